Source: an optimization exercise on an open RTL-to-GDS flow (aim: small area, a short achievable clock period and few clock cycles per item). Production flows keep margins and buffers that such runs may drop.
RTL that was checked went through simulation tests only; none was proved equivalent to the original.
The runs stand in the order in which they began. Some may have run side by side, so a run need not build on the results above it, and the first need not be the original design.
Not every run is shown, and edits may drop behaviour that the tests do not exercise.
For runs 10, 16, 17, 23, 24, 26, 29 and 33 to 35, only the layout was checked, not whether the RTL still works.

==> flow/design.v <==
package arr_mult_pkg;
  localparam int DEF_INPUT_BIT_SIZE = 32;
  localparam int DEF_STAGES         = 4;
  function automatic integer rank_row(input integer k, input integer rows, input integer stages);
    rank_row = (k * rows + stages - 1) / stages;
  endfunction
  function automatic logic is_rank_pos(input integer p, input integer rows, input integer stages);
    is_rank_pos = 1'b0;
    for (integer k = 1; k < stages; k = k + 1) begin
      if (rank_row(k, rows, stages) == p) is_rank_pos = 1'b1;
    end
  endfunction
endpackage
module arr_multiplier_pipe #(
  parameter int INPUT_BIT_SIZE = 32,
  parameter int STAGES         = 4
) (
  input  logic                          Clk,
  input  logic                          Reset,
  input  logic                          InValid,
  output logic                          InReady,
  input  logic [INPUT_BIT_SIZE-1:0]     InA,
  input  logic [INPUT_BIT_SIZE-1:0]     InB,
  input  logic                          Signed,
  output logic                          OutValid,
  input  logic                          OutReady,
  output logic [2*INPUT_BIT_SIZE-1:0]   Out
);
  logic        k_vl, r_vl, o_vl;
  logic [31:0] k_a, k_b, a, b;
  logic        k_s, s;
  logic        o_en, r_en;
  logic [63:0] prod, o_q;
  assign o_en    = !o_vl || OutReady;    
  assign r_en    = !r_vl || o_en;        
  assign InReady = !k_vl;
  always_ff @(posedge Clk or negedge Reset) begin
    if (!Reset) begin
      k_vl <= 1'b0;
      r_vl <= 1'b0;
      o_vl <= 1'b0;
    end else begin
      if (o_en) o_vl <= r_vl;
      if (r_en) r_vl <= k_vl || InValid;
      k_vl <= !r_en && (k_vl || InValid);
    end
  end
  always_ff @(posedge Clk) begin
    if (!k_vl) begin
      k_a <= InA;
      k_b <= InB;
      k_s <= Signed;
    end
    if (r_en) begin
      a <= k_vl ? k_a : InA;
      b <= k_vl ? k_b : InB;
      s <= k_vl ? k_s : Signed;
    end
    if (o_en) o_q <= prod;
  end
  assign Out      = o_q;
  assign OutValid = o_vl;
  logic [32:0] a33;
  logic [33:0] b34;
  logic [15:0] bone, btwo, bneg;
  logic        b16;
  assign a33 = {s & a[31], a};
  assign b34 = {s & b[31], b, 1'b0};
  for (genvar i = 0; i < 16; i++) begin : g_enc
    assign bone[i] = b34[2*i+1] ^ b34[2*i];
    assign btwo[i] = (b34[2*i+2] & ~b34[2*i+1] & ~b34[2*i]) | (~b34[2*i+2] & b34[2*i+1] & b34[2*i]);
    assign bneg[i] = b34[2*i+2];
  end
  assign b16 = b[31] & ~s;
  logic pp0_0;
  logic pp0_1;
  logic pp0_2;
  logic pp0_3;
  logic pp0_4;
  logic pp0_5;
  logic pp0_6;
  logic pp0_7;
  logic pp0_8;
  logic pp0_9;
  logic pp0_10;
  logic pp0_11;
  logic pp0_12;
  logic pp0_13;
  logic pp0_14;
  logic pp0_15;
  logic pp0_16;
  logic pp0_17;
  logic pp0_18;
  logic pp0_19;
  logic pp0_20;
  logic pp0_21;
  logic pp0_22;
  logic pp0_23;
  logic pp0_24;
  logic pp0_25;
  logic pp0_26;
  logic pp0_27;
  logic pp0_28;
  logic pp0_29;
  logic pp0_30;
  logic pp0_31;
  logic pp0_32;
  logic pp0_33;
  logic pp1_0;
  logic pp1_1;
  logic pp1_2;
  logic pp1_3;
  logic pp1_4;
  logic pp1_5;
  logic pp1_6;
  logic pp1_7;
  logic pp1_8;
  logic pp1_9;
  logic pp1_10;
  logic pp1_11;
  logic pp1_12;
  logic pp1_13;
  logic pp1_14;
  logic pp1_15;
  logic pp1_16;
  logic pp1_17;
  logic pp1_18;
  logic pp1_19;
  logic pp1_20;
  logic pp1_21;
  logic pp1_22;
  logic pp1_23;
  logic pp1_24;
  logic pp1_25;
  logic pp1_26;
  logic pp1_27;
  logic pp1_28;
  logic pp1_29;
  logic pp1_30;
  logic pp1_31;
  logic pp1_32;
  logic pp1_33;
  logic pp2_0;
  logic pp2_1;
  logic pp2_2;
  logic pp2_3;
  logic pp2_4;
  logic pp2_5;
  logic pp2_6;
  logic pp2_7;
  logic pp2_8;
  logic pp2_9;
  logic pp2_10;
  logic pp2_11;
  logic pp2_12;
  logic pp2_13;
  logic pp2_14;
  logic pp2_15;
  logic pp2_16;
  logic pp2_17;
  logic pp2_18;
  logic pp2_19;
  logic pp2_20;
  logic pp2_21;
  logic pp2_22;
  logic pp2_23;
  logic pp2_24;
  logic pp2_25;
  logic pp2_26;
  logic pp2_27;
  logic pp2_28;
  logic pp2_29;
  logic pp2_30;
  logic pp2_31;
  logic pp2_32;
  logic pp2_33;
  logic pp3_0;
  logic pp3_1;
  logic pp3_2;
  logic pp3_3;
  logic pp3_4;
  logic pp3_5;
  logic pp3_6;
  logic pp3_7;
  logic pp3_8;
  logic pp3_9;
  logic pp3_10;
  logic pp3_11;
  logic pp3_12;
  logic pp3_13;
  logic pp3_14;
  logic pp3_15;
  logic pp3_16;
  logic pp3_17;
  logic pp3_18;
  logic pp3_19;
  logic pp3_20;
  logic pp3_21;
  logic pp3_22;
  logic pp3_23;
  logic pp3_24;
  logic pp3_25;
  logic pp3_26;
  logic pp3_27;
  logic pp3_28;
  logic pp3_29;
  logic pp3_30;
  logic pp3_31;
  logic pp3_32;
  logic pp3_33;
  logic pp4_0;
  logic pp4_1;
  logic pp4_2;
  logic pp4_3;
  logic pp4_4;
  logic pp4_5;
  logic pp4_6;
  logic pp4_7;
  logic pp4_8;
  logic pp4_9;
  logic pp4_10;
  logic pp4_11;
  logic pp4_12;
  logic pp4_13;
  logic pp4_14;
  logic pp4_15;
  logic pp4_16;
  logic pp4_17;
  logic pp4_18;
  logic pp4_19;
  logic pp4_20;
  logic pp4_21;
  logic pp4_22;
  logic pp4_23;
  logic pp4_24;
  logic pp4_25;
  logic pp4_26;
  logic pp4_27;
  logic pp4_28;
  logic pp4_29;
  logic pp4_30;
  logic pp4_31;
  logic pp4_32;
  logic pp4_33;
  logic pp5_0;
  logic pp5_1;
  logic pp5_2;
  logic pp5_3;
  logic pp5_4;
  logic pp5_5;
  logic pp5_6;
  logic pp5_7;
  logic pp5_8;
  logic pp5_9;
  logic pp5_10;
  logic pp5_11;
  logic pp5_12;
  logic pp5_13;
  logic pp5_14;
  logic pp5_15;
  logic pp5_16;
  logic pp5_17;
  logic pp5_18;
  logic pp5_19;
  logic pp5_20;
  logic pp5_21;
  logic pp5_22;
  logic pp5_23;
  logic pp5_24;
  logic pp5_25;
  logic pp5_26;
  logic pp5_27;
  logic pp5_28;
  logic pp5_29;
  logic pp5_30;
  logic pp5_31;
  logic pp5_32;
  logic pp5_33;
  logic pp6_0;
  logic pp6_1;
  logic pp6_2;
  logic pp6_3;
  logic pp6_4;
  logic pp6_5;
  logic pp6_6;
  logic pp6_7;
  logic pp6_8;
  logic pp6_9;
  logic pp6_10;
  logic pp6_11;
  logic pp6_12;
  logic pp6_13;
  logic pp6_14;
  logic pp6_15;
  logic pp6_16;
  logic pp6_17;
  logic pp6_18;
  logic pp6_19;
  logic pp6_20;
  logic pp6_21;
  logic pp6_22;
  logic pp6_23;
  logic pp6_24;
  logic pp6_25;
  logic pp6_26;
  logic pp6_27;
  logic pp6_28;
  logic pp6_29;
  logic pp6_30;
  logic pp6_31;
  logic pp6_32;
  logic pp6_33;
  logic pp7_0;
  logic pp7_1;
  logic pp7_2;
  logic pp7_3;
  logic pp7_4;
  logic pp7_5;
  logic pp7_6;
  logic pp7_7;
  logic pp7_8;
  logic pp7_9;
  logic pp7_10;
  logic pp7_11;
  logic pp7_12;
  logic pp7_13;
  logic pp7_14;
  logic pp7_15;
  logic pp7_16;
  logic pp7_17;
  logic pp7_18;
  logic pp7_19;
  logic pp7_20;
  logic pp7_21;
  logic pp7_22;
  logic pp7_23;
  logic pp7_24;
  logic pp7_25;
  logic pp7_26;
  logic pp7_27;
  logic pp7_28;
  logic pp7_29;
  logic pp7_30;
  logic pp7_31;
  logic pp7_32;
  logic pp7_33;
  logic pp8_0;
  logic pp8_1;
  logic pp8_2;
  logic pp8_3;
  logic pp8_4;
  logic pp8_5;
  logic pp8_6;
  logic pp8_7;
  logic pp8_8;
  logic pp8_9;
  logic pp8_10;
  logic pp8_11;
  logic pp8_12;
  logic pp8_13;
  logic pp8_14;
  logic pp8_15;
  logic pp8_16;
  logic pp8_17;
  logic pp8_18;
  logic pp8_19;
  logic pp8_20;
  logic pp8_21;
  logic pp8_22;
  logic pp8_23;
  logic pp8_24;
  logic pp8_25;
  logic pp8_26;
  logic pp8_27;
  logic pp8_28;
  logic pp8_29;
  logic pp8_30;
  logic pp8_31;
  logic pp8_32;
  logic pp8_33;
  logic pp9_0;
  logic pp9_1;
  logic pp9_2;
  logic pp9_3;
  logic pp9_4;
  logic pp9_5;
  logic pp9_6;
  logic pp9_7;
  logic pp9_8;
  logic pp9_9;
  logic pp9_10;
  logic pp9_11;
  logic pp9_12;
  logic pp9_13;
  logic pp9_14;
  logic pp9_15;
  logic pp9_16;
  logic pp9_17;
  logic pp9_18;
  logic pp9_19;
  logic pp9_20;
  logic pp9_21;
  logic pp9_22;
  logic pp9_23;
  logic pp9_24;
  logic pp9_25;
  logic pp9_26;
  logic pp9_27;
  logic pp9_28;
  logic pp9_29;
  logic pp9_30;
  logic pp9_31;
  logic pp9_32;
  logic pp9_33;
  logic pp10_0;
  logic pp10_1;
  logic pp10_2;
  logic pp10_3;
  logic pp10_4;
  logic pp10_5;
  logic pp10_6;
  logic pp10_7;
  logic pp10_8;
  logic pp10_9;
  logic pp10_10;
  logic pp10_11;
  logic pp10_12;
  logic pp10_13;
  logic pp10_14;
  logic pp10_15;
  logic pp10_16;
  logic pp10_17;
  logic pp10_18;
  logic pp10_19;
  logic pp10_20;
  logic pp10_21;
  logic pp10_22;
  logic pp10_23;
  logic pp10_24;
  logic pp10_25;
  logic pp10_26;
  logic pp10_27;
  logic pp10_28;
  logic pp10_29;
  logic pp10_30;
  logic pp10_31;
  logic pp10_32;
  logic pp10_33;
  logic pp11_0;
  logic pp11_1;
  logic pp11_2;
  logic pp11_3;
  logic pp11_4;
  logic pp11_5;
  logic pp11_6;
  logic pp11_7;
  logic pp11_8;
  logic pp11_9;
  logic pp11_10;
  logic pp11_11;
  logic pp11_12;
  logic pp11_13;
  logic pp11_14;
  logic pp11_15;
  logic pp11_16;
  logic pp11_17;
  logic pp11_18;
  logic pp11_19;
  logic pp11_20;
  logic pp11_21;
  logic pp11_22;
  logic pp11_23;
  logic pp11_24;
  logic pp11_25;
  logic pp11_26;
  logic pp11_27;
  logic pp11_28;
  logic pp11_29;
  logic pp11_30;
  logic pp11_31;
  logic pp11_32;
  logic pp11_33;
  logic pp12_0;
  logic pp12_1;
  logic pp12_2;
  logic pp12_3;
  logic pp12_4;
  logic pp12_5;
  logic pp12_6;
  logic pp12_7;
  logic pp12_8;
  logic pp12_9;
  logic pp12_10;
  logic pp12_11;
  logic pp12_12;
  logic pp12_13;
  logic pp12_14;
  logic pp12_15;
  logic pp12_16;
  logic pp12_17;
  logic pp12_18;
  logic pp12_19;
  logic pp12_20;
  logic pp12_21;
  logic pp12_22;
  logic pp12_23;
  logic pp12_24;
  logic pp12_25;
  logic pp12_26;
  logic pp12_27;
  logic pp12_28;
  logic pp12_29;
  logic pp12_30;
  logic pp12_31;
  logic pp12_32;
  logic pp12_33;
  logic pp13_0;
  logic pp13_1;
  logic pp13_2;
  logic pp13_3;
  logic pp13_4;
  logic pp13_5;
  logic pp13_6;
  logic pp13_7;
  logic pp13_8;
  logic pp13_9;
  logic pp13_10;
  logic pp13_11;
  logic pp13_12;
  logic pp13_13;
  logic pp13_14;
  logic pp13_15;
  logic pp13_16;
  logic pp13_17;
  logic pp13_18;
  logic pp13_19;
  logic pp13_20;
  logic pp13_21;
  logic pp13_22;
  logic pp13_23;
  logic pp13_24;
  logic pp13_25;
  logic pp13_26;
  logic pp13_27;
  logic pp13_28;
  logic pp13_29;
  logic pp13_30;
  logic pp13_31;
  logic pp13_32;
  logic pp13_33;
  logic pp14_0;
  logic pp14_1;
  logic pp14_2;
  logic pp14_3;
  logic pp14_4;
  logic pp14_5;
  logic pp14_6;
  logic pp14_7;
  logic pp14_8;
  logic pp14_9;
  logic pp14_10;
  logic pp14_11;
  logic pp14_12;
  logic pp14_13;
  logic pp14_14;
  logic pp14_15;
  logic pp14_16;
  logic pp14_17;
  logic pp14_18;
  logic pp14_19;
  logic pp14_20;
  logic pp14_21;
  logic pp14_22;
  logic pp14_23;
  logic pp14_24;
  logic pp14_25;
  logic pp14_26;
  logic pp14_27;
  logic pp14_28;
  logic pp14_29;
  logic pp14_30;
  logic pp14_31;
  logic pp14_32;
  logic pp14_33;
  logic pp15_0;
  logic pp15_1;
  logic pp15_2;
  logic pp15_3;
  logic pp15_4;
  logic pp15_5;
  logic pp15_6;
  logic pp15_7;
  logic pp15_8;
  logic pp15_9;
  logic pp15_10;
  logic pp15_11;
  logic pp15_12;
  logic pp15_13;
  logic pp15_14;
  logic pp15_15;
  logic pp15_16;
  logic pp15_17;
  logic pp15_18;
  logic pp15_19;
  logic pp15_20;
  logic pp15_21;
  logic pp15_22;
  logic pp15_23;
  logic pp15_24;
  logic pp15_25;
  logic pp15_26;
  logic pp15_27;
  logic pp15_28;
  logic pp15_29;
  logic pp15_30;
  logic pp15_31;
  logic pp15_32;
  logic pp15_33;
  logic pp16_0;
  logic pp16_1;
  logic pp16_2;
  logic pp16_3;
  logic pp16_4;
  logic pp16_5;
  logic pp16_6;
  logic pp16_7;
  logic pp16_8;
  logic pp16_9;
  logic pp16_10;
  logic pp16_11;
  logic pp16_12;
  logic pp16_13;
  logic pp16_14;
  logic pp16_15;
  logic pp16_16;
  logic pp16_17;
  logic pp16_18;
  logic pp16_19;
  logic pp16_20;
  logic pp16_21;
  logic pp16_22;
  logic pp16_23;
  logic pp16_24;
  logic pp16_25;
  logic pp16_26;
  logic pp16_27;
  logic pp16_28;
  logic pp16_29;
  logic pp16_30;
  logic pp16_31;
  logic s1;
  logic c2;
  logic s3;
  logic c4;
  logic s5;
  logic c6;
  logic s7;
  logic c8;
  logic s9;
  logic c10;
  logic s11;
  logic c12;
  logic s13;
  logic c14;
  logic s15;
  logic c16;
  logic s17;
  logic c18;
  logic s19;
  logic c20;
  logic s21;
  logic c22;
  logic s23;
  logic c24;
  logic s25;
  logic c26;
  logic s27;
  logic c28;
  logic s29;
  logic c30;
  logic s31;
  logic c32;
  logic s33;
  logic c34;
  logic s35;
  logic c36;
  logic s37;
  logic c38;
  logic s39;
  logic c40;
  logic s41;
  logic c42;
  logic s43;
  logic c44;
  logic s45;
  logic c46;
  logic s47;
  logic c48;
  logic s49;
  logic c50;
  logic s51;
  logic c52;
  logic s53;
  logic c54;
  logic s55;
  logic c56;
  logic s57;
  logic c58;
  logic s59;
  logic c60;
  logic s61;
  logic c62;
  logic s63;
  logic c64;
  logic s65;
  logic c66;
  logic s67;
  logic c68;
  logic s69;
  logic c70;
  logic s71;
  logic c72;
  logic s73;
  logic c74;
  logic s75;
  logic c76;
  logic s77;
  logic c78;
  logic s79;
  logic c80;
  logic s81;
  logic c82;
  logic s83;
  logic c84;
  logic s85;
  logic c86;
  logic s87;
  logic c88;
  logic s89;
  logic c90;
  logic s91;
  logic c92;
  logic s93;
  logic c94;
  logic s95;
  logic c96;
  logic s97;
  logic c98;
  logic s99;
  logic c100;
  logic s101;
  logic c102;
  logic s103;
  logic c104;
  logic s105;
  logic c106;
  logic s107;
  logic c108;
  logic s109;
  logic c110;
  logic s111;
  logic c112;
  logic s113;
  logic c114;
  logic s115;
  logic c116;
  logic s117;
  logic c118;
  logic s119;
  logic c120;
  logic s121;
  logic c122;
  logic s123;
  logic c124;
  logic s125;
  logic c126;
  logic s127;
  logic c128;
  logic s129;
  logic c130;
  logic s131;
  logic c132;
  logic s133;
  logic c134;
  logic s135;
  logic c136;
  logic s137;
  logic c138;
  logic s139;
  logic c140;
  logic s141;
  logic c142;
  logic s143;
  logic c144;
  logic s145;
  logic c146;
  logic s147;
  logic c148;
  logic s149;
  logic c150;
  logic s151;
  logic c152;
  logic s153;
  logic c154;
  logic s155;
  logic c156;
  logic s157;
  logic c158;
  logic s159;
  logic c160;
  logic s161;
  logic c162;
  logic s163;
  logic c164;
  logic s165;
  logic c166;
  logic s167;
  logic c168;
  logic s169;
  logic c170;
  logic s171;
  logic c172;
  logic s173;
  logic c174;
  logic s175;
  logic c176;
  logic s177;
  logic c178;
  logic s179;
  logic c180;
  logic s181;
  logic c182;
  logic s183;
  logic c184;
  logic s185;
  logic c186;
  logic s187;
  logic c188;
  logic s189;
  logic c190;
  logic s191;
  logic c192;
  logic s193;
  logic c194;
  logic s195;
  logic c196;
  logic s197;
  logic c198;
  logic s199;
  logic c200;
  logic s201;
  logic c202;
  logic s203;
  logic c204;
  logic s205;
  logic c206;
  logic s207;
  logic c208;
  logic s209;
  logic c210;
  logic s211;
  logic c212;
  logic s213;
  logic c214;
  logic s215;
  logic c216;
  logic s217;
  logic c218;
  logic s219;
  logic c220;
  logic s221;
  logic c222;
  logic s223;
  logic c224;
  logic s225;
  logic c226;
  logic s227;
  logic c228;
  logic s229;
  logic c230;
  logic s231;
  logic c232;
  logic s233;
  logic c234;
  logic s235;
  logic c236;
  logic s237;
  logic c238;
  logic s239;
  logic c240;
  logic s241;
  logic c242;
  logic s243;
  logic c244;
  logic s245;
  logic c246;
  logic s247;
  logic c248;
  logic s249;
  logic c250;
  logic s251;
  logic c252;
  logic s253;
  logic c254;
  logic s255;
  logic c256;
  logic s257;
  logic c258;
  logic s259;
  logic c260;
  logic s261;
  logic c262;
  logic s263;
  logic c264;
  logic s265;
  logic c266;
  logic s267;
  logic c268;
  logic s269;
  logic c270;
  logic s271;
  logic c272;
  logic s273;
  logic c274;
  logic s275;
  logic c276;
  logic s277;
  logic c278;
  logic s279;
  logic c280;
  logic s281;
  logic c282;
  logic s283;
  logic c284;
  logic s285;
  logic c286;
  logic s287;
  logic c288;
  logic s289;
  logic c290;
  logic s291;
  logic c292;
  logic s293;
  logic c294;
  logic s295;
  logic c296;
  logic s297;
  logic c298;
  logic s299;
  logic c300;
  logic s301;
  logic c302;
  logic s303;
  logic c304;
  logic s305;
  logic c306;
  logic s307;
  logic c308;
  logic s309;
  logic c310;
  logic s311;
  logic c312;
  logic s313;
  logic c314;
  logic s315;
  logic c316;
  logic s317;
  logic c318;
  logic s319;
  logic c320;
  logic s321;
  logic c322;
  logic s323;
  logic c324;
  logic s325;
  logic c326;
  logic s327;
  logic c328;
  logic s329;
  logic c330;
  logic s331;
  logic c332;
  logic s333;
  logic c334;
  logic s335;
  logic c336;
  logic s337;
  logic c338;
  logic s339;
  logic c340;
  logic s341;
  logic c342;
  logic s343;
  logic c344;
  logic s345;
  logic c346;
  logic s347;
  logic c348;
  logic s349;
  logic c350;
  logic s351;
  logic c352;
  logic s353;
  logic c354;
  logic s355;
  logic c356;
  logic s357;
  logic c358;
  logic s359;
  logic c360;
  logic s361;
  logic c362;
  logic s363;
  logic c364;
  logic s365;
  logic c366;
  logic s367;
  logic c368;
  logic s369;
  logic c370;
  logic s371;
  logic c372;
  logic s373;
  logic c374;
  logic s375;
  logic c376;
  logic s377;
  logic c378;
  logic s379;
  logic c380;
  logic s381;
  logic c382;
  logic s383;
  logic c384;
  logic s385;
  logic c386;
  logic s387;
  logic c388;
  logic s389;
  logic c390;
  logic s391;
  logic c392;
  logic s393;
  logic c394;
  logic s395;
  logic c396;
  logic s397;
  logic c398;
  logic s399;
  logic c400;
  logic s401;
  logic c402;
  logic s403;
  logic c404;
  logic s405;
  logic c406;
  logic s407;
  logic c408;
  logic s409;
  logic c410;
  logic s411;
  logic c412;
  logic s413;
  logic c414;
  logic s415;
  logic c416;
  logic s417;
  logic c418;
  logic s419;
  logic c420;
  logic s421;
  logic c422;
  logic s423;
  logic c424;
  logic s425;
  logic c426;
  logic s427;
  logic c428;
  logic s429;
  logic c430;
  logic s431;
  logic c432;
  logic s433;
  logic c434;
  logic s435;
  logic c436;
  logic s437;
  logic c438;
  logic s439;
  logic c440;
  logic s441;
  logic c442;
  logic s443;
  logic c444;
  logic s445;
  logic c446;
  logic s447;
  logic c448;
  logic s449;
  logic c450;
  logic s451;
  logic c452;
  logic s453;
  logic c454;
  logic s455;
  logic c456;
  logic s457;
  logic c458;
  logic s459;
  logic c460;
  logic s461;
  logic c462;
  logic s463;
  logic c464;
  logic s465;
  logic c466;
  logic s467;
  logic c468;
  logic s469;
  logic c470;
  logic s471;
  logic c472;
  logic s473;
  logic c474;
  logic s475;
  logic c476;
  logic s477;
  logic c478;
  logic s479;
  logic c480;
  logic s481;
  logic c482;
  logic s483;
  logic c484;
  logic s485;
  logic c486;
  logic s487;
  logic c488;
  logic s489;
  logic c490;
  logic s491;
  logic c492;
  logic s493;
  logic c494;
  logic s495;
  logic c496;
  logic s497;
  logic c498;
  logic s499;
  logic c500;
  logic s501;
  logic c502;
  logic s503;
  logic c504;
  logic s505;
  logic c506;
  logic s507;
  logic c508;
  logic s509;
  logic c510;
  logic s511;
  logic c512;
  logic s513;
  logic c514;
  logic s515;
  logic c516;
  logic s517;
  logic c518;
  logic s519;
  logic c520;
  logic s521;
  logic c522;
  logic s523;
  logic c524;
  logic s525;
  logic c526;
  logic s527;
  logic c528;
  logic s529;
  logic c530;
  logic s531;
  logic c532;
  logic s533;
  logic c534;
  logic s535;
  logic c536;
  logic s537;
  logic c538;
  logic s539;
  logic c540;
  logic s541;
  logic c542;
  logic s543;
  logic c544;
  logic s545;
  logic c546;
  logic s547;
  logic c548;
  logic s549;
  logic c550;
  logic s551;
  logic c552;
  logic s553;
  logic c554;
  logic s555;
  logic c556;
  logic s557;
  logic c558;
  logic s559;
  logic c560;
  logic s561;
  logic c562;
  logic s563;
  logic c564;
  logic s565;
  logic c566;
  logic s567;
  logic c568;
  logic s569;
  logic c570;
  logic s571;
  logic c572;
  logic s573;
  logic c574;
  logic s575;
  logic c576;
  logic s577;
  logic c578;
  logic s579;
  logic c580;
  logic s581;
  logic c582;
  logic s583;
  logic c584;
  logic s585;
  logic c586;
  logic s587;
  logic c588;
  logic s589;
  logic c590;
  logic s591;
  logic c592;
  logic s593;
  logic c594;
  logic s595;
  logic c596;
  logic s597;
  logic c598;
  logic s599;
  logic c600;
  logic s601;
  logic c602;
  logic s603;
  logic c604;
  logic s605;
  logic c606;
  logic s607;
  logic c608;
  logic s609;
  logic c610;
  logic s611;
  logic c612;
  logic s613;
  logic c614;
  logic s615;
  logic c616;
  logic s617;
  logic c618;
  logic s619;
  logic c620;
  logic s621;
  logic c622;
  logic s623;
  logic c624;
  logic s625;
  logic c626;
  logic s627;
  logic c628;
  logic s629;
  logic c630;
  logic s631;
  logic c632;
  logic s633;
  logic c634;
  logic s635;
  logic c636;
  logic s637;
  logic c638;
  logic s639;
  logic c640;
  logic s641;
  logic c642;
  logic s643;
  logic c644;
  logic s645;
  logic c646;
  logic s647;
  logic c648;
  logic s649;
  logic c650;
  logic s651;
  logic c652;
  logic s653;
  logic c654;
  logic s655;
  logic c656;
  logic s657;
  logic c658;
  logic s659;
  logic c660;
  logic s661;
  logic c662;
  logic s663;
  logic c664;
  logic s665;
  logic c666;
  logic s667;
  logic c668;
  logic s669;
  logic c670;
  logic s671;
  logic c672;
  logic s673;
  logic c674;
  logic s675;
  logic c676;
  logic s677;
  logic c678;
  logic s679;
  logic c680;
  logic s681;
  logic c682;
  logic s683;
  logic c684;
  logic s685;
  logic c686;
  logic s687;
  logic c688;
  logic s689;
  logic c690;
  logic s691;
  logic c692;
  logic s693;
  logic c694;
  logic s695;
  logic c696;
  logic s697;
  logic c698;
  logic s699;
  logic c700;
  logic s701;
  logic c702;
  logic s703;
  logic c704;
  logic s705;
  logic c706;
  logic s707;
  logic c708;
  logic s709;
  logic c710;
  logic s711;
  logic c712;
  logic s713;
  logic c714;
  logic s715;
  logic c716;
  logic s717;
  logic c718;
  logic s719;
  logic c720;
  logic s721;
  logic c722;
  logic s723;
  logic c724;
  logic s725;
  logic c726;
  logic s727;
  logic c728;
  logic s729;
  logic c730;
  logic s731;
  logic c732;
  logic s733;
  logic c734;
  logic s735;
  logic c736;
  logic s737;
  logic c738;
  logic s739;
  logic c740;
  logic s741;
  logic c742;
  logic s743;
  logic c744;
  logic s745;
  logic c746;
  logic s747;
  logic c748;
  logic s749;
  logic c750;
  logic s751;
  logic c752;
  logic s753;
  logic c754;
  logic s755;
  logic c756;
  logic s757;
  logic c758;
  logic s759;
  logic c760;
  logic s761;
  logic c762;
  logic s763;
  logic c764;
  logic s765;
  logic c766;
  logic s767;
  logic c768;
  logic s769;
  logic c770;
  logic s771;
  logic c772;
  logic s773;
  logic c774;
  logic s775;
  logic c776;
  logic s777;
  logic c778;
  logic s779;
  logic c780;
  logic s781;
  logic c782;
  logic s783;
  logic c784;
  logic s785;
  logic c786;
  logic s787;
  logic c788;
  logic s789;
  logic c790;
  logic s791;
  logic c792;
  logic s793;
  logic c794;
  logic s795;
  logic c796;
  logic s797;
  logic c798;
  logic s799;
  logic c800;
  logic s801;
  logic c802;
  logic s803;
  logic c804;
  logic s805;
  logic c806;
  logic s807;
  logic c808;
  logic s809;
  logic c810;
  logic s811;
  logic c812;
  logic s813;
  logic c814;
  logic s815;
  logic c816;
  logic s817;
  logic c818;
  logic s819;
  logic c820;
  logic s821;
  logic c822;
  logic s823;
  logic c824;
  logic s825;
  logic c826;
  logic s827;
  logic c828;
  logic s829;
  logic c830;
  logic s831;
  logic c832;
  logic s833;
  logic c834;
  logic s835;
  logic c836;
  logic s837;
  logic c838;
  logic s839;
  logic c840;
  logic s841;
  logic c842;
  logic s843;
  logic c844;
  logic s845;
  logic c846;
  logic s847;
  logic c848;
  logic s849;
  logic c850;
  logic s851;
  logic c852;
  logic s853;
  logic c854;
  logic s855;
  logic c856;
  logic s857;
  logic c858;
  logic s859;
  logic c860;
  logic s861;
  logic c862;
  logic s863;
  logic c864;
  logic s865;
  logic c866;
  logic s867;
  logic c868;
  logic s869;
  logic c870;
  logic s871;
  logic c872;
  logic s873;
  logic c874;
  logic s875;
  logic c876;
  logic s877;
  logic c878;
  logic s879;
  logic c880;
  logic s881;
  logic c882;
  logic s883;
  logic c884;
  logic s885;
  logic c886;
  logic s887;
  logic c888;
  logic s889;
  logic c890;
  logic s891;
  logic c892;
  logic s893;
  logic c894;
  logic s895;
  logic c896;
  logic s897;
  logic c898;
  logic s899;
  logic c900;
  logic s901;
  logic c902;
  logic s903;
  logic c904;
  logic s905;
  logic c906;
  logic s907;
  logic c908;
  logic s909;
  logic c910;
  logic s911;
  logic c912;
  logic s913;
  logic c914;
  logic s915;
  logic c916;
  logic s917;
  logic c918;
  logic s919;
  logic c920;
  logic s921;
  logic c922;
  logic s923;
  logic c924;
  logic s925;
  logic c926;
  logic s927;
  logic c928;
  logic s929;
  logic c930;
  logic s931;
  logic c932;
  logic s933;
  logic c934;
  logic s935;
  logic c936;
  logic s937;
  logic c938;
  logic s939;
  logic c940;
  logic s941;
  logic c942;
  logic s943;
  logic c944;
  logic s945;
  logic c946;
  logic s947;
  logic c948;
  logic s949;
  logic c950;
  logic s951;
  logic c952;
  logic s953;
  logic c954;
  logic s955;
  logic c956;
  logic s957;
  logic c958;
  logic s959;
  logic c960;
  logic s961;
  logic c962;
  logic s963;
  logic c964;
  logic s965;
  logic c966;
  logic s967;
  logic c968;
  logic s969;
  logic c970;
  logic s971;
  logic c972;
  logic s973;
  logic c974;
  logic s975;
  logic c976;
  logic s977;
  logic c978;
  logic s979;
  logic c980;
  logic s981;
  logic c982;
  logic s983;
  logic c984;
  logic s985;
  logic c986;
  logic s987;
  logic c988;
  logic s989;
  logic c990;
  logic s991;
  logic c992;
  logic s993;
  logic c994;
  logic s995;
  logic c996;
  logic s997;
  logic c998;
  logic s999;
  logic c1000;
  logic s1001;
  logic c1002;
  logic s1003;
  logic c1004;
  logic s1005;
  logic c1006;
  logic s1007;
  logic c1008;
  logic s1009;
  logic c1010;
  logic s1011;
  logic c1012;
  logic s1013;
  logic c1014;
  logic s1015;
  logic c1016;
  logic s1017;
  logic c1018;
  logic s1019;
  logic c1020;
  logic s1021;
  logic c1022;
  logic s1023;
  logic c1024;
  logic s1025;
  logic c1026;
  logic s1027;
  logic c1028;
  logic s1029;
  logic c1030;
  logic s1031;
  logic c1032;
  logic s1033;
  logic c1034;
  logic s1035;
  logic c1036;
  logic s1037;
  logic c1038;
  logic s1039;
  logic c1040;
  logic s1041;
  logic c1042;
  logic s1043;
  logic c1044;
  logic s1045;
  logic c1046;
  logic s1047;
  logic c1048;
  logic s1049;
  logic c1050;
  logic s1051;
  logic c1052;
  assign pp0_0 = ((bone[0] & a33[0]) | (btwo[0] & 1'b0)) ^ bneg[0];
  assign pp0_1 = ((bone[0] & a33[1]) | (btwo[0] & a33[0])) ^ bneg[0];
  assign pp0_2 = ((bone[0] & a33[2]) | (btwo[0] & a33[1])) ^ bneg[0];
  assign pp0_3 = ((bone[0] & a33[3]) | (btwo[0] & a33[2])) ^ bneg[0];
  assign pp0_4 = ((bone[0] & a33[4]) | (btwo[0] & a33[3])) ^ bneg[0];
  assign pp0_5 = ((bone[0] & a33[5]) | (btwo[0] & a33[4])) ^ bneg[0];
  assign pp0_6 = ((bone[0] & a33[6]) | (btwo[0] & a33[5])) ^ bneg[0];
  assign pp0_7 = ((bone[0] & a33[7]) | (btwo[0] & a33[6])) ^ bneg[0];
  assign pp0_8 = ((bone[0] & a33[8]) | (btwo[0] & a33[7])) ^ bneg[0];
  assign pp0_9 = ((bone[0] & a33[9]) | (btwo[0] & a33[8])) ^ bneg[0];
  assign pp0_10 = ((bone[0] & a33[10]) | (btwo[0] & a33[9])) ^ bneg[0];
  assign pp0_11 = ((bone[0] & a33[11]) | (btwo[0] & a33[10])) ^ bneg[0];
  assign pp0_12 = ((bone[0] & a33[12]) | (btwo[0] & a33[11])) ^ bneg[0];
  assign pp0_13 = ((bone[0] & a33[13]) | (btwo[0] & a33[12])) ^ bneg[0];
  assign pp0_14 = ((bone[0] & a33[14]) | (btwo[0] & a33[13])) ^ bneg[0];
  assign pp0_15 = ((bone[0] & a33[15]) | (btwo[0] & a33[14])) ^ bneg[0];
  assign pp0_16 = ((bone[0] & a33[16]) | (btwo[0] & a33[15])) ^ bneg[0];
  assign pp0_17 = ((bone[0] & a33[17]) | (btwo[0] & a33[16])) ^ bneg[0];
  assign pp0_18 = ((bone[0] & a33[18]) | (btwo[0] & a33[17])) ^ bneg[0];
  assign pp0_19 = ((bone[0] & a33[19]) | (btwo[0] & a33[18])) ^ bneg[0];
  assign pp0_20 = ((bone[0] & a33[20]) | (btwo[0] & a33[19])) ^ bneg[0];
  assign pp0_21 = ((bone[0] & a33[21]) | (btwo[0] & a33[20])) ^ bneg[0];
  assign pp0_22 = ((bone[0] & a33[22]) | (btwo[0] & a33[21])) ^ bneg[0];
  assign pp0_23 = ((bone[0] & a33[23]) | (btwo[0] & a33[22])) ^ bneg[0];
  assign pp0_24 = ((bone[0] & a33[24]) | (btwo[0] & a33[23])) ^ bneg[0];
  assign pp0_25 = ((bone[0] & a33[25]) | (btwo[0] & a33[24])) ^ bneg[0];
  assign pp0_26 = ((bone[0] & a33[26]) | (btwo[0] & a33[25])) ^ bneg[0];
  assign pp0_27 = ((bone[0] & a33[27]) | (btwo[0] & a33[26])) ^ bneg[0];
  assign pp0_28 = ((bone[0] & a33[28]) | (btwo[0] & a33[27])) ^ bneg[0];
  assign pp0_29 = ((bone[0] & a33[29]) | (btwo[0] & a33[28])) ^ bneg[0];
  assign pp0_30 = ((bone[0] & a33[30]) | (btwo[0] & a33[29])) ^ bneg[0];
  assign pp0_31 = ((bone[0] & a33[31]) | (btwo[0] & a33[30])) ^ bneg[0];
  assign pp0_32 = ((bone[0] & a33[32]) | (btwo[0] & a33[31])) ^ bneg[0];
  assign pp0_33 = ~(((bone[0] | btwo[0]) & a33[32]) ^ bneg[0]);
  assign pp1_0 = ((bone[1] & a33[0]) | (btwo[1] & 1'b0)) ^ bneg[1];
  assign pp1_1 = ((bone[1] & a33[1]) | (btwo[1] & a33[0])) ^ bneg[1];
  assign pp1_2 = ((bone[1] & a33[2]) | (btwo[1] & a33[1])) ^ bneg[1];
  assign pp1_3 = ((bone[1] & a33[3]) | (btwo[1] & a33[2])) ^ bneg[1];
  assign pp1_4 = ((bone[1] & a33[4]) | (btwo[1] & a33[3])) ^ bneg[1];
  assign pp1_5 = ((bone[1] & a33[5]) | (btwo[1] & a33[4])) ^ bneg[1];
  assign pp1_6 = ((bone[1] & a33[6]) | (btwo[1] & a33[5])) ^ bneg[1];
  assign pp1_7 = ((bone[1] & a33[7]) | (btwo[1] & a33[6])) ^ bneg[1];
  assign pp1_8 = ((bone[1] & a33[8]) | (btwo[1] & a33[7])) ^ bneg[1];
  assign pp1_9 = ((bone[1] & a33[9]) | (btwo[1] & a33[8])) ^ bneg[1];
  assign pp1_10 = ((bone[1] & a33[10]) | (btwo[1] & a33[9])) ^ bneg[1];
  assign pp1_11 = ((bone[1] & a33[11]) | (btwo[1] & a33[10])) ^ bneg[1];
  assign pp1_12 = ((bone[1] & a33[12]) | (btwo[1] & a33[11])) ^ bneg[1];
  assign pp1_13 = ((bone[1] & a33[13]) | (btwo[1] & a33[12])) ^ bneg[1];
  assign pp1_14 = ((bone[1] & a33[14]) | (btwo[1] & a33[13])) ^ bneg[1];
  assign pp1_15 = ((bone[1] & a33[15]) | (btwo[1] & a33[14])) ^ bneg[1];
  assign pp1_16 = ((bone[1] & a33[16]) | (btwo[1] & a33[15])) ^ bneg[1];
  assign pp1_17 = ((bone[1] & a33[17]) | (btwo[1] & a33[16])) ^ bneg[1];
  assign pp1_18 = ((bone[1] & a33[18]) | (btwo[1] & a33[17])) ^ bneg[1];
  assign pp1_19 = ((bone[1] & a33[19]) | (btwo[1] & a33[18])) ^ bneg[1];
  assign pp1_20 = ((bone[1] & a33[20]) | (btwo[1] & a33[19])) ^ bneg[1];
  assign pp1_21 = ((bone[1] & a33[21]) | (btwo[1] & a33[20])) ^ bneg[1];
  assign pp1_22 = ((bone[1] & a33[22]) | (btwo[1] & a33[21])) ^ bneg[1];
  assign pp1_23 = ((bone[1] & a33[23]) | (btwo[1] & a33[22])) ^ bneg[1];
  assign pp1_24 = ((bone[1] & a33[24]) | (btwo[1] & a33[23])) ^ bneg[1];
  assign pp1_25 = ((bone[1] & a33[25]) | (btwo[1] & a33[24])) ^ bneg[1];
  assign pp1_26 = ((bone[1] & a33[26]) | (btwo[1] & a33[25])) ^ bneg[1];
  assign pp1_27 = ((bone[1] & a33[27]) | (btwo[1] & a33[26])) ^ bneg[1];
  assign pp1_28 = ((bone[1] & a33[28]) | (btwo[1] & a33[27])) ^ bneg[1];
  assign pp1_29 = ((bone[1] & a33[29]) | (btwo[1] & a33[28])) ^ bneg[1];
  assign pp1_30 = ((bone[1] & a33[30]) | (btwo[1] & a33[29])) ^ bneg[1];
  assign pp1_31 = ((bone[1] & a33[31]) | (btwo[1] & a33[30])) ^ bneg[1];
  assign pp1_32 = ((bone[1] & a33[32]) | (btwo[1] & a33[31])) ^ bneg[1];
  assign pp1_33 = ~(((bone[1] | btwo[1]) & a33[32]) ^ bneg[1]);
  assign pp2_0 = ((bone[2] & a33[0]) | (btwo[2] & 1'b0)) ^ bneg[2];
  assign pp2_1 = ((bone[2] & a33[1]) | (btwo[2] & a33[0])) ^ bneg[2];
  assign pp2_2 = ((bone[2] & a33[2]) | (btwo[2] & a33[1])) ^ bneg[2];
  assign pp2_3 = ((bone[2] & a33[3]) | (btwo[2] & a33[2])) ^ bneg[2];
  assign pp2_4 = ((bone[2] & a33[4]) | (btwo[2] & a33[3])) ^ bneg[2];
  assign pp2_5 = ((bone[2] & a33[5]) | (btwo[2] & a33[4])) ^ bneg[2];
  assign pp2_6 = ((bone[2] & a33[6]) | (btwo[2] & a33[5])) ^ bneg[2];
  assign pp2_7 = ((bone[2] & a33[7]) | (btwo[2] & a33[6])) ^ bneg[2];
  assign pp2_8 = ((bone[2] & a33[8]) | (btwo[2] & a33[7])) ^ bneg[2];
  assign pp2_9 = ((bone[2] & a33[9]) | (btwo[2] & a33[8])) ^ bneg[2];
  assign pp2_10 = ((bone[2] & a33[10]) | (btwo[2] & a33[9])) ^ bneg[2];
  assign pp2_11 = ((bone[2] & a33[11]) | (btwo[2] & a33[10])) ^ bneg[2];
  assign pp2_12 = ((bone[2] & a33[12]) | (btwo[2] & a33[11])) ^ bneg[2];
  assign pp2_13 = ((bone[2] & a33[13]) | (btwo[2] & a33[12])) ^ bneg[2];
  assign pp2_14 = ((bone[2] & a33[14]) | (btwo[2] & a33[13])) ^ bneg[2];
  assign pp2_15 = ((bone[2] & a33[15]) | (btwo[2] & a33[14])) ^ bneg[2];
  assign pp2_16 = ((bone[2] & a33[16]) | (btwo[2] & a33[15])) ^ bneg[2];
  assign pp2_17 = ((bone[2] & a33[17]) | (btwo[2] & a33[16])) ^ bneg[2];
  assign pp2_18 = ((bone[2] & a33[18]) | (btwo[2] & a33[17])) ^ bneg[2];
  assign pp2_19 = ((bone[2] & a33[19]) | (btwo[2] & a33[18])) ^ bneg[2];
  assign pp2_20 = ((bone[2] & a33[20]) | (btwo[2] & a33[19])) ^ bneg[2];
  assign pp2_21 = ((bone[2] & a33[21]) | (btwo[2] & a33[20])) ^ bneg[2];
  assign pp2_22 = ((bone[2] & a33[22]) | (btwo[2] & a33[21])) ^ bneg[2];
  assign pp2_23 = ((bone[2] & a33[23]) | (btwo[2] & a33[22])) ^ bneg[2];
  assign pp2_24 = ((bone[2] & a33[24]) | (btwo[2] & a33[23])) ^ bneg[2];
  assign pp2_25 = ((bone[2] & a33[25]) | (btwo[2] & a33[24])) ^ bneg[2];
  assign pp2_26 = ((bone[2] & a33[26]) | (btwo[2] & a33[25])) ^ bneg[2];
  assign pp2_27 = ((bone[2] & a33[27]) | (btwo[2] & a33[26])) ^ bneg[2];
  assign pp2_28 = ((bone[2] & a33[28]) | (btwo[2] & a33[27])) ^ bneg[2];
  assign pp2_29 = ((bone[2] & a33[29]) | (btwo[2] & a33[28])) ^ bneg[2];
  assign pp2_30 = ((bone[2] & a33[30]) | (btwo[2] & a33[29])) ^ bneg[2];
  assign pp2_31 = ((bone[2] & a33[31]) | (btwo[2] & a33[30])) ^ bneg[2];
  assign pp2_32 = ((bone[2] & a33[32]) | (btwo[2] & a33[31])) ^ bneg[2];
  assign pp2_33 = ~(((bone[2] | btwo[2]) & a33[32]) ^ bneg[2]);
  assign pp3_0 = ((bone[3] & a33[0]) | (btwo[3] & 1'b0)) ^ bneg[3];
  assign pp3_1 = ((bone[3] & a33[1]) | (btwo[3] & a33[0])) ^ bneg[3];
  assign pp3_2 = ((bone[3] & a33[2]) | (btwo[3] & a33[1])) ^ bneg[3];
  assign pp3_3 = ((bone[3] & a33[3]) | (btwo[3] & a33[2])) ^ bneg[3];
  assign pp3_4 = ((bone[3] & a33[4]) | (btwo[3] & a33[3])) ^ bneg[3];
  assign pp3_5 = ((bone[3] & a33[5]) | (btwo[3] & a33[4])) ^ bneg[3];
  assign pp3_6 = ((bone[3] & a33[6]) | (btwo[3] & a33[5])) ^ bneg[3];
  assign pp3_7 = ((bone[3] & a33[7]) | (btwo[3] & a33[6])) ^ bneg[3];
  assign pp3_8 = ((bone[3] & a33[8]) | (btwo[3] & a33[7])) ^ bneg[3];
  assign pp3_9 = ((bone[3] & a33[9]) | (btwo[3] & a33[8])) ^ bneg[3];
  assign pp3_10 = ((bone[3] & a33[10]) | (btwo[3] & a33[9])) ^ bneg[3];
  assign pp3_11 = ((bone[3] & a33[11]) | (btwo[3] & a33[10])) ^ bneg[3];
  assign pp3_12 = ((bone[3] & a33[12]) | (btwo[3] & a33[11])) ^ bneg[3];
  assign pp3_13 = ((bone[3] & a33[13]) | (btwo[3] & a33[12])) ^ bneg[3];
  assign pp3_14 = ((bone[3] & a33[14]) | (btwo[3] & a33[13])) ^ bneg[3];
  assign pp3_15 = ((bone[3] & a33[15]) | (btwo[3] & a33[14])) ^ bneg[3];
  assign pp3_16 = ((bone[3] & a33[16]) | (btwo[3] & a33[15])) ^ bneg[3];
  assign pp3_17 = ((bone[3] & a33[17]) | (btwo[3] & a33[16])) ^ bneg[3];
  assign pp3_18 = ((bone[3] & a33[18]) | (btwo[3] & a33[17])) ^ bneg[3];
  assign pp3_19 = ((bone[3] & a33[19]) | (btwo[3] & a33[18])) ^ bneg[3];
  assign pp3_20 = ((bone[3] & a33[20]) | (btwo[3] & a33[19])) ^ bneg[3];
  assign pp3_21 = ((bone[3] & a33[21]) | (btwo[3] & a33[20])) ^ bneg[3];
  assign pp3_22 = ((bone[3] & a33[22]) | (btwo[3] & a33[21])) ^ bneg[3];
  assign pp3_23 = ((bone[3] & a33[23]) | (btwo[3] & a33[22])) ^ bneg[3];
  assign pp3_24 = ((bone[3] & a33[24]) | (btwo[3] & a33[23])) ^ bneg[3];
  assign pp3_25 = ((bone[3] & a33[25]) | (btwo[3] & a33[24])) ^ bneg[3];
  assign pp3_26 = ((bone[3] & a33[26]) | (btwo[3] & a33[25])) ^ bneg[3];
  assign pp3_27 = ((bone[3] & a33[27]) | (btwo[3] & a33[26])) ^ bneg[3];
  assign pp3_28 = ((bone[3] & a33[28]) | (btwo[3] & a33[27])) ^ bneg[3];
  assign pp3_29 = ((bone[3] & a33[29]) | (btwo[3] & a33[28])) ^ bneg[3];
  assign pp3_30 = ((bone[3] & a33[30]) | (btwo[3] & a33[29])) ^ bneg[3];
  assign pp3_31 = ((bone[3] & a33[31]) | (btwo[3] & a33[30])) ^ bneg[3];
  assign pp3_32 = ((bone[3] & a33[32]) | (btwo[3] & a33[31])) ^ bneg[3];
  assign pp3_33 = ~(((bone[3] | btwo[3]) & a33[32]) ^ bneg[3]);
  assign pp4_0 = ((bone[4] & a33[0]) | (btwo[4] & 1'b0)) ^ bneg[4];
  assign pp4_1 = ((bone[4] & a33[1]) | (btwo[4] & a33[0])) ^ bneg[4];
  assign pp4_2 = ((bone[4] & a33[2]) | (btwo[4] & a33[1])) ^ bneg[4];
  assign pp4_3 = ((bone[4] & a33[3]) | (btwo[4] & a33[2])) ^ bneg[4];
  assign pp4_4 = ((bone[4] & a33[4]) | (btwo[4] & a33[3])) ^ bneg[4];
  assign pp4_5 = ((bone[4] & a33[5]) | (btwo[4] & a33[4])) ^ bneg[4];
  assign pp4_6 = ((bone[4] & a33[6]) | (btwo[4] & a33[5])) ^ bneg[4];
  assign pp4_7 = ((bone[4] & a33[7]) | (btwo[4] & a33[6])) ^ bneg[4];
  assign pp4_8 = ((bone[4] & a33[8]) | (btwo[4] & a33[7])) ^ bneg[4];
  assign pp4_9 = ((bone[4] & a33[9]) | (btwo[4] & a33[8])) ^ bneg[4];
  assign pp4_10 = ((bone[4] & a33[10]) | (btwo[4] & a33[9])) ^ bneg[4];
  assign pp4_11 = ((bone[4] & a33[11]) | (btwo[4] & a33[10])) ^ bneg[4];
  assign pp4_12 = ((bone[4] & a33[12]) | (btwo[4] & a33[11])) ^ bneg[4];
  assign pp4_13 = ((bone[4] & a33[13]) | (btwo[4] & a33[12])) ^ bneg[4];
  assign pp4_14 = ((bone[4] & a33[14]) | (btwo[4] & a33[13])) ^ bneg[4];
  assign pp4_15 = ((bone[4] & a33[15]) | (btwo[4] & a33[14])) ^ bneg[4];
  assign pp4_16 = ((bone[4] & a33[16]) | (btwo[4] & a33[15])) ^ bneg[4];
  assign pp4_17 = ((bone[4] & a33[17]) | (btwo[4] & a33[16])) ^ bneg[4];
  assign pp4_18 = ((bone[4] & a33[18]) | (btwo[4] & a33[17])) ^ bneg[4];
  assign pp4_19 = ((bone[4] & a33[19]) | (btwo[4] & a33[18])) ^ bneg[4];
  assign pp4_20 = ((bone[4] & a33[20]) | (btwo[4] & a33[19])) ^ bneg[4];
  assign pp4_21 = ((bone[4] & a33[21]) | (btwo[4] & a33[20])) ^ bneg[4];
  assign pp4_22 = ((bone[4] & a33[22]) | (btwo[4] & a33[21])) ^ bneg[4];
  assign pp4_23 = ((bone[4] & a33[23]) | (btwo[4] & a33[22])) ^ bneg[4];
  assign pp4_24 = ((bone[4] & a33[24]) | (btwo[4] & a33[23])) ^ bneg[4];
  assign pp4_25 = ((bone[4] & a33[25]) | (btwo[4] & a33[24])) ^ bneg[4];
  assign pp4_26 = ((bone[4] & a33[26]) | (btwo[4] & a33[25])) ^ bneg[4];
  assign pp4_27 = ((bone[4] & a33[27]) | (btwo[4] & a33[26])) ^ bneg[4];
  assign pp4_28 = ((bone[4] & a33[28]) | (btwo[4] & a33[27])) ^ bneg[4];
  assign pp4_29 = ((bone[4] & a33[29]) | (btwo[4] & a33[28])) ^ bneg[4];
  assign pp4_30 = ((bone[4] & a33[30]) | (btwo[4] & a33[29])) ^ bneg[4];
  assign pp4_31 = ((bone[4] & a33[31]) | (btwo[4] & a33[30])) ^ bneg[4];
  assign pp4_32 = ((bone[4] & a33[32]) | (btwo[4] & a33[31])) ^ bneg[4];
  assign pp4_33 = ~(((bone[4] | btwo[4]) & a33[32]) ^ bneg[4]);
  assign pp5_0 = ((bone[5] & a33[0]) | (btwo[5] & 1'b0)) ^ bneg[5];
  assign pp5_1 = ((bone[5] & a33[1]) | (btwo[5] & a33[0])) ^ bneg[5];
  assign pp5_2 = ((bone[5] & a33[2]) | (btwo[5] & a33[1])) ^ bneg[5];
  assign pp5_3 = ((bone[5] & a33[3]) | (btwo[5] & a33[2])) ^ bneg[5];
  assign pp5_4 = ((bone[5] & a33[4]) | (btwo[5] & a33[3])) ^ bneg[5];
  assign pp5_5 = ((bone[5] & a33[5]) | (btwo[5] & a33[4])) ^ bneg[5];
  assign pp5_6 = ((bone[5] & a33[6]) | (btwo[5] & a33[5])) ^ bneg[5];
  assign pp5_7 = ((bone[5] & a33[7]) | (btwo[5] & a33[6])) ^ bneg[5];
  assign pp5_8 = ((bone[5] & a33[8]) | (btwo[5] & a33[7])) ^ bneg[5];
  assign pp5_9 = ((bone[5] & a33[9]) | (btwo[5] & a33[8])) ^ bneg[5];
  assign pp5_10 = ((bone[5] & a33[10]) | (btwo[5] & a33[9])) ^ bneg[5];
  assign pp5_11 = ((bone[5] & a33[11]) | (btwo[5] & a33[10])) ^ bneg[5];
  assign pp5_12 = ((bone[5] & a33[12]) | (btwo[5] & a33[11])) ^ bneg[5];
  assign pp5_13 = ((bone[5] & a33[13]) | (btwo[5] & a33[12])) ^ bneg[5];
  assign pp5_14 = ((bone[5] & a33[14]) | (btwo[5] & a33[13])) ^ bneg[5];
  assign pp5_15 = ((bone[5] & a33[15]) | (btwo[5] & a33[14])) ^ bneg[5];
  assign pp5_16 = ((bone[5] & a33[16]) | (btwo[5] & a33[15])) ^ bneg[5];
  assign pp5_17 = ((bone[5] & a33[17]) | (btwo[5] & a33[16])) ^ bneg[5];
  assign pp5_18 = ((bone[5] & a33[18]) | (btwo[5] & a33[17])) ^ bneg[5];
  assign pp5_19 = ((bone[5] & a33[19]) | (btwo[5] & a33[18])) ^ bneg[5];
  assign pp5_20 = ((bone[5] & a33[20]) | (btwo[5] & a33[19])) ^ bneg[5];
  assign pp5_21 = ((bone[5] & a33[21]) | (btwo[5] & a33[20])) ^ bneg[5];
  assign pp5_22 = ((bone[5] & a33[22]) | (btwo[5] & a33[21])) ^ bneg[5];
  assign pp5_23 = ((bone[5] & a33[23]) | (btwo[5] & a33[22])) ^ bneg[5];
  assign pp5_24 = ((bone[5] & a33[24]) | (btwo[5] & a33[23])) ^ bneg[5];
  assign pp5_25 = ((bone[5] & a33[25]) | (btwo[5] & a33[24])) ^ bneg[5];
  assign pp5_26 = ((bone[5] & a33[26]) | (btwo[5] & a33[25])) ^ bneg[5];
  assign pp5_27 = ((bone[5] & a33[27]) | (btwo[5] & a33[26])) ^ bneg[5];
  assign pp5_28 = ((bone[5] & a33[28]) | (btwo[5] & a33[27])) ^ bneg[5];
  assign pp5_29 = ((bone[5] & a33[29]) | (btwo[5] & a33[28])) ^ bneg[5];
  assign pp5_30 = ((bone[5] & a33[30]) | (btwo[5] & a33[29])) ^ bneg[5];
  assign pp5_31 = ((bone[5] & a33[31]) | (btwo[5] & a33[30])) ^ bneg[5];
  assign pp5_32 = ((bone[5] & a33[32]) | (btwo[5] & a33[31])) ^ bneg[5];
  assign pp5_33 = ~(((bone[5] | btwo[5]) & a33[32]) ^ bneg[5]);
  assign pp6_0 = ((bone[6] & a33[0]) | (btwo[6] & 1'b0)) ^ bneg[6];
  assign pp6_1 = ((bone[6] & a33[1]) | (btwo[6] & a33[0])) ^ bneg[6];
  assign pp6_2 = ((bone[6] & a33[2]) | (btwo[6] & a33[1])) ^ bneg[6];
  assign pp6_3 = ((bone[6] & a33[3]) | (btwo[6] & a33[2])) ^ bneg[6];
  assign pp6_4 = ((bone[6] & a33[4]) | (btwo[6] & a33[3])) ^ bneg[6];
  assign pp6_5 = ((bone[6] & a33[5]) | (btwo[6] & a33[4])) ^ bneg[6];
  assign pp6_6 = ((bone[6] & a33[6]) | (btwo[6] & a33[5])) ^ bneg[6];
  assign pp6_7 = ((bone[6] & a33[7]) | (btwo[6] & a33[6])) ^ bneg[6];
  assign pp6_8 = ((bone[6] & a33[8]) | (btwo[6] & a33[7])) ^ bneg[6];
  assign pp6_9 = ((bone[6] & a33[9]) | (btwo[6] & a33[8])) ^ bneg[6];
  assign pp6_10 = ((bone[6] & a33[10]) | (btwo[6] & a33[9])) ^ bneg[6];
  assign pp6_11 = ((bone[6] & a33[11]) | (btwo[6] & a33[10])) ^ bneg[6];
  assign pp6_12 = ((bone[6] & a33[12]) | (btwo[6] & a33[11])) ^ bneg[6];
  assign pp6_13 = ((bone[6] & a33[13]) | (btwo[6] & a33[12])) ^ bneg[6];
  assign pp6_14 = ((bone[6] & a33[14]) | (btwo[6] & a33[13])) ^ bneg[6];
  assign pp6_15 = ((bone[6] & a33[15]) | (btwo[6] & a33[14])) ^ bneg[6];
  assign pp6_16 = ((bone[6] & a33[16]) | (btwo[6] & a33[15])) ^ bneg[6];
  assign pp6_17 = ((bone[6] & a33[17]) | (btwo[6] & a33[16])) ^ bneg[6];
  assign pp6_18 = ((bone[6] & a33[18]) | (btwo[6] & a33[17])) ^ bneg[6];
  assign pp6_19 = ((bone[6] & a33[19]) | (btwo[6] & a33[18])) ^ bneg[6];
  assign pp6_20 = ((bone[6] & a33[20]) | (btwo[6] & a33[19])) ^ bneg[6];
  assign pp6_21 = ((bone[6] & a33[21]) | (btwo[6] & a33[20])) ^ bneg[6];
  assign pp6_22 = ((bone[6] & a33[22]) | (btwo[6] & a33[21])) ^ bneg[6];
  assign pp6_23 = ((bone[6] & a33[23]) | (btwo[6] & a33[22])) ^ bneg[6];
  assign pp6_24 = ((bone[6] & a33[24]) | (btwo[6] & a33[23])) ^ bneg[6];
  assign pp6_25 = ((bone[6] & a33[25]) | (btwo[6] & a33[24])) ^ bneg[6];
  assign pp6_26 = ((bone[6] & a33[26]) | (btwo[6] & a33[25])) ^ bneg[6];
  assign pp6_27 = ((bone[6] & a33[27]) | (btwo[6] & a33[26])) ^ bneg[6];
  assign pp6_28 = ((bone[6] & a33[28]) | (btwo[6] & a33[27])) ^ bneg[6];
  assign pp6_29 = ((bone[6] & a33[29]) | (btwo[6] & a33[28])) ^ bneg[6];
  assign pp6_30 = ((bone[6] & a33[30]) | (btwo[6] & a33[29])) ^ bneg[6];
  assign pp6_31 = ((bone[6] & a33[31]) | (btwo[6] & a33[30])) ^ bneg[6];
  assign pp6_32 = ((bone[6] & a33[32]) | (btwo[6] & a33[31])) ^ bneg[6];
  assign pp6_33 = ~(((bone[6] | btwo[6]) & a33[32]) ^ bneg[6]);
  assign pp7_0 = ((bone[7] & a33[0]) | (btwo[7] & 1'b0)) ^ bneg[7];
  assign pp7_1 = ((bone[7] & a33[1]) | (btwo[7] & a33[0])) ^ bneg[7];
  assign pp7_2 = ((bone[7] & a33[2]) | (btwo[7] & a33[1])) ^ bneg[7];
  assign pp7_3 = ((bone[7] & a33[3]) | (btwo[7] & a33[2])) ^ bneg[7];
  assign pp7_4 = ((bone[7] & a33[4]) | (btwo[7] & a33[3])) ^ bneg[7];
  assign pp7_5 = ((bone[7] & a33[5]) | (btwo[7] & a33[4])) ^ bneg[7];
  assign pp7_6 = ((bone[7] & a33[6]) | (btwo[7] & a33[5])) ^ bneg[7];
  assign pp7_7 = ((bone[7] & a33[7]) | (btwo[7] & a33[6])) ^ bneg[7];
  assign pp7_8 = ((bone[7] & a33[8]) | (btwo[7] & a33[7])) ^ bneg[7];
  assign pp7_9 = ((bone[7] & a33[9]) | (btwo[7] & a33[8])) ^ bneg[7];
  assign pp7_10 = ((bone[7] & a33[10]) | (btwo[7] & a33[9])) ^ bneg[7];
  assign pp7_11 = ((bone[7] & a33[11]) | (btwo[7] & a33[10])) ^ bneg[7];
  assign pp7_12 = ((bone[7] & a33[12]) | (btwo[7] & a33[11])) ^ bneg[7];
  assign pp7_13 = ((bone[7] & a33[13]) | (btwo[7] & a33[12])) ^ bneg[7];
  assign pp7_14 = ((bone[7] & a33[14]) | (btwo[7] & a33[13])) ^ bneg[7];
  assign pp7_15 = ((bone[7] & a33[15]) | (btwo[7] & a33[14])) ^ bneg[7];
  assign pp7_16 = ((bone[7] & a33[16]) | (btwo[7] & a33[15])) ^ bneg[7];
  assign pp7_17 = ((bone[7] & a33[17]) | (btwo[7] & a33[16])) ^ bneg[7];
  assign pp7_18 = ((bone[7] & a33[18]) | (btwo[7] & a33[17])) ^ bneg[7];
  assign pp7_19 = ((bone[7] & a33[19]) | (btwo[7] & a33[18])) ^ bneg[7];
  assign pp7_20 = ((bone[7] & a33[20]) | (btwo[7] & a33[19])) ^ bneg[7];
  assign pp7_21 = ((bone[7] & a33[21]) | (btwo[7] & a33[20])) ^ bneg[7];
  assign pp7_22 = ((bone[7] & a33[22]) | (btwo[7] & a33[21])) ^ bneg[7];
  assign pp7_23 = ((bone[7] & a33[23]) | (btwo[7] & a33[22])) ^ bneg[7];
  assign pp7_24 = ((bone[7] & a33[24]) | (btwo[7] & a33[23])) ^ bneg[7];
  assign pp7_25 = ((bone[7] & a33[25]) | (btwo[7] & a33[24])) ^ bneg[7];
  assign pp7_26 = ((bone[7] & a33[26]) | (btwo[7] & a33[25])) ^ bneg[7];
  assign pp7_27 = ((bone[7] & a33[27]) | (btwo[7] & a33[26])) ^ bneg[7];
  assign pp7_28 = ((bone[7] & a33[28]) | (btwo[7] & a33[27])) ^ bneg[7];
  assign pp7_29 = ((bone[7] & a33[29]) | (btwo[7] & a33[28])) ^ bneg[7];
  assign pp7_30 = ((bone[7] & a33[30]) | (btwo[7] & a33[29])) ^ bneg[7];
  assign pp7_31 = ((bone[7] & a33[31]) | (btwo[7] & a33[30])) ^ bneg[7];
  assign pp7_32 = ((bone[7] & a33[32]) | (btwo[7] & a33[31])) ^ bneg[7];
  assign pp7_33 = ~(((bone[7] | btwo[7]) & a33[32]) ^ bneg[7]);
  assign pp8_0 = ((bone[8] & a33[0]) | (btwo[8] & 1'b0)) ^ bneg[8];
  assign pp8_1 = ((bone[8] & a33[1]) | (btwo[8] & a33[0])) ^ bneg[8];
  assign pp8_2 = ((bone[8] & a33[2]) | (btwo[8] & a33[1])) ^ bneg[8];
  assign pp8_3 = ((bone[8] & a33[3]) | (btwo[8] & a33[2])) ^ bneg[8];
  assign pp8_4 = ((bone[8] & a33[4]) | (btwo[8] & a33[3])) ^ bneg[8];
  assign pp8_5 = ((bone[8] & a33[5]) | (btwo[8] & a33[4])) ^ bneg[8];
  assign pp8_6 = ((bone[8] & a33[6]) | (btwo[8] & a33[5])) ^ bneg[8];
  assign pp8_7 = ((bone[8] & a33[7]) | (btwo[8] & a33[6])) ^ bneg[8];
  assign pp8_8 = ((bone[8] & a33[8]) | (btwo[8] & a33[7])) ^ bneg[8];
  assign pp8_9 = ((bone[8] & a33[9]) | (btwo[8] & a33[8])) ^ bneg[8];
  assign pp8_10 = ((bone[8] & a33[10]) | (btwo[8] & a33[9])) ^ bneg[8];
  assign pp8_11 = ((bone[8] & a33[11]) | (btwo[8] & a33[10])) ^ bneg[8];
  assign pp8_12 = ((bone[8] & a33[12]) | (btwo[8] & a33[11])) ^ bneg[8];
  assign pp8_13 = ((bone[8] & a33[13]) | (btwo[8] & a33[12])) ^ bneg[8];
  assign pp8_14 = ((bone[8] & a33[14]) | (btwo[8] & a33[13])) ^ bneg[8];
  assign pp8_15 = ((bone[8] & a33[15]) | (btwo[8] & a33[14])) ^ bneg[8];
  assign pp8_16 = ((bone[8] & a33[16]) | (btwo[8] & a33[15])) ^ bneg[8];
  assign pp8_17 = ((bone[8] & a33[17]) | (btwo[8] & a33[16])) ^ bneg[8];
  assign pp8_18 = ((bone[8] & a33[18]) | (btwo[8] & a33[17])) ^ bneg[8];
  assign pp8_19 = ((bone[8] & a33[19]) | (btwo[8] & a33[18])) ^ bneg[8];
  assign pp8_20 = ((bone[8] & a33[20]) | (btwo[8] & a33[19])) ^ bneg[8];
  assign pp8_21 = ((bone[8] & a33[21]) | (btwo[8] & a33[20])) ^ bneg[8];
  assign pp8_22 = ((bone[8] & a33[22]) | (btwo[8] & a33[21])) ^ bneg[8];
  assign pp8_23 = ((bone[8] & a33[23]) | (btwo[8] & a33[22])) ^ bneg[8];
  assign pp8_24 = ((bone[8] & a33[24]) | (btwo[8] & a33[23])) ^ bneg[8];
  assign pp8_25 = ((bone[8] & a33[25]) | (btwo[8] & a33[24])) ^ bneg[8];
  assign pp8_26 = ((bone[8] & a33[26]) | (btwo[8] & a33[25])) ^ bneg[8];
  assign pp8_27 = ((bone[8] & a33[27]) | (btwo[8] & a33[26])) ^ bneg[8];
  assign pp8_28 = ((bone[8] & a33[28]) | (btwo[8] & a33[27])) ^ bneg[8];
  assign pp8_29 = ((bone[8] & a33[29]) | (btwo[8] & a33[28])) ^ bneg[8];
  assign pp8_30 = ((bone[8] & a33[30]) | (btwo[8] & a33[29])) ^ bneg[8];
  assign pp8_31 = ((bone[8] & a33[31]) | (btwo[8] & a33[30])) ^ bneg[8];
  assign pp8_32 = ((bone[8] & a33[32]) | (btwo[8] & a33[31])) ^ bneg[8];
  assign pp8_33 = ~(((bone[8] | btwo[8]) & a33[32]) ^ bneg[8]);
  assign pp9_0 = ((bone[9] & a33[0]) | (btwo[9] & 1'b0)) ^ bneg[9];
  assign pp9_1 = ((bone[9] & a33[1]) | (btwo[9] & a33[0])) ^ bneg[9];
  assign pp9_2 = ((bone[9] & a33[2]) | (btwo[9] & a33[1])) ^ bneg[9];
  assign pp9_3 = ((bone[9] & a33[3]) | (btwo[9] & a33[2])) ^ bneg[9];
  assign pp9_4 = ((bone[9] & a33[4]) | (btwo[9] & a33[3])) ^ bneg[9];
  assign pp9_5 = ((bone[9] & a33[5]) | (btwo[9] & a33[4])) ^ bneg[9];
  assign pp9_6 = ((bone[9] & a33[6]) | (btwo[9] & a33[5])) ^ bneg[9];
  assign pp9_7 = ((bone[9] & a33[7]) | (btwo[9] & a33[6])) ^ bneg[9];
  assign pp9_8 = ((bone[9] & a33[8]) | (btwo[9] & a33[7])) ^ bneg[9];
  assign pp9_9 = ((bone[9] & a33[9]) | (btwo[9] & a33[8])) ^ bneg[9];
  assign pp9_10 = ((bone[9] & a33[10]) | (btwo[9] & a33[9])) ^ bneg[9];
  assign pp9_11 = ((bone[9] & a33[11]) | (btwo[9] & a33[10])) ^ bneg[9];
  assign pp9_12 = ((bone[9] & a33[12]) | (btwo[9] & a33[11])) ^ bneg[9];
  assign pp9_13 = ((bone[9] & a33[13]) | (btwo[9] & a33[12])) ^ bneg[9];
  assign pp9_14 = ((bone[9] & a33[14]) | (btwo[9] & a33[13])) ^ bneg[9];
  assign pp9_15 = ((bone[9] & a33[15]) | (btwo[9] & a33[14])) ^ bneg[9];
  assign pp9_16 = ((bone[9] & a33[16]) | (btwo[9] & a33[15])) ^ bneg[9];
  assign pp9_17 = ((bone[9] & a33[17]) | (btwo[9] & a33[16])) ^ bneg[9];
  assign pp9_18 = ((bone[9] & a33[18]) | (btwo[9] & a33[17])) ^ bneg[9];
  assign pp9_19 = ((bone[9] & a33[19]) | (btwo[9] & a33[18])) ^ bneg[9];
  assign pp9_20 = ((bone[9] & a33[20]) | (btwo[9] & a33[19])) ^ bneg[9];
  assign pp9_21 = ((bone[9] & a33[21]) | (btwo[9] & a33[20])) ^ bneg[9];
  assign pp9_22 = ((bone[9] & a33[22]) | (btwo[9] & a33[21])) ^ bneg[9];
  assign pp9_23 = ((bone[9] & a33[23]) | (btwo[9] & a33[22])) ^ bneg[9];
  assign pp9_24 = ((bone[9] & a33[24]) | (btwo[9] & a33[23])) ^ bneg[9];
  assign pp9_25 = ((bone[9] & a33[25]) | (btwo[9] & a33[24])) ^ bneg[9];
  assign pp9_26 = ((bone[9] & a33[26]) | (btwo[9] & a33[25])) ^ bneg[9];
  assign pp9_27 = ((bone[9] & a33[27]) | (btwo[9] & a33[26])) ^ bneg[9];
  assign pp9_28 = ((bone[9] & a33[28]) | (btwo[9] & a33[27])) ^ bneg[9];
  assign pp9_29 = ((bone[9] & a33[29]) | (btwo[9] & a33[28])) ^ bneg[9];
  assign pp9_30 = ((bone[9] & a33[30]) | (btwo[9] & a33[29])) ^ bneg[9];
  assign pp9_31 = ((bone[9] & a33[31]) | (btwo[9] & a33[30])) ^ bneg[9];
  assign pp9_32 = ((bone[9] & a33[32]) | (btwo[9] & a33[31])) ^ bneg[9];
  assign pp9_33 = ~(((bone[9] | btwo[9]) & a33[32]) ^ bneg[9]);
  assign pp10_0 = ((bone[10] & a33[0]) | (btwo[10] & 1'b0)) ^ bneg[10];
  assign pp10_1 = ((bone[10] & a33[1]) | (btwo[10] & a33[0])) ^ bneg[10];
  assign pp10_2 = ((bone[10] & a33[2]) | (btwo[10] & a33[1])) ^ bneg[10];
  assign pp10_3 = ((bone[10] & a33[3]) | (btwo[10] & a33[2])) ^ bneg[10];
  assign pp10_4 = ((bone[10] & a33[4]) | (btwo[10] & a33[3])) ^ bneg[10];
  assign pp10_5 = ((bone[10] & a33[5]) | (btwo[10] & a33[4])) ^ bneg[10];
  assign pp10_6 = ((bone[10] & a33[6]) | (btwo[10] & a33[5])) ^ bneg[10];
  assign pp10_7 = ((bone[10] & a33[7]) | (btwo[10] & a33[6])) ^ bneg[10];
  assign pp10_8 = ((bone[10] & a33[8]) | (btwo[10] & a33[7])) ^ bneg[10];
  assign pp10_9 = ((bone[10] & a33[9]) | (btwo[10] & a33[8])) ^ bneg[10];
  assign pp10_10 = ((bone[10] & a33[10]) | (btwo[10] & a33[9])) ^ bneg[10];
  assign pp10_11 = ((bone[10] & a33[11]) | (btwo[10] & a33[10])) ^ bneg[10];
  assign pp10_12 = ((bone[10] & a33[12]) | (btwo[10] & a33[11])) ^ bneg[10];
  assign pp10_13 = ((bone[10] & a33[13]) | (btwo[10] & a33[12])) ^ bneg[10];
  assign pp10_14 = ((bone[10] & a33[14]) | (btwo[10] & a33[13])) ^ bneg[10];
  assign pp10_15 = ((bone[10] & a33[15]) | (btwo[10] & a33[14])) ^ bneg[10];
  assign pp10_16 = ((bone[10] & a33[16]) | (btwo[10] & a33[15])) ^ bneg[10];
  assign pp10_17 = ((bone[10] & a33[17]) | (btwo[10] & a33[16])) ^ bneg[10];
  assign pp10_18 = ((bone[10] & a33[18]) | (btwo[10] & a33[17])) ^ bneg[10];
  assign pp10_19 = ((bone[10] & a33[19]) | (btwo[10] & a33[18])) ^ bneg[10];
  assign pp10_20 = ((bone[10] & a33[20]) | (btwo[10] & a33[19])) ^ bneg[10];
  assign pp10_21 = ((bone[10] & a33[21]) | (btwo[10] & a33[20])) ^ bneg[10];
  assign pp10_22 = ((bone[10] & a33[22]) | (btwo[10] & a33[21])) ^ bneg[10];
  assign pp10_23 = ((bone[10] & a33[23]) | (btwo[10] & a33[22])) ^ bneg[10];
  assign pp10_24 = ((bone[10] & a33[24]) | (btwo[10] & a33[23])) ^ bneg[10];
  assign pp10_25 = ((bone[10] & a33[25]) | (btwo[10] & a33[24])) ^ bneg[10];
  assign pp10_26 = ((bone[10] & a33[26]) | (btwo[10] & a33[25])) ^ bneg[10];
  assign pp10_27 = ((bone[10] & a33[27]) | (btwo[10] & a33[26])) ^ bneg[10];
  assign pp10_28 = ((bone[10] & a33[28]) | (btwo[10] & a33[27])) ^ bneg[10];
  assign pp10_29 = ((bone[10] & a33[29]) | (btwo[10] & a33[28])) ^ bneg[10];
  assign pp10_30 = ((bone[10] & a33[30]) | (btwo[10] & a33[29])) ^ bneg[10];
  assign pp10_31 = ((bone[10] & a33[31]) | (btwo[10] & a33[30])) ^ bneg[10];
  assign pp10_32 = ((bone[10] & a33[32]) | (btwo[10] & a33[31])) ^ bneg[10];
  assign pp10_33 = ~(((bone[10] | btwo[10]) & a33[32]) ^ bneg[10]);
  assign pp11_0 = ((bone[11] & a33[0]) | (btwo[11] & 1'b0)) ^ bneg[11];
  assign pp11_1 = ((bone[11] & a33[1]) | (btwo[11] & a33[0])) ^ bneg[11];
  assign pp11_2 = ((bone[11] & a33[2]) | (btwo[11] & a33[1])) ^ bneg[11];
  assign pp11_3 = ((bone[11] & a33[3]) | (btwo[11] & a33[2])) ^ bneg[11];
  assign pp11_4 = ((bone[11] & a33[4]) | (btwo[11] & a33[3])) ^ bneg[11];
  assign pp11_5 = ((bone[11] & a33[5]) | (btwo[11] & a33[4])) ^ bneg[11];
  assign pp11_6 = ((bone[11] & a33[6]) | (btwo[11] & a33[5])) ^ bneg[11];
  assign pp11_7 = ((bone[11] & a33[7]) | (btwo[11] & a33[6])) ^ bneg[11];
  assign pp11_8 = ((bone[11] & a33[8]) | (btwo[11] & a33[7])) ^ bneg[11];
  assign pp11_9 = ((bone[11] & a33[9]) | (btwo[11] & a33[8])) ^ bneg[11];
  assign pp11_10 = ((bone[11] & a33[10]) | (btwo[11] & a33[9])) ^ bneg[11];
  assign pp11_11 = ((bone[11] & a33[11]) | (btwo[11] & a33[10])) ^ bneg[11];
  assign pp11_12 = ((bone[11] & a33[12]) | (btwo[11] & a33[11])) ^ bneg[11];
  assign pp11_13 = ((bone[11] & a33[13]) | (btwo[11] & a33[12])) ^ bneg[11];
  assign pp11_14 = ((bone[11] & a33[14]) | (btwo[11] & a33[13])) ^ bneg[11];
  assign pp11_15 = ((bone[11] & a33[15]) | (btwo[11] & a33[14])) ^ bneg[11];
  assign pp11_16 = ((bone[11] & a33[16]) | (btwo[11] & a33[15])) ^ bneg[11];
  assign pp11_17 = ((bone[11] & a33[17]) | (btwo[11] & a33[16])) ^ bneg[11];
  assign pp11_18 = ((bone[11] & a33[18]) | (btwo[11] & a33[17])) ^ bneg[11];
  assign pp11_19 = ((bone[11] & a33[19]) | (btwo[11] & a33[18])) ^ bneg[11];
  assign pp11_20 = ((bone[11] & a33[20]) | (btwo[11] & a33[19])) ^ bneg[11];
  assign pp11_21 = ((bone[11] & a33[21]) | (btwo[11] & a33[20])) ^ bneg[11];
  assign pp11_22 = ((bone[11] & a33[22]) | (btwo[11] & a33[21])) ^ bneg[11];
  assign pp11_23 = ((bone[11] & a33[23]) | (btwo[11] & a33[22])) ^ bneg[11];
  assign pp11_24 = ((bone[11] & a33[24]) | (btwo[11] & a33[23])) ^ bneg[11];
  assign pp11_25 = ((bone[11] & a33[25]) | (btwo[11] & a33[24])) ^ bneg[11];
  assign pp11_26 = ((bone[11] & a33[26]) | (btwo[11] & a33[25])) ^ bneg[11];
  assign pp11_27 = ((bone[11] & a33[27]) | (btwo[11] & a33[26])) ^ bneg[11];
  assign pp11_28 = ((bone[11] & a33[28]) | (btwo[11] & a33[27])) ^ bneg[11];
  assign pp11_29 = ((bone[11] & a33[29]) | (btwo[11] & a33[28])) ^ bneg[11];
  assign pp11_30 = ((bone[11] & a33[30]) | (btwo[11] & a33[29])) ^ bneg[11];
  assign pp11_31 = ((bone[11] & a33[31]) | (btwo[11] & a33[30])) ^ bneg[11];
  assign pp11_32 = ((bone[11] & a33[32]) | (btwo[11] & a33[31])) ^ bneg[11];
  assign pp11_33 = ~(((bone[11] | btwo[11]) & a33[32]) ^ bneg[11]);
  assign pp12_0 = ((bone[12] & a33[0]) | (btwo[12] & 1'b0)) ^ bneg[12];
  assign pp12_1 = ((bone[12] & a33[1]) | (btwo[12] & a33[0])) ^ bneg[12];
  assign pp12_2 = ((bone[12] & a33[2]) | (btwo[12] & a33[1])) ^ bneg[12];
  assign pp12_3 = ((bone[12] & a33[3]) | (btwo[12] & a33[2])) ^ bneg[12];
  assign pp12_4 = ((bone[12] & a33[4]) | (btwo[12] & a33[3])) ^ bneg[12];
  assign pp12_5 = ((bone[12] & a33[5]) | (btwo[12] & a33[4])) ^ bneg[12];
  assign pp12_6 = ((bone[12] & a33[6]) | (btwo[12] & a33[5])) ^ bneg[12];
  assign pp12_7 = ((bone[12] & a33[7]) | (btwo[12] & a33[6])) ^ bneg[12];
  assign pp12_8 = ((bone[12] & a33[8]) | (btwo[12] & a33[7])) ^ bneg[12];
  assign pp12_9 = ((bone[12] & a33[9]) | (btwo[12] & a33[8])) ^ bneg[12];
  assign pp12_10 = ((bone[12] & a33[10]) | (btwo[12] & a33[9])) ^ bneg[12];
  assign pp12_11 = ((bone[12] & a33[11]) | (btwo[12] & a33[10])) ^ bneg[12];
  assign pp12_12 = ((bone[12] & a33[12]) | (btwo[12] & a33[11])) ^ bneg[12];
  assign pp12_13 = ((bone[12] & a33[13]) | (btwo[12] & a33[12])) ^ bneg[12];
  assign pp12_14 = ((bone[12] & a33[14]) | (btwo[12] & a33[13])) ^ bneg[12];
  assign pp12_15 = ((bone[12] & a33[15]) | (btwo[12] & a33[14])) ^ bneg[12];
  assign pp12_16 = ((bone[12] & a33[16]) | (btwo[12] & a33[15])) ^ bneg[12];
  assign pp12_17 = ((bone[12] & a33[17]) | (btwo[12] & a33[16])) ^ bneg[12];
  assign pp12_18 = ((bone[12] & a33[18]) | (btwo[12] & a33[17])) ^ bneg[12];
  assign pp12_19 = ((bone[12] & a33[19]) | (btwo[12] & a33[18])) ^ bneg[12];
  assign pp12_20 = ((bone[12] & a33[20]) | (btwo[12] & a33[19])) ^ bneg[12];
  assign pp12_21 = ((bone[12] & a33[21]) | (btwo[12] & a33[20])) ^ bneg[12];
  assign pp12_22 = ((bone[12] & a33[22]) | (btwo[12] & a33[21])) ^ bneg[12];
  assign pp12_23 = ((bone[12] & a33[23]) | (btwo[12] & a33[22])) ^ bneg[12];
  assign pp12_24 = ((bone[12] & a33[24]) | (btwo[12] & a33[23])) ^ bneg[12];
  assign pp12_25 = ((bone[12] & a33[25]) | (btwo[12] & a33[24])) ^ bneg[12];
  assign pp12_26 = ((bone[12] & a33[26]) | (btwo[12] & a33[25])) ^ bneg[12];
  assign pp12_27 = ((bone[12] & a33[27]) | (btwo[12] & a33[26])) ^ bneg[12];
  assign pp12_28 = ((bone[12] & a33[28]) | (btwo[12] & a33[27])) ^ bneg[12];
  assign pp12_29 = ((bone[12] & a33[29]) | (btwo[12] & a33[28])) ^ bneg[12];
  assign pp12_30 = ((bone[12] & a33[30]) | (btwo[12] & a33[29])) ^ bneg[12];
  assign pp12_31 = ((bone[12] & a33[31]) | (btwo[12] & a33[30])) ^ bneg[12];
  assign pp12_32 = ((bone[12] & a33[32]) | (btwo[12] & a33[31])) ^ bneg[12];
  assign pp12_33 = ~(((bone[12] | btwo[12]) & a33[32]) ^ bneg[12]);
  assign pp13_0 = ((bone[13] & a33[0]) | (btwo[13] & 1'b0)) ^ bneg[13];
  assign pp13_1 = ((bone[13] & a33[1]) | (btwo[13] & a33[0])) ^ bneg[13];
  assign pp13_2 = ((bone[13] & a33[2]) | (btwo[13] & a33[1])) ^ bneg[13];
  assign pp13_3 = ((bone[13] & a33[3]) | (btwo[13] & a33[2])) ^ bneg[13];
  assign pp13_4 = ((bone[13] & a33[4]) | (btwo[13] & a33[3])) ^ bneg[13];
  assign pp13_5 = ((bone[13] & a33[5]) | (btwo[13] & a33[4])) ^ bneg[13];
  assign pp13_6 = ((bone[13] & a33[6]) | (btwo[13] & a33[5])) ^ bneg[13];
  assign pp13_7 = ((bone[13] & a33[7]) | (btwo[13] & a33[6])) ^ bneg[13];
  assign pp13_8 = ((bone[13] & a33[8]) | (btwo[13] & a33[7])) ^ bneg[13];
  assign pp13_9 = ((bone[13] & a33[9]) | (btwo[13] & a33[8])) ^ bneg[13];
  assign pp13_10 = ((bone[13] & a33[10]) | (btwo[13] & a33[9])) ^ bneg[13];
  assign pp13_11 = ((bone[13] & a33[11]) | (btwo[13] & a33[10])) ^ bneg[13];
  assign pp13_12 = ((bone[13] & a33[12]) | (btwo[13] & a33[11])) ^ bneg[13];
  assign pp13_13 = ((bone[13] & a33[13]) | (btwo[13] & a33[12])) ^ bneg[13];
  assign pp13_14 = ((bone[13] & a33[14]) | (btwo[13] & a33[13])) ^ bneg[13];
  assign pp13_15 = ((bone[13] & a33[15]) | (btwo[13] & a33[14])) ^ bneg[13];
  assign pp13_16 = ((bone[13] & a33[16]) | (btwo[13] & a33[15])) ^ bneg[13];
  assign pp13_17 = ((bone[13] & a33[17]) | (btwo[13] & a33[16])) ^ bneg[13];
  assign pp13_18 = ((bone[13] & a33[18]) | (btwo[13] & a33[17])) ^ bneg[13];
  assign pp13_19 = ((bone[13] & a33[19]) | (btwo[13] & a33[18])) ^ bneg[13];
  assign pp13_20 = ((bone[13] & a33[20]) | (btwo[13] & a33[19])) ^ bneg[13];
  assign pp13_21 = ((bone[13] & a33[21]) | (btwo[13] & a33[20])) ^ bneg[13];
  assign pp13_22 = ((bone[13] & a33[22]) | (btwo[13] & a33[21])) ^ bneg[13];
  assign pp13_23 = ((bone[13] & a33[23]) | (btwo[13] & a33[22])) ^ bneg[13];
  assign pp13_24 = ((bone[13] & a33[24]) | (btwo[13] & a33[23])) ^ bneg[13];
  assign pp13_25 = ((bone[13] & a33[25]) | (btwo[13] & a33[24])) ^ bneg[13];
  assign pp13_26 = ((bone[13] & a33[26]) | (btwo[13] & a33[25])) ^ bneg[13];
  assign pp13_27 = ((bone[13] & a33[27]) | (btwo[13] & a33[26])) ^ bneg[13];
  assign pp13_28 = ((bone[13] & a33[28]) | (btwo[13] & a33[27])) ^ bneg[13];
  assign pp13_29 = ((bone[13] & a33[29]) | (btwo[13] & a33[28])) ^ bneg[13];
  assign pp13_30 = ((bone[13] & a33[30]) | (btwo[13] & a33[29])) ^ bneg[13];
  assign pp13_31 = ((bone[13] & a33[31]) | (btwo[13] & a33[30])) ^ bneg[13];
  assign pp13_32 = ((bone[13] & a33[32]) | (btwo[13] & a33[31])) ^ bneg[13];
  assign pp13_33 = ~(((bone[13] | btwo[13]) & a33[32]) ^ bneg[13]);
  assign pp14_0 = ((bone[14] & a33[0]) | (btwo[14] & 1'b0)) ^ bneg[14];
  assign pp14_1 = ((bone[14] & a33[1]) | (btwo[14] & a33[0])) ^ bneg[14];
  assign pp14_2 = ((bone[14] & a33[2]) | (btwo[14] & a33[1])) ^ bneg[14];
  assign pp14_3 = ((bone[14] & a33[3]) | (btwo[14] & a33[2])) ^ bneg[14];
  assign pp14_4 = ((bone[14] & a33[4]) | (btwo[14] & a33[3])) ^ bneg[14];
  assign pp14_5 = ((bone[14] & a33[5]) | (btwo[14] & a33[4])) ^ bneg[14];
  assign pp14_6 = ((bone[14] & a33[6]) | (btwo[14] & a33[5])) ^ bneg[14];
  assign pp14_7 = ((bone[14] & a33[7]) | (btwo[14] & a33[6])) ^ bneg[14];
  assign pp14_8 = ((bone[14] & a33[8]) | (btwo[14] & a33[7])) ^ bneg[14];
  assign pp14_9 = ((bone[14] & a33[9]) | (btwo[14] & a33[8])) ^ bneg[14];
  assign pp14_10 = ((bone[14] & a33[10]) | (btwo[14] & a33[9])) ^ bneg[14];
  assign pp14_11 = ((bone[14] & a33[11]) | (btwo[14] & a33[10])) ^ bneg[14];
  assign pp14_12 = ((bone[14] & a33[12]) | (btwo[14] & a33[11])) ^ bneg[14];
  assign pp14_13 = ((bone[14] & a33[13]) | (btwo[14] & a33[12])) ^ bneg[14];
  assign pp14_14 = ((bone[14] & a33[14]) | (btwo[14] & a33[13])) ^ bneg[14];
  assign pp14_15 = ((bone[14] & a33[15]) | (btwo[14] & a33[14])) ^ bneg[14];
  assign pp14_16 = ((bone[14] & a33[16]) | (btwo[14] & a33[15])) ^ bneg[14];
  assign pp14_17 = ((bone[14] & a33[17]) | (btwo[14] & a33[16])) ^ bneg[14];
  assign pp14_18 = ((bone[14] & a33[18]) | (btwo[14] & a33[17])) ^ bneg[14];
  assign pp14_19 = ((bone[14] & a33[19]) | (btwo[14] & a33[18])) ^ bneg[14];
  assign pp14_20 = ((bone[14] & a33[20]) | (btwo[14] & a33[19])) ^ bneg[14];
  assign pp14_21 = ((bone[14] & a33[21]) | (btwo[14] & a33[20])) ^ bneg[14];
  assign pp14_22 = ((bone[14] & a33[22]) | (btwo[14] & a33[21])) ^ bneg[14];
  assign pp14_23 = ((bone[14] & a33[23]) | (btwo[14] & a33[22])) ^ bneg[14];
  assign pp14_24 = ((bone[14] & a33[24]) | (btwo[14] & a33[23])) ^ bneg[14];
  assign pp14_25 = ((bone[14] & a33[25]) | (btwo[14] & a33[24])) ^ bneg[14];
  assign pp14_26 = ((bone[14] & a33[26]) | (btwo[14] & a33[25])) ^ bneg[14];
  assign pp14_27 = ((bone[14] & a33[27]) | (btwo[14] & a33[26])) ^ bneg[14];
  assign pp14_28 = ((bone[14] & a33[28]) | (btwo[14] & a33[27])) ^ bneg[14];
  assign pp14_29 = ((bone[14] & a33[29]) | (btwo[14] & a33[28])) ^ bneg[14];
  assign pp14_30 = ((bone[14] & a33[30]) | (btwo[14] & a33[29])) ^ bneg[14];
  assign pp14_31 = ((bone[14] & a33[31]) | (btwo[14] & a33[30])) ^ bneg[14];
  assign pp14_32 = ((bone[14] & a33[32]) | (btwo[14] & a33[31])) ^ bneg[14];
  assign pp14_33 = ~(((bone[14] | btwo[14]) & a33[32]) ^ bneg[14]);
  assign pp15_0 = ((bone[15] & a33[0]) | (btwo[15] & 1'b0)) ^ bneg[15];
  assign pp15_1 = ((bone[15] & a33[1]) | (btwo[15] & a33[0])) ^ bneg[15];
  assign pp15_2 = ((bone[15] & a33[2]) | (btwo[15] & a33[1])) ^ bneg[15];
  assign pp15_3 = ((bone[15] & a33[3]) | (btwo[15] & a33[2])) ^ bneg[15];
  assign pp15_4 = ((bone[15] & a33[4]) | (btwo[15] & a33[3])) ^ bneg[15];
  assign pp15_5 = ((bone[15] & a33[5]) | (btwo[15] & a33[4])) ^ bneg[15];
  assign pp15_6 = ((bone[15] & a33[6]) | (btwo[15] & a33[5])) ^ bneg[15];
  assign pp15_7 = ((bone[15] & a33[7]) | (btwo[15] & a33[6])) ^ bneg[15];
  assign pp15_8 = ((bone[15] & a33[8]) | (btwo[15] & a33[7])) ^ bneg[15];
  assign pp15_9 = ((bone[15] & a33[9]) | (btwo[15] & a33[8])) ^ bneg[15];
  assign pp15_10 = ((bone[15] & a33[10]) | (btwo[15] & a33[9])) ^ bneg[15];
  assign pp15_11 = ((bone[15] & a33[11]) | (btwo[15] & a33[10])) ^ bneg[15];
  assign pp15_12 = ((bone[15] & a33[12]) | (btwo[15] & a33[11])) ^ bneg[15];
  assign pp15_13 = ((bone[15] & a33[13]) | (btwo[15] & a33[12])) ^ bneg[15];
  assign pp15_14 = ((bone[15] & a33[14]) | (btwo[15] & a33[13])) ^ bneg[15];
  assign pp15_15 = ((bone[15] & a33[15]) | (btwo[15] & a33[14])) ^ bneg[15];
  assign pp15_16 = ((bone[15] & a33[16]) | (btwo[15] & a33[15])) ^ bneg[15];
  assign pp15_17 = ((bone[15] & a33[17]) | (btwo[15] & a33[16])) ^ bneg[15];
  assign pp15_18 = ((bone[15] & a33[18]) | (btwo[15] & a33[17])) ^ bneg[15];
  assign pp15_19 = ((bone[15] & a33[19]) | (btwo[15] & a33[18])) ^ bneg[15];
  assign pp15_20 = ((bone[15] & a33[20]) | (btwo[15] & a33[19])) ^ bneg[15];
  assign pp15_21 = ((bone[15] & a33[21]) | (btwo[15] & a33[20])) ^ bneg[15];
  assign pp15_22 = ((bone[15] & a33[22]) | (btwo[15] & a33[21])) ^ bneg[15];
  assign pp15_23 = ((bone[15] & a33[23]) | (btwo[15] & a33[22])) ^ bneg[15];
  assign pp15_24 = ((bone[15] & a33[24]) | (btwo[15] & a33[23])) ^ bneg[15];
  assign pp15_25 = ((bone[15] & a33[25]) | (btwo[15] & a33[24])) ^ bneg[15];
  assign pp15_26 = ((bone[15] & a33[26]) | (btwo[15] & a33[25])) ^ bneg[15];
  assign pp15_27 = ((bone[15] & a33[27]) | (btwo[15] & a33[26])) ^ bneg[15];
  assign pp15_28 = ((bone[15] & a33[28]) | (btwo[15] & a33[27])) ^ bneg[15];
  assign pp15_29 = ((bone[15] & a33[29]) | (btwo[15] & a33[28])) ^ bneg[15];
  assign pp15_30 = ((bone[15] & a33[30]) | (btwo[15] & a33[29])) ^ bneg[15];
  assign pp15_31 = ((bone[15] & a33[31]) | (btwo[15] & a33[30])) ^ bneg[15];
  assign pp15_32 = ((bone[15] & a33[32]) | (btwo[15] & a33[31])) ^ bneg[15];
  assign pp15_33 = ~(((bone[15] | btwo[15]) & a33[32]) ^ bneg[15]);
  assign pp16_0 = a[0] & b16;
  assign pp16_1 = a[1] & b16;
  assign pp16_2 = a[2] & b16;
  assign pp16_3 = a[3] & b16;
  assign pp16_4 = a[4] & b16;
  assign pp16_5 = a[5] & b16;
  assign pp16_6 = a[6] & b16;
  assign pp16_7 = a[7] & b16;
  assign pp16_8 = a[8] & b16;
  assign pp16_9 = a[9] & b16;
  assign pp16_10 = a[10] & b16;
  assign pp16_11 = a[11] & b16;
  assign pp16_12 = a[12] & b16;
  assign pp16_13 = a[13] & b16;
  assign pp16_14 = a[14] & b16;
  assign pp16_15 = a[15] & b16;
  assign pp16_16 = a[16] & b16;
  assign pp16_17 = a[17] & b16;
  assign pp16_18 = a[18] & b16;
  assign pp16_19 = a[19] & b16;
  assign pp16_20 = a[20] & b16;
  assign pp16_21 = a[21] & b16;
  assign pp16_22 = a[22] & b16;
  assign pp16_23 = a[23] & b16;
  assign pp16_24 = a[24] & b16;
  assign pp16_25 = a[25] & b16;
  assign pp16_26 = a[26] & b16;
  assign pp16_27 = a[27] & b16;
  assign pp16_28 = a[28] & b16;
  assign pp16_29 = a[29] & b16;
  assign pp16_30 = a[30] & b16;
  assign pp16_31 = a[31] & b16;
  assign s1 = bneg[1] ^ pp0_2;
  assign c2 = bneg[1] & pp0_2;
  assign s3 = pp0_3 ^ pp1_1;
  assign c4 = pp0_3 & pp1_1;
  assign s5 = bneg[2] ^ pp0_4 ^ pp1_2;
  assign c6 = (bneg[2] & pp0_4) | (bneg[2] & pp1_2) | (pp0_4 & pp1_2);
  assign s7 = pp2_0 ^ c4;
  assign c8 = pp2_0 & c4;
  assign s9 = pp0_5 ^ pp1_3 ^ pp2_1;
  assign c10 = (pp0_5 & pp1_3) | (pp0_5 & pp2_1) | (pp1_3 & pp2_1);
  assign s11 = c8 ^ c6;
  assign c12 = c8 & c6;
  assign s13 = bneg[3] ^ pp0_6 ^ pp1_4;
  assign c14 = (bneg[3] & pp0_6) | (bneg[3] & pp1_4) | (pp0_6 & pp1_4);
  assign s15 = pp2_2 ^ pp3_0 ^ c10;
  assign c16 = (pp2_2 & pp3_0) | (pp2_2 & c10) | (pp3_0 & c10);
  assign s17 = s13 ^ c12;
  assign c18 = s13 & c12;
  assign s19 = pp0_7 ^ pp1_5 ^ pp2_3;
  assign c20 = (pp0_7 & pp1_5) | (pp0_7 & pp2_3) | (pp1_5 & pp2_3);
  assign s21 = pp3_1 ^ c14 ^ s19;
  assign c22 = (pp3_1 & c14) | (pp3_1 & s19) | (c14 & s19);
  assign s23 = c18 ^ c16;
  assign c24 = c18 & c16;
  assign s25 = bneg[4] ^ pp0_8 ^ pp1_6;
  assign c26 = (bneg[4] & pp0_8) | (bneg[4] & pp1_6) | (pp0_8 & pp1_6);
  assign s27 = pp2_4 ^ pp3_2 ^ pp4_0;
  assign c28 = (pp2_4 & pp3_2) | (pp2_4 & pp4_0) | (pp3_2 & pp4_0);
  assign s29 = c20 ^ s25 ^ s27;
  assign c30 = (c20 & s25) | (c20 & s27) | (s25 & s27);
  assign s31 = c22 ^ c24;
  assign c32 = c22 & c24;
  assign s33 = pp0_9 ^ pp1_7 ^ pp2_5;
  assign c34 = (pp0_9 & pp1_7) | (pp0_9 & pp2_5) | (pp1_7 & pp2_5);
  assign s35 = pp3_3 ^ pp4_1 ^ c26;
  assign c36 = (pp3_3 & pp4_1) | (pp3_3 & c26) | (pp4_1 & c26);
  assign s37 = c28 ^ s33 ^ c30;
  assign c38 = (c28 & s33) | (c28 & c30) | (s33 & c30);
  assign s39 = s35 ^ c32;
  assign c40 = s35 & c32;
  assign s41 = bneg[5] ^ pp0_10 ^ pp1_8;
  assign c42 = (bneg[5] & pp0_10) | (bneg[5] & pp1_8) | (pp0_10 & pp1_8);
  assign s43 = pp2_6 ^ pp3_4 ^ pp4_2;
  assign c44 = (pp2_6 & pp3_4) | (pp2_6 & pp4_2) | (pp3_4 & pp4_2);
  assign s45 = pp5_0 ^ c34 ^ s41;
  assign c46 = (pp5_0 & c34) | (pp5_0 & s41) | (c34 & s41);
  assign s47 = s43 ^ c36 ^ s45;
  assign c48 = (s43 & c36) | (s43 & s45) | (c36 & s45);
  assign s49 = c38 ^ c40;
  assign c50 = c38 & c40;
  assign s51 = pp0_11 ^ pp1_9 ^ pp2_7;
  assign c52 = (pp0_11 & pp1_9) | (pp0_11 & pp2_7) | (pp1_9 & pp2_7);
  assign s53 = pp3_5 ^ pp4_3 ^ pp5_1;
  assign c54 = (pp3_5 & pp4_3) | (pp3_5 & pp5_1) | (pp4_3 & pp5_1);
  assign s55 = c42 ^ c44 ^ s51;
  assign c56 = (c42 & c44) | (c42 & s51) | (c44 & s51);
  assign s57 = s53 ^ c46 ^ s55;
  assign c58 = (s53 & c46) | (s53 & s55) | (c46 & s55);
  assign s59 = c48 ^ s57;
  assign c60 = c48 & s57;
  assign s61 = bneg[6] ^ pp0_12 ^ pp1_10;
  assign c62 = (bneg[6] & pp0_12) | (bneg[6] & pp1_10) | (pp0_12 & pp1_10);
  assign s63 = pp2_8 ^ pp3_6 ^ pp4_4;
  assign c64 = (pp2_8 & pp3_6) | (pp2_8 & pp4_4) | (pp3_6 & pp4_4);
  assign s65 = pp5_2 ^ pp6_0 ^ c52;
  assign c66 = (pp5_2 & pp6_0) | (pp5_2 & c52) | (pp6_0 & c52);
  assign s67 = c54 ^ s61 ^ s63;
  assign c68 = (c54 & s61) | (c54 & s63) | (s61 & s63);
  assign s69 = c56 ^ s65 ^ s67;
  assign c70 = (c56 & s65) | (c56 & s67) | (s65 & s67);
  assign s71 = c58 ^ s69;
  assign c72 = c58 & s69;
  assign s73 = pp0_13 ^ pp1_11 ^ pp2_9;
  assign c74 = (pp0_13 & pp1_11) | (pp0_13 & pp2_9) | (pp1_11 & pp2_9);
  assign s75 = pp3_7 ^ pp4_5 ^ pp5_3;
  assign c76 = (pp3_7 & pp4_5) | (pp3_7 & pp5_3) | (pp4_5 & pp5_3);
  assign s77 = pp6_1 ^ c62 ^ c64;
  assign c78 = (pp6_1 & c62) | (pp6_1 & c64) | (c62 & c64);
  assign s79 = s73 ^ s75 ^ c66;
  assign c80 = (s73 & s75) | (s73 & c66) | (s75 & c66);
  assign s81 = c68 ^ s77 ^ s79;
  assign c82 = (c68 & s77) | (c68 & s79) | (s77 & s79);
  assign s83 = c70 ^ c72;
  assign c84 = c70 & c72;
  assign s85 = bneg[7] ^ pp0_14 ^ pp1_12;
  assign c86 = (bneg[7] & pp0_14) | (bneg[7] & pp1_12) | (pp0_14 & pp1_12);
  assign s87 = pp2_10 ^ pp3_8 ^ pp4_6;
  assign c88 = (pp2_10 & pp3_8) | (pp2_10 & pp4_6) | (pp3_8 & pp4_6);
  assign s89 = pp5_4 ^ pp6_2 ^ pp7_0;
  assign c90 = (pp5_4 & pp6_2) | (pp5_4 & pp7_0) | (pp6_2 & pp7_0);
  assign s91 = c74 ^ c76 ^ s85;
  assign c92 = (c74 & c76) | (c74 & s85) | (c76 & s85);
  assign s93 = s87 ^ s89 ^ c78;
  assign c94 = (s87 & s89) | (s87 & c78) | (s89 & c78);
  assign s95 = s91 ^ c80 ^ s93;
  assign c96 = (s91 & c80) | (s91 & s93) | (c80 & s93);
  assign s97 = c82 ^ s95;
  assign c98 = c82 & s95;
  assign s99 = pp0_15 ^ pp1_13 ^ pp2_11;
  assign c100 = (pp0_15 & pp1_13) | (pp0_15 & pp2_11) | (pp1_13 & pp2_11);
  assign s101 = pp3_9 ^ pp4_7 ^ pp5_5;
  assign c102 = (pp3_9 & pp4_7) | (pp3_9 & pp5_5) | (pp4_7 & pp5_5);
  assign s103 = pp6_3 ^ pp7_1 ^ c86;
  assign c104 = (pp6_3 & pp7_1) | (pp6_3 & c86) | (pp7_1 & c86);
  assign s105 = c88 ^ c90 ^ s99;
  assign c106 = (c88 & c90) | (c88 & s99) | (c90 & s99);
  assign s107 = s101 ^ c92 ^ s103;
  assign c108 = (s101 & c92) | (s101 & s103) | (c92 & s103);
  assign s109 = s105 ^ c94 ^ s107;
  assign c110 = (s105 & c94) | (s105 & s107) | (c94 & s107);
  assign s111 = c96 ^ s109;
  assign c112 = c96 & s109;
  assign s113 = bneg[8] ^ pp0_16 ^ pp1_14;
  assign c114 = (bneg[8] & pp0_16) | (bneg[8] & pp1_14) | (pp0_16 & pp1_14);
  assign s115 = pp2_12 ^ pp3_10 ^ pp4_8;
  assign c116 = (pp2_12 & pp3_10) | (pp2_12 & pp4_8) | (pp3_10 & pp4_8);
  assign s117 = pp5_6 ^ pp6_4 ^ pp7_2;
  assign c118 = (pp5_6 & pp6_4) | (pp5_6 & pp7_2) | (pp6_4 & pp7_2);
  assign s119 = pp8_0 ^ c100 ^ c102;
  assign c120 = (pp8_0 & c100) | (pp8_0 & c102) | (c100 & c102);
  assign s121 = s113 ^ s115 ^ s117;
  assign c122 = (s113 & s115) | (s113 & s117) | (s115 & s117);
  assign s123 = c104 ^ c106 ^ s119;
  assign c124 = (c104 & c106) | (c104 & s119) | (c106 & s119);
  assign s125 = s121 ^ c108 ^ s123;
  assign c126 = (s121 & c108) | (s121 & s123) | (c108 & s123);
  assign s127 = c110 ^ s125;
  assign c128 = c110 & s125;
  assign s129 = pp0_17 ^ pp1_15 ^ pp2_13;
  assign c130 = (pp0_17 & pp1_15) | (pp0_17 & pp2_13) | (pp1_15 & pp2_13);
  assign s131 = pp3_11 ^ pp4_9 ^ pp5_7;
  assign c132 = (pp3_11 & pp4_9) | (pp3_11 & pp5_7) | (pp4_9 & pp5_7);
  assign s133 = pp6_5 ^ pp7_3 ^ pp8_1;
  assign c134 = (pp6_5 & pp7_3) | (pp6_5 & pp8_1) | (pp7_3 & pp8_1);
  assign s135 = c114 ^ c116 ^ c118;
  assign c136 = (c114 & c116) | (c114 & c118) | (c116 & c118);
  assign s137 = s129 ^ s131 ^ s133;
  assign c138 = (s129 & s131) | (s129 & s133) | (s131 & s133);
  assign s139 = c120 ^ c122 ^ s135;
  assign c140 = (c120 & c122) | (c120 & s135) | (c122 & s135);
  assign s141 = s137 ^ c124 ^ s139;
  assign c142 = (s137 & c124) | (s137 & s139) | (c124 & s139);
  assign s143 = c126 ^ s141;
  assign c144 = c126 & s141;
  assign s145 = bneg[9] ^ pp0_18 ^ pp1_16;
  assign c146 = (bneg[9] & pp0_18) | (bneg[9] & pp1_16) | (pp0_18 & pp1_16);
  assign s147 = pp2_14 ^ pp3_12 ^ pp4_10;
  assign c148 = (pp2_14 & pp3_12) | (pp2_14 & pp4_10) | (pp3_12 & pp4_10);
  assign s149 = pp5_8 ^ pp6_6 ^ pp7_4;
  assign c150 = (pp5_8 & pp6_6) | (pp5_8 & pp7_4) | (pp6_6 & pp7_4);
  assign s151 = pp8_2 ^ pp9_0 ^ c130;
  assign c152 = (pp8_2 & pp9_0) | (pp8_2 & c130) | (pp9_0 & c130);
  assign s153 = c132 ^ c134 ^ s145;
  assign c154 = (c132 & c134) | (c132 & s145) | (c134 & s145);
  assign s155 = s147 ^ s149 ^ c136;
  assign c156 = (s147 & s149) | (s147 & c136) | (s149 & c136);
  assign s157 = c138 ^ s151 ^ s153;
  assign c158 = (c138 & s151) | (c138 & s153) | (s151 & s153);
  assign s159 = c140 ^ s155 ^ s157;
  assign c160 = (c140 & s155) | (c140 & s157) | (s155 & s157);
  assign s161 = c142 ^ s159;
  assign c162 = c142 & s159;
  assign s163 = pp0_19 ^ pp1_17 ^ pp2_15;
  assign c164 = (pp0_19 & pp1_17) | (pp0_19 & pp2_15) | (pp1_17 & pp2_15);
  assign s165 = pp3_13 ^ pp4_11 ^ pp5_9;
  assign c166 = (pp3_13 & pp4_11) | (pp3_13 & pp5_9) | (pp4_11 & pp5_9);
  assign s167 = pp6_7 ^ pp7_5 ^ pp8_3;
  assign c168 = (pp6_7 & pp7_5) | (pp6_7 & pp8_3) | (pp7_5 & pp8_3);
  assign s169 = pp9_1 ^ c146 ^ c148;
  assign c170 = (pp9_1 & c146) | (pp9_1 & c148) | (c146 & c148);
  assign s171 = c150 ^ s163 ^ s165;
  assign c172 = (c150 & s163) | (c150 & s165) | (s163 & s165);
  assign s173 = s167 ^ c152 ^ c154;
  assign c174 = (s167 & c152) | (s167 & c154) | (c152 & c154);
  assign s175 = s169 ^ s171 ^ c156;
  assign c176 = (s169 & s171) | (s169 & c156) | (s171 & c156);
  assign s177 = c158 ^ s173 ^ s175;
  assign c178 = (c158 & s173) | (c158 & s175) | (s173 & s175);
  assign s179 = c160 ^ c162;
  assign c180 = c160 & c162;
  assign s181 = bneg[10] ^ pp0_20 ^ pp1_18;
  assign c182 = (bneg[10] & pp0_20) | (bneg[10] & pp1_18) | (pp0_20 & pp1_18);
  assign s183 = pp2_16 ^ pp3_14 ^ pp4_12;
  assign c184 = (pp2_16 & pp3_14) | (pp2_16 & pp4_12) | (pp3_14 & pp4_12);
  assign s185 = pp5_10 ^ pp6_8 ^ pp7_6;
  assign c186 = (pp5_10 & pp6_8) | (pp5_10 & pp7_6) | (pp6_8 & pp7_6);
  assign s187 = pp8_4 ^ pp9_2 ^ pp10_0;
  assign c188 = (pp8_4 & pp9_2) | (pp8_4 & pp10_0) | (pp9_2 & pp10_0);
  assign s189 = c164 ^ c166 ^ c168;
  assign c190 = (c164 & c166) | (c164 & c168) | (c166 & c168);
  assign s191 = s181 ^ s183 ^ s185;
  assign c192 = (s181 & s183) | (s181 & s185) | (s183 & s185);
  assign s193 = s187 ^ c170 ^ c172;
  assign c194 = (s187 & c170) | (s187 & c172) | (c170 & c172);
  assign s195 = s189 ^ s191 ^ c174;
  assign c196 = (s189 & s191) | (s189 & c174) | (s191 & c174);
  assign s197 = s193 ^ c176 ^ s195;
  assign c198 = (s193 & c176) | (s193 & s195) | (c176 & s195);
  assign s199 = c178 ^ s197;
  assign c200 = c178 & s197;
  assign s201 = pp0_21 ^ pp1_19 ^ pp2_17;
  assign c202 = (pp0_21 & pp1_19) | (pp0_21 & pp2_17) | (pp1_19 & pp2_17);
  assign s203 = pp3_15 ^ pp4_13 ^ pp5_11;
  assign c204 = (pp3_15 & pp4_13) | (pp3_15 & pp5_11) | (pp4_13 & pp5_11);
  assign s205 = pp6_9 ^ pp7_7 ^ pp8_5;
  assign c206 = (pp6_9 & pp7_7) | (pp6_9 & pp8_5) | (pp7_7 & pp8_5);
  assign s207 = pp9_3 ^ pp10_1 ^ c182;
  assign c208 = (pp9_3 & pp10_1) | (pp9_3 & c182) | (pp10_1 & c182);
  assign s209 = c184 ^ c186 ^ c188;
  assign c210 = (c184 & c186) | (c184 & c188) | (c186 & c188);
  assign s211 = s201 ^ s203 ^ s205;
  assign c212 = (s201 & s203) | (s201 & s205) | (s203 & s205);
  assign s213 = c190 ^ c192 ^ s207;
  assign c214 = (c190 & c192) | (c190 & s207) | (c192 & s207);
  assign s215 = s209 ^ s211 ^ c194;
  assign c216 = (s209 & s211) | (s209 & c194) | (s211 & c194);
  assign s217 = s213 ^ c196 ^ s215;
  assign c218 = (s213 & c196) | (s213 & s215) | (c196 & s215);
  assign s219 = c198 ^ s217;
  assign c220 = c198 & s217;
  assign s221 = bneg[11] ^ pp0_22 ^ pp1_20;
  assign c222 = (bneg[11] & pp0_22) | (bneg[11] & pp1_20) | (pp0_22 & pp1_20);
  assign s223 = pp2_18 ^ pp3_16 ^ pp4_14;
  assign c224 = (pp2_18 & pp3_16) | (pp2_18 & pp4_14) | (pp3_16 & pp4_14);
  assign s225 = pp5_12 ^ pp6_10 ^ pp7_8;
  assign c226 = (pp5_12 & pp6_10) | (pp5_12 & pp7_8) | (pp6_10 & pp7_8);
  assign s227 = pp8_6 ^ pp9_4 ^ pp10_2;
  assign c228 = (pp8_6 & pp9_4) | (pp8_6 & pp10_2) | (pp9_4 & pp10_2);
  assign s229 = pp11_0 ^ c202 ^ c204;
  assign c230 = (pp11_0 & c202) | (pp11_0 & c204) | (c202 & c204);
  assign s231 = c206 ^ s221 ^ s223;
  assign c232 = (c206 & s221) | (c206 & s223) | (s221 & s223);
  assign s233 = s225 ^ s227 ^ c208;
  assign c234 = (s225 & s227) | (s225 & c208) | (s227 & c208);
  assign s235 = c210 ^ c212 ^ s229;
  assign c236 = (c210 & c212) | (c210 & s229) | (c212 & s229);
  assign s237 = s231 ^ c214 ^ s233;
  assign c238 = (s231 & c214) | (s231 & s233) | (c214 & s233);
  assign s239 = s235 ^ c216 ^ s237;
  assign c240 = (s235 & c216) | (s235 & s237) | (c216 & s237);
  assign s241 = c218 ^ s239;
  assign c242 = c218 & s239;
  assign s243 = pp0_23 ^ pp1_21 ^ pp2_19;
  assign c244 = (pp0_23 & pp1_21) | (pp0_23 & pp2_19) | (pp1_21 & pp2_19);
  assign s245 = pp3_17 ^ pp4_15 ^ pp5_13;
  assign c246 = (pp3_17 & pp4_15) | (pp3_17 & pp5_13) | (pp4_15 & pp5_13);
  assign s247 = pp6_11 ^ pp7_9 ^ pp8_7;
  assign c248 = (pp6_11 & pp7_9) | (pp6_11 & pp8_7) | (pp7_9 & pp8_7);
  assign s249 = pp9_5 ^ pp10_3 ^ pp11_1;
  assign c250 = (pp9_5 & pp10_3) | (pp9_5 & pp11_1) | (pp10_3 & pp11_1);
  assign s251 = c222 ^ c224 ^ c226;
  assign c252 = (c222 & c224) | (c222 & c226) | (c224 & c226);
  assign s253 = c228 ^ s243 ^ s245;
  assign c254 = (c228 & s243) | (c228 & s245) | (s243 & s245);
  assign s255 = s247 ^ s249 ^ c230;
  assign c256 = (s247 & s249) | (s247 & c230) | (s249 & c230);
  assign s257 = c232 ^ s251 ^ s253;
  assign c258 = (c232 & s251) | (c232 & s253) | (s251 & s253);
  assign s259 = c234 ^ c236 ^ s255;
  assign c260 = (c234 & c236) | (c234 & s255) | (c236 & s255);
  assign s261 = s257 ^ c238 ^ s259;
  assign c262 = (s257 & c238) | (s257 & s259) | (c238 & s259);
  assign s263 = c240 ^ s261;
  assign c264 = c240 & s261;
  assign s265 = bneg[12] ^ pp0_24 ^ pp1_22;
  assign c266 = (bneg[12] & pp0_24) | (bneg[12] & pp1_22) | (pp0_24 & pp1_22);
  assign s267 = pp2_20 ^ pp3_18 ^ pp4_16;
  assign c268 = (pp2_20 & pp3_18) | (pp2_20 & pp4_16) | (pp3_18 & pp4_16);
  assign s269 = pp5_14 ^ pp6_12 ^ pp7_10;
  assign c270 = (pp5_14 & pp6_12) | (pp5_14 & pp7_10) | (pp6_12 & pp7_10);
  assign s271 = pp8_8 ^ pp9_6 ^ pp10_4;
  assign c272 = (pp8_8 & pp9_6) | (pp8_8 & pp10_4) | (pp9_6 & pp10_4);
  assign s273 = pp11_2 ^ pp12_0 ^ c244;
  assign c274 = (pp11_2 & pp12_0) | (pp11_2 & c244) | (pp12_0 & c244);
  assign s275 = c246 ^ c248 ^ c250;
  assign c276 = (c246 & c248) | (c246 & c250) | (c248 & c250);
  assign s277 = s265 ^ s267 ^ s269;
  assign c278 = (s265 & s267) | (s265 & s269) | (s267 & s269);
  assign s279 = s271 ^ c252 ^ c254;
  assign c280 = (s271 & c252) | (s271 & c254) | (c252 & c254);
  assign s281 = s273 ^ s275 ^ s277;
  assign c282 = (s273 & s275) | (s273 & s277) | (s275 & s277);
  assign s283 = c256 ^ c258 ^ s279;
  assign c284 = (c256 & c258) | (c256 & s279) | (c258 & s279);
  assign s285 = s281 ^ c260 ^ s283;
  assign c286 = (s281 & c260) | (s281 & s283) | (c260 & s283);
  assign s287 = c262 ^ s285;
  assign c288 = c262 & s285;
  assign s289 = pp0_25 ^ pp1_23 ^ pp2_21;
  assign c290 = (pp0_25 & pp1_23) | (pp0_25 & pp2_21) | (pp1_23 & pp2_21);
  assign s291 = pp3_19 ^ pp4_17 ^ pp5_15;
  assign c292 = (pp3_19 & pp4_17) | (pp3_19 & pp5_15) | (pp4_17 & pp5_15);
  assign s293 = pp6_13 ^ pp7_11 ^ pp8_9;
  assign c294 = (pp6_13 & pp7_11) | (pp6_13 & pp8_9) | (pp7_11 & pp8_9);
  assign s295 = pp9_7 ^ pp10_5 ^ pp11_3;
  assign c296 = (pp9_7 & pp10_5) | (pp9_7 & pp11_3) | (pp10_5 & pp11_3);
  assign s297 = pp12_1 ^ c266 ^ c268;
  assign c298 = (pp12_1 & c266) | (pp12_1 & c268) | (c266 & c268);
  assign s299 = c270 ^ c272 ^ s289;
  assign c300 = (c270 & c272) | (c270 & s289) | (c272 & s289);
  assign s301 = s291 ^ s293 ^ s295;
  assign c302 = (s291 & s293) | (s291 & s295) | (s293 & s295);
  assign s303 = c274 ^ c276 ^ c278;
  assign c304 = (c274 & c276) | (c274 & c278) | (c276 & c278);
  assign s305 = s297 ^ s299 ^ s301;
  assign c306 = (s297 & s299) | (s297 & s301) | (s299 & s301);
  assign s307 = c280 ^ c282 ^ s303;
  assign c308 = (c280 & c282) | (c280 & s303) | (c282 & s303);
  assign s309 = s305 ^ c284 ^ s307;
  assign c310 = (s305 & c284) | (s305 & s307) | (c284 & s307);
  assign s311 = c286 ^ s309;
  assign c312 = c286 & s309;
  assign s313 = bneg[13] ^ pp0_26 ^ pp1_24;
  assign c314 = (bneg[13] & pp0_26) | (bneg[13] & pp1_24) | (pp0_26 & pp1_24);
  assign s315 = pp2_22 ^ pp3_20 ^ pp4_18;
  assign c316 = (pp2_22 & pp3_20) | (pp2_22 & pp4_18) | (pp3_20 & pp4_18);
  assign s317 = pp5_16 ^ pp6_14 ^ pp7_12;
  assign c318 = (pp5_16 & pp6_14) | (pp5_16 & pp7_12) | (pp6_14 & pp7_12);
  assign s319 = pp8_10 ^ pp9_8 ^ pp10_6;
  assign c320 = (pp8_10 & pp9_8) | (pp8_10 & pp10_6) | (pp9_8 & pp10_6);
  assign s321 = pp11_4 ^ pp12_2 ^ pp13_0;
  assign c322 = (pp11_4 & pp12_2) | (pp11_4 & pp13_0) | (pp12_2 & pp13_0);
  assign s323 = c290 ^ c292 ^ c294;
  assign c324 = (c290 & c292) | (c290 & c294) | (c292 & c294);
  assign s325 = c296 ^ s313 ^ s315;
  assign c326 = (c296 & s313) | (c296 & s315) | (s313 & s315);
  assign s327 = s317 ^ s319 ^ s321;
  assign c328 = (s317 & s319) | (s317 & s321) | (s319 & s321);
  assign s329 = c298 ^ c300 ^ c302;
  assign c330 = (c298 & c300) | (c298 & c302) | (c300 & c302);
  assign s331 = s323 ^ s325 ^ s327;
  assign c332 = (s323 & s325) | (s323 & s327) | (s325 & s327);
  assign s333 = c304 ^ c306 ^ s329;
  assign c334 = (c304 & c306) | (c304 & s329) | (c306 & s329);
  assign s335 = s331 ^ c308 ^ s333;
  assign c336 = (s331 & c308) | (s331 & s333) | (c308 & s333);
  assign s337 = c310 ^ s335;
  assign c338 = c310 & s335;
  assign s339 = pp0_27 ^ pp1_25 ^ pp2_23;
  assign c340 = (pp0_27 & pp1_25) | (pp0_27 & pp2_23) | (pp1_25 & pp2_23);
  assign s341 = pp3_21 ^ pp4_19 ^ pp5_17;
  assign c342 = (pp3_21 & pp4_19) | (pp3_21 & pp5_17) | (pp4_19 & pp5_17);
  assign s343 = pp6_15 ^ pp7_13 ^ pp8_11;
  assign c344 = (pp6_15 & pp7_13) | (pp6_15 & pp8_11) | (pp7_13 & pp8_11);
  assign s345 = pp9_9 ^ pp10_7 ^ pp11_5;
  assign c346 = (pp9_9 & pp10_7) | (pp9_9 & pp11_5) | (pp10_7 & pp11_5);
  assign s347 = pp12_3 ^ pp13_1 ^ c314;
  assign c348 = (pp12_3 & pp13_1) | (pp12_3 & c314) | (pp13_1 & c314);
  assign s349 = c316 ^ c318 ^ c320;
  assign c350 = (c316 & c318) | (c316 & c320) | (c318 & c320);
  assign s351 = c322 ^ s339 ^ s341;
  assign c352 = (c322 & s339) | (c322 & s341) | (s339 & s341);
  assign s353 = s343 ^ s345 ^ c324;
  assign c354 = (s343 & s345) | (s343 & c324) | (s345 & c324);
  assign s355 = c326 ^ c328 ^ s347;
  assign c356 = (c326 & c328) | (c326 & s347) | (c328 & s347);
  assign s357 = s349 ^ s351 ^ c330;
  assign c358 = (s349 & s351) | (s349 & c330) | (s351 & c330);
  assign s359 = s353 ^ c332 ^ s355;
  assign c360 = (s353 & c332) | (s353 & s355) | (c332 & s355);
  assign s361 = c334 ^ s357 ^ s359;
  assign c362 = (c334 & s357) | (c334 & s359) | (s357 & s359);
  assign s363 = c336 ^ s361;
  assign c364 = c336 & s361;
  assign s365 = bneg[14] ^ pp0_28 ^ pp1_26;
  assign c366 = (bneg[14] & pp0_28) | (bneg[14] & pp1_26) | (pp0_28 & pp1_26);
  assign s367 = pp2_24 ^ pp3_22 ^ pp4_20;
  assign c368 = (pp2_24 & pp3_22) | (pp2_24 & pp4_20) | (pp3_22 & pp4_20);
  assign s369 = pp5_18 ^ pp6_16 ^ pp7_14;
  assign c370 = (pp5_18 & pp6_16) | (pp5_18 & pp7_14) | (pp6_16 & pp7_14);
  assign s371 = pp8_12 ^ pp9_10 ^ pp10_8;
  assign c372 = (pp8_12 & pp9_10) | (pp8_12 & pp10_8) | (pp9_10 & pp10_8);
  assign s373 = pp11_6 ^ pp12_4 ^ pp13_2;
  assign c374 = (pp11_6 & pp12_4) | (pp11_6 & pp13_2) | (pp12_4 & pp13_2);
  assign s375 = pp14_0 ^ c340 ^ c342;
  assign c376 = (pp14_0 & c340) | (pp14_0 & c342) | (c340 & c342);
  assign s377 = c344 ^ c346 ^ s365;
  assign c378 = (c344 & c346) | (c344 & s365) | (c346 & s365);
  assign s379 = s367 ^ s369 ^ s371;
  assign c380 = (s367 & s369) | (s367 & s371) | (s369 & s371);
  assign s381 = s373 ^ c348 ^ c350;
  assign c382 = (s373 & c348) | (s373 & c350) | (c348 & c350);
  assign s383 = c352 ^ s375 ^ s377;
  assign c384 = (c352 & s375) | (c352 & s377) | (s375 & s377);
  assign s385 = s379 ^ c354 ^ c356;
  assign c386 = (s379 & c354) | (s379 & c356) | (c354 & c356);
  assign s387 = s381 ^ s383 ^ c358;
  assign c388 = (s381 & s383) | (s381 & c358) | (s383 & c358);
  assign s389 = c360 ^ s385 ^ s387;
  assign c390 = (c360 & s385) | (c360 & s387) | (s385 & s387);
  assign s391 = c362 ^ c364;
  assign c392 = c362 & c364;
  assign s393 = pp0_29 ^ pp1_27 ^ pp2_25;
  assign c394 = (pp0_29 & pp1_27) | (pp0_29 & pp2_25) | (pp1_27 & pp2_25);
  assign s395 = pp3_23 ^ pp4_21 ^ pp5_19;
  assign c396 = (pp3_23 & pp4_21) | (pp3_23 & pp5_19) | (pp4_21 & pp5_19);
  assign s397 = pp6_17 ^ pp7_15 ^ pp8_13;
  assign c398 = (pp6_17 & pp7_15) | (pp6_17 & pp8_13) | (pp7_15 & pp8_13);
  assign s399 = pp9_11 ^ pp10_9 ^ pp11_7;
  assign c400 = (pp9_11 & pp10_9) | (pp9_11 & pp11_7) | (pp10_9 & pp11_7);
  assign s401 = pp12_5 ^ pp13_3 ^ pp14_1;
  assign c402 = (pp12_5 & pp13_3) | (pp12_5 & pp14_1) | (pp13_3 & pp14_1);
  assign s403 = c366 ^ c368 ^ c370;
  assign c404 = (c366 & c368) | (c366 & c370) | (c368 & c370);
  assign s405 = c372 ^ c374 ^ s393;
  assign c406 = (c372 & c374) | (c372 & s393) | (c374 & s393);
  assign s407 = s395 ^ s397 ^ s399;
  assign c408 = (s395 & s397) | (s395 & s399) | (s397 & s399);
  assign s409 = s401 ^ c376 ^ c378;
  assign c410 = (s401 & c376) | (s401 & c378) | (c376 & c378);
  assign s411 = c380 ^ s403 ^ s405;
  assign c412 = (c380 & s403) | (c380 & s405) | (s403 & s405);
  assign s413 = s407 ^ c382 ^ c384;
  assign c414 = (s407 & c382) | (s407 & c384) | (c382 & c384);
  assign s415 = s409 ^ s411 ^ c386;
  assign c416 = (s409 & s411) | (s409 & c386) | (s411 & c386);
  assign s417 = s413 ^ c388 ^ s415;
  assign c418 = (s413 & c388) | (s413 & s415) | (c388 & s415);
  assign s419 = c390 ^ s417;
  assign c420 = c390 & s417;
  assign s421 = bneg[15] ^ pp0_30 ^ pp1_28;
  assign c422 = (bneg[15] & pp0_30) | (bneg[15] & pp1_28) | (pp0_30 & pp1_28);
  assign s423 = pp2_26 ^ pp3_24 ^ pp4_22;
  assign c424 = (pp2_26 & pp3_24) | (pp2_26 & pp4_22) | (pp3_24 & pp4_22);
  assign s425 = pp5_20 ^ pp6_18 ^ pp7_16;
  assign c426 = (pp5_20 & pp6_18) | (pp5_20 & pp7_16) | (pp6_18 & pp7_16);
  assign s427 = pp8_14 ^ pp9_12 ^ pp10_10;
  assign c428 = (pp8_14 & pp9_12) | (pp8_14 & pp10_10) | (pp9_12 & pp10_10);
  assign s429 = pp11_8 ^ pp12_6 ^ pp13_4;
  assign c430 = (pp11_8 & pp12_6) | (pp11_8 & pp13_4) | (pp12_6 & pp13_4);
  assign s431 = pp14_2 ^ pp15_0 ^ c394;
  assign c432 = (pp14_2 & pp15_0) | (pp14_2 & c394) | (pp15_0 & c394);
  assign s433 = c396 ^ c398 ^ c400;
  assign c434 = (c396 & c398) | (c396 & c400) | (c398 & c400);
  assign s435 = c402 ^ s421 ^ s423;
  assign c436 = (c402 & s421) | (c402 & s423) | (s421 & s423);
  assign s437 = s425 ^ s427 ^ s429;
  assign c438 = (s425 & s427) | (s425 & s429) | (s427 & s429);
  assign s439 = c404 ^ c406 ^ c408;
  assign c440 = (c404 & c406) | (c404 & c408) | (c406 & c408);
  assign s441 = s431 ^ s433 ^ s435;
  assign c442 = (s431 & s433) | (s431 & s435) | (s433 & s435);
  assign s443 = s437 ^ c410 ^ c412;
  assign c444 = (s437 & c410) | (s437 & c412) | (c410 & c412);
  assign s445 = s439 ^ s441 ^ c414;
  assign c446 = (s439 & s441) | (s439 & c414) | (s441 & c414);
  assign s447 = s443 ^ c416 ^ s445;
  assign c448 = (s443 & c416) | (s443 & s445) | (c416 & s445);
  assign s449 = c418 ^ s447;
  assign c450 = c418 & s447;
  assign s451 = pp0_31 ^ pp1_29 ^ pp2_27;
  assign c452 = (pp0_31 & pp1_29) | (pp0_31 & pp2_27) | (pp1_29 & pp2_27);
  assign s453 = pp3_25 ^ pp4_23 ^ pp5_21;
  assign c454 = (pp3_25 & pp4_23) | (pp3_25 & pp5_21) | (pp4_23 & pp5_21);
  assign s455 = pp6_19 ^ pp7_17 ^ pp8_15;
  assign c456 = (pp6_19 & pp7_17) | (pp6_19 & pp8_15) | (pp7_17 & pp8_15);
  assign s457 = pp9_13 ^ pp10_11 ^ pp11_9;
  assign c458 = (pp9_13 & pp10_11) | (pp9_13 & pp11_9) | (pp10_11 & pp11_9);
  assign s459 = pp12_7 ^ pp13_5 ^ pp14_3;
  assign c460 = (pp12_7 & pp13_5) | (pp12_7 & pp14_3) | (pp13_5 & pp14_3);
  assign s461 = pp15_1 ^ c422 ^ c424;
  assign c462 = (pp15_1 & c422) | (pp15_1 & c424) | (c422 & c424);
  assign s463 = c426 ^ c428 ^ c430;
  assign c464 = (c426 & c428) | (c426 & c430) | (c428 & c430);
  assign s465 = s451 ^ s453 ^ s455;
  assign c466 = (s451 & s453) | (s451 & s455) | (s453 & s455);
  assign s467 = s457 ^ s459 ^ c432;
  assign c468 = (s457 & s459) | (s457 & c432) | (s459 & c432);
  assign s469 = c434 ^ c436 ^ c438;
  assign c470 = (c434 & c436) | (c434 & c438) | (c436 & c438);
  assign s471 = s461 ^ s463 ^ s465;
  assign c472 = (s461 & s463) | (s461 & s465) | (s463 & s465);
  assign s473 = c440 ^ s467 ^ c442;
  assign c474 = (c440 & s467) | (c440 & c442) | (s467 & c442);
  assign s475 = s469 ^ s471 ^ c444;
  assign c476 = (s469 & s471) | (s469 & c444) | (s471 & c444);
  assign s477 = s473 ^ c446 ^ s475;
  assign c478 = (s473 & c446) | (s473 & s475) | (c446 & s475);
  assign s479 = c448 ^ s477;
  assign c480 = c448 & s477;
  assign s481 = pp16_0 ^ pp0_32 ^ pp1_30;
  assign c482 = (pp16_0 & pp0_32) | (pp16_0 & pp1_30) | (pp0_32 & pp1_30);
  assign s483 = pp2_28 ^ pp3_26 ^ pp4_24;
  assign c484 = (pp2_28 & pp3_26) | (pp2_28 & pp4_24) | (pp3_26 & pp4_24);
  assign s485 = pp5_22 ^ pp6_20 ^ pp7_18;
  assign c486 = (pp5_22 & pp6_20) | (pp5_22 & pp7_18) | (pp6_20 & pp7_18);
  assign s487 = pp8_16 ^ pp9_14 ^ pp10_12;
  assign c488 = (pp8_16 & pp9_14) | (pp8_16 & pp10_12) | (pp9_14 & pp10_12);
  assign s489 = pp11_10 ^ pp12_8 ^ pp13_6;
  assign c490 = (pp11_10 & pp12_8) | (pp11_10 & pp13_6) | (pp12_8 & pp13_6);
  assign s491 = pp14_4 ^ pp15_2 ^ c452;
  assign c492 = (pp14_4 & pp15_2) | (pp14_4 & c452) | (pp15_2 & c452);
  assign s493 = c454 ^ c456 ^ c458;
  assign c494 = (c454 & c456) | (c454 & c458) | (c456 & c458);
  assign s495 = c460 ^ s481 ^ s483;
  assign c496 = (c460 & s481) | (c460 & s483) | (s481 & s483);
  assign s497 = s485 ^ s487 ^ s489;
  assign c498 = (s485 & s487) | (s485 & s489) | (s487 & s489);
  assign s499 = c462 ^ c464 ^ c466;
  assign c500 = (c462 & c464) | (c462 & c466) | (c464 & c466);
  assign s501 = s491 ^ s493 ^ s495;
  assign c502 = (s491 & s493) | (s491 & s495) | (s493 & s495);
  assign s503 = s497 ^ c468 ^ c470;
  assign c504 = (s497 & c468) | (s497 & c470) | (c468 & c470);
  assign s505 = c472 ^ s499 ^ s501;
  assign c506 = (c472 & s499) | (c472 & s501) | (s499 & s501);
  assign s507 = c474 ^ s503 ^ s505;
  assign c508 = (c474 & s503) | (c474 & s505) | (s503 & s505);
  assign s509 = c476 ^ s507 ^ c478;
  assign c510 = (c476 & s507) | (c476 & c478) | (s507 & c478);
  assign s511 = 1'b1 ^ pp16_1 ^ pp0_33;
  assign c512 = (1'b1 & pp16_1) | (1'b1 & pp0_33) | (pp16_1 & pp0_33);
  assign s513 = pp1_31 ^ pp2_29 ^ pp3_27;
  assign c514 = (pp1_31 & pp2_29) | (pp1_31 & pp3_27) | (pp2_29 & pp3_27);
  assign s515 = pp4_25 ^ pp5_23 ^ pp6_21;
  assign c516 = (pp4_25 & pp5_23) | (pp4_25 & pp6_21) | (pp5_23 & pp6_21);
  assign s517 = pp7_19 ^ pp8_17 ^ pp9_15;
  assign c518 = (pp7_19 & pp8_17) | (pp7_19 & pp9_15) | (pp8_17 & pp9_15);
  assign s519 = pp10_13 ^ pp11_11 ^ pp12_9;
  assign c520 = (pp10_13 & pp11_11) | (pp10_13 & pp12_9) | (pp11_11 & pp12_9);
  assign s521 = pp13_7 ^ pp14_5 ^ pp15_3;
  assign c522 = (pp13_7 & pp14_5) | (pp13_7 & pp15_3) | (pp14_5 & pp15_3);
  assign s523 = c482 ^ c484 ^ c486;
  assign c524 = (c482 & c484) | (c482 & c486) | (c484 & c486);
  assign s525 = c488 ^ c490 ^ s511;
  assign c526 = (c488 & c490) | (c488 & s511) | (c490 & s511);
  assign s527 = s513 ^ s515 ^ s517;
  assign c528 = (s513 & s515) | (s513 & s517) | (s515 & s517);
  assign s529 = s519 ^ s521 ^ c492;
  assign c530 = (s519 & s521) | (s519 & c492) | (s521 & c492);
  assign s531 = c494 ^ c496 ^ c498;
  assign c532 = (c494 & c496) | (c494 & c498) | (c496 & c498);
  assign s533 = s523 ^ s525 ^ s527;
  assign c534 = (s523 & s525) | (s523 & s527) | (s525 & s527);
  assign s535 = c500 ^ s529 ^ c502;
  assign c536 = (c500 & s529) | (c500 & c502) | (s529 & c502);
  assign s537 = s531 ^ s533 ^ c504;
  assign c538 = (s531 & s533) | (s531 & c504) | (s533 & c504);
  assign s539 = c506 ^ s535 ^ s537;
  assign c540 = (c506 & s535) | (c506 & s537) | (s535 & s537);
  assign s541 = c508 ^ s539;
  assign c542 = c508 & s539;
  assign s543 = 1'b1 ^ pp16_2 ^ pp1_32;
  assign c544 = (1'b1 & pp16_2) | (1'b1 & pp1_32) | (pp16_2 & pp1_32);
  assign s545 = pp2_30 ^ pp3_28 ^ pp4_26;
  assign c546 = (pp2_30 & pp3_28) | (pp2_30 & pp4_26) | (pp3_28 & pp4_26);
  assign s547 = pp5_24 ^ pp6_22 ^ pp7_20;
  assign c548 = (pp5_24 & pp6_22) | (pp5_24 & pp7_20) | (pp6_22 & pp7_20);
  assign s549 = pp8_18 ^ pp9_16 ^ pp10_14;
  assign c550 = (pp8_18 & pp9_16) | (pp8_18 & pp10_14) | (pp9_16 & pp10_14);
  assign s551 = pp11_12 ^ pp12_10 ^ pp13_8;
  assign c552 = (pp11_12 & pp12_10) | (pp11_12 & pp13_8) | (pp12_10 & pp13_8);
  assign s553 = pp14_6 ^ pp15_4 ^ c512;
  assign c554 = (pp14_6 & pp15_4) | (pp14_6 & c512) | (pp15_4 & c512);
  assign s555 = c514 ^ c516 ^ c518;
  assign c556 = (c514 & c516) | (c514 & c518) | (c516 & c518);
  assign s557 = c520 ^ c522 ^ s543;
  assign c558 = (c520 & c522) | (c520 & s543) | (c522 & s543);
  assign s559 = s545 ^ s547 ^ s549;
  assign c560 = (s545 & s547) | (s545 & s549) | (s547 & s549);
  assign s561 = s551 ^ c524 ^ c526;
  assign c562 = (s551 & c524) | (s551 & c526) | (c524 & c526);
  assign s563 = c528 ^ s553 ^ s555;
  assign c564 = (c528 & s553) | (c528 & s555) | (s553 & s555);
  assign s565 = s557 ^ s559 ^ c530;
  assign c566 = (s557 & s559) | (s557 & c530) | (s559 & c530);
  assign s567 = c532 ^ c534 ^ s561;
  assign c568 = (c532 & c534) | (c532 & s561) | (c534 & s561);
  assign s569 = s563 ^ s565 ^ c536;
  assign c570 = (s563 & s565) | (s563 & c536) | (s565 & c536);
  assign s571 = s567 ^ c538 ^ s569;
  assign c572 = (s567 & c538) | (s567 & s569) | (c538 & s569);
  assign s573 = c540 ^ s571;
  assign c574 = c540 & s571;
  assign s575 = pp16_3 ^ pp1_33 ^ pp2_31;
  assign c576 = (pp16_3 & pp1_33) | (pp16_3 & pp2_31) | (pp1_33 & pp2_31);
  assign s577 = pp3_29 ^ pp4_27 ^ pp5_25;
  assign c578 = (pp3_29 & pp4_27) | (pp3_29 & pp5_25) | (pp4_27 & pp5_25);
  assign s579 = pp6_23 ^ pp7_21 ^ pp8_19;
  assign c580 = (pp6_23 & pp7_21) | (pp6_23 & pp8_19) | (pp7_21 & pp8_19);
  assign s581 = pp9_17 ^ pp10_15 ^ pp11_13;
  assign c582 = (pp9_17 & pp10_15) | (pp9_17 & pp11_13) | (pp10_15 & pp11_13);
  assign s583 = pp12_11 ^ pp13_9 ^ pp14_7;
  assign c584 = (pp12_11 & pp13_9) | (pp12_11 & pp14_7) | (pp13_9 & pp14_7);
  assign s585 = pp15_5 ^ c544 ^ c546;
  assign c586 = (pp15_5 & c544) | (pp15_5 & c546) | (c544 & c546);
  assign s587 = c548 ^ c550 ^ c552;
  assign c588 = (c548 & c550) | (c548 & c552) | (c550 & c552);
  assign s589 = s575 ^ s577 ^ s579;
  assign c590 = (s575 & s577) | (s575 & s579) | (s577 & s579);
  assign s591 = s581 ^ s583 ^ c554;
  assign c592 = (s581 & s583) | (s581 & c554) | (s583 & c554);
  assign s593 = c556 ^ c558 ^ c560;
  assign c594 = (c556 & c558) | (c556 & c560) | (c558 & c560);
  assign s595 = s585 ^ s587 ^ s589;
  assign c596 = (s585 & s587) | (s585 & s589) | (s587 & s589);
  assign s597 = c562 ^ c564 ^ s591;
  assign c598 = (c562 & c564) | (c562 & s591) | (c564 & s591);
  assign s599 = s593 ^ s595 ^ c566;
  assign c600 = (s593 & s595) | (s593 & c566) | (s595 & c566);
  assign s601 = c568 ^ s597 ^ s599;
  assign c602 = (c568 & s597) | (c568 & s599) | (s597 & s599);
  assign s603 = c570 ^ s601 ^ c572;
  assign c604 = (c570 & s601) | (c570 & c572) | (s601 & c572);
  assign s605 = 1'b1 ^ pp16_4 ^ pp2_32;
  assign c606 = (1'b1 & pp16_4) | (1'b1 & pp2_32) | (pp16_4 & pp2_32);
  assign s607 = pp3_30 ^ pp4_28 ^ pp5_26;
  assign c608 = (pp3_30 & pp4_28) | (pp3_30 & pp5_26) | (pp4_28 & pp5_26);
  assign s609 = pp6_24 ^ pp7_22 ^ pp8_20;
  assign c610 = (pp6_24 & pp7_22) | (pp6_24 & pp8_20) | (pp7_22 & pp8_20);
  assign s611 = pp9_18 ^ pp10_16 ^ pp11_14;
  assign c612 = (pp9_18 & pp10_16) | (pp9_18 & pp11_14) | (pp10_16 & pp11_14);
  assign s613 = pp12_12 ^ pp13_10 ^ pp14_8;
  assign c614 = (pp12_12 & pp13_10) | (pp12_12 & pp14_8) | (pp13_10 & pp14_8);
  assign s615 = pp15_6 ^ c576 ^ c578;
  assign c616 = (pp15_6 & c576) | (pp15_6 & c578) | (c576 & c578);
  assign s617 = c580 ^ c582 ^ c584;
  assign c618 = (c580 & c582) | (c580 & c584) | (c582 & c584);
  assign s619 = s605 ^ s607 ^ s609;
  assign c620 = (s605 & s607) | (s605 & s609) | (s607 & s609);
  assign s621 = s611 ^ s613 ^ c586;
  assign c622 = (s611 & s613) | (s611 & c586) | (s613 & c586);
  assign s623 = c588 ^ c590 ^ s615;
  assign c624 = (c588 & c590) | (c588 & s615) | (c590 & s615);
  assign s625 = s617 ^ s619 ^ c592;
  assign c626 = (s617 & s619) | (s617 & c592) | (s619 & c592);
  assign s627 = c594 ^ s621 ^ c596;
  assign c628 = (c594 & s621) | (c594 & c596) | (s621 & c596);
  assign s629 = s623 ^ c598 ^ s625;
  assign c630 = (s623 & c598) | (s623 & s625) | (c598 & s625);
  assign s631 = s627 ^ c600 ^ s629;
  assign c632 = (s627 & c600) | (s627 & s629) | (c600 & s629);
  assign s633 = c602 ^ s631;
  assign c634 = c602 & s631;
  assign s635 = pp16_5 ^ pp2_33 ^ pp3_31;
  assign c636 = (pp16_5 & pp2_33) | (pp16_5 & pp3_31) | (pp2_33 & pp3_31);
  assign s637 = pp4_29 ^ pp5_27 ^ pp6_25;
  assign c638 = (pp4_29 & pp5_27) | (pp4_29 & pp6_25) | (pp5_27 & pp6_25);
  assign s639 = pp7_23 ^ pp8_21 ^ pp9_19;
  assign c640 = (pp7_23 & pp8_21) | (pp7_23 & pp9_19) | (pp8_21 & pp9_19);
  assign s641 = pp10_17 ^ pp11_15 ^ pp12_13;
  assign c642 = (pp10_17 & pp11_15) | (pp10_17 & pp12_13) | (pp11_15 & pp12_13);
  assign s643 = pp13_11 ^ pp14_9 ^ pp15_7;
  assign c644 = (pp13_11 & pp14_9) | (pp13_11 & pp15_7) | (pp14_9 & pp15_7);
  assign s645 = c606 ^ c608 ^ c610;
  assign c646 = (c606 & c608) | (c606 & c610) | (c608 & c610);
  assign s647 = c612 ^ c614 ^ s635;
  assign c648 = (c612 & c614) | (c612 & s635) | (c614 & s635);
  assign s649 = s637 ^ s639 ^ s641;
  assign c650 = (s637 & s639) | (s637 & s641) | (s639 & s641);
  assign s651 = s643 ^ c616 ^ c618;
  assign c652 = (s643 & c616) | (s643 & c618) | (c616 & c618);
  assign s653 = c620 ^ s645 ^ s647;
  assign c654 = (c620 & s645) | (c620 & s647) | (s645 & s647);
  assign s655 = s649 ^ c622 ^ c624;
  assign c656 = (s649 & c622) | (s649 & c624) | (c622 & c624);
  assign s657 = s651 ^ s653 ^ c626;
  assign c658 = (s651 & s653) | (s651 & c626) | (s653 & c626);
  assign s659 = c628 ^ s655 ^ c630;
  assign c660 = (c628 & s655) | (c628 & c630) | (s655 & c630);
  assign s661 = s657 ^ c632 ^ s659;
  assign c662 = (s657 & c632) | (s657 & s659) | (c632 & s659);
  assign s663 = 1'b1 ^ pp16_6 ^ pp3_32;
  assign c664 = (1'b1 & pp16_6) | (1'b1 & pp3_32) | (pp16_6 & pp3_32);
  assign s665 = pp4_30 ^ pp5_28 ^ pp6_26;
  assign c666 = (pp4_30 & pp5_28) | (pp4_30 & pp6_26) | (pp5_28 & pp6_26);
  assign s667 = pp7_24 ^ pp8_22 ^ pp9_20;
  assign c668 = (pp7_24 & pp8_22) | (pp7_24 & pp9_20) | (pp8_22 & pp9_20);
  assign s669 = pp10_18 ^ pp11_16 ^ pp12_14;
  assign c670 = (pp10_18 & pp11_16) | (pp10_18 & pp12_14) | (pp11_16 & pp12_14);
  assign s671 = pp13_12 ^ pp14_10 ^ pp15_8;
  assign c672 = (pp13_12 & pp14_10) | (pp13_12 & pp15_8) | (pp14_10 & pp15_8);
  assign s673 = c636 ^ c638 ^ c640;
  assign c674 = (c636 & c638) | (c636 & c640) | (c638 & c640);
  assign s675 = c642 ^ c644 ^ s663;
  assign c676 = (c642 & c644) | (c642 & s663) | (c644 & s663);
  assign s677 = s665 ^ s667 ^ s669;
  assign c678 = (s665 & s667) | (s665 & s669) | (s667 & s669);
  assign s679 = s671 ^ c646 ^ c648;
  assign c680 = (s671 & c646) | (s671 & c648) | (c646 & c648);
  assign s681 = c650 ^ s673 ^ s675;
  assign c682 = (c650 & s673) | (c650 & s675) | (s673 & s675);
  assign s683 = s677 ^ c652 ^ c654;
  assign c684 = (s677 & c652) | (s677 & c654) | (c652 & c654);
  assign s685 = s679 ^ s681 ^ c656;
  assign c686 = (s679 & s681) | (s679 & c656) | (s681 & c656);
  assign s687 = s683 ^ c658 ^ s685;
  assign c688 = (s683 & c658) | (s683 & s685) | (c658 & s685);
  assign s689 = c660 ^ s687;
  assign c690 = c660 & s687;
  assign s691 = pp16_7 ^ pp3_33 ^ pp4_31;
  assign c692 = (pp16_7 & pp3_33) | (pp16_7 & pp4_31) | (pp3_33 & pp4_31);
  assign s693 = pp5_29 ^ pp6_27 ^ pp7_25;
  assign c694 = (pp5_29 & pp6_27) | (pp5_29 & pp7_25) | (pp6_27 & pp7_25);
  assign s695 = pp8_23 ^ pp9_21 ^ pp10_19;
  assign c696 = (pp8_23 & pp9_21) | (pp8_23 & pp10_19) | (pp9_21 & pp10_19);
  assign s697 = pp11_17 ^ pp12_15 ^ pp13_13;
  assign c698 = (pp11_17 & pp12_15) | (pp11_17 & pp13_13) | (pp12_15 & pp13_13);
  assign s699 = pp14_11 ^ pp15_9 ^ c664;
  assign c700 = (pp14_11 & pp15_9) | (pp14_11 & c664) | (pp15_9 & c664);
  assign s701 = c666 ^ c668 ^ c670;
  assign c702 = (c666 & c668) | (c666 & c670) | (c668 & c670);
  assign s703 = c672 ^ s691 ^ s693;
  assign c704 = (c672 & s691) | (c672 & s693) | (s691 & s693);
  assign s705 = s695 ^ s697 ^ c674;
  assign c706 = (s695 & s697) | (s695 & c674) | (s697 & c674);
  assign s707 = c676 ^ c678 ^ s699;
  assign c708 = (c676 & c678) | (c676 & s699) | (c678 & s699);
  assign s709 = s701 ^ s703 ^ c680;
  assign c710 = (s701 & s703) | (s701 & c680) | (s703 & c680);
  assign s711 = s705 ^ c682 ^ s707;
  assign c712 = (s705 & c682) | (s705 & s707) | (c682 & s707);
  assign s713 = c684 ^ s709 ^ s711;
  assign c714 = (c684 & s709) | (c684 & s711) | (s709 & s711);
  assign s715 = c686 ^ s713 ^ c688;
  assign c716 = (c686 & s713) | (c686 & c688) | (s713 & c688);
  assign s717 = 1'b1 ^ pp16_8 ^ pp4_32;
  assign c718 = (1'b1 & pp16_8) | (1'b1 & pp4_32) | (pp16_8 & pp4_32);
  assign s719 = pp5_30 ^ pp6_28 ^ pp7_26;
  assign c720 = (pp5_30 & pp6_28) | (pp5_30 & pp7_26) | (pp6_28 & pp7_26);
  assign s721 = pp8_24 ^ pp9_22 ^ pp10_20;
  assign c722 = (pp8_24 & pp9_22) | (pp8_24 & pp10_20) | (pp9_22 & pp10_20);
  assign s723 = pp11_18 ^ pp12_16 ^ pp13_14;
  assign c724 = (pp11_18 & pp12_16) | (pp11_18 & pp13_14) | (pp12_16 & pp13_14);
  assign s725 = pp14_12 ^ pp15_10 ^ c692;
  assign c726 = (pp14_12 & pp15_10) | (pp14_12 & c692) | (pp15_10 & c692);
  assign s727 = c694 ^ c696 ^ c698;
  assign c728 = (c694 & c696) | (c694 & c698) | (c696 & c698);
  assign s729 = s717 ^ s719 ^ s721;
  assign c730 = (s717 & s719) | (s717 & s721) | (s719 & s721);
  assign s731 = s723 ^ c700 ^ c702;
  assign c732 = (s723 & c700) | (s723 & c702) | (c700 & c702);
  assign s733 = c704 ^ s725 ^ s727;
  assign c734 = (c704 & s725) | (c704 & s727) | (s725 & s727);
  assign s735 = s729 ^ c706 ^ c708;
  assign c736 = (s729 & c706) | (s729 & c708) | (c706 & c708);
  assign s737 = s731 ^ s733 ^ c710;
  assign c738 = (s731 & s733) | (s731 & c710) | (s733 & c710);
  assign s739 = c712 ^ s735 ^ s737;
  assign c740 = (c712 & s735) | (c712 & s737) | (s735 & s737);
  assign s741 = c714 ^ s739;
  assign c742 = c714 & s739;
  assign s743 = pp16_9 ^ pp4_33 ^ pp5_31;
  assign c744 = (pp16_9 & pp4_33) | (pp16_9 & pp5_31) | (pp4_33 & pp5_31);
  assign s745 = pp6_29 ^ pp7_27 ^ pp8_25;
  assign c746 = (pp6_29 & pp7_27) | (pp6_29 & pp8_25) | (pp7_27 & pp8_25);
  assign s747 = pp9_23 ^ pp10_21 ^ pp11_19;
  assign c748 = (pp9_23 & pp10_21) | (pp9_23 & pp11_19) | (pp10_21 & pp11_19);
  assign s749 = pp12_17 ^ pp13_15 ^ pp14_13;
  assign c750 = (pp12_17 & pp13_15) | (pp12_17 & pp14_13) | (pp13_15 & pp14_13);
  assign s751 = pp15_11 ^ c718 ^ c720;
  assign c752 = (pp15_11 & c718) | (pp15_11 & c720) | (c718 & c720);
  assign s753 = c722 ^ c724 ^ s743;
  assign c754 = (c722 & c724) | (c722 & s743) | (c724 & s743);
  assign s755 = s745 ^ s747 ^ s749;
  assign c756 = (s745 & s747) | (s745 & s749) | (s747 & s749);
  assign s757 = c726 ^ c728 ^ c730;
  assign c758 = (c726 & c728) | (c726 & c730) | (c728 & c730);
  assign s759 = s751 ^ s753 ^ s755;
  assign c760 = (s751 & s753) | (s751 & s755) | (s753 & s755);
  assign s761 = c732 ^ c734 ^ s757;
  assign c762 = (c732 & c734) | (c732 & s757) | (c734 & s757);
  assign s763 = s759 ^ c736 ^ s761;
  assign c764 = (s759 & c736) | (s759 & s761) | (c736 & s761);
  assign s765 = c738 ^ s763 ^ c740;
  assign c766 = (c738 & s763) | (c738 & c740) | (s763 & c740);
  assign s767 = 1'b1 ^ pp16_10 ^ pp5_32;
  assign c768 = (1'b1 & pp16_10) | (1'b1 & pp5_32) | (pp16_10 & pp5_32);
  assign s769 = pp6_30 ^ pp7_28 ^ pp8_26;
  assign c770 = (pp6_30 & pp7_28) | (pp6_30 & pp8_26) | (pp7_28 & pp8_26);
  assign s771 = pp9_24 ^ pp10_22 ^ pp11_20;
  assign c772 = (pp9_24 & pp10_22) | (pp9_24 & pp11_20) | (pp10_22 & pp11_20);
  assign s773 = pp12_18 ^ pp13_16 ^ pp14_14;
  assign c774 = (pp12_18 & pp13_16) | (pp12_18 & pp14_14) | (pp13_16 & pp14_14);
  assign s775 = pp15_12 ^ c744 ^ c746;
  assign c776 = (pp15_12 & c744) | (pp15_12 & c746) | (c744 & c746);
  assign s777 = c748 ^ c750 ^ s767;
  assign c778 = (c748 & c750) | (c748 & s767) | (c750 & s767);
  assign s779 = s769 ^ s771 ^ s773;
  assign c780 = (s769 & s771) | (s769 & s773) | (s771 & s773);
  assign s781 = c752 ^ c754 ^ c756;
  assign c782 = (c752 & c754) | (c752 & c756) | (c754 & c756);
  assign s783 = s775 ^ s777 ^ s779;
  assign c784 = (s775 & s777) | (s775 & s779) | (s777 & s779);
  assign s785 = c758 ^ c760 ^ s781;
  assign c786 = (c758 & c760) | (c758 & s781) | (c760 & s781);
  assign s787 = s783 ^ c762 ^ s785;
  assign c788 = (s783 & c762) | (s783 & s785) | (c762 & s785);
  assign s789 = c764 ^ s787;
  assign c790 = c764 & s787;
  assign s791 = pp16_11 ^ pp5_33 ^ pp6_31;
  assign c792 = (pp16_11 & pp5_33) | (pp16_11 & pp6_31) | (pp5_33 & pp6_31);
  assign s793 = pp7_29 ^ pp8_27 ^ pp9_25;
  assign c794 = (pp7_29 & pp8_27) | (pp7_29 & pp9_25) | (pp8_27 & pp9_25);
  assign s795 = pp10_23 ^ pp11_21 ^ pp12_19;
  assign c796 = (pp10_23 & pp11_21) | (pp10_23 & pp12_19) | (pp11_21 & pp12_19);
  assign s797 = pp13_17 ^ pp14_15 ^ pp15_13;
  assign c798 = (pp13_17 & pp14_15) | (pp13_17 & pp15_13) | (pp14_15 & pp15_13);
  assign s799 = c768 ^ c770 ^ c772;
  assign c800 = (c768 & c770) | (c768 & c772) | (c770 & c772);
  assign s801 = c774 ^ s791 ^ s793;
  assign c802 = (c774 & s791) | (c774 & s793) | (s791 & s793);
  assign s803 = s795 ^ s797 ^ c776;
  assign c804 = (s795 & s797) | (s795 & c776) | (s797 & c776);
  assign s805 = c778 ^ c780 ^ s799;
  assign c806 = (c778 & c780) | (c778 & s799) | (c780 & s799);
  assign s807 = s801 ^ c782 ^ s803;
  assign c808 = (s801 & c782) | (s801 & s803) | (c782 & s803);
  assign s809 = c784 ^ s805 ^ c786;
  assign c810 = (c784 & s805) | (c784 & c786) | (s805 & c786);
  assign s811 = s807 ^ c788 ^ s809;
  assign c812 = (s807 & c788) | (s807 & s809) | (c788 & s809);
  assign s813 = 1'b1 ^ pp16_12 ^ pp6_32;
  assign c814 = (1'b1 & pp16_12) | (1'b1 & pp6_32) | (pp16_12 & pp6_32);
  assign s815 = pp7_30 ^ pp8_28 ^ pp9_26;
  assign c816 = (pp7_30 & pp8_28) | (pp7_30 & pp9_26) | (pp8_28 & pp9_26);
  assign s817 = pp10_24 ^ pp11_22 ^ pp12_20;
  assign c818 = (pp10_24 & pp11_22) | (pp10_24 & pp12_20) | (pp11_22 & pp12_20);
  assign s819 = pp13_18 ^ pp14_16 ^ pp15_14;
  assign c820 = (pp13_18 & pp14_16) | (pp13_18 & pp15_14) | (pp14_16 & pp15_14);
  assign s821 = c792 ^ c794 ^ c796;
  assign c822 = (c792 & c794) | (c792 & c796) | (c794 & c796);
  assign s823 = c798 ^ s813 ^ s815;
  assign c824 = (c798 & s813) | (c798 & s815) | (s813 & s815);
  assign s825 = s817 ^ s819 ^ c800;
  assign c826 = (s817 & s819) | (s817 & c800) | (s819 & c800);
  assign s827 = c802 ^ s821 ^ s823;
  assign c828 = (c802 & s821) | (c802 & s823) | (s821 & s823);
  assign s829 = c804 ^ c806 ^ s825;
  assign c830 = (c804 & c806) | (c804 & s825) | (c806 & s825);
  assign s831 = s827 ^ c808 ^ s829;
  assign c832 = (s827 & c808) | (s827 & s829) | (c808 & s829);
  assign s833 = c810 ^ s831;
  assign c834 = c810 & s831;
  assign s835 = pp16_13 ^ pp6_33 ^ pp7_31;
  assign c836 = (pp16_13 & pp6_33) | (pp16_13 & pp7_31) | (pp6_33 & pp7_31);
  assign s837 = pp8_29 ^ pp9_27 ^ pp10_25;
  assign c838 = (pp8_29 & pp9_27) | (pp8_29 & pp10_25) | (pp9_27 & pp10_25);
  assign s839 = pp11_23 ^ pp12_21 ^ pp13_19;
  assign c840 = (pp11_23 & pp12_21) | (pp11_23 & pp13_19) | (pp12_21 & pp13_19);
  assign s841 = pp14_17 ^ pp15_15 ^ c814;
  assign c842 = (pp14_17 & pp15_15) | (pp14_17 & c814) | (pp15_15 & c814);
  assign s843 = c816 ^ c818 ^ c820;
  assign c844 = (c816 & c818) | (c816 & c820) | (c818 & c820);
  assign s845 = s835 ^ s837 ^ s839;
  assign c846 = (s835 & s837) | (s835 & s839) | (s837 & s839);
  assign s847 = c822 ^ c824 ^ s841;
  assign c848 = (c822 & c824) | (c822 & s841) | (c824 & s841);
  assign s849 = s843 ^ s845 ^ c826;
  assign c850 = (s843 & s845) | (s843 & c826) | (s845 & c826);
  assign s851 = c828 ^ s847 ^ c830;
  assign c852 = (c828 & s847) | (c828 & c830) | (s847 & c830);
  assign s853 = s849 ^ c832 ^ s851;
  assign c854 = (s849 & c832) | (s849 & s851) | (c832 & s851);
  assign s855 = 1'b1 ^ pp16_14 ^ pp7_32;
  assign c856 = (1'b1 & pp16_14) | (1'b1 & pp7_32) | (pp16_14 & pp7_32);
  assign s857 = pp8_30 ^ pp9_28 ^ pp10_26;
  assign c858 = (pp8_30 & pp9_28) | (pp8_30 & pp10_26) | (pp9_28 & pp10_26);
  assign s859 = pp11_24 ^ pp12_22 ^ pp13_20;
  assign c860 = (pp11_24 & pp12_22) | (pp11_24 & pp13_20) | (pp12_22 & pp13_20);
  assign s861 = pp14_18 ^ pp15_16 ^ c836;
  assign c862 = (pp14_18 & pp15_16) | (pp14_18 & c836) | (pp15_16 & c836);
  assign s863 = c838 ^ c840 ^ s855;
  assign c864 = (c838 & c840) | (c838 & s855) | (c840 & s855);
  assign s865 = s857 ^ s859 ^ c842;
  assign c866 = (s857 & s859) | (s857 & c842) | (s859 & c842);
  assign s867 = c844 ^ c846 ^ s861;
  assign c868 = (c844 & c846) | (c844 & s861) | (c846 & s861);
  assign s869 = s863 ^ c848 ^ s865;
  assign c870 = (s863 & c848) | (s863 & s865) | (c848 & s865);
  assign s871 = s867 ^ c850 ^ s869;
  assign c872 = (s867 & c850) | (s867 & s869) | (c850 & s869);
  assign s873 = c852 ^ s871;
  assign c874 = c852 & s871;
  assign s875 = pp16_15 ^ pp7_33 ^ pp8_31;
  assign c876 = (pp16_15 & pp7_33) | (pp16_15 & pp8_31) | (pp7_33 & pp8_31);
  assign s877 = pp9_29 ^ pp10_27 ^ pp11_25;
  assign c878 = (pp9_29 & pp10_27) | (pp9_29 & pp11_25) | (pp10_27 & pp11_25);
  assign s879 = pp12_23 ^ pp13_21 ^ pp14_19;
  assign c880 = (pp12_23 & pp13_21) | (pp12_23 & pp14_19) | (pp13_21 & pp14_19);
  assign s881 = pp15_17 ^ c856 ^ c858;
  assign c882 = (pp15_17 & c856) | (pp15_17 & c858) | (c856 & c858);
  assign s883 = c860 ^ s875 ^ s877;
  assign c884 = (c860 & s875) | (c860 & s877) | (s875 & s877);
  assign s885 = s879 ^ c862 ^ c864;
  assign c886 = (s879 & c862) | (s879 & c864) | (c862 & c864);
  assign s887 = s881 ^ s883 ^ c866;
  assign c888 = (s881 & s883) | (s881 & c866) | (s883 & c866);
  assign s889 = c868 ^ s885 ^ c870;
  assign c890 = (c868 & s885) | (c868 & c870) | (s885 & c870);
  assign s891 = s887 ^ c872 ^ s889;
  assign c892 = (s887 & c872) | (s887 & s889) | (c872 & s889);
  assign s893 = 1'b1 ^ pp16_16 ^ pp8_32;
  assign c894 = (1'b1 & pp16_16) | (1'b1 & pp8_32) | (pp16_16 & pp8_32);
  assign s895 = pp9_30 ^ pp10_28 ^ pp11_26;
  assign c896 = (pp9_30 & pp10_28) | (pp9_30 & pp11_26) | (pp10_28 & pp11_26);
  assign s897 = pp12_24 ^ pp13_22 ^ pp14_20;
  assign c898 = (pp12_24 & pp13_22) | (pp12_24 & pp14_20) | (pp13_22 & pp14_20);
  assign s899 = pp15_18 ^ c876 ^ c878;
  assign c900 = (pp15_18 & c876) | (pp15_18 & c878) | (c876 & c878);
  assign s901 = c880 ^ s893 ^ s895;
  assign c902 = (c880 & s893) | (c880 & s895) | (s893 & s895);
  assign s903 = s897 ^ c882 ^ c884;
  assign c904 = (s897 & c882) | (s897 & c884) | (c882 & c884);
  assign s905 = s899 ^ s901 ^ c886;
  assign c906 = (s899 & s901) | (s899 & c886) | (s901 & c886);
  assign s907 = s903 ^ c888 ^ s905;
  assign c908 = (s903 & c888) | (s903 & s905) | (c888 & s905);
  assign s909 = c890 ^ s907;
  assign c910 = c890 & s907;
  assign s911 = pp16_17 ^ pp8_33 ^ pp9_31;
  assign c912 = (pp16_17 & pp8_33) | (pp16_17 & pp9_31) | (pp8_33 & pp9_31);
  assign s913 = pp10_29 ^ pp11_27 ^ pp12_25;
  assign c914 = (pp10_29 & pp11_27) | (pp10_29 & pp12_25) | (pp11_27 & pp12_25);
  assign s915 = pp13_23 ^ pp14_21 ^ pp15_19;
  assign c916 = (pp13_23 & pp14_21) | (pp13_23 & pp15_19) | (pp14_21 & pp15_19);
  assign s917 = c894 ^ c896 ^ c898;
  assign c918 = (c894 & c896) | (c894 & c898) | (c896 & c898);
  assign s919 = s911 ^ s913 ^ s915;
  assign c920 = (s911 & s913) | (s911 & s915) | (s913 & s915);
  assign s921 = c900 ^ c902 ^ s917;
  assign c922 = (c900 & c902) | (c900 & s917) | (c902 & s917);
  assign s923 = s919 ^ c904 ^ s921;
  assign c924 = (s919 & c904) | (s919 & s921) | (c904 & s921);
  assign s925 = c906 ^ s923 ^ c908;
  assign c926 = (c906 & s923) | (c906 & c908) | (s923 & c908);
  assign s927 = 1'b1 ^ pp16_18 ^ pp9_32;
  assign c928 = (1'b1 & pp16_18) | (1'b1 & pp9_32) | (pp16_18 & pp9_32);
  assign s929 = pp10_30 ^ pp11_28 ^ pp12_26;
  assign c930 = (pp10_30 & pp11_28) | (pp10_30 & pp12_26) | (pp11_28 & pp12_26);
  assign s931 = pp13_24 ^ pp14_22 ^ pp15_20;
  assign c932 = (pp13_24 & pp14_22) | (pp13_24 & pp15_20) | (pp14_22 & pp15_20);
  assign s933 = c912 ^ c914 ^ c916;
  assign c934 = (c912 & c914) | (c912 & c916) | (c914 & c916);
  assign s935 = s927 ^ s929 ^ s931;
  assign c936 = (s927 & s929) | (s927 & s931) | (s929 & s931);
  assign s937 = c918 ^ c920 ^ s933;
  assign c938 = (c918 & c920) | (c918 & s933) | (c920 & s933);
  assign s939 = s935 ^ c922 ^ s937;
  assign c940 = (s935 & c922) | (s935 & s937) | (c922 & s937);
  assign s941 = c924 ^ s939;
  assign c942 = c924 & s939;
  assign s943 = pp16_19 ^ pp9_33 ^ pp10_31;
  assign c944 = (pp16_19 & pp9_33) | (pp16_19 & pp10_31) | (pp9_33 & pp10_31);
  assign s945 = pp11_29 ^ pp12_27 ^ pp13_25;
  assign c946 = (pp11_29 & pp12_27) | (pp11_29 & pp13_25) | (pp12_27 & pp13_25);
  assign s947 = pp14_23 ^ pp15_21 ^ c928;
  assign c948 = (pp14_23 & pp15_21) | (pp14_23 & c928) | (pp15_21 & c928);
  assign s949 = c930 ^ c932 ^ s943;
  assign c950 = (c930 & c932) | (c930 & s943) | (c932 & s943);
  assign s951 = s945 ^ c934 ^ c936;
  assign c952 = (s945 & c934) | (s945 & c936) | (c934 & c936);
  assign s953 = s947 ^ s949 ^ c938;
  assign c954 = (s947 & s949) | (s947 & c938) | (s949 & c938);
  assign s955 = s951 ^ c940 ^ s953;
  assign c956 = (s951 & c940) | (s951 & s953) | (c940 & s953);
  assign s957 = 1'b1 ^ pp16_20 ^ pp10_32;
  assign c958 = (1'b1 & pp16_20) | (1'b1 & pp10_32) | (pp16_20 & pp10_32);
  assign s959 = pp11_30 ^ pp12_28 ^ pp13_26;
  assign c960 = (pp11_30 & pp12_28) | (pp11_30 & pp13_26) | (pp12_28 & pp13_26);
  assign s961 = pp14_24 ^ pp15_22 ^ c944;
  assign c962 = (pp14_24 & pp15_22) | (pp14_24 & c944) | (pp15_22 & c944);
  assign s963 = c946 ^ s957 ^ s959;
  assign c964 = (c946 & s957) | (c946 & s959) | (s957 & s959);
  assign s965 = c948 ^ c950 ^ s961;
  assign c966 = (c948 & c950) | (c948 & s961) | (c950 & s961);
  assign s967 = s963 ^ c952 ^ s965;
  assign c968 = (s963 & c952) | (s963 & s965) | (c952 & s965);
  assign s969 = c954 ^ s967;
  assign c970 = c954 & s967;
  assign s971 = pp16_21 ^ pp10_33 ^ pp11_31;
  assign c972 = (pp16_21 & pp10_33) | (pp16_21 & pp11_31) | (pp10_33 & pp11_31);
  assign s973 = pp12_29 ^ pp13_27 ^ pp14_25;
  assign c974 = (pp12_29 & pp13_27) | (pp12_29 & pp14_25) | (pp13_27 & pp14_25);
  assign s975 = pp15_23 ^ c958 ^ c960;
  assign c976 = (pp15_23 & c958) | (pp15_23 & c960) | (c958 & c960);
  assign s977 = s971 ^ s973 ^ c962;
  assign c978 = (s971 & s973) | (s971 & c962) | (s973 & c962);
  assign s979 = c964 ^ s975 ^ c966;
  assign c980 = (c964 & s975) | (c964 & c966) | (s975 & c966);
  assign s981 = s977 ^ c968 ^ s979;
  assign c982 = (s977 & c968) | (s977 & s979) | (c968 & s979);
  assign s983 = 1'b1 ^ pp16_22 ^ pp11_32;
  assign c984 = (1'b1 & pp16_22) | (1'b1 & pp11_32) | (pp16_22 & pp11_32);
  assign s985 = pp12_30 ^ pp13_28 ^ pp14_26;
  assign c986 = (pp12_30 & pp13_28) | (pp12_30 & pp14_26) | (pp13_28 & pp14_26);
  assign s987 = pp15_24 ^ c972 ^ c974;
  assign c988 = (pp15_24 & c972) | (pp15_24 & c974) | (c972 & c974);
  assign s989 = s983 ^ s985 ^ c976;
  assign c990 = (s983 & s985) | (s983 & c976) | (s985 & c976);
  assign s991 = s987 ^ c978 ^ s989;
  assign c992 = (s987 & c978) | (s987 & s989) | (c978 & s989);
  assign s993 = c980 ^ s991;
  assign c994 = c980 & s991;
  assign s995 = pp16_23 ^ pp11_33 ^ pp12_31;
  assign c996 = (pp16_23 & pp11_33) | (pp16_23 & pp12_31) | (pp11_33 & pp12_31);
  assign s997 = pp13_29 ^ pp14_27 ^ pp15_25;
  assign c998 = (pp13_29 & pp14_27) | (pp13_29 & pp15_25) | (pp14_27 & pp15_25);
  assign s999 = c984 ^ c986 ^ s995;
  assign c1000 = (c984 & c986) | (c984 & s995) | (c986 & s995);
  assign s1001 = s997 ^ c988 ^ s999;
  assign c1002 = (s997 & c988) | (s997 & s999) | (c988 & s999);
  assign s1003 = c990 ^ s1001 ^ c992;
  assign c1004 = (c990 & s1001) | (c990 & c992) | (s1001 & c992);
  assign s1005 = 1'b1 ^ pp16_24 ^ pp12_32;
  assign c1006 = (1'b1 & pp16_24) | (1'b1 & pp12_32) | (pp16_24 & pp12_32);
  assign s1007 = pp13_30 ^ pp14_28 ^ pp15_26;
  assign c1008 = (pp13_30 & pp14_28) | (pp13_30 & pp15_26) | (pp14_28 & pp15_26);
  assign s1009 = c996 ^ c998 ^ s1005;
  assign c1010 = (c996 & c998) | (c996 & s1005) | (c998 & s1005);
  assign s1011 = s1007 ^ c1000 ^ s1009;
  assign c1012 = (s1007 & c1000) | (s1007 & s1009) | (c1000 & s1009);
  assign s1013 = c1002 ^ s1011;
  assign c1014 = c1002 & s1011;
  assign s1015 = pp16_25 ^ pp12_33 ^ pp13_31;
  assign c1016 = (pp16_25 & pp12_33) | (pp16_25 & pp13_31) | (pp12_33 & pp13_31);
  assign s1017 = pp14_29 ^ pp15_27 ^ c1006;
  assign c1018 = (pp14_29 & pp15_27) | (pp14_29 & c1006) | (pp15_27 & c1006);
  assign s1019 = c1008 ^ s1015 ^ c1010;
  assign c1020 = (c1008 & s1015) | (c1008 & c1010) | (s1015 & c1010);
  assign s1021 = s1017 ^ c1012 ^ s1019;
  assign c1022 = (s1017 & c1012) | (s1017 & s1019) | (c1012 & s1019);
  assign s1023 = 1'b1 ^ pp16_26 ^ pp13_32;
  assign c1024 = (1'b1 & pp16_26) | (1'b1 & pp13_32) | (pp16_26 & pp13_32);
  assign s1025 = pp14_30 ^ pp15_28 ^ c1016;
  assign c1026 = (pp14_30 & pp15_28) | (pp14_30 & c1016) | (pp15_28 & c1016);
  assign s1027 = s1023 ^ c1018 ^ s1025;
  assign c1028 = (s1023 & c1018) | (s1023 & s1025) | (c1018 & s1025);
  assign s1029 = c1020 ^ s1027;
  assign c1030 = c1020 & s1027;
  assign s1031 = pp16_27 ^ pp13_33 ^ pp14_31;
  assign c1032 = (pp16_27 & pp13_33) | (pp16_27 & pp14_31) | (pp13_33 & pp14_31);
  assign s1033 = pp15_29 ^ c1024 ^ s1031;
  assign c1034 = (pp15_29 & c1024) | (pp15_29 & s1031) | (c1024 & s1031);
  assign s1035 = c1026 ^ s1033 ^ c1028;
  assign c1036 = (c1026 & s1033) | (c1026 & c1028) | (s1033 & c1028);
  assign s1037 = 1'b1 ^ pp16_28 ^ pp14_32;
  assign c1038 = (1'b1 & pp16_28) | (1'b1 & pp14_32) | (pp16_28 & pp14_32);
  assign s1039 = pp15_30 ^ c1032 ^ s1037;
  assign c1040 = (pp15_30 & c1032) | (pp15_30 & s1037) | (c1032 & s1037);
  assign s1041 = c1034 ^ s1039;
  assign c1042 = c1034 & s1039;
  assign s1043 = pp16_29 ^ pp14_33 ^ pp15_31;
  assign c1044 = (pp16_29 & pp14_33) | (pp16_29 & pp15_31) | (pp14_33 & pp15_31);
  assign s1045 = c1038 ^ s1043 ^ c1040;
  assign c1046 = (c1038 & s1043) | (c1038 & c1040) | (s1043 & c1040);
  assign s1047 = 1'b1 ^ pp16_30 ^ pp15_32;
  assign c1048 = (1'b1 & pp16_30) | (1'b1 & pp15_32) | (pp16_30 & pp15_32);
  assign s1049 = c1044 ^ s1047;
  assign c1050 = c1044 & s1047;
  assign s1051 = pp16_31 ^ pp15_33 ^ c1048;
  assign c1052 = (pp16_31 & pp15_33) | (pp16_31 & c1048) | (pp15_33 & c1048);
  logic [63:0] sx, sy;
  assign sx = {c1050, c1046, c1042, c1036, c1030, c1022, c1014, c1004, c994, c982, c970, c956, c942, c926, c910, c892, c874, c854, c834, c812, c790, c766, c742, c716, c690, c662, c634, c604, c574, c542, c510, c480, c450, c420, c392, s389, c338, c312, c288, c264, c242, c220, c200, c180, s177, c144, c128, c112, c98, c84, s81, c60, c50, s47, s37, s29, s21, s15, s9, s5, c2, pp1_0, pp0_1, pp0_0};
  assign sy = {s1051, s1049, s1045, s1041, s1035, s1029, s1021, s1013, s1003, s993, s981, s969, s955, s941, s925, s909, s891, s873, s853, s833, s811, s789, s765, s741, s715, s689, s661, s633, s603, s573, s541, s509, s479, s449, s419, s391, s363, s337, s311, s287, s263, s241, s219, s199, s179, s161, s143, s127, s111, s97, s83, s71, s59, s49, s39, s31, s23, s17, s11, s7, s3, s1, 1'b0, bneg[0]};
  assign prod = sx + sy;
endmodule
==> flow/run.sh <==
#!/bin/bash
# synth_recipe.tcl (not shown) runs the flow's synth.tcl, then flattens the netlist and writes it again
# the make line also repeats each setting of config.mk as NAME=value (left out here)
make -C /OpenROAD-flow-scripts/flow DESIGN_CONFIG=/design/flow/config.mk WORK_HOME=/design/flow/orfs CLKGATE_MAP_FILE= SYNTH_SCRIPT=/design/flow/synth_recipe.tcl finish
==> flow/config.mk <==
export PLATFORM = sky130hd
export DESIGN_NAME = arr_multiplier_pipe
export DESIGN_NICKNAME = arr_multiplier_pipe
export VERILOG_FILES = /design/flow/design.v
export SDC_FILE = /design/flow/constraint.sdc
export NUM_CORES = 4
export LEC_CHECK = 0
export ABC_AREA = 1
export CAP_MARGIN = 20
export CORE_MARGIN = 2
export CORE_UTILIZATION = 40
export SLEW_MARGIN = 20
==> flow/constraint.sdc <==
create_clock -name core_clock -period 24.0 [get_ports {Clk}]
set_input_delay 4.8000 -clock core_clock [delete_from_list [all_inputs] [get_ports {Clk}]]
set_output_delay 4.8000 -clock core_clock [all_outputs]
set_load 0.01 [all_outputs]
==> results of run 1 <==
[kinds of logic (layout without fill, tap and decap cells)]
group                    after synthesis  in the layout
buffers and inverters                978            962
AND/OR/NAND/NOR                      827            827
AO/OA/AOI/OAI                        744            744
adder cells (fa/ha/maj)              588            588
XOR/XNOR                             567            567
flip-flops                           197            197
[final cells by class]
cell class                      instances  area, um^2  share of cell area, %
Clock buffer                           17         425                   1.19
Clock inverter                         15         210                  0.590
Sequential cell                       197        5250                   14.7
Multi-Input combinational cell       2726       23700                   66.7
Timing Repair Buffer                  222        2000                   5.62
Inverter                              708        2660                   7.48
Tap cell                             1060        1330                   3.72
[worst paths after layout]
check,cells past startpoint,from,end,slack (ps)
setup / recovery,28,b[23],o_q[56],15430
setup reg to reg,28,b[23],o_q[56],15430
min in group asynchronous,1,Reset,k_vl,4440
hold / removal,2,k_b[26],k_b[26],450
hold reg to reg,2,k_b[26],k_b[26],450
max in group asynchronous,1,Reset,k_vl,19410
[metal layers]
layer | up-vias | GRT usage [%] | wire length [um]
li1 | 12400 | - | -
met1 | 13800 | 38.9 | 49300
met2 | 2068 | 45.0 | 54600
met3 | 552 | 10.9 | 17100
met4 | 6 | 17.2 | 8220
met5 | - | 0 | 46
[cells in the mapped netlist (25+ instances only)]
master,n,area share (%)
buf_1,58,0.67
o22ai_1,508,9.7
xor2_1,557,15
a21oi_1,92,1.4
nand3_1,46,0.70
dfxtp_1,65,4.0
o21ai_0,73,1.1
buf_2,92,1.4
fa_1,463,28
edfxtp_1,129,12
ha_1,125,4.8
clkbuf_1,113,1.3
nand2_1,516,5.9
nand2_2,25,0.48
nor2_1,209,2.4
inv_1,695,8.0
[critical path: cells and delay by family, from the launching register on]
kind | cells | cell delay (ps)
XOR/XNOR | 1 | 120
AND/OR/NAND/NOR | 7 | 1190
flip-flops | 1 | 340
adder cells (fa/ha/maj) | 8 | 3270
AO/OA/AOI/OAI | 5 | 1530
buffers and inverters | 7 | 1840
[registers in the layout, indices dropped and copies added (netlist names)]
name and cells:
k_s 1, r_vl 1, b 32, a 32, k_a 32, k_b 32, k_vl 1, o_q 64
s 1, o_vl 1
[layout by cell type, fill, tap and decap left out, types with 19 or more instances in the layout]
cell,netlist,final
o22ai_1,508,508
nor2_1,209,208
nand2_1,516,515
xor2_1,557,557
nand2_2,25,25
inv_1,695,669
fa_1,463,463
ha_1,125,125
buf_4,3,88
inv_2,11,19
clkdlybuf4s50_1,0,134
edfxtp_1,129,129
dfxtp_1,65,65
o21ai_0,73,73
a21oi_1,92,92
nand3_1,46,45
[metrics by stage]
| step | setup slack, ps | std cells | hold WS [ps] | area, um^2 |
|---|---|---|---|---|
| global placement | 15680 | 4913 | 430 | 35000 |
| global route | 15350 | 4945 | 478 | 35600 |
| finish | 15430 | 4945 | 452 | 35600 |
| CTS | 15670 | 4945 | 458 | 35600 |
| floorplan | 16780 | 3901 | 414 | 32700 |
| detailed placement | 15690 | 4913 | 435 | 35000 |
==> results_dict.tcl, run 1 <==
set metrics [dict create \
    outcome "timing/DRC/antenna clean" \
    port_buffers 134 \
    fin_crit_sh_pct 35.7 \
    cts_buffers 17 \
    grt_max_degree 68 \
    wl_per_cell_um 26.1 \
    synth_mux_area_share_pct 0 \
    insertion_delay_ps 530 \
    syn2layout_area_growth_pct 8.95 \
    setup_tns_ps 0 \
    synth_seq_area_share_pct 16.1 \
    ctsResizeCount 0 \
    clock_path_buffers 2 \
    antenna_left 0 \
    end_kind "flop" \
    avgSynthCellArea_um2 8.38 \
    drc 0 \
    die_area_mm2 0.0840 \
    path_clk_slew_ps 90 \
    globalRouteTotalUtil_pct 30.6 \
    syn_area_mm2 0.0327 \
    drv_cap 0 \
    yosysWarnings 1 \
    root_buffer "clkbuf_16" \
    setup_viol 0 \
    postCtsSetupRepairBufs 0 \
    crit_path_frequent_cell "fa_1" \
    htreeDepth 4 \
    fp.dieW_um 290 \
    core-area_mm2 0.0807 \
    worstPathRequired_ps 24290 \
    start_util_pct 40.5 \
    crit_type "reg -> reg" \
    synth_edf_count 129 \
    fmax_mhz 117 \
    overflow 0 \
    fillers 8099 \
    max_stage_delay_ps 740 \
    maxSlewViolCount 0 \
    hp-class "reg -> reg" \
    grt_pass1_wl_um 191000 \
    fin_util_pct 44.1 \
    hold_viol_final 0 \
    final_layout_size_suffix_gt1_share_pct 5.05 \
    clkSinkCount 197 \
    slowest_stage "clkinv_1" \
    viasPerCell 5.84 \
    synth_cell_types 42 \
    grt_pass1_vias 29400 \
    path_max_fanout 21 \
    yosys.area_share.simple_pct 10.1 \
    synth_comb_area_leader "adder cells" \
    io_pins 135 \
    ys.flop_type "edfxtp_1" \
    cp.arrival_ps 8860 \
    rows 104 \
    firstDrtPassIters 7 \
    maxSlewHeadroom_pct 21.8 \
    synth-compound-area-share_pct 13.8 \
    fin_skew_ps 26.1 \
    synth_seq_cells 197 \
    gp_congestion 0.966 \
    synthCells 3901 \
    drt_first_iter_violations 3196 \
    rsz0062_at_grt "false" \
    synth_xor_area_share_pct 15.2 \
    cts_tree "done" \
    vias 28900 \
    tightest_slew_ps 1160 \
    antenna_found_initial 3 \
    critPathLaunchType "flop" \
    synth-adder-area-share_pct 33.1 \
    drt_wl_total_um 129000 \
    n_antenna_cell 0 \
    fin_nets 4529 \
    dp_hpwl_um 89000 \
    min_period_ps 8570 \
    die_h_um 290 \
    synthArstFlopShare_pct 1.52 \
    cts_hold_buf 0 \
]
Testbench counts, summed over its fixed seeds: cycles 12,016, items 12,000.
Power of run 1 is left out: the tool's default activity adds up to more than one toggle a clock period on the data nets, which glitch-free logic cannot reach.
==> run 2: too many edits to list; what changed since run 1 <==
flow/design.v: 3335 -> 3256 lines; modules unchanged: 0
  arr_mult_fa: new, 10 lines
  arr_mult_ha: new, 9 lines
  arr_multiplier_pipe: edited, 3322 -> 3224 lines, shown in part
==> module arr_mult_fa as of run 2 <==
module arr_mult_fa (
  input  logic i_a,
  input  logic i_b,
  input  logic i_c,
  output logic o_s,
  output logic o_c
);
  assign o_s = i_a ^ i_b ^ i_c;
  assign o_c = (i_a & i_b) | (i_a & i_c) | (i_b & i_c);
endmodule
==> module arr_mult_ha as of run 2 <==
module arr_mult_ha (
  input  logic i_a,
  input  logic i_b,
  output logic o_s,
  output logic o_c
);
  assign o_s = i_a ^ i_b;
  assign o_c = i_a & i_b;
endmodule
==> module arr_multiplier_pipe as of run 2, first 16 of 3224 lines <==
module arr_multiplier_pipe #(
  parameter int INPUT_BIT_SIZE = 32,
  parameter int STAGES         = 4
) (
  input  logic                          Clk,
  input  logic                          Reset,
  input  logic                          InValid,
  output logic                          InReady,
  input  logic [INPUT_BIT_SIZE-1:0]     InA,
  input  logic [INPUT_BIT_SIZE-1:0]     InB,
  input  logic                          Signed,
  output logic                          OutValid,
  input  logic                          OutReady,
  output logic [2*INPUT_BIT_SIZE-1:0]   Out
);
  logic        k_vl, r_vl, o_vl;
--- a/flow/config.mk
+++ b/flow/config.mk
@@ -10,3 +10,5 @@
 export CORE_MARGIN = 2
 export CORE_UTILIZATION = 40
 export SLEW_MARGIN = 20
+export SYNTH_HIERARCHICAL = 1
+export SYNTH_MINIMUM_KEEP_SIZE = 0
==> results_dict.tcl, run 2 <==
set metrics [dict create \
    outcome "timing/DRC/antenna clean" \
    grt_pass1_vias 25100 \
    synth_seq_cells 197 \
    hp-class "reg -> reg" \
    synthCells 2815 \
    top_register "o_q" \
    io_pins 135 \
    fp.dieW_um 272 \
    cts_buffers 17 \
    worst_slack_ps 15590 \
    fin_nets 3472 \
    yosysTopAreaCell "fa_1" \
    maxSlewHeadroom_pct 26.9 \
    crit_path_frequent_cell "fa_1" \
    ys.flop_type "edfxtp_1" \
    path_max_fanout 33 \
    drc 0 \
    holdWs_ps 452 \
    max_stage_delay_ps 960 \
    fin_skew_ps 16.0 \
    drt_wl_total_um 102000 \
    ctsResizeCount 0 \
    final_layout_size_suffix_gt1_share_pct 5.68 \
    grt_pass1_wl_um 155000 \
    viasPerCell 6.26 \
    hold_viol_final 0 \
    end_kind "flop" \
    setup_tns_ps 0 \
    path_clk_slew_ps 100 \
    r2r_slack_ps 15590 \
    post-place-ws_ps 15750 \
    antenna_found_initial 2 \
    gp_congestion 0.960 \
    grt_max_degree 68 \
    htreeDepth 4 \
    final-seq-area_mm2 0.00525 \
    vias 23500 \
    insertion_delay_ps 510 \
    cts_tree "done" \
    maxSlewViolCount 0 \
    fin_crit_sh_pct 35.0 \
    syn2layout_area_growth_pct 10.1 \
    largest_reg_flops 64 \
    min_period_ps 8410 \
    yosysWarnings 7 \
    die_h_um 272 \
    syn_area_mm2 0.0288 \
    antenna_left 0 \
    reg2regPathDepth 26 \
    drt_first_iter_violations 2909 \
    wl_per_cell_um 27.1 \
    cts_hold_buf 0 \
    rows 98 \
    layout_common_cells "549 x xor2_1, 511 x o22ai_1, 511 x fa_1" \
    core-area_mm2 0.0714 \
    avgSynthCellArea_um2 10.2 \
    rsz0062_at_grt "false" \
    clock_path_buffers 2 \
    synth_top_area_share_pct 35.5 \
    rr_startpoint "b[0]" \
    port_buffers 134 \
    cp.arrival_ps 8660 \
    crit_type "reg -> reg" \
    dp_hpwl_um 64700 \
    globalRouteTotalUtil_pct 27.7 \
    multiInputGateArea_mm2 0.0222 \
    overflow 0 \
    tightest_slew_ps 1090 \
    clkSinkCount 197 \
    postCtsSetupRepairBufs 0 \
    synthArstFlopShare_pct 1.52 \
    setup_viol 0 \
    worstPathRequired_ps 24250 \
    slowest_stage "nand2_1" \
    crit_end "o_q[63]" \
    synth_seq_area_share_pct 18.2 \
    r2r-end "o_q[63]" \
    synth_common_cells "549 x xor2_1, 511 x fa_1, 511 x o22ai_1" \
    start_util_pct 40.3 \
    final_common_cell "xor2_1" \
    place_inst 3714 \
    die_area_mm2 0.0741 \
    root_buffer "clkbuf_16" \
    fmax_mhz 119 \
    crit_path_start "b[0]" \
    critPathLaunchType "flop" \
    drv_cap 0 \
    stdcell_count 3749 \
    firstDrtPassIters 6 \
    synth_edf_count 129 \
    synth_cell_types 38 \
    yosys-top-cells-area "fa_1 36%, xor2_1 17%, edfxtp_1 13%, o22ai_1 11%, ha_1 4.7%" \
    fillers 6679 \
    yosysMostFrequentCell "xor2_1" \
]
## run 2: cell count changes in the layout (fill, tap and decap cells not counted), sizes merged, moves of 17 or more
cell   delta
a21oi    -56
fa       +48
ha       -17
inv     -564
nand2   -227
nand3    -31
nor2    -131
o21ai    -77
## run 2: cell families (layout without fill, tap and decap cells)
family / Yosys count / in the layout / share of synthesized area (%)
adders and majority gates: 619 / 619 / 40.2
AOI/OAI and AO/OA: 602 / 602 / 13.1
xor gates and xnor gates: 560 / 560 / 17.0
and+or+nand+nor: 424 / 424 / 5.93
buffers and inverters: 412 / 379 / 5.49
DFF: 197 / 197 / 18.2
other: 1 / 18 / 0.0130
## run 2: worst min-delay path by stage
stage | from | to | slack (ps) | depth (start not counted)
after global routing | k_a[26] | k_a[26] | 480 | 2
after global placement | k_a[29] | k_a[29] | 430 | 2
after CTS | k_a[25] | k_a[25] | 460 | 2
after floorplan | k_a[30] | k_a[30] | 410 | 2
after detailed placement | k_b[30] | k_b[30] | 440 | 2
final | k_a[26] | k_a[26] | 450 | 2
## run 2: per-stage QoR
step | area, um^2 | util, %
2_1_floorplan | 28800 | -
3_3_place_gp | 31000 | 43.5
3_5_place_dp | 31000 | 43.5
4_1_cts | 31700 | 44.4
5_1_grt | 31700 | 44.4
6_report | 31700 | 44.4
## run 2: routing by layer
| metal | up-vias | track usage [%] | share of wire, % |
|---|---|---|---|
| li1 | 9471 | - | - |
| met1 | 11800 | 35.2 | 37 |
| met2 | 1727 | 42.8 | 45 |
| met3 | 453 | 7.33 | 12 |
| met4 | 2 | 15.7 | 6.1 |
| met5 | - | 0 | 0.0069 |
## run 2: Yosys stat by module (local to each module, per instance)
| module | cell area, um^2 | copies in the design |
|---|---|---|
| arr_mult_fa | 20.0 | 480 |
| arr_mult_ha | 12.5 | 46 |
| arr_multiplier_pipe | 18600 | 1 |
## run 2: layout make-up
cell class,count,share of cell area [%]
Tap cell,950,3.75
Sequential cell,197,16.6
Clock inverter,14,0.572
Clock buffer,18,1.35
Inverter,134,1.59
Timing Repair Buffer,213,6.17
Antenna cell,2,0.0158
Multi-Input combinational cell,2221,70.0
## run 2: critical path, delay by kind of cell (launching register included)
family	cells	cell delay (ps)
AO/OA/AOI/OAI	4	970
XOR/XNOR	2	420
adder cells (fa/ha/maj)	9	3810
buffers and inverters	1	790
flip-flops	1	440
AND/OR/NAND/NOR	10	1720
Testbench counts for the RTL of run 2, summed over its fixed seeds: cycles 12,016, items 12,000.
Power of run 2 is left out for the same reason.
--- run 3: outline of the changes from run 2 ---
flow/design.v: 3256 -> 3527 lines; modules unchanged: 2
  arr_multiplier_pipe: edited, 3224 -> 3495 lines, shown in part
==> module arr_multiplier_pipe, changes in run 3, first 48 of 1015 lines <==
@@ -13,23 +13,27 @@
   input  logic                          OutReady,
   output logic [2*INPUT_BIT_SIZE-1:0]   Out
 );
+  logic        en;
   logic        k_vl, r_vl, o_vl;
   logic [31:0] k_a, k_b, a, b;
   logic        k_s, s;
-  logic        o_en, r_en;
   logic [63:0] prod, o_q;
-  assign o_en    = !o_vl || OutReady;    
-  assign r_en    = !r_vl || o_en;        
+  assign en      = !o_vl || OutReady;
   assign InReady = !k_vl;
+  logic m_vl;
   always_ff @(posedge Clk or negedge Reset) begin
     if (!Reset) begin
       k_vl <= 1'b0;
       r_vl <= 1'b0;
+      m_vl <= 1'b0;
       o_vl <= 1'b0;
     end else begin
-      if (o_en) o_vl <= r_vl;
-      if (r_en) r_vl <= k_vl || InValid;
-      k_vl <= !r_en && (k_vl || InValid);
+      k_vl <= !en && (k_vl || InValid);
+      if (en) begin
+        r_vl <= k_vl || InValid;
+        m_vl <= r_vl;
+        o_vl <= m_vl;
+      end
     end
   end
   always_ff @(posedge Clk) begin
@@ -38,12 +42,12 @@
       k_b <= InB;
       k_s <= Signed;
     end
-    if (r_en) begin
-      a <= k_vl ? k_a : InA;
-      b <= k_vl ? k_b : InB;
-      s <= k_vl ? k_s : Signed;
+    if (en) begin
+      a   <= k_vl ? k_a : InA;
+      b   <= k_vl ? k_b : InB;
+      s   <= k_vl ? k_s : Signed;
+      o_q <= prod;
     end
==> results_dict.tcl, run 3 <==
set metrics [dict create \
    worstPathBufferInverterCount 4 \
    min-delay-start "k_b[25]" \
    n_antenna_cell 0 \
    r2r_slack_ps 17860 \
    post-place-ws_ps 15990 \
    insertion_delay_ps 610 \
    drc 0 \
    layout_common_cells "522 x xor2_1, 498 x o22ai_1, 495 x fa_1" \
    rsz0062_at_grt "false" \
    fin_nets 3696 \
    end_kind "flop" \
    drt_first_iter_violations 2485 \
    ctsResizeCount 0 \
    crit_chain "clkdlybuf4s50_1, inv_1, nand2_4, buf_4, buf_4" \
    fmax_mhz 135 \
    postPlaceCellArea_mm2 0.0352 \
    vias 23800 \
    worstPathRequired_ps 24170 \
    io_pins 135 \
    stdcell_count 4097 \
    die_area_mm2 0.0842 \
    core-area_mm2 0.0808 \
    final_common_cell "xor2_1" \
    hp-class "reg -> reg" \
    yosysTopAreaCell "fa_1" \
    synthCells 3020 \
    top_register "o_q" \
    worst_slack_ps 16580 \
    syn_area_mm2 0.0328 \
    grt_pass1_vias 25100 \
    place_inst 4027 \
    root_buffer "clkbuf_16" \
    synth_seq_cells 325 \
    min_path_cells 2 \
    htreeDepth 2 \
    synth_edf_count 256 \
    cp.arrival_ps 7590 \
    setup_tns_ps 0 \
    overflow 0 \
    rows 104 \
    synth_top_area_share_pct 30.2 \
    synthArstFlopShare_pct 1.23 \
    slowest_stage "buf_4" \
    postCtsSetupRepairBufs 0 \
    grt_max_degree 77 \
    globalRouteTotalUtil_pct 24.1 \
    synth_seq_area_share_pct 27.7 \
    antenna_found_initial 0 \
    gp_congestion 0.905 \
    crit_family "buffers and inverters" \
    critPathLaunchType "primary input" \
    cts_buffers 39 \
    drv_cap 0 \
    maxSlewViolCount 0 \
    hold_viol_final 0 \
    die_h_um 290 \
    avgSynthCellArea_um2 10.9 \
    dp_hpwl_um 67000 \
    wl_per_cell_um 24.5 \
    port_buffers 134 \
    clkSinkCount 325 \
    clock_path_buffers 3 \
    tightest_slew_ps 1010 \
    worstHoldEndpoint "k_b[25]" \
    path_clk_slew_ps 60 \
    r2r-end "m_y37" \
    outcome "timing/DRC/antenna clean" \
    yosysWarnings 7 \
    reg2regPathDepth 13 \
    fillers 7511 \
    crit_type "in -> reg" \
    setup_viol 0 \
    crit_path_frequent_cell "buf_4" \
    maxSlewHeadroom_pct 32.8 \
    viasPerCell 5.81 \
    cts_tree "done" \
    grt_pass1_wl_um 156000 \
    yosysMostFrequentCell "xor2_1" \
    min_period_ps 7420 \
    yosys-top-cells-area "fa_1 30%, edfxtp_1 23%, xor2_1 14%, o22ai_1 9.5%, ha_1 4.7%" \
    max_stage_delay_ps 850 \
    path_max_fanout 76 \
    fin_skew_ps 59.5 \
    largest_reg_flops 64 \
    synth_common_cells "522 x xor2_1, 498 x o22ai_1, 495 x fa_1" \
    ys.flop_type "edfxtp_1" \
    drt_wl_total_um 100000 \
    synth_cell_types 35 \
    final_layout_size_suffix_gt1_share_pct 6.22 \
    fp.dieW_um 290 \
    rr_startpoint "b[17]" \
    antenna_left 0 \
    fin_crit_sh_pct 30.9 \
    cts_hold_buf 0 \
    final_area_mm2 0.0364 \
    start_util_pct 40.6 \
    firstDrtPassIters 6 \
    syn2layout_area_growth_pct 11.2 \
]
## run 3: layout make-up
type	count	area, um^2	share of cell area (%)
Multi-Input combinational cell	2215	22000	60.4
Sequential cell	325	9090	25.0
Timing Repair Buffer	223	2010	5.52
Tap cell	1060	1330	3.64
Clock buffer	46	1010	2.78
Inverter	204	766	2.10
Clock inverter	24	239	0.656
## run 3: layer usage
layer / vias to the layer above / track usage, % / wire (um)
li1: 10200 / - / -
met3: 317 / 5.74 / 9970
met5: - / 0 / 0
met1: 11900 / 31.5 / 39300
met2: 1357 / 37.1 / 45400
met4: 0 / 13.0 / 5770
## run 3: cells by family after synthesis
kind of cell / after synthesis / synth area share [%]
buffers and inverters: 480 / 5.68
DFF: 325 / 27.7
AOI/OAI and AO/OA: 609 / 11.6
xor gates and xnor gates: 544 / 14.5
adders and majority gates: 619 / 35.0
and+or+nand+nor: 443 / 5.41
## run 3: worst register-to-register path, cell delays in order, from the launching register on
cell      delay [ps]
edfxtp_1         320
buf_4            590
inv_1            310
o21ai_4          680
buf_4            400
o22ai_1          140
xor2_1           250
fa_1             490
fa_1             410
fa_1             490
fa_1             440
fa_1             420
fa_1             510
fa_1             410
## run 3: Yosys stat by module, one instance, submodules excluded
module | flops+latches | cells inside
arr_multiplier_pipe | 325 | 2510
arr_mult_fa | 0 | 1
arr_mult_ha | 0 | 1
## run 3: how the worst max path moves through the flow
stage / startpoint / to / slack [ps] / cells past startpoint
6_report: OutReady / o_q[34] / 16580 / 5
5_1_grt: OutReady / o_q[34] / 16360 / 5
4_1_cts: OutReady / o_q[32] / 16560 / 5
3_5_place_dp: OutReady / m_x32 / 15990 / 5
3_3_place_gp: OutReady / o_q[33] / 15980 / 5
2_1_floorplan: OutReady / a[0] / 12980 / 2
## run 3: metrics by stage
step | util [%] | hold WS (ps)
after floorplan | - | 414
after global placement | 43.5 | 433
after detailed placement | 43.5 | 434
after CTS | 45.1 | 450
after global routing | 45.1 | 456
final | 45.1 | 448
Testbench counts for the RTL of run 3, summed over its fixed seeds: cycles 12,024, items 12,000.
Power of run 3 is left out for the same reason.
==> run 4, diff against run 3 <==
--- a/flow/design.v
+++ b/flow/design.v
@@ -45,41 +45,38 @@
   input  logic                          OutReady,
   output logic [2*INPUT_BIT_SIZE-1:0]   Out
 );
-  logic        en;
-  logic        k_vl, r_vl, o_vl;
-  logic [31:0] k_a, k_b, a, b;
-  logic        k_s, s;
-  logic [63:0] prod, o_q;
-  assign en      = !o_vl || OutReady;
-  assign InReady = !k_vl;
+  logic        en, o_en;
+  logic        r_vl, o_vl, q_vl;
+  logic [31:0] a, b;
+  logic        s;
+  logic [63:0] prod, o_q, q_q;
   logic m_vl;
+  assign en      = !q_vl;
+  assign o_en    = !o_vl || OutReady;
+  assign InReady = en;
   always_ff @(posedge Clk or negedge Reset) begin
     if (!Reset) begin
-      k_vl <= 1'b0;
       r_vl <= 1'b0;
       m_vl <= 1'b0;
       o_vl <= 1'b0;
+      q_vl <= 1'b0;
     end else begin
-      k_vl <= !en && (k_vl || InValid);
       if (en) begin
-        r_vl <= k_vl || InValid;
+        r_vl <= InValid;
         m_vl <= r_vl;
-        o_vl <= m_vl;
       end
+      if (o_en) o_vl <= q_vl || m_vl;
+      q_vl <= !o_en && (q_vl || m_vl);
     end
   end
   always_ff @(posedge Clk) begin
-    if (!k_vl) begin
-      k_a <= InA;
-      k_b <= InB;
-      k_s <= Signed;
-    end
     if (en) begin
-      a   <= k_vl ? k_a : InA;
-      b   <= k_vl ? k_b : InB;
-      s   <= k_vl ? k_s : Signed;
-      o_q <= prod;
+      a <= InA;
+      b <= InB;
+      s <= Signed;
     end
+    if (!q_vl) q_q <= prod;
+    if (o_en) o_q <= q_vl ? q_q : prod;
   end
   assign Out      = o_q;
   assign OutValid = o_vl;
==> results_dict.tcl, run 4 <==
set metrics [dict create \
    outcome "timing/DRC/antenna clean" \
    use_met2_pct 38.4 \
    fin_skew_ps 31.2 \
    synth_common_cells "531 x xor2_1, 498 x o22ai_1, 495 x fa_1" \
    crit_cells 2 \
    final_layout_size_suffix_gt1_share_pct 6.21 \
    path_clk_slew_ps 50 \
    final_common_cell "xor2_1" \
    drt_first_iter_violations 2620 \
    syn_area_mm2 0.0325 \
    postPlaceCellArea_mm2 0.0349 \
    postCtsSetupRepairBufs 0 \
    ctsResizeCount 0 \
    largestRegisters "o_q (64), q_q (64)" \
    worstHoldEndpoint "q_q[63]" \
    vias 24000 \
    avgSynthCellArea_um2 11.0 \
    dp_hpwl_um 71100 \
    die_h_um 289 \
    root_buffer "clkbuf_16" \
    overflow 0 \
    cts_tree "done" \
    grt_util_met3_pct 7.02 \
    n_antenna_cell 0 \
    busiest_layer "met2" \
    die_area_mm2 0.0836 \
    synth_cell_types 34 \
    fmax_mhz 140 \
    maxSlewViolCount 0 \
    start_util_pct 40.4 \
    drv_cap 0 \
    clkSinkCount 324 \
    grt_pass1_vias 25500 \
    grt_pass1_wl_um 159000 \
    rr_startpoint "b[15]" \
    grt_max_degree 73 \
    crit_type "reg -> out" \
    drt_wl_total_um 105000 \
    synth_edf_count 256 \
    worstPathRequired_ps 19200 \
    yosysMostFrequentCell "xor2_1" \
    final_area_mm2 0.0361 \
    rsz0062_at_grt "false" \
    cts_hold_buf 0 \
    antenna_left 0 \
    io_pins 135 \
    syn2layout_area_growth_pct 11.1 \
    worstPathBufferInverterCount 2 \
    gr-usage-met1_pct 34.1 \
    drc 0 \
    synth_seq_cells 324 \
    max_stage_delay_ps 680 \
    end_kind "output port" \
    fp.dieW_um 289 \
    crit_chain "inv_8, clkdlybuf4s50_1" \
    antenna_found_initial 1 \
    htreeDepth 2 \
    min-delay-start "q_q[63]" \
    slowest_stage "dfrtp_4" \
    port_buffers 134 \
    fin_crit_sh_pct 29.7 \
    cts_buffers 39 \
    fillers 7345 \
    synthArstFlopShare_pct 1.23 \
    gp_congestion 0.955 \
    firstDrtPassIters 6 \
    globalRouteTotalUtil_pct 25.4 \
    rows 104 \
    layout_common_cells "531 x xor2_1, 498 x o22ai_1, 495 x fa_1" \
    cp.arrival_ps 2330 \
    r2r-end "m_y37" \
    synth_seq_area_share_pct 27.9 \
    min_path_cells 2 \
    insertion_delay_ps 590 \
    wl_per_cell_um 26.2 \
    crit_family "buffers and inverters" \
    maxSlewHeadroom_pct 18.1 \
    setup_tns_ps 0 \
    critPathLaunchType "flop" \
    hp-class "reg -> reg" \
    yosysWarnings 7 \
    ys.flop_type "edfxtp_1" \
    r2r_slack_ps 17730 \
    path_max_fanout 69 \
    hold_viol_final 0 \
    yosys-top-cells-area "fa_1 30%, edfxtp_1 24%, xor2_1 14%, o22ai_1 9.6%, ha_1 4.8%" \
    synth_top_area_share_pct 30.5 \
    min_period_ps 7130 \
    fin_nets 3620 \
    tightest_slew_ps 1220 \
    clock_path_buffers 3 \
    reg2regPathDepth 12 \
    setup_viol 0 \
    core-area_mm2 0.0805 \
    synthCells 2945 \
    yosysTopAreaCell "fa_1" \
    viasPerCell 5.97 \
]
-- run 4: final cells by class --
type | count | area [um^2] | area share, %
multi-input cells | 2159 | 21800 | 60.3
flip-flops and latches | 324 | 9070 | 25.1
repair buffers | 222 | 2020 | 5.59
well taps | 1060 | 1330 | 3.67
clock buffers | 53 | 1090 | 3.01
inverters | 186 | 706 | 1.95
clock inverters | 19 | 131 | 0.363
-- run 4: cell families after synthesis --
group	Yosys count	synth area share [%]
buf+inv	462	5.63
fa+ha+maj	619	35.2
compound gates	658	12.5
flops	324	27.9
simple gates	339	4.18
xor+xnor	543	14.6
-- run 4: metal layers --
metal  wire, um  up-vias
met2      46100     1508
li1           -    10100
met4       5210        2
met5         13        -
met3      11500      279
met1      42500    12200
-- run 4: worst max path at each step --
stage               from      end  slack (ps)
floorplan           q_vl  InReady       13090
global placement    q_vl  InReady       17380
detailed placement  q_vl  InReady       17380
CTS                 q_vl  InReady       16780
global route        q_vl  InReady       16710
finish              q_vl  InReady       16870
-- run 4: worst reg2reg max path, cell delays in order, from the launching register on --
cell and delay (ps):
edfxtp_1 340, buf_4 590, inv_1 320, o21ai_4 1010
o22ai_1 180, xor2_1 220, fa_1 530, fa_1 430
fa_1 470, fa_1 510, fa_1 450, fa_1 520
fa_1 420
-- run 4: stage by stage --
step	hold slack, ps	util [%]	cells	setup WS [ps]
after detailed placement	441	43.3	3950	17380
after floorplan	414	-	2945	13090
after global routing	463	44.9	4023	16710
after global placement	437	43.3	3950	17380
after CTS	454	44.8	4022	16780
final	450	44.9	4023	16870
-- run 4: Yosys stat by module, one instance, submodules excluded --
module               times used  cells
arr_mult_fa                 464      1
arr_multiplier_pipe           1   2435
arr_mult_ha                  46      1
Testbench counts for the RTL of run 4, summed over its fixed seeds: cycles 12,024, items 12,000.
Power of run 4 is left out for the same reason.
==> run 5, diff against run 4 <==
==> flow/flow/run.sh (new file) <==
#!/bin/bash
# The standard layout, with two changes to how it is made:
#  - the input and output ports get sky130_fd_sc_hd__buf_2 buffers instead of the
#    buffer the resizer picks on its own (a slow delay cell);
#  - the resizer's timing repair aims for SETUP_SLACK_MARGIN ns of setup slack, so it
#    works on the paths that set the achieved period, not only on violations.
# The clock period, SDC and every other setting are the standard flow's.
set -euo pipefail
export SETUP_SLACK_MARGIN=${SETUP_SLACK_MARGIN_OVERRIDE:-18.0}
export BUFFER_PORTS_ARGS="-buffer_cell sky130_fd_sc_hd__buf_2"
bash standard.sh > standard.log 2>&1
==> flow/standard.sh (new file) <==
#!/bin/bash
# synth_recipe.tcl (not shown) runs the flow's synth.tcl, then flattens the netlist and writes it again
# the make line also repeats each setting of config.mk as NAME=value (left out here)
make -C /OpenROAD-flow-scripts/flow DESIGN_CONFIG=/design/flow/config.mk WORK_HOME=/design/flow/orfs CLKGATE_MAP_FILE= SYNTH_SCRIPT=/design/flow/synth_recipe.tcl "${@:-finish}"
removed: flow/run.sh
==> results_dict.tcl, run 5 <==
set metrics [dict create \
    rsz0062_at_grt "true" \
    yosys-top-cells-area "fa_1 30%, edfxtp_1 24%, xor2_1 14%, o22ai_1 9.6%, ha_1 4.8%" \
    yosysTopAreaCell "fa_1" \
    fin_crit_sh_pct 25.4 \
    globalRouteTotalUtil_pct 24.5 \
    maxSlewViolCount 0 \
    insertion_delay_ps 570 \
    vias 23500 \
    fin_util_pct 44.3 \
    crit_family "flip-flops" \
    drc 0 \
    final_common_cell "xor2_1" \
    die_area_mm2 0.0836 \
    end_kind "output port" \
    worstPathRequired_ps 19200 \
    io_pins 135 \
    layout_common_cells "531 x xor2_1, 498 x o22ai_1, 495 x fa_1" \
    hp-class "reg -> reg" \
    cp.arrival_ps 1290 \
    drt_wl_total_um 101000 \
    grt_pass1_vias 24200 \
    grt_max_degree 69 \
    dp_hpwl_um 68700 \
    synth_common_cells "531 x xor2_1, 498 x o22ai_1, 495 x fa_1" \
    hold_viol_final 0 \
    root_buffer "clkbuf_16" \
    critPathLaunchType "flop" \
    crit_type "reg -> out" \
    maxSlewHeadroom_pct 32.3 \
    fp.dieW_um 289 \
    synth_top_area_share_pct 30.5 \
    ys.flop_type "edfxtp_1" \
    firstDrtPassIters 6 \
    worstPathBufferInverterCount 2 \
    max_stage_delay_ps 540 \
    setup_tns_ps 0 \
    synth_seq_area_share_pct 27.9 \
    htreeDepth 2 \
    fin_skew_ps 17.7 \
    setup_viol 0 \
    die_h_um 289 \
    cts_hold_buf 0 \
    drv_cap 0 \
    synth_edf_count 256 \
    holdWs_ps 449 \
    rows 104 \
    synthArstFlopShare_pct 1.23 \
    path_max_fanout 2 \
    antenna_left 0 \
    fillers 7521 \
    path_clk_slew_ps 50 \
    wl_per_cell_um 25.1 \
    overflow 0 \
    tightest_slew_ps 1020 \
    fmax_mhz 164 \
    synth_seq_cells 324 \
    slowest_stage "dfrtp_4" \
    cts_buffers 39 \
    viasPerCell 5.83 \
    grt_pass1_wl_um 153000 \
    syn_area_mm2 0.0325 \
    start_util_pct 40.4 \
    largestRegisters "o_q (64), q_q (64)" \
    gp_congestion 0.961 \
    avgSynthCellArea_um2 11.0 \
    clock_path_buffers 3 \
    clkSinkCount 324 \
    yosysWarnings 7 \
    outcome "timing/DRC/antenna clean" \
    drt_first_iter_violations 2726 \
    fin_nets 3636 \
    synthCells 2945 \
    cts_tree "done" \
    syn2layout_area_growth_pct 9.57 \
    antenna_found_initial 2 \
    synth_cell_types 34 \
    crit_chain "inv_16, buf_6" \
    min_period_ps 6090 \
    n_antenna_cell 0 \
    yosysMostFrequentCell "xor2_1" \
    core-area_mm2 0.0805 \
    final_layout_size_suffix_gt1_share_pct 11.2 \
    port_buffers 134 \
]
## run 5: cell counts after synthesis
Identical to the previous run, type by type.
## run 5: kinds of logic (layout without fill, tap and decap cells)
group | count (synthesis) | count (layout) | share of synthesized area [%]
AOI/OAI and AO/OA | 658 | 659 | 12.5
adders and majority gates | 619 | 619 | 35.2
xor gates and xnor gates | 543 | 543 | 14.6
buffers and inverters | 462 | 495 | 5.63
and+or+nand+nor | 339 | 339 | 4.18
DFF | 324 | 324 | 27.9
## run 5: Yosys stat by module, one instance, submodules excluded
module               copies in the design  area (um^2)  flip-flops and latches
arr_mult_ha                            46         12.5                       0
arr_mult_fa                           464         20.0                       0
arr_multiplier_pipe                     1        22700                     324
## run 5: path summary, 6_finish.rpt
check	start	end	slack, ps	cells after the start
setup / recovery	q_vl	InReady	17910	2
hold / removal	q_q[62]	q_q[62]	450	2
setup reg to reg	b[21]	m_y37	18070	13
hold reg to reg	q_q[62]	q_q[62]	450	2
max in group asynchronous	Reset	q_vl	19830	1
min in group asynchronous	Reset	r_vl	4030	1
## run 5: layout make-up
class / count / area, um^2 / share of cell area (%)
Timing Repair Buffer: 234 / 1490 / 4.19
Sequential cell: 324 / 9070 / 25.4
Tap cell: 1060 / 1330 / 3.72
Clock buffer: 56 / 1080 / 3.03
Inverter: 186 / 722 / 2.02
Multi-Input combinational cell: 2160 / 21800 / 61.2
Timing Repair inverter: 3 / 26.3 / 0.0737
Clock inverter: 16 / 130 / 0.365
## run 5: per-stage QoR
step	std cells	worst slack, ps	cell area (um^2)
floorplan	2945	18000	32600
global placement	3950	17650	34200
detailed placement	3950	17630	34200
CTS	4034	17860	35600
global route	4039	17860	35700
finish	4039	17910	35700
## run 5: timing repair
action                                  in CTS  in global routing
hold endpoints to repair                     0                  0
resized for setup                            6                 12
endpoints found under the setup margin       3                 20
pin swaps                                    1                  0
setup buffers                                8                  5
cloned                                       4                  0
## run 5: worst min-delay path: cells and delay by family (launching register included)
kind             cells  cell delay, ps
and+or+nand+nor      2             100
DFF                  1             300
## run 5: per-layer routing
metal  global-route usage, %  routed length [um]  up-vias
li1                        -                   -    10100
met1                    33.4               41100    11800
met2                    37.4               45200     1378
met3                    6.68               10900      233
met4                    9.03                4230        2
met5                   0.398                   8        -
Power of run 5 is left out for the same reason.
==> run 6, diff against run 5 <==
--- a/flow/design.v
+++ b/flow/design.v
@@ -45,7 +45,7 @@
   input  logic                          OutReady,
   output logic [2*INPUT_BIT_SIZE-1:0]   Out
 );
-  logic        en, o_en;
+  logic        en, o_en, i_rdy;
   logic        r_vl, o_vl, q_vl;
   logic [31:0] a, b;
   logic        s;
@@ -53,13 +53,14 @@
   logic m_vl;
   assign en      = !q_vl;
   assign o_en    = !o_vl || OutReady;
-  assign InReady = en;
+  assign InReady = i_rdy;
   always_ff @(posedge Clk or negedge Reset) begin
     if (!Reset) begin
       r_vl <= 1'b0;
       m_vl <= 1'b0;
       o_vl <= 1'b0;
       q_vl <= 1'b0;
+      i_rdy <= 1'b1;
     end else begin
       if (en) begin
         r_vl <= InValid;
@@ -67,6 +68,7 @@
       end
       if (o_en) o_vl <= q_vl || m_vl;
       q_vl <= !o_en && (q_vl || m_vl);
+      i_rdy <= o_en || !(q_vl || m_vl);
     end
   end
   always_ff @(posedge Clk) begin
==> results_dict.tcl, run 6 <==
set metrics [dict create \
    die_h_um 289 \
    max_stage_delay_ps 530 \
    rows 104 \
    yosys-top-cells-area "fa_1 30%, edfxtp_1 24%, xor2_1 14%, o22ai_1 9.6%, ha_1 4.8%" \
    cts_tree "done" \
    vias 23800 \
    synth_seq_area_share_pct 27.9 \
    core-area_mm2 0.0805 \
    final_layout_size_suffix_gt1_share_pct 10.9 \
    grt_pass1_vias 24200 \
    min_period_ps 6010 \
    setup_tns_ps 0 \
    grt_pass1_wl_um 152000 \
    path_max_fanout 1 \
    maxSlewViolCount 0 \
    yosys.area_share.simple_pct 4.22 \
    insertion_delay_ps 610 \
    min_path_cells 2 \
    tightest_slew_ps 1060 \
    rsz0062_at_grt "true" \
    synth_top_area_share_pct 30.4 \
    reg2regPathDepth 13 \
    io_pins 135 \
    layout_common_cells "531 x xor2_1, 498 x o22ai_1, 495 x fa_1" \
    crit_family "flip-flops" \
    synth_edf_count 256 \
    slowest_stage "dfstp_2" \
    die_area_mm2 0.0837 \
    cts_hold_buf 0 \
    fin_skew_ps 35.9 \
    fp.dieW_um 289 \
    synth-compound-area-share_pct 12.4 \
    path_clk_slew_ps 60 \
    final_common_cell "xor2_1" \
    globalRouteTotalUtil_pct 24.3 \
    start_util_pct 40.4 \
    fin_nets 3629 \
    gp_congestion 1.01 \
    drt_first_iter_violations 2774 \
    hold_viol_final 0 \
    largestRegisters "o_q (64), q_q (64)" \
    syn_area_mm2 0.0326 \
    drt_wl_total_um 101000 \
    critPathLaunchType "flop" \
    synthArstFlopShare_pct 1.54 \
    synth_seq_cells 325 \
    cts_buffers 39 \
    clkSinkCount 325 \
    yosysTopAreaCell "fa_1" \
    worstHoldEndpoint "q_q[62]" \
    drc 0 \
    htreeDepth 2 \
    synth_mux_area_share_pct 0 \
    firstDrtPassIters 5 \
    fmax_mhz 166 \
    hp-class "reg -> reg" \
    rr_startpoint "b[19]" \
    cp.arrival_ps 1210 \
    setup_viol 0 \
    crit_type "reg -> out" \
    syn2layout_area_growth_pct 9.40 \
    synth-adder-area-share_pct 35.2 \
    yosysWarnings 7 \
    synth_xor_area_share_pct 14.6 \
    worstPathBufferInverterCount 1 \
    antenna_found_initial 0 \
    r2r-end "m_y37" \
    r2r_slack_ps 18090 \
    fin_crit_sh_pct 25.0 \
    n_antenna_cell 0 \
    antenna_left 0 \
    dp_hpwl_um 68200 \
    end_kind "output port" \
    avgSynthCellArea_um2 11.0 \
    maxSlewHeadroom_pct 29.6 \
    wl_per_cell_um 25.1 \
    synth_common_cells "531 x xor2_1, 498 x o22ai_1, 495 x fa_1" \
    clock_path_buffers 3 \
    outcome "timing/DRC/antenna clean" \
    min-delay-start "q_q[62]" \
    ys.flop_type "edfxtp_1" \
    yosysMostFrequentCell "xor2_1" \
    synth_comb_area_leader "adder cells" \
    synth_cell_types 35 \
    worstPathRequired_ps 19200 \
    drv_cap 0 \
    viasPerCell 5.89 \
    overflow 0 \
    port_buffers 134 \
    synthCells 2950 \
    grt_max_degree 79 \
    root_buffer "clkbuf_16" \
    crit_chain "buf_6" \
]
[run 6: modules after synthesis (local to each module, per instance)]
| module | times used | flops+latches |
|---|---|---|
| arr_mult_ha | 46 | 0 |
| arr_mult_fa | 464 | 0 |
| arr_multiplier_pipe | 1 | 325 |
[run 6: logic make-up (layout without fill, tap and decap cells)]
group,Yosys count,after routing
flops,325,325
buf+inv,463,482
simple gates,343,343
xor+xnor,543,543
compound gates,657,660
fa+ha+maj,619,619
[run 6: layer usage]
layer | GRT usage, % | part of all wire, %
met4 | 9.63 | 4.4
met1 | 33.4 | 40
met5 | 0 | 0
met2 | 36.4 | 44
met3 | 6.54 | 11
[run 6: how the worst max path moves through the flow]
stage	start	end	slack [ps]	cells after the start
floorplan	OutReady	o_q[0]	17780	2
global placement	OutReady	o_q[27]	17810	4
detailed placement	b[11]	m_y35	17770	12
CTS	i_rdy	InReady	17950	1
global route	i_rdy	InReady	17950	1
finish	i_rdy	InReady	17990	1
[run 6: through the flow]
stage	instances	hold slack, ps	cell area (um^2)	util (%)	setup slack (ps)
6_report	4032	448	35600	44.2	17990
3_5_place_dp	3956	435	34200	42.5	17770
3_3_place_gp	3956	435	34200	42.5	17810
4_1_cts	4030	449	35600	44.2	17950
5_1_grt	4032	474	35600	44.2	17950
2_1_floorplan	2950	414	32600	-	17780
[run 6: final cells by class]
type                            instances  area (um^2)
Fill cell                            7508        44900
Multi-Input combinational cell       2165        21800
Sequential cell                       325         9100
Timing Repair Buffer                  223         1360
Tap cell                             1060         1330
Clock buffer                           54         1100
Inverter                              187          713
Clock inverter                         18          229
[run 6: timing repair]
| action | in CTS | in global routing |
|---|---|---|
| cloned | 1 | 2 |
| setup buffers | 1 | 0 |
| resized for setup | 1 | 5 |
| endpoints found under the hold margin | 0 | 0 |
| setup endpoints to repair | 25 | 15 |
| pin swaps | 1 | 2 |
Testbench counts for the RTL of run 6, summed over its fixed seeds: cycles 12,024, items 12,000.
Power of run 6 is left out for the same reason.
==> run 7, diff against run 6 <==
--- a/flow/config.mk
+++ b/flow/config.mk
@@ -9,6 +9,7 @@
 export CAP_MARGIN = 20
 export CORE_MARGIN = 2
 export CORE_UTILIZATION = 40
+export CTS_BUF_LIST = sky130_fd_sc_hd__clkbuf_8
 export SLEW_MARGIN = 20
 export SYNTH_HIERARCHICAL = 1
 export SYNTH_MINIMUM_KEEP_SIZE = 0
==> results_dict.tcl, run 7 <==
set metrics [dict create \
    ys.flop_type "edfxtp_1" \
    htreeDepth 2 \
    place_inst 3956 \
    wl_per_cell_um 24.8 \
    hp-class "reg -> reg" \
    reg2regPathDepth 13 \
    setup_tns_ps 0 \
    yosys-top-cells-area "fa_1 30%, edfxtp_1 24%, xor2_1 14%, o22ai_1 9.6%, ha_1 4.8%" \
    postPlaceCellArea_mm2 0.0342 \
    antenna_found_initial 1 \
    min-delay-start "q_q[56]" \
    maxSlewViolCount 0 \
    firstDrtPassIters 6 \
    syn_area_mm2 0.0326 \
    worstHoldEndpoint "q_q[56]" \
    crit_cells 1 \
    dp_hpwl_um 68200 \
    drv_cap 0 \
    synth_top_area_share_pct 30.4 \
    end_kind "output port" \
    fillers 7545 \
    r2r-end "m_y37" \
    die_h_um 289 \
    drc 0 \
    gp_congestion 1.01 \
    grt_pass1_wl_um 152000 \
    avgSynthCellArea_um2 11.0 \
    cp.arrival_ps 1300 \
    maxSlewHeadroom_pct 26.5 \
    max_stage_delay_ps 530 \
    crit_family "flip-flops" \
    globalRouteTotalUtil_pct 24.3 \
    synth_seq_area_share_pct 27.9 \
    final-seq-area_mm2 0.00910 \
    stdcell_count 4076 \
    r2r_slack_ps 18100 \
    rows 104 \
    vias 23900 \
    final_layout_size_suffix_gt1_share_pct 11.7 \
    die_area_mm2 0.0837 \
    tightest_slew_ps 1100 \
    fin_skew_ps 37.7 \
    drt_first_iter_violations 2878 \
    synthCells 2950 \
    yosysTopAreaCell "fa_1" \
    overflow 0 \
    grt_max_degree 79 \
    yosysWarnings 7 \
    io_pins 135 \
    insertion_delay_ps 700 \
    synth_edf_count 256 \
    final_common_cell "xor2_1" \
    cts_hold_buf 0 \
    fin_crit_sh_pct 25.4 \
    yosysMostFrequentCell "xor2_1" \
    root_buffer "clkbuf_8" \
    clkSinkCount 325 \
    start_util_pct 40.4 \
    final_area_mm2 0.0356 \
    worstPathBufferInverterCount 1 \
    antenna_left 0 \
    hold_viol_final 0 \
    crit_chain "buf_6" \
    fin_nets 3649 \
    critPathLaunchType "flop" \
    synth_seq_cells 325 \
    grt_pass1_vias 24400 \
    crit_type "reg -> out" \
    slowest_stage "dfstp_2" \
    drt_wl_total_um 101000 \
    min_path_cells 2 \
    rsz0062_at_grt "true" \
    rr_startpoint "b[19]" \
    min_period_ps 6100 \
    fp.dieW_um 289 \
    synth_common_cells "531 x xor2_1, 498 x o22ai_1, 495 x fa_1" \
    synth_cell_types 35 \
    cts_buffers 58 \
    clock_path_buffers 3 \
    worstPathRequired_ps 19200 \
    path_max_fanout 1 \
    fin_util_pct 44.2 \
    outcome "timing/DRC/antenna clean" \
    port_buffers 134 \
    synthArstFlopShare_pct 1.54 \
    layout_common_cells "531 x xor2_1, 498 x o22ai_1, 495 x fa_1" \
    viasPerCell 5.86 \
    largestRegisters "o_q (64), q_q (64)" \
    multiInputGateArea_mm2 0.0218 \
    path_clk_slew_ps 60 \
    fmax_mhz 164 \
    core-area_mm2 0.0805 \
    syn2layout_area_growth_pct 9.37 \
    setup_viol 0 \
    cts_tree "done" \
]
-- run 7: modules after synthesis, one instance, submodules excluded --
| module | cells inside | copies in the design | area (um^2) | flip-flops and latches |
|---|---|---|---|---|
| arr_multiplier_pipe | 2440 | 1 | 22700 | 325 |
| arr_mult_fa | 1 | 464 | 20.0 | 0 |
| arr_mult_ha | 1 | 46 | 12.5 | 0 |
-- run 7: repair_timing --
action / in CTS / in global routing
setup endpoints to repair: 90 / 83
pin swaps: 1 / 2
cloned: 1 / 2
setup buffers: 1 / 1
resized for setup: 1 / 7
-- run 7: how the worst max path moves through the flow --
stage,from,end,slack (ps)
final,i_rdy,InReady,17900
after detailed placement,b[11],m_y35,17770
after floorplan,OutReady,o_q[0],17780
after global routing,i_rdy,InReady,17840
after global placement,OutReady,o_q[27],17810
after CTS,i_rdy,InReady,17830
-- run 7: final cells by class --
cell class,instances,share of cell area [%]
timing repair buffer,224,3.85
tap,1060,3.72
clock buffer,72,2.78
clock inverter,38,0.864
inverter,187,2.00
antenna,5,0.0351
multi-input combinational,2165,61.2
sequential,325,25.5
-- run 7: layer usage --
metal	part of all wire, %	vias up	global-route usage, %
li1	-	10100	-
met1	40	11900	32.9
met2	44	1515	36.7
met3	11	295	6.72
met4	4.4	2	9.77
met5	0.085	-	0
-- run 7: cells by family (layout without fill, tap and decap cells) --
| group | after synthesis | count (layout) | synth area share (%) |
|---|---|---|---|
| fa+ha+maj | 619 | 619 | 35.2 |
| flops | 325 | 325 | 27.9 |
| xor+xnor | 543 | 543 | 14.6 |
| buf+inv | 463 | 521 | 5.63 |
| simple gates | 343 | 343 | 4.22 |
| other cells | 0 | 5 | 0 |
| compound gates | 657 | 660 | 12.4 |
-- run 7: stage by stage --
stage,hold slack [ps],worst slack [ps]
6_report,448,17900
3_3_place_gp,435,17810
2_1_floorplan,414,17780
3_5_place_dp,435,17770
5_1_grt,475,17840
4_1_cts,449,17830
Power of run 7 is left out for the same reason.
==> run 8, diff against run 7 <==
--- a/flow/config.mk
+++ b/flow/config.mk
@@ -8,8 +8,8 @@
 export ABC_AREA = 1
 export CAP_MARGIN = 20
 export CORE_MARGIN = 2
-export CORE_UTILIZATION = 40
-export CTS_BUF_LIST = sky130_fd_sc_hd__clkbuf_8
+export CORE_UTILIZATION = 65
+export PLACE_DENSITY = 0.75
 export SLEW_MARGIN = 20
 export SYNTH_HIERARCHICAL = 1
 export SYNTH_MINIMUM_KEEP_SIZE = 0
==> results_dict.tcl, run 8 <==
set metrics [dict create \
    synth_top_area_share_pct 30.4 \
    end_kind "output port" \
    max_stage_delay_ps 490 \
    place_inst 3566 \
    rows 82 \
    fin_crit_sh_pct 25.2 \
    globalRouteTotalUtil_pct 38.8 \
    slowest_stage "edfxtp_1" \
    syn_area_mm2 0.0326 \
    layout_common_cells "531 x xor2_1, 498 x o22ai_1, 495 x fa_1" \
    final_layout_size_suffix_gt1_share_pct 10.4 \
    maxSlewViolCount 0 \
    fp.dieW_um 228 \
    cts_buffers 36 \
    worstPathBufferInverterCount 1 \
    tightest_slew_ps 1010 \
    largestRegisters "o_q (64), q_q (64)" \
    hp-class "reg -> reg" \
    synth-adder-area-share_pct 35.2 \
    grt_max_degree 81 \
    synth_seq_cells 325 \
    viasPerCell 6.73 \
    outcome "timing/DRC/antenna clean" \
    holdWs_ps 447 \
    htreeDepth 2 \
    path_clk_slew_ps 60 \
    setup_viol 0 \
    yosys-top-cells-area "fa_1 30%, edfxtp_1 24%, xor2_1 14%, o22ai_1 9.6%, ha_1 4.8%" \
    yosys.area_share.simple_pct 4.22 \
    multiInputGateArea_mm2 0.0218 \
    synth_common_cells "531 x xor2_1, 498 x o22ai_1, 495 x fa_1" \
    port_buffers 134 \
    antenna_left 0 \
    drv_cap 0 \
    final_common_cell "xor2_1" \
    grt_pass1_vias 26000 \
    fin_nets 3621 \
    path_max_fanout 1 \
    clkSinkCount 325 \
    firstDrtPassIters 8 \
    grt_pass1_wl_um 152000 \
    fmax_mhz 165 \
    start_util_pct 65.3 \
    synthCells 2950 \
    drt_first_iter_violations 2856 \
    synthArstFlopShare_pct 1.54 \
    yosysWarnings 7 \
    rsz0062_at_grt "true" \
    insertion_delay_ps 580 \
    drt_wl_total_um 99300 \
    synth_mux_area_share_pct 0 \
    hold_viol_final 0 \
    cts_tree "done" \
    clock_path_buffers 3 \
    die_h_um 228 \
    die_area_mm2 0.0519 \
    min_period_ps 6050 \
    overflow 0 \
    vias 24400 \
    core-area_mm2 0.0499 \
    root_buffer "clkbuf_16" \
    syn2layout_area_growth_pct 7.43 \
    synth_cell_types 35 \
    gp_congestion 1.03 \
    crit_family "flip-flops" \
    cts_hold_buf 0 \
    crit_type "reg -> out" \
    fin_skew_ps 18.5 \
    synth_xor_area_share_pct 14.6 \
    yosysTopAreaCell "fa_1" \
    synth-compound-area-share_pct 12.4 \
    dp_hpwl_um 67100 \
    ys.flop_type "edfxtp_1" \
    yosysMostFrequentCell "xor2_1" \
    fin_util_pct 70.2 \
    fillers 3657 \
    synth_seq_area_share_pct 27.9 \
    synth_comb_area_leader "adder cells" \
    synth_edf_count 256 \
    cp.arrival_ps 1250 \
    avgSynthCellArea_um2 11.0 \
    stdcell_count 3634 \
    postCtsSetupRepairBufs 0 \
    setup_tns_ps 0 \
    worstPathRequired_ps 19200 \
    crit_chain "buf_2" \
    drc 0 \
    antenna_found_initial 3 \
    r2r_slack_ps 18030 \
    wl_per_cell_um 27.3 \
    critPathLaunchType "flop" \
    maxSlewHeadroom_pct 32.3 \
    final-seq-area_mm2 0.00910 \
    io_pins 135 \
]
## run 8: cell types whose count changed in the layout (fill, tap and decap cells not counted), moves of 6 or more
| cell | previous run | this run |
|---|---|---|
| clkbuf_16 | 0 | 36 |
| clkbuf_8 | 72 | 3 |
| o21ai_2 | 9 | 3 |
| clkbuf_1 | 0 | 13 |
| inv_1 | 206 | 183 |
## run 8: final timing paths
kind                          from  endpoint  cells after the start
max                        o_q[61]   Out[61]                      1
min                        q_q[60]   q_q[60]                      2
max reg2reg                  b[17]     m_y37                     12
min reg2reg                q_q[60]   q_q[60]                      2
max in group asynchronous    Reset     i_rdy                      1
min in group asynchronous    Reset      q_vl                      1
## run 8: cells by family (layout without fill, tap and decap cells)
family,count (synthesis),count (layout)
and+or+nand+nor,343,343
adders and majority gates,619,619
DFF,325,325
buffers and inverters,463,473
AOI/OAI and AO/OA,657,658
other,0,1
xor gates and xnor gates,543,543
## run 8: layout make-up
type                            count  share of cell area [%]
Antenna cell                        1                 0.00715
Clock buffer                       52                    2.83
Clock inverter                     14                   0.568
Inverter                          187                    2.05
Multi-Input combinational cell   2163                    62.3
Sequential cell                   325                    26.0
Tap cell                          672                    2.40
Timing Repair Buffer              220                    3.80
## run 8: layer usage
metal,vias up,GRT usage [%],part of all wire [%]
li1,10100,-,-
met3,464,12.4,13
met5,-,0,0.18
met1,12100,50.7,36
met2,1838,58.8,45
met4,4,19.6,5.9
## run 8: timing repair
action	CTS	global route
pin swaps	0	1
setup endpoints to repair	2	13
gates resized for setup	1	5
cloned	0	1
## run 8: through the flow
stage	worst slack (ps)	area [um^2]
after floorplan	17780	32600
after global placement	17880	33800
after detailed placement	17850	33800
after CTS	17980	35000
after global routing	17960	35000
final	17950	35000
## run 8: Yosys stat by module, one instance, submodules excluded
module	cells	copies in the design	flip-flops and latches
arr_mult_ha	1	46	0
arr_mult_fa	1	464	0
arr_multiplier_pipe	2440	1	325
Power of run 8 is left out for the same reason.
==> run 9, diff against run 8 <==
--- a/flow/config.mk
+++ b/flow/config.mk
@@ -8,8 +8,9 @@
 export ABC_AREA = 1
 export CAP_MARGIN = 20
 export CORE_MARGIN = 2
-export CORE_UTILIZATION = 65
-export PLACE_DENSITY = 0.75
+export CORE_UTILIZATION = 40
+export CTS_CLUSTER_DIAMETER = 100
+export CTS_CLUSTER_SIZE = 25
 export SLEW_MARGIN = 20
 export SYNTH_HIERARCHICAL = 1
 export SYNTH_MINIMUM_KEEP_SIZE = 0
==> results_dict.tcl, run 9 <==
set metrics [dict create \
    wl_per_cell_um 25.0 \
    io_pins 135 \
    largestRegisters "o_q (64), q_q (64)" \
    dp_hpwl_um 68200 \
    synthArstFlopShare_pct 1.54 \
    final_common_cell "xor2_1" \
    htreeDepth 1 \
    reg2regPathDepth 13 \
    synth_seq_cells 325 \
    hp-class "reg -> reg" \
    holdWs_ps 456 \
    path_clk_slew_ps 100 \
    die_h_um 289 \
    vias 23500 \
    stdcell_count 3998 \
    rows 104 \
    min_period_ps 5990 \
    viasPerCell 5.87 \
    syn2layout_area_growth_pct 7.71 \
    maxSlewViolCount 0 \
    overflow 0 \
    tightest_slew_ps 1080 \
    drt_wl_total_um 100000 \
    multiInputGateArea_mm2 0.0218 \
    r2r_slack_ps 18150 \
    slowest_stage "dfstp_2" \
    fin_nets 3611 \
    synth_seq_area_share_pct 27.9 \
    core-area_mm2 0.0805 \
    drt_first_iter_violations 2772 \
    r2r-end "m_y35" \
    max_stage_delay_ps 540 \
    layout_common_cells "531 x xor2_1, 498 x o22ai_1, 495 x fa_1" \
    yosysTopAreaCell "fa_1" \
    start_util_pct 40.4 \
    outcome "timing/DRC/antenna clean" \
    cts_hold_buf 0 \
    clock_path_buffers 3 \
    drv_cap 0 \
    grt_pass1_wl_um 151000 \
    grt_pass1_vias 23900 \
    grt_max_degree 79 \
    firstDrtPassIters 6 \
    syn_area_mm2 0.0326 \
    synth_cell_types 35 \
    path_max_fanout 1 \
    maxSlewHeadroom_pct 28.2 \
    antenna_left 0 \
    final_layout_size_suffix_gt1_share_pct 10.1 \
    port_buffers 134 \
    fin_skew_ps 26.7 \
    synth_top_area_share_pct 30.4 \
    worstPathRequired_ps 19200 \
    clkSinkCount 325 \
    gp_congestion 1.01 \
    setup_tns_ps 0 \
    antenna_found_initial 0 \
    globalRouteTotalUtil_pct 23.9 \
    yosysMostFrequentCell "xor2_1" \
    yosysWarnings 7 \
    drc 0 \
    worstPathBufferInverterCount 1 \
    ys.flop_type "edfxtp_1" \
    synth_edf_count 256 \
    hold_viol_final 0 \
    rsz0062_at_grt "true" \
    rr_startpoint "b[9]" \
    cp.arrival_ps 1190 \
    die_area_mm2 0.0837 \
    synthCells 2950 \
    fin_crit_sh_pct 25.0 \
    end_kind "output port" \
    fp.dieW_um 289 \
    fmax_mhz 167 \
    cts_tree "done" \
    crit_end "InReady" \
    insertion_delay_ps 590 \
    place_inst 3956 \
    yosys-top-cells-area "fa_1 30%, edfxtp_1 24%, xor2_1 14%, o22ai_1 9.6%, ha_1 4.8%" \
    crit_type "reg -> out" \
    n_antenna_cell 0 \
    setup_viol 0 \
    crit_cells 1 \
    root_buffer "clkbuf_16" \
    final-seq-area_mm2 0.00910 \
    avgSynthCellArea_um2 11.0 \
    crit_chain "buf_6" \
    critPathLaunchType "flop" \
    crit_family "flip-flops" \
    cts_buffers 21 \
    crit_path_start "i_rdy" \
    synth_common_cells "531 x xor2_1, 498 x o22ai_1, 495 x fa_1" \
    fillers 7570 \
]
run 9: cell types whose count changed in the layout (fill, tap and decap cells not counted), moves of 2 or more:
cell | previous run | this run
o21ai_2 | 3 | 9
o21ai_4 | 13 | 9
clkbuf_1 | 13 | 5
clkbuf_16 | 36 | 21
buf_6 | 3 | 7
bufinv_16 | 4 | 2
clkinv_16 | 0 | 2
clkinv_2 | 2 | 0
clkinv_1 | 5 | 1
clkbuf_8 | 3 | 1
run 9: per-module statistics from Yosys, one instance, submodules excluded:
module | flops+latches | cells | area (um^2) | times used
arr_mult_fa | 0 | 1 | 20.0 | 464
arr_mult_ha | 0 | 1 | 12.5 | 46
arr_multiplier_pipe | 325 | 2440 | 22700 | 1
run 9: layout make-up:
class / count / share of cell area [%]
Clock buffer: 27 / 1.59
Tap cell: 1060 / 3.78
Clock inverter: 11 / 0.617
Multi-Input combinational cell: 2165 / 62.2
Sequential cell: 325 / 25.9
Inverter: 187 / 2.03
Timing Repair Buffer: 223 / 3.90
run 9: worst min-delay path by stage:
stage                  from       to  depth (start not counted)
global placement     q_q[4]   q_q[4]                          2
finish              q_q[62]  q_q[62]                          2
global route        q_q[60]  q_q[60]                          2
CTS                 q_q[62]  q_q[62]                          2
detailed placement  q_q[62]  q_q[62]                          2
floorplan           q_q[62]  q_q[62]                          2
run 9: routing by layer:
layer,GRT usage (%),vias up,part of all wire (%)
met2,36.0,1435,44
li1,-,10000,-
met5,0,-,0
met4,9.15,0,4.6
met1,33.2,11700,40
met3,6.04,257,11
run 9: what timing repair did:
item	4_1_cts	5_1_grt
gates resized for setup	1	8
setup buffers	1	0
gates cloned	1	2
endpoints found under the setup margin	24	18
pin swaps	1	2
run 9: cells by family after synthesis:
| logic type | synth area share, % |
|---|---|
| AOI/OAI and AO/OA | 12.4 |
| adders and majority gates | 35.2 |
| xor gates and xnor gates | 14.6 |
| buffers and inverters | 5.63 |
| and+or+nand+nor | 4.22 |
| DFF | 27.9 |
run 9: stage by stage:
stage | utilization, % | area (um^2) | setup WS, ps
detailed placement | 42.5 | 34200 | 17770
global placement | 42.5 | 34200 | 17810
floorplan | - | 32600 | 17780
global route | 43.6 | 35100 | 17970
finish | 43.6 | 35100 | 18010
CTS | 43.5 | 35000 | 17950
Power of run 9 is left out for the same reason.
==> run 10, diff against run 9 <==
--- a/flow/design.v
+++ b/flow/design.v
@@ -47,35 +47,34 @@
 );
   logic        en, o_en, i_rdy;
   logic        r_vl, o_vl, q_vl;
-  logic [31:0] a, b;
-  logic        s;
+  logic [31:0] a;
   logic [63:0] prod, o_q, q_q;
-  logic m_vl;
   assign en      = !q_vl;
   assign o_en    = !o_vl || OutReady;
   assign InReady = i_rdy;
   always_ff @(posedge Clk or negedge Reset) begin
     if (!Reset) begin
       r_vl <= 1'b0;
-      m_vl <= 1'b0;
       o_vl <= 1'b0;
       q_vl <= 1'b0;
       i_rdy <= 1'b1;
     end else begin
       if (en) begin
         r_vl <= InValid;
-        m_vl <= r_vl;
       end
-      if (o_en) o_vl <= q_vl || m_vl;
-      q_vl <= !o_en && (q_vl || m_vl);
-      i_rdy <= o_en || !(q_vl || m_vl);
+      if (o_en) o_vl <= q_vl || r_vl;
+      q_vl <= !o_en && (q_vl || r_vl);
+      i_rdy <= o_en || !(q_vl || r_vl);
     end
   end
   always_ff @(posedge Clk) begin
     if (en) begin
       a <= InA;
-      b <= InB;
-      s <= Signed;
+      a32  <= Signed & InA[31];
+      bone <= bone_d;
+      btwo <= btwo_d;
+      bneg <= bneg_d;
+      b16  <= InB[31] & ~Signed;
     end
     if (!q_vl) q_q <= prod;
     if (o_en) o_q <= q_vl ? q_q : prod;
@@ -83,17 +82,17 @@
   assign Out      = o_q;
   assign OutValid = o_vl;
   logic [32:0] a33;
-  logic [33:0] b34;
+  logic [33:0] b34_d;
+  logic [15:0] bone_d, btwo_d, bneg_d;
   logic [15:0] bone, btwo, bneg;
-  logic        b16;
-  assign a33 = {s & a[31], a};
-  assign b34 = {s & b[31], b, 1'b0};
+  logic        a32, b16;
+  assign a33   = {a32, a};
+  assign b34_d = {Signed & InB[31], InB, 1'b0};
   for (genvar i = 0; i < 16; i++) begin : g_enc
-    assign bone[i] = b34[2*i+1] ^ b34[2*i];
-    assign btwo[i] = (b34[2*i+2] & ~b34[2*i+1] & ~b34[2*i]) | (~b34[2*i+2] & b34[2*i+1] & b34[2*i]);
-    assign bneg[i] = b34[2*i+2];
+    assign bone_d[i] = b34_d[2*i+1] ^ b34_d[2*i];
+    assign btwo_d[i] = (b34_d[2*i+2] & ~b34_d[2*i+1] & ~b34_d[2*i]) | (~b34_d[2*i+2] & b34_d[2*i+1] & b34_d[2*i]);
+    assign bneg_d[i] = b34_d[2*i+2];
   end
-  assign b16 = b[31] & ~s;
   logic pp0_0;
   logic pp0_1;
   logic pp0_2;
@@ -2840,267 +2839,9 @@
   assign c1048 = pp16_30 | pp15_32;
   arr_mult_ha u_s1049 (.i_a(c1044), .i_b(s1047), .o_s(s1049), .o_c(c1050));
   arr_mult_fa u_s1051 (.i_a(pp16_31), .i_b(pp15_33), .i_c(c1048), .o_s(s1051), .o_c(c1052));
-  logic m_x0;
-  logic m_y0;
-  logic m_x1;
-  logic m_x2;
-  logic m_y2;
-  logic m_x3;
-  logic m_y3;
-  logic m_x4;
-  logic m_y4;
-  logic m_x5;
-  logic m_y5;
-  logic m_x6;
-  logic m_y6;
-  logic m_x7;
-  logic m_y7;
-  logic m_x8;
-  logic m_y8;
-  logic m_x9;
-  logic m_y9;
-  logic m_x10;
-  logic m_y10;
-  logic m_x11;
-  logic m_y11;
-  logic m_x12;
-  logic m_y12;
-  logic m_x13;
-  logic m_y13;
-  logic m_x14;
-  logic m_y14;
-  logic m_x15;
-  logic m_y15;
-  logic m_x16;
-  logic m_y16;
-  logic m_x17;
-  logic m_y17;
-  logic m_x18;
-  logic m_y18;
-  logic m_x19;
-  logic m_y19;
-  logic m_x20;
-  logic m_y20;
-  logic m_x21;
-  logic m_y21;
-  logic m_x22;
-  logic m_y22;
-  logic m_x23;
-  logic m_y23;
-  logic m_x24;
-  logic m_y24;
-  logic m_x25;
-  logic m_y25;
-  logic m_x26;
-  logic m_y26;
-  logic m_x27;
-  logic m_y27;
-  logic m_x28;
-  logic m_y28;
-  logic m_x29;
-  logic m_y29;
-  logic m_x30;
-  logic m_y30;
-  logic m_x31;
-  logic m_y31;
-  logic m_x32;
-  logic m_y32;
-  logic m_x33;
-  logic m_y33;
-  logic m_x34;
-  logic m_y34;
-  logic m_x35;
-  logic m_y35;
-  logic m_x36;
-  logic m_y36;
-  logic m_x37;
-  logic m_y37;
-  logic m_x38;
-  logic m_y38;
-  logic m_x39;
-  logic m_y39;
-  logic m_x40;
-  logic m_y40;
-  logic m_x41;
-  logic m_y41;
-  logic m_x42;
-  logic m_y42;
-  logic m_x43;
-  logic m_y43;
-  logic m_x44;
-  logic m_y44;
-  logic m_x45;
-  logic m_y45;
-  logic m_x46;
-  logic m_y46;
-  logic m_x47;
-  logic m_y47;
-  logic m_x48;
-  logic m_y48;
-  logic m_x49;
-  logic m_y49;
-  logic m_x50;
-  logic m_y50;
-  logic m_x51;
-  logic m_y51;
-  logic m_x52;
-  logic m_y52;
-  logic m_x53;
-  logic m_y53;
-  logic m_x54;
-  logic m_y54;
-  logic m_x55;
-  logic m_y55;
-  logic m_x56;
-  logic m_y56;
-  logic m_x57;
-  logic m_y57;
-  logic m_x58;
-  logic m_y58;
-  logic m_x59;
-  logic m_y59;
-  logic m_x60;
-  logic m_y60;
-  logic m_x61;
-  logic m_y61;
-  logic m_x62;
-  logic m_y62;
-  logic m_x63;
-  logic m_y63;
-  always_ff @(posedge Clk) begin
-    if (en) begin
-      m_x0 <= pp0_0;
-      m_y0 <= bneg[0];
-      m_x1 <= pp0_1;
-      m_x2 <= pp1_0;
-      m_y2 <= s1;
-      m_x3 <= c2;
-      m_y3 <= s3;
-      m_x4 <= s5;
-      m_y4 <= s7;
-      m_x5 <= s9;
-      m_y5 <= s11;
-      m_x6 <= s15;
-      m_y6 <= s17;
-      m_x7 <= s21;
-      m_y7 <= s23;
-      m_x8 <= s29;
-      m_y8 <= s31;
-      m_x9 <= s37;
-      m_y9 <= s39;
-      m_x10 <= s47;
-      m_y10 <= s49;
-      m_x11 <= c50;
-      m_y11 <= s59;
-      m_x12 <= c60;
-      m_y12 <= s71;
-      m_x13 <= s81;
-      m_y13 <= s83;
-      m_x14 <= c84;
-      m_y14 <= s97;
-      m_x15 <= c98;
-      m_y15 <= s111;
-      m_x16 <= c112;
-      m_y16 <= s127;
-      m_x17 <= c128;
-      m_y17 <= s143;
-      m_x18 <= c144;
-      m_y18 <= s161;
-      m_x19 <= s177;
-      m_y19 <= s179;
-      m_x20 <= c180;
-      m_y20 <= s199;
-      m_x21 <= c200;
-      m_y21 <= s219;
-      m_x22 <= c220;
-      m_y22 <= s241;
-      m_x23 <= c242;
-      m_y23 <= s263;
-      m_x24 <= c264;
-      m_y24 <= s287;
-      m_x25 <= c288;
-      m_y25 <= s311;
-      m_x26 <= c312;
-      m_y26 <= s337;
-      m_x27 <= c338;
-      m_y27 <= s363;
-      m_x28 <= s389;
-      m_y28 <= s391;
-      m_x29 <= c392;
-      m_y29 <= s419;
-      m_x30 <= c420;
-      m_y30 <= s449;
-      m_x31 <= c450;
-      m_y31 <= s479;
-      m_x32 <= c480;
-      m_y32 <= s509;
-      m_x33 <= c510;
-      m_y33 <= s541;
-      m_x34 <= c542;
-      m_y34 <= s573;
-      m_x35 <= c574;
-      m_y35 <= s603;
-      m_x36 <= c604;
-      m_y36 <= s633;
-      m_x37 <= c634;
-      m_y37 <= s661;
-      m_x38 <= c662;
-      m_y38 <= s689;
-      m_x39 <= c690;
-      m_y39 <= s715;
-      m_x40 <= c716;
-      m_y40 <= s741;
-      m_x41 <= c742;
-      m_y41 <= s765;
-      m_x42 <= c766;
-      m_y42 <= s789;
-      m_x43 <= c790;
-      m_y43 <= s811;
-      m_x44 <= c812;
-      m_y44 <= s833;
-      m_x45 <= c834;
-      m_y45 <= s853;
-      m_x46 <= c854;
-      m_y46 <= s873;
-      m_x47 <= c874;
-      m_y47 <= s891;
-      m_x48 <= c892;
-      m_y48 <= s909;
-      m_x49 <= c910;
-      m_y49 <= s925;
-      m_x50 <= c926;
-      m_y50 <= s941;
-      m_x51 <= c942;
-      m_y51 <= s955;
-      m_x52 <= c956;
-      m_y52 <= s969;
-      m_x53 <= c970;
-      m_y53 <= s981;
-      m_x54 <= c982;
-      m_y54 <= s993;
-      m_x55 <= c994;
-      m_y55 <= s1003;
-      m_x56 <= c1004;
-      m_y56 <= s1013;
-      m_x57 <= c1014;
-      m_y57 <= s1021;
-      m_x58 <= c1022;
-      m_y58 <= s1029;
-      m_x59 <= c1030;
-      m_y59 <= s1035;
-      m_x60 <= c1036;
-      m_y60 <= s1041;
-      m_x61 <= c1042;
-      m_y61 <= s1045;
-      m_x62 <= c1046;
-      m_y62 <= s1049;
-      m_x63 <= c1050;
-      m_y63 <= s1051;
-    end
-  end
   logic [63:0] sx, sy;
-  assign sx = {m_x63, m_x62, m_x61, m_x60, m_x59, m_x58, m_x57, m_x56, m_x55, m_x54, m_x53, m_x52, m_x51, m_x50, m_x49, m_x48, m_x47, m_x46, m_x45, m_x44, m_x43, m_x42, m_x41, m_x40, m_x39, m_x38, m_x37, m_x36, m_x35, m_x34, m_x33, m_x32, m_x31, m_x30, m_x29, m_x28, m_x27, m_x26, m_x25, m_x24, m_x23, m_x22, m_x21, m_x20, m_x19, m_x18, m_x17, m_x16, m_x15, m_x14, m_x13, m_x12, m_x11, m_x10, m_x9, m_x8, m_x7, m_x6, m_x5, m_x4, m_x3, m_x2, m_x1, m_x0};
-  assign sy = {m_y63, m_y62, m_y61, m_y60, m_y59, m_y58, m_y57, m_y56, m_y55, m_y54, m_y53, m_y52, m_y51, m_y50, m_y49, m_y48, m_y47, m_y46, m_y45, m_y44, m_y43, m_y42, m_y41, m_y40, m_y39, m_y38, m_y37, m_y36, m_y35, m_y34, m_y33, m_y32, m_y31, m_y30, m_y29, m_y28, m_y27, m_y26, m_y25, m_y24, m_y23, m_y22, m_y21, m_y20, m_y19, m_y18, m_y17, m_y16, m_y15, m_y14, m_y13, m_y12, m_y11, m_y10, m_y9, m_y8, m_y7, m_y6, m_y5, m_y4, m_y3, m_y2, 1'b0, m_y0};
+  assign sx = {c1050, c1046, c1042, c1036, c1030, c1022, c1014, c1004, c994, c982, c970, c956, c942, c926, c910, c892, c874, c854, c834, c812, c790, c766, c742, c716, c690, c662, c634, c604, c574, c542, c510, c480, c450, c420, c392, s389, c338, c312, c288, c264, c242, c220, c200, c180, s177, c144, c128, c112, c98, c84, s81, c60, c50, s47, s37, s29, s21, s15, s9, s5, c2, pp1_0, pp0_1, pp0_0};
+  assign sy = {s1051, s1049, s1045, s1041, s1035, s1029, s1021, s1013, s1003, s993, s981, s969, s955, s941, s925, s909, s891, s873, s853, s833, s811, s789, s765, s741, s715, s689, s661, s633, s603, s573, s541, s509, s479, s449, s419, s391, s363, s337, s311, s287, s263, s241, s219, s199, s179, s161, s143, s127, s111, s97, s83, s71, s59, s49, s39, s31, s23, s17, s11, s7, s3, s1, 1'b0, bneg[0]};
   logic [63:0] pg_g, pg_p, cy;
   assign pg_g = sx & sy;
   assign pg_p = sx ^ sy;
--- a/flow/config.mk
+++ b/flow/config.mk
@@ -9,8 +9,6 @@
 export CAP_MARGIN = 20
 export CORE_MARGIN = 2
 export CORE_UTILIZATION = 40
-export CTS_CLUSTER_DIAMETER = 100
-export CTS_CLUSTER_SIZE = 25
 export SLEW_MARGIN = 20
 export SYNTH_HIERARCHICAL = 1
 export SYNTH_MINIMUM_KEEP_SIZE = 0
==> results_dict.tcl, run 10 <==
set metrics [dict create \
    drt_first_iter_violations 3492 \
    cts_hold_buf 0 \
    drt-met1-wl_um 41100 \
    fin_crit_sh_pct 27.9 \
    r2r-end "o_q[58]" \
    antenna_left 0 \
    htreeDepth 1 \
    core-area_mm2 0.0728 \
    synthCells 2834 \
    reg2regPathDepth 25 \
    crit_path_start "btwo[4]" \
    critPathLaunchType "flop" \
    yosysWarnings 7 \
    synthArstFlopShare_pct 1.87 \
    final_layout_size_suffix_gt1_share_pct 25.4 \
    use_met2_pct 46.6 \
    die_h_um 275 \
    rr_startpoint "btwo[4]" \
    insertion_delay_ps 620 \
    worstHoldEndpoint "q_q[55]" \
    setup_tns_ps 0 \
    r2r_slack_ps 17300 \
    final_common_cell "xor2_1" \
    start_util_pct 40.3 \
    rsz0062_at_grt "true" \
    antenna_found_initial 2 \
    layout_common_cells "528 x xor2_1, 470 x o22ai_1, 369 x fa_1" \
    worstPathRequired_ps 24310 \
    routed.top_layer "met5" \
    drc 0 \
    synth_seq_area_share_pct 19.7 \
    maxSlewHeadroom_pct 31.8 \
    yosys-top-cells-area "fa_1 34%, xor2_1 17%, edfxtp_1 15%, o22ai_1 11%, ha_1 5.3%" \
    outcome "timing/DRC/antenna clean" \
    grt_max_degree 67 \
    min_path_cells 2 \
    syn2layout_area_growth_pct 23.8 \
    syn_area_mm2 0.0293 \
    min_period_ps 6700 \
    maxSlewViolCount 0 \
    clock_path_buffers 3 \
    drt_wl_total_um 119000 \
    vias 25200 \
    cp.arrival_ps 7010 \
    port_buffers 134 \
    cts_buffers 26 \
    root_buffer "clkbuf_16" \
    synth_seq_cells 214 \
    end_kind "flop" \
    path_max_fanout 8 \
    path_clk_slew_ps 60 \
    io_pins 135 \
    yosysTopAreaCell "fa_1" \
    place_inst 3731 \
    synth_edf_count 146 \
    cts_tree "done" \
    crit_type "reg -> reg" \
    min-delay-start "q_q[55]" \
    firstDrtPassIters 9 \
    hold_viol_final 0 \
    fillers 6436 \
    fmax_mhz 149 \
    synth_common_cells "553 x xor2_1, 512 x o22ai_1, 495 x fa_1" \
    grt_pass1_wl_um 171000 \
    crit_end "o_q[58]" \
    dp_hpwl_um 66800 \
    stdcell_count 3942 \
    synth_top_area_share_pct 33.8 \
    synth_cell_types 33 \
    fin_skew_ps 54.1 \
    ys.flop_type "edfxtp_1" \
    wl_met2_um 51300 \
    wl_per_cell_um 30.1 \
    drv_cap 0 \
    overflow 0 \
    wl_met3_um 16400 \
    fin_nets 3649 \
    grt_pass1_vias 26300 \
    yosysMostFrequentCell "xor2_1" \
    tightest_slew_ps 1020 \
    globalRouteTotalUtil_pct 30.9 \
    avgSynthCellArea_um2 10.4 \
    fin_util_pct 49.9 \
    die_area_mm2 0.0755 \
    rows 99 \
    busiest_layer "met2" \
    gr-usage-met1_pct 37.5 \
    hp-class "reg -> reg" \
    setup_viol 0 \
    fp.dieW_um 275 \
    viasPerCell 6.38 \
    gp_congestion 0.897 \
    grt_util_met3_pct 11.2 \
    largestRegisters "o_q (64), q_q (64), a (32)" \
    clkSinkCount 214 \
]
-- run 10: cell count changes after synthesis, sizes merged, moves of 11 or more --
cell    before  now
edfxtp     256  146
buf        107   50
clkbuf     169  225
xor2       531  553
nor2        71   51
a211oi      16    1
a21oi       39   25
mux2         0   14
o22ai      498  512
o221ai      12    0
inv        185  196
o21ai       71   60
-- run 10: final cells by class --
cell class,instances,area (um^2),area share (%)
flip-flops and latches,214,5770,15.9
clock buffers,36,718,1.98
multi-input cells,2149,23100,63.7
repair inverters,4,35.0,0.0965
repair buffers,370,4410,12.2
inverters,196,903,2.49
diodes,3,7.51,0.0207
clock inverters,11,136,0.375
well taps,959,1200,3.30
-- run 10: Yosys stat by module (local to each module, per instance) --
module,flip-flops and latches,cell area [um^2],copies in the design,cells
arr_mult_ha,0,12.5,46,1
arr_mult_fa,0,20.0,464,1
arr_multiplier_pipe,214,19500,1,2324
-- run 10: cells by family (layout without fill, tap and decap cells) --
logic type / count (synthesis) / count (layout) / share of synthesized area (%)
adders and majority gates: 619 / 619 / 39.1
AOI/OAI and AO/OA: 617 / 617 / 12.9
xor gates and xnor gates: 575 / 575 / 17.2
buffers and inverters: 471 / 617 / 6.23
and+or+nand+nor: 324 / 324 / 4.46
DFF: 214 / 214 / 19.7
muxes: 14 / 14 / 0.537
other: 0 / 3 / 0
-- run 10: metrics by stage --
stage	setup slack, ps	cell area [um^2]	hold slack, ps
floorplan	17780	29800	414
global placement	16450	30800	431
detailed placement	16450	30800	436
CTS	17400	35400	448
global route	17120	36300	471
finish	17300	36300	451
-- run 10: worst max-delay path, stage by stage (launching register included) --
cell and delay, ps:
edfxtp_1 500, inv_4 180, buf_12 180, o22ai_2 90
xor2_1 210, fa_2 490, fa_2 680, fa_1 480
fa_2 370, fa_1 520, fa_2 470, ha_4 310
nand4_1 110, buf_4 180, nor4_4 300, nand2_4 100
nand2_8 110, nand2_4 60, nand2_4 80, buf_4 110
buf_6 90, nand3_2 50, nand2_2 70, fa_2 440
nand2_1 90, nand2_1 80
-- run 10: repair_timing --
| action | 4_1_cts | 5_1_grt |
|---|---|---|
| pin swaps | 81 | 30 |
| setup buffers | 81 | 32 |
| gates cloned | 42 | 6 |
| gates resized for setup | 451 | 113 |
| setup endpoints to repair | 87 | 83 |
Power of run 10 is left out for the same reason.
==> run 11, diff against run 10 <==
==> flow/design.v: back to that of run 6 <==
--- a/flow/config.mk
+++ b/flow/config.mk
@@ -9,6 +9,8 @@
 export CAP_MARGIN = 20
 export CORE_MARGIN = 2
 export CORE_UTILIZATION = 40
+export CTS_CLUSTER_DIAMETER = 70
+export CTS_CLUSTER_SIZE = 30
 export SLEW_MARGIN = 20
 export SYNTH_HIERARCHICAL = 1
 export SYNTH_MINIMUM_KEEP_SIZE = 0
==> results_dict.tcl, run 11 <==
set metrics [dict create \
    vias 23600 \
    overflow 0 \
    die_area_mm2 0.0837 \
    grt_pass1_wl_um 151000 \
    worstPathRequired_ps 19200 \
    insertion_delay_ps 630 \
    crit_family "flip-flops" \
    clkSinkCount 325 \
    drc 0 \
    grt_pass1_vias 24000 \
    antenna_left 0 \
    cts_tree "done" \
    syn2layout_area_growth_pct 8.26 \
    synth_seq_area_share_pct 27.9 \
    end_kind "output port" \
    yosysMostFrequentCell "xor2_1" \
    rsz0062_at_grt "true" \
    setup_viol 0 \
    drv_cap 0 \
    synth_xor_area_share_pct 14.6 \
    slowest_stage "dfstp_2" \
    yosysWarnings 7 \
    firstDrtPassIters 6 \
    final_layout_size_suffix_gt1_share_pct 10.4 \
    layout_common_cells "531 x xor2_1, 498 x o22ai_1, 495 x fa_1" \
    crit_chain "buf_6" \
    htreeDepth 1 \
    setup_tns_ps 0 \
    crit_type "reg -> out" \
    crit_path_start "i_rdy" \
    antenna_found_initial 0 \
    cts_buffers 27 \
    r2r-end "m_y37" \
    synth_seq_cells 325 \
    max_stage_delay_ps 540 \
    yosysTopAreaCell "fa_1" \
    synthArstFlopShare_pct 1.54 \
    fin_skew_ps 44.4 \
    yosys.area_share.simple_pct 4.22 \
    globalRouteTotalUtil_pct 23.9 \
    clock_path_buffers 3 \
    synth_cell_types 35 \
    crit_cells 1 \
    hold_viol_final 0 \
    synth_mux_area_share_pct 0 \
    drt_first_iter_violations 2716 \
    die_h_um 289 \
    fin_nets 3617 \
    fmax_mhz 165 \
    fillers 7544 \
    final_common_cell "xor2_1" \
    wl_per_cell_um 25.0 \
    port_buffers 134 \
    maxSlewHeadroom_pct 30.8 \
    min_period_ps 6050 \
    fin_crit_sh_pct 25.2 \
    critPathLaunchType "flop" \
    avgSynthCellArea_um2 11.0 \
    n_antenna_cell 0 \
    reg2regPathDepth 13 \
    synth-compound-area-share_pct 12.4 \
    path_max_fanout 1 \
    cp.arrival_ps 1250 \
    dp_hpwl_um 68200 \
    synth-adder-area-share_pct 35.2 \
    r2r_slack_ps 18040 \
    core-area_mm2 0.0805 \
    outcome "timing/DRC/antenna clean" \
    synth_top_area_share_pct 30.4 \
    grt_max_degree 79 \
    tightest_slew_ps 1040 \
    worstPathBufferInverterCount 1 \
    largestRegisters "o_q (64), q_q (64)" \
    syn_area_mm2 0.0326 \
    hp-class "reg -> reg" \
    cts_hold_buf 0 \
    drt_wl_total_um 100000 \
    rows 104 \
    maxSlewViolCount 0 \
    ys.flop_type "edfxtp_1" \
    synth_common_cells "531 x xor2_1, 498 x o22ai_1, 495 x fa_1" \
    viasPerCell 5.89 \
    synth_edf_count 256 \
    crit_end "InReady" \
    yosys-top-cells-area "fa_1 30%, edfxtp_1 24%, xor2_1 14%, o22ai_1 9.6%, ha_1 4.8%" \
    path_clk_slew_ps 80 \
    root_buffer "clkbuf_16" \
    rr_startpoint "b[19]" \
    fp.dieW_um 289 \
    synthCells 2950 \
    synth_comb_area_leader "adder cells" \
    io_pins 135 \
    gp_congestion 1.01 \
    start_util_pct 40.4 \
]
==> run 11: changes by cell type after synthesis, moves of 14 or more <==
cell      previous run  this run
xor2_1             553       531
buf_2               48        78
a21oi_1             23        39
a211oi_1             1        16
o21ai_1              0        15
o22ai_1            512       498
mux2_2              14         0
nor2_1              50        70
edfxtp_1           146       256
buf_1                2        29
clkbuf_1           225       169
==> run 11: through the flow <==
| step | cell area, um^2 | std cells | util (%) | hold slack (ps) | worst slack, ps |
|---|---|---|---|---|---|
| after floorplan | 32600 | 2950 | - | 414 | 17780 |
| after global placement | 34200 | 3956 | 42.5 | 435 | 17810 |
| after detailed placement | 34200 | 3956 | 42.5 | 435 | 17770 |
| after CTS | 35200 | 4008 | 43.7 | 454 | 17900 |
| after global routing | 35300 | 4010 | 43.8 | 479 | 17900 |
| final | 35300 | 4010 | 43.8 | 452 | 17950 |
==> run 11: kinds of logic after synthesis <==
kind of cell    after synthesis
xor+xnor                    543
simple gates                343
flops                       325
fa+ha+maj                   619
compound gates              657
buf+inv                     463
==> run 11: area by class of cell <==
type / count / area, um^2 / share of cell area (%)
Clock inverter: 18 / 263 / 0.745
Sequential cell: 325 / 9100 / 25.8
Timing Repair Buffer: 223 / 1360 / 3.85
Inverter: 187 / 713 / 2.02
Multi-Input combinational cell: 2165 / 21800 / 61.8
Tap cell: 1060 / 1330 / 3.76
Clock buffer: 32 / 704 / 2.00
==> run 11: modules after synthesis, one instance, submodules excluded <==
module,flip-flops and latches,times used
arr_multiplier_pipe,325,1
arr_mult_ha,0,46
arr_mult_fa,0,464
==> run 11: routing by layer <==
layer	wire length [um]	vias to the layer above	share of wire, %	track usage (%)
met5	0	-	0	0
met4	4880	0	4.9	9.52
met3	11100	294	11	6.35
met2	43600	1432	44	35.8
met1	40500	11800	40	33.1
li1	-	10100	-	-
==> run 11: repair_timing <==
| action | 4_1_cts | 5_1_grt |
|---|---|---|
| pin swaps | 1 | 2 |
| setup endpoints to repair | 37 | 38 |
| setup buffers | 1 | 0 |
| cloned | 1 | 2 |
| resized for setup | 1 | 4 |
| hold endpoints to repair | 0 | 0 |
==> run 11: how the worst min path moves through the flow <==
stage	slack, ps	end	from	depth (start not counted)
final	450	q_q[56]	q_q[56]	2
after global routing	480	q_q[60]	q_q[60]	2
after CTS	450	q_q[62]	q_q[62]	2
after detailed placement	430	q_q[62]	q_q[62]	2
after global placement	440	q_q[4]	q_q[4]	2
after floorplan	410	q_q[62]	q_q[62]	2
Testbench counts for the RTL of run 11, summed over its fixed seeds: cycles 12,024, items 12,000.
Power of run 11 is left out for the same reason.
==> run 12, diff against run 11 <==
--- a/flow/design.v
+++ b/flow/design.v
@@ -45,30 +45,32 @@
   input  logic                          OutReady,
   output logic [2*INPUT_BIT_SIZE-1:0]   Out
 );
-  logic        en, o_en, i_rdy;
-  logic        r_vl, o_vl, q_vl;
-  logic [31:0] a, b;
+  logic        en, o_en, q_vl, q_vl2;
+  logic [63:0] q_q;
+  logic        r_vl, o_vl;
+  logic        m_vl;
+  logic [31:0] a;
+  logic [31:0] b;
   logic        s;
-  logic [63:0] prod, o_q, q_q;
-  logic m_vl;
+  logic [63:0] prod, o_q;
   assign en      = !q_vl;
   assign o_en    = !o_vl || OutReady;
-  assign InReady = i_rdy;
+  assign InReady = !q_vl2;
   always_ff @(posedge Clk or negedge Reset) begin
     if (!Reset) begin
       r_vl <= 1'b0;
-      m_vl <= 1'b0;
       o_vl <= 1'b0;
+      m_vl <= 1'b0;
       q_vl <= 1'b0;
-      i_rdy <= 1'b1;
+      q_vl2 <= 1'b0;
     end else begin
       if (en) begin
         r_vl <= InValid;
         m_vl <= r_vl;
       end
       if (o_en) o_vl <= q_vl || m_vl;
-      q_vl <= !o_en && (q_vl || m_vl);
-      i_rdy <= o_en || !(q_vl || m_vl);
+      q_vl  <= !o_en && (q_vl || m_vl);
+      q_vl2 <= (o_vl && !OutReady && q_vl) || (o_vl && !OutReady && m_vl);
     end
   end
   always_ff @(posedge Clk) begin
--- a/flow/config.mk
+++ b/flow/config.mk
@@ -9,8 +9,8 @@
 export CAP_MARGIN = 20
 export CORE_MARGIN = 2
 export CORE_UTILIZATION = 40
-export CTS_CLUSTER_DIAMETER = 70
-export CTS_CLUSTER_SIZE = 30
+export CTS_CLUSTER_DIAMETER = 100
+export CTS_CLUSTER_SIZE = 25
 export SLEW_MARGIN = 20
 export SYNTH_HIERARCHICAL = 1
 export SYNTH_MINIMUM_KEEP_SIZE = 0
==> results_dict.tcl, run 12 <==
set metrics [dict create \
    synth_common_cells "531 x xor2_1, 498 x o22ai_1, 495 x fa_1" \
    final-seq-area_mm2 0.00910 \
    synth_seq_cells 325 \
    cts_buffers 21 \
    core-area_mm2 0.0805 \
    clock_path_buffers 3 \
    yosysWarnings 7 \
    yosys-top-cells-area "fa_1 30%, edfxtp_1 24%, xor2_1 14%, o22ai_1 9.6%, ha_1 4.8%" \
    drt_wl_total_um 97900 \
    tightest_slew_ps 1030 \
    grt_max_degree 85 \
    fillers 7594 \
    path_clk_slew_ps 100 \
    hold_viol_final 0 \
    final_area_mm2 0.0350 \
    syn_area_mm2 0.0326 \
    drt_first_iter_violations 2526 \
    final_layout_size_suffix_gt1_share_pct 10.0 \
    yosysMostFrequentCell "xor2_1" \
    slowest_stage "edfxtp_1" \
    overflow 0 \
    fin_crit_sh_pct 25.0 \
    grt_pass1_wl_um 150000 \
    postPlaceCellArea_mm2 0.0342 \
    fp.dieW_um 289 \
    r2r_slack_ps 18150 \
    holdWs_ps 451 \
    root_buffer "clkbuf_16" \
    antenna_found_initial 1 \
    drv_cap 0 \
    yosysTopAreaCell "fa_1" \
    setup_tns_ps 0 \
    firstDrtPassIters 5 \
    avgSynthCellArea_um2 11.0 \
    insertion_delay_ps 610 \
    worstPathBufferInverterCount 1 \
    multiInputGateArea_mm2 0.0218 \
    min_period_ps 6000 \
    synth_top_area_share_pct 30.4 \
    synthCells 2952 \
    synth_cell_types 34 \
    worstPathRequired_ps 19200 \
    crit_type "reg -> out" \
    synth_seq_area_share_pct 27.9 \
    antenna_left 0 \
    rsz0062_at_grt "true" \
    die_h_um 289 \
    io_pins 135 \
    end_kind "output port" \
    globalRouteTotalUtil_pct 23.5 \
    n_antenna_cell 0 \
    synth_edf_count 256 \
    synthArstFlopShare_pct 1.54 \
    fmax_mhz 167 \
    fin_skew_ps 39.5 \
    viasPerCell 5.80 \
    layout_common_cells "531 x xor2_1, 498 x o22ai_1, 495 x fa_1" \
    crit_family "flip-flops" \
    grt_pass1_vias 23500 \
    fin_util_pct 43.5 \
    setup_viol 0 \
    die_area_mm2 0.0837 \
    rows 104 \
    syn2layout_area_growth_pct 7.57 \
    crit_chain "buf_2" \
    path_max_fanout 1 \
    gp_congestion 0.988 \
    htreeDepth 1 \
    cts_tree "done" \
    max_stage_delay_ps 450 \
    cts_hold_buf 0 \
    largestRegisters "o_q (64), q_q (64)" \
    clkSinkCount 325 \
    ys.flop_type "edfxtp_1" \
    maxSlewHeadroom_pct 31.6 \
    maxSlewViolCount 0 \
    dp_hpwl_um 68100 \
    start_util_pct 40.4 \
    fin_nets 3617 \
    critPathLaunchType "flop" \
    cp.arrival_ps 1200 \
    outcome "timing/DRC/antenna clean" \
    hp-class "reg -> reg" \
    final_common_cell "xor2_1" \
    port_buffers 134 \
    vias 23200 \
    drc 0 \
    wl_per_cell_um 24.4 \
]
==> run 12: cell count changes after synthesis, sizes merged <==
cell | before | now
o221ai | 12 | 10
o21ai | 71 | 75
dfrtp | 4 | 5
clkbuf | 169 | 164
inv | 185 | 184
buf | 107 | 112
nand2 | 251 | 252
dfstp | 1 | 0
==> run 12: metrics by stage <==
step,setup WS (ps),cells
detailed placement,17840,3959
floorplan,18300,2952
CTS,17980,3997
global placement,17850,3959
global route,17970,4004
finish,18000,4004
==> run 12: cell families (layout without fill, tap and decap cells) <==
kind of cell / after synthesis / after routing / synth area share (%)
AO/OA/AOI/OAI: 659 / 660 / 12.5
XOR/XNOR: 543 / 543 / 14.6
adder cells (fa/ha/maj): 619 / 619 / 35.2
buffers and inverters: 462 / 453 / 5.62
flip-flops: 325 / 325 / 27.9
AND/OR/NAND/NOR: 344 / 344 / 4.23
==> run 12: path summary, 6_finish.rpt <==
check,startpoint,to,cells past startpoint
setup / recovery,o_q[61],Out[61],1
hold / removal,q_q[62],q_q[62],2
setup reg to reg,b[19],m_y37,13
hold reg to reg,q_q[62],q_q[62],2
max in group asynchronous,Reset,q_vl,1
min in group asynchronous,Reset,r_vl,1
==> run 12: Yosys stat by module, one instance, submodules excluded <==
module,area [um^2],flops+latches,cells,times used
arr_multiplier_pipe,22700,325,2442,1
arr_mult_fa,20.0,0,1,464
arr_mult_ha,12.5,0,1,46
==> run 12: per-layer routing <==
metal / track usage [%] / up-vias / part of all wire, %
met2: 36.6 / 1299 / 45
li1: - / 10000 / -
met1: 33.0 / 11700 / 41
met4: 7.64 / 0 / 3.7
met3: 4.69 / 177 / 10
met5: 0 / - / 0
==> run 12: cell type report <==
class | count | share of cell area [%]
clock buffer | 30 | 1.60
multi-input combinational | 2166 | 62.2
sequential | 325 | 26.0
inverter | 186 | 2.04
tap | 1060 | 3.78
clock inverter | 8 | 0.457
timing repair buffer | 229 | 4.00
==> run 12: repair_timing <==
item,in CTS,in global routing
resized for setup,0,8
pin swaps,0,1
hold endpoints to repair,0,0
gates cloned,0,1
setup endpoints to repair,3,24
setup buffers,0,6
Testbench counts for the RTL of run 12, summed over its fixed seeds: cycles 12,024, items 12,000.
Power of run 12 is left out for the same reason.
--- run 13: outline of the changes from run 12 ---
flow/design.v: 3528 -> 3470 lines; modules unchanged: 2
  arr_multiplier_pipe: edited, 3496 -> 3438 lines, not shown
--- a/flow/flow/run.sh
+++ b/flow/flow/run.sh
@@ -6,6 +6,6 @@
 #    works on the paths that set the achieved period, not only on violations.
 # The clock period, SDC and every other setting are the standard flow's.
 set -euo pipefail
-export SETUP_SLACK_MARGIN=${SETUP_SLACK_MARGIN_OVERRIDE:-18.0}
+export SETUP_SLACK_MARGIN=${SETUP_SLACK_MARGIN_OVERRIDE:-18.5}
 export BUFFER_PORTS_ARGS="-buffer_cell sky130_fd_sc_hd__buf_2"
 bash standard.sh > standard.log 2>&1
==> results_dict.tcl, run 13 <==
set metrics [dict create \
    final_common_cell "xor2_1" \
    grt_max_degree 131 \
    drv_cap 0 \
    antenna_left 0 \
    syn_area_mm2 0.0313 \
    yosysTopAreaCell "fa_1" \
    synth-adder-area-share_pct 35.7 \
    fin_skew_ps 38.8 \
    setup_tns_ps 0 \
    synth_xor_area_share_pct 15.2 \
    crit_chain "buf_2" \
    worstPathRequired_ps 19200 \
    crit_type "reg -> out" \
    firstDrtPassIters 8 \
    synth_mux_area_share_pct 0 \
    gp_congestion 0.959 \
    drt_wl_total_um 107000 \
    maxSlewViolCount 0 \
    end_kind "output port" \
    hold_viol_final 0 \
    synthArstFlopShare_pct 1.69 \
    io_pins 135 \
    synth_edf_count 227 \
    outcome "timing/DRC/antenna clean" \
    grt_pass1_vias 24900 \
    path_clk_slew_ps 90 \
    layout_common_cells "516 x xor2_1, 501 x fa_1, 499 x o22ai_1" \
    critPathLaunchType "flop" \
    worstPathBufferInverterCount 1 \
    grt_pass1_wl_um 160000 \
    rows 102 \
    largestRegisters "o_q (64), q_q (64)" \
    clkSinkCount 296 \
    synth_seq_area_share_pct 26.3 \
    dp_hpwl_um 69900 \
    fin_nets 3470 \
    core-area_mm2 0.0775 \
    slowest_stage "edfxtp_1" \
    fmax_mhz 168 \
    clock_path_buffers 3 \
    htreeDepth 1 \
    tightest_slew_ps 970 \
    drc 0 \
    wl_per_cell_um 27.7 \
    synthCells 2846 \
    setup_viol 0 \
    yosysWarnings 7 \
    yosysMostFrequentCell "xor2_1" \
    start_util_pct 40.4 \
    cp.arrival_ps 1150 \
    n_antenna_cell 0 \
    synth_common_cells "517 x xor2_1, 501 x fa_1, 499 x o22ai_1" \
    synth_top_area_share_pct 32.1 \
    rsz0062_at_grt "true" \
    maxSlewHeadroom_pct 34.7 \
    vias 23700 \
    die_h_um 284 \
    antenna_found_initial 1 \
    die_area_mm2 0.0805 \
    fp.dieW_um 284 \
    cts_hold_buf 0 \
    cts_buffers 18 \
    overflow 0 \
    synth-compound-area-share_pct 12.5 \
    port_buffers 134 \
    final_layout_size_suffix_gt1_share_pct 11.8 \
    hp-class "reg -> reg" \
    viasPerCell 6.14 \
    globalRouteTotalUtil_pct 26.1 \
    syn2layout_area_growth_pct 8.96 \
    root_buffer "clkbuf_16" \
    drt_first_iter_violations 3187 \
    min_period_ps 5950 \
    ys.flop_type "edfxtp_1" \
    path_max_fanout 1 \
    synth_cell_types 37 \
    yosys-top-cells-area "fa_1 32%, edfxtp_1 22%, xor2_1 14%, o22ai_1 10%, dfxtp_1 4.1%" \
    yosys.area_share.simple_pct 4.70 \
    max_stage_delay_ps 420 \
    cts_tree "done" \
    fin_crit_sh_pct 24.8 \
    insertion_delay_ps 580 \
    crit_family "flip-flops" \
    synth_comb_area_leader "adder cells" \
    avgSynthCellArea_um2 11.0 \
    synth_seq_cells 296 \
]
run 13: worst paths after layout:
path	from	to	slack, ps	cells past startpoint
setup / recovery	o_q[14]	Out[14]	18050	1
hold / removal	q_q[62]	q_q[62]	460	2
setup reg to reg	b[15]	m_x28	18570	12
hold reg to reg	q_q[62]	q_q[62]	460	2
max in group asynchronous	Reset	q_vl	19840	1
min in group asynchronous	Reset	q_vl	4010	1
run 13: per-stage QoR:
stage                     utilization, %  area (um^2)  std cells  setup WS [ps]  hold slack, ps
after CTS                           43.5        33700       3855          18010             460
final                               44.0        34100       3862          18050             456
after detailed placement            42.3        32800       3813          17930             435
after floorplan                        -        31300       2846          18480             414
after global routing                44.0        34100       3862          18000             478
after global placement              42.3        32800       3813          18040             433
run 13: Yosys stat by module, one instance, submodules excluded:
module,flops+latches,copies in the design,cells inside
arr_mult_fa,0,493,1
arr_multiplier_pipe,296,1,2336
arr_mult_ha,0,17,1
run 13: worst reg2reg max path, stage by stage, from the launching register on:
cell and delay (ps):
edfxtp_1 390, buf_12 270, inv_1 330, o21ai_4 710, o22ai_1 180, xor2_1 230
fa_1 480, fa_1 510, fa_1 410, fa_1 570, fa_1 420, ha_1 210
fa_1 450
run 13: layout make-up:
type	count	area, um^2
fill	7193	43400
multi-input combinational	2121	21600
sequential	296	8230
timing repair buffer	217	1670
tap	1040	1300
inverter	156	688
clock buffer	24	526
clock inverter	8	81.3
run 13: kinds of logic after synthesis:
| logic type | count (synthesis) |
|---|---|
| compound gates | 630 |
| xor+xnor | 544 |
| fa+ha+maj | 591 |
| buf+inv | 432 |
| flops | 296 |
| simple gates | 353 |
run 13: metal layers:
metal	vias up	GRT usage (%)	routed length, um
met1	11800	34.1	40200
met5	-	0	13
met2	1839	39.3	46800
met4	2	13.9	6650
li1	9639	-	-
met3	449	7.68	13300
run 13: repair_timing:
item	4_1_cts	5_1_grt
endpoints found under the setup margin	117	93
setup buffers	7	4
resized for setup	51	89
cloned	3	3
pin swaps	5	1
Testbench counts for the RTL of run 13, summed over its fixed seeds: cycles 12,024, items 12,000.
Power of run 13 is left out for the same reason.
==> run 14, diff against run 13 <==
--- a/flow/flow/run.sh
+++ b/flow/flow/run.sh
@@ -6,6 +6,6 @@
 #    works on the paths that set the achieved period, not only on violations.
 # The clock period, SDC and every other setting are the standard flow's.
 set -euo pipefail
-export SETUP_SLACK_MARGIN=${SETUP_SLACK_MARGIN_OVERRIDE:-18.5}
+export SETUP_SLACK_MARGIN=${SETUP_SLACK_MARGIN_OVERRIDE:-18.2}
 export BUFFER_PORTS_ARGS="-buffer_cell sky130_fd_sc_hd__buf_2"
 bash standard.sh > standard.log 2>&1
==> results_dict.tcl, run 14 <==
set metrics [dict create \
    outcome "timing/DRC/antenna clean" \
    firstDrtPassIters 9 \
    min_path_cells 2 \
    synth_top_area_share_pct 32.1 \
    holdWs_ps 455 \
    die_h_um 284 \
    cts_tree "done" \
    syn_area_mm2 0.0313 \
    avgSynthCellArea_um2 11.0 \
    tightest_slew_ps 917 \
    io_pins 135 \
    root_buffer "clkbuf_16" \
    synth_edf_count 227 \
    crit_type "reg -> out" \
    critPathLaunchType "flop" \
    vias 23800 \
    min_period_ps 6070 \
    hp-class "reg -> reg" \
    fin_skew_ps 25.1 \
    worstPathBufferInverterCount 1 \
    yosysTopAreaCell "fa_1" \
    fin_crit_sh_pct 25.3 \
    antenna_found_initial 0 \
    clkSinkCount 296 \
    crit_family "flip-flops" \
    final_common_cell "xor2_1" \
    hold_viol_final 0 \
    cts_hold_buf 0 \
    antenna_left 0 \
    path_clk_slew_ps 100 \
    grt_pass1_vias 24900 \
    yosysMostFrequentCell "xor2_1" \
    n_antenna_cell 0 \
    fillers 7251 \
    crit_cells 1 \
    rsz0062_at_grt "true" \
    core-area_mm2 0.0775 \
    end_kind "output port" \
    grt_pass1_wl_um 157000 \
    synth_common_cells "517 x xor2_1, 501 x fa_1, 499 x o22ai_1" \
    maxSlewViolCount 0 \
    maxSlewHeadroom_pct 38.8 \
    ys.flop_type "edfxtp_1" \
    setup_tns_ps 0 \
    slowest_stage "edfxtp_1" \
    setup_viol 0 \
    port_buffers 134 \
    yosys-top-cells-area "fa_1 32%, edfxtp_1 22%, xor2_1 14%, o22ai_1 10%, dfxtp_1 4.1%" \
    cts_buffers 18 \
    yosysWarnings 7 \
    multiInputGateArea_mm2 0.0215 \
    gp_congestion 0.917 \
    synthCells 2846 \
    path_max_fanout 1 \
    start_util_pct 40.4 \
    crit_chain "buf_2" \
    clock_path_buffers 3 \
    rows 102 \
    htreeDepth 1 \
    globalRouteTotalUtil_pct 25.7 \
    synth_cell_types 37 \
    largestRegisters "o_q (64), q_q (64)" \
    layout_common_cells "517 x xor2_1, 501 x fa_1, 499 x o22ai_1" \
    synth_seq_cells 296 \
    insertion_delay_ps 580 \
    max_stage_delay_ps 500 \
    fp.dieW_um 284 \
    drv_cap 0 \
    grt_max_degree 72 \
    die_area_mm2 0.0805 \
    syn2layout_area_growth_pct 7.55 \
    drt_first_iter_violations 3318 \
    synth_seq_area_share_pct 26.3 \
    drt_wl_total_um 105000 \
    reg2regPathDepth 12 \
    cp.arrival_ps 1270 \
    dp_hpwl_um 69700 \
    final-seq-area_mm2 0.00823 \
    fmax_mhz 165 \
    final_layout_size_suffix_gt1_share_pct 11.2 \
    wl_per_cell_um 27.2 \
    fin_nets 3469 \
    synthArstFlopShare_pct 1.69 \
    viasPerCell 6.15 \
    drc 0 \
    worstPathRequired_ps 19200 \
    overflow 0 \
]
run 14: Yosys stat by module, one instance, submodules excluded:
| module | cell area (um^2) | copies in the design | flip-flops and latches |
|---|---|---|---|
| arr_mult_fa | 20.0 | 493 | 0 |
| arr_mult_ha | 12.5 | 17 | 0 |
| arr_multiplier_pipe | 21200 | 1 | 296 |
run 14: layout make-up:
type,instances,area share [%]
repair buffers,214,4.06
well taps,1040,3.87
clock inverters,7,0.257
multi-input cells,2123,64.0
flip-flops and latches,296,24.4
clock buffers,24,1.47
inverters,156,1.86
run 14: cells by family (layout without fill, tap and decap cells):
| family | count (synthesis) | count (layout) | share of synthesized area (%) |
|---|---|---|---|
| xor+xnor | 544 | 544 | 15.2 |
| flops | 296 | 296 | 26.3 |
| compound gates | 630 | 635 | 12.5 |
| simple gates | 353 | 353 | 4.70 |
| buf+inv | 432 | 401 | 5.61 |
| fa+ha+maj | 591 | 591 | 35.7 |
run 14: timing repair:
action	in CTS	in global routing
gates resized for setup	16	36
cloned	4	1
pin swaps	6	4
endpoints found under the setup margin	102	116
setup buffers	3	8
run 14: worst paths after layout:
check / from / to / slack, ps
setup / recovery: o_q[60] / Out[60] / 17930
setup reg to reg: b[13] / m_x26 / 18270
hold reg to reg: q_q[46] / q_q[46] / 450
min in group asynchronous: Reset / q_vl2 / 4020
max in group asynchronous: Reset / q_vl / 19840
hold / removal: q_q[46] / q_q[46] / 450
run 14: metrics by stage:
step / instances / setup slack (ps) / utilization (%) / cell area [um^2]
global route: 3860 / 17890 / 43.4 / 33600
floorplan: 2846 / 18300 / - / 31300
detailed placement: 3813 / 17640 / 42.3 / 32800
global placement: 3813 / 17680 / 42.3 / 32800
CTS: 3851 / 17880 / 43.2 / 33500
finish: 3860 / 17930 / 43.4 / 33600
run 14: worst register-to-register path: cells and delay by family (launching register included):
kind / cells / cell delay (ps)
xor gates and xnor gates: 1 / 220
DFF: 1 / 350
buffers and inverters: 2 / 850
AOI/OAI and AO/OA: 2 / 970
adders and majority gates: 7 / 3060
run 14: per-layer routing:
layer / up-vias / GRT usage (%) / wire length, um
li1: 9640 / - / -
met2: 1835 / 38.8 / 46000
met5: - / 0 / 0
met4: 0 / 13.6 / 6660
met3: 444 / 7.22 / 12900
met1: 11800 / 33.5 / 39400
Power of run 14 is left out for the same reason.
==> run 15, diff against run 14 <==
--- a/flow/flow/run.sh
+++ b/flow/flow/run.sh
@@ -6,6 +6,6 @@
 #    works on the paths that set the achieved period, not only on violations.
 # The clock period, SDC and every other setting are the standard flow's.
 set -euo pipefail
-export SETUP_SLACK_MARGIN=${SETUP_SLACK_MARGIN_OVERRIDE:-18.2}
+export SETUP_SLACK_MARGIN=${SETUP_SLACK_MARGIN_OVERRIDE:-18.0}
 export BUFFER_PORTS_ARGS="-buffer_cell sky130_fd_sc_hd__buf_2"
 bash standard.sh > standard.log 2>&1
==> results_dict.tcl, run 15 <==
set metrics [dict create \
    outcome "timing/DRC/antenna clean" \
    start_util_pct 40.4 \
    clkSinkCount 296 \
    die_area_mm2 0.0805 \
    hold_viol_final 0 \
    synth_seq_area_share_pct 26.3 \
    crit_path_start "o_q[60]" \
    path_max_fanout 1 \
    io_pins 135 \
    root_buffer "clkbuf_16" \
    synth_seq_cells 296 \
    crit_chain "buf_2" \
    drt_first_iter_violations 3366 \
    drt_wl_total_um 105000 \
    drc 0 \
    final_layout_size_suffix_gt1_share_pct 10.8 \
    cts_tree "done" \
    end_kind "output port" \
    overflow 0 \
    wl_per_cell_um 27.2 \
    holdWs_ps 455 \
    stdcell_count 3852 \
    dp_hpwl_um 69700 \
    vias 23700 \
    crit_type "reg -> out" \
    synth_common_cells "517 x xor2_1, 501 x fa_1, 499 x o22ai_1" \
    die_h_um 284 \
    critPathLaunchType "flop" \
    fmax_mhz 165 \
    worstPathRequired_ps 19200 \
    syn_area_mm2 0.0313 \
    setup_viol 0 \
    min-delay-start "q_q[46]" \
    clock_path_buffers 3 \
    tightest_slew_ps 919 \
    globalRouteTotalUtil_pct 25.6 \
    rsz0062_at_grt "true" \
    fin_skew_ps 24.4 \
    hp-class "reg -> reg" \
    cp.arrival_ps 1270 \
    final_common_cell "xor2_1" \
    yosysMostFrequentCell "xor2_1" \
    avgSynthCellArea_um2 11.0 \
    synth-adder-area-share_pct 35.7 \
    syn2layout_area_growth_pct 7.02 \
    grt_pass1_wl_um 157000 \
    synth_edf_count 227 \
    synth_mux_area_share_pct 0 \
    fillers 7252 \
    setup_tns_ps 0 \
    synthCells 2846 \
    maxSlewViolCount 0 \
    fin_nets 3461 \
    yosys.area_share.simple_pct 4.70 \
    fin_crit_sh_pct 25.3 \
    insertion_delay_ps 580 \
    rr_startpoint "b[13]" \
    grt_max_degree 72 \
    antenna_found_initial 0 \
    viasPerCell 6.14 \
    drv_cap 0 \
    rows 102 \
    antenna_left 0 \
    path_clk_slew_ps 100 \
    yosys-top-cells-area "fa_1 32%, edfxtp_1 22%, xor2_1 14%, o22ai_1 10%, dfxtp_1 4.1%" \
    cts_hold_buf 0 \
    crit_family "flip-flops" \
    gp_congestion 0.917 \
    n_antenna_cell 0 \
    maxSlewHeadroom_pct 38.7 \
    min_period_ps 6070 \
    slowest_stage "edfxtp_1" \
    firstDrtPassIters 6 \
    synthArstFlopShare_pct 1.69 \
    place_inst 3813 \
    layout_common_cells "517 x xor2_1, 501 x fa_1, 499 x o22ai_1" \
    synth_comb_area_leader "adder cells" \
    synth_cell_types 37 \
    fp.dieW_um 284 \
    port_buffers 134 \
    cts_buffers 18 \
    worstPathBufferInverterCount 1 \
    synth_xor_area_share_pct 15.2 \
    core-area_mm2 0.0775 \
    synth-compound-area-share_pct 12.5 \
    yosysTopAreaCell "fa_1" \
    ys.flop_type "edfxtp_1" \
    yosysWarnings 7 \
    synth_top_area_share_pct 32.1 \
    max_stage_delay_ps 500 \
    grt_pass1_vias 24900 \
    htreeDepth 1 \
    largestRegisters "o_q (64), q_q (64)" \
]
run 15: cell counts after synthesis:
Identical to the previous run, type by type.
run 15: cell type report:
| type | count | area, um^2 | area share [%] |
|---|---|---|---|
| inverters | 156 | 609 | 1.82 |
| flip-flops and latches | 296 | 8230 | 24.6 |
| multi-input cells | 2122 | 21500 | 64.3 |
| clock buffers | 24 | 494 | 1.48 |
| clock inverters | 7 | 86.3 | 0.258 |
| well taps | 1040 | 1300 | 3.89 |
| repair buffers | 207 | 1250 | 3.73 |
run 15: what timing repair did:
| action | CTS | global route |
|---|---|---|
| setup endpoints to repair | 16 | 41 |
| pin swaps | 4 | 3 |
| cloned | 3 | 1 |
| setup buffers | 1 | 2 |
| gates resized for setup | 1 | 20 |
run 15: per-module statistics from Yosys (local to each module, per instance):
module	copies in the design	area [um^2]
arr_mult_ha	17	12.5
arr_mult_fa	493	20.0
arr_multiplier_pipe	1	21200
run 15: kinds of logic after synthesis:
kind of cell | after synthesis
AOI/OAI and AO/OA | 630
xor gates and xnor gates | 544
adders and majority gates | 591
buffers and inverters | 432
DFF | 296
and+or+nand+nor | 353
run 15: per-layer routing:
| metal | vias to the layer above | part of all wire (%) | track usage, % |
|---|---|---|---|
| li1 | 9627 | - | - |
| met1 | 11700 | 37 | 33.5 |
| met2 | 1863 | 44 | 39.0 |
| met3 | 417 | 12 | 7.18 |
| met4 | 0 | 6.0 | 13.1 |
| met5 | - | 0 | 0 |
run 15: worst paths after layout:
| kind | end | slack [ps] | cells past startpoint |
|---|---|---|---|
| max | Out[60] | 17930 | 1 |
| min | q_q[46] | 450 | 2 |
| max reg2reg | m_y35 | 18130 | 12 |
| min reg2reg | q_q[46] | 450 | 2 |
| max in group asynchronous | q_vl | 19830 | 1 |
| min in group asynchronous | q_vl2 | 4020 | 1 |
run 15: stage by stage:
stage,util [%],worst slack [ps],instance area (um^2)
6_report,43.2,17930,33500
5_1_grt,43.2,17890,33500
4_1_cts,43.1,17880,33400
3_5_place_dp,42.3,17640,32800
3_3_place_gp,42.3,17680,32800
2_1_floorplan,-,18300,31300
Power of run 15 is left out for the same reason.
==> run 16, diff against run 15 <==
--- a/flow/design.v
+++ b/flow/design.v
@@ -30,6 +30,14 @@
   assign o_s = i_a ^ i_b;
   assign o_c = i_a & i_b;
 endmodule
+module arr_mult_hold (
+  input  logic i_en,
+  input  logic i_d,
+  input  logic i_q,
+  output logic o_d
+);
+  assign o_d = i_en ? i_d : i_q;
+endmodule
 module arr_multiplier_pipe #(
   parameter int INPUT_BIT_SIZE = 32,
   parameter int STAGES         = 4
@@ -56,6 +64,12 @@
   assign en      = !q_vl;
   assign o_en    = !o_vl || OutReady;
   assign InReady = !q_vl2;
+  logic [63:0] o_nxt;
+  logic [63:0] o_new;
+  assign o_new = q_vl ? q_q : prod;
+  for (genvar i = 0; i < 64; i++) begin : g_ohold
+    arr_mult_hold u_ohold (.i_en(o_en), .i_d(o_new[i]), .i_q(o_q[i]), .o_d(o_nxt[i]));
+  end
   always_ff @(posedge Clk or negedge Reset) begin
     if (!Reset) begin
       r_vl <= 1'b0;
@@ -80,7 +94,7 @@
       s <= Signed;
     end
     if (!q_vl) q_q <= prod;
-    if (o_en) o_q <= q_vl ? q_q : prod;
+    o_q <= o_nxt;
   end
   assign Out      = o_q;
   assign OutValid = o_vl;
==> results_dict.tcl, run 16 <==
set metrics [dict create \
    outcome "timing/DRC/antenna clean" \
    maxSlewHeadroom_pct 32.8 \
    maxSlewViolCount 0 \
    synth_cell_types 37 \
    rows 103 \
    end_kind "flop" \
    cts_buffers 16 \
    dp_hpwl_um 68900 \
    antenna_found_initial 2 \
    grt_pass1_vias 25100 \
    tightest_slew_ps 1010 \
    gr-usage-met1_pct 33.2 \
    hold_viol_final 0 \
    final_common_cell "xor2_1" \
    min_period_ps 5950 \
    busiest_layer "met2" \
    htreeDepth 1 \
    grt_util_met3_pct 7.52 \
    synth_edf_count 163 \
    wl_met2_um 45000 \
    globalRouteTotalUtil_pct 25.6 \
    yosysTopAreaCell "fa_1" \
    clock_path_buffers 3 \
    path_max_fanout 37 \
    syn2layout_area_growth_pct 6.85 \
    start_util_pct 40.2 \
    routed.top_layer "met5" \
    largestRegisters "o_q (64), q_q (64)" \
    yosysWarnings 7 \
    path_clk_slew_ps 100 \
    ys.flop_type "edfxtp_1" \
    final_layout_size_suffix_gt1_share_pct 9.87 \
    synthArstFlopShare_pct 1.69 \
    antenna_left 0 \
    clkSinkCount 296 \
    firstDrtPassIters 5 \
    die_h_um 285 \
    hp-class "reg -> reg" \
    drt-met1-wl_um 40500 \
    fin_skew_ps 49.2 \
    overflow 0 \
    layout_common_cells "517 x xor2_1, 501 x fa_1, 499 x o22ai_1" \
    crit_type "reg -> reg" \
    setup_tns_ps 0 \
    synth_seq_area_share_pct 24.0 \
    fmax_mhz 168 \
    vias 24200 \
    synth_top_area_share_pct 31.7 \
    cts_hold_buf 0 \
    cp.arrival_ps 6240 \
    gp_congestion 0.914 \
    cts_tree "done" \
    setup_viol 0 \
    drc 0 \
    synth_common_cells "517 x xor2_1, 501 x fa_1, 499 x o22ai_1" \
    yosys-top-cells-area "fa_1 32%, edfxtp_1 15%, xor2_1 14%, o22ai_1 9.9%, dfxtp_1 8.1%" \
    insertion_delay_ps 580 \
    wl_per_cell_um 25.5 \
    synthCells 3102 \
    worstPathRequired_ps 24290 \
    core-area_mm2 0.0786 \
    port_buffers 134 \
    yosysMostFrequentCell "xor2_1" \
    drv_cap 0 \
    syn_area_mm2 0.0316 \
    root_buffer "clkbuf_16" \
    critPathLaunchType "flop" \
    grt_max_degree 77 \
    rsz0062_at_grt "true" \
    wl_met3_um 12800 \
    avgSynthCellArea_um2 10.2 \
    die_area_mm2 0.0813 \
    fin_crit_sh_pct 24.8 \
    drt_first_iter_violations 2689 \
    fp.dieW_um 285 \
    use_met2_pct 38.3 \
    io_pins 135 \
    drt_wl_total_um 105000 \
    fin_nets 3720 \
    grt_pass1_wl_um 159000 \
    synth_seq_cells 296 \
    viasPerCell 5.88 \
]
run 16: changes by cell type in the layout (fill, tap and decap cells not counted), sizes merged:
cell / previous run / this run
nand2: 268 / 460
clkinv: 1 / 10
dfxtp: 64 / 128
inv: 161 / 214
buf: 207 / 213
diode: 0 / 1
clkinvlp: 1 / 0
edfxtp: 227 / 163
o21ai: 64 / 63
run 16: worst max-delay path, stage by stage, from the launching register on:
cell,delay (ps)
edfxtp_1,360
buf_4,330
nor2_1,530
nor2_1,150
inv_2,560
o22ai_1,180
xor2_1,190
fa_1,560
fa_1,470
fa_1,520
fa_1,440
fa_1,420
fa_1,510
fa_1,400
run 16: cell type report:
cell class | count | area, um^2
Tap cell | 1050 | 1310
Sequential cell | 296 | 7590
Inverter | 220 | 848
Antenna cell | 1 | 2.50
Clock buffer | 24 | 442
Multi-Input combinational cell | 2313 | 22200
Timing Repair Buffer | 213 | 1300
Fill cell | 7579 | 44800
Clock inverter | 4 | 47.5
run 16: cells by family after synthesis:
logic type | after synthesis | share of synthesized area [%]
compound gates | 630 | 12.4
fa+ha+maj | 591 | 35.3
simple gates | 545 | 6.93
xor+xnor | 544 | 15.1
buf+inv | 496 | 6.32
flops | 296 | 24.0
run 16: timing repair:
action,CTS,global route
cloned,2,1
resized for setup,0,18
setup endpoints to repair,3,61
pin swaps,4,3
hold endpoints to repair,0,0
setup buffers,1,6
run 16: modules after synthesis (local to each module, per instance):
module	cells	flip-flops and latches	area (um^2)
arr_multiplier_pipe	2336	296	20600
arr_mult_ha	1	0	12.5
arr_mult_hold	4	0	15.0
arr_mult_fa	1	0	20.0
run 16: through the flow:
step | cells | util [%] | hold WS, ps | area (um^2) | worst slack, ps
4_1_cts | 4113 | 42.8 | 452 | 33700 | 18010
2_1_floorplan | 3102 | - | 418 | 31600 | 18190
3_5_place_dp | 4082 | 42.2 | 429 | 33100 | 17480
5_1_grt | 4121 | 43.0 | 468 | 33800 | 17980
6_report | 4121 | 43.0 | 448 | 33800 | 18050
3_3_place_gp | 4081 | 42.1 | 424 | 33100 | 17530
run 16: path summary, 6_finish.rpt:
path                          from       to  slack [ps]  cells after the start
setup / recovery              b[3]    m_y37       18050                     13
hold / removal             o_q[37]  o_q[37]         450                      2
setup reg to reg              b[3]    m_y37       18050                     13
hold reg to reg            o_q[37]  o_q[37]         450                      2
max in group asynchronous    Reset     q_vl       19830                      1
min in group asynchronous    Reset     q_vl        4030                      1
Power of run 16 is left out for the same reason.
==> run 17, diff against run 16 <==
--- a/flow/design.v
+++ b/flow/design.v
@@ -56,10 +56,9 @@
   logic        en, o_en, q_vl, q_vl2;
   logic [63:0] q_q;
   logic        r_vl, o_vl;
+  logic        o_vl2;   
   logic        m_vl;
   logic [31:0] a;
-  logic [31:0] b;
-  logic        s;
   logic [63:0] prod, o_q;
   assign en      = !q_vl;
   assign o_en    = !o_vl || OutReady;
@@ -74,6 +73,7 @@
     if (!Reset) begin
       r_vl <= 1'b0;
       o_vl <= 1'b0;
+      o_vl2 <= 1'b0;
       m_vl <= 1'b0;
       q_vl <= 1'b0;
       q_vl2 <= 1'b0;
@@ -83,6 +83,7 @@
         m_vl <= r_vl;
       end
       if (o_en) o_vl <= q_vl || m_vl;
+      o_vl2 <= q_vl || m_vl || (o_vl && !OutReady);
       q_vl  <= !o_en && (q_vl || m_vl);
       q_vl2 <= (o_vl && !OutReady && q_vl) || (o_vl && !OutReady && m_vl);
     end
@@ -90,26 +91,29 @@
   always_ff @(posedge Clk) begin
     if (en) begin
       a <= InA;
-      b <= InB;
-      s <= Signed;
+      a32  <= Signed & InA[31];
+      bone <= bone_d;
+      btwo <= btwo_d;
+      bneg <= bneg_d;
+      b16  <= InB[31] & ~Signed;
     end
     if (!q_vl) q_q <= prod;
     o_q <= o_nxt;
   end
   assign Out      = o_q;
-  assign OutValid = o_vl;
+  assign OutValid = o_vl2;
   logic [32:0] a33;
-  logic [33:0] b34;
+  logic [33:0] b34_d;
+  logic [15:0] bone_d, btwo_d, bneg_d;
   logic [15:0] bone, btwo, bneg;
-  logic        b16;
-  assign a33 = {s & a[31], a};
-  assign b34 = {s & b[31], b, 1'b0};
+  logic        a32, b16;
+  assign a33   = {a32, a};
+  assign b34_d = {Signed & InB[31], InB, 1'b0};
   for (genvar i = 0; i < 16; i++) begin : g_enc
-    assign bone[i] = b34[2*i+1] ^ b34[2*i];
-    assign btwo[i] = (b34[2*i+2] & ~b34[2*i+1] & ~b34[2*i]) | (~b34[2*i+2] & b34[2*i+1] & b34[2*i]);
-    assign bneg[i] = b34[2*i+2];
+    assign bone_d[i] = b34_d[2*i+1] ^ b34_d[2*i];
+    assign btwo_d[i] = (b34_d[2*i+2] & ~b34_d[2*i+1] & ~b34_d[2*i]) | (~b34_d[2*i+2] & b34_d[2*i+1] & b34_d[2*i]);
+    assign bneg_d[i] = b34_d[2*i+2];
   end
-  assign b16 = b[31] & ~s;
   logic pp0_0;
   logic pp0_1;
   logic pp0_2;
--- a/flow/flow/run.sh
+++ b/flow/flow/run.sh
@@ -6,6 +6,6 @@
 #    works on the paths that set the achieved period, not only on violations.
 # The clock period, SDC and every other setting are the standard flow's.
 set -euo pipefail
-export SETUP_SLACK_MARGIN=${SETUP_SLACK_MARGIN_OVERRIDE:-18.0}
+export SETUP_SLACK_MARGIN=${SETUP_SLACK_MARGIN_OVERRIDE:-18.4}
 export BUFFER_PORTS_ARGS="-buffer_cell sky130_fd_sc_hd__buf_2"
 bash standard.sh > standard.log 2>&1
==> results_dict.tcl, run 17 <==
set metrics [dict create \
    overflow 0 \
    final_common_cell "xor2_1" \
    fp.dieW_um 288 \
    crit_family "flip-flops" \
    worst_slack_ps 18100 \
    synthCells 3134 \
    wl_per_cell_um 24.4 \
    rsz0062_at_grt "true" \
    synth_cell_types 35 \
    rows 104 \
    fin_util_pct 43.9 \
    holdWs_ps 454 \
    cts_tree "done" \
    crit_type "reg -> out" \
    worstPathBufferInverterCount 2 \
    fin_nets 3780 \
    dp_hpwl_um 65000 \
    post-place-ws_ps 17960 \
    max_stage_delay_ps 370 \
    antenna_found_initial 1 \
    drv_cap 0 \
    grt_pass1_wl_um 156000 \
    yosysWarnings 7 \
    synth_edf_count 180 \
    maxSlewHeadroom_pct 33.5 \
    die_h_um 288 \
    synth_common_cells "550 x xor2_1, 513 x o22ai_1, 501 x fa_1" \
    root_buffer "clkbuf_16" \
    crit_chain "inv_1, buf_2" \
    yosysMostFrequentCell "xor2_1" \
    syn2layout_area_growth_pct 9.09 \
    min_period_ps 5900 \
    path_clk_slew_ps 80 \
    cp.arrival_ps 1100 \
    port_buffers 134 \
    end_kind "output port" \
    drc 0 \
    n_antenna_cell 0 \
    setup_viol 0 \
    path_max_fanout 1 \
    syn_area_mm2 0.0322 \
    ys.flop_type "edfxtp_1" \
    layout_common_cells "550 x xor2_1, 513 x o22ai_1, 501 x fa_1" \
    cts_buffers 21 \
    worstPathRequired_ps 19200 \
    avgSynthCellArea_um2 10.3 \
    critPathLaunchType "flop" \
    slowest_stage "dfrtp_1" \
    grt_pass1_vias 25200 \
    gp_congestion 0.935 \
    final_layout_size_suffix_gt1_share_pct 12.3 \
    synth_mux_area_share_pct 0.489 \
    htreeDepth 1 \
    start_util_pct 40.2 \
    io_pins 135 \
    maxSlewViolCount 0 \
    fin_skew_ps 27.2 \
    viasPerCell 5.77 \
    synth-compound-area-share_pct 11.5 \
    largestRegisters "o_q (64), q_q (64), a (32)" \
    die_area_mm2 0.0829 \
    setup_tns_ps 0 \
    synth_top_area_share_pct 31.1 \
    synth_seq_area_share_pct 25.2 \
    synthArstFlopShare_pct 1.91 \
    cts_hold_buf 0 \
    globalRouteTotalUtil_pct 24.7 \
    hold_viol_final 0 \
    yosys.area_share.simple_pct 6.28 \
    postCtsSetupRepairBufs 16 \
    tightest_slew_ps 997 \
    clock_path_buffers 3 \
    yosysTopAreaCell "fa_1" \
    fmax_mhz 169 \
    firstDrtPassIters 6 \
    synth_xor_area_share_pct 15.6 \
    hp-class "reg -> reg" \
    drt_wl_total_um 102000 \
    yosys-top-cells-area "fa_1 31%, edfxtp_1 17%, xor2_1 15%, o22ai_1 10%, dfxtp_1 7.9%" \
    outcome "timing/DRC/antenna clean" \
    grt_max_degree 133 \
    synth-adder-area-share_pct 34.6 \
    vias 24200 \
    clkSinkCount 314 \
    synth_seq_cells 314 \
    core-area_mm2 0.0802 \
    insertion_delay_ps 590 \
    fin_crit_sh_pct 24.6 \
    drt_first_iter_violations 2745 \
    ctsResizeCount 135 \
    synth_comb_area_leader "adder cells" \
    antenna_left 0 \
]
## run 17: cell count changes in the layout (fill, tap and decap cells not counted), moves of 17 or more
cell	delta
dfxtp_2	+64
edfxtp_1	+17
buf_2	-64
inv_1	+53
dfxtp_1	-64
xor2_1	+33
buf_4	+32
buf_6	+59
## run 17: stage by stage
stage / instances / area, um^2
floorplan: 3134 / 32300
global placement: 4137 / 33800
detailed placement: 4137 / 33800
CTS: 4191 / 35100
global route: 4195 / 35200
finish: 4195 / 35200
## run 17: logic make-up (layout without fill, tap and decap cells)
group,count (synthesis),after routing
AO/OA/AOI/OAI,598,598
adder cells (fa/ha/maj),591,591
XOR/XNOR,576,576
buffers and inverters,530,531
AND/OR/NAND/NOR,511,511
flip-flops,314,314
multiplexers,14,14
## run 17: final timing paths
| path | from | to | slack (ps) | cells after the start |
|---|---|---|---|---|
| max reg2reg | a[21] | m_x44 | 18580 | 11 |
| min | o_q[41] | o_q[41] | 450 | 2 |
| min reg2reg | o_q[41] | o_q[41] | 450 | 2 |
| max in group asynchronous | Reset | q_vl | 19820 | 1 |
| max | q_vl2 | InReady | 18100 | 2 |
| min in group asynchronous | Reset | o_vl | 4020 | 1 |
## run 17: metal layers
| layer | GRT usage (%) | vias to the layer above | share of wire (%) |
|---|---|---|---|
| met3 | 8.27 | 317 | 13 |
| met4 | 11.0 | 2 | 4.8 |
| met2 | 37.0 | 1574 | 43 |
| met1 | 32.5 | 12000 | 39 |
| li1 | - | 10400 | - |
| met5 | 0 | - | 0.013 |
## run 17: modules after synthesis, one instance, submodules excluded
module | times used | flip-flops and latches
arr_mult_fa | 493 | 0
arr_mult_ha | 17 | 0
arr_mult_hold | 64 | 0
arr_multiplier_pipe | 1 | 314
## run 17: worst register-to-register path: stages, from the launching register on
cell and delay, ps:
edfxtp_1 460, inv_1 750, buf_4 420, o22ai_1 140
xor2_1 190, fa_1 590, fa_1 460, fa_1 400
fa_1 500, fa_1 410, fa_1 410, fa_1 430
## run 17: cell type report
| cell class | instances | area (um^2) |
|---|---|---|
| clock buffer | 26 | 554 |
| clock inverter | 12 | 175 |
| fill | 7661 | 45000 |
| inverter | 255 | 976 |
| multi-input combinational | 2290 | 22100 |
| sequential | 314 | 8200 |
| tap | 1060 | 1330 |
| timing repair buffer | 238 | 1850 |
Power of run 17 is left out for the same reason.
==> run 18, diff against run 17 <==
==> flow/design.v: back to that of run 13 <==
--- a/flow/flow/run.sh
+++ b/flow/flow/run.sh
@@ -6,6 +6,6 @@
 #    works on the paths that set the achieved period, not only on violations.
 # The clock period, SDC and every other setting are the standard flow's.
 set -euo pipefail
-export SETUP_SLACK_MARGIN=${SETUP_SLACK_MARGIN_OVERRIDE:-18.4}
+export SETUP_SLACK_MARGIN=${SETUP_SLACK_MARGIN_OVERRIDE:-18.0}
 export BUFFER_PORTS_ARGS="-buffer_cell sky130_fd_sc_hd__buf_2"
 bash standard.sh > standard.log 2>&1
--- a/flow/config.mk
+++ b/flow/config.mk
@@ -8,9 +8,10 @@
 export ABC_AREA = 1
 export CAP_MARGIN = 20
 export CORE_MARGIN = 2
-export CORE_UTILIZATION = 40
+export CORE_UTILIZATION = 55
 export CTS_CLUSTER_DIAMETER = 100
 export CTS_CLUSTER_SIZE = 25
+export PLACE_DENSITY = 0.7
 export SLEW_MARGIN = 20
 export SYNTH_HIERARCHICAL = 1
 export SYNTH_MINIMUM_KEEP_SIZE = 0
==> results_dict.tcl, run 18 <==
set metrics [dict create \
    die_h_um 243 \
    start_util_pct 55.6 \
    viasPerCell 6.72 \
    fin_crit_sh_pct 24.9 \
    core-area_mm2 0.0563 \
    worstPathRequired_ps 24300 \
    synthArstFlopShare_pct 1.69 \
    synth_seq_area_share_pct 26.3 \
    min_period_ps 5980 \
    ys.flop_type "edfxtp_1" \
    grt_pass1_vias 24800 \
    yosys-top-cells-area "fa_1 32%, edfxtp_1 22%, xor2_1 14%, o22ai_1 10%, dfxtp_1 4.1%" \
    syn_area_mm2 0.0313 \
    synth_edf_count 227 \
    fillers 4675 \
    cts_tree "done" \
    layout_common_cells "517 x xor2_1, 501 x fa_1, 499 x o22ai_1" \
    antenna_left 0 \
    synthCells 2846 \
    yosysWarnings 7 \
    synth_cell_types 37 \
    synth_seq_cells 296 \
    path_max_fanout 37 \
    drv_cap 0 \
    die_area_mm2 0.0588 \
    syn2layout_area_growth_pct 5.47 \
    grt_max_degree 120 \
    final-seq-area_mm2 0.00823 \
    hp-class "reg -> reg" \
    multiInputGateArea_mm2 0.0215 \
    postPlaceCellArea_mm2 0.0324 \
    final_common_cell "xor2_1" \
    io_pins 135 \
    outcome "timing/DRC/antenna clean" \
    vias 23900 \
    htreeDepth 1 \
    fin_nets 3457 \
    final_area_mm2 0.0330 \
    cp.arrival_ps 6280 \
    drc 0 \
    setup_tns_ps 0 \
    yosysTopAreaCell "fa_1" \
    clkSinkCount 296 \
    antenna_found_initial 2 \
    n_antenna_cell 0 \
    dp_hpwl_um 64900 \
    port_buffers 134 \
    drt_wl_total_um 98600 \
    fmax_mhz 167 \
    insertion_delay_ps 560 \
    wl_per_cell_um 27.7 \
    grt_pass1_wl_um 149000 \
    hold_viol_final 0 \
    fp.dieW_um 243 \
    maxSlewHeadroom_pct 19.1 \
    synth_top_area_share_pct 32.1 \
    r2r_slack_ps 18020 \
    critPathLaunchType "flop" \
    fin_skew_ps 38.8 \
    globalRouteTotalUtil_pct 33.1 \
    clock_path_buffers 3 \
    cts_hold_buf 0 \
    maxSlewViolCount 0 \
    final_layout_size_suffix_gt1_share_pct 10.5 \
    end_kind "flop" \
    tightest_slew_ps 1210 \
    crit_type "reg -> reg" \
    path_clk_slew_ps 100 \
    rows 87 \
    cts_buffers 16 \
    root_buffer "clkbuf_16" \
    firstDrtPassIters 7 \
    setup_viol 0 \
    avgSynthCellArea_um2 11.0 \
    drt_first_iter_violations 3427 \
    rsz0062_at_grt "false" \
    synth_common_cells "517 x xor2_1, 501 x fa_1, 499 x o22ai_1" \
    overflow 0 \
    yosysMostFrequentCell "xor2_1" \
    largestRegisters "o_q (64), q_q (64)" \
    gp_congestion 0.946 \
]
run 18: cell types whose count changed in the layout (fill, tap and decap cells not counted), sizes merged, moves of 16 or more:
| cell | previous run | this run |
|---|---|---|
| nand2 | 443 | 268 |
| buf | 238 | 205 |
| xor2 | 550 | 517 |
| edfxtp | 180 | 227 |
| nor2 | 52 | 69 |
| a21oi | 8 | 24 |
| dfxtp | 128 | 64 |
| inv | 256 | 157 |
run 18: logic make-up after synthesis:
group                    after synthesis  share of synthesized area (%)
adder cells (fa/ha/maj)              591                           35.7
AO/OA/AOI/OAI                        630                           12.5
XOR/XNOR                             544                           15.2
AND/OR/NAND/NOR                      353                           4.70
buffers and inverters                432                           5.61
flip-flops                           296                           26.3
run 18: per-layer routing:
layer	wire length, um	GRT usage (%)
met1	35200	43.1
met2	42600	49.2
met3	14000	10.9
met4	6740	17.8
met5	0	0.245
run 18: metrics by stage:
stage | setup WS, ps | hold slack, ps | cells | util, %
floorplan | 18300 | 414 | 2846 | -
global placement | 17850 | 427 | 3529 | 57.6
detailed placement | 17830 | 438 | 3529 | 57.6
CTS | 18010 | 462 | 3556 | 58.5
global route | 18010 | 479 | 3562 | 58.6
finish | 18020 | 456 | 3562 | 58.6
run 18: layout make-up:
class	count	share of cell area (%)
Clock buffer	23	1.36
Clock inverter	4	0.110
Inverter	156	1.82
Multi-Input combinational cell	2122	65.2
Sequential cell	296	24.9
Tap cell	756	2.87
Timing Repair Buffer	205	3.72
run 18: repair_timing:
item / in CTS / in global routing
pin swaps: 0 / 6
setup buffers: 0 / 2
resized for setup: 1 / 16
hold endpoints to repair: 0 / 0
setup endpoints to repair: 1 / 15
cloned: 0 / 4
run 18: path summary, 6_finish.rpt:
check | startpoint | endpoint | cells past startpoint
min in group asynchronous | Reset | m_vl | 1
worst max register to register | b[11] | m_y35 | 12
worst min register to register | q_q[56] | q_q[56] | 2
worst min-delay path | q_q[56] | q_q[56] | 2
max in group asynchronous | Reset | q_vl | 1
worst max-delay path | b[11] | m_y35 | 12
run 18: critical path, cell delays in order (launching register included):
cell and delay (ps):
edfxtp_1 330, buf_4 540, inv_1 350, o21ai_2 1000, o22ai_1 190, xor2_1 220
fa_1 480, fa_1 470, fa_1 460, fa_1 400, fa_1 400, fa_1 420
fa_1 430
run 18: Yosys stat by module (local to each module, per instance):
module,times used,cells,area (um^2),flip-flops and latches
arr_multiplier_pipe,1,2336,21200,296
arr_mult_ha,17,1,12.5,0
arr_mult_fa,493,1,20.0,0
Testbench counts for the RTL of run 18, summed over its fixed seeds: cycles 12,024, items 12,000.
Power of run 18 is left out for the same reason.
==> run 19, diff against run 18 <==
--- a/flow/flow/run.sh
+++ b/flow/flow/run.sh
@@ -6,6 +6,6 @@
 #    works on the paths that set the achieved period, not only on violations.
 # The clock period, SDC and every other setting are the standard flow's.
 set -euo pipefail
-export SETUP_SLACK_MARGIN=${SETUP_SLACK_MARGIN_OVERRIDE:-18.0}
+export SETUP_SLACK_MARGIN=${SETUP_SLACK_MARGIN_OVERRIDE:-17.8}
 export BUFFER_PORTS_ARGS="-buffer_cell sky130_fd_sc_hd__buf_2"
 bash standard.sh > standard.log 2>&1
--- a/flow/config.mk
+++ b/flow/config.mk
@@ -8,10 +8,9 @@
 export ABC_AREA = 1
 export CAP_MARGIN = 20
 export CORE_MARGIN = 2
-export CORE_UTILIZATION = 55
+export CORE_UTILIZATION = 40
 export CTS_CLUSTER_DIAMETER = 100
 export CTS_CLUSTER_SIZE = 25
-export PLACE_DENSITY = 0.7
 export SLEW_MARGIN = 20
 export SYNTH_HIERARCHICAL = 1
 export SYNTH_MINIMUM_KEEP_SIZE = 0
==> results_dict.tcl, run 19 <==
set metrics [dict create \
    path_max_fanout 37 \
    dp_hpwl_um 70700 \
    avgSynthCellArea_um2 11.0 \
    clock_path_buffers 3 \
    drt_first_iter_violations 3098 \
    cts_tree "done" \
    setup_viol 0 \
    antenna_found_initial 0 \
    ys.flop_type "edfxtp_1" \
    fin_crit_sh_pct 25.4 \
    crit_type "reg -> reg" \
    multiInputGateArea_mm2 0.0215 \
    final-seq-area_mm2 0.00823 \
    synth_edf_count 227 \
    cp.arrival_ps 6440 \
    synth_top_area_share_pct 32.1 \
    synth_seq_cells 296 \
    fp.dieW_um 284 \
    synth_cell_types 37 \
    ctsResizeCount 0 \
    root_buffer "clkbuf_16" \
    crit_chain "buf_4, inv_1, o21ai_4, o22ai_1, xor2_1, fa_1, fa_1, fa_1, fa_1, fa_1, fa_1, fa_1" \
    syn2layout_area_growth_pct 6.72 \
    maxSlewViolCount 0 \
    rsz0062_at_grt "true" \
    insertion_delay_ps 590 \
    globalRouteTotalUtil_pct 25.5 \
    clkSinkCount 296 \
    setup_tns_ps 0 \
    post-place-ws_ps 17660 \
    path_clk_slew_ps 100 \
    drc 0 \
    die_area_mm2 0.0805 \
    final_common_cell "xor2_1" \
    grt_max_degree 128 \
    crit_cells 12 \
    slowest_stage "o21ai_4" \
    worstPathRequired_ps 24330 \
    crit_family "adder cells" \
    cts_buffers 18 \
    end_kind "flop" \
    synthCells 2846 \
    tightest_slew_ps 1120 \
    yosys-top-cells-area "fa_1 32%, edfxtp_1 22%, xor2_1 14%, o22ai_1 10%, dfxtp_1 4.1%" \
    reg2regPathDepth 12 \
    io_pins 135 \
    viasPerCell 6.11 \
    yosys.area_share.simple_pct 4.70 \
    drv_cap 0 \
    cts_hold_buf 0 \
    grt_pass1_vias 24900 \
    min_path_cells 2 \
    vias 23500 \
    place_inst 3813 \
    grt_pass1_wl_um 157000 \
    gp_congestion 0.935 \
    n_antenna_cell 0 \
    fin_nets 3453 \
    htreeDepth 1 \
    wl_per_cell_um 27.0 \
    hold_viol_final 0 \
    largestRegisters "o_q (64), q_q (64)" \
    min_period_ps 6110 \
    worst_slack_ps 17900 \
    final_area_mm2 0.0334 \
    synth-compound-area-share_pct 12.5 \
    yosysTopAreaCell "fa_1" \
    postPlaceCellArea_mm2 0.0328 \
    yosysMostFrequentCell "xor2_1" \
    synth_seq_area_share_pct 26.3 \
    max_stage_delay_ps 920 \
    synth_comb_area_leader "adder cells" \
    drt_wl_total_um 104000 \
    outcome "timing/DRC/antenna clean" \
    critPathLaunchType "flop" \
    synth_common_cells "517 x xor2_1, 501 x fa_1, 499 x o22ai_1" \
    fmax_mhz 164 \
    antenna_left 0 \
    yosysWarnings 7 \
    syn_area_mm2 0.0313 \
    postCtsSetupRepairBufs 0 \
    overflow 0 \
    crit_path_frequent_cell "fa_1" \
    fillers 7326 \
    hp-class "reg -> reg" \
    port_buffers 134 \
    synth_xor_area_share_pct 15.2 \
    maxSlewHeadroom_pct 25.0 \
    synthArstFlopShare_pct 1.69 \
    final_layout_size_suffix_gt1_share_pct 10.5 \
    firstDrtPassIters 6 \
    start_util_pct 40.4 \
    worstPathBufferInverterCount 2 \
    synth-adder-area-share_pct 35.7 \
    core-area_mm2 0.0775 \
    fin_skew_ps 21.5 \
    layout_common_cells "517 x xor2_1, 501 x fa_1, 499 x o22ai_1" \
    synth_mux_area_share_pct 0 \
    die_h_um 284 \
    rows 102 \
    stdcell_count 3845 \
]
run 19: changes by cell type in the layout (fill, tap and decap cells not counted), moves of 2 or more:
cell and delta:
inv_4 -2, nor2_2 -2, buf_4 +3, nor2_1 +2
clkinv_8 +2, inv_2 +3, clkbuf_1 -3, buf_6 -5
o21ai_2 -3, inv_6 +2
run 19: path summary, 6_finish.rpt:
kind	end	start	slack [ps]
setup / recovery	m_y37	b[15]	17900
hold / removal	q_q[8]	q_q[8]	460
setup reg to reg	m_y37	b[15]	17900
hold reg to reg	q_q[8]	q_q[8]	460
max in group asynchronous	q_vl	Reset	19850
min in group asynchronous	q_vl	Reset	4010
run 19: metal layers:
layer,track usage (%),share of wire [%],vias up
met2,38.9,44,1666
met5,0.476,0.046,-
li1,-,-,9583
met4,14.0,6.3,2
met1,32.7,38,11800
met3,7.33,12,430
run 19: layout make-up:
type | instances | share of cell area (%)
inverter | 156 | 1.78
tap | 1040 | 3.90
multi-input combinational | 2118 | 64.3
sequential | 296 | 24.6
clock buffer | 22 | 1.42
clock inverter | 10 | 0.393
timing repair buffer | 203 | 3.57
run 19: tightest hold or removal path, stage by stage (launching register included):
cell and delay (ps):
dfxtp_1 320, nand2_1 50, nand2_1 70
run 19: logic make-up after synthesis:
family / after synthesis
AOI/OAI and AO/OA: 630
DFF: 296
xor gates and xnor gates: 544
and+or+nand+nor: 353
buffers and inverters: 432
adders and majority gates: 591
run 19: modules after synthesis, one instance, submodules excluded:
module               cell area (um^2)  flip-flops and latches  cells  copies in the design
arr_mult_fa                      20.0                       0      1                   493
arr_mult_ha                      12.5                       0      1                    17
arr_multiplier_pipe             21200                     296   2336                     1
run 19: through the flow:
step                hold WS (ps)  util (%)
finish                       458      43.1
global route                 481      43.1
CTS                          460      43.1
detailed placement           437      42.3
global placement             432      42.3
floorplan                    414         -
Power of run 19 is left out for the same reason.
==> run 20, diff against run 19 <==
--- a/flow/flow/run.sh
+++ b/flow/flow/run.sh
@@ -6,6 +6,6 @@
 #    works on the paths that set the achieved period, not only on violations.
 # The clock period, SDC and every other setting are the standard flow's.
 set -euo pipefail
-export SETUP_SLACK_MARGIN=${SETUP_SLACK_MARGIN_OVERRIDE:-17.8}
+export SETUP_SLACK_MARGIN=${SETUP_SLACK_MARGIN_OVERRIDE:-18.0}
 export BUFFER_PORTS_ARGS="-buffer_cell sky130_fd_sc_hd__buf_2"
 bash standard.sh > standard.log 2>&1
--- a/flow/config.mk
+++ b/flow/config.mk
@@ -6,11 +6,11 @@
 export NUM_CORES = 4
 export LEC_CHECK = 0
 export ABC_AREA = 1
-export CAP_MARGIN = 20
+export CAP_MARGIN = 5
 export CORE_MARGIN = 2
 export CORE_UTILIZATION = 40
 export CTS_CLUSTER_DIAMETER = 100
 export CTS_CLUSTER_SIZE = 25
-export SLEW_MARGIN = 20
+export SLEW_MARGIN = 5
 export SYNTH_HIERARCHICAL = 1
 export SYNTH_MINIMUM_KEEP_SIZE = 0
==> results_dict.tcl, run 20 <==
set metrics [dict create \
    maxSlewHeadroom_pct 37.4 \
    synth_xor_area_share_pct 15.2 \
    synth_comb_area_leader "adder cells" \
    die_area_mm2 0.0805 \
    synthCells 2846 \
    multiInputGateArea_mm2 0.0215 \
    path_clk_slew_ps 100 \
    fillers 7254 \
    synth_mux_area_share_pct 0 \
    cts_tree "done" \
    setup_viol 0 \
    rows 102 \
    htreeDepth 1 \
    drt_wl_total_um 105000 \
    firstDrtPassIters 6 \
    final-seq-area_mm2 0.00823 \
    final_layout_size_suffix_gt1_share_pct 10.7 \
    grt_max_degree 72 \
    root_buffer "clkbuf_16" \
    synth_edf_count 227 \
    worstPathBufferInverterCount 1 \
    fin_skew_ps 25.6 \
    dp_hpwl_um 69700 \
    synth-adder-area-share_pct 35.7 \
    viasPerCell 6.13 \
    yosys.area_share.simple_pct 4.70 \
    maxSlewViolCount 0 \
    n_antenna_cell 0 \
    rr_startpoint "b[11]" \
    cp.arrival_ps 1270 \
    yosysWarnings 7 \
    worstPathRequired_ps 19200 \
    syn_area_mm2 0.0313 \
    synth-compound-area-share_pct 12.5 \
    avgSynthCellArea_um2 11.0 \
    crit_family "flip-flops" \
    post-place-ws_ps 17640 \
    drv_cap 0 \
    outcome "timing/DRC/antenna clean" \
    crit_type "reg -> out" \
    clock_path_buffers 3 \
    antenna_left 0 \
    synth_seq_cells 296 \
    overflow 0 \
    fp.dieW_um 284 \
    layout_common_cells "517 x xor2_1, 501 x fa_1, 499 x o22ai_1" \
    tightest_slew_ps 937 \
    worst_slack_ps 17930 \
    wl_per_cell_um 27.2 \
    clkSinkCount 296 \
    min-delay-start "q_q[46]" \
    path_max_fanout 1 \
    yosysTopAreaCell "fa_1" \
    vias 23600 \
    cts_buffers 18 \
    globalRouteTotalUtil_pct 25.6 \
    final_area_mm2 0.0335 \
    synth_seq_area_share_pct 26.3 \
    crit_path_start "o_q[60]" \
    final_common_cell "xor2_1" \
    yosysMostFrequentCell "xor2_1" \
    rsz0062_at_grt "true" \
    drt_first_iter_violations 3322 \
    fin_nets 3460 \
    ys.flop_type "edfxtp_1" \
    grt_pass1_wl_um 157000 \
    drc 0 \
    grt_pass1_vias 24900 \
    postPlaceCellArea_mm2 0.0328 \
    synth_top_area_share_pct 32.1 \
    synth_common_cells "517 x xor2_1, 501 x fa_1, 499 x o22ai_1" \
    min_period_ps 6070 \
    largestRegisters "o_q (64), q_q (64)" \
    syn2layout_area_growth_pct 7.02 \
    fin_util_pct 43.2 \
    slowest_stage "edfxtp_1" \
    setup_tns_ps 0 \
    fmax_mhz 165 \
    fin_crit_sh_pct 25.3 \
    hold_viol_final 0 \
    end_kind "output port" \
    hp-class "reg -> reg" \
    io_pins 135 \
    synthArstFlopShare_pct 1.69 \
    synth_cell_types 37 \
    antenna_found_initial 0 \
    port_buffers 134 \
    critPathLaunchType "flop" \
    start_util_pct 40.4 \
    max_stage_delay_ps 500 \
    yosys-top-cells-area "fa_1 32%, edfxtp_1 22%, xor2_1 14%, o22ai_1 10%, dfxtp_1 4.1%" \
    insertion_delay_ps 580 \
    gp_congestion 0.917 \
    core-area_mm2 0.0775 \
    crit_chain "buf_2" \
    die_h_um 284 \
]
run 20: cell counts after synthesis:
No cell type changed its count.
run 20: tightest hold or removal path: stages (launching register included):
cell,delay (ps)
dfxtp_1,320
nand2_1,50
nand2_1,60
run 20: repair_timing:
| action | 4_1_cts | 5_1_grt |
|---|---|---|
| pin swaps | 4 | 3 |
| gates cloned | 3 | 1 |
| endpoints found under the setup margin | 16 | 50 |
| setup buffers | 1 | 2 |
| hold buffers | 0 | 0 |
| gates resized for setup | 1 | 23 |
run 20: final timing paths:
path / to / cells after the start / slack, ps
worst max-delay path: Out[60] / 1 / 17930
worst min-delay path: q_q[46] / 2 / 450
worst max register to register: m_y35 / 12 / 18090
worst min register to register: q_q[46] / 2 / 450
max in group asynchronous: q_vl / 1 / 19830
min in group asynchronous: q_vl2 / 1 / 4020
run 20: per-stage QoR:
stage	std cells	hold slack [ps]
after floorplan	2846	414
after global placement	3813	433
after detailed placement	3813	436
after CTS	3848	462
after global routing	3851	488
final	3851	455
run 20: modules after synthesis, one instance, submodules excluded:
| module | cells | flops+latches | copies in the design | area, um^2 |
|---|---|---|---|---|
| arr_multiplier_pipe | 2336 | 296 | 1 | 21200 |
| arr_mult_fa | 1 | 0 | 493 | 20.0 |
| arr_mult_ha | 1 | 0 | 17 | 12.5 |
run 20: cells by family after synthesis:
| family | Yosys count |
|---|---|
| AO/OA/AOI/OAI | 630 |
| adder cells (fa/ha/maj) | 591 |
| XOR/XNOR | 544 |
| buffers and inverters | 432 |
| AND/OR/NAND/NOR | 353 |
| flip-flops | 296 |
run 20: per-layer routing:
layer	track usage, %	up-vias	routed length (um)
met5	0	-	0
met4	13.1	0	5990
met3	7.18	399	12600
met2	39.0	1808	46400
met1	33.5	11800	39600
li1	-	9611	-
run 20: layout make-up:
class                           count  area share, %
Multi-Input combinational cell   2122           64.3
Sequential cell                   296           24.6
Tap cell                         1040           3.89
Timing Repair Buffer              206           3.71
Inverter                          156           1.82
Clock buffer                       24           1.48
Clock inverter                      7          0.258
Power of run 20 is left out for the same reason.
==> run 21, diff against run 20 <==
--- a/flow/flow/run.sh
+++ b/flow/flow/run.sh
@@ -8,4 +8,5 @@
 set -euo pipefail
 export SETUP_SLACK_MARGIN=${SETUP_SLACK_MARGIN_OVERRIDE:-18.0}
 export BUFFER_PORTS_ARGS="-buffer_cell sky130_fd_sc_hd__buf_2"
+export CTS_ARGS="-sink_clustering_enable -repair_clock_nets -dont_use_dummy_load -sink_clustering_size 25 -sink_clustering_max_diameter 100"
 bash standard.sh > standard.log 2>&1
--- a/flow/config.mk
+++ b/flow/config.mk
@@ -6,11 +6,11 @@
 export NUM_CORES = 4
 export LEC_CHECK = 0
 export ABC_AREA = 1
-export CAP_MARGIN = 5
+export CAP_MARGIN = 20
 export CORE_MARGIN = 2
 export CORE_UTILIZATION = 40
 export CTS_CLUSTER_DIAMETER = 100
 export CTS_CLUSTER_SIZE = 25
-export SLEW_MARGIN = 5
+export SLEW_MARGIN = 20
 export SYNTH_HIERARCHICAL = 1
 export SYNTH_MINIMUM_KEEP_SIZE = 0
==> results_dict.tcl, run 21 <==
set metrics [dict create \
    min_path_cells 2 \
    antenna_found_initial 0 \
    synth_seq_area_share_pct 26.3 \
    die_area_mm2 0.0805 \
    slowest_stage "edfxtp_1" \
    overflow 0 \
    hold_viol_final 0 \
    yosysTopAreaCell "fa_1" \
    synth_top_area_share_pct 32.1 \
    outcome "timing/DRC/antenna clean" \
    drt_first_iter_violations 3252 \
    final_common_cell "xor2_1" \
    synth_cell_types 37 \
    drc 0 \
    worstPathBufferInverterCount 1 \
    io_pins 135 \
    yosys-top-cells-area "fa_1 32%, edfxtp_1 22%, xor2_1 14%, o22ai_1 10%, dfxtp_1 4.1%" \
    core-area_mm2 0.0775 \
    reg2regPathDepth 13 \
    insertion_delay_ps 580 \
    synthArstFlopShare_pct 1.69 \
    critPathLaunchType "flop" \
    end_kind "output port" \
    rows 102 \
    fillers 7263 \
    crit_chain "buf_2" \
    setup_tns_ps 0 \
    htreeDepth 1 \
    synth_seq_cells 296 \
    start_util_pct 40.4 \
    fin_skew_ps 52.6 \
    maxSlewHeadroom_pct 38.1 \
    fp.dieW_um 284 \
    wl_per_cell_um 27.2 \
    gp_congestion 0.917 \
    vias 23700 \
    clkSinkCount 296 \
    yosysMostFrequentCell "xor2_1" \
    grt_pass1_vias 24800 \
    port_buffers 134 \
    maxSlewViolCount 0 \
    synthCells 2846 \
    yosysWarnings 7 \
    crit_family "flip-flops" \
    syn2layout_area_growth_pct 6.67 \
    tightest_slew_ps 927 \
    root_buffer "clkbuf_16" \
    drt_wl_total_um 105000 \
    worstPathRequired_ps 19200 \
    syn_area_mm2 0.0313 \
    crit_type "reg -> out" \
    min_period_ps 6060 \
    clock_path_buffers 3 \
    ys.flop_type "edfxtp_1" \
    hp-class "reg -> reg" \
    setup_viol 0 \
    path_clk_slew_ps 90 \
    grt_pass1_wl_um 157000 \
    viasPerCell 6.17 \
    layout_common_cells "517 x xor2_1, 501 x fa_1, 499 x o22ai_1" \
    cp.arrival_ps 1260 \
    die_h_um 284 \
    fmax_mhz 165 \
    antenna_left 0 \
    synth_edf_count 227 \
    path_max_fanout 1 \
    crit_cells 1 \
    synth_common_cells "517 x xor2_1, 501 x fa_1, 499 x o22ai_1" \
    max_stage_delay_ps 500 \
    fin_nets 3462 \
    cts_tree "done" \
    largestRegisters "o_q (64), q_q (64)" \
    final_layout_size_suffix_gt1_share_pct 10.5 \
    drv_cap 0 \
    globalRouteTotalUtil_pct 25.5 \
    fin_crit_sh_pct 25.3 \
    firstDrtPassIters 7 \
    cts_hold_buf 0 \
    cts_buffers 18 \
    avgSynthCellArea_um2 11.0 \
    dp_hpwl_um 69700 \
    n_antenna_cell 0 \
    holdWs_ps 451 \
    rsz0062_at_grt "true" \
    grt_max_degree 72 \
]
==> run 21: per-stage QoR <==
step,util [%],area (um^2),worst slack [ps],instances
final,43.1,33400,17940,3840
after global routing,43.1,33400,17900,3840
after CTS,42.9,33300,17890,3835
after detailed placement,42.3,32800,17640,3813
after global placement,42.3,32800,17680,3813
after floorplan,-,31300,18300,2846
==> run 21: kinds of logic after synthesis <==
kind of cell             synth area share, %
flip-flops                              26.3
buffers and inverters                   5.61
XOR/XNOR                                15.2
AO/OA/AOI/OAI                           12.5
AND/OR/NAND/NOR                         4.70
adder cells (fa/ha/maj)                 35.7
==> run 21: area by class of cell <==
class	count	area, um^2	share of cell area, %
inverters	156	612	1.83
multi-input cells	2122	21500	64.5
well taps	1040	1300	3.90
repair buffers	208	1260	3.78
flip-flops and latches	296	8230	24.6
clock buffers	18	450	1.35
==> run 21: routing by layer <==
| metal | GRT usage [%] | part of all wire (%) | vias up |
|---|---|---|---|
| li1 | - | - | 9600 |
| met1 | 33.2 | 37 | 11700 |
| met2 | 38.4 | 44 | 1841 |
| met3 | 7.48 | 12 | 493 |
| met4 | 13.7 | 6.4 | 0 |
| met5 | 0 | 0 | - |
==> run 21: worst paths after layout <==
kind                       slack, ps  endpoint  startpoint
max in group asynchronous      19830      q_vl       Reset
min                              450   q_q[46]     q_q[46]
min reg2reg                      450   q_q[46]     q_q[46]
max reg2reg                    18100     m_y35       b[11]
min in group asynchronous       4030     q_vl2       Reset
max                            17940   Out[60]     o_q[60]
==> run 21: Yosys stat by module, one instance, submodules excluded <==
| module | flip-flops and latches | copies in the design | area [um^2] |
|---|---|---|---|
| arr_mult_fa | 0 | 493 | 20.0 |
| arr_mult_ha | 0 | 17 | 12.5 |
| arr_multiplier_pipe | 296 | 1 | 21200 |
==> run 21: repair_timing <==
item / in CTS / in global routing
pin swaps: 4 / 4
setup buffers: 1 / 4
endpoints found under the setup margin: 15 / 46
gates resized for setup: 2 / 22
gates cloned: 3 / 1
Power of run 21 is left out for the same reason.
==> run 22, diff against run 21 <==
--- a/flow/flow/run.sh
+++ b/flow/flow/run.sh
@@ -8,5 +8,5 @@
 set -euo pipefail
 export SETUP_SLACK_MARGIN=${SETUP_SLACK_MARGIN_OVERRIDE:-18.0}
 export BUFFER_PORTS_ARGS="-buffer_cell sky130_fd_sc_hd__buf_2"
-export CTS_ARGS="-sink_clustering_enable -repair_clock_nets -dont_use_dummy_load -sink_clustering_size 25 -sink_clustering_max_diameter 100"
+export CTS_ARGS="-sink_clustering_enable -repair_clock_nets -dont_use_dummy_load -sink_clustering_size 30 -sink_clustering_max_diameter 90"
 bash standard.sh > standard.log 2>&1
--- a/flow/config.mk
+++ b/flow/config.mk
@@ -9,8 +9,8 @@
 export CAP_MARGIN = 20
 export CORE_MARGIN = 2
 export CORE_UTILIZATION = 40
-export CTS_CLUSTER_DIAMETER = 100
-export CTS_CLUSTER_SIZE = 25
+export CTS_CLUSTER_DIAMETER = 90
+export CTS_CLUSTER_SIZE = 30
 export SLEW_MARGIN = 20
 export SYNTH_HIERARCHICAL = 1
 export SYNTH_MINIMUM_KEEP_SIZE = 0
==> results_dict.tcl, run 22 <==
set metrics [dict create \
    synth_top_area_share_pct 32.1 \
    maxSlewViolCount 0 \
    antenna_found_initial 0 \
    cts_tree "done" \
    drt_wl_total_um 104000 \
    insertion_delay_ps 580 \
    maxSlewHeadroom_pct 37.3 \
    worstPathBufferInverterCount 1 \
    path_max_fanout 1 \
    slowest_stage "edfxtp_1" \
    worstPathRequired_ps 19200 \
    yosys-top-cells-area "fa_1 32%, edfxtp_1 22%, xor2_1 14%, o22ai_1 10%, dfxtp_1 4.1%" \
    die_area_mm2 0.0805 \
    yosys.area_share.simple_pct 4.70 \
    path_clk_slew_ps 110 \
    clock_path_buffers 3 \
    clkSinkCount 296 \
    synth_comb_area_leader "adder cells" \
    gp_congestion 0.917 \
    ys.flop_type "edfxtp_1" \
    grt_pass1_vias 24900 \
    setup_tns_ps 0 \
    layout_common_cells "517 x xor2_1, 501 x fa_1, 499 x o22ai_1" \
    start_util_pct 40.4 \
    setup_viol 0 \
    largestRegisters "o_q (64), q_q (64)" \
    n_antenna_cell 0 \
    hp-class "reg -> reg" \
    crit_type "reg -> out" \
    yosysMostFrequentCell "xor2_1" \
    crit_family "flip-flops" \
    viasPerCell 6.14 \
    fin_nets 3461 \
    cp.arrival_ps 1290 \
    use_met2_pct 38.7 \
    firstDrtPassIters 6 \
    final_common_cell "xor2_1" \
    core-area_mm2 0.0775 \
    rsz0062_at_grt "true" \
    gr-usage-met1_pct 33.0 \
    fp.dieW_um 284 \
    hold_viol_final 0 \
    synth_common_cells "517 x xor2_1, 501 x fa_1, 499 x o22ai_1" \
    cts_buffers 19 \
    synth-adder-area-share_pct 35.7 \
    fmax_mhz 164 \
    outcome "timing/DRC/antenna clean" \
    crit_chain "buf_2" \
    rows 102 \
    synth_edf_count 227 \
    min_period_ps 6090 \
    syn_area_mm2 0.0313 \
    grt_pass1_wl_um 157000 \
    die_h_um 284 \
    busiest_layer "met2" \
    fin_skew_ps 69.4 \
    port_buffers 134 \
    root_buffer "clkbuf_16" \
    globalRouteTotalUtil_pct 25.6 \
    fin_crit_sh_pct 25.4 \
    synthCells 2846 \
    synth_seq_cells 296 \
    end_kind "output port" \
    final_layout_size_suffix_gt1_share_pct 10.5 \
    synth-compound-area-share_pct 12.5 \
    wl_per_cell_um 27.2 \
    max_stage_delay_ps 510 \
    yosysTopAreaCell "fa_1" \
    synth_cell_types 37 \
    drt_first_iter_violations 3138 \
    syn2layout_area_growth_pct 6.70 \
    synthArstFlopShare_pct 1.69 \
    fillers 7258 \
    htreeDepth 1 \
    drv_cap 0 \
    grt_max_degree 72 \
    overflow 0 \
    drc 0 \
    critPathLaunchType "flop" \
    synth_mux_area_share_pct 0 \
    yosysWarnings 7 \
    io_pins 135 \
    tightest_slew_ps 939 \
    synth_seq_area_share_pct 26.3 \
    antenna_left 0 \
    grt_util_met3_pct 7.85 \
    vias 23600 \
    synth_xor_area_share_pct 15.2 \
    dp_hpwl_um 69700 \
    avgSynthCellArea_um2 11.0 \
]
## run 22: cell count changes in the layout (fill, tap and decap cells not counted)
cell / delta
clkbuf_16: +1
buf_4: -2
## run 22: per-module statistics from Yosys, one instance, submodules excluded
| module | times used | cells inside | flops+latches | area [um^2] |
|---|---|---|---|---|
| arr_mult_fa | 493 | 1 | 0 | 20.0 |
| arr_mult_ha | 17 | 1 | 0 | 12.5 |
| arr_multiplier_pipe | 1 | 2336 | 296 | 21200 |
## run 22: cell type report
class | instances | area, um^2 | area share (%)
multi-input combinational | 2122 | 21500 | 64.5
tap | 1040 | 1300 | 3.90
clock buffer | 19 | 475 | 1.42
timing repair buffer | 206 | 1250 | 3.74
inverter | 156 | 612 | 1.83
sequential | 296 | 8230 | 24.6
## run 22: metal layers
layer  up-vias  share of wire [%]  wire length (um)
li1       9604                  -                 -
met3       456                 13             13000
met2      1833                 44             45800
met4         0                6.2              6460
met5         -                  0                 0
met1     11700                 37             39000
## run 22: worst reg2reg max path, delay by kind of cell (launching register included)
kind | cells | cell delay (ps)
flip-flops | 1 | 360
adder cells (fa/ha/maj) | 7 | 3210
AO/OA/AOI/OAI | 2 | 720
buffers and inverters | 3 | 1120
XOR/XNOR | 1 | 200
## run 22: metrics by stage
stage / util (%) / cell area (um^2) / setup slack [ps] / hold slack (ps) / std cells
floorplan: - / 31300 / 18300 / 414 / 2846
global placement: 42.3 / 32800 / 17680 / 433 / 3813
detailed placement: 42.3 / 32800 / 17640 / 436 / 3813
CTS: 43.0 / 33300 / 17870 / 454 / 3836
global route: 43.1 / 33400 / 17870 / 483 / 3839
finish: 43.1 / 33400 / 17910 / 448 / 3839
## run 22: timing repair
item / CTS / global route
setup endpoints to repair: 16 / 47
hold buffers: 0 / 0
setup buffers: 1 / 2
pin swaps: 4 / 3
resized for setup: 3 / 23
cloned: 3 / 1
## run 22: cells by family (layout without fill, tap and decap cells)
family | Yosys count | in the layout
buf+inv | 432 | 381
compound gates | 630 | 634
simple gates | 353 | 353
fa+ha+maj | 591 | 591
xor+xnor | 544 | 544
flops | 296 | 296
## run 22: worst paths after layout
kind                       startpoint       to  slack [ps]  cells after the start
max                           o_q[60]  Out[60]       17910                      1
min                           q_q[46]  q_q[46]         450                      2
max reg2reg                     b[25]    m_x44       18080                     13
min reg2reg                   q_q[46]  q_q[46]         450                      2
max in group asynchronous       Reset     q_vl       19840                      1
min in group asynchronous       Reset    q_vl2        4010                      1
Power of run 22 is left out for the same reason.
## Run 23: large edit since run 22, in outline
flow/design.v: 3470 -> 3462 lines; modules unchanged: 2
  arr_multiplier_pipe: edited, 3438 -> 3430 lines, not shown
--- a/flow/flow/run.sh
+++ b/flow/flow/run.sh
@@ -8,5 +8,5 @@
 set -euo pipefail
 export SETUP_SLACK_MARGIN=${SETUP_SLACK_MARGIN_OVERRIDE:-18.0}
 export BUFFER_PORTS_ARGS="-buffer_cell sky130_fd_sc_hd__buf_2"
-export CTS_ARGS="-sink_clustering_enable -repair_clock_nets -dont_use_dummy_load -sink_clustering_size 30 -sink_clustering_max_diameter 90"
+export CTS_ARGS="-sink_clustering_enable -repair_clock_nets -dont_use_dummy_load -sink_clustering_size 25 -sink_clustering_max_diameter 100"
 bash standard.sh > standard.log 2>&1
--- a/flow/config.mk
+++ b/flow/config.mk
@@ -9,8 +9,8 @@
 export CAP_MARGIN = 20
 export CORE_MARGIN = 2
 export CORE_UTILIZATION = 40
-export CTS_CLUSTER_DIAMETER = 90
-export CTS_CLUSTER_SIZE = 30
+export CTS_CLUSTER_DIAMETER = 100
+export CTS_CLUSTER_SIZE = 25
 export SLEW_MARGIN = 20
 export SYNTH_HIERARCHICAL = 1
 export SYNTH_MINIMUM_KEEP_SIZE = 0
==> results_dict.tcl, run 23 <==
set metrics [dict create \
    outcome "timing/DRC/antenna clean" \
    globalRouteTotalUtil_pct 26.1 \
    gr-usage-met1_pct 35.5 \
    ys.flop_type "edfxtp_1" \
    fin_nets 3460 \
    path_max_fanout 37 \
    rsz0062_at_grt "false" \
    clkSinkCount 292 \
    post-place-ws_ps 17690 \
    reg2regPathDepth 15 \
    die_h_um 283 \
    yosysWarnings 7 \
    end_kind "flop" \
    io_pins 135 \
    crit_chain "buf_4, inv_1, nand2_1, o21ai_4, buf_12, o22ai_1, xor2_1, fa_1, fa_1, fa_1, fa_1, fa_1, fa_1, ha_1, fa_1" \
    insertion_delay_ps 550 \
    final_common_cell "xor2_1" \
    synth_common_cells "519 x xor2_1, 504 x fa_1, 497 x o22ai_1" \
    largestRegisters "o_q (64), q_q (64)" \
    cts_buffers 15 \
    drc 0 \
    slowest_stage "buf_4" \
    fin_crit_sh_pct 24.7 \
    dp_hpwl_um 70200 \
    maxSlewHeadroom_pct 34.0 \
    crit_path_frequent_cell "fa_1" \
    gp_congestion 0.960 \
    antenna_found_initial 0 \
    tightest_slew_ps 989 \
    synth_cell_types 38 \
    busiest_layer "met2" \
    hold_viol_final 0 \
    fmax_mhz 169 \
    viasPerCell 6.09 \
    fp.dieW_um 283 \
    critPathLaunchType "flop" \
    stdcell_count 3842 \
    overflow 0 \
    grt_util_met3_pct 6.32 \
    synth_top_area_share_pct 32.4 \
    synth_seq_area_share_pct 26.0 \
    drv_cap 0 \
    antenna_left 0 \
    wl_per_cell_um 26.9 \
    layout_common_cells "519 x xor2_1, 504 x fa_1, 497 x o22ai_1" \
    root_buffer "clkbuf_16" \
    avgSynthCellArea_um2 10.9 \
    fin_skew_ps 22.5 \
    place_inst 3809 \
    worst_slack_ps 18080 \
    synth_seq_cells 292 \
    core-area_mm2 0.0772 \
    final_layout_size_suffix_gt1_share_pct 10.9 \
    firstDrtPassIters 6 \
    yosysTopAreaCell "fa_1" \
    rows 102 \
    grt_pass1_wl_um 156000 \
    drt_first_iter_violations 2926 \
    port_buffers 134 \
    die_area_mm2 0.0800 \
    synthArstFlopShare_pct 1.71 \
    grt_pass1_vias 24400 \
    start_util_pct 40.3 \
    maxSlewViolCount 0 \
    synthCells 2844 \
    cp.arrival_ps 6220 \
    max_stage_delay_ps 530 \
    htreeDepth 1 \
    syn2layout_area_growth_pct 7.05 \
    use_met2_pct 38.6 \
    holdWs_ps 456 \
    fillers 7235 \
    setup_viol 0 \
    path_clk_slew_ps 90 \
    yosysMostFrequentCell "xor2_1" \
    n_antenna_cell 0 \
    cts_hold_buf 0 \
    yosys-top-cells-area "fa_1 32%, edfxtp_1 22%, xor2_1 15%, o22ai_1 10%, dfxtp_1 4.1%" \
    min_path_cells 2 \
    hp-class "reg -> reg" \
    min_period_ps 5920 \
    synth_edf_count 223 \
    setup_tns_ps 0 \
    cts_tree "done" \
    vias 23400 \
    syn_area_mm2 0.0311 \
    worstPathRequired_ps 24290 \
    grt_max_degree 113 \
    crit_type "reg -> reg" \
    clock_path_buffers 3 \
    drt_wl_total_um 103000 \
]
==> run 23: layout make-up <==
class / count / area, um^2 / share of cell area [%]
Inverter: 162 / 639 / 1.92
Multi-Input combinational cell: 2118 / 21500 / 64.6
Timing Repair Buffer: 214 / 1360 / 4.09
Sequential cell: 292 / 8110 / 24.3
Tap cell: 1040 / 1300 / 3.91
Timing Repair inverter: 1 / 7.51 / 0.0225
Clock buffer: 15 / 375 / 1.13
==> run 23: final timing paths <==
check                           startpoint      end  slack, ps
worst max-delay path                 b[13]    m_x30      18080
worst min-delay path               q_q[58]  q_q[58]        460
worst max register to register       b[13]    m_x30      18080
worst min register to register     q_q[58]  q_q[58]        460
max in group asynchronous            Reset     q_vl      19810
min in group asynchronous            Reset     q_vl       4040
==> run 23: per-stage QoR <==
| step | utilization [%] | area (um^2) |
|---|---|---|
| after floorplan | - | 31100 |
| after global placement | 42.2 | 32600 |
| after detailed placement | 42.2 | 32600 |
| after CTS | 42.8 | 33100 |
| after global routing | 43.1 | 33300 |
| final | 43.1 | 33300 |
==> run 23: what timing repair did <==
item                                    in CTS  in global routing
setup buffers                                2                 10
gates resized for setup                      9                 29
pin swaps                                    5                  3
cloned                                       6                  0
endpoints found under the setup margin      13                 35
==> run 23: layer usage <==
layer  vias to the layer above  share of wire [%]
met2                      1747                 43
met3                       339                 12
met5                         -                  0
met4                         0                5.9
met1                     11700                 39
li1                       9574                  -
==> run 23: cell families (layout without fill, tap and decap cells) <==
family          count (synthesis)  in the layout  share of synthesized area (%)
flops                         292            292                           26.0
buf+inv                       439            392                           5.69
simple gates                  360            360                           4.74
compound gates                622            627                           12.4
fa+ha+maj                     587            587                           35.8
xor+xnor                      544            544                           15.3
==> run 23: critical path: cells and delay by family, from the launching register on <==
kind / cells / cell delay, ps
compound gates: 2 / 260
xor+xnor: 1 / 210
fa+ha+maj: 8 / 3380
buf+inv: 3 / 1070
flops: 1 / 330
simple gates: 1 / 310
==> run 23: modules after synthesis (local to each module, per instance) <==
module / area (um^2) / cells inside / copies in the design
arr_multiplier_pipe: 21000 / 2334 / 1
arr_mult_ha: 12.5 / 1 / 13
arr_mult_fa: 20.0 / 1 / 497
Power of run 23 is left out for the same reason.
==> run 24, diff against run 23 <==
--- a/flow/design.v
+++ b/flow/design.v
@@ -2481,7 +2481,7 @@
   arr_mult_fa u_s357 (.i_a(s349), .i_b(s351), .i_c(c330), .o_s(s357), .o_c(c358));
   arr_mult_fa u_s359 (.i_a(s353), .i_b(c332), .i_c(s355), .o_s(s359), .o_c(c360));
   arr_mult_fa u_s361 (.i_a(c334), .i_b(s357), .i_c(s359), .o_s(s361), .o_c(c362));
-  arr_mult_ha u_s363 (.i_a(c336), .i_b(s361), .o_s(s363), .o_c(c364));
+  arr_mult_fa u_s363 (.i_a(c336), .i_b(s361), .i_c(c338), .o_s(s363), .o_c(c364));
   arr_mult_fa u_s365 (.i_a(bneg[14]), .i_b(pp0_28), .i_c(pp1_26), .o_s(s365), .o_c(c366));
   arr_mult_fa u_s367 (.i_a(pp2_24), .i_b(pp3_22), .i_c(pp4_20), .o_s(s367), .o_c(c368));
   arr_mult_fa u_s369 (.i_a(pp5_18), .i_b(pp6_16), .i_c(pp7_14), .o_s(s369), .o_c(c370));
@@ -2495,7 +2495,7 @@
   arr_mult_fa u_s385 (.i_a(s379), .i_b(c354), .i_c(c356), .o_s(s385), .o_c(c386));
   arr_mult_fa u_s387 (.i_a(s381), .i_b(s383), .i_c(c358), .o_s(s387), .o_c(c388));
   arr_mult_fa u_s389 (.i_a(c360), .i_b(s385), .i_c(s387), .o_s(s389), .o_c(c390));
-  arr_mult_fa u_s391 (.i_a(c362), .i_b(c364), .i_c(s389), .o_s(s391), .o_c(c392));
+  arr_mult_ha u_s391 (.i_a(c362), .i_b(s389), .o_s(s391), .o_c(c392));
   arr_mult_fa u_s393 (.i_a(pp0_29), .i_b(pp1_27), .i_c(pp2_25), .o_s(s393), .o_c(c394));
   arr_mult_fa u_s395 (.i_a(pp3_23), .i_b(pp4_21), .i_c(pp5_19), .o_s(s395), .o_c(c396));
   arr_mult_fa u_s397 (.i_a(pp6_17), .i_b(pp7_15), .i_c(pp8_13), .o_s(s397), .o_c(c398));
@@ -2509,7 +2509,7 @@
   arr_mult_fa u_s413 (.i_a(s407), .i_b(c382), .i_c(c384), .o_s(s413), .o_c(c414));
   arr_mult_fa u_s415 (.i_a(s409), .i_b(s411), .i_c(c386), .o_s(s415), .o_c(c416));
   arr_mult_fa u_s417 (.i_a(s413), .i_b(c388), .i_c(s415), .o_s(s417), .o_c(c418));
-  arr_mult_ha u_s419 (.i_a(c390), .i_b(s417), .o_s(s419), .o_c(c420));
+  arr_mult_fa u_s419 (.i_a(c390), .i_b(s417), .i_c(c392), .o_s(s419), .o_c(c420));
   arr_mult_fa u_s421 (.i_a(bneg[15]), .i_b(pp0_30), .i_c(pp1_28), .o_s(s421), .o_c(c422));
   arr_mult_fa u_s423 (.i_a(pp2_26), .i_b(pp3_24), .i_c(pp4_22), .o_s(s423), .o_c(c424));
   arr_mult_fa u_s425 (.i_a(pp5_20), .i_b(pp6_18), .i_c(pp7_16), .o_s(s425), .o_c(c426));
@@ -2524,7 +2524,7 @@
   arr_mult_fa u_s443 (.i_a(s437), .i_b(c410), .i_c(c412), .o_s(s443), .o_c(c444));
   arr_mult_fa u_s445 (.i_a(s439), .i_b(s441), .i_c(c414), .o_s(s445), .o_c(c446));
   arr_mult_fa u_s447 (.i_a(s443), .i_b(c416), .i_c(s445), .o_s(s447), .o_c(c448));
-  arr_mult_fa u_s449 (.i_a(c418), .i_b(s447), .i_c(c420), .o_s(s449), .o_c(c450));
+  arr_mult_ha u_s449 (.i_a(c418), .i_b(s447), .o_s(s449), .o_c(c450));
   arr_mult_fa u_s451 (.i_a(pp0_31), .i_b(pp1_29), .i_c(pp2_27), .o_s(s451), .o_c(c452));
   arr_mult_fa u_s453 (.i_a(pp3_25), .i_b(pp4_23), .i_c(pp5_21), .o_s(s453), .o_c(c454));
   arr_mult_fa u_s455 (.i_a(pp6_19), .i_b(pp7_17), .i_c(pp8_15), .o_s(s455), .o_c(c456));
@@ -2539,7 +2539,7 @@
   arr_mult_fa u_s473 (.i_a(c440), .i_b(s467), .i_c(c442), .o_s(s473), .o_c(c474));
   arr_mult_fa u_s475 (.i_a(s469), .i_b(s471), .i_c(c444), .o_s(s475), .o_c(c476));
   arr_mult_fa u_s477 (.i_a(s473), .i_b(c446), .i_c(s475), .o_s(s477), .o_c(c478));
-  arr_mult_ha u_s479 (.i_a(c448), .i_b(s477), .o_s(s479), .o_c(c480));
+  arr_mult_fa u_s479 (.i_a(c448), .i_b(s477), .i_c(c450), .o_s(s479), .o_c(c480));
   arr_mult_fa u_s481 (.i_a(pp16_0), .i_b(pp0_32), .i_c(pp1_30), .o_s(s481), .o_c(c482));
   arr_mult_fa u_s483 (.i_a(pp2_28), .i_b(pp3_26), .i_c(pp4_24), .o_s(s483), .o_c(c484));
   arr_mult_fa u_s485 (.i_a(pp5_22), .i_b(pp6_20), .i_c(pp7_18), .o_s(s485), .o_c(c486));
@@ -2876,13 +2876,12 @@
   logic m_y25;
   logic m_x26;
   logic m_x27;
-  logic m_y27;
   logic m_x28;
+  logic m_y28;
   logic m_x29;
-  logic m_y29;
   logic m_x30;
+  logic m_y30;
   logic m_x31;
-  logic m_y31;
   logic m_x32;
   logic m_y32;
   logic m_x33;
@@ -2971,14 +2970,13 @@
       m_x25 <= c288;
       m_y25 <= s311;
       m_x26 <= s337;
-      m_x27 <= c338;
-      m_y27 <= s363;
-      m_x28 <= s391;
-      m_x29 <= c392;
-      m_y29 <= s419;
-      m_x30 <= s449;
-      m_x31 <= c450;
-      m_y31 <= s479;
+      m_x27 <= s363;
+      m_x28 <= c364;
+      m_y28 <= s391;
+      m_x29 <= s419;
+      m_x30 <= c420;
+      m_y30 <= s449;
+      m_x31 <= s479;
       m_x32 <= c480;
       m_y32 <= s509;
       m_x33 <= c510;
@@ -3036,7 +3034,7 @@
   end
   logic [63:0] sx, sy;
   assign sx = {m_x63, m_x62, m_x61, m_x60, m_x59, m_x58, m_x57, m_x56, m_x55, m_x54, m_x53, m_x52, m_x51, m_x50, m_x49, m_x48, m_x47, m_x46, m_x45, m_x44, m_x43, m_x42, m_x41, m_x40, m_x39, m_x38, m_x37, m_x36, m_x35, m_x34, m_x33, m_x32, m_x31, m_x30, m_x29, m_x28, m_x27, m_x26, m_x25, m_x24, m_x23, m_x22, m_x21, m_x20, m_x19, m_x18, m_x17, m_x16, m_x15, m_x14, m_x13, m_x12, m_x11, m_x10, m_x9, m_x8, m_x7, m_x6, m_x5, m_x4, m_x3, m_x2, m_x1, m_x0};
-  assign sy = {m_y63, 1'b0, m_y61, 1'b0, m_y59, 1'b0, m_y57, 1'b0, m_y55, 1'b0, m_y53, 1'b0, m_y51, 1'b0, m_y49, 1'b0, m_y47, 1'b0, m_y45, 1'b0, m_y43, m_y42, m_y41, m_y40, m_y39, m_y38, m_y37, m_y36, m_y35, 1'b0, m_y33, m_y32, m_y31, 1'b0, m_y29, 1'b0, m_y27, 1'b0, m_y25, 1'b0, 1'b0, m_y22, 1'b0, 1'b0, m_y19, 1'b0, 1'b0, 1'b0, m_y15, 1'b0, 1'b0, 1'b0, 1'b0, m_y10, 1'b0, 1'b0, 1'b0, 1'b0, 1'b0, 1'b0, 1'b0, 1'b0, 1'b0, m_y0};
+  assign sy = {m_y63, 1'b0, m_y61, 1'b0, m_y59, 1'b0, m_y57, 1'b0, m_y55, 1'b0, m_y53, 1'b0, m_y51, 1'b0, m_y49, 1'b0, m_y47, 1'b0, m_y45, 1'b0, m_y43, m_y42, m_y41, m_y40, m_y39, m_y38, m_y37, m_y36, m_y35, 1'b0, m_y33, m_y32, 1'b0, m_y30, 1'b0, m_y28, 1'b0, 1'b0, m_y25, 1'b0, 1'b0, m_y22, 1'b0, 1'b0, m_y19, 1'b0, 1'b0, 1'b0, m_y15, 1'b0, 1'b0, 1'b0, 1'b0, m_y10, 1'b0, 1'b0, 1'b0, 1'b0, 1'b0, 1'b0, 1'b0, 1'b0, 1'b0, m_y0};
   logic [63:0] pg_g, pg_p, cy;
   assign pg_g = sx & sy;
   assign pg_p = sx ^ sy;
==> results_dict.tcl, run 24 <==
set metrics [dict create \
    viasPerCell 6.09 \
    die_h_um 283 \
    yosysWarnings 7 \
    syn_area_mm2 0.0312 \
    port_buffers 134 \
    drt_wl_total_um 102000 \
    fin_crit_sh_pct 24.8 \
    critPathLaunchType "flop" \
    ys.flop_type "edfxtp_1" \
    root_buffer "clkbuf_16" \
    tightest_slew_ps 976 \
    cts_buffers 16 \
    overflow 0 \
    avgSynthCellArea_um2 11.0 \
    setup_tns_ps 0 \
    antenna_left 0 \
    fmax_mhz 168 \
    synthCells 2848 \
    place_inst 3823 \
    final_layout_size_suffix_gt1_share_pct 11.3 \
    fin_nets 3472 \
    rows 102 \
    min_period_ps 5950 \
    drv_cap 0 \
    clock_path_buffers 3 \
    holdWs_ps 457 \
    largestRegisters "o_q (64), q_q (64)" \
    synth_seq_area_share_pct 25.9 \
    start_util_pct 40.3 \
    grt_pass1_wl_um 156000 \
    firstDrtPassIters 9 \
    crit_type "reg -> reg" \
    cp.arrival_ps 6210 \
    yosysTopAreaCell "fa_1" \
    yosysMostFrequentCell "xor2_1" \
    path_clk_slew_ps 100 \
    die_area_mm2 0.0802 \
    wl_per_cell_um 26.5 \
    reg2regPathDepth 13 \
    synth_seq_cells 291 \
    synth_common_cells "519 x xor2_1, 507 x fa_1, 498 x o22ai_1" \
    end_kind "flop" \
    fillers 7303 \
    grt_pass1_vias 24400 \
    globalRouteTotalUtil_pct 25.2 \
    clkSinkCount 291 \
    cts_tree "done" \
    gp_congestion 0.906 \
    antenna_found_initial 0 \
    dp_hpwl_um 69800 \
    synth_edf_count 222 \
    htreeDepth 1 \
    yosys-top-cells-area "fa_1 33%, edfxtp_1 21%, xor2_1 15%, o22ai_1 10%, dfxtp_1 4.1%" \
    stdcell_count 3855 \
    cts_hold_buf 0 \
    final_common_cell "xor2_1" \
    insertion_delay_ps 570 \
    fin_skew_ps 67.7 \
    drc 0 \
    path_max_fanout 37 \
    core-area_mm2 0.0773 \
    hold_viol_final 0 \
    maxSlewHeadroom_pct 34.9 \
    drt_first_iter_violations 2912 \
    n_antenna_cell 0 \
    vias 23500 \
    fp.dieW_um 283 \
    min_path_cells 2 \
    outcome "timing/DRC/antenna clean" \
    synth_cell_types 39 \
    synth_top_area_share_pct 32.5 \
    maxSlewViolCount 0 \
    syn2layout_area_growth_pct 7.05 \
    rsz0062_at_grt "true" \
    layout_common_cells "519 x xor2_1, 507 x fa_1, 498 x o22ai_1" \
    synthArstFlopShare_pct 1.72 \
    grt_max_degree 112 \
    setup_viol 0 \
    hp-class "reg -> reg" \
    worstPathRequired_ps 24260 \
    io_pins 135 \
]
==> run 24: per-layer routing <==
| metal | part of all wire, % | global-route usage (%) | wire, um | up-vias |
|---|---|---|---|---|
| li1 | - | - | - | 9580 |
| met1 | 38 | 33.4 | 39300 | 11700 |
| met2 | 44 | 37.9 | 44500 | 1792 |
| met3 | 12 | 6.45 | 11800 | 390 |
| met4 | 6.4 | 13.7 | 6570 | 0 |
| met5 | 0 | 0 | 0 | - |
==> run 24: path summary, 6_finish.rpt <==
path / start / slack [ps] / endpoint
setup / recovery: b[11] / 18050 / m_x46
max in group asynchronous: Reset / 19810 / q_vl
min in group asynchronous: Reset / 4050 / q_vl
hold reg to reg: q_q[58] / 460 / q_q[58]
hold / removal: q_q[58] / 460 / q_q[58]
setup reg to reg: b[11] / 18050 / m_x46
==> run 24: cell families (layout without fill, tap and decap cells) <==
family	Yosys count	count (layout)	synth area share [%]
AND/OR/NAND/NOR	363	363	4.95
AO/OA/AOI/OAI	621	624	12.4
XOR/XNOR	545	545	15.3
flip-flops	291	291	25.9
buffers and inverters	442	406	5.72
adder cells (fa/ha/maj)	586	586	35.7
==> run 24: layout make-up <==
type / count / area, um^2 / share of cell area (%)
inverters: 164 / 646 / 1.93
clock buffers: 16 / 400 / 1.20
repair inverters: 1 / 7.51 / 0.0225
flip-flops and latches: 291 / 8080 / 24.2
well taps: 1040 / 1300 / 3.90
repair buffers: 225 / 1410 / 4.23
multi-input cells: 2118 / 21500 / 64.5
==> run 24: stage by stage <==
step / utilization (%) / setup WS (ps) / cell area (um^2)
after floorplan: - / 18300 / 31200
after global placement: 42.3 / 17700 / 32700
after detailed placement: 42.3 / 17660 / 32700
after CTS: 43.0 / 18000 / 33200
after global routing: 43.2 / 17970 / 33400
final: 43.2 / 18050 / 33400
==> run 24: repair_timing <==
action / 4_1_cts / 5_1_grt
gates cloned: 3 / 1
pin swaps: 4 / 2
gates resized for setup: 12 / 19
setup buffers: 2 / 9
setup endpoints to repair: 20 / 30
endpoints found under the hold margin: 0 / 0
==> run 24: worst max-delay path, cell delays in order (launching register included) <==
cell	delay (ps)
edfxtp_1	370
buf_6	430
inv_1	290
o21ai_2	800
o22ai_1	170
xor2_1	540
ha_1	240
inv_1	70
fa_1	520
fa_1	440
fa_1	500
fa_1	420
fa_1	430
fa_1	440
Power of run 24 is left out for the same reason.
## Run 25: large edit since run 24, in outline
flow/design.v: 3460 -> 3452 lines; modules unchanged: 2
  arr_multiplier_pipe: edited, 3428 -> 3420 lines, not shown
==> results_dict.tcl, run 25 <==
set metrics [dict create \
    crit_type "reg -> out" \
    crit_family "flip-flops" \
    drt_wl_total_um 108000 \
    insertion_delay_ps 600 \
    avgSynthCellArea_um2 10.9 \
    crit_path_start "o_q[6]" \
    drt_first_iter_violations 2577 \
    postPlaceCellArea_mm2 0.0324 \
    fp.dieW_um 281 \
    start_util_pct 40.5 \
    max_stage_delay_ps 460 \
    htreeDepth 1 \
    antenna_found_initial 1 \
    clock_path_buffers 3 \
    final_area_mm2 0.0331 \
    hp-class "reg -> reg" \
    yosysTopAreaCell "fa_1" \
    fillers 7176 \
    yosysWarnings 7 \
    die_area_mm2 0.0791 \
    maxSlewHeadroom_pct 41.6 \
    yosys-top-cells-area "fa_1 33%, edfxtp_1 21%, xor2_1 15%, o22ai_1 10%, dfxtp_1 4.2%" \
    gp_congestion 0.959 \
    cts_hold_buf 0 \
    syn2layout_area_growth_pct 7.80 \
    synthCells 2819 \
    vias 22900 \
    layout_common_cells "514 x xor2_1, 507 x fa_1, 497 x o22ai_1" \
    setup_viol 0 \
    place_inst 3792 \
    slowest_stage "edfxtp_1" \
    synth_top_area_share_pct 33.0 \
    cts_buffers 18 \
    clkSinkCount 287 \
    hold_viol_final 0 \
    firstDrtPassIters 6 \
    globalRouteTotalUtil_pct 27.6 \
    fin_crit_sh_pct 25.1 \
    fin_skew_ps 78.3 \
    worstPathRequired_ps 19200 \
    min-delay-start "q_q[8]" \
    critPathLaunchType "flop" \
    path_max_fanout 1 \
    drc 0 \
    stdcell_count 3819 \
    maxSlewViolCount 0 \
    dp_hpwl_um 75100 \
    ys.flop_type "edfxtp_1" \
    path_clk_slew_ps 90 \
    syn_area_mm2 0.0307 \
    rsz0062_at_grt "true" \
    synthArstFlopShare_pct 1.74 \
    drt-met1-wl_um 43700 \
    tightest_slew_ps 875 \
    io_pins 135 \
    core-area_mm2 0.0759 \
    end_kind "output port" \
    wl_met3_um 10900 \
    outcome "timing/DRC/antenna clean" \
    overflow 0 \
    synth_seq_area_share_pct 25.9 \
    synth_cell_types 34 \
    cts_tree "done" \
    final_common_cell "xor2_1" \
    drv_cap 0 \
    synth_seq_cells 287 \
    grt_pass1_vias 23900 \
    synth_common_cells "514 x xor2_1, 507 x fa_1, 497 x o22ai_1" \
    crit_chain "buf_2" \
    setup_tns_ps 0 \
    largestRegisters "o_q (64), q_q (64)" \
    yosysMostFrequentCell "xor2_1" \
    fin_nets 3441 \
    cp.arrival_ps 1220 \
    grt_pass1_wl_um 161000 \
    grt_max_degree 72 \
    rr_startpoint "b[5]" \
    fmax_mhz 166 \
    port_buffers 134 \
    die_h_um 281 \
    final_layout_size_suffix_gt1_share_pct 10.3 \
    worstPathBufferInverterCount 1 \
    viasPerCell 6.01 \
    synth_edf_count 218 \
    wl_per_cell_um 28.3 \
    antenna_left 0 \
    root_buffer "clkbuf_16" \
    final-seq-area_mm2 0.00796 \
    multiInputGateArea_mm2 0.0213 \
    rows 101 \
    min_period_ps 6020 \
    wl_met2_um 48400 \
    routed.top_layer "met5" \
]
run 25: cell count changes in the layout (fill, tap and decap cells not counted), moves of 5 or more:
cell	previous run	this run
inv_2	13	1
buf_6	12	20
inv_1	143	136
a21oi_2	5	0
o21ai_4	16	11
nand3_1	8	13
buf_4	78	58
clkinvlp_4	7	2
clkbuf_8	0	5
o21ai_0	47	41
nand2_1	261	274
nand2_4	10	5
xor2_1	519	514
buf_12	1	6
run 25: path summary, 6_finish.rpt:
kind,endpoint,slack [ps],cells past startpoint
max reg2reg,m_x38,18140,14
max,Out[6],17980,1
min in group asynchronous,q_vl,4010,1
min reg2reg,q_q[8],450,2
min,q_q[8],450,2
max in group asynchronous,q_vl,19850,1
run 25: cell families after synthesis:
family,count (synthesis),synth area share (%)
compound gates,611,12.3
fa+ha+maj,582,36.1
xor+xnor,544,15.5
buf+inv,420,5.32
simple gates,375,4.87
flops,287,25.9
run 25: through the flow:
stage | utilization, % | worst slack, ps | hold slack (ps)
6_report | 43.6 | 17980 | 450
5_1_grt | 43.6 | 17940 | 476
3_5_place_dp | 42.6 | 17640 | 430
2_1_floorplan | - | 18300 | 414
4_1_cts | 43.3 | 17950 | 451
3_3_place_gp | 42.6 | 17480 | 432
run 25: routing by layer:
metal / up-vias / global-route usage (%)
met5: - / 0
met4: 2 / 10.3
met3: 295 / 6.77
met2: 1457 / 43.0
met1: 11700 / 37.2
li1: 9527 / -
run 25: final cells by class:
cell class	instances	area share (%)
Multi-Input combinational cell	2112	64.3
Sequential cell	287	24.0
Timing Repair Buffer	227	4.77
Tap cell	1030	3.89
Inverter	144	1.69
Clock buffer	18	1.36
Antenna cell	1	0.00755
run 25: modules after synthesis (local to each module, per instance):
| module | flops+latches | area (um^2) |
|---|---|---|
| arr_multiplier_pipe | 287 | 20600 |
| arr_mult_ha | 0 | 12.5 |
| arr_mult_fa | 0 | 20.0 |
run 25: timing repair:
| action | in CTS | in global routing |
|---|---|---|
| setup buffers | 2 | 6 |
| pin swaps | 1 | 2 |
| setup endpoints to repair | 18 | 20 |
| gates resized for setup | 16 | 60 |
Testbench counts for the RTL of run 25, summed over its fixed seeds: cycles 12,024, items 12,000.
Power of run 25 is left out for the same reason.
--- run 26: outline of the changes from run 25 ---
flow/design.v: 3452 -> 3448 lines; modules unchanged: 2
  arr_multiplier_pipe: edited, 3420 -> 3416 lines, not shown
==> results_dict.tcl, run 26 <==
set metrics [dict create \
    outcome "timing/DRC/antenna clean" \
    critPathLaunchType "flop" \
    yosysWarnings 7 \
    cp.arrival_ps 6240 \
    yosysMostFrequentCell "xor2_1" \
    hp-class "reg -> reg" \
    die_area_mm2 0.0787 \
    clkSinkCount 285 \
    setup_viol 0 \
    final_common_cell "xor2_1" \
    synth_seq_area_share_pct 25.8 \
    cts_buffers 19 \
    r2r_slack_ps 18070 \
    fin_crit_sh_pct 24.7 \
    path_max_fanout 19 \
    holdWs_ps 456 \
    grt_max_degree 110 \
    drt_first_iter_violations 2890 \
    viasPerCell 6.15 \
    die_h_um 281 \
    start_util_pct 40.4 \
    drc 0 \
    drt_wl_total_um 110000 \
    synth_cell_types 36 \
    yosysTopAreaCell "fa_1" \
    grt_pass1_vias 24700 \
    largestRegisters "o_q (64), q_q (64)" \
    synth_common_cells "515 x xor2_1, 509 x fa_1, 498 x o22ai_1" \
    port_buffers 134 \
    syn_area_mm2 0.0306 \
    end_kind "flop" \
    layout_common_cells "515 x xor2_1, 508 x fa_1, 498 x o22ai_1" \
    io_pins 135 \
    final_layout_size_suffix_gt1_share_pct 11.3 \
    synth_edf_count 216 \
    rsz0062_at_grt "true" \
    hold_viol_final 0 \
    root_buffer "clkbuf_16" \
    htreeDepth 1 \
    yosys-top-cells-area "fa_1 33%, edfxtp_1 21%, xor2_1 15%, o22ai_1 10%, dfxtp_1 4.2%" \
    maxSlewHeadroom_pct 33.5 \
    crit_family "adder cells" \
    fmax_mhz 169 \
    fp.dieW_um 281 \
    synthArstFlopShare_pct 1.75 \
    firstDrtPassIters 6 \
    worstPathBufferInverterCount 2 \
    tightest_slew_ps 997 \
    worstPathRequired_ps 24310 \
    insertion_delay_ps 570 \
    ys.flop_type "edfxtp_1" \
    final-seq-area_mm2 0.00790 \
    core-area_mm2 0.0758 \
    wl_per_cell_um 29.2 \
    synth_top_area_share_pct 33.3 \
    fin_nets 3445 \
    maxSlewViolCount 0 \
    crit_chain "inv_1, buf_4, o22ai_1, xor2_1, fa_1, fa_1, fa_1, fa_1, fa_1, ha_1, fa_1, fa_1, fa_1" \
    rows 101 \
    slowest_stage "fa_1" \
    crit_path_frequent_cell "fa_1" \
    fin_skew_ps 47.1 \
    min_period_ps 5930 \
    synthCells 2807 \
    setup_tns_ps 0 \
    grt_pass1_wl_um 164000 \
    path_clk_slew_ps 90 \
    avgSynthCellArea_um2 10.9 \
    clock_path_buffers 3 \
    synth_seq_cells 285 \
    overflow 0 \
    globalRouteTotalUtil_pct 28.1 \
    antenna_found_initial 0 \
    antenna_left 0 \
    max_stage_delay_ps 550 \
    syn2layout_area_growth_pct 8.92 \
    cts_hold_buf 0 \
    multiInputGateArea_mm2 0.0213 \
    fillers 7092 \
    drv_cap 0 \
    dp_hpwl_um 74000 \
    vias 23200 \
    crit_type "reg -> reg" \
    cts_tree "done" \
    gp_congestion 0.954 \
]
-- run 26: Yosys stat by module, one instance, submodules excluded --
module / times used / area (um^2) / flops+latches
arr_mult_fa: 504 / 20.0 / 0
arr_mult_ha: 6 / 12.5 / 0
arr_multiplier_pipe: 1 / 20400 / 285
-- run 26: area by class of cell --
class	instances	share of cell area [%]
inverters	142	1.69
flip-flops and latches	285	23.7
well taps	978	3.67
repair buffers	243	5.55
clock buffers	19	1.43
diodes	1	0.00751
multi-input cells	2105	64.0
-- run 26: worst paths after layout --
path / start / endpoint / cells past startpoint
max: a[6] / m_x29 / 13
min: q_q[2] / q_q[2] / 2
max reg2reg: a[6] / m_x29 / 13
min reg2reg: q_q[2] / q_q[2] / 2
max in group asynchronous: Reset / q_vl / 1
min in group asynchronous: Reset / o_vl / 1
-- run 26: metal layers --
metal  wire, um  vias to the layer above  global-route usage, %
met4       6900                        0                   14.7
met1      43100                    11800                   37.6
met5          0                        -                      0
met3      12400                      351                   6.94
li1           -                     9525                      -
met2      47700                     1576                   42.2
-- run 26: cell families (layout without fill, tap and decap cells) --
| logic type | after synthesis | count (layout) | synth area share, % |
|---|---|---|---|
| AOI/OAI and AO/OA | 616 | 618 | 12.5 |
| xor gates and xnor gates | 545 | 545 | 15.6 |
| adders and majority gates | 580 | 580 | 36.2 |
| buffers and inverters | 419 | 404 | 5.21 |
| DFF | 285 | 285 | 25.8 |
| other | 0 | 1 | 0 |
| and+or+nand+nor | 362 | 362 | 4.73 |
-- run 26: per-stage QoR --
step | area [um^2] | util, % | worst slack, ps | cells
finish | 33300 | 44.0 | 18070 | 3773
global route | 33300 | 44.0 | 17940 | 3772
CTS | 33100 | 43.7 | 18000 | 3766
detailed placement | 32200 | 42.5 | 17320 | 3725
global placement | 32200 | 42.5 | 17380 | 3725
floorplan | 30600 | - | 18300 | 2807
-- run 26: tightest hold or removal path: stages (launching register included) --
cell and delay (ps):
dfxtp_1 320, nand2_1 40, nand2_1 70
-- run 26: repair_timing --
| item | in CTS | in global routing |
|---|---|---|
| pin swaps | 4 | 0 |
| setup endpoints to repair | 35 | 18 |
| gates cloned | 2 | 2 |
| setup buffers | 20 | 4 |
| endpoints found under the hold margin | 0 | 0 |
| gates resized for setup | 50 | 38 |
Power of run 26 is left out for the same reason.
==> run 27, diff against run 26 <==
==> flow/design.v: back to that of run 25 <==
==> flow/flow/run.sh (replaced) <==
#!/bin/bash
# The standard layout (standard.sh), with three changes to how it is made:
#  - the input and output ports get sky130_fd_sc_hd__buf_2 buffers instead of the
#    buffer the resizer picks on its own (a slow delay cell);
#  - the resizer's timing repair aims for SETUP_SLACK_MARGIN ns of setup slack, so it
#    works on the paths that set the achieved period, not only on violations;
#  - clock tree synthesis adds no dummy loads (same clustering as config.mk).
# The clock period, SDC and every other setting are the standard flow's. The make output goes to
# standard.log; each ORFS step keeps its own log under orfs/logs/.
set -euo pipefail
export SETUP_SLACK_MARGIN=18.0
export BUFFER_PORTS_ARGS="-buffer_cell sky130_fd_sc_hd__buf_2"
export CTS_ARGS="-sink_clustering_enable -repair_clock_nets -dont_use_dummy_load -sink_clustering_size 25 -sink_clustering_max_diameter 100"
bash standard.sh > standard.log 2>&1
==> results_dict.tcl, run 27 <==
set metrics [dict create \
    outcome "timing/DRC/antenna clean" \
    setup_viol 0 \
    ys.flop_type "edfxtp_1" \
    drc 0 \
    synth_common_cells "514 x xor2_1, 507 x fa_1, 497 x o22ai_1" \
    yosysWarnings 7 \
    fin_util_pct 43.6 \
    avgSynthCellArea_um2 10.9 \
    slowest_stage "edfxtp_1" \
    yosys-top-cells-area "fa_1 33%, edfxtp_1 21%, xor2_1 15%, o22ai_1 10%, dfxtp_1 4.2%" \
    grt_pass1_vias 23900 \
    place_inst 3792 \
    overflow 0 \
    antenna_left 0 \
    drt_first_iter_violations 2577 \
    gp_congestion 0.959 \
    root_buffer "clkbuf_16" \
    setup_tns_ps 0 \
    clkSinkCount 287 \
    synth_seq_cells 287 \
    fin_skew_ps 78.3 \
    globalRouteTotalUtil_pct 27.6 \
    drt_wl_total_um 108000 \
    fmax_mhz 166 \
    cts_tree "done" \
    grt_max_degree 72 \
    path_clk_slew_ps 90 \
    postPlaceCellArea_mm2 0.0324 \
    layout_common_cells "514 x xor2_1, 507 x fa_1, 497 x o22ai_1" \
    synth_cell_types 34 \
    final_area_mm2 0.0331 \
    final_common_cell "xor2_1" \
    cts_buffers 18 \
    grt_pass1_wl_um 161000 \
    yosysMostFrequentCell "xor2_1" \
    vias 22900 \
    port_buffers 134 \
    htreeDepth 1 \
    final_layout_size_suffix_gt1_share_pct 10.3 \
    max_stage_delay_ps 460 \
    syn_area_mm2 0.0307 \
    synth_edf_count 218 \
    die_h_um 281 \
    maxSlewHeadroom_pct 41.6 \
    synth_seq_area_share_pct 25.9 \
    crit_family "flip-flops" \
    largestRegisters "o_q (64), q_q (64)" \
    tightest_slew_ps 875 \
    yosysTopAreaCell "fa_1" \
    die_area_mm2 0.0791 \
    insertion_delay_ps 600 \
    hp-class "reg -> reg" \
    wl_per_cell_um 28.3 \
    maxSlewViolCount 0 \
    antenna_found_initial 1 \
    start_util_pct 40.5 \
    rows 101 \
    dp_hpwl_um 75100 \
    path_max_fanout 1 \
    cp.arrival_ps 1220 \
    syn2layout_area_growth_pct 7.80 \
    crit_chain "buf_2" \
    stdcell_count 3819 \
    io_pins 135 \
    fin_nets 3441 \
    viasPerCell 6.01 \
    critPathLaunchType "flop" \
    clock_path_buffers 3 \
    worstPathBufferInverterCount 1 \
    core-area_mm2 0.0759 \
    firstDrtPassIters 6 \
    synthCells 2819 \
    crit_type "reg -> out" \
    min_period_ps 6020 \
    synth_top_area_share_pct 33.0 \
    fp.dieW_um 281 \
    fin_crit_sh_pct 25.1 \
    end_kind "output port" \
    fillers 7176 \
    drv_cap 0 \
    synthArstFlopShare_pct 1.74 \
    rsz0062_at_grt "true" \
    hold_viol_final 0 \
    worstPathRequired_ps 19200 \
]
[run 27: cell count changes in the layout (fill, tap and decap cells not counted), sizes merged, moves of 3 or more]
cell / previous run / this run
buf: 240 / 222
clkinvlp: 5 / 2
ha: 71 / 75
inv: 134 / 139
nand2: 275 / 285
nand3: 11 / 14
o21ai: 63 / 57
[run 27: final timing paths]
kind	startpoint	to	slack (ps)	depth (start not counted)
worst max register to register	b[5]	m_x38	18140	14
worst min register to register	q_q[8]	q_q[8]	450	2
min in group asynchronous	Reset	q_vl	4010	1
worst max-delay path	o_q[6]	Out[6]	17980	1
worst min-delay path	q_q[8]	q_q[8]	450	2
max in group asynchronous	Reset	q_vl	19850	1
[run 27: layout make-up]
class / instances / area (um^2) / share of cell area, %
repair buffers: 227 / 1580 / 4.77
clock buffers: 18 / 450 / 1.36
multi-input cells: 2112 / 21300 / 64.3
well taps: 1030 / 1290 / 3.89
flip-flops and latches: 287 / 7960 / 24.0
diodes: 1 / 2.50 / 0.00755
inverters: 144 / 559 / 1.69
[run 27: modules after synthesis, one instance, submodules excluded]
| module | copies in the design | cells inside |
|---|---|---|
| arr_mult_ha | 8 | 1 |
| arr_multiplier_pipe | 1 | 2309 |
| arr_mult_fa | 502 | 1 |
[run 27: repair_timing]
| item | 4_1_cts | 5_1_grt |
|---|---|---|
| hold buffers | 0 | 0 |
| pin swaps | 1 | 2 |
| setup buffers | 2 | 6 |
| setup endpoints to repair | 18 | 20 |
| gates resized for setup | 16 | 60 |
[run 27: layer usage]
metal / part of all wire (%) / wire length (um) / vias up / GRT usage, %
li1: - / - / 9527 / -
met1: 40 / 43700 / 11700 / 37.2
met2: 45 / 48400 / 1457 / 43.0
met3: 10 / 10900 / 295 / 6.77
met4: 4.7 / 5020 / 2 / 10.3
met5: 0.013 / 14 / - / 0
[run 27: per-stage QoR]
step,setup WS (ps),hold WS [ps]
after floorplan,18300,414
after global placement,17480,432
after detailed placement,17640,430
after CTS,17950,451
after global routing,17940,476
final,17980,450
[run 27: logic make-up after synthesis]
logic type	share of synthesized area, %
compound gates	12.3
xor+xnor	15.5
fa+ha+maj	36.1
buf+inv	5.32
flops	25.9
simple gates	4.87
Testbench counts for the RTL of run 27, summed over its fixed seeds: cycles 12,024, items 12,000.
Power of run 27 is left out for the same reason.
==> run 28, diff against run 27 <==
==> flow/flow/run.sh (replaced) <==
#!/bin/bash
# The standard layout (standard.sh), with three changes to how it is made:
#  - the input and output ports get sky130_fd_sc_hd__buf_1 buffers instead of the
#    buffer the resizer picks on its own (a slow delay cell);
#  - the resizer's timing repair aims for SETUP_SLACK_MARGIN ns of setup slack, so it
#    works on the paths that set the achieved period, not only on violations;
#  - clock tree synthesis adds no dummy loads (same clustering as config.mk).
# The clock period, SDC and every other setting are the standard flow's. The make output goes to
# standard.log; each ORFS step keeps its own log under orfs/logs/.
set -euo pipefail
export SETUP_SLACK_MARGIN=18.0
export BUFFER_PORTS_ARGS="-buffer_cell sky130_fd_sc_hd__buf_1"
export CTS_ARGS="-sink_clustering_enable -repair_clock_nets -dont_use_dummy_load -sink_clustering_size 25 -sink_clustering_max_diameter 100"
bash standard.sh > standard.log 2>&1
==> results_dict.tcl, run 28 <==
set metrics [dict create \
    outcome "timing/DRC/antenna clean" \
    crit_path_start "o_q[7]" \
    drc 0 \
    antenna_left 0 \
    drt_wl_total_um 109000 \
    synthArstFlopShare_pct 1.74 \
    final_layout_size_suffix_gt1_share_pct 6.03 \
    syn_area_mm2 0.0307 \
    max_stage_delay_ps 470 \
    hold_viol_final 0 \
    avgSynthCellArea_um2 10.9 \
    globalRouteTotalUtil_pct 27.5 \
    post-place-ws_ps 17660 \
    yosysMostFrequentCell "xor2_1" \
    grt_pass1_vias 24200 \
    grt_max_degree 72 \
    crit_type "reg -> out" \
    cts_buffers 19 \
    crit_chain "buf_1" \
    synth_seq_cells 287 \
    synth-compound-area-share_pct 12.3 \
    gp_congestion 0.968 \
    synth_xor_area_share_pct 15.5 \
    dp_hpwl_um 74600 \
    fmax_mhz 166 \
    final_common_cell "xor2_1" \
    start_util_pct 40.5 \
    worstPathBufferInverterCount 1 \
    synth_top_area_share_pct 33.0 \
    drv_cap 0 \
    min-delay-start "q_q[38]" \
    hp-class "reg -> reg" \
    die_h_um 281 \
    yosys-top-cells-area "fa_1 33%, edfxtp_1 21%, xor2_1 15%, o22ai_1 10%, dfxtp_1 4.2%" \
    yosysWarnings 7 \
    final_area_mm2 0.0331 \
    synth_edf_count 218 \
    end_kind "output port" \
    setup_viol 0 \
    wl_per_cell_um 28.3 \
    largestRegisters "o_q (64), q_q (64)" \
    synth-adder-area-share_pct 36.1 \
    worstPathRequired_ps 19200 \
    rr_startpoint "b[19]" \
    rows 101 \
    overflow 0 \
    firstDrtPassIters 6 \
    fin_skew_ps 78.5 \
    critPathLaunchType "flop" \
    worst_slack_ps 17970 \
    cp.arrival_ps 1230 \
    synthCells 2819 \
    fin_crit_sh_pct 25.1 \
    core-area_mm2 0.0759 \
    postPlaceCellArea_mm2 0.0322 \
    layout_common_cells "514 x xor2_1, 507 x fa_1, 497 x o22ai_1" \
    crit_family "flip-flops" \
    root_buffer "clkbuf_16" \
    min_period_ps 6030 \
    maxSlewHeadroom_pct 29.7 \
    viasPerCell 6.03 \
    synth_comb_area_leader "adder cells" \
    synth_cell_types 34 \
    io_pins 135 \
    ys.flop_type "edfxtp_1" \
    grt_pass1_wl_um 160000 \
    port_buffers 134 \
    yosysTopAreaCell "fa_1" \
    fin_nets 3455 \
    clock_path_buffers 3 \
    setup_tns_ps 0 \
    fp.dieW_um 281 \
    yosys.area_share.simple_pct 4.87 \
    rsz0062_at_grt "true" \
    drt_first_iter_violations 2499 \
    path_clk_slew_ps 90 \
    die_area_mm2 0.0791 \
    vias 23100 \
    synth_seq_area_share_pct 25.9 \
    fin_util_pct 43.6 \
    maxSlewViolCount 0 \
    htreeDepth 1 \
    synth_common_cells "514 x xor2_1, 507 x fa_1, 497 x o22ai_1" \
    syn2layout_area_growth_pct 7.66 \
    cts_tree "done" \
    slowest_stage "edfxtp_1" \
    insertion_delay_ps 600 \
    path_max_fanout 1 \
    clkSinkCount 287 \
    tightest_slew_ps 1050 \
    synth_mux_area_share_pct 0 \
    antenna_found_initial 3 \
]
run 28: cell counts after synthesis:
No cell type changed its count.
run 28: repair_timing:
item                                    in CTS  in global routing
cloned                                       3                  0
pin swaps                                    3                  1
setup buffers                               10                 10
hold endpoints to repair                     0                  0
endpoints found under the setup margin      24                 27
hold buffers                                 0                  0
gates resized for setup                     13                 40
run 28: routing by layer:
layer,vias to the layer above,GRT usage (%),share of wire [%],routed length [um]
li1,9539,-,-,-
met1,11700,36.1,39,42700
met2,1540,40.9,43,46900
met3,357,8.21,11,12100
met4,4,14.5,6.3,6890
met5,-,0,0.027,29
run 28: modules after synthesis, one instance, submodules excluded:
module	cell area, um^2	cells	copies in the design	flip-flops and latches
arr_multiplier_pipe	20600	2309	1	287
arr_mult_ha	12.5	1	8	0
arr_mult_fa	20.0	1	502	0
run 28: cells by family after synthesis:
kind of cell | after synthesis
adders and majority gates | 582
buffers and inverters | 420
DFF | 287
and+or+nand+nor | 375
AOI/OAI and AO/OA | 611
xor gates and xnor gates | 544
run 28: cell type report:
class	instances	area [um^2]
diodes	2	5.00
clock buffers	19	475
fillers	7190	42900
inverters	144	566
multi-input cells	2115	21300
flip-flops and latches	287	7960
well taps	1030	1290
repair buffers	237	1450
run 28: tightest hold or removal path, stage by stage (launching register included):
cell and delay, ps:
dfxtp_1 300, nand2_1 40, nand2_1 80
run 28: path summary, 6_finish.rpt:
path | endpoint | slack (ps) | cells past startpoint
max in group asynchronous | q_vl | 19710 | 1
max | Out[7] | 17970 | 1
min in group asynchronous | r_vl | 4050 | 1
min reg2reg | q_q[38] | 450 | 2
max reg2reg | m_x38 | 18060 | 14
min | q_q[38] | 450 | 2
run 28: through the flow:
stage                     hold WS (ps)  cells
after floorplan                    414   2819
after global placement             432   3789
after detailed placement           435   3790
after CTS                          455   3822
after global routing               486   3832
final                              454   3834
Power of run 28 is left out for the same reason.
==> run 29, diff against run 28 <==
--- a/flow/design.v
+++ b/flow/design.v
@@ -30,6 +30,14 @@
   assign o_s = i_a ^ i_b;
   assign o_c = i_a & i_b;
 endmodule
+module arr_mult_hold (
+  input  logic i_en,
+  input  logic i_d,
+  input  logic i_q,
+  output logic o_d
+);
+  assign o_d = i_en ? i_d : i_q;
+endmodule
 module arr_multiplier_pipe #(
   parameter int INPUT_BIT_SIZE = 32,
   parameter int STAGES         = 4
@@ -48,6 +56,7 @@
   logic        en, o_en, q_vl, q_vl2;
   logic [63:0] q_q;
   logic        r_vl, o_vl;
+  logic        o_vl2;   
   logic        m_vl;
   logic [31:0] a;
   logic [31:0] b;
@@ -56,10 +65,17 @@
   assign en      = !q_vl;
   assign o_en    = !o_vl || OutReady;
   assign InReady = !q_vl2;
+  logic [63:0] o_nxt;
+  logic [63:0] o_new;
+  assign o_new = q_vl ? q_q : prod;
+  for (genvar i = 0; i < 64; i++) begin : g_ohold
+    arr_mult_hold u_ohold (.i_en(o_en), .i_d(o_new[i]), .i_q(o_q[i]), .o_d(o_nxt[i]));
+  end
   always_ff @(posedge Clk or negedge Reset) begin
     if (!Reset) begin
       r_vl <= 1'b0;
       o_vl <= 1'b0;
+      o_vl2 <= 1'b0;
       m_vl <= 1'b0;
       q_vl <= 1'b0;
       q_vl2 <= 1'b0;
@@ -69,6 +85,7 @@
         m_vl <= r_vl;
       end
       if (o_en) o_vl <= q_vl || m_vl;
+      o_vl2 <= q_vl || m_vl || (o_vl && !OutReady);
       q_vl  <= !o_en && (q_vl || m_vl);
       q_vl2 <= (o_vl && !OutReady && q_vl) || (o_vl && !OutReady && m_vl);
     end
@@ -80,10 +97,10 @@
       s <= Signed;
     end
     if (!q_vl) q_q <= prod;
-    if (o_en) o_q <= q_vl ? q_q : prod;
+    o_q <= o_nxt;
   end
   assign Out      = o_q;
-  assign OutValid = o_vl;
+  assign OutValid = o_vl2;
   logic [32:0] a33;
   logic [33:0] b34;
   logic [15:0] bone, btwo, bneg;
==> flow/flow/run.sh (replaced) <==
#!/bin/bash
# The standard layout (standard.sh), with three changes to how it is made:
#  - the input and output ports get sky130_fd_sc_hd__buf_2 buffers instead of the
#    buffer the resizer picks on its own (a slow delay cell);
#  - the resizer's timing repair aims for SETUP_SLACK_MARGIN ns of setup slack, so it
#    works on the paths that set the achieved period, not only on violations;
#  - clock tree synthesis adds no dummy loads (same clustering as config.mk).
# The clock period, SDC and every other setting are the standard flow's. The make output goes to
# standard.log; each ORFS step keeps its own log under orfs/logs/.
set -euo pipefail
export SETUP_SLACK_MARGIN=18.0
export BUFFER_PORTS_ARGS="-buffer_cell sky130_fd_sc_hd__buf_2"
export CTS_ARGS="-sink_clustering_enable -repair_clock_nets -dont_use_dummy_load -sink_clustering_size 25 -sink_clustering_max_diameter 100"
bash standard.sh > standard.log 2>&1
==> results_dict.tcl, run 29 <==
set metrics [dict create \
    tightest_slew_ps 958 \
    cts_tree "done" \
    htreeDepth 1 \
    setup_viol 0 \
    clock_path_buffers 3 \
    worstPathRequired_ps 24280 \
    min_period_ps 5900 \
    stdcell_count 4096 \
    yosys-top-cells-area "fa_1 33%, edfxtp_1 15%, xor2_1 14%, o22ai_1 10%, dfxtp_1 8.2%" \
    die_area_mm2 0.0800 \
    place_inst 4056 \
    slowest_stage "fa_1" \
    final_common_cell "xor2_1" \
    globalRouteTotalUtil_pct 25.3 \
    critPathLaunchType "flop" \
    gp_congestion 0.886 \
    synth_mux_area_share_pct 0 \
    cts_buffers 21 \
    start_util_pct 40.3 \
    viasPerCell 5.80 \
    ys.flop_type "edfxtp_1" \
    grt_pass1_vias 24200 \
    synth_comb_area_leader "adder cells" \
    antenna_found_initial 1 \
    clkSinkCount 288 \
    synth_seq_cells 288 \
    fin_crit_sh_pct 24.6 \
    grt_max_degree 72 \
    drt_wl_total_um 100000 \
    fin_nets 3709 \
    outcome "timing/DRC/antenna clean" \
    synth-adder-area-share_pct 35.6 \
    syn_area_mm2 0.0311 \
    drv_cap 0 \
    fillers 7369 \
    synth_edf_count 154 \
    drt_first_iter_violations 2648 \
    n_antenna_cell 0 \
    syn2layout_area_growth_pct 7.97 \
    fin_skew_ps 59.2 \
    yosys.area_share.simple_pct 6.90 \
    rsz0062_at_grt "true" \
    worst_slack_ps 18100 \
    fmax_mhz 170 \
    dp_hpwl_um 66700 \
    max_stage_delay_ps 540 \
    drc 0 \
    wl_per_cell_um 24.4 \
    setup_tns_ps 0 \
    yosysMostFrequentCell "xor2_1" \
    synth_common_cells "515 x xor2_1, 507 x fa_1, 497 x o22ai_1" \
    die_h_um 283 \
    crit_type "reg -> reg" \
    crit_chain "buf_8, clkinvlp_4, nand2_1, o21ai_4, o22ai_1, xor2_1, fa_1, fa_1, fa_1, fa_1, fa_1, fa_1, fa_1, fa_1" \
    final_area_mm2 0.0336 \
    postPlaceCellArea_mm2 0.0327 \
    synth_cell_types 32 \
    rows 102 \
    fp.dieW_um 283 \
    synth_xor_area_share_pct 15.3 \
    post-place-ws_ps 17440 \
    hold_viol_final 0 \
    synthArstFlopShare_pct 2.08 \
    synth_top_area_share_pct 32.6 \
    insertion_delay_ps 580 \
    path_clk_slew_ps 60 \
    vias 23800 \
    core-area_mm2 0.0772 \
    maxSlewViolCount 0 \
    layout_common_cells "515 x xor2_1, 507 x fa_1, 497 x o22ai_1" \
    io_pins 135 \
    yosysWarnings 7 \
    synth-compound-area-share_pct 12.5 \
    antenna_left 0 \
    synth_seq_area_share_pct 23.6 \
    path_max_fanout 37 \
    maxSlewHeadroom_pct 35.7 \
    avgSynthCellArea_um2 10.1 \
    port_buffers 134 \
    cp.arrival_ps 6180 \
    firstDrtPassIters 6 \
    synthCells 3089 \
    grt_pass1_wl_um 153000 \
    largestRegisters "o_q (64), q_q (64)" \
    yosysTopAreaCell "fa_1" \
    hp-class "reg -> reg" \
    overflow 0 \
    final_layout_size_suffix_gt1_share_pct 9.78 \
    crit_path_frequent_cell "fa_1" \
    root_buffer "clkbuf_16" \
    end_kind "flop" \
]
run 29: cell types whose count changed after synthesis, moves of 2 or more:
cell,change
nand2_1,+178
inv_2,+18
nand2_2,+2
inv_1,+47
edfxtp_1,-64
dfxtp_1,+64
buf_1,+22
o21ai_0,+37
nand2_4,-2
clkbuf_1,-33
o221ai_1,-12
buf_2,+12
run 29: cell families after synthesis:
family | after synthesis
buffers and inverters | 485
adders and majority gates | 582
AOI/OAI and AO/OA | 637
DFF | 288
xor gates and xnor gates | 544
and+or+nand+nor | 553
run 29: area by class of cell:
cell class / count / area [um^2] / area share, %
multi-input cells: 2319 / 22100 / 65.9
flip-flops and latches: 288 / 7340 / 21.9
repair buffers: 220 / 1470 / 4.36
well taps: 1040 / 1300 / 3.87
inverters: 208 / 838 / 2.50
clock buffers: 21 / 526 / 1.56
run 29: modules after synthesis, one instance, submodules excluded:
module	area (um^2)	cells inside	times used	flip-flops and latches
arr_mult_fa	20.0	1	502	0
arr_mult_hold	15.0	4	64	0
arr_multiplier_pipe	20000	2323	1	288
arr_mult_ha	12.5	1	8	0
run 29: timing repair:
action | in CTS | in global routing
hold buffers | 0 | 0
gates resized for setup | 23 | 50
setup buffers | 8 | 8
gates cloned | 3 | 0
pin swaps | 7 | 1
endpoints found under the hold margin | 0 | 0
setup endpoints to repair | 25 | 59
run 29: per-layer routing:
metal	wire length, um	track usage, %	share of wire (%)	vias to the layer above
met4	4950	11.8	5.0	2
met1	40800	35.1	41	11800
li1	-	-	-	10200
met2	43100	37.4	43	1462
met5	13	0	0.013	-
met3	11100	5.96	11	292
run 29: worst paths after layout:
kind | startpoint | endpoint | slack [ps] | cells past startpoint
min reg2reg | o_q[24] | o_q[24] | 440 | 2
min | o_q[24] | o_q[24] | 440 | 2
max reg2reg | b[9] | m_x38 | 18100 | 14
min in group asynchronous | Reset | o_vl | 4050 | 1
max in group asynchronous | Reset | q_vl | 19790 | 1
max | b[9] | m_x38 | 18100 | 14
run 29: worst max-delay path, delay by kind of cell (launching register included):
family,cells,cell delay [ps]
adder cells (fa/ha/maj),8,3660
buffers and inverters,2,610
AO/OA/AOI/OAI,2,450
flip-flops,1,350
AND/OR/NAND/NOR,1,310
XOR/XNOR,1,220
run 29: metrics by stage:
step           utilization, %  hold WS, ps
2_1_floorplan               -          418
3_3_place_gp             42.3          426
3_5_place_dp             42.3          429
4_1_cts                  43.2          445
5_1_grt                  43.5          465
6_report                 43.5          442
Power of run 29 is left out for the same reason.
==> run 30, diff against run 29 <==
--- a/flow/design.v
+++ b/flow/design.v
@@ -30,14 +30,6 @@
   assign o_s = i_a ^ i_b;
   assign o_c = i_a & i_b;
 endmodule
-module arr_mult_hold (
-  input  logic i_en,
-  input  logic i_d,
-  input  logic i_q,
-  output logic o_d
-);
-  assign o_d = i_en ? i_d : i_q;
-endmodule
 module arr_multiplier_pipe #(
   parameter int INPUT_BIT_SIZE = 32,
   parameter int STAGES         = 4
@@ -56,7 +48,6 @@
   logic        en, o_en, q_vl, q_vl2;
   logic [63:0] q_q;
   logic        r_vl, o_vl;
-  logic        o_vl2;   
   logic        m_vl;
   logic [31:0] a;
   logic [31:0] b;
@@ -65,17 +56,10 @@
   assign en      = !q_vl;
   assign o_en    = !o_vl || OutReady;
   assign InReady = !q_vl2;
-  logic [63:0] o_nxt;
-  logic [63:0] o_new;
-  assign o_new = q_vl ? q_q : prod;
-  for (genvar i = 0; i < 64; i++) begin : g_ohold
-    arr_mult_hold u_ohold (.i_en(o_en), .i_d(o_new[i]), .i_q(o_q[i]), .o_d(o_nxt[i]));
-  end
   always_ff @(posedge Clk or negedge Reset) begin
     if (!Reset) begin
       r_vl <= 1'b0;
       o_vl <= 1'b0;
-      o_vl2 <= 1'b0;
       m_vl <= 1'b0;
       q_vl <= 1'b0;
       q_vl2 <= 1'b0;
@@ -85,7 +69,6 @@
         m_vl <= r_vl;
       end
       if (o_en) o_vl <= q_vl || m_vl;
-      o_vl2 <= q_vl || m_vl || (o_vl && !OutReady);
       q_vl  <= !o_en && (q_vl || m_vl);
       q_vl2 <= (o_vl && !OutReady && q_vl) || (o_vl && !OutReady && m_vl);
     end
@@ -97,10 +80,10 @@
       s <= Signed;
     end
     if (!q_vl) q_q <= prod;
-    o_q <= o_nxt;
+    if (o_en) o_q <= q_vl ? q_q : prod;
   end
   assign Out      = o_q;
-  assign OutValid = o_vl2;
+  assign OutValid = o_vl;
   logic [32:0] a33;
   logic [33:0] b34;
   logic [15:0] bone, btwo, bneg;
--- a/flow/config.mk
+++ b/flow/config.mk
@@ -8,9 +8,10 @@
 export ABC_AREA = 1
 export CAP_MARGIN = 20
 export CORE_MARGIN = 2
-export CORE_UTILIZATION = 40
+export CORE_UTILIZATION = 50
 export CTS_CLUSTER_DIAMETER = 100
 export CTS_CLUSTER_SIZE = 25
+export PLACE_DENSITY = 0.65
 export SLEW_MARGIN = 20
 export SYNTH_HIERARCHICAL = 1
 export SYNTH_MINIMUM_KEEP_SIZE = 0
==> results_dict.tcl, run 30 <==
set metrics [dict create \
    synth_seq_cells 287 \
    grt_pass1_wl_um 153000 \
    cts_hold_buf 0 \
    place_inst 3541 \
    drt_first_iter_violations 2945 \
    die_h_um 252 \
    gr-usage-met1_pct 44.0 \
    yosysTopAreaCell "fa_1" \
    grt_util_met3_pct 8.75 \
    yosys-top-cells-area "fa_1 33%, edfxtp_1 21%, xor2_1 15%, o22ai_1 10%, dfxtp_1 4.2%" \
    avgSynthCellArea_um2 10.9 \
    synth_top_area_share_pct 33.0 \
    drt_wl_total_um 102000 \
    worstPathRequired_ps 19200 \
    antenna_left 0 \
    yosysWarnings 7 \
    synth_seq_area_share_pct 25.9 \
    crit_chain "buf_2" \
    htreeDepth 1 \
    crit_family "flip-flops" \
    drc 0 \
    syn2layout_area_growth_pct 7.02 \
    fin_nets 3452 \
    fillers 5302 \
    use_met2_pct 47.9 \
    crit_type "reg -> out" \
    firstDrtPassIters 6 \
    syn_area_mm2 0.0307 \
    rows 90 \
    worst_slack_ps 18080 \
    root_buffer "clkbuf_16" \
    post-place-ws_ps 17630 \
    fin_util_pct 54.3 \
    slowest_stage "dfrtp_1" \
    path_max_fanout 2 \
    start_util_pct 50.7 \
    gp_congestion 0.982 \
    overflow 0 \
    critPathLaunchType "flop" \
    min_period_ps 5920 \
    synth_edf_count 218 \
    io_pins 135 \
    setup_tns_ps 0 \
    synth_cell_types 34 \
    fmax_mhz 169 \
    fin_skew_ps 58.1 \
    insertion_delay_ps 570 \
    wl_per_cell_um 28.5 \
    port_buffers 134 \
    end_kind "output port" \
    busiest_layer "met2" \
    max_stage_delay_ps 410 \
    antenna_found_initial 1 \
    final_layout_size_suffix_gt1_share_pct 10.8 \
    hp-class "reg -> reg" \
    clock_path_buffers 3 \
    largestRegisters "o_q (64), q_q (64)" \
    tightest_slew_ps 1060 \
    globalRouteTotalUtil_pct 32.4 \
    rsz0062_at_grt "false" \
    cp.arrival_ps 1120 \
    clkSinkCount 287 \
    setup_viol 0 \
    stdcell_count 3581 \
    drv_cap 0 \
    outcome "timing/DRC/antenna clean" \
    synthCells 2819 \
    fin_crit_sh_pct 24.7 \
    n_antenna_cell 0 \
    ys.flop_type "edfxtp_1" \
    synthArstFlopShare_pct 1.74 \
    maxSlewViolCount 0 \
    yosysMostFrequentCell "xor2_1" \
    cts_buffers 16 \
    synth_common_cells "514 x xor2_1, 507 x fa_1, 497 x o22ai_1" \
    dp_hpwl_um 69800 \
    fp.dieW_um 252 \
    worstPathBufferInverterCount 1 \
    cts_tree "done" \
    vias 23200 \
    grt_max_degree 112 \
    maxSlewHeadroom_pct 29.5 \
    core-area_mm2 0.0606 \
    layout_common_cells "514 x xor2_1, 507 x fa_1, 497 x o22ai_1" \
    path_clk_slew_ps 100 \
    die_area_mm2 0.0635 \
    viasPerCell 6.47 \
    hold_viol_final 0 \
    grt_pass1_vias 24300 \
    final_common_cell "xor2_1" \
]
run 30: cell types whose count changed after synthesis, moves of 12 or more:
| cell | previous run | this run |
|---|---|---|
| inv_2 | 18 | 0 |
| nand2_1 | 453 | 275 |
| o21ai_0 | 78 | 41 |
| clkbuf_1 | 154 | 187 |
| dfxtp_1 | 128 | 64 |
| inv_1 | 188 | 141 |
| o221ai_1 | 0 | 12 |
| buf_2 | 60 | 48 |
| buf_1 | 63 | 41 |
| edfxtp_1 | 154 | 218 |
run 30: cell type report:
cell class | count | area [um^2] | area share, %
Multi-Input combinational cell | 2115 | 21300 | 64.9
Sequential cell | 287 | 7960 | 24.2
Timing Repair Buffer | 237 | 1650 | 5.00
Tap cell | 782 | 978 | 2.97
Inverter | 144 | 568 | 1.73
Clock buffer | 16 | 400 | 1.22
run 30: worst paths after layout:
check	start	end	slack, ps	cells after the start
setup / recovery	o_vl	OutValid	18080	1
hold / removal	q_q[62]	q_q[62]	450	2
setup reg to reg	a[31]	m_x38	18100	12
hold reg to reg	q_q[62]	q_q[62]	450	2
max in group asynchronous	Reset	q_vl	19780	1
min in group asynchronous	Reset	r_vl	4050	1
run 30: modules after synthesis, one instance, submodules excluded:
module | cells inside | area (um^2) | times used | flip-flops and latches
arr_mult_fa | 1 | 20.0 | 502 | 0
arr_mult_ha | 1 | 12.5 | 8 | 0
arr_multiplier_pipe | 2309 | 20600 | 1 | 287
run 30: through the flow:
step | hold slack, ps | cell area, um^2
final | 452 | 32900
after global routing | 481 | 32900
after CTS | 459 | 32600
after detailed placement | 437 | 32000
after global placement | 430 | 32000
after floorplan | 414 | 30700
run 30: logic make-up after synthesis:
logic type,share of synthesized area [%]
adder cells (fa/ha/maj),36.1
flip-flops,25.9
XOR/XNOR,15.5
AO/OA/AOI/OAI,12.3
AND/OR/NAND/NOR,4.87
buffers and inverters,5.32
run 30: metal layers:
metal  up-vias  wire length [um]
li1       9546                 -
met1     11800             39700
met2      1530             44400
met3       349             11900
met4         2              5910
met5         -                10
run 30: timing repair:
action,CTS,global route
endpoints found under the setup margin,25,18
resized for setup,25,40
hold endpoints to repair,0,0
cloned,3,0
pin swaps,3,4
setup buffers,9,12
Testbench counts for the RTL of run 30, summed over its fixed seeds: cycles 12,024, items 12,000.
Power of run 30 is left out for the same reason.
==> run 31, diff against run 30 <==
--- a/flow/flow/run.sh
+++ b/flow/flow/run.sh
@@ -10,5 +10,5 @@
 set -euo pipefail
 export SETUP_SLACK_MARGIN=18.0
 export BUFFER_PORTS_ARGS="-buffer_cell sky130_fd_sc_hd__buf_2"
-export CTS_ARGS="-sink_clustering_enable -repair_clock_nets -dont_use_dummy_load -sink_clustering_size 25 -sink_clustering_max_diameter 100"
+export CTS_ARGS="-sink_clustering_enable -repair_clock_nets -dont_use_dummy_load -sink_clustering_size 25 -sink_clustering_max_diameter 100 -num_static_layers 1"
 bash standard.sh > standard.log 2>&1
==> results_dict.tcl, run 31 <==
set metrics [dict create \
    rsz0062_at_grt "false" \
    die_area_mm2 0.0635 \
    synth_seq_cells 287 \
    tightest_slew_ps 1060 \
    hold_viol_final 0 \
    drt_first_iter_violations 2781 \
    place_inst 3541 \
    htreeDepth 1 \
    fin_util_pct 54.3 \
    synthArstFlopShare_pct 1.74 \
    fp.dieW_um 252 \
    clkSinkCount 287 \
    maxSlewHeadroom_pct 29.6 \
    yosysMostFrequentCell "xor2_1" \
    drv_cap 0 \
    grt_pass1_vias 24300 \
    rows 90 \
    drt_wl_total_um 102000 \
    globalRouteTotalUtil_pct 32.4 \
    cts_buffers 16 \
    yosysTopAreaCell "fa_1" \
    crit_family "flip-flops" \
    crit_chain "buf_2" \
    syn2layout_area_growth_pct 7.04 \
    grt_max_degree 112 \
    synth_common_cells "514 x xor2_1, 507 x fa_1, 497 x o22ai_1" \
    min_period_ps 5920 \
    die_h_um 252 \
    maxSlewViolCount 0 \
    syn_area_mm2 0.0307 \
    postPlaceCellArea_mm2 0.0320 \
    max_stage_delay_ps 410 \
    slowest_stage "dfrtp_1" \
    worstPathBufferInverterCount 1 \
    setup_tns_ps 0 \
    synth_edf_count 218 \
    cp.arrival_ps 1120 \
    viasPerCell 6.48 \
    fmax_mhz 169 \
    synth_top_area_share_pct 33.0 \
    drc 0 \
    critPathLaunchType "flop" \
    layout_common_cells "514 x xor2_1, 507 x fa_1, 497 x o22ai_1" \
    synth_cell_types 34 \
    insertion_delay_ps 570 \
    stdcell_count 3581 \
    wl_per_cell_um 28.5 \
    start_util_pct 50.7 \
    cts_tree "done" \
    fin_crit_sh_pct 24.7 \
    largestRegisters "o_q (64), q_q (64)" \
    grt_pass1_wl_um 153000 \
    final_area_mm2 0.0329 \
    hp-class "reg -> reg" \
    yosys-top-cells-area "fa_1 33%, edfxtp_1 21%, xor2_1 15%, o22ai_1 10%, dfxtp_1 4.2%" \
    synth_seq_area_share_pct 25.9 \
    outcome "timing/DRC/antenna clean" \
    path_max_fanout 2 \
    antenna_found_initial 1 \
    root_buffer "clkbuf_16" \
    ys.flop_type "edfxtp_1" \
    clock_path_buffers 3 \
    gp_congestion 0.982 \
    cts_hold_buf 0 \
    antenna_left 0 \
    overflow 0 \
    crit_type "reg -> out" \
    io_pins 135 \
    worstPathRequired_ps 19200 \
    fin_nets 3452 \
    fin_skew_ps 58.9 \
    path_clk_slew_ps 100 \
    yosysWarnings 7 \
    n_antenna_cell 0 \
    final_layout_size_suffix_gt1_share_pct 10.8 \
    setup_viol 0 \
    synthCells 2819 \
    dp_hpwl_um 69800 \
    core-area_mm2 0.0606 \
    end_kind "output port" \
    fillers 5306 \
    vias 23200 \
    port_buffers 134 \
    final_common_cell "xor2_1" \
    firstDrtPassIters 8 \
    avgSynthCellArea_um2 10.9 \
]
## run 31: cell counts after synthesis
Identical to the previous run, type by type.
## run 31: worst paths after layout
kind	from	end	slack, ps	cells after the start
setup / recovery	o_vl	OutValid	18080	1
hold / removal	q_q[62]	q_q[62]	450	2
setup reg to reg	a[31]	m_x38	18110	12
min in group asynchronous	Reset	r_vl	4060	1
max in group asynchronous	Reset	q_vl	19770	1
hold reg to reg	q_q[62]	q_q[62]	450	2
## run 31: metrics by stage
stage	setup WS, ps	hold WS, ps
3_3_place_gp	17520	430
2_1_floorplan	18300	414
4_1_cts	18000	459
3_5_place_dp	17630	437
5_1_grt	17990	481
6_report	18080	452
## run 31: Yosys stat by module, one instance, submodules excluded
module               flops+latches  cells  times used  cell area, um^2
arr_mult_fa                      0      1         502             20.0
arr_mult_ha                      0      1           8             12.5
arr_multiplier_pipe            287   2309           1            20600
## run 31: kinds of logic (layout without fill, tap and decap cells)
logic type | after synthesis | after routing | share of synthesized area (%)
AO/OA/AOI/OAI | 611 | 614 | 12.3
XOR/XNOR | 544 | 544 | 15.5
adder cells (fa/ha/maj) | 582 | 582 | 36.1
buffers and inverters | 420 | 397 | 5.32
flip-flops | 287 | 287 | 25.9
AND/OR/NAND/NOR | 375 | 375 | 4.87
## run 31: layout make-up
class | instances | area (um^2) | area share, %
multi-input combinational | 2115 | 21400 | 64.9
sequential | 287 | 7960 | 24.2
timing repair buffer | 237 | 1650 | 5.00
tap | 782 | 978 | 2.97
inverter | 144 | 568 | 1.73
clock buffer | 16 | 400 | 1.22
## run 31: routing by layer
| metal | track usage, % | up-vias | share of wire, % |
|---|---|---|---|
| met5 | 0 | - | 0 |
| met4 | 16.3 | 0 | 5.7 |
| met3 | 8.62 | 344 | 12 |
| met2 | 47.9 | 1627 | 44 |
| met1 | 44.1 | 11700 | 39 |
| li1 | - | 9546 | - |
## run 31: worst min-delay path, stage by stage (launching register included)
cell and delay, ps:
dfxtp_1 310, nand2_1 40, nand2_1 60
## run 31: repair_timing
| action | CTS | global route |
|---|---|---|
| cloned | 3 | 0 |
| setup buffers | 9 | 12 |
| gates resized for setup | 25 | 41 |
| pin swaps | 3 | 4 |
| hold endpoints to repair | 0 | 0 |
| endpoints found under the setup margin | 25 | 19 |
Power of run 31 is left out for the same reason.
==> run 32, diff against run 31 <==
--- a/flow/flow/run.sh
+++ b/flow/flow/run.sh
@@ -10,5 +10,5 @@
 set -euo pipefail
 export SETUP_SLACK_MARGIN=18.0
 export BUFFER_PORTS_ARGS="-buffer_cell sky130_fd_sc_hd__buf_2"
-export CTS_ARGS="-sink_clustering_enable -repair_clock_nets -dont_use_dummy_load -sink_clustering_size 25 -sink_clustering_max_diameter 100 -num_static_layers 1"
+export CTS_ARGS="-sink_clustering_enable -repair_clock_nets -dont_use_dummy_load -sink_clustering_size 40 -sink_clustering_max_diameter 60"
 bash standard.sh > standard.log 2>&1
==> results_dict.tcl, run 32 <==
set metrics [dict create \
    yosysMostFrequentCell "xor2_1" \
    syn_area_mm2 0.0307 \
    outcome "timing/DRC/antenna clean" \
    firstDrtPassIters 6 \
    fin_nets 3454 \
    path_clk_slew_ps 80 \
    cp.arrival_ps 1160 \
    worstPathBufferInverterCount 1 \
    synth_seq_area_share_pct 25.9 \
    synth_seq_cells 287 \
    grt_pass1_vias 24400 \
    clkSinkCount 287 \
    die_area_mm2 0.0635 \
    grt_max_degree 112 \
    htreeDepth 1 \
    final_common_cell "xor2_1" \
    n_antenna_cell 0 \
    overflow 0 \
    setup_viol 0 \
    final_layout_size_suffix_gt1_share_pct 11.0 \
    drt_first_iter_violations 2835 \
    root_buffer "clkbuf_16" \
    fin_crit_sh_pct 24.8 \
    fin_skew_ps 66.1 \
    start_util_pct 50.7 \
    min_period_ps 5960 \
    final-seq-area_mm2 0.00796 \
    yosys-top-cells-area "fa_1 33%, edfxtp_1 21%, xor2_1 15%, o22ai_1 10%, dfxtp_1 4.2%" \
    cts_buffers 25 \
    crit_type "reg -> out" \
    reg2regPathDepth 12 \
    critPathLaunchType "flop" \
    maxSlewHeadroom_pct 29.7 \
    port_buffers 134 \
    globalRouteTotalUtil_pct 32.3 \
    synth_edf_count 218 \
    synth_common_cells "514 x xor2_1, 507 x fa_1, 497 x o22ai_1" \
    r2r-end "m_x38" \
    crit_family "flip-flops" \
    synthArstFlopShare_pct 1.74 \
    drv_cap 0 \
    r2r_slack_ps 18060 \
    worstHoldEndpoint "q_q[62]" \
    wl_per_cell_um 28.4 \
    min_path_cells 2 \
    clock_path_buffers 3 \
    vias 23300 \
    ys.flop_type "edfxtp_1" \
    tightest_slew_ps 1060 \
    hold_viol_final 0 \
    max_stage_delay_ps 410 \
    end_kind "output port" \
    rr_startpoint "a[31]" \
    multiInputGateArea_mm2 0.0214 \
    hp-class "reg -> reg" \
    rows 90 \
    grt_pass1_wl_um 153000 \
    synthCells 2819 \
    antenna_left 0 \
    crit_chain "buf_2" \
    setup_tns_ps 0 \
    fp.dieW_um 252 \
    maxSlewViolCount 0 \
    die_h_um 252 \
    largestRegisters "o_q (64), q_q (64)" \
    insertion_delay_ps 610 \
    io_pins 135 \
    rsz0062_at_grt "false" \
    drc 0 \
    viasPerCell 6.50 \
    yosysWarnings 7 \
    cts_hold_buf 0 \
    synth_cell_types 34 \
    min-delay-start "q_q[62]" \
    slowest_stage "dfrtp_1" \
    path_max_fanout 2 \
    dp_hpwl_um 69800 \
    fmax_mhz 168 \
    fillers 5282 \
    core-area_mm2 0.0606 \
    drt_wl_total_um 102000 \
    syn2layout_area_growth_pct 7.58 \
    gp_congestion 0.982 \
    synth_top_area_share_pct 33.0 \
    yosysTopAreaCell "fa_1" \
    avgSynthCellArea_um2 10.9 \
    worstPathRequired_ps 19200 \
    antenna_found_initial 1 \
    cts_tree "done" \
    layout_common_cells "514 x xor2_1, 507 x fa_1, 497 x o22ai_1" \
]
==> run 32: cell count changes in the layout (fill, tap and decap cells not counted) <==
cell,previous run,this run
buf_12,8,7
buf_4,74,67
buf_8,4,6
clkbuf_16,16,25
clkbuf_8,3,2
clkinvlp_4,4,3
inv_2,2,3
nor2_1,62,59
nor2_2,5,8
o21ai_2,6,7
o21ai_4,13,12
==> run 32: cell families after synthesis <==
family                     Yosys count  share of synthesized area, %
AOI/OAI and AO/OA                  611                          12.3
xor gates and xnor gates           544                          15.5
adders and majority gates          582                          36.1
buffers and inverters              420                          5.32
DFF                                287                          25.9
and+or+nand+nor                    375                          4.87
==> run 32: repair_timing <==
| item | 4_1_cts | 5_1_grt |
|---|---|---|
| cloned | 3 | 0 |
| gates resized for setup | 26 | 42 |
| pin swaps | 3 | 3 |
| setup endpoints to repair | 24 | 18 |
| setup buffers | 9 | 5 |
==> run 32: layout make-up <==
| class | count | area share (%) |
|---|---|---|
| inverter | 144 | 1.71 |
| clock buffer | 25 | 1.89 |
| timing repair buffer | 230 | 4.81 |
| tap | 782 | 2.96 |
| multi-input combinational | 2115 | 64.6 |
| sequential | 287 | 24.1 |
==> run 32: per-module statistics from Yosys (local to each module, per instance) <==
module               area (um^2)  copies in the design  flops+latches
arr_multiplier_pipe        20600                     1            287
arr_mult_fa                 20.0                   502              0
arr_mult_ha                 12.5                     8              0
==> run 32: worst max path at each step <==
stage | from | endpoint | cells past startpoint
2_1_floorplan | OutReady | o_q[0] | 2
3_3_place_gp | b[5] | m_x38 | 15
3_5_place_dp | b[7] | m_x28 | 14
4_1_cts | b[15] | m_x33 | 14
5_1_grt | b[5] | m_x38 | 14
6_report | o_vl | OutValid | 1
==> run 32: metrics by stage <==
stage | std cells | cell area [um^2] | utilization (%) | worst slack, ps | hold WS [ps]
finish | 3583 | 33100 | 54.6 | 18040 | 447
global route | 3583 | 33100 | 54.6 | 18000 | 478
CTS | 3578 | 32900 | 54.3 | 18000 | 453
detailed placement | 3541 | 32000 | 52.9 | 17630 | 437
global placement | 3541 | 32000 | 52.9 | 17520 | 430
floorplan | 2819 | 30700 | - | 18300 | 414
==> run 32: routing by layer <==
metal	share of wire (%)	GRT usage (%)	up-vias
met5	0	0	-
met4	5.8	16.1	0
met3	12	9.10	387
met2	44	48.2	1641
met1	39	43.5	11700
li1	-	-	9570
Power of run 32 is left out for the same reason.
==> run 33, diff against run 32 <==
--- a/flow/design.v
+++ b/flow/design.v
@@ -30,6 +30,15 @@
   assign o_s = i_a ^ i_b;
   assign o_c = i_a & i_b;
 endmodule
+module arr_mult_hold (
+  input  logic i_en,
+  input  logic i_enb,
+  input  logic i_d,
+  input  logic i_q,
+  output logic o_d
+);
+  assign o_d = (i_en & i_d) | (i_enb & i_q);
+endmodule
 module arr_multiplier_pipe #(
   parameter int INPUT_BIT_SIZE = 32,
   parameter int STAGES         = 4
@@ -48,6 +57,7 @@
   logic        en, o_en, q_vl, q_vl2;
   logic [63:0] q_q;
   logic        r_vl, o_vl;
+  logic        o_vl2;   
   logic        m_vl;
   logic [31:0] a;
   logic [31:0] b;
@@ -56,10 +66,19 @@
   assign en      = !q_vl;
   assign o_en    = !o_vl || OutReady;
   assign InReady = !q_vl2;
+  logic [63:0] o_nxt;
+  logic [63:0] o_new;
+  logic        o_enb;
+  assign o_new = q_vl ? q_q : prod;
+  assign o_enb = o_vl && !OutReady;
+  for (genvar i = 0; i < 64; i++) begin : g_ohold
+    arr_mult_hold u_ohold (.i_en(o_en), .i_enb(o_enb), .i_d(o_new[i]), .i_q(o_q[i]), .o_d(o_nxt[i]));
+  end
   always_ff @(posedge Clk or negedge Reset) begin
     if (!Reset) begin
       r_vl <= 1'b0;
       o_vl <= 1'b0;
+      o_vl2 <= 1'b0;
       m_vl <= 1'b0;
       q_vl <= 1'b0;
       q_vl2 <= 1'b0;
@@ -69,6 +88,7 @@
         m_vl <= r_vl;
       end
       if (o_en) o_vl <= q_vl || m_vl;
+      o_vl2 <= q_vl || m_vl || (o_vl && !OutReady);
       q_vl  <= !o_en && (q_vl || m_vl);
       q_vl2 <= (o_vl && !OutReady && q_vl) || (o_vl && !OutReady && m_vl);
     end
@@ -80,10 +100,10 @@
       s <= Signed;
     end
     if (!q_vl) q_q <= prod;
-    if (o_en) o_q <= q_vl ? q_q : prod;
+    o_q <= o_nxt;
   end
   assign Out      = o_q;
-  assign OutValid = o_vl;
+  assign OutValid = o_vl2;
   logic [32:0] a33;
   logic [33:0] b34;
   logic [15:0] bone, btwo, bneg;
--- a/flow/flow/run.sh
+++ b/flow/flow/run.sh
@@ -10,5 +10,5 @@
 set -euo pipefail
 export SETUP_SLACK_MARGIN=18.0
 export BUFFER_PORTS_ARGS="-buffer_cell sky130_fd_sc_hd__buf_2"
-export CTS_ARGS="-sink_clustering_enable -repair_clock_nets -dont_use_dummy_load -sink_clustering_size 40 -sink_clustering_max_diameter 60"
+export CTS_ARGS="-sink_clustering_enable -repair_clock_nets -dont_use_dummy_load -sink_clustering_size 25 -sink_clustering_max_diameter 100"
 bash standard.sh > standard.log 2>&1
==> results_dict.tcl, run 33 <==
set metrics [dict create \
    outcome "timing/DRC/antenna clean" \
    fmax_mhz 166 \
    cts_tree "done" \
    min-delay-start "o_q[32]" \
    fin_skew_ps 62.5 \
    min_period_ps 6010 \
    fin_crit_sh_pct 25.0 \
    setup_viol 0 \
    cts_buffers 19 \
    viasPerCell 6.47 \
    layout_common_cells "514 x xor2_1, 507 x fa_1, 496 x o22ai_1" \
    final_layout_size_suffix_gt1_share_pct 10.1 \
    root_buffer "clkbuf_16" \
    fin_nets 3644 \
    final_common_cell "xor2_1" \
    critPathLaunchType "flop" \
    io_pins 135 \
    maxSlewViolCount 0 \
    synth_top_area_share_pct 32.9 \
    synthArstFlopShare_pct 2.08 \
    grt_pass1_wl_um 156000 \
    worst_slack_ps 17990 \
    fin_util_pct 53.9 \
    synth_seq_area_share_pct 23.8 \
    die_area_mm2 0.0636 \
    avgSynthCellArea_um2 10.2 \
    synthCells 3014 \
    htreeDepth 1 \
    start_util_pct 50.2 \
    ys.flop_type "edfxtp_1" \
    drv_cap 0 \
    overflow 0 \
    antenna_left 0 \
    die_h_um 252 \
    cp.arrival_ps 6250 \
    end_kind "flop" \
    stdcell_count 3781 \
    dp_hpwl_um 67900 \
    tightest_slew_ps 1100 \
    vias 24500 \
    grt_pass1_vias 25500 \
    core-area_mm2 0.0614 \
    yosysWarnings 7 \
    clock_path_buffers 3 \
    globalRouteTotalUtil_pct 32.6 \
    drt_first_iter_violations 3259 \
    wl_per_cell_um 27.4 \
    largestRegisters "o_q (64), q_q (64)" \
    synth-compound-area-share_pct 12.3 \
    antenna_found_initial 0 \
    post-place-ws_ps 17320 \
    yosysMostFrequentCell "xor2_1" \
    synth_edf_count 154 \
    path_max_fanout 37 \
    clkSinkCount 288 \
    port_buffers 134 \
    synth_seq_cells 288 \
    synth_comb_area_leader "adder cells" \
    synth_common_cells "514 x xor2_1, 507 x fa_1, 496 x o22ai_1" \
    yosysTopAreaCell "fa_1" \
    drt_wl_total_um 104000 \
    insertion_delay_ps 570 \
    rr_startpoint "b[29]" \
    yosys.area_share.simple_pct 7.18 \
    syn2layout_area_growth_pct 7.29 \
    worstPathRequired_ps 24250 \
    place_inst 3748 \
    yosys-top-cells-area "fa_1 33%, edfxtp_1 15%, xor2_1 15%, o22ai_1 10%, dfxtp_1 8.3%" \
    setup_tns_ps 0 \
    fp.dieW_um 252 \
    rsz0062_at_grt "true" \
    crit_path_start "b[29]" \
    synth_xor_area_share_pct 15.4 \
    path_clk_slew_ps 90 \
    crit_type "reg -> reg" \
    hold_viol_final 0 \
    firstDrtPassIters 9 \
    drc 0 \
    hp-class "reg -> reg" \
    maxSlewHeadroom_pct 26.4 \
    n_antenna_cell 0 \
    gp_congestion 0.956 \
    cts_hold_buf 0 \
    rows 91 \
    synth_cell_types 32 \
    synth_mux_area_share_pct 0 \
    synth-adder-area-share_pct 36.0 \
    grt_max_degree 109 \
    syn_area_mm2 0.0308 \
]
-- run 33: cell types whose count changed in the layout (fill, tap and decap cells not counted), sizes merged --
| cell | delta |
|---|---|
| buf | -4 |
| clkbuf | -1 |
| clkinvlp | +2 |
| dfrtp | +1 |
| dfxtp | +64 |
| edfxtp | -64 |
| nand2 | +193 |
| nor2 | +1 |
| o22ai | -1 |
| xnor2 | -1 |
-- run 33: modules after synthesis (local to each module, per instance) --
module               area (um^2)  flip-flops and latches  cells inside
arr_multiplier_pipe        19900                     288          2312
arr_mult_fa                 20.0                       0             1
arr_mult_ha                 12.5                       0             1
arr_mult_hold               11.3                       0             3
-- run 33: worst max-delay path, stage by stage, from the launching register on --
cell and delay, ps:
edfxtp_1 390, clkbuf_8 440, inv_1 250, o21ai_4 510
buf_4 390, o22ai_1 140, xor2_1 270, fa_1 490
fa_1 410, fa_1 480, fa_1 500, fa_1 420
fa_1 420, fa_1 520
-- run 33: timing repair --
action	in CTS	in global routing
endpoints found under the setup margin	93	29
setup buffers	0	12
resized for setup	16	66
cloned	1	1
pin swaps	1	1
-- run 33: layout make-up --
cell class,count,area [um^2]
Clock buffer,19,475
Multi-Input combinational cell,2307,22100
Fill cell,5369,28300
Timing Repair Buffer,231,1610
Tap cell,790,988
Timing Repair inverter,1,5.00
Sequential cell,288,7340
Inverter,145,569
-- run 33: cells by family (layout without fill, tap and decap cells) --
kind of cell | after synthesis | count (layout)
compound gates | 612 | 613
fa+ha+maj | 582 | 582
simple gates | 569 | 569
xor+xnor | 543 | 543
buf+inv | 420 | 396
flops | 288 | 288
-- run 33: per-stage QoR --
stage	hold slack (ps)	cell area, um^2
final	434	33100
after global routing	455	33100
after CTS	439	32700
after detailed placement	423	32200
after global placement	421	32200
after floorplan	418	30800
-- run 33: final timing paths --
path                           end  slack, ps  depth (start not counted)
max reg2reg                  m_x46      17990                         13
max                          m_x46      17990                         13
min in group asynchronous     m_vl       4040                          1
max in group asynchronous     q_vl      19810                          1
min reg2reg                o_q[32]        430                          2
min                        o_q[32]        430                          2
-- run 33: metal layers --
layer	up-vias	global-route usage [%]	routed length [um]
met1	12100	43.4	39400
met3	445	9.47	13100
li1	10100	-	-
met5	-	0	0
met4	0	16.4	5980
met2	1843	48.6	45100
Power of run 33 is left out for the same reason.
==> run 34: too many edits to list; what changed since run 33 <==
flow/design.v: 3472 -> 3490 lines; modules unchanged: 3
  arr_multiplier_pipe: edited, 3431 -> 3449 lines, not shown
--- a/flow/flow/run.sh
+++ b/flow/flow/run.sh
@@ -8,7 +8,7 @@
 # The clock period, SDC and every other setting are the standard flow's. The make output goes to
 # standard.log; each ORFS step keeps its own log under orfs/logs/.
 set -euo pipefail
-export SETUP_SLACK_MARGIN=18.0
+export SETUP_SLACK_MARGIN=18.15
 export BUFFER_PORTS_ARGS="-buffer_cell sky130_fd_sc_hd__buf_2"
 export CTS_ARGS="-sink_clustering_enable -repair_clock_nets -dont_use_dummy_load -sink_clustering_size 25 -sink_clustering_max_diameter 100"
 bash standard.sh > standard.log 2>&1
==> results_dict.tcl, run 34 <==
set metrics [dict create \
    outcome "timing/DRC/antenna clean" \
    post-place-ws_ps 17590 \
    drv_cap 0 \
    cts_buffers 17 \
    final_layout_size_suffix_gt1_share_pct 11.3 \
    clkSinkCount 297 \
    r2r_slack_ps 18190 \
    synthCells 3041 \
    viasPerCell 6.50 \
    vias 25000 \
    synth_seq_cells 297 \
    slowest_stage "dfrtp_1" \
    max_stage_delay_ps 380 \
    rsz0062_at_grt "true" \
    drt_first_iter_violations 3098 \
    final_common_cell "xor2_1" \
    avgSynthCellArea_um2 10.3 \
    fin_skew_ps 56.5 \
    fin_crit_sh_pct 24.5 \
    maxSlewViolCount 0 \
    synth_edf_count 163 \
    globalRouteTotalUtil_pct 32.4 \
    syn2layout_area_growth_pct 6.90 \
    clock_path_buffers 3 \
    crit_chain "inv_1, buf_2" \
    dp_hpwl_um 67900 \
    rr_startpoint "b[27]" \
    grt_pass1_wl_um 158000 \
    cp.arrival_ps 1080 \
    grt_pass1_vias 26300 \
    drc 0 \
    synth_cell_types 36 \
    grt_max_degree 130 \
    port_buffers 134 \
    die_area_mm2 0.0648 \
    yosys-top-cells-area "fa_1 32%, edfxtp_1 16%, xor2_1 14%, o22ai_1 9.9%, dfxtp_1 8.2%" \
    path_max_fanout 1 \
    yosysWarnings 7 \
    setup_viol 0 \
    crit_path_start "q_vl2" \
    synth_common_cells "517 x xor2_1, 501 x fa_1, 499 x o22ai_1" \
    fin_nets 3677 \
    start_util_pct 50.7 \
    hp-class "reg -> reg" \
    worst_slack_ps 18120 \
    min-delay-start "o_q[22]" \
    min_period_ps 5880 \
    setup_tns_ps 0 \
    htreeDepth 1 \
    synth_top_area_share_pct 32.0 \
    holdWs_ps 435 \
    critPathLaunchType "flop" \
    insertion_delay_ps 550 \
    synthArstFlopShare_pct 2.02 \
    io_pins 135 \
    cts_tree "done" \
    yosysMostFrequentCell "xor2_1" \
    overflow 0 \
    antenna_left 0 \
    drt_wl_total_um 104000 \
    die_h_um 255 \
    antenna_found_initial 1 \
    ys.flop_type "edfxtp_1" \
    yosysTopAreaCell "fa_1" \
    syn_area_mm2 0.0314 \
    root_buffer "clkbuf_16" \
    crit_family "flip-flops" \
    path_clk_slew_ps 100 \
    core-area_mm2 0.0619 \
    hold_viol_final 0 \
    crit_type "reg -> out" \
    layout_common_cells "517 x xor2_1, 501 x fa_1, 499 x o22ai_1" \
    synth_seq_area_share_pct 24.2 \
    maxSlewHeadroom_pct 31.5 \
    fp.dieW_um 255 \
    end_kind "output port" \
    gp_congestion 0.965 \
    rows 91 \
    worstPathBufferInverterCount 2 \
    fmax_mhz 170 \
    firstDrtPassIters 8 \
    largestRegisters "o_q (64), q_q (64)" \
    tightest_slew_ps 1020 \
    worstPathRequired_ps 19200 \
    wl_per_cell_um 27.0 \
]
[run 34: what timing repair did]
| item | CTS | global route |
|---|---|---|
| gates cloned | 1 | 0 |
| hold buffers | 0 | 0 |
| resized for setup | 42 | 39 |
| endpoints found under the setup margin | 56 | 105 |
| setup buffers | 0 | 11 |
| pin swaps | 1 | 1 |
[run 34: metrics by stage]
step                area (um^2)  cells  util [%]
floorplan                 31400   3041         -
finish                    33500   3853      54.2
global route              33500   3852      54.2
CTS                       33300   3841      53.8
detailed placement        32800   3823      52.9
global placement          32800   3823      52.9
[run 34: area by class of cell]
| type | count | area (um^2) |
|---|---|---|
| diodes | 1 | 2.50 |
| clock buffers | 17 | 425 |
| fillers | 5467 | 28400 |
| inverters | 157 | 611 |
| multi-input cells | 2312 | 22200 |
| flip-flops and latches | 297 | 7660 |
| well taps | 837 | 1050 |
| repair buffers | 232 | 1590 |
[run 34: final timing paths]
kind	to	cells after the start
setup / recovery	InReady	2
hold / removal	o_q[22]	2
setup reg to reg	m_x50	13
hold reg to reg	o_q[22]	2
max in group asynchronous	q_vl	1
min in group asynchronous	o_vl2	1
[run 34: logic make-up (layout without fill, tap and decap cells)]
logic type,count (synthesis),after routing,share of synthesized area (%)
AOI/OAI and AO/OA,630,631,12.5
xor gates and xnor gates,544,544,15.2
adders and majority gates,591,591,35.5
buffers and inverters,433,406,5.61
DFF,297,297,24.2
other,0,1,0
and+or+nand+nor,546,546,6.94
[run 34: worst reg2reg max path, cell delays in order (launching register included)]
cell	delay (ps)
edfxtp_1	340
buf_6	430
inv_1	290
o21ai_4	610
buf_4	410
o22ai_1	140
xor2_1	190
fa_1	420
fa_1	430
fa_1	420
fa_1	470
fa_1	390
fa_1	390
fa_1	560
[run 34: Yosys stat by module (local to each module, per instance)]
module               cells inside  cell area, um^2  times used  flip-flops and latches
arr_multiplier_pipe          2339            20600           1                     297
arr_mult_hold                   3             11.3          64                       0
arr_mult_ha                     1             12.5          17                       0
arr_mult_fa                     1             20.0         493                       0
[run 34: per-layer routing]
| metal | vias up | wire, um | GRT usage, % |
|---|---|---|---|
| li1 | 10200 | - | - |
| met1 | 12300 | 36800 | 40.1 |
| met2 | 2035 | 44700 | 48.6 |
| met3 | 604 | 14300 | 11.5 |
| met4 | 0 | 8140 | 20.3 |
| met5 | - | 0 | 0.226 |
Power of run 34 is left out for the same reason.
==> run 35, diff against run 34 <==
==> flow/design.v: back to that of run 33 <==
==> results_dict.tcl, run 35 <==
set metrics [dict create \
    crit_type "reg -> out" \
    wl_per_cell_um 27.5 \
    antenna_found_initial 0 \
    cts_buffers 19 \
    drv_cap 0 \
    synth_top_area_share_pct 32.9 \
    worst_slack_ps 18110 \
    stdcell_count 3790 \
    synth_seq_area_share_pct 23.8 \
    cp.arrival_ps 1090 \
    final_layout_size_suffix_gt1_share_pct 12.7 \
    synth_seq_cells 288 \
    holdWs_ps 433 \
    post-place-ws_ps 17320 \
    fp.dieW_um 252 \
    hold_viol_final 0 \
    rsz0062_at_grt "true" \
    outcome "timing/DRC/antenna clean" \
    synthArstFlopShare_pct 2.08 \
    viasPerCell 6.49 \
    maxSlewHeadroom_pct 24.8 \
    grt_pass1_wl_um 156000 \
    grt_pass1_vias 25600 \
    core-area_mm2 0.0614 \
    grt_max_degree 109 \
    htreeDepth 1 \
    fin_skew_ps 59.8 \
    yosys-top-cells-area "fa_1 33%, edfxtp_1 15%, xor2_1 15%, o22ai_1 10%, dfxtp_1 8.3%" \
    fmax_mhz 170 \
    yosysMostFrequentCell "xor2_1" \
    start_util_pct 50.2 \
    globalRouteTotalUtil_pct 32.6 \
    clkSinkCount 288 \
    fin_nets 3653 \
    critPathLaunchType "flop" \
    largestRegisters "o_q (64), q_q (64)" \
    port_buffers 134 \
    die_h_um 252 \
    tightest_slew_ps 1130 \
    io_pins 135 \
    vias 24600 \
    avgSynthCellArea_um2 10.2 \
    worstPathRequired_ps 19200 \
    drt_wl_total_um 104000 \
    synth_cell_types 32 \
    synthCells 3014 \
    hp-class "reg -> reg" \
    yosysWarnings 7 \
    layout_common_cells "514 x xor2_1, 507 x fa_1, 496 x o22ai_1" \
    yosysTopAreaCell "fa_1" \
    root_buffer "clkbuf_16" \
    path_clk_slew_ps 100 \
    maxSlewViolCount 0 \
    setup_tns_ps 0 \
    rows 91 \
    die_area_mm2 0.0636 \
    n_antenna_cell 0 \
    drt_first_iter_violations 3380 \
    drc 0 \
    insertion_delay_ps 570 \
    overflow 0 \
    dp_hpwl_um 67900 \
    fin_crit_sh_pct 24.5 \
    min_period_ps 5890 \
    path_max_fanout 1 \
    synth_edf_count 154 \
    place_inst 3748 \
    setup_viol 0 \
    final_common_cell "xor2_1" \
    clock_path_buffers 3 \
    gp_congestion 0.956 \
    syn2layout_area_growth_pct 9.14 \
    cts_hold_buf 0 \
    syn_area_mm2 0.0308 \
    firstDrtPassIters 6 \
    end_kind "output port" \
    antenna_left 0 \
    synth_common_cells "514 x xor2_1, 507 x fa_1, 496 x o22ai_1" \
    cts_tree "done" \
    ys.flop_type "edfxtp_1" \
]
run 35: layer usage:
layer | share of wire, % | wire (um) | track usage [%] | vias up
met3 | 13 | 13500 | 9.86 | 476
met4 | 6.1 | 6380 | 17.4 | 0
met5 | 0 | 0 | 0 | -
li1 | - | - | - | 10100
met1 | 38 | 39100 | 43.0 | 12100
met2 | 43 | 45100 | 48.4 | 1917
run 35: worst paths after layout:
kind	start	endpoint	slack [ps]	cells past startpoint
max in group asynchronous	Reset	q_vl	19810	1
worst max-delay path	q_vl2	InReady	18110	2
worst min-delay path	o_q[32]	o_q[32]	430	2
worst min register to register	o_q[32]	o_q[32]	430	2
worst max register to register	a[31]	m_x38	18200	11
min in group asynchronous	Reset	m_vl	4040	1
run 35: metrics by stage:
stage / area [um^2] / utilization [%]
2_1_floorplan: 30800 / -
3_3_place_gp: 32200 / 52.4
3_5_place_dp: 32200 / 52.4
4_1_cts: 32900 / 53.7
5_1_grt: 33600 / 54.8
6_report: 33600 / 54.8
run 35: kinds of logic after synthesis:
group	Yosys count	synth area share (%)
AO/OA/AOI/OAI	612	12.3
adder cells (fa/ha/maj)	582	36.0
AND/OR/NAND/NOR	569	7.18
XOR/XNOR	543	15.4
buffers and inverters	420	5.25
flip-flops	288	23.8
run 35: worst max-delay path, stage by stage, from the launching register on:
cell and delay, ps:
dfrtp_1 370, inv_1 40, buf_2 110
run 35: repair_timing:
action / 4_1_cts / 5_1_grt
cloned: 1 / 1
setup endpoints to repair: 146 / 150
pin swaps: 2 / 2
setup buffers: 3 / 18
resized for setup: 84 / 137
run 35: modules after synthesis, one instance, submodules excluded:
module,flip-flops and latches,area [um^2],cells inside
arr_multiplier_pipe,288,19900,2312
arr_mult_fa,0,20.0,1
arr_mult_hold,0,11.3,3
arr_mult_ha,0,12.5,1
run 35: final cells by class:
cell class | count | area (um^2)
Tap cell | 790 | 988
Multi-Input combinational cell | 2307 | 22100
Sequential cell | 288 | 7420
Fill cell | 5305 | 27700
Inverter | 145 | 579
Timing Repair Buffer | 240 | 2070
Clock buffer | 19 | 475
Timing Repair inverter | 1 | 5.00
Power of run 35 is left out for the same reason.
==> run 36, diff against run 35 <==
--- a/flow/design.v
+++ b/flow/design.v
@@ -30,15 +30,6 @@
   assign o_s = i_a ^ i_b;
   assign o_c = i_a & i_b;
 endmodule
-module arr_mult_hold (
-  input  logic i_en,
-  input  logic i_enb,
-  input  logic i_d,
-  input  logic i_q,
-  output logic o_d
-);
-  assign o_d = (i_en & i_d) | (i_enb & i_q);
-endmodule
 module arr_multiplier_pipe #(
   parameter int INPUT_BIT_SIZE = 32,
   parameter int STAGES         = 4
@@ -57,7 +48,6 @@
   logic        en, o_en, q_vl, q_vl2;
   logic [63:0] q_q;
   logic        r_vl, o_vl;
-  logic        o_vl2;   
   logic        m_vl;
   logic [31:0] a;
   logic [31:0] b;
@@ -66,19 +56,10 @@
   assign en      = !q_vl;
   assign o_en    = !o_vl || OutReady;
   assign InReady = !q_vl2;
-  logic [63:0] o_nxt;
-  logic [63:0] o_new;
-  logic        o_enb;
-  assign o_new = q_vl ? q_q : prod;
-  assign o_enb = o_vl && !OutReady;
-  for (genvar i = 0; i < 64; i++) begin : g_ohold
-    arr_mult_hold u_ohold (.i_en(o_en), .i_enb(o_enb), .i_d(o_new[i]), .i_q(o_q[i]), .o_d(o_nxt[i]));
-  end
   always_ff @(posedge Clk or negedge Reset) begin
     if (!Reset) begin
       r_vl <= 1'b0;
       o_vl <= 1'b0;
-      o_vl2 <= 1'b0;
       m_vl <= 1'b0;
       q_vl <= 1'b0;
       q_vl2 <= 1'b0;
@@ -88,7 +69,6 @@
         m_vl <= r_vl;
       end
       if (o_en) o_vl <= q_vl || m_vl;
-      o_vl2 <= q_vl || m_vl || (o_vl && !OutReady);
       q_vl  <= !o_en && (q_vl || m_vl);
       q_vl2 <= (o_vl && !OutReady && q_vl) || (o_vl && !OutReady && m_vl);
     end
@@ -100,10 +80,10 @@
       s <= Signed;
     end
     if (!q_vl) q_q <= prod;
-    o_q <= o_nxt;
+    if (o_en) o_q <= q_vl ? q_q : prod;
   end
   assign Out      = o_q;
-  assign OutValid = o_vl2;
+  assign OutValid = o_vl;
   logic [32:0] a33;
   logic [33:0] b34;
   logic [15:0] bone, btwo, bneg;
--- a/flow/flow/run.sh
+++ b/flow/flow/run.sh
@@ -8,7 +8,7 @@
 # The clock period, SDC and every other setting are the standard flow's. The make output goes to
 # standard.log; each ORFS step keeps its own log under orfs/logs/.
 set -euo pipefail
-export SETUP_SLACK_MARGIN=18.15
+export SETUP_SLACK_MARGIN=18.0
 export BUFFER_PORTS_ARGS="-buffer_cell sky130_fd_sc_hd__buf_2"
 export CTS_ARGS="-sink_clustering_enable -repair_clock_nets -dont_use_dummy_load -sink_clustering_size 25 -sink_clustering_max_diameter 100"
 bash standard.sh > standard.log 2>&1
--- a/flow/config.mk
+++ b/flow/config.mk
@@ -11,6 +11,7 @@
 export CORE_UTILIZATION = 50
 export CTS_CLUSTER_DIAMETER = 100
 export CTS_CLUSTER_SIZE = 25
+export GPL_TIMING_DRIVEN = 0
 export PLACE_DENSITY = 0.65
 export SLEW_MARGIN = 20
 export SYNTH_HIERARCHICAL = 1
==> results_dict.tcl, run 36 <==
set metrics [dict create \
    tightest_slew_ps 1130 \
    grt_max_degree 68 \
    hold_viol_final 0 \
    yosysMostFrequentCell "xor2_1" \
    final_layout_size_suffix_gt1_share_pct 11.9 \
    yosys-top-cells-area "fa_1 33%, edfxtp_1 21%, xor2_1 15%, o22ai_1 10%, dfxtp_1 4.2%" \
    die_area_mm2 0.0635 \
    insertion_delay_ps 560 \
    yosysTopAreaCell "fa_1" \
    cp.arrival_ps 1150 \
    setup_tns_ps 0 \
    worstPathRequired_ps 19200 \
    wl_met2_um 52100 \
    slowest_stage "dfrtp_1" \
    antenna_left 0 \
    outcome "timing/DRC/antenna clean" \
    cts_buffers 16 \
    min_period_ps 5950 \
    gp_congestion 1.06 \
    maxSlewHeadroom_pct 24.9 \
    layout_common_cells "510 x xor2_1, 505 x fa_1, 495 x o22ai_1" \
    wl_met3_um 16500 \
    grt_pass1_wl_um 177000 \
    drt-met1-wl_um 49000 \
    ys.flop_type "edfxtp_1" \
    end_kind "output port" \
    clkSinkCount 287 \
    synth_common_cells "514 x xor2_1, 507 x fa_1, 497 x o22ai_1" \
    crit_path_start "o_vl" \
    fin_skew_ps 68.6 \
    path_max_fanout 2 \
    fin_nets 3656 \
    synth_seq_area_share_pct 25.9 \
    rows 90 \
    worstPathBufferInverterCount 1 \
    viasPerCell 6.42 \
    globalRouteTotalUtil_pct 39.6 \
    synthCells 2819 \
    synth_edf_count 218 \
    final_common_cell "xor2_1" \
    rsz0062_at_grt "true" \
    port_buffers 134 \
    critPathLaunchType "flop" \
    yosysWarnings 7 \
    fmax_mhz 168 \
    crit_type "reg -> out" \
    drt_wl_total_um 125000 \
    synthArstFlopShare_pct 1.74 \
    routed.top_layer "met5" \
    synth_top_area_share_pct 33.0 \
    cts_hold_buf 0 \
    min-delay-start "q_q[32]" \
    drv_cap 0 \
    drt_first_iter_violations 3193 \
    largestRegisters "o_q (64), q_q (64)" \
    dp_hpwl_um 99100 \
    fp.dieW_um 252 \
    overflow 0 \
    wl_per_cell_um 33.0 \
    hp-class "reg -> reg" \
    syn2layout_area_growth_pct 9.27 \
    grt_pass1_vias 24800 \
    avgSynthCellArea_um2 10.9 \
    crit_family "flip-flops" \
    max_stage_delay_ps 440 \
    fin_crit_sh_pct 24.8 \
    syn_area_mm2 0.0307 \
    firstDrtPassIters 6 \
    drc 0 \
    synth_seq_cells 287 \
    htreeDepth 1 \
    setup_viol 0 \
    synth_cell_types 34 \
    path_clk_slew_ps 90 \
    rr_startpoint "b[3]" \
    maxSlewViolCount 0 \
    root_buffer "clkbuf_16" \
    cts_tree "done" \
    vias 24300 \
    core-area_mm2 0.0606 \
    start_util_pct 50.7 \
    clock_path_buffers 3 \
    crit_chain "buf_2" \
    antenna_found_initial 4 \
    io_pins 135 \
    die_h_um 252 \
]
-- run 36: area by class of cell --
| class | instances | area (um^2) |
|---|---|---|
| Fill cell | 5328 | 27000 |
| Multi-Input combinational cell | 2112 | 21400 |
| Sequential cell | 287 | 7950 |
| Buffer | 276 | 1230 |
| Timing Repair Buffer | 168 | 1030 |
| Tap cell | 782 | 978 |
| Inverter | 144 | 576 |
| Clock buffer | 16 | 400 |
| Antenna cell | 2 | 5.00 |
-- run 36: cells by family (layout without fill, tap and decap cells) --
logic type | count (synthesis) | after routing | synth area share (%)
compound gates | 611 | 611 | 12.3
fa+ha+maj | 582 | 582 | 36.1
flops | 287 | 287 | 25.9
simple gates | 375 | 375 | 4.87
other cells | 0 | 2 | 0
buf+inv | 420 | 604 | 5.32
xor+xnor | 544 | 544 | 15.5
-- run 36: through the flow --
step	util (%)	setup slack (ps)	cells	hold slack (ps)	cell area, um^2
2_1_floorplan	-	18300	2819	414	30700
3_3_place_gp	53.5	16470	3735	426	32400
3_5_place_dp	53.6	17330	3737	435	32500
4_1_cts	54.8	17970	3767	452	33200
5_1_grt	55.4	17970	3785	479	33600
6_report	55.4	18050	3787	455	33600
-- run 36: path summary, 6_finish.rpt --
path / end / slack, ps / cells past startpoint
max in group asynchronous: o_vl / 19810 / 1
worst max-delay path: OutValid / 18050 / 1
worst max register to register: m_x42 / 18050 / 16
worst min-delay path: q_q[32] / 450 / 2
min in group asynchronous: r_vl / 4050 / 1
worst min register to register: q_q[32] / 450 / 2
-- run 36: what timing repair did --
item,in CTS,in global routing
gates resized for setup,63,118
pin swaps,4,8
endpoints found under the hold margin,0,0
setup buffers,14,18
endpoints found under the setup margin,42,26
-- run 36: per-layer routing --
layer,vias to the layer above,global-route usage (%)
met5,-,2.86
met4,11,17.8
met3,329,14.2
met2,1772,56.7
met1,12300,53.8
li1,9942,-
-- run 36: modules after synthesis (local to each module, per instance) --
module	cell area [um^2]	times used	cells inside	flops+latches
arr_mult_fa	20.0	502	1	0
arr_mult_ha	12.5	8	1	0
arr_multiplier_pipe	20600	1	2309	287
-- run 36: worst reg2reg max path: stages (launching register included) --
cell      delay [ps]
edfxtp_1         430
clkbuf_4         240
nor2_2           230
nor2_1           110
inv_2            180
clkbuf_1         450
o22ai_1          260
xor2_4           460
ha_1             220
inv_1             50
fa_1             440
fa_1             430
fa_1             390
fa_1             480
fa_1             410
fa_1             390
fa_1             500
Testbench counts for the RTL of run 36, summed over its fixed seeds: cycles 12,024, items 12,000.
Power of run 36 is left out for the same reason.
==> run 37, diff against run 36 <==
--- a/flow/config.mk
+++ b/flow/config.mk
@@ -8,11 +8,10 @@
 export ABC_AREA = 1
 export CAP_MARGIN = 20
 export CORE_MARGIN = 2
-export CORE_UTILIZATION = 50
+export CORE_UTILIZATION = 45
 export CTS_CLUSTER_DIAMETER = 100
 export CTS_CLUSTER_SIZE = 25
-export GPL_TIMING_DRIVEN = 0
-export PLACE_DENSITY = 0.65
+export PLACE_DENSITY = 0.6
 export SLEW_MARGIN = 20
 export SYNTH_HIERARCHICAL = 1
 export SYNTH_MINIMUM_KEEP_SIZE = 0
==> results_dict.tcl, run 37 <==
set metrics [dict create \
    cts_buffers 17 \
    hold_viol_final 0 \
    tightest_slew_ps 919 \
    end_kind "output port" \
    vias 22900 \
    fillers 6069 \
    yosysTopAreaCell "fa_1" \
    synthCells 2819 \
    drt_first_iter_violations 3030 \
    synth_common_cells "514 x xor2_1, 507 x fa_1, 497 x o22ai_1" \
    cp.arrival_ps 1120 \
    antenna_found_initial 1 \
    maxSlewHeadroom_pct 38.6 \
    firstDrtPassIters 6 \
    antenna_left 0 \
    worstPathBufferInverterCount 1 \
    cts_tree "done" \
    rows 95 \
    io_pins 135 \
    crit_type "reg -> out" \
    hp-class "reg -> reg" \
    globalRouteTotalUtil_pct 29.7 \
    grt_pass1_wl_um 155000 \
    drv_cap 0 \
    dp_hpwl_um 72500 \
    rsz0062_at_grt "true" \
    start_util_pct 45.6 \
    layout_common_cells "514 x xor2_1, 507 x fa_1, 497 x o22ai_1" \
    synth_cell_types 34 \
    die_h_um 265 \
    largestRegisters "o_q (64), q_q (64)" \
    yosysMostFrequentCell "xor2_1" \
    slowest_stage "dfrtp_1" \
    fin_crit_sh_pct 24.7 \
    maxSlewViolCount 0 \
    synthArstFlopShare_pct 1.74 \
    path_clk_slew_ps 100 \
    synth_edf_count 218 \
    clkSinkCount 287 \
    synth_top_area_share_pct 33.0 \
    clock_path_buffers 3 \
    root_buffer "clkbuf_16" \
    min_period_ps 5920 \
    r2r_slack_ps 18130 \
    core-area_mm2 0.0674 \
    final_common_cell "xor2_1" \
    port_buffers 134 \
    drt_wl_total_um 104000 \
    htreeDepth 1 \
    fmax_mhz 169 \
    n_antenna_cell 0 \
    synth_seq_cells 287 \
    gp_congestion 0.961 \
    syn2layout_area_growth_pct 6.87 \
    drc 0 \
    yosysWarnings 7 \
    crit_family "flip-flops" \
    crit_chain "buf_2" \
    avgSynthCellArea_um2 10.9 \
    die_area_mm2 0.0704 \
    path_max_fanout 2 \
    fin_skew_ps 54.5 \
    setup_viol 0 \
    yosys-top-cells-area "fa_1 33%, edfxtp_1 21%, xor2_1 15%, o22ai_1 10%, dfxtp_1 4.2%" \
    grt_max_degree 75 \
    max_stage_delay_ps 420 \
    critPathLaunchType "flop" \
    insertion_delay_ps 560 \
    overflow 0 \
    outcome "timing/DRC/antenna clean" \
    setup_tns_ps 0 \
    ys.flop_type "edfxtp_1" \
    worstPathRequired_ps 19200 \
    fin_nets 3439 \
    syn_area_mm2 0.0307 \
    final_layout_size_suffix_gt1_share_pct 10.3 \
    fp.dieW_um 265 \
    cts_hold_buf 0 \
    synth_seq_area_share_pct 25.9 \
    wl_per_cell_um 28.6 \
    grt_pass1_vias 23500 \
    viasPerCell 6.26 \
]
==> run 37: cell counts after synthesis <==
Identical to the previous run, type by type.
==> run 37: path summary, 6_finish.rpt <==
kind                       startpoint  cells past startpoint  endpoint
max                              o_vl                      1  OutValid
min in group asynchronous       Reset                      1      q_vl
min reg2reg                   q_q[62]                      2   q_q[62]
max in group asynchronous       Reset                      1      q_vl
min                           q_q[62]                      2   q_q[62]
max reg2reg                     b[13]                     14     m_x38
==> run 37: cell type report <==
class / count / area, um^2 / share of cell area [%]
multi-input cells: 2112 / 21300 / 64.9
repair buffers: 226 / 1510 / 4.58
well taps: 873 / 1090 / 3.33
flip-flops and latches: 287 / 7960 / 24.2
inverters: 144 / 557 / 1.70
clock buffers: 17 / 425 / 1.30
==> run 37: Yosys stat by module (local to each module, per instance) <==
module / copies in the design / cells inside
arr_mult_fa: 502 / 1
arr_mult_ha: 8 / 1
arr_multiplier_pipe: 1 / 2309
==> run 37: worst min-delay path, stage by stage (launching register included) <==
cell	delay, ps
dfxtp_1	310
nand2_1	40
nand2_1	60
==> run 37: per-stage QoR <==
| step | instance area, um^2 | std cells | hold WS (ps) | util (%) | setup slack [ps] |
|---|---|---|---|---|---|
| 2_1_floorplan | 30700 | 2819 | 414 | - | 18300 |
| 3_3_place_gp | 32200 | 3635 | 432 | 47.8 | 17670 |
| 3_5_place_dp | 32200 | 3635 | 435 | 47.8 | 17660 |
| 4_1_cts | 32700 | 3652 | 460 | 48.5 | 17960 |
| 5_1_grt | 32800 | 3659 | 471 | 48.7 | 17990 |
| 6_report | 32800 | 3659 | 456 | 48.7 | 18080 |
==> run 37: timing repair <==
action,CTS,global route
gates cloned,0,0
setup endpoints to repair,8,17
setup buffers,0,7
pin swaps,0,2
gates resized for setup,9,40
==> run 37: logic make-up after synthesis <==
kind of cell / share of synthesized area (%)
AOI/OAI and AO/OA: 12.3
xor gates and xnor gates: 15.5
adders and majority gates: 36.1
buffers and inverters: 5.32
DFF: 25.9
and+or+nand+nor: 4.87
==> run 37: routing by layer <==
metal	wire (um)	up-vias	GRT usage [%]
li1	-	9508	-
met1	42100	11600	41.3
met2	45800	1479	44.8
met3	11300	289	6.64
met4	5250	0	12.9
met5	0	-	0.208
Power of run 37 is left out for the same reason.

## separate check: timing with driven ports
The flow's constraints put no driver on any port. The routed layouts listed below were extracted and timed again, unchanged, in two steps.
Step 1, drivers: a clkbuf_16 drives Clk and a buf_2 each remaining input, both assumed.
Step 2 moves the port delays by t, midway between the first and last clock arrival at a register: inputs arrive t later, outputs are due t later. That takes back most of the time a late clock gives input paths.
Three values: ideal, step 1, step 2; two values: the first two.
run | t, ns | setup slack, ns | worst setup path at the end
run 1 | 0.589 | 15.429 / 15.429 / 15.429 | register to register
run 2 | 0.565 | 15.590 / 15.590 / 15.590 | register to register
run 3 | 0.645 | 16.577 / 16.617 / 15.972 | input to register
run 4 | 0.641 | 16.873 / 16.803 / 17.445 | register to output
run 5 | 0.632 | 17.908 / 17.840 / 17.886 | input to register
run 6 | 0.664 | 17.993 / 17.924 / 17.834 | input to register
run 7 | 0.753 | 17.899 / 17.830 / 17.817 | input to register
run 8 | 0.626 | 17.953 / 17.894 / 17.844 | input to register
run 9 | 0.639 | 18.006 / 17.939 / 17.859 | input to register
run 10 | 0.659 | 17.299 / 17.299 / 17.299 | register to register
run 11 | 0.674 | 17.951 / 17.885 / 17.838 | input to register
run 12 | 0.655 | 18.004 / 17.939 / 17.877 | input to register
run 13 | 0.627 | 18.049 / 17.981 / 18.117 | input to register
run 14 | 0.635 | 17.926 / 17.857 / 17.830 | input to register
run 15 | 0.634 | 17.930 / 17.860 / 17.674 | input to register
run 16 | 0.613 | 18.050 / 18.010 / 17.680 | input to register
run 17 | 0.645 | 18.098 / 18.032 / 17.969 | input to register
run 18 | 0.603 | 18.024 / 18.005 / 17.874 | input to register
run 19 | 0.649 | 17.895 / 17.891 / 17.680 | input to register
run 20 | 0.633 | 17.932 / 17.863 / 17.669 | input to register
run 21 | 0.615 | 17.937 / 17.871 / 17.661 | input to register
run 22 | 0.613 | 17.910 / 17.846 / 17.655 | input to register
run 23 | 0.602 | 18.077 / 18.012 / 17.705 | input to register
run 24 | 0.604 | 18.052 / 17.998 / 17.674 | input to register
run 25 | 0.627 | 17.979 / 17.913 / 17.670 | input to register
run 26 | 0.609 | 18.067 / 18.012 / 17.651 | input to register
run 27 | 0.627 | 17.979 / 17.913 / 17.670 | input to register
run 28 | 0.624 | 17.966 / 17.901 / 17.695 | input to register
run 29 | 0.619 | 18.102 / 18.048 / 17.690 | input to register
run 30 | 0.607 | 18.076 / 18.011 / 17.839 | input to register
run 31 | 0.601 | 18.081 / 18.016 / 17.840 | input to register
run 32 | 0.643 | 18.036 / 17.972 / 17.828 | input to register
run 33 | 0.601 | 17.994 / 17.994 / 17.635 | input to register
run 34 | 0.583 | 18.115 / 18.054 / 17.813 | input to register
run 35 | 0.603 | 18.112 / 18.046 / 17.838 | input to register
run 36 | 0.593 | 18.047 / 17.982 / 17.779 | input to register
run 37 | 0.596 | 18.081 / 18.018 / 17.713 | input to register
After both steps every run listed still meets setup and hold. The setup slack of run 3, which loses most, moves by +0.040 ns with the drivers and by -0.605 ns with both steps.
